This is an optimization exercise on Yosys and OpenROAD, whose aim is small area and a short achievable clock period, not a production implementation.
Function was checked by simulation only, so behaviour that the tests miss may differ from the original.
Order is by start time. A run may have started before the one above it ended, and the first run may already hold edits.
The series may have gaps, and a smaller design here may also do less where the tests do not look.
No activity file was given, so power comes from the tool's default toggle rates.

[flow/config.mk]
export PLATFORM = sky130hd
export DESIGN_NAME = param_systolic_array
export DESIGN_NICKNAME = param_systolic_array
export VERILOG_FILES = /design/flow/design.v
export SDC_FILE = /design/flow/constraint.sdc
export NUM_CORES = 4
export LEC_CHECK = 0
export CAP_MARGIN = 20
export CORE_MARGIN = 2
export CORE_UTILIZATION = 35
export SLEW_MARGIN = 20
export SYNTH_HIERARCHICAL = 1
[flow/constraint.sdc]
create_clock -name core_clock -period 10.0 [get_ports {clk}]
set_input_delay 2.0000 -clock core_clock [delete_from_list [all_inputs] [get_ports {clk}]]
set_output_delay 2.0000 -clock core_clock [all_outputs]
set_load 0.01 [all_outputs]
[flow/design.v]
package sa_pkg;
  typedef enum logic [1:0] {
    S_IDLE   = 2'd0,
    S_LOAD   = 2'd1,
    S_DRAIN  = 2'd2,
    S_COMMIT = 2'd3
  } sa_state_e;
  localparam int SA_N_DEF  = 5;
  localparam int SA_DW_DEF = 8;
  function integer sa_acc_width(input integer n, input integer dw);
    sa_acc_width = 2 * dw + $clog2(n);
  endfunction
endpackage
module param_pe #(
  parameter int DW     = 8,
  parameter int AW     = 19,
  parameter bit SIGNED = 1'b0
) (
  input  logic          clk,
  input  logic          rst,
  input  logic          clear,
  input  logic [DW-1:0] act_in,
  input  logic [DW-1:0] weight,
  input  logic [AW-1:0] psum_in,
  output logic [DW-1:0] act_out,
  output logic [AW-1:0] psum_out
);
  logic [DW-1:0] act_q, act_d;
  logic [AW-1:0] psum_q, psum_d;
  logic [AW-1:0] act_ext, w_ext;
  always_comb begin
    act_ext = {{(AW-DW){SIGNED && act_in[DW-1]}}, act_in};
    w_ext   = {{(AW-DW){SIGNED && weight[DW-1]}}, weight};
    act_d   = clear ? '0 : act_in;
    psum_d  = clear ? '0 : psum_in + act_ext * w_ext;
  end
  always_ff @(posedge clk or posedge rst) begin
    if (rst) begin
      act_q  <= '0;
      psum_q <= '0;
    end else begin
      act_q  <= act_d;
      psum_q <= psum_d;
    end
  end
  assign act_out  = act_q;
  assign psum_out = psum_q;
endmodule
module sa_fa (
  input  logic a,
  input  logic b,
  input  logic c,
  output logic s,
  output logic co
);
  assign s  = a ^ b ^ c;
  assign co = (a & b) | (a & c) | (b & c);
endmodule
module param_systolic_array #(
  parameter int N      = sa_pkg::SA_N_DEF,
  parameter int DW     = sa_pkg::SA_DW_DEF,
  parameter int AW     = sa_pkg::sa_acc_width(N, DW),
  parameter bit SIGNED = 1'b0
) (
  input  logic            clk,
  input  logic            rst,
  input  logic            clear,
  input  logic            in_valid,
  output logic            in_ready,
  input  logic [N*DW-1:0] in_data,
  input  logic            w_valid,
  output logic            w_ready,
  input  logic [DW-1:0]   w_data,
  output logic            out_valid,
  output logic [N*AW-1:0] out_data,
  output sa_pkg::sa_state_e dbg_state
);
  localparam int NW = 25;
  localparam int VS = 9;
  sa_pkg::sa_state_e state_q, state_d;
  logic [4:0]  cnt_q, cnt_d;
  logic [VS-1:0] valid_q;
  logic        wzero_q;    
  logic [7:0]  shadow_q [NW];
  logic [7:0]  active_q [NW];
  logic [39:0] xd_q [7];
  logic        busy, take, in_fire, w_fire, commit;
  assign busy      = state_q[1];    
  assign in_ready  = ~busy & ~rst;
  assign w_ready   = ~busy & ~rst;
  assign take      = ~busy & ~clear;
  assign in_fire   = in_valid & take;
  assign w_fire    = w_valid & take;
  assign commit    = (state_q == sa_pkg::S_COMMIT);
  assign out_valid = valid_q[VS-1];
  assign dbg_state = state_q;
  always_comb begin
    state_d = state_q;
    cnt_d   = cnt_q;
    case (state_q)
      sa_pkg::S_IDLE, sa_pkg::S_LOAD: begin
        if (w_fire) begin
          if (cnt_q == 5'd24) begin
            state_d = sa_pkg::S_DRAIN;
            cnt_d   = 5'd0;
          end else begin
            state_d = sa_pkg::S_LOAD;
            cnt_d   = cnt_q + 5'd1;
          end
        end
      end
      sa_pkg::S_DRAIN:  if (valid_q == '0) state_d = sa_pkg::S_COMMIT;
      default:          state_d = sa_pkg::S_IDLE;
    endcase
    if (clear && (state_q == sa_pkg::S_LOAD || state_q == sa_pkg::S_DRAIN)) begin
      state_d = sa_pkg::S_IDLE;
      cnt_d   = 5'd0;
    end
  end
  always_ff @(posedge clk or posedge rst) begin
    if (rst) begin
      state_q <= sa_pkg::S_IDLE;
      cnt_q   <= '0;
      valid_q <= '0;
      wzero_q <= 1'b1;
    end else begin
      state_q <= state_d;
      cnt_q   <= cnt_d;
      valid_q <= {valid_q[VS-2:0] & {(VS-1){~clear}}, in_fire};
      if (commit) wzero_q <= 1'b0;
    end
  end
  always_ff @(posedge clk) begin
    if (w_fire) begin
      for (int k = 0; k < NW - 1; k++) shadow_q[k] <= shadow_q[k+1];
      shadow_q[NW-1] <= w_data;
    end
  end
  always_ff @(posedge clk) begin
    if (commit) begin
      for (int k = 0; k < NW; k++) active_q[k] <= shadow_q[k];
    end
  end
  always_ff @(posedge clk) begin
    xd_q[0] <= in_data & {40{~wzero_q}};
    for (int k = 1; k < 7; k++) xd_q[k] <= xd_q[k-1];
  end
  logic [39:0]  xs;
  logic [199:0] wa;
  assign xs = xd_q[6];
  for (genvar k = 0; k < NW; k++) begin : g_wa
    assign wa[k*8 +: 8] = active_q[k];
  end
  logic p0_1, p0_2, p0_3, p0_4, p0_5, p0_6, p0_7, p0_8, p0_9, p0_10, p0_11, p0_12, p0_13, p0_14, p0_15, p0_16;
  logic p0_17, p0_18, p0_19, p0_20, p0_21, p0_22, p0_23, p0_24, p0_25, p0_26, p0_27, p0_28, p0_29, p0_30, p0_31, p0_32;
  logic p0_33, p0_34, p0_35, p0_36, p0_37, p0_38, p0_39, p0_40, p0_41, p0_42, p0_43, p0_44, p0_45, p0_46, p0_47, p0_48;
  logic p0_49, p0_50, p0_51, p0_52, p0_53, p0_54, p0_55, p0_56, p0_57, p0_58, p0_59, p0_60, p0_61, p0_62, p0_63, p0_64;
  logic p0_65, p0_66, p0_67, p0_68, p0_69, p0_70, p0_71, p0_72, p0_73, p0_74, p0_75, p0_76, p0_77, p0_78, p0_79, p0_80;
  logic p0_81, p0_82, p0_83, p0_84, p0_85, p0_86, p0_87, p0_88, p0_89, p0_90, p0_91, p0_92, p0_93, p0_94, p0_95, p0_96;
  logic p0_97, p0_98, p0_99, p0_100, p0_101, p0_102, p0_103, p0_104, p0_105, p0_106, p0_107, p0_108, p0_109, p0_110, p0_111, p0_112;
  logic p0_113, p0_114, p0_115, p0_116, p0_117, p0_118, p0_119, p0_120, p0_121, p0_122, p0_123, p0_124, p0_125, p0_126, p0_127, p0_128;
  logic p0_129, p0_130, p0_131, p0_132, p0_133, p0_134, p0_135, p0_136, p0_137, p0_138, p0_139, p0_140, p0_141, p0_142, p0_143, p0_144;
  logic p0_145, p0_146, p0_147, p0_148, p0_149, p0_150, p0_151, p0_152, p0_153, p0_154, p0_155, p0_156, p0_157, p0_158, p0_159, p0_160;
  logic p0_161, p0_162, p0_163, p0_164, p0_165, p0_166, p0_167, p0_168, p0_169, p0_170, p0_171, p0_172, p0_173, p0_174, p0_175, p0_176;
  logic p0_177, p0_178, p0_179, p0_180, p0_181, p0_182, p0_183, p0_184, p0_185, p0_186, p0_187, p0_188, p0_189, p0_190, p0_191, p0_192;
  logic p0_193, p0_194, p0_195, p0_196, p0_197, p0_198, p0_199, p0_200, p0_201, p0_202, p0_203, p0_204, p0_205, p0_206, p0_207, p0_208;
  logic p0_209, p0_210, p0_211, p0_212, p0_213, p0_214, p0_215, p0_216, p0_217, p0_218, p0_219, p0_220, p0_221, p0_222, p0_223, p0_224;
  logic p0_225, p0_226, p0_227, p0_228, p0_229, p0_230, p0_231, p0_232, p0_233, p0_234, p0_235, p0_236, p0_237, p0_238, p0_239, p0_240;
  logic p0_241, p0_242, p0_243, p0_244, p0_245, p0_246, p0_247, p0_248, p0_249, p0_250, p0_251, p0_252, p0_253, p0_254, p0_255, p0_256;
  logic p0_257, p0_258, p0_259, p0_260, p0_261, p0_262, p0_263, p0_264, p0_265, p0_266, p0_267, p0_268, p0_269, p0_270, p0_271, p0_272;
  logic p0_273, p0_274, p0_275, p0_276, p0_277, p0_278, p0_279, p0_280, p0_281, p0_282, p0_283, p0_284, p0_285, p0_286, p0_287, p0_288;
  logic p0_289, p0_290, p0_291, p0_292, p0_293, p0_294, p0_295, p0_296, p0_297, p0_298, p0_299, p0_300, p0_301, p0_302, p0_303, p0_304;
  logic p0_305, p0_306, p0_307, p0_308, p0_309, p0_310, p0_311, p0_312, p0_313, p0_314, p0_315, p0_316, p0_317, p0_318, p0_319, p0_320;
  logic s0_321, c0_322, s0_323, c0_324, s0_325, c0_326, s0_327, c0_328, s0_329, c0_330, s0_331, c0_332, s0_333, c0_334, s0_335, c0_336;
  logic s0_337, c0_338, s0_339, c0_340, s0_341, c0_342, s0_343, c0_344, s0_345, c0_346, s0_347, c0_348, s0_349, c0_350, s0_351, c0_352;
  logic s0_353, c0_354, s0_355, c0_356, s0_357, c0_358, s0_359, c0_360, s0_361, c0_362, s0_363, c0_364, s0_365, c0_366, s0_367, c0_368;
  logic s0_369, c0_370, s0_371, c0_372, s0_373, c0_374, s0_375, c0_376, s0_377, c0_378, s0_379, c0_380, s0_381, c0_382, s0_383, c0_384;
  logic s0_385, c0_386, s0_387, c0_388, s0_389, c0_390, s0_391, c0_392, s0_393, c0_394, s0_395, c0_396, s0_397, c0_398, s0_399, c0_400;
  logic s0_401, c0_402, s0_403, c0_404, s0_405, c0_406, s0_407, c0_408, s0_409, c0_410, s0_411, c0_412, s0_413, c0_414, s0_415, c0_416;
  logic s0_417, c0_418, s0_419, c0_420, s0_421, c0_422, s0_423, c0_424, s0_425, c0_426, s0_427, c0_428, s0_429, c0_430, s0_431, c0_432;
  logic s0_433, c0_434, s0_435, c0_436, s0_437, c0_438, s0_439, c0_440, s0_441, c0_442, s0_443, c0_444, s0_445, c0_446, s0_447, c0_448;
  logic s0_449, c0_450, s0_451, c0_452, s0_453, c0_454, s0_455, c0_456, s0_457, c0_458, s0_459, c0_460, s0_461, c0_462, s0_463, c0_464;
  logic s0_465, c0_466, s0_467, c0_468, s0_469, c0_470, s0_471, c0_472, s0_473, c0_474, s0_475, c0_476, s0_477, c0_478, s0_479, c0_480;
  logic s0_481, c0_482, s0_483, c0_484, s0_485, c0_486, s0_487, c0_488, s0_489, c0_490, s0_491, c0_492, s0_493, c0_494, s0_495, c0_496;
  logic s0_497, c0_498, s0_499, c0_500, s0_501, c0_502, s0_503, c0_504, s0_505, c0_506, s0_507, c0_508, s0_509, c0_510, s0_511, c0_512;
  logic s0_513, c0_514, s0_515, c0_516, s0_517, c0_518, s0_519, c0_520, s0_521, c0_522, s0_523, c0_524, s0_525, c0_526, s0_527, c0_528;
  logic s0_529, c0_530, s0_531, c0_532, s0_533, c0_534, s0_535, c0_536, s0_537, c0_538, s0_539, c0_540, s0_541, c0_542, s0_543, c0_544;
  logic s0_545, c0_546, s0_547, c0_548, s0_549, c0_550, s0_551, c0_552, s0_553, c0_554, s0_555, c0_556, s0_557, c0_558, s0_559, c0_560;
  logic s0_561, c0_562, s0_563, c0_564, s0_565, c0_566, s0_567, c0_568, s0_569, c0_570, s0_571, c0_572, s0_573, c0_574, s0_575, c0_576;
  logic s0_577, c0_578, s0_579, c0_580, s0_581, c0_582, s0_583, c0_584, s0_585, c0_586, s0_587, c0_588, s0_589, c0_590, s0_591, c0_592;
  logic s0_593, c0_594, s0_595, c0_596, s0_597, c0_598, s0_599, c0_600, s0_601, c0_602, s0_603, c0_604, s0_605, c0_606, s0_607, c0_608;
  logic s0_609, c0_610, s0_611, c0_612, s0_613, c0_614, s0_615, c0_616, s0_617, c0_618, s0_619, c0_620, s0_621, c0_622, s0_623, c0_624;
  logic s0_625, c0_626, s0_627, c0_628, s0_629, c0_630, s0_631, c0_632, s0_633, c0_634, s0_635, c0_636, s0_637, c0_638, s0_639, c0_640;
  logic s0_641, c0_642, s0_643, c0_644, s0_645, c0_646, s0_647, c0_648, s0_649, c0_650, s0_651, c0_652, s0_653, c0_654, s0_655, c0_656;
  logic s0_657, c0_658, s0_659, c0_660, s0_661, c0_662, s0_663, c0_664, s0_665, c0_666, s0_667, c0_668, s0_669, c0_670, s0_671, c0_672;
  logic s0_673, c0_674, s0_675, c0_676, s0_677, c0_678, s0_679, c0_680, s0_681, c0_682, s0_683, c0_684, s0_685, c0_686, s0_687, c0_688;
  logic s0_689, c0_690, s0_691, c0_692, s0_693, c0_694, s0_695, c0_696, s0_697, c0_698, s0_699, c0_700, s0_701, c0_702, s0_703, c0_704;
  logic s0_705, c0_706, s0_707, c0_708, s0_709, c0_710, s0_711, c0_712, s0_713, c0_714, s0_715, c0_716, s0_717, c0_718, s0_719, c0_720;
  logic s0_721, c0_722, s0_723, c0_724, s0_725, c0_726, s0_727, c0_728, s0_729, c0_730, s0_731, c0_732, s0_733, c0_734, s0_735, c0_736;
  logic s0_737, c0_738, s0_739, c0_740, s0_741, c0_742, s0_743, c0_744, s0_745, c0_746, s0_747, c0_748, s0_749, c0_750, s0_751, c0_752;
  logic s0_753, c0_754, s0_755, c0_756, s0_757, c0_758, s0_759, c0_760, s0_761, c0_762, s0_763, c0_764, s0_765, c0_766, s0_767, c0_768;
  logic s0_769, c0_770, s0_771, c0_772, s0_773, c0_774, s0_775, c0_776, s0_777, c0_778, s0_779, c0_780, s0_781, c0_782, s0_783, c0_784;
  logic s0_785, c0_786, s0_787, c0_788, s0_789, c0_790, s0_791, c0_792, s0_793, c0_794, s0_795, c0_796, s0_797, c0_798, s0_799, c0_800;
  logic s0_801, c0_802, s0_803, c0_804, s0_805, c0_806, s0_807, c0_808, s0_809, c0_810, s0_811, c0_812, s0_813, c0_814, s0_815, c0_816;
  logic s0_817, c0_818, s0_819, c0_820, s0_821, c0_822, s0_823, c0_824, s0_825, c0_826, s0_827, c0_828, s0_829, c0_830, s0_831, c0_832;
  logic s0_833, c0_834, s0_835, c0_836, s0_837, c0_838, s0_839, c0_840, s0_841, c0_842, s0_843, c0_844, s0_845, c0_846, s0_847, c0_848;
  logic s0_849, c0_850, s0_851, c0_852, s0_853, c0_854, s0_855, c0_856, s0_857, c0_858, s0_859, c0_860, s0_861, c0_862, s0_863, c0_864;
  logic s0_865, c0_866, s0_867, c0_868, s0_869, c0_870, s0_871, c0_872, s0_873, c0_874, s0_875, c0_876, s0_877, c0_878, s0_879, c0_880;
  logic s0_881, c0_882, s0_883, c0_884, s0_885, c0_886, s0_887, c0_888, s0_889, c0_890, s0_891, c0_892, s0_893, c0_894, s0_895, c0_896;
  logic s0_897, c0_898, s0_899, c0_900, s0_901, c0_902, s0_903, c0_904, s0_905, c0_906, s0_907, c0_908, p1_909, p1_910, p1_911, p1_912;
  logic p1_913, p1_914, p1_915, p1_916, p1_917, p1_918, p1_919, p1_920, p1_921, p1_922, p1_923, p1_924, p1_925, p1_926, p1_927, p1_928;
  logic p1_929, p1_930, p1_931, p1_932, p1_933, p1_934, p1_935, p1_936, p1_937, p1_938, p1_939, p1_940, p1_941, p1_942, p1_943, p1_944;
  logic p1_945, p1_946, p1_947, p1_948, p1_949, p1_950, p1_951, p1_952, p1_953, p1_954, p1_955, p1_956, p1_957, p1_958, p1_959, p1_960;
  logic p1_961, p1_962, p1_963, p1_964, p1_965, p1_966, p1_967, p1_968, p1_969, p1_970, p1_971, p1_972, p1_973, p1_974, p1_975, p1_976;
  logic p1_977, p1_978, p1_979, p1_980, p1_981, p1_982, p1_983, p1_984, p1_985, p1_986, p1_987, p1_988, p1_989, p1_990, p1_991, p1_992;
  logic p1_993, p1_994, p1_995, p1_996, p1_997, p1_998, p1_999, p1_1000, p1_1001, p1_1002, p1_1003, p1_1004, p1_1005, p1_1006, p1_1007, p1_1008;
  logic p1_1009, p1_1010, p1_1011, p1_1012, p1_1013, p1_1014, p1_1015, p1_1016, p1_1017, p1_1018, p1_1019, p1_1020, p1_1021, p1_1022, p1_1023, p1_1024;
  logic p1_1025, p1_1026, p1_1027, p1_1028, p1_1029, p1_1030, p1_1031, p1_1032, p1_1033, p1_1034, p1_1035, p1_1036, p1_1037, p1_1038, p1_1039, p1_1040;
  logic p1_1041, p1_1042, p1_1043, p1_1044, p1_1045, p1_1046, p1_1047, p1_1048, p1_1049, p1_1050, p1_1051, p1_1052, p1_1053, p1_1054, p1_1055, p1_1056;
  logic p1_1057, p1_1058, p1_1059, p1_1060, p1_1061, p1_1062, p1_1063, p1_1064, p1_1065, p1_1066, p1_1067, p1_1068, p1_1069, p1_1070, p1_1071, p1_1072;
  logic p1_1073, p1_1074, p1_1075, p1_1076, p1_1077, p1_1078, p1_1079, p1_1080, p1_1081, p1_1082, p1_1083, p1_1084, p1_1085, p1_1086, p1_1087, p1_1088;
  logic p1_1089, p1_1090, p1_1091, p1_1092, p1_1093, p1_1094, p1_1095, p1_1096, p1_1097, p1_1098, p1_1099, p1_1100, p1_1101, p1_1102, p1_1103, p1_1104;
  logic p1_1105, p1_1106, p1_1107, p1_1108, p1_1109, p1_1110, p1_1111, p1_1112, p1_1113, p1_1114, p1_1115, p1_1116, p1_1117, p1_1118, p1_1119, p1_1120;
  logic p1_1121, p1_1122, p1_1123, p1_1124, p1_1125, p1_1126, p1_1127, p1_1128, p1_1129, p1_1130, p1_1131, p1_1132, p1_1133, p1_1134, p1_1135, p1_1136;
  logic p1_1137, p1_1138, p1_1139, p1_1140, p1_1141, p1_1142, p1_1143, p1_1144, p1_1145, p1_1146, p1_1147, p1_1148, p1_1149, p1_1150, p1_1151, p1_1152;
  logic p1_1153, p1_1154, p1_1155, p1_1156, p1_1157, p1_1158, p1_1159, p1_1160, p1_1161, p1_1162, p1_1163, p1_1164, p1_1165, p1_1166, p1_1167, p1_1168;
  logic p1_1169, p1_1170, p1_1171, p1_1172, p1_1173, p1_1174, p1_1175, p1_1176, p1_1177, p1_1178, p1_1179, p1_1180, p1_1181, p1_1182, p1_1183, p1_1184;
  logic p1_1185, p1_1186, p1_1187, p1_1188, p1_1189, p1_1190, p1_1191, p1_1192, p1_1193, p1_1194, p1_1195, p1_1196, p1_1197, p1_1198, p1_1199, p1_1200;
  logic p1_1201, p1_1202, p1_1203, p1_1204, p1_1205, p1_1206, p1_1207, p1_1208, p1_1209, p1_1210, p1_1211, p1_1212, p1_1213, p1_1214, p1_1215, p1_1216;
  logic p1_1217, p1_1218, p1_1219, p1_1220, p1_1221, p1_1222, p1_1223, p1_1224, p1_1225, p1_1226, p1_1227, p1_1228, s1_1229, c1_1230, s1_1231, c1_1232;
  logic s1_1233, c1_1234, s1_1235, c1_1236, s1_1237, c1_1238, s1_1239, c1_1240, s1_1241, c1_1242, s1_1243, c1_1244, s1_1245, c1_1246, s1_1247, c1_1248;
  logic s1_1249, c1_1250, s1_1251, c1_1252, s1_1253, c1_1254, s1_1255, c1_1256, s1_1257, c1_1258, s1_1259, c1_1260, s1_1261, c1_1262, s1_1263, c1_1264;
  logic s1_1265, c1_1266, s1_1267, c1_1268, s1_1269, c1_1270, s1_1271, c1_1272, s1_1273, c1_1274, s1_1275, c1_1276, s1_1277, c1_1278, s1_1279, c1_1280;
  logic s1_1281, c1_1282, s1_1283, c1_1284, s1_1285, c1_1286, s1_1287, c1_1288, s1_1289, c1_1290, s1_1291, c1_1292, s1_1293, c1_1294, s1_1295, c1_1296;
  logic s1_1297, c1_1298, s1_1299, c1_1300, s1_1301, c1_1302, s1_1303, c1_1304, s1_1305, c1_1306, s1_1307, c1_1308, s1_1309, c1_1310, s1_1311, c1_1312;
  logic s1_1313, c1_1314, s1_1315, c1_1316, s1_1317, c1_1318, s1_1319, c1_1320, s1_1321, c1_1322, s1_1323, c1_1324, s1_1325, c1_1326, s1_1327, c1_1328;
  logic s1_1329, c1_1330, s1_1331, c1_1332, s1_1333, c1_1334, s1_1335, c1_1336, s1_1337, c1_1338, s1_1339, c1_1340, s1_1341, c1_1342, s1_1343, c1_1344;
  logic s1_1345, c1_1346, s1_1347, c1_1348, s1_1349, c1_1350, s1_1351, c1_1352, s1_1353, c1_1354, s1_1355, c1_1356, s1_1357, c1_1358, s1_1359, c1_1360;
  logic s1_1361, c1_1362, s1_1363, c1_1364, s1_1365, c1_1366, s1_1367, c1_1368, s1_1369, c1_1370, s1_1371, c1_1372, s1_1373, c1_1374, s1_1375, c1_1376;
  logic s1_1377, c1_1378, s1_1379, c1_1380, s1_1381, c1_1382, s1_1383, c1_1384, s1_1385, c1_1386, s1_1387, c1_1388, s1_1389, c1_1390, s1_1391, c1_1392;
  logic s1_1393, c1_1394, s1_1395, c1_1396, s1_1397, c1_1398, s1_1399, c1_1400, s1_1401, c1_1402, s1_1403, c1_1404, s1_1405, c1_1406, s1_1407, c1_1408;
  logic s1_1409, c1_1410, s1_1411, c1_1412, s1_1413, c1_1414, s1_1415, c1_1416, s1_1417, c1_1418, s1_1419, c1_1420, s1_1421, c1_1422, s1_1423, c1_1424;
  logic s1_1425, c1_1426, s1_1427, c1_1428, s1_1429, c1_1430, s1_1431, c1_1432, s1_1433, c1_1434, s1_1435, c1_1436, s1_1437, c1_1438, s1_1439, c1_1440;
  logic s1_1441, c1_1442, s1_1443, c1_1444, s1_1445, c1_1446, s1_1447, c1_1448, s1_1449, c1_1450, s1_1451, c1_1452, s1_1453, c1_1454, s1_1455, c1_1456;
  logic s1_1457, c1_1458, s1_1459, c1_1460, s1_1461, c1_1462, s1_1463, c1_1464, s1_1465, c1_1466, s1_1467, c1_1468, s1_1469, c1_1470, s1_1471, c1_1472;
  logic s1_1473, c1_1474, s1_1475, c1_1476, s1_1477, c1_1478, s1_1479, c1_1480, s1_1481, c1_1482, s1_1483, c1_1484, s1_1485, c1_1486, s1_1487, c1_1488;
  logic s1_1489, c1_1490, s1_1491, c1_1492, s1_1493, c1_1494, s1_1495, c1_1496, s1_1497, c1_1498, s1_1499, c1_1500, s1_1501, c1_1502, s1_1503, c1_1504;
  logic s1_1505, c1_1506, s1_1507, c1_1508, s1_1509, c1_1510, s1_1511, c1_1512, s1_1513, c1_1514, s1_1515, c1_1516, s1_1517, c1_1518, s1_1519, c1_1520;
  logic s1_1521, c1_1522, s1_1523, c1_1524, s1_1525, c1_1526, s1_1527, c1_1528, s1_1529, c1_1530, s1_1531, c1_1532, s1_1533, c1_1534, s1_1535, c1_1536;
  logic s1_1537, c1_1538, s1_1539, c1_1540, s1_1541, c1_1542, s1_1543, c1_1544, s1_1545, c1_1546, s1_1547, c1_1548, s1_1549, c1_1550, s1_1551, c1_1552;
  logic s1_1553, c1_1554, s1_1555, c1_1556, s1_1557, c1_1558, s1_1559, c1_1560, s1_1561, c1_1562, s1_1563, c1_1564, s1_1565, c1_1566, s1_1567, c1_1568;
  logic s1_1569, c1_1570, s1_1571, c1_1572, s1_1573, c1_1574, s1_1575, c1_1576, s1_1577, c1_1578, s1_1579, c1_1580, s1_1581, c1_1582, s1_1583, c1_1584;
  logic s1_1585, c1_1586, s1_1587, c1_1588, s1_1589, c1_1590, s1_1591, c1_1592, s1_1593, c1_1594, s1_1595, c1_1596, s1_1597, c1_1598, s1_1599, c1_1600;
  logic s1_1601, c1_1602, s1_1603, c1_1604, s1_1605, c1_1606, s1_1607, c1_1608, s1_1609, c1_1610, s1_1611, c1_1612, s1_1613, c1_1614, s1_1615, c1_1616;
  logic s1_1617, c1_1618, s1_1619, c1_1620, s1_1621, c1_1622, s1_1623, c1_1624, s1_1625, c1_1626, s1_1627, c1_1628, s1_1629, c1_1630, s1_1631, c1_1632;
  logic s1_1633, c1_1634, s1_1635, c1_1636, s1_1637, c1_1638, s1_1639, c1_1640, s1_1641, c1_1642, s1_1643, c1_1644, s1_1645, c1_1646, s1_1647, c1_1648;
  logic s1_1649, c1_1650, s1_1651, c1_1652, s1_1653, c1_1654, s1_1655, c1_1656, s1_1657, c1_1658, s1_1659, c1_1660, s1_1661, c1_1662, s1_1663, c1_1664;
  logic s1_1665, c1_1666, s1_1667, c1_1668, s1_1669, c1_1670, s1_1671, c1_1672, s1_1673, c1_1674, s1_1675, c1_1676, s1_1677, c1_1678, s1_1679, c1_1680;
  logic s1_1681, c1_1682, s1_1683, c1_1684, s1_1685, c1_1686, s1_1687, c1_1688, s1_1689, c1_1690, s1_1691, c1_1692, s1_1693, c1_1694, s1_1695, c1_1696;
  logic s1_1697, c1_1698, s1_1699, c1_1700, s1_1701, c1_1702, s1_1703, c1_1704, s1_1705, c1_1706, s1_1707, c1_1708, s1_1709, c1_1710, s1_1711, c1_1712;
  logic s1_1713, c1_1714, s1_1715, c1_1716, s1_1717, c1_1718, s1_1719, c1_1720, s1_1721, c1_1722, s1_1723, c1_1724, s1_1725, c1_1726, s1_1727, c1_1728;
  logic s1_1729, c1_1730, s1_1731, c1_1732, s1_1733, c1_1734, s1_1735, c1_1736, s1_1737, c1_1738, s1_1739, c1_1740, s1_1741, c1_1742, s1_1743, c1_1744;
  logic s1_1745, c1_1746, s1_1747, c1_1748, s1_1749, c1_1750, s1_1751, c1_1752, s1_1753, c1_1754, s1_1755, c1_1756, s1_1757, c1_1758, s1_1759, c1_1760;
  logic s1_1761, c1_1762, s1_1763, c1_1764, s1_1765, c1_1766, s1_1767, c1_1768, s1_1769, c1_1770, s1_1771, c1_1772, s1_1773, c1_1774, s1_1775, c1_1776;
  logic s1_1777, c1_1778, s1_1779, c1_1780, s1_1781, c1_1782, s1_1783, c1_1784, s1_1785, c1_1786, s1_1787, c1_1788, s1_1789, c1_1790, s1_1791, c1_1792;
  logic s1_1793, c1_1794, s1_1795, c1_1796, s1_1797, c1_1798, s1_1799, c1_1800, s1_1801, c1_1802, s1_1803, c1_1804, s1_1805, c1_1806, s1_1807, c1_1808;
  logic s1_1809, c1_1810, s1_1811, c1_1812, s1_1813, c1_1814, s1_1815, c1_1816, p2_1817, p2_1818, p2_1819, p2_1820, p2_1821, p2_1822, p2_1823, p2_1824;
  logic p2_1825, p2_1826, p2_1827, p2_1828, p2_1829, p2_1830, p2_1831, p2_1832, p2_1833, p2_1834, p2_1835, p2_1836, p2_1837, p2_1838, p2_1839, p2_1840;
  logic p2_1841, p2_1842, p2_1843, p2_1844, p2_1845, p2_1846, p2_1847, p2_1848, p2_1849, p2_1850, p2_1851, p2_1852, p2_1853, p2_1854, p2_1855, p2_1856;
  logic p2_1857, p2_1858, p2_1859, p2_1860, p2_1861, p2_1862, p2_1863, p2_1864, p2_1865, p2_1866, p2_1867, p2_1868, p2_1869, p2_1870, p2_1871, p2_1872;
  logic p2_1873, p2_1874, p2_1875, p2_1876, p2_1877, p2_1878, p2_1879, p2_1880, p2_1881, p2_1882, p2_1883, p2_1884, p2_1885, p2_1886, p2_1887, p2_1888;
  logic p2_1889, p2_1890, p2_1891, p2_1892, p2_1893, p2_1894, p2_1895, p2_1896, p2_1897, p2_1898, p2_1899, p2_1900, p2_1901, p2_1902, p2_1903, p2_1904;
  logic p2_1905, p2_1906, p2_1907, p2_1908, p2_1909, p2_1910, p2_1911, p2_1912, p2_1913, p2_1914, p2_1915, p2_1916, p2_1917, p2_1918, p2_1919, p2_1920;
  logic p2_1921, p2_1922, p2_1923, p2_1924, p2_1925, p2_1926, p2_1927, p2_1928, p2_1929, p2_1930, p2_1931, p2_1932, p2_1933, p2_1934, p2_1935, p2_1936;
  logic p2_1937, p2_1938, p2_1939, p2_1940, p2_1941, p2_1942, p2_1943, p2_1944, p2_1945, p2_1946, p2_1947, p2_1948, p2_1949, p2_1950, p2_1951, p2_1952;
  logic p2_1953, p2_1954, p2_1955, p2_1956, p2_1957, p2_1958, p2_1959, p2_1960, p2_1961, p2_1962, p2_1963, p2_1964, p2_1965, p2_1966, p2_1967, p2_1968;
  logic p2_1969, p2_1970, p2_1971, p2_1972, p2_1973, p2_1974, p2_1975, p2_1976, p2_1977, p2_1978, p2_1979, p2_1980, p2_1981, p2_1982, p2_1983, p2_1984;
  logic p2_1985, p2_1986, p2_1987, p2_1988, p2_1989, p2_1990, p2_1991, p2_1992, p2_1993, p2_1994, p2_1995, p2_1996, p2_1997, p2_1998, p2_1999, p2_2000;
  logic p2_2001, p2_2002, p2_2003, p2_2004, p2_2005, p2_2006, p2_2007, p2_2008, p2_2009, p2_2010, p2_2011, p2_2012, p2_2013, p2_2014, p2_2015, p2_2016;
  logic p2_2017, p2_2018, p2_2019, p2_2020, p2_2021, p2_2022, p2_2023, p2_2024, p2_2025, p2_2026, p2_2027, p2_2028, p2_2029, p2_2030, p2_2031, p2_2032;
  logic p2_2033, p2_2034, p2_2035, p2_2036, p2_2037, p2_2038, p2_2039, p2_2040, p2_2041, p2_2042, p2_2043, p2_2044, p2_2045, p2_2046, p2_2047, p2_2048;
  logic p2_2049, p2_2050, p2_2051, p2_2052, p2_2053, p2_2054, p2_2055, p2_2056, p2_2057, p2_2058, p2_2059, p2_2060, p2_2061, p2_2062, p2_2063, p2_2064;
  logic p2_2065, p2_2066, p2_2067, p2_2068, p2_2069, p2_2070, p2_2071, p2_2072, p2_2073, p2_2074, p2_2075, p2_2076, p2_2077, p2_2078, p2_2079, p2_2080;
  logic p2_2081, p2_2082, p2_2083, p2_2084, p2_2085, p2_2086, p2_2087, p2_2088, p2_2089, p2_2090, p2_2091, p2_2092, p2_2093, p2_2094, p2_2095, p2_2096;
  logic p2_2097, p2_2098, p2_2099, p2_2100, p2_2101, p2_2102, p2_2103, p2_2104, p2_2105, p2_2106, p2_2107, p2_2108, p2_2109, p2_2110, p2_2111, p2_2112;
  logic p2_2113, p2_2114, p2_2115, p2_2116, p2_2117, p2_2118, p2_2119, p2_2120, p2_2121, p2_2122, p2_2123, p2_2124, p2_2125, p2_2126, p2_2127, p2_2128;
  logic p2_2129, p2_2130, p2_2131, p2_2132, p2_2133, p2_2134, p2_2135, p2_2136, s2_2137, c2_2138, s2_2139, c2_2140, s2_2141, c2_2142, s2_2143, c2_2144;
  logic s2_2145, c2_2146, s2_2147, c2_2148, s2_2149, c2_2150, s2_2151, c2_2152, s2_2153, c2_2154, s2_2155, c2_2156, s2_2157, c2_2158, s2_2159, c2_2160;
  logic s2_2161, c2_2162, s2_2163, c2_2164, s2_2165, c2_2166, s2_2167, c2_2168, s2_2169, c2_2170, s2_2171, c2_2172, s2_2173, c2_2174, s2_2175, c2_2176;
  logic s2_2177, c2_2178, s2_2179, c2_2180, s2_2181, c2_2182, s2_2183, c2_2184, s2_2185, c2_2186, s2_2187, c2_2188, s2_2189, c2_2190, s2_2191, c2_2192;
  logic s2_2193, c2_2194, s2_2195, c2_2196, s2_2197, c2_2198, s2_2199, c2_2200, s2_2201, c2_2202, s2_2203, c2_2204, s2_2205, c2_2206, s2_2207, c2_2208;
  logic s2_2209, c2_2210, s2_2211, c2_2212, s2_2213, c2_2214, s2_2215, c2_2216, s2_2217, c2_2218, s2_2219, c2_2220, s2_2221, c2_2222, s2_2223, c2_2224;
  logic s2_2225, c2_2226, s2_2227, c2_2228, s2_2229, c2_2230, s2_2231, c2_2232, s2_2233, c2_2234, s2_2235, c2_2236, s2_2237, c2_2238, s2_2239, c2_2240;
  logic s2_2241, c2_2242, s2_2243, c2_2244, s2_2245, c2_2246, s2_2247, c2_2248, s2_2249, c2_2250, s2_2251, c2_2252, s2_2253, c2_2254, s2_2255, c2_2256;
  logic s2_2257, c2_2258, s2_2259, c2_2260, s2_2261, c2_2262, s2_2263, c2_2264, s2_2265, c2_2266, s2_2267, c2_2268, s2_2269, c2_2270, s2_2271, c2_2272;
  logic s2_2273, c2_2274, s2_2275, c2_2276, s2_2277, c2_2278, s2_2279, c2_2280, s2_2281, c2_2282, s2_2283, c2_2284, s2_2285, c2_2286, s2_2287, c2_2288;
  logic s2_2289, c2_2290, s2_2291, c2_2292, s2_2293, c2_2294, s2_2295, c2_2296, s2_2297, c2_2298, s2_2299, c2_2300, s2_2301, c2_2302, s2_2303, c2_2304;
  logic s2_2305, c2_2306, s2_2307, c2_2308, s2_2309, c2_2310, s2_2311, c2_2312, s2_2313, c2_2314, s2_2315, c2_2316, s2_2317, c2_2318, s2_2319, c2_2320;
  logic s2_2321, c2_2322, s2_2323, c2_2324, s2_2325, c2_2326, s2_2327, c2_2328, s2_2329, c2_2330, s2_2331, c2_2332, s2_2333, c2_2334, s2_2335, c2_2336;
  logic s2_2337, c2_2338, s2_2339, c2_2340, s2_2341, c2_2342, s2_2343, c2_2344, s2_2345, c2_2346, s2_2347, c2_2348, s2_2349, c2_2350, s2_2351, c2_2352;
  logic s2_2353, c2_2354, s2_2355, c2_2356, s2_2357, c2_2358, s2_2359, c2_2360, s2_2361, c2_2362, s2_2363, c2_2364, s2_2365, c2_2366, s2_2367, c2_2368;
  logic s2_2369, c2_2370, s2_2371, c2_2372, s2_2373, c2_2374, s2_2375, c2_2376, s2_2377, c2_2378, s2_2379, c2_2380, s2_2381, c2_2382, s2_2383, c2_2384;
  logic s2_2385, c2_2386, s2_2387, c2_2388, s2_2389, c2_2390, s2_2391, c2_2392, s2_2393, c2_2394, s2_2395, c2_2396, s2_2397, c2_2398, s2_2399, c2_2400;
  logic s2_2401, c2_2402, s2_2403, c2_2404, s2_2405, c2_2406, s2_2407, c2_2408, s2_2409, c2_2410, s2_2411, c2_2412, s2_2413, c2_2414, s2_2415, c2_2416;
  logic s2_2417, c2_2418, s2_2419, c2_2420, s2_2421, c2_2422, s2_2423, c2_2424, s2_2425, c2_2426, s2_2427, c2_2428, s2_2429, c2_2430, s2_2431, c2_2432;
  logic s2_2433, c2_2434, s2_2435, c2_2436, s2_2437, c2_2438, s2_2439, c2_2440, s2_2441, c2_2442, s2_2443, c2_2444, s2_2445, c2_2446, s2_2447, c2_2448;
  logic s2_2449, c2_2450, s2_2451, c2_2452, s2_2453, c2_2454, s2_2455, c2_2456, s2_2457, c2_2458, s2_2459, c2_2460, s2_2461, c2_2462, s2_2463, c2_2464;
  logic s2_2465, c2_2466, s2_2467, c2_2468, s2_2469, c2_2470, s2_2471, c2_2472, s2_2473, c2_2474, s2_2475, c2_2476, s2_2477, c2_2478, s2_2479, c2_2480;
  logic s2_2481, c2_2482, s2_2483, c2_2484, s2_2485, c2_2486, s2_2487, c2_2488, s2_2489, c2_2490, s2_2491, c2_2492, s2_2493, c2_2494, s2_2495, c2_2496;
  logic s2_2497, c2_2498, s2_2499, c2_2500, s2_2501, c2_2502, s2_2503, c2_2504, s2_2505, c2_2506, s2_2507, c2_2508, s2_2509, c2_2510, s2_2511, c2_2512;
  logic s2_2513, c2_2514, s2_2515, c2_2516, s2_2517, c2_2518, s2_2519, c2_2520, s2_2521, c2_2522, s2_2523, c2_2524, s2_2525, c2_2526, s2_2527, c2_2528;
  logic s2_2529, c2_2530, s2_2531, c2_2532, s2_2533, c2_2534, s2_2535, c2_2536, s2_2537, c2_2538, s2_2539, c2_2540, s2_2541, c2_2542, s2_2543, c2_2544;
  logic s2_2545, c2_2546, s2_2547, c2_2548, s2_2549, c2_2550, s2_2551, c2_2552, s2_2553, c2_2554, s2_2555, c2_2556, s2_2557, c2_2558, s2_2559, c2_2560;
  logic s2_2561, c2_2562, s2_2563, c2_2564, s2_2565, c2_2566, s2_2567, c2_2568, s2_2569, c2_2570, s2_2571, c2_2572, s2_2573, c2_2574, s2_2575, c2_2576;
  logic s2_2577, c2_2578, s2_2579, c2_2580, s2_2581, c2_2582, s2_2583, c2_2584, s2_2585, c2_2586, s2_2587, c2_2588, s2_2589, c2_2590, s2_2591, c2_2592;
  logic s2_2593, c2_2594, s2_2595, c2_2596, s2_2597, c2_2598, s2_2599, c2_2600, s2_2601, c2_2602, s2_2603, c2_2604, s2_2605, c2_2606, s2_2607, c2_2608;
  logic s2_2609, c2_2610, s2_2611, c2_2612, s2_2613, c2_2614, s2_2615, c2_2616, s2_2617, c2_2618, s2_2619, c2_2620, s2_2621, c2_2622, s2_2623, c2_2624;
  logic s2_2625, c2_2626, s2_2627, c2_2628, s2_2629, c2_2630, s2_2631, c2_2632, s2_2633, c2_2634, s2_2635, c2_2636, s2_2637, c2_2638, s2_2639, c2_2640;
  logic s2_2641, c2_2642, s2_2643, c2_2644, s2_2645, c2_2646, s2_2647, c2_2648, s2_2649, c2_2650, s2_2651, c2_2652, s2_2653, c2_2654, s2_2655, c2_2656;
  logic s2_2657, c2_2658, s2_2659, c2_2660, s2_2661, c2_2662, s2_2663, c2_2664, s2_2665, c2_2666, s2_2667, c2_2668, s2_2669, c2_2670, s2_2671, c2_2672;
  logic s2_2673, c2_2674, s2_2675, c2_2676, s2_2677, c2_2678, s2_2679, c2_2680, s2_2681, c2_2682, s2_2683, c2_2684, s2_2685, c2_2686, s2_2687, c2_2688;
  logic s2_2689, c2_2690, s2_2691, c2_2692, s2_2693, c2_2694, s2_2695, c2_2696, s2_2697, c2_2698, s2_2699, c2_2700, s2_2701, c2_2702, s2_2703, c2_2704;
  logic s2_2705, c2_2706, s2_2707, c2_2708, s2_2709, c2_2710, s2_2711, c2_2712, s2_2713, c2_2714, s2_2715, c2_2716, s2_2717, c2_2718, s2_2719, c2_2720;
  logic s2_2721, c2_2722, s2_2723, c2_2724, p3_2725, p3_2726, p3_2727, p3_2728, p3_2729, p3_2730, p3_2731, p3_2732, p3_2733, p3_2734, p3_2735, p3_2736;
  logic p3_2737, p3_2738, p3_2739, p3_2740, p3_2741, p3_2742, p3_2743, p3_2744, p3_2745, p3_2746, p3_2747, p3_2748, p3_2749, p3_2750, p3_2751, p3_2752;
  logic p3_2753, p3_2754, p3_2755, p3_2756, p3_2757, p3_2758, p3_2759, p3_2760, p3_2761, p3_2762, p3_2763, p3_2764, p3_2765, p3_2766, p3_2767, p3_2768;
  logic p3_2769, p3_2770, p3_2771, p3_2772, p3_2773, p3_2774, p3_2775, p3_2776, p3_2777, p3_2778, p3_2779, p3_2780, p3_2781, p3_2782, p3_2783, p3_2784;
  logic p3_2785, p3_2786, p3_2787, p3_2788, p3_2789, p3_2790, p3_2791, p3_2792, p3_2793, p3_2794, p3_2795, p3_2796, p3_2797, p3_2798, p3_2799, p3_2800;
  logic p3_2801, p3_2802, p3_2803, p3_2804, p3_2805, p3_2806, p3_2807, p3_2808, p3_2809, p3_2810, p3_2811, p3_2812, p3_2813, p3_2814, p3_2815, p3_2816;
  logic p3_2817, p3_2818, p3_2819, p3_2820, p3_2821, p3_2822, p3_2823, p3_2824, p3_2825, p3_2826, p3_2827, p3_2828, p3_2829, p3_2830, p3_2831, p3_2832;
  logic p3_2833, p3_2834, p3_2835, p3_2836, p3_2837, p3_2838, p3_2839, p3_2840, p3_2841, p3_2842, p3_2843, p3_2844, p3_2845, p3_2846, p3_2847, p3_2848;
  logic p3_2849, p3_2850, p3_2851, p3_2852, p3_2853, p3_2854, p3_2855, p3_2856, p3_2857, p3_2858, p3_2859, p3_2860, p3_2861, p3_2862, p3_2863, p3_2864;
  logic p3_2865, p3_2866, p3_2867, p3_2868, p3_2869, p3_2870, p3_2871, p3_2872, p3_2873, p3_2874, p3_2875, p3_2876, p3_2877, p3_2878, p3_2879, p3_2880;
  logic p3_2881, p3_2882, p3_2883, p3_2884, p3_2885, p3_2886, p3_2887, p3_2888, p3_2889, p3_2890, p3_2891, p3_2892, p3_2893, p3_2894, p3_2895, p3_2896;
  logic p3_2897, p3_2898, p3_2899, p3_2900, p3_2901, p3_2902, p3_2903, p3_2904, p3_2905, p3_2906, p3_2907, p3_2908, p3_2909, p3_2910, p3_2911, p3_2912;
  logic p3_2913, p3_2914, p3_2915, p3_2916, p3_2917, p3_2918, p3_2919, p3_2920, p3_2921, p3_2922, p3_2923, p3_2924, p3_2925, p3_2926, p3_2927, p3_2928;
  logic p3_2929, p3_2930, p3_2931, p3_2932, p3_2933, p3_2934, p3_2935, p3_2936, p3_2937, p3_2938, p3_2939, p3_2940, p3_2941, p3_2942, p3_2943, p3_2944;
  logic p3_2945, p3_2946, p3_2947, p3_2948, p3_2949, p3_2950, p3_2951, p3_2952, p3_2953, p3_2954, p3_2955, p3_2956, p3_2957, p3_2958, p3_2959, p3_2960;
  logic p3_2961, p3_2962, p3_2963, p3_2964, p3_2965, p3_2966, p3_2967, p3_2968, p3_2969, p3_2970, p3_2971, p3_2972, p3_2973, p3_2974, p3_2975, p3_2976;
  logic p3_2977, p3_2978, p3_2979, p3_2980, p3_2981, p3_2982, p3_2983, p3_2984, p3_2985, p3_2986, p3_2987, p3_2988, p3_2989, p3_2990, p3_2991, p3_2992;
  logic p3_2993, p3_2994, p3_2995, p3_2996, p3_2997, p3_2998, p3_2999, p3_3000, p3_3001, p3_3002, p3_3003, p3_3004, p3_3005, p3_3006, p3_3007, p3_3008;
  logic p3_3009, p3_3010, p3_3011, p3_3012, p3_3013, p3_3014, p3_3015, p3_3016, p3_3017, p3_3018, p3_3019, p3_3020, p3_3021, p3_3022, p3_3023, p3_3024;
  logic p3_3025, p3_3026, p3_3027, p3_3028, p3_3029, p3_3030, p3_3031, p3_3032, p3_3033, p3_3034, p3_3035, p3_3036, p3_3037, p3_3038, p3_3039, p3_3040;
  logic p3_3041, p3_3042, p3_3043, p3_3044, s3_3045, c3_3046, s3_3047, c3_3048, s3_3049, c3_3050, s3_3051, c3_3052, s3_3053, c3_3054, s3_3055, c3_3056;
  logic s3_3057, c3_3058, s3_3059, c3_3060, s3_3061, c3_3062, s3_3063, c3_3064, s3_3065, c3_3066, s3_3067, c3_3068, s3_3069, c3_3070, s3_3071, c3_3072;
  logic s3_3073, c3_3074, s3_3075, c3_3076, s3_3077, c3_3078, s3_3079, c3_3080, s3_3081, c3_3082, s3_3083, c3_3084, s3_3085, c3_3086, s3_3087, c3_3088;
  logic s3_3089, c3_3090, s3_3091, c3_3092, s3_3093, c3_3094, s3_3095, c3_3096, s3_3097, c3_3098, s3_3099, c3_3100, s3_3101, c3_3102, s3_3103, c3_3104;
  logic s3_3105, c3_3106, s3_3107, c3_3108, s3_3109, c3_3110, s3_3111, c3_3112, s3_3113, c3_3114, s3_3115, c3_3116, s3_3117, c3_3118, s3_3119, c3_3120;
  logic s3_3121, c3_3122, s3_3123, c3_3124, s3_3125, c3_3126, s3_3127, c3_3128, s3_3129, c3_3130, s3_3131, c3_3132, s3_3133, c3_3134, s3_3135, c3_3136;
  logic s3_3137, c3_3138, s3_3139, c3_3140, s3_3141, c3_3142, s3_3143, c3_3144, s3_3145, c3_3146, s3_3147, c3_3148, s3_3149, c3_3150, s3_3151, c3_3152;
  logic s3_3153, c3_3154, s3_3155, c3_3156, s3_3157, c3_3158, s3_3159, c3_3160, s3_3161, c3_3162, s3_3163, c3_3164, s3_3165, c3_3166, s3_3167, c3_3168;
  logic s3_3169, c3_3170, s3_3171, c3_3172, s3_3173, c3_3174, s3_3175, c3_3176, s3_3177, c3_3178, s3_3179, c3_3180, s3_3181, c3_3182, s3_3183, c3_3184;
  logic s3_3185, c3_3186, s3_3187, c3_3188, s3_3189, c3_3190, s3_3191, c3_3192, s3_3193, c3_3194, s3_3195, c3_3196, s3_3197, c3_3198, s3_3199, c3_3200;
  logic s3_3201, c3_3202, s3_3203, c3_3204, s3_3205, c3_3206, s3_3207, c3_3208, s3_3209, c3_3210, s3_3211, c3_3212, s3_3213, c3_3214, s3_3215, c3_3216;
  logic s3_3217, c3_3218, s3_3219, c3_3220, s3_3221, c3_3222, s3_3223, c3_3224, s3_3225, c3_3226, s3_3227, c3_3228, s3_3229, c3_3230, s3_3231, c3_3232;
  logic s3_3233, c3_3234, s3_3235, c3_3236, s3_3237, c3_3238, s3_3239, c3_3240, s3_3241, c3_3242, s3_3243, c3_3244, s3_3245, c3_3246, s3_3247, c3_3248;
  logic s3_3249, c3_3250, s3_3251, c3_3252, s3_3253, c3_3254, s3_3255, c3_3256, s3_3257, c3_3258, s3_3259, c3_3260, s3_3261, c3_3262, s3_3263, c3_3264;
  logic s3_3265, c3_3266, s3_3267, c3_3268, s3_3269, c3_3270, s3_3271, c3_3272, s3_3273, c3_3274, s3_3275, c3_3276, s3_3277, c3_3278, s3_3279, c3_3280;
  logic s3_3281, c3_3282, s3_3283, c3_3284, s3_3285, c3_3286, s3_3287, c3_3288, s3_3289, c3_3290, s3_3291, c3_3292, s3_3293, c3_3294, s3_3295, c3_3296;
  logic s3_3297, c3_3298, s3_3299, c3_3300, s3_3301, c3_3302, s3_3303, c3_3304, s3_3305, c3_3306, s3_3307, c3_3308, s3_3309, c3_3310, s3_3311, c3_3312;
  logic s3_3313, c3_3314, s3_3315, c3_3316, s3_3317, c3_3318, s3_3319, c3_3320, s3_3321, c3_3322, s3_3323, c3_3324, s3_3325, c3_3326, s3_3327, c3_3328;
  logic s3_3329, c3_3330, s3_3331, c3_3332, s3_3333, c3_3334, s3_3335, c3_3336, s3_3337, c3_3338, s3_3339, c3_3340, s3_3341, c3_3342, s3_3343, c3_3344;
  logic s3_3345, c3_3346, s3_3347, c3_3348, s3_3349, c3_3350, s3_3351, c3_3352, s3_3353, c3_3354, s3_3355, c3_3356, s3_3357, c3_3358, s3_3359, c3_3360;
  logic s3_3361, c3_3362, s3_3363, c3_3364, s3_3365, c3_3366, s3_3367, c3_3368, s3_3369, c3_3370, s3_3371, c3_3372, s3_3373, c3_3374, s3_3375, c3_3376;
  logic s3_3377, c3_3378, s3_3379, c3_3380, s3_3381, c3_3382, s3_3383, c3_3384, s3_3385, c3_3386, s3_3387, c3_3388, s3_3389, c3_3390, s3_3391, c3_3392;
  logic s3_3393, c3_3394, s3_3395, c3_3396, s3_3397, c3_3398, s3_3399, c3_3400, s3_3401, c3_3402, s3_3403, c3_3404, s3_3405, c3_3406, s3_3407, c3_3408;
  logic s3_3409, c3_3410, s3_3411, c3_3412, s3_3413, c3_3414, s3_3415, c3_3416, s3_3417, c3_3418, s3_3419, c3_3420, s3_3421, c3_3422, s3_3423, c3_3424;
  logic s3_3425, c3_3426, s3_3427, c3_3428, s3_3429, c3_3430, s3_3431, c3_3432, s3_3433, c3_3434, s3_3435, c3_3436, s3_3437, c3_3438, s3_3439, c3_3440;
  logic s3_3441, c3_3442, s3_3443, c3_3444, s3_3445, c3_3446, s3_3447, c3_3448, s3_3449, c3_3450, s3_3451, c3_3452, s3_3453, c3_3454, s3_3455, c3_3456;
  logic s3_3457, c3_3458, s3_3459, c3_3460, s3_3461, c3_3462, s3_3463, c3_3464, s3_3465, c3_3466, s3_3467, c3_3468, s3_3469, c3_3470, s3_3471, c3_3472;
  logic s3_3473, c3_3474, s3_3475, c3_3476, s3_3477, c3_3478, s3_3479, c3_3480, s3_3481, c3_3482, s3_3483, c3_3484, s3_3485, c3_3486, s3_3487, c3_3488;
  logic s3_3489, c3_3490, s3_3491, c3_3492, s3_3493, c3_3494, s3_3495, c3_3496, s3_3497, c3_3498, s3_3499, c3_3500, s3_3501, c3_3502, s3_3503, c3_3504;
  logic s3_3505, c3_3506, s3_3507, c3_3508, s3_3509, c3_3510, s3_3511, c3_3512, s3_3513, c3_3514, s3_3515, c3_3516, s3_3517, c3_3518, s3_3519, c3_3520;
  logic s3_3521, c3_3522, s3_3523, c3_3524, s3_3525, c3_3526, s3_3527, c3_3528, s3_3529, c3_3530, s3_3531, c3_3532, s3_3533, c3_3534, s3_3535, c3_3536;
  logic s3_3537, c3_3538, s3_3539, c3_3540, s3_3541, c3_3542, s3_3543, c3_3544, s3_3545, c3_3546, s3_3547, c3_3548, s3_3549, c3_3550, s3_3551, c3_3552;
  logic s3_3553, c3_3554, s3_3555, c3_3556, s3_3557, c3_3558, s3_3559, c3_3560, s3_3561, c3_3562, s3_3563, c3_3564, s3_3565, c3_3566, s3_3567, c3_3568;
  logic s3_3569, c3_3570, s3_3571, c3_3572, s3_3573, c3_3574, s3_3575, c3_3576, s3_3577, c3_3578, s3_3579, c3_3580, s3_3581, c3_3582, s3_3583, c3_3584;
  logic s3_3585, c3_3586, s3_3587, c3_3588, s3_3589, c3_3590, s3_3591, c3_3592, s3_3593, c3_3594, s3_3595, c3_3596, s3_3597, c3_3598, s3_3599, c3_3600;
  logic s3_3601, c3_3602, s3_3603, c3_3604, s3_3605, c3_3606, s3_3607, c3_3608, s3_3609, c3_3610, s3_3611, c3_3612, s3_3613, c3_3614, s3_3615, c3_3616;
  logic s3_3617, c3_3618, s3_3619, c3_3620, s3_3621, c3_3622, s3_3623, c3_3624, s3_3625, c3_3626, s3_3627, c3_3628, s3_3629, c3_3630, s3_3631, c3_3632;
  logic p4_3633, p4_3634, p4_3635, p4_3636, p4_3637, p4_3638, p4_3639, p4_3640, p4_3641, p4_3642, p4_3643, p4_3644, p4_3645, p4_3646, p4_3647, p4_3648;
  logic p4_3649, p4_3650, p4_3651, p4_3652, p4_3653, p4_3654, p4_3655, p4_3656, p4_3657, p4_3658, p4_3659, p4_3660, p4_3661, p4_3662, p4_3663, p4_3664;
  logic p4_3665, p4_3666, p4_3667, p4_3668, p4_3669, p4_3670, p4_3671, p4_3672, p4_3673, p4_3674, p4_3675, p4_3676, p4_3677, p4_3678, p4_3679, p4_3680;
  logic p4_3681, p4_3682, p4_3683, p4_3684, p4_3685, p4_3686, p4_3687, p4_3688, p4_3689, p4_3690, p4_3691, p4_3692, p4_3693, p4_3694, p4_3695, p4_3696;
  logic p4_3697, p4_3698, p4_3699, p4_3700, p4_3701, p4_3702, p4_3703, p4_3704, p4_3705, p4_3706, p4_3707, p4_3708, p4_3709, p4_3710, p4_3711, p4_3712;
  logic p4_3713, p4_3714, p4_3715, p4_3716, p4_3717, p4_3718, p4_3719, p4_3720, p4_3721, p4_3722, p4_3723, p4_3724, p4_3725, p4_3726, p4_3727, p4_3728;
  logic p4_3729, p4_3730, p4_3731, p4_3732, p4_3733, p4_3734, p4_3735, p4_3736, p4_3737, p4_3738, p4_3739, p4_3740, p4_3741, p4_3742, p4_3743, p4_3744;
  logic p4_3745, p4_3746, p4_3747, p4_3748, p4_3749, p4_3750, p4_3751, p4_3752, p4_3753, p4_3754, p4_3755, p4_3756, p4_3757, p4_3758, p4_3759, p4_3760;
  logic p4_3761, p4_3762, p4_3763, p4_3764, p4_3765, p4_3766, p4_3767, p4_3768, p4_3769, p4_3770, p4_3771, p4_3772, p4_3773, p4_3774, p4_3775, p4_3776;
  logic p4_3777, p4_3778, p4_3779, p4_3780, p4_3781, p4_3782, p4_3783, p4_3784, p4_3785, p4_3786, p4_3787, p4_3788, p4_3789, p4_3790, p4_3791, p4_3792;
  logic p4_3793, p4_3794, p4_3795, p4_3796, p4_3797, p4_3798, p4_3799, p4_3800, p4_3801, p4_3802, p4_3803, p4_3804, p4_3805, p4_3806, p4_3807, p4_3808;
  logic p4_3809, p4_3810, p4_3811, p4_3812, p4_3813, p4_3814, p4_3815, p4_3816, p4_3817, p4_3818, p4_3819, p4_3820, p4_3821, p4_3822, p4_3823, p4_3824;
  logic p4_3825, p4_3826, p4_3827, p4_3828, p4_3829, p4_3830, p4_3831, p4_3832, p4_3833, p4_3834, p4_3835, p4_3836, p4_3837, p4_3838, p4_3839, p4_3840;
  logic p4_3841, p4_3842, p4_3843, p4_3844, p4_3845, p4_3846, p4_3847, p4_3848, p4_3849, p4_3850, p4_3851, p4_3852, p4_3853, p4_3854, p4_3855, p4_3856;
  logic p4_3857, p4_3858, p4_3859, p4_3860, p4_3861, p4_3862, p4_3863, p4_3864, p4_3865, p4_3866, p4_3867, p4_3868, p4_3869, p4_3870, p4_3871, p4_3872;
  logic p4_3873, p4_3874, p4_3875, p4_3876, p4_3877, p4_3878, p4_3879, p4_3880, p4_3881, p4_3882, p4_3883, p4_3884, p4_3885, p4_3886, p4_3887, p4_3888;
  logic p4_3889, p4_3890, p4_3891, p4_3892, p4_3893, p4_3894, p4_3895, p4_3896, p4_3897, p4_3898, p4_3899, p4_3900, p4_3901, p4_3902, p4_3903, p4_3904;
  logic p4_3905, p4_3906, p4_3907, p4_3908, p4_3909, p4_3910, p4_3911, p4_3912, p4_3913, p4_3914, p4_3915, p4_3916, p4_3917, p4_3918, p4_3919, p4_3920;
  logic p4_3921, p4_3922, p4_3923, p4_3924, p4_3925, p4_3926, p4_3927, p4_3928, p4_3929, p4_3930, p4_3931, p4_3932, p4_3933, p4_3934, p4_3935, p4_3936;
  logic p4_3937, p4_3938, p4_3939, p4_3940, p4_3941, p4_3942, p4_3943, p4_3944, p4_3945, p4_3946, p4_3947, p4_3948, p4_3949, p4_3950, p4_3951, p4_3952;
  logic s4_3953, c4_3954, s4_3955, c4_3956, s4_3957, c4_3958, s4_3959, c4_3960, s4_3961, c4_3962, s4_3963, c4_3964, s4_3965, c4_3966, s4_3967, c4_3968;
  logic s4_3969, c4_3970, s4_3971, c4_3972, s4_3973, c4_3974, s4_3975, c4_3976, s4_3977, c4_3978, s4_3979, c4_3980, s4_3981, c4_3982, s4_3983, c4_3984;
  logic s4_3985, c4_3986, s4_3987, c4_3988, s4_3989, c4_3990, s4_3991, c4_3992, s4_3993, c4_3994, s4_3995, c4_3996, s4_3997, c4_3998, s4_3999, c4_4000;
  logic s4_4001, c4_4002, s4_4003, c4_4004, s4_4005, c4_4006, s4_4007, c4_4008, s4_4009, c4_4010, s4_4011, c4_4012, s4_4013, c4_4014, s4_4015, c4_4016;
  logic s4_4017, c4_4018, s4_4019, c4_4020, s4_4021, c4_4022, s4_4023, c4_4024, s4_4025, c4_4026, s4_4027, c4_4028, s4_4029, c4_4030, s4_4031, c4_4032;
  logic s4_4033, c4_4034, s4_4035, c4_4036, s4_4037, c4_4038, s4_4039, c4_4040, s4_4041, c4_4042, s4_4043, c4_4044, s4_4045, c4_4046, s4_4047, c4_4048;
  logic s4_4049, c4_4050, s4_4051, c4_4052, s4_4053, c4_4054, s4_4055, c4_4056, s4_4057, c4_4058, s4_4059, c4_4060, s4_4061, c4_4062, s4_4063, c4_4064;
  logic s4_4065, c4_4066, s4_4067, c4_4068, s4_4069, c4_4070, s4_4071, c4_4072, s4_4073, c4_4074, s4_4075, c4_4076, s4_4077, c4_4078, s4_4079, c4_4080;
  logic s4_4081, c4_4082, s4_4083, c4_4084, s4_4085, c4_4086, s4_4087, c4_4088, s4_4089, c4_4090, s4_4091, c4_4092, s4_4093, c4_4094, s4_4095, c4_4096;
  logic s4_4097, c4_4098, s4_4099, c4_4100, s4_4101, c4_4102, s4_4103, c4_4104, s4_4105, c4_4106, s4_4107, c4_4108, s4_4109, c4_4110, s4_4111, c4_4112;
  logic s4_4113, c4_4114, s4_4115, c4_4116, s4_4117, c4_4118, s4_4119, c4_4120, s4_4121, c4_4122, s4_4123, c4_4124, s4_4125, c4_4126, s4_4127, c4_4128;
  logic s4_4129, c4_4130, s4_4131, c4_4132, s4_4133, c4_4134, s4_4135, c4_4136, s4_4137, c4_4138, s4_4139, c4_4140, s4_4141, c4_4142, s4_4143, c4_4144;
  logic s4_4145, c4_4146, s4_4147, c4_4148, s4_4149, c4_4150, s4_4151, c4_4152, s4_4153, c4_4154, s4_4155, c4_4156, s4_4157, c4_4158, s4_4159, c4_4160;
  logic s4_4161, c4_4162, s4_4163, c4_4164, s4_4165, c4_4166, s4_4167, c4_4168, s4_4169, c4_4170, s4_4171, c4_4172, s4_4173, c4_4174, s4_4175, c4_4176;
  logic s4_4177, c4_4178, s4_4179, c4_4180, s4_4181, c4_4182, s4_4183, c4_4184, s4_4185, c4_4186, s4_4187, c4_4188, s4_4189, c4_4190, s4_4191, c4_4192;
  logic s4_4193, c4_4194, s4_4195, c4_4196, s4_4197, c4_4198, s4_4199, c4_4200, s4_4201, c4_4202, s4_4203, c4_4204, s4_4205, c4_4206, s4_4207, c4_4208;
  logic s4_4209, c4_4210, s4_4211, c4_4212, s4_4213, c4_4214, s4_4215, c4_4216, s4_4217, c4_4218, s4_4219, c4_4220, s4_4221, c4_4222, s4_4223, c4_4224;
  logic s4_4225, c4_4226, s4_4227, c4_4228, s4_4229, c4_4230, s4_4231, c4_4232, s4_4233, c4_4234, s4_4235, c4_4236, s4_4237, c4_4238, s4_4239, c4_4240;
  logic s4_4241, c4_4242, s4_4243, c4_4244, s4_4245, c4_4246, s4_4247, c4_4248, s4_4249, c4_4250, s4_4251, c4_4252, s4_4253, c4_4254, s4_4255, c4_4256;
  logic s4_4257, c4_4258, s4_4259, c4_4260, s4_4261, c4_4262, s4_4263, c4_4264, s4_4265, c4_4266, s4_4267, c4_4268, s4_4269, c4_4270, s4_4271, c4_4272;
  logic s4_4273, c4_4274, s4_4275, c4_4276, s4_4277, c4_4278, s4_4279, c4_4280, s4_4281, c4_4282, s4_4283, c4_4284, s4_4285, c4_4286, s4_4287, c4_4288;
  logic s4_4289, c4_4290, s4_4291, c4_4292, s4_4293, c4_4294, s4_4295, c4_4296, s4_4297, c4_4298, s4_4299, c4_4300, s4_4301, c4_4302, s4_4303, c4_4304;
  logic s4_4305, c4_4306, s4_4307, c4_4308, s4_4309, c4_4310, s4_4311, c4_4312, s4_4313, c4_4314, s4_4315, c4_4316, s4_4317, c4_4318, s4_4319, c4_4320;
  logic s4_4321, c4_4322, s4_4323, c4_4324, s4_4325, c4_4326, s4_4327, c4_4328, s4_4329, c4_4330, s4_4331, c4_4332, s4_4333, c4_4334, s4_4335, c4_4336;
  logic s4_4337, c4_4338, s4_4339, c4_4340, s4_4341, c4_4342, s4_4343, c4_4344, s4_4345, c4_4346, s4_4347, c4_4348, s4_4349, c4_4350, s4_4351, c4_4352;
  logic s4_4353, c4_4354, s4_4355, c4_4356, s4_4357, c4_4358, s4_4359, c4_4360, s4_4361, c4_4362, s4_4363, c4_4364, s4_4365, c4_4366, s4_4367, c4_4368;
  logic s4_4369, c4_4370, s4_4371, c4_4372, s4_4373, c4_4374, s4_4375, c4_4376, s4_4377, c4_4378, s4_4379, c4_4380, s4_4381, c4_4382, s4_4383, c4_4384;
  logic s4_4385, c4_4386, s4_4387, c4_4388, s4_4389, c4_4390, s4_4391, c4_4392, s4_4393, c4_4394, s4_4395, c4_4396, s4_4397, c4_4398, s4_4399, c4_4400;
  logic s4_4401, c4_4402, s4_4403, c4_4404, s4_4405, c4_4406, s4_4407, c4_4408, s4_4409, c4_4410, s4_4411, c4_4412, s4_4413, c4_4414, s4_4415, c4_4416;
  logic s4_4417, c4_4418, s4_4419, c4_4420, s4_4421, c4_4422, s4_4423, c4_4424, s4_4425, c4_4426, s4_4427, c4_4428, s4_4429, c4_4430, s4_4431, c4_4432;
  logic s4_4433, c4_4434, s4_4435, c4_4436, s4_4437, c4_4438, s4_4439, c4_4440, s4_4441, c4_4442, s4_4443, c4_4444, s4_4445, c4_4446, s4_4447, c4_4448;
  logic s4_4449, c4_4450, s4_4451, c4_4452, s4_4453, c4_4454, s4_4455, c4_4456, s4_4457, c4_4458, s4_4459, c4_4460, s4_4461, c4_4462, s4_4463, c4_4464;
  logic s4_4465, c4_4466, s4_4467, c4_4468, s4_4469, c4_4470, s4_4471, c4_4472, s4_4473, c4_4474, s4_4475, c4_4476, s4_4477, c4_4478, s4_4479, c4_4480;
  logic s4_4481, c4_4482, s4_4483, c4_4484, s4_4485, c4_4486, s4_4487, c4_4488, s4_4489, c4_4490, s4_4491, c4_4492, s4_4493, c4_4494, s4_4495, c4_4496;
  logic s4_4497, c4_4498, s4_4499, c4_4500, s4_4501, c4_4502, s4_4503, c4_4504, s4_4505, c4_4506, s4_4507, c4_4508, s4_4509, c4_4510, s4_4511, c4_4512;
  logic s4_4513, c4_4514, s4_4515, c4_4516, s4_4517, c4_4518, s4_4519, c4_4520, s4_4521, c4_4522, s4_4523, c4_4524, s4_4525, c4_4526, s4_4527, c4_4528;
  logic s4_4529, c4_4530, s4_4531, c4_4532, s4_4533, c4_4534, s4_4535, c4_4536, s4_4537, c4_4538, s4_4539, c4_4540;
  assign p0_1 = ~(xs[0] & wa[0]);
  assign p0_2 = ~(xs[0] & wa[1]);
  assign p0_3 = ~(xs[0] & wa[2]);
  assign p0_4 = ~(xs[0] & wa[3]);
  assign p0_5 = ~(xs[0] & wa[4]);
  assign p0_6 = ~(xs[0] & wa[5]);
  assign p0_7 = ~(xs[0] & wa[6]);
  assign p0_8 = ~(xs[0] & wa[7]);
  assign p0_9 = ~(xs[1] & wa[0]);
  assign p0_10 = ~(xs[1] & wa[1]);
  assign p0_11 = ~(xs[1] & wa[2]);
  assign p0_12 = ~(xs[1] & wa[3]);
  assign p0_13 = ~(xs[1] & wa[4]);
  assign p0_14 = ~(xs[1] & wa[5]);
  assign p0_15 = ~(xs[1] & wa[6]);
  assign p0_16 = ~(xs[1] & wa[7]);
  assign p0_17 = ~(xs[2] & wa[0]);
  assign p0_18 = ~(xs[2] & wa[1]);
  assign p0_19 = ~(xs[2] & wa[2]);
  assign p0_20 = ~(xs[2] & wa[3]);
  assign p0_21 = ~(xs[2] & wa[4]);
  assign p0_22 = ~(xs[2] & wa[5]);
  assign p0_23 = ~(xs[2] & wa[6]);
  assign p0_24 = ~(xs[2] & wa[7]);
  assign p0_25 = ~(xs[3] & wa[0]);
  assign p0_26 = ~(xs[3] & wa[1]);
  assign p0_27 = ~(xs[3] & wa[2]);
  assign p0_28 = ~(xs[3] & wa[3]);
  assign p0_29 = ~(xs[3] & wa[4]);
  assign p0_30 = ~(xs[3] & wa[5]);
  assign p0_31 = ~(xs[3] & wa[6]);
  assign p0_32 = ~(xs[3] & wa[7]);
  assign p0_33 = ~(xs[4] & wa[0]);
  assign p0_34 = ~(xs[4] & wa[1]);
  assign p0_35 = ~(xs[4] & wa[2]);
  assign p0_36 = ~(xs[4] & wa[3]);
  assign p0_37 = ~(xs[4] & wa[4]);
  assign p0_38 = ~(xs[4] & wa[5]);
  assign p0_39 = ~(xs[4] & wa[6]);
  assign p0_40 = ~(xs[4] & wa[7]);
  assign p0_41 = ~(xs[5] & wa[0]);
  assign p0_42 = ~(xs[5] & wa[1]);
  assign p0_43 = ~(xs[5] & wa[2]);
  assign p0_44 = ~(xs[5] & wa[3]);
  assign p0_45 = ~(xs[5] & wa[4]);
  assign p0_46 = ~(xs[5] & wa[5]);
  assign p0_47 = ~(xs[5] & wa[6]);
  assign p0_48 = ~(xs[5] & wa[7]);
  assign p0_49 = ~(xs[6] & wa[0]);
  assign p0_50 = ~(xs[6] & wa[1]);
  assign p0_51 = ~(xs[6] & wa[2]);
  assign p0_52 = ~(xs[6] & wa[3]);
  assign p0_53 = ~(xs[6] & wa[4]);
  assign p0_54 = ~(xs[6] & wa[5]);
  assign p0_55 = ~(xs[6] & wa[6]);
  assign p0_56 = ~(xs[6] & wa[7]);
  assign p0_57 = ~(xs[7] & wa[0]);
  assign p0_58 = ~(xs[7] & wa[1]);
  assign p0_59 = ~(xs[7] & wa[2]);
  assign p0_60 = ~(xs[7] & wa[3]);
  assign p0_61 = ~(xs[7] & wa[4]);
  assign p0_62 = ~(xs[7] & wa[5]);
  assign p0_63 = ~(xs[7] & wa[6]);
  assign p0_64 = ~(xs[7] & wa[7]);
  assign p0_65 = ~(xs[8] & wa[40]);
  assign p0_66 = ~(xs[8] & wa[41]);
  assign p0_67 = ~(xs[8] & wa[42]);
  assign p0_68 = ~(xs[8] & wa[43]);
  assign p0_69 = ~(xs[8] & wa[44]);
  assign p0_70 = ~(xs[8] & wa[45]);
  assign p0_71 = ~(xs[8] & wa[46]);
  assign p0_72 = ~(xs[8] & wa[47]);
  assign p0_73 = ~(xs[9] & wa[40]);
  assign p0_74 = ~(xs[9] & wa[41]);
  assign p0_75 = ~(xs[9] & wa[42]);
  assign p0_76 = ~(xs[9] & wa[43]);
  assign p0_77 = ~(xs[9] & wa[44]);
  assign p0_78 = ~(xs[9] & wa[45]);
  assign p0_79 = ~(xs[9] & wa[46]);
  assign p0_80 = ~(xs[9] & wa[47]);
  assign p0_81 = ~(xs[10] & wa[40]);
  assign p0_82 = ~(xs[10] & wa[41]);
  assign p0_83 = ~(xs[10] & wa[42]);
  assign p0_84 = ~(xs[10] & wa[43]);
  assign p0_85 = ~(xs[10] & wa[44]);
  assign p0_86 = ~(xs[10] & wa[45]);
  assign p0_87 = ~(xs[10] & wa[46]);
  assign p0_88 = ~(xs[10] & wa[47]);
  assign p0_89 = ~(xs[11] & wa[40]);
  assign p0_90 = ~(xs[11] & wa[41]);
  assign p0_91 = ~(xs[11] & wa[42]);
  assign p0_92 = ~(xs[11] & wa[43]);
  assign p0_93 = ~(xs[11] & wa[44]);
  assign p0_94 = ~(xs[11] & wa[45]);
  assign p0_95 = ~(xs[11] & wa[46]);
  assign p0_96 = ~(xs[11] & wa[47]);
  assign p0_97 = ~(xs[12] & wa[40]);
  assign p0_98 = ~(xs[12] & wa[41]);
  assign p0_99 = ~(xs[12] & wa[42]);
  assign p0_100 = ~(xs[12] & wa[43]);
  assign p0_101 = ~(xs[12] & wa[44]);
  assign p0_102 = ~(xs[12] & wa[45]);
  assign p0_103 = ~(xs[12] & wa[46]);
  assign p0_104 = ~(xs[12] & wa[47]);
  assign p0_105 = ~(xs[13] & wa[40]);
  assign p0_106 = ~(xs[13] & wa[41]);
  assign p0_107 = ~(xs[13] & wa[42]);
  assign p0_108 = ~(xs[13] & wa[43]);
  assign p0_109 = ~(xs[13] & wa[44]);
  assign p0_110 = ~(xs[13] & wa[45]);
  assign p0_111 = ~(xs[13] & wa[46]);
  assign p0_112 = ~(xs[13] & wa[47]);
  assign p0_113 = ~(xs[14] & wa[40]);
  assign p0_114 = ~(xs[14] & wa[41]);
  assign p0_115 = ~(xs[14] & wa[42]);
  assign p0_116 = ~(xs[14] & wa[43]);
  assign p0_117 = ~(xs[14] & wa[44]);
  assign p0_118 = ~(xs[14] & wa[45]);
  assign p0_119 = ~(xs[14] & wa[46]);
  assign p0_120 = ~(xs[14] & wa[47]);
  assign p0_121 = ~(xs[15] & wa[40]);
  assign p0_122 = ~(xs[15] & wa[41]);
  assign p0_123 = ~(xs[15] & wa[42]);
  assign p0_124 = ~(xs[15] & wa[43]);
  assign p0_125 = ~(xs[15] & wa[44]);
  assign p0_126 = ~(xs[15] & wa[45]);
  assign p0_127 = ~(xs[15] & wa[46]);
  assign p0_128 = ~(xs[15] & wa[47]);
  assign p0_129 = ~(xs[16] & wa[80]);
  assign p0_130 = ~(xs[16] & wa[81]);
  assign p0_131 = ~(xs[16] & wa[82]);
  assign p0_132 = ~(xs[16] & wa[83]);
  assign p0_133 = ~(xs[16] & wa[84]);
  assign p0_134 = ~(xs[16] & wa[85]);
  assign p0_135 = ~(xs[16] & wa[86]);
  assign p0_136 = ~(xs[16] & wa[87]);
  assign p0_137 = ~(xs[17] & wa[80]);
  assign p0_138 = ~(xs[17] & wa[81]);
  assign p0_139 = ~(xs[17] & wa[82]);
  assign p0_140 = ~(xs[17] & wa[83]);
  assign p0_141 = ~(xs[17] & wa[84]);
  assign p0_142 = ~(xs[17] & wa[85]);
  assign p0_143 = ~(xs[17] & wa[86]);
  assign p0_144 = ~(xs[17] & wa[87]);
  assign p0_145 = ~(xs[18] & wa[80]);
  assign p0_146 = ~(xs[18] & wa[81]);
  assign p0_147 = ~(xs[18] & wa[82]);
  assign p0_148 = ~(xs[18] & wa[83]);
  assign p0_149 = ~(xs[18] & wa[84]);
  assign p0_150 = ~(xs[18] & wa[85]);
  assign p0_151 = ~(xs[18] & wa[86]);
  assign p0_152 = ~(xs[18] & wa[87]);
  assign p0_153 = ~(xs[19] & wa[80]);
  assign p0_154 = ~(xs[19] & wa[81]);
  assign p0_155 = ~(xs[19] & wa[82]);
  assign p0_156 = ~(xs[19] & wa[83]);
  assign p0_157 = ~(xs[19] & wa[84]);
  assign p0_158 = ~(xs[19] & wa[85]);
  assign p0_159 = ~(xs[19] & wa[86]);
  assign p0_160 = ~(xs[19] & wa[87]);
  assign p0_161 = ~(xs[20] & wa[80]);
  assign p0_162 = ~(xs[20] & wa[81]);
  assign p0_163 = ~(xs[20] & wa[82]);
  assign p0_164 = ~(xs[20] & wa[83]);
  assign p0_165 = ~(xs[20] & wa[84]);
  assign p0_166 = ~(xs[20] & wa[85]);
  assign p0_167 = ~(xs[20] & wa[86]);
  assign p0_168 = ~(xs[20] & wa[87]);
  assign p0_169 = ~(xs[21] & wa[80]);
  assign p0_170 = ~(xs[21] & wa[81]);
  assign p0_171 = ~(xs[21] & wa[82]);
  assign p0_172 = ~(xs[21] & wa[83]);
  assign p0_173 = ~(xs[21] & wa[84]);
  assign p0_174 = ~(xs[21] & wa[85]);
  assign p0_175 = ~(xs[21] & wa[86]);
  assign p0_176 = ~(xs[21] & wa[87]);
  assign p0_177 = ~(xs[22] & wa[80]);
  assign p0_178 = ~(xs[22] & wa[81]);
  assign p0_179 = ~(xs[22] & wa[82]);
  assign p0_180 = ~(xs[22] & wa[83]);
  assign p0_181 = ~(xs[22] & wa[84]);
  assign p0_182 = ~(xs[22] & wa[85]);
  assign p0_183 = ~(xs[22] & wa[86]);
  assign p0_184 = ~(xs[22] & wa[87]);
  assign p0_185 = ~(xs[23] & wa[80]);
  assign p0_186 = ~(xs[23] & wa[81]);
  assign p0_187 = ~(xs[23] & wa[82]);
  assign p0_188 = ~(xs[23] & wa[83]);
  assign p0_189 = ~(xs[23] & wa[84]);
  assign p0_190 = ~(xs[23] & wa[85]);
  assign p0_191 = ~(xs[23] & wa[86]);
  assign p0_192 = ~(xs[23] & wa[87]);
  assign p0_193 = ~(xs[24] & wa[120]);
  assign p0_194 = ~(xs[24] & wa[121]);
  assign p0_195 = ~(xs[24] & wa[122]);
  assign p0_196 = ~(xs[24] & wa[123]);
  assign p0_197 = ~(xs[24] & wa[124]);
  assign p0_198 = ~(xs[24] & wa[125]);
  assign p0_199 = ~(xs[24] & wa[126]);
  assign p0_200 = ~(xs[24] & wa[127]);
  assign p0_201 = ~(xs[25] & wa[120]);
  assign p0_202 = ~(xs[25] & wa[121]);
  assign p0_203 = ~(xs[25] & wa[122]);
  assign p0_204 = ~(xs[25] & wa[123]);
  assign p0_205 = ~(xs[25] & wa[124]);
  assign p0_206 = ~(xs[25] & wa[125]);
  assign p0_207 = ~(xs[25] & wa[126]);
  assign p0_208 = ~(xs[25] & wa[127]);
  assign p0_209 = ~(xs[26] & wa[120]);
  assign p0_210 = ~(xs[26] & wa[121]);
  assign p0_211 = ~(xs[26] & wa[122]);
  assign p0_212 = ~(xs[26] & wa[123]);
  assign p0_213 = ~(xs[26] & wa[124]);
  assign p0_214 = ~(xs[26] & wa[125]);
  assign p0_215 = ~(xs[26] & wa[126]);
  assign p0_216 = ~(xs[26] & wa[127]);
  assign p0_217 = ~(xs[27] & wa[120]);
  assign p0_218 = ~(xs[27] & wa[121]);
  assign p0_219 = ~(xs[27] & wa[122]);
  assign p0_220 = ~(xs[27] & wa[123]);
  assign p0_221 = ~(xs[27] & wa[124]);
  assign p0_222 = ~(xs[27] & wa[125]);
  assign p0_223 = ~(xs[27] & wa[126]);
  assign p0_224 = ~(xs[27] & wa[127]);
  assign p0_225 = ~(xs[28] & wa[120]);
  assign p0_226 = ~(xs[28] & wa[121]);
  assign p0_227 = ~(xs[28] & wa[122]);
  assign p0_228 = ~(xs[28] & wa[123]);
  assign p0_229 = ~(xs[28] & wa[124]);
  assign p0_230 = ~(xs[28] & wa[125]);
  assign p0_231 = ~(xs[28] & wa[126]);
  assign p0_232 = ~(xs[28] & wa[127]);
  assign p0_233 = ~(xs[29] & wa[120]);
  assign p0_234 = ~(xs[29] & wa[121]);
  assign p0_235 = ~(xs[29] & wa[122]);
  assign p0_236 = ~(xs[29] & wa[123]);
  assign p0_237 = ~(xs[29] & wa[124]);
  assign p0_238 = ~(xs[29] & wa[125]);
  assign p0_239 = ~(xs[29] & wa[126]);
  assign p0_240 = ~(xs[29] & wa[127]);
  assign p0_241 = ~(xs[30] & wa[120]);
  assign p0_242 = ~(xs[30] & wa[121]);
  assign p0_243 = ~(xs[30] & wa[122]);
  assign p0_244 = ~(xs[30] & wa[123]);
  assign p0_245 = ~(xs[30] & wa[124]);
  assign p0_246 = ~(xs[30] & wa[125]);
  assign p0_247 = ~(xs[30] & wa[126]);
  assign p0_248 = ~(xs[30] & wa[127]);
  assign p0_249 = ~(xs[31] & wa[120]);
  assign p0_250 = ~(xs[31] & wa[121]);
  assign p0_251 = ~(xs[31] & wa[122]);
  assign p0_252 = ~(xs[31] & wa[123]);
  assign p0_253 = ~(xs[31] & wa[124]);
  assign p0_254 = ~(xs[31] & wa[125]);
  assign p0_255 = ~(xs[31] & wa[126]);
  assign p0_256 = ~(xs[31] & wa[127]);
  assign p0_257 = ~(xs[32] & wa[160]);
  assign p0_258 = ~(xs[32] & wa[161]);
  assign p0_259 = ~(xs[32] & wa[162]);
  assign p0_260 = ~(xs[32] & wa[163]);
  assign p0_261 = ~(xs[32] & wa[164]);
  assign p0_262 = ~(xs[32] & wa[165]);
  assign p0_263 = ~(xs[32] & wa[166]);
  assign p0_264 = ~(xs[32] & wa[167]);
  assign p0_265 = ~(xs[33] & wa[160]);
  assign p0_266 = ~(xs[33] & wa[161]);
  assign p0_267 = ~(xs[33] & wa[162]);
  assign p0_268 = ~(xs[33] & wa[163]);
  assign p0_269 = ~(xs[33] & wa[164]);
  assign p0_270 = ~(xs[33] & wa[165]);
  assign p0_271 = ~(xs[33] & wa[166]);
  assign p0_272 = ~(xs[33] & wa[167]);
  assign p0_273 = ~(xs[34] & wa[160]);
  assign p0_274 = ~(xs[34] & wa[161]);
  assign p0_275 = ~(xs[34] & wa[162]);
  assign p0_276 = ~(xs[34] & wa[163]);
  assign p0_277 = ~(xs[34] & wa[164]);
  assign p0_278 = ~(xs[34] & wa[165]);
  assign p0_279 = ~(xs[34] & wa[166]);
  assign p0_280 = ~(xs[34] & wa[167]);
  assign p0_281 = ~(xs[35] & wa[160]);
  assign p0_282 = ~(xs[35] & wa[161]);
  assign p0_283 = ~(xs[35] & wa[162]);
  assign p0_284 = ~(xs[35] & wa[163]);
  assign p0_285 = ~(xs[35] & wa[164]);
  assign p0_286 = ~(xs[35] & wa[165]);
  assign p0_287 = ~(xs[35] & wa[166]);
  assign p0_288 = ~(xs[35] & wa[167]);
  assign p0_289 = ~(xs[36] & wa[160]);
  assign p0_290 = ~(xs[36] & wa[161]);
  assign p0_291 = ~(xs[36] & wa[162]);
  assign p0_292 = ~(xs[36] & wa[163]);
  assign p0_293 = ~(xs[36] & wa[164]);
  assign p0_294 = ~(xs[36] & wa[165]);
  assign p0_295 = ~(xs[36] & wa[166]);
  assign p0_296 = ~(xs[36] & wa[167]);
  assign p0_297 = ~(xs[37] & wa[160]);
  assign p0_298 = ~(xs[37] & wa[161]);
  assign p0_299 = ~(xs[37] & wa[162]);
  assign p0_300 = ~(xs[37] & wa[163]);
  assign p0_301 = ~(xs[37] & wa[164]);
  assign p0_302 = ~(xs[37] & wa[165]);
  assign p0_303 = ~(xs[37] & wa[166]);
  assign p0_304 = ~(xs[37] & wa[167]);
  assign p0_305 = ~(xs[38] & wa[160]);
  assign p0_306 = ~(xs[38] & wa[161]);
  assign p0_307 = ~(xs[38] & wa[162]);
  assign p0_308 = ~(xs[38] & wa[163]);
  assign p0_309 = ~(xs[38] & wa[164]);
  assign p0_310 = ~(xs[38] & wa[165]);
  assign p0_311 = ~(xs[38] & wa[166]);
  assign p0_312 = ~(xs[38] & wa[167]);
  assign p0_313 = ~(xs[39] & wa[160]);
  assign p0_314 = ~(xs[39] & wa[161]);
  assign p0_315 = ~(xs[39] & wa[162]);
  assign p0_316 = ~(xs[39] & wa[163]);
  assign p0_317 = ~(xs[39] & wa[164]);
  assign p0_318 = ~(xs[39] & wa[165]);
  assign p0_319 = ~(xs[39] & wa[166]);
  assign p0_320 = ~(xs[39] & wa[167]);
  sa_fa u_s0_321 (.a(p0_1), .b(p0_65), .c(p0_129), .s(s0_321), .co(c0_322));
  sa_fa u_s0_323 (.a(p0_193), .b(p0_257), .c(s0_321), .s(s0_323), .co(c0_324));
  sa_fa u_s0_325 (.a(p0_2), .b(p0_9), .c(p0_66), .s(s0_325), .co(c0_326));
  sa_fa u_s0_327 (.a(p0_73), .b(p0_130), .c(p0_137), .s(s0_327), .co(c0_328));
  sa_fa u_s0_329 (.a(p0_194), .b(p0_201), .c(p0_258), .s(s0_329), .co(c0_330));
  sa_fa u_s0_331 (.a(p0_265), .b(c0_322), .c(s0_325), .s(s0_331), .co(c0_332));
  sa_fa u_s0_333 (.a(s0_327), .b(s0_329), .c(c0_324), .s(s0_333), .co(c0_334));
  sa_fa u_s0_335 (.a(p0_3), .b(p0_10), .c(p0_17), .s(s0_335), .co(c0_336));
  sa_fa u_s0_337 (.a(p0_67), .b(p0_74), .c(p0_81), .s(s0_337), .co(c0_338));
  sa_fa u_s0_339 (.a(p0_131), .b(p0_138), .c(p0_145), .s(s0_339), .co(c0_340));
  sa_fa u_s0_341 (.a(p0_195), .b(p0_202), .c(p0_209), .s(s0_341), .co(c0_342));
  sa_fa u_s0_343 (.a(p0_259), .b(p0_266), .c(p0_273), .s(s0_343), .co(c0_344));
  sa_fa u_s0_345 (.a(c0_326), .b(c0_328), .c(c0_330), .s(s0_345), .co(c0_346));
  sa_fa u_s0_347 (.a(s0_335), .b(s0_337), .c(s0_339), .s(s0_347), .co(c0_348));
  sa_fa u_s0_349 (.a(s0_341), .b(s0_343), .c(c0_332), .s(s0_349), .co(c0_350));
  sa_fa u_s0_351 (.a(s0_345), .b(s0_347), .c(c0_334), .s(s0_351), .co(c0_352));
  sa_fa u_s0_353 (.a(p0_4), .b(p0_11), .c(p0_18), .s(s0_353), .co(c0_354));
  sa_fa u_s0_355 (.a(p0_25), .b(p0_68), .c(p0_75), .s(s0_355), .co(c0_356));
  sa_fa u_s0_357 (.a(p0_82), .b(p0_89), .c(p0_132), .s(s0_357), .co(c0_358));
  sa_fa u_s0_359 (.a(p0_139), .b(p0_146), .c(p0_153), .s(s0_359), .co(c0_360));
  sa_fa u_s0_361 (.a(p0_196), .b(p0_203), .c(p0_210), .s(s0_361), .co(c0_362));
  sa_fa u_s0_363 (.a(p0_217), .b(p0_260), .c(p0_267), .s(s0_363), .co(c0_364));
  sa_fa u_s0_365 (.a(p0_274), .b(p0_281), .c(c0_336), .s(s0_365), .co(c0_366));
  sa_fa u_s0_367 (.a(c0_338), .b(c0_340), .c(c0_342), .s(s0_367), .co(c0_368));
  sa_fa u_s0_369 (.a(c0_344), .b(s0_353), .c(s0_355), .s(s0_369), .co(c0_370));
  sa_fa u_s0_371 (.a(s0_357), .b(s0_359), .c(s0_361), .s(s0_371), .co(c0_372));
  sa_fa u_s0_373 (.a(s0_363), .b(c0_346), .c(c0_348), .s(s0_373), .co(c0_374));
  sa_fa u_s0_375 (.a(s0_365), .b(s0_367), .c(s0_369), .s(s0_375), .co(c0_376));
  sa_fa u_s0_377 (.a(s0_371), .b(c0_350), .c(s0_373), .s(s0_377), .co(c0_378));
  sa_fa u_s0_379 (.a(s0_375), .b(c0_352), .c(s0_377), .s(s0_379), .co(c0_380));
  sa_fa u_s0_381 (.a(p0_5), .b(p0_12), .c(p0_19), .s(s0_381), .co(c0_382));
  sa_fa u_s0_383 (.a(p0_26), .b(p0_33), .c(p0_69), .s(s0_383), .co(c0_384));
  sa_fa u_s0_385 (.a(p0_76), .b(p0_83), .c(p0_90), .s(s0_385), .co(c0_386));
  sa_fa u_s0_387 (.a(p0_97), .b(p0_133), .c(p0_140), .s(s0_387), .co(c0_388));
  sa_fa u_s0_389 (.a(p0_147), .b(p0_154), .c(p0_161), .s(s0_389), .co(c0_390));
  sa_fa u_s0_391 (.a(p0_197), .b(p0_204), .c(p0_211), .s(s0_391), .co(c0_392));
  sa_fa u_s0_393 (.a(p0_218), .b(p0_225), .c(p0_261), .s(s0_393), .co(c0_394));
  sa_fa u_s0_395 (.a(p0_268), .b(p0_275), .c(p0_282), .s(s0_395), .co(c0_396));
  sa_fa u_s0_397 (.a(p0_289), .b(c0_354), .c(c0_356), .s(s0_397), .co(c0_398));
  sa_fa u_s0_399 (.a(c0_358), .b(c0_360), .c(c0_362), .s(s0_399), .co(c0_400));
  sa_fa u_s0_401 (.a(c0_364), .b(s0_381), .c(s0_383), .s(s0_401), .co(c0_402));
  sa_fa u_s0_403 (.a(s0_385), .b(s0_387), .c(s0_389), .s(s0_403), .co(c0_404));
  sa_fa u_s0_405 (.a(s0_391), .b(s0_393), .c(s0_395), .s(s0_405), .co(c0_406));
  sa_fa u_s0_407 (.a(c0_366), .b(c0_368), .c(c0_370), .s(s0_407), .co(c0_408));
  sa_fa u_s0_409 (.a(c0_372), .b(s0_397), .c(s0_399), .s(s0_409), .co(c0_410));
  sa_fa u_s0_411 (.a(s0_401), .b(s0_403), .c(s0_405), .s(s0_411), .co(c0_412));
  sa_fa u_s0_413 (.a(c0_374), .b(c0_376), .c(s0_407), .s(s0_413), .co(c0_414));
  sa_fa u_s0_415 (.a(s0_409), .b(s0_411), .c(c0_378), .s(s0_415), .co(c0_416));
  sa_fa u_s0_417 (.a(s0_413), .b(c0_380), .c(s0_415), .s(s0_417), .co(c0_418));
  sa_fa u_s0_419 (.a(p0_6), .b(p0_13), .c(p0_20), .s(s0_419), .co(c0_420));
  sa_fa u_s0_421 (.a(p0_27), .b(p0_34), .c(p0_41), .s(s0_421), .co(c0_422));
  sa_fa u_s0_423 (.a(p0_70), .b(p0_77), .c(p0_84), .s(s0_423), .co(c0_424));
  sa_fa u_s0_425 (.a(p0_91), .b(p0_98), .c(p0_105), .s(s0_425), .co(c0_426));
  sa_fa u_s0_427 (.a(p0_134), .b(p0_141), .c(p0_148), .s(s0_427), .co(c0_428));
  sa_fa u_s0_429 (.a(p0_155), .b(p0_162), .c(p0_169), .s(s0_429), .co(c0_430));
  sa_fa u_s0_431 (.a(p0_198), .b(p0_205), .c(p0_212), .s(s0_431), .co(c0_432));
  sa_fa u_s0_433 (.a(p0_219), .b(p0_226), .c(p0_233), .s(s0_433), .co(c0_434));
  sa_fa u_s0_435 (.a(p0_262), .b(p0_269), .c(p0_276), .s(s0_435), .co(c0_436));
  sa_fa u_s0_437 (.a(p0_283), .b(p0_290), .c(p0_297), .s(s0_437), .co(c0_438));
  sa_fa u_s0_439 (.a(c0_382), .b(c0_384), .c(c0_386), .s(s0_439), .co(c0_440));
  sa_fa u_s0_441 (.a(c0_388), .b(c0_390), .c(c0_392), .s(s0_441), .co(c0_442));
  sa_fa u_s0_443 (.a(c0_394), .b(c0_396), .c(s0_419), .s(s0_443), .co(c0_444));
  sa_fa u_s0_445 (.a(s0_421), .b(s0_423), .c(s0_425), .s(s0_445), .co(c0_446));
  sa_fa u_s0_447 (.a(s0_427), .b(s0_429), .c(s0_431), .s(s0_447), .co(c0_448));
  sa_fa u_s0_449 (.a(s0_433), .b(s0_435), .c(s0_437), .s(s0_449), .co(c0_450));
  sa_fa u_s0_451 (.a(c0_398), .b(c0_400), .c(c0_402), .s(s0_451), .co(c0_452));
  sa_fa u_s0_453 (.a(c0_404), .b(c0_406), .c(s0_439), .s(s0_453), .co(c0_454));
  sa_fa u_s0_455 (.a(s0_441), .b(s0_443), .c(s0_445), .s(s0_455), .co(c0_456));
  sa_fa u_s0_457 (.a(s0_447), .b(s0_449), .c(c0_408), .s(s0_457), .co(c0_458));
  sa_fa u_s0_459 (.a(c0_410), .b(c0_412), .c(s0_451), .s(s0_459), .co(c0_460));
  sa_fa u_s0_461 (.a(s0_453), .b(s0_455), .c(c0_414), .s(s0_461), .co(c0_462));
  sa_fa u_s0_463 (.a(s0_457), .b(s0_459), .c(c0_416), .s(s0_463), .co(c0_464));
  sa_fa u_s0_465 (.a(s0_461), .b(c0_418), .c(s0_463), .s(s0_465), .co(c0_466));
  sa_fa u_s0_467 (.a(p0_7), .b(p0_14), .c(p0_21), .s(s0_467), .co(c0_468));
  sa_fa u_s0_469 (.a(p0_28), .b(p0_35), .c(p0_42), .s(s0_469), .co(c0_470));
  sa_fa u_s0_471 (.a(p0_49), .b(p0_71), .c(p0_78), .s(s0_471), .co(c0_472));
  sa_fa u_s0_473 (.a(p0_85), .b(p0_92), .c(p0_99), .s(s0_473), .co(c0_474));
  sa_fa u_s0_475 (.a(p0_106), .b(p0_113), .c(p0_135), .s(s0_475), .co(c0_476));
  sa_fa u_s0_477 (.a(p0_142), .b(p0_149), .c(p0_156), .s(s0_477), .co(c0_478));
  sa_fa u_s0_479 (.a(p0_163), .b(p0_170), .c(p0_177), .s(s0_479), .co(c0_480));
  sa_fa u_s0_481 (.a(p0_199), .b(p0_206), .c(p0_213), .s(s0_481), .co(c0_482));
  sa_fa u_s0_483 (.a(p0_220), .b(p0_227), .c(p0_234), .s(s0_483), .co(c0_484));
  sa_fa u_s0_485 (.a(p0_241), .b(p0_263), .c(p0_270), .s(s0_485), .co(c0_486));
  sa_fa u_s0_487 (.a(p0_277), .b(p0_284), .c(p0_291), .s(s0_487), .co(c0_488));
  sa_fa u_s0_489 (.a(p0_298), .b(p0_305), .c(c0_420), .s(s0_489), .co(c0_490));
  sa_fa u_s0_491 (.a(c0_422), .b(c0_424), .c(c0_426), .s(s0_491), .co(c0_492));
  sa_fa u_s0_493 (.a(c0_428), .b(c0_430), .c(c0_432), .s(s0_493), .co(c0_494));
  sa_fa u_s0_495 (.a(c0_434), .b(c0_436), .c(c0_438), .s(s0_495), .co(c0_496));
  sa_fa u_s0_497 (.a(s0_467), .b(s0_469), .c(s0_471), .s(s0_497), .co(c0_498));
  sa_fa u_s0_499 (.a(s0_473), .b(s0_475), .c(s0_477), .s(s0_499), .co(c0_500));
  sa_fa u_s0_501 (.a(s0_479), .b(s0_481), .c(s0_483), .s(s0_501), .co(c0_502));
  sa_fa u_s0_503 (.a(s0_485), .b(s0_487), .c(c0_440), .s(s0_503), .co(c0_504));
  sa_fa u_s0_505 (.a(c0_442), .b(c0_444), .c(c0_446), .s(s0_505), .co(c0_506));
  sa_fa u_s0_507 (.a(c0_448), .b(c0_450), .c(s0_489), .s(s0_507), .co(c0_508));
  sa_fa u_s0_509 (.a(s0_491), .b(s0_493), .c(s0_495), .s(s0_509), .co(c0_510));
  sa_fa u_s0_511 (.a(s0_497), .b(s0_499), .c(s0_501), .s(s0_511), .co(c0_512));
  sa_fa u_s0_513 (.a(c0_452), .b(c0_454), .c(s0_503), .s(s0_513), .co(c0_514));
  sa_fa u_s0_515 (.a(c0_456), .b(s0_505), .c(s0_507), .s(s0_515), .co(c0_516));
  sa_fa u_s0_517 (.a(s0_509), .b(s0_511), .c(c0_458), .s(s0_517), .co(c0_518));
  sa_fa u_s0_519 (.a(c0_460), .b(s0_513), .c(s0_515), .s(s0_519), .co(c0_520));
  sa_fa u_s0_521 (.a(c0_462), .b(s0_517), .c(s0_519), .s(s0_521), .co(c0_522));
  sa_fa u_s0_523 (.a(c0_464), .b(s0_521), .c(c0_466), .s(s0_523), .co(c0_524));
  sa_fa u_s0_525 (.a(p0_8), .b(p0_15), .c(p0_22), .s(s0_525), .co(c0_526));
  sa_fa u_s0_527 (.a(p0_29), .b(p0_36), .c(p0_43), .s(s0_527), .co(c0_528));
  sa_fa u_s0_529 (.a(p0_50), .b(p0_57), .c(p0_72), .s(s0_529), .co(c0_530));
  sa_fa u_s0_531 (.a(p0_79), .b(p0_86), .c(p0_93), .s(s0_531), .co(c0_532));
  sa_fa u_s0_533 (.a(p0_100), .b(p0_107), .c(p0_114), .s(s0_533), .co(c0_534));
  sa_fa u_s0_535 (.a(p0_121), .b(p0_136), .c(p0_143), .s(s0_535), .co(c0_536));
  sa_fa u_s0_537 (.a(p0_150), .b(p0_157), .c(p0_164), .s(s0_537), .co(c0_538));
  sa_fa u_s0_539 (.a(p0_171), .b(p0_178), .c(p0_185), .s(s0_539), .co(c0_540));
  sa_fa u_s0_541 (.a(p0_200), .b(p0_207), .c(p0_214), .s(s0_541), .co(c0_542));
  sa_fa u_s0_543 (.a(p0_221), .b(p0_228), .c(p0_235), .s(s0_543), .co(c0_544));
  sa_fa u_s0_545 (.a(p0_242), .b(p0_249), .c(p0_264), .s(s0_545), .co(c0_546));
  sa_fa u_s0_547 (.a(p0_271), .b(p0_278), .c(p0_285), .s(s0_547), .co(c0_548));
  sa_fa u_s0_549 (.a(p0_292), .b(p0_299), .c(p0_306), .s(s0_549), .co(c0_550));
  sa_fa u_s0_551 (.a(p0_313), .b(c0_468), .c(c0_470), .s(s0_551), .co(c0_552));
  sa_fa u_s0_553 (.a(c0_472), .b(c0_474), .c(c0_476), .s(s0_553), .co(c0_554));
  sa_fa u_s0_555 (.a(c0_478), .b(c0_480), .c(c0_482), .s(s0_555), .co(c0_556));
  sa_fa u_s0_557 (.a(c0_484), .b(c0_486), .c(c0_488), .s(s0_557), .co(c0_558));
  sa_fa u_s0_559 (.a(s0_525), .b(s0_527), .c(s0_529), .s(s0_559), .co(c0_560));
  sa_fa u_s0_561 (.a(s0_531), .b(s0_533), .c(s0_535), .s(s0_561), .co(c0_562));
  sa_fa u_s0_563 (.a(s0_537), .b(s0_539), .c(s0_541), .s(s0_563), .co(c0_564));
  sa_fa u_s0_565 (.a(s0_543), .b(s0_545), .c(s0_547), .s(s0_565), .co(c0_566));
  sa_fa u_s0_567 (.a(s0_549), .b(c0_490), .c(c0_492), .s(s0_567), .co(c0_568));
  sa_fa u_s0_569 (.a(c0_494), .b(c0_496), .c(c0_498), .s(s0_569), .co(c0_570));
  sa_fa u_s0_571 (.a(c0_500), .b(c0_502), .c(s0_551), .s(s0_571), .co(c0_572));
  sa_fa u_s0_573 (.a(s0_553), .b(s0_555), .c(s0_557), .s(s0_573), .co(c0_574));
  sa_fa u_s0_575 (.a(s0_559), .b(s0_561), .c(s0_563), .s(s0_575), .co(c0_576));
  sa_fa u_s0_577 (.a(s0_565), .b(c0_504), .c(c0_506), .s(s0_577), .co(c0_578));
  sa_fa u_s0_579 (.a(c0_508), .b(c0_510), .c(s0_567), .s(s0_579), .co(c0_580));
  sa_fa u_s0_581 (.a(c0_512), .b(s0_569), .c(s0_571), .s(s0_581), .co(c0_582));
  sa_fa u_s0_583 (.a(s0_573), .b(s0_575), .c(c0_514), .s(s0_583), .co(c0_584));
  sa_fa u_s0_585 (.a(c0_516), .b(s0_577), .c(s0_579), .s(s0_585), .co(c0_586));
  sa_fa u_s0_587 (.a(s0_581), .b(c0_518), .c(s0_583), .s(s0_587), .co(c0_588));
  sa_fa u_s0_589 (.a(c0_520), .b(s0_585), .c(s0_587), .s(s0_589), .co(c0_590));
  sa_fa u_s0_591 (.a(c0_522), .b(s0_589), .c(c0_524), .s(s0_591), .co(c0_592));
  sa_fa u_s0_593 (.a(p0_16), .b(p0_23), .c(p0_30), .s(s0_593), .co(c0_594));
  sa_fa u_s0_595 (.a(p0_37), .b(p0_44), .c(p0_51), .s(s0_595), .co(c0_596));
  sa_fa u_s0_597 (.a(p0_58), .b(p0_80), .c(p0_87), .s(s0_597), .co(c0_598));
  sa_fa u_s0_599 (.a(p0_94), .b(p0_101), .c(p0_108), .s(s0_599), .co(c0_600));
  sa_fa u_s0_601 (.a(p0_115), .b(p0_122), .c(p0_144), .s(s0_601), .co(c0_602));
  sa_fa u_s0_603 (.a(p0_151), .b(p0_158), .c(p0_165), .s(s0_603), .co(c0_604));
  sa_fa u_s0_605 (.a(p0_172), .b(p0_179), .c(p0_186), .s(s0_605), .co(c0_606));
  sa_fa u_s0_607 (.a(p0_208), .b(p0_215), .c(p0_222), .s(s0_607), .co(c0_608));
  sa_fa u_s0_609 (.a(p0_229), .b(p0_236), .c(p0_243), .s(s0_609), .co(c0_610));
  sa_fa u_s0_611 (.a(p0_250), .b(p0_272), .c(p0_279), .s(s0_611), .co(c0_612));
  sa_fa u_s0_613 (.a(p0_286), .b(p0_293), .c(p0_300), .s(s0_613), .co(c0_614));
  sa_fa u_s0_615 (.a(p0_307), .b(p0_314), .c(c0_526), .s(s0_615), .co(c0_616));
  sa_fa u_s0_617 (.a(c0_528), .b(c0_530), .c(c0_532), .s(s0_617), .co(c0_618));
  sa_fa u_s0_619 (.a(c0_534), .b(c0_536), .c(c0_538), .s(s0_619), .co(c0_620));
  sa_fa u_s0_621 (.a(c0_540), .b(c0_542), .c(c0_544), .s(s0_621), .co(c0_622));
  sa_fa u_s0_623 (.a(c0_546), .b(c0_548), .c(c0_550), .s(s0_623), .co(c0_624));
  sa_fa u_s0_625 (.a(s0_593), .b(s0_595), .c(s0_597), .s(s0_625), .co(c0_626));
  sa_fa u_s0_627 (.a(s0_599), .b(s0_601), .c(s0_603), .s(s0_627), .co(c0_628));
  sa_fa u_s0_629 (.a(s0_605), .b(s0_607), .c(s0_609), .s(s0_629), .co(c0_630));
  sa_fa u_s0_631 (.a(s0_611), .b(s0_613), .c(c0_552), .s(s0_631), .co(c0_632));
  sa_fa u_s0_633 (.a(c0_554), .b(c0_556), .c(c0_558), .s(s0_633), .co(c0_634));
  sa_fa u_s0_635 (.a(c0_560), .b(c0_562), .c(c0_564), .s(s0_635), .co(c0_636));
  sa_fa u_s0_637 (.a(c0_566), .b(s0_615), .c(s0_617), .s(s0_637), .co(c0_638));
  sa_fa u_s0_639 (.a(s0_619), .b(s0_621), .c(s0_623), .s(s0_639), .co(c0_640));
  sa_fa u_s0_641 (.a(s0_625), .b(s0_627), .c(s0_629), .s(s0_641), .co(c0_642));
  sa_fa u_s0_643 (.a(c0_568), .b(c0_570), .c(c0_572), .s(s0_643), .co(c0_644));
  sa_fa u_s0_645 (.a(c0_574), .b(s0_631), .c(s0_633), .s(s0_645), .co(c0_646));
  sa_fa u_s0_647 (.a(c0_576), .b(s0_635), .c(s0_637), .s(s0_647), .co(c0_648));
  sa_fa u_s0_649 (.a(s0_639), .b(s0_641), .c(c0_578), .s(s0_649), .co(c0_650));
  sa_fa u_s0_651 (.a(c0_580), .b(c0_582), .c(s0_643), .s(s0_651), .co(c0_652));
  sa_fa u_s0_653 (.a(s0_645), .b(s0_647), .c(c0_584), .s(s0_653), .co(c0_654));
  sa_fa u_s0_655 (.a(c0_586), .b(s0_649), .c(s0_651), .s(s0_655), .co(c0_656));
  sa_fa u_s0_657 (.a(c0_588), .b(s0_653), .c(s0_655), .s(s0_657), .co(c0_658));
  sa_fa u_s0_659 (.a(c0_590), .b(s0_657), .c(c0_592), .s(s0_659), .co(c0_660));
  sa_fa u_s0_661 (.a(p0_24), .b(p0_31), .c(p0_38), .s(s0_661), .co(c0_662));
  sa_fa u_s0_663 (.a(p0_45), .b(p0_52), .c(p0_59), .s(s0_663), .co(c0_664));
  sa_fa u_s0_665 (.a(p0_88), .b(p0_95), .c(p0_102), .s(s0_665), .co(c0_666));
  sa_fa u_s0_667 (.a(p0_109), .b(p0_116), .c(p0_123), .s(s0_667), .co(c0_668));
  sa_fa u_s0_669 (.a(p0_152), .b(p0_159), .c(p0_166), .s(s0_669), .co(c0_670));
  sa_fa u_s0_671 (.a(p0_173), .b(p0_180), .c(p0_187), .s(s0_671), .co(c0_672));
  sa_fa u_s0_673 (.a(p0_216), .b(p0_223), .c(p0_230), .s(s0_673), .co(c0_674));
  sa_fa u_s0_675 (.a(p0_237), .b(p0_244), .c(p0_251), .s(s0_675), .co(c0_676));
  sa_fa u_s0_677 (.a(p0_280), .b(p0_287), .c(p0_294), .s(s0_677), .co(c0_678));
  sa_fa u_s0_679 (.a(p0_301), .b(p0_308), .c(p0_315), .s(s0_679), .co(c0_680));
  sa_fa u_s0_681 (.a(c0_594), .b(c0_596), .c(c0_598), .s(s0_681), .co(c0_682));
  sa_fa u_s0_683 (.a(c0_600), .b(c0_602), .c(c0_604), .s(s0_683), .co(c0_684));
  sa_fa u_s0_685 (.a(c0_606), .b(c0_608), .c(c0_610), .s(s0_685), .co(c0_686));
  sa_fa u_s0_687 (.a(c0_612), .b(c0_614), .c(s0_661), .s(s0_687), .co(c0_688));
  sa_fa u_s0_689 (.a(s0_663), .b(s0_665), .c(s0_667), .s(s0_689), .co(c0_690));
  sa_fa u_s0_691 (.a(s0_669), .b(s0_671), .c(s0_673), .s(s0_691), .co(c0_692));
  sa_fa u_s0_693 (.a(s0_675), .b(s0_677), .c(s0_679), .s(s0_693), .co(c0_694));
  sa_fa u_s0_695 (.a(c0_616), .b(c0_618), .c(c0_620), .s(s0_695), .co(c0_696));
  sa_fa u_s0_697 (.a(c0_622), .b(c0_624), .c(c0_626), .s(s0_697), .co(c0_698));
  sa_fa u_s0_699 (.a(c0_628), .b(c0_630), .c(s0_681), .s(s0_699), .co(c0_700));
  sa_fa u_s0_701 (.a(s0_683), .b(s0_685), .c(s0_687), .s(s0_701), .co(c0_702));
  sa_fa u_s0_703 (.a(s0_689), .b(s0_691), .c(s0_693), .s(s0_703), .co(c0_704));
  sa_fa u_s0_705 (.a(c0_632), .b(c0_634), .c(c0_636), .s(s0_705), .co(c0_706));
  sa_fa u_s0_707 (.a(c0_638), .b(c0_640), .c(s0_695), .s(s0_707), .co(c0_708));
  sa_fa u_s0_709 (.a(c0_642), .b(s0_697), .c(s0_699), .s(s0_709), .co(c0_710));
  sa_fa u_s0_711 (.a(s0_701), .b(s0_703), .c(c0_644), .s(s0_711), .co(c0_712));
  sa_fa u_s0_713 (.a(c0_646), .b(c0_648), .c(s0_705), .s(s0_713), .co(c0_714));
  sa_fa u_s0_715 (.a(s0_707), .b(s0_709), .c(c0_650), .s(s0_715), .co(c0_716));
  sa_fa u_s0_717 (.a(c0_652), .b(s0_711), .c(s0_713), .s(s0_717), .co(c0_718));
  sa_fa u_s0_719 (.a(c0_654), .b(s0_715), .c(c0_656), .s(s0_719), .co(c0_720));
  sa_fa u_s0_721 (.a(s0_717), .b(c0_658), .c(s0_719), .s(s0_721), .co(c0_722));
  sa_fa u_s0_723 (.a(p0_32), .b(p0_39), .c(p0_46), .s(s0_723), .co(c0_724));
  sa_fa u_s0_725 (.a(p0_53), .b(p0_60), .c(p0_96), .s(s0_725), .co(c0_726));
  sa_fa u_s0_727 (.a(p0_103), .b(p0_110), .c(p0_117), .s(s0_727), .co(c0_728));
  sa_fa u_s0_729 (.a(p0_124), .b(p0_160), .c(p0_167), .s(s0_729), .co(c0_730));
  sa_fa u_s0_731 (.a(p0_174), .b(p0_181), .c(p0_188), .s(s0_731), .co(c0_732));
  sa_fa u_s0_733 (.a(p0_224), .b(p0_231), .c(p0_238), .s(s0_733), .co(c0_734));
  sa_fa u_s0_735 (.a(p0_245), .b(p0_252), .c(p0_288), .s(s0_735), .co(c0_736));
  sa_fa u_s0_737 (.a(p0_295), .b(p0_302), .c(p0_309), .s(s0_737), .co(c0_738));
  sa_fa u_s0_739 (.a(p0_316), .b(c0_662), .c(c0_664), .s(s0_739), .co(c0_740));
  sa_fa u_s0_741 (.a(c0_666), .b(c0_668), .c(c0_670), .s(s0_741), .co(c0_742));
  sa_fa u_s0_743 (.a(c0_672), .b(c0_674), .c(c0_676), .s(s0_743), .co(c0_744));
  sa_fa u_s0_745 (.a(c0_678), .b(c0_680), .c(s0_723), .s(s0_745), .co(c0_746));
  sa_fa u_s0_747 (.a(s0_725), .b(s0_727), .c(s0_729), .s(s0_747), .co(c0_748));
  sa_fa u_s0_749 (.a(s0_731), .b(s0_733), .c(s0_735), .s(s0_749), .co(c0_750));
  sa_fa u_s0_751 (.a(s0_737), .b(c0_682), .c(c0_684), .s(s0_751), .co(c0_752));
  sa_fa u_s0_753 (.a(c0_686), .b(c0_688), .c(c0_690), .s(s0_753), .co(c0_754));
  sa_fa u_s0_755 (.a(c0_692), .b(c0_694), .c(s0_739), .s(s0_755), .co(c0_756));
  sa_fa u_s0_757 (.a(s0_741), .b(s0_743), .c(s0_745), .s(s0_757), .co(c0_758));
  sa_fa u_s0_759 (.a(s0_747), .b(s0_749), .c(c0_696), .s(s0_759), .co(c0_760));
  sa_fa u_s0_761 (.a(c0_698), .b(c0_700), .c(s0_751), .s(s0_761), .co(c0_762));
  sa_fa u_s0_763 (.a(c0_702), .b(c0_704), .c(s0_753), .s(s0_763), .co(c0_764));
  sa_fa u_s0_765 (.a(s0_755), .b(s0_757), .c(s0_759), .s(s0_765), .co(c0_766));
  sa_fa u_s0_767 (.a(c0_706), .b(c0_708), .c(c0_710), .s(s0_767), .co(c0_768));
  sa_fa u_s0_769 (.a(s0_761), .b(s0_763), .c(c0_712), .s(s0_769), .co(c0_770));
  sa_fa u_s0_771 (.a(s0_765), .b(c0_714), .c(s0_767), .s(s0_771), .co(c0_772));
  sa_fa u_s0_773 (.a(c0_716), .b(s0_769), .c(c0_718), .s(s0_773), .co(c0_774));
  sa_fa u_s0_775 (.a(s0_771), .b(c0_720), .c(s0_773), .s(s0_775), .co(c0_776));
  sa_fa u_s0_777 (.a(p0_40), .b(p0_47), .c(p0_54), .s(s0_777), .co(c0_778));
  sa_fa u_s0_779 (.a(p0_61), .b(p0_104), .c(p0_111), .s(s0_779), .co(c0_780));
  sa_fa u_s0_781 (.a(p0_118), .b(p0_125), .c(p0_168), .s(s0_781), .co(c0_782));
  sa_fa u_s0_783 (.a(p0_175), .b(p0_182), .c(p0_189), .s(s0_783), .co(c0_784));
  sa_fa u_s0_785 (.a(p0_232), .b(p0_239), .c(p0_246), .s(s0_785), .co(c0_786));
  sa_fa u_s0_787 (.a(p0_253), .b(p0_296), .c(p0_303), .s(s0_787), .co(c0_788));
  sa_fa u_s0_789 (.a(p0_310), .b(p0_317), .c(c0_724), .s(s0_789), .co(c0_790));
  sa_fa u_s0_791 (.a(c0_726), .b(c0_728), .c(c0_730), .s(s0_791), .co(c0_792));
  sa_fa u_s0_793 (.a(c0_732), .b(c0_734), .c(c0_736), .s(s0_793), .co(c0_794));
  sa_fa u_s0_795 (.a(c0_738), .b(s0_777), .c(s0_779), .s(s0_795), .co(c0_796));
  sa_fa u_s0_797 (.a(s0_781), .b(s0_783), .c(s0_785), .s(s0_797), .co(c0_798));
  sa_fa u_s0_799 (.a(s0_787), .b(c0_740), .c(c0_742), .s(s0_799), .co(c0_800));
  sa_fa u_s0_801 (.a(c0_744), .b(c0_746), .c(c0_748), .s(s0_801), .co(c0_802));
  sa_fa u_s0_803 (.a(c0_750), .b(s0_789), .c(s0_791), .s(s0_803), .co(c0_804));
  sa_fa u_s0_805 (.a(s0_793), .b(s0_795), .c(s0_797), .s(s0_805), .co(c0_806));
  sa_fa u_s0_807 (.a(c0_752), .b(c0_754), .c(c0_756), .s(s0_807), .co(c0_808));
  sa_fa u_s0_809 (.a(s0_799), .b(c0_758), .c(s0_801), .s(s0_809), .co(c0_810));
  sa_fa u_s0_811 (.a(s0_803), .b(s0_805), .c(c0_760), .s(s0_811), .co(c0_812));
  sa_fa u_s0_813 (.a(c0_762), .b(c0_764), .c(s0_807), .s(s0_813), .co(c0_814));
  sa_fa u_s0_815 (.a(s0_809), .b(c0_766), .c(s0_811), .s(s0_815), .co(c0_816));
  sa_fa u_s0_817 (.a(c0_768), .b(s0_813), .c(c0_770), .s(s0_817), .co(c0_818));
  sa_fa u_s0_819 (.a(s0_815), .b(c0_772), .c(s0_817), .s(s0_819), .co(c0_820));
  sa_fa u_s0_821 (.a(c0_774), .b(s0_819), .c(c0_776), .s(s0_821), .co(c0_822));
  sa_fa u_s0_823 (.a(p0_48), .b(p0_55), .c(p0_62), .s(s0_823), .co(c0_824));
  sa_fa u_s0_825 (.a(p0_112), .b(p0_119), .c(p0_126), .s(s0_825), .co(c0_826));
  sa_fa u_s0_827 (.a(p0_176), .b(p0_183), .c(p0_190), .s(s0_827), .co(c0_828));
  sa_fa u_s0_829 (.a(p0_240), .b(p0_247), .c(p0_254), .s(s0_829), .co(c0_830));
  sa_fa u_s0_831 (.a(p0_304), .b(p0_311), .c(p0_318), .s(s0_831), .co(c0_832));
  sa_fa u_s0_833 (.a(c0_778), .b(c0_780), .c(c0_782), .s(s0_833), .co(c0_834));
  sa_fa u_s0_835 (.a(c0_784), .b(c0_786), .c(c0_788), .s(s0_835), .co(c0_836));
  sa_fa u_s0_837 (.a(s0_823), .b(s0_825), .c(s0_827), .s(s0_837), .co(c0_838));
  sa_fa u_s0_839 (.a(s0_829), .b(s0_831), .c(c0_790), .s(s0_839), .co(c0_840));
  sa_fa u_s0_841 (.a(c0_792), .b(c0_794), .c(c0_796), .s(s0_841), .co(c0_842));
  sa_fa u_s0_843 (.a(c0_798), .b(s0_833), .c(s0_835), .s(s0_843), .co(c0_844));
  sa_fa u_s0_845 (.a(s0_837), .b(c0_800), .c(c0_802), .s(s0_845), .co(c0_846));
  sa_fa u_s0_847 (.a(c0_804), .b(s0_839), .c(c0_806), .s(s0_847), .co(c0_848));
  sa_fa u_s0_849 (.a(s0_841), .b(s0_843), .c(c0_808), .s(s0_849), .co(c0_850));
  sa_fa u_s0_851 (.a(c0_810), .b(s0_845), .c(s0_847), .s(s0_851), .co(c0_852));
  sa_fa u_s0_853 (.a(c0_812), .b(c0_814), .c(s0_849), .s(s0_853), .co(c0_854));
  sa_fa u_s0_855 (.a(s0_851), .b(c0_816), .c(s0_853), .s(s0_855), .co(c0_856));
  sa_fa u_s0_857 (.a(c0_818), .b(s0_855), .c(c0_820), .s(s0_857), .co(c0_858));
  sa_fa u_s0_859 (.a(p0_56), .b(p0_63), .c(p0_120), .s(s0_859), .co(c0_860));
  sa_fa u_s0_861 (.a(p0_127), .b(p0_184), .c(p0_191), .s(s0_861), .co(c0_862));
  sa_fa u_s0_863 (.a(p0_248), .b(p0_255), .c(p0_312), .s(s0_863), .co(c0_864));
  sa_fa u_s0_865 (.a(p0_319), .b(c0_824), .c(c0_826), .s(s0_865), .co(c0_866));
  sa_fa u_s0_867 (.a(c0_828), .b(c0_830), .c(c0_832), .s(s0_867), .co(c0_868));
  sa_fa u_s0_869 (.a(s0_859), .b(s0_861), .c(s0_863), .s(s0_869), .co(c0_870));
  sa_fa u_s0_871 (.a(c0_834), .b(c0_836), .c(c0_838), .s(s0_871), .co(c0_872));
  sa_fa u_s0_873 (.a(s0_865), .b(s0_867), .c(s0_869), .s(s0_873), .co(c0_874));
  sa_fa u_s0_875 (.a(c0_840), .b(c0_842), .c(c0_844), .s(s0_875), .co(c0_876));
  sa_fa u_s0_877 (.a(s0_871), .b(s0_873), .c(c0_846), .s(s0_877), .co(c0_878));
  sa_fa u_s0_879 (.a(c0_848), .b(s0_875), .c(c0_850), .s(s0_879), .co(c0_880));
  sa_fa u_s0_881 (.a(s0_877), .b(c0_852), .c(c0_854), .s(s0_881), .co(c0_882));
  sa_fa u_s0_883 (.a(s0_879), .b(c0_856), .c(s0_881), .s(s0_883), .co(c0_884));
  sa_fa u_s0_885 (.a(p0_64), .b(p0_128), .c(p0_192), .s(s0_885), .co(c0_886));
  sa_fa u_s0_887 (.a(p0_256), .b(p0_320), .c(c0_860), .s(s0_887), .co(c0_888));
  sa_fa u_s0_889 (.a(c0_862), .b(c0_864), .c(s0_885), .s(s0_889), .co(c0_890));
  sa_fa u_s0_891 (.a(c0_866), .b(c0_868), .c(c0_870), .s(s0_891), .co(c0_892));
  sa_fa u_s0_893 (.a(s0_887), .b(s0_889), .c(c0_872), .s(s0_893), .co(c0_894));
  sa_fa u_s0_895 (.a(c0_874), .b(s0_891), .c(c0_876), .s(s0_895), .co(c0_896));
  sa_fa u_s0_897 (.a(s0_893), .b(c0_878), .c(s0_895), .s(s0_897), .co(c0_898));
  sa_fa u_s0_899 (.a(c0_880), .b(s0_897), .c(c0_882), .s(s0_899), .co(c0_900));
  sa_fa u_s0_901 (.a(c0_886), .b(c0_888), .c(c0_890), .s(s0_901), .co(c0_902));
  sa_fa u_s0_903 (.a(c0_892), .b(s0_901), .c(c0_894), .s(s0_903), .co(c0_904));
  sa_fa u_s0_905 (.a(c0_896), .b(s0_903), .c(c0_898), .s(s0_905), .co(c0_906));
  sa_fa u_s0_907 (.a(c0_902), .b(c0_904), .c(c0_906), .s(s0_907), .co(c0_908));
  assign p1_909 = ~(xs[0] & wa[8]);
  assign p1_910 = ~(xs[0] & wa[9]);
  assign p1_911 = ~(xs[0] & wa[10]);
  assign p1_912 = ~(xs[0] & wa[11]);
  assign p1_913 = ~(xs[0] & wa[12]);
  assign p1_914 = ~(xs[0] & wa[13]);
  assign p1_915 = ~(xs[0] & wa[14]);
  assign p1_916 = ~(xs[0] & wa[15]);
  assign p1_917 = ~(xs[1] & wa[8]);
  assign p1_918 = ~(xs[1] & wa[9]);
  assign p1_919 = ~(xs[1] & wa[10]);
  assign p1_920 = ~(xs[1] & wa[11]);
  assign p1_921 = ~(xs[1] & wa[12]);
  assign p1_922 = ~(xs[1] & wa[13]);
  assign p1_923 = ~(xs[1] & wa[14]);
  assign p1_924 = ~(xs[1] & wa[15]);
  assign p1_925 = ~(xs[2] & wa[8]);
  assign p1_926 = ~(xs[2] & wa[9]);
  assign p1_927 = ~(xs[2] & wa[10]);
  assign p1_928 = ~(xs[2] & wa[11]);
  assign p1_929 = ~(xs[2] & wa[12]);
  assign p1_930 = ~(xs[2] & wa[13]);
  assign p1_931 = ~(xs[2] & wa[14]);
  assign p1_932 = ~(xs[2] & wa[15]);
  assign p1_933 = ~(xs[3] & wa[8]);
  assign p1_934 = ~(xs[3] & wa[9]);
  assign p1_935 = ~(xs[3] & wa[10]);
  assign p1_936 = ~(xs[3] & wa[11]);
  assign p1_937 = ~(xs[3] & wa[12]);
  assign p1_938 = ~(xs[3] & wa[13]);
  assign p1_939 = ~(xs[3] & wa[14]);
  assign p1_940 = ~(xs[3] & wa[15]);
  assign p1_941 = ~(xs[4] & wa[8]);
  assign p1_942 = ~(xs[4] & wa[9]);
  assign p1_943 = ~(xs[4] & wa[10]);
  assign p1_944 = ~(xs[4] & wa[11]);
  assign p1_945 = ~(xs[4] & wa[12]);
  assign p1_946 = ~(xs[4] & wa[13]);
  assign p1_947 = ~(xs[4] & wa[14]);
  assign p1_948 = ~(xs[4] & wa[15]);
  assign p1_949 = ~(xs[5] & wa[8]);
  assign p1_950 = ~(xs[5] & wa[9]);
  assign p1_951 = ~(xs[5] & wa[10]);
  assign p1_952 = ~(xs[5] & wa[11]);
  assign p1_953 = ~(xs[5] & wa[12]);
  assign p1_954 = ~(xs[5] & wa[13]);
  assign p1_955 = ~(xs[5] & wa[14]);
  assign p1_956 = ~(xs[5] & wa[15]);
  assign p1_957 = ~(xs[6] & wa[8]);
  assign p1_958 = ~(xs[6] & wa[9]);
  assign p1_959 = ~(xs[6] & wa[10]);
  assign p1_960 = ~(xs[6] & wa[11]);
  assign p1_961 = ~(xs[6] & wa[12]);
  assign p1_962 = ~(xs[6] & wa[13]);
  assign p1_963 = ~(xs[6] & wa[14]);
  assign p1_964 = ~(xs[6] & wa[15]);
  assign p1_965 = ~(xs[7] & wa[8]);
  assign p1_966 = ~(xs[7] & wa[9]);
  assign p1_967 = ~(xs[7] & wa[10]);
  assign p1_968 = ~(xs[7] & wa[11]);
  assign p1_969 = ~(xs[7] & wa[12]);
  assign p1_970 = ~(xs[7] & wa[13]);
  assign p1_971 = ~(xs[7] & wa[14]);
  assign p1_972 = ~(xs[7] & wa[15]);
  assign p1_973 = ~(xs[8] & wa[48]);
  assign p1_974 = ~(xs[8] & wa[49]);
  assign p1_975 = ~(xs[8] & wa[50]);
  assign p1_976 = ~(xs[8] & wa[51]);
  assign p1_977 = ~(xs[8] & wa[52]);
  assign p1_978 = ~(xs[8] & wa[53]);
  assign p1_979 = ~(xs[8] & wa[54]);
  assign p1_980 = ~(xs[8] & wa[55]);
  assign p1_981 = ~(xs[9] & wa[48]);
  assign p1_982 = ~(xs[9] & wa[49]);
  assign p1_983 = ~(xs[9] & wa[50]);
  assign p1_984 = ~(xs[9] & wa[51]);
  assign p1_985 = ~(xs[9] & wa[52]);
  assign p1_986 = ~(xs[9] & wa[53]);
  assign p1_987 = ~(xs[9] & wa[54]);
  assign p1_988 = ~(xs[9] & wa[55]);
  assign p1_989 = ~(xs[10] & wa[48]);
  assign p1_990 = ~(xs[10] & wa[49]);
  assign p1_991 = ~(xs[10] & wa[50]);
  assign p1_992 = ~(xs[10] & wa[51]);
  assign p1_993 = ~(xs[10] & wa[52]);
  assign p1_994 = ~(xs[10] & wa[53]);
  assign p1_995 = ~(xs[10] & wa[54]);
  assign p1_996 = ~(xs[10] & wa[55]);
  assign p1_997 = ~(xs[11] & wa[48]);
  assign p1_998 = ~(xs[11] & wa[49]);
  assign p1_999 = ~(xs[11] & wa[50]);
  assign p1_1000 = ~(xs[11] & wa[51]);
  assign p1_1001 = ~(xs[11] & wa[52]);
  assign p1_1002 = ~(xs[11] & wa[53]);
  assign p1_1003 = ~(xs[11] & wa[54]);
  assign p1_1004 = ~(xs[11] & wa[55]);
  assign p1_1005 = ~(xs[12] & wa[48]);
  assign p1_1006 = ~(xs[12] & wa[49]);
  assign p1_1007 = ~(xs[12] & wa[50]);
  assign p1_1008 = ~(xs[12] & wa[51]);
  assign p1_1009 = ~(xs[12] & wa[52]);
  assign p1_1010 = ~(xs[12] & wa[53]);
  assign p1_1011 = ~(xs[12] & wa[54]);
  assign p1_1012 = ~(xs[12] & wa[55]);
  assign p1_1013 = ~(xs[13] & wa[48]);
  assign p1_1014 = ~(xs[13] & wa[49]);
  assign p1_1015 = ~(xs[13] & wa[50]);
  assign p1_1016 = ~(xs[13] & wa[51]);
  assign p1_1017 = ~(xs[13] & wa[52]);
  assign p1_1018 = ~(xs[13] & wa[53]);
  assign p1_1019 = ~(xs[13] & wa[54]);
  assign p1_1020 = ~(xs[13] & wa[55]);
  assign p1_1021 = ~(xs[14] & wa[48]);
  assign p1_1022 = ~(xs[14] & wa[49]);
  assign p1_1023 = ~(xs[14] & wa[50]);
  assign p1_1024 = ~(xs[14] & wa[51]);
  assign p1_1025 = ~(xs[14] & wa[52]);
  assign p1_1026 = ~(xs[14] & wa[53]);
  assign p1_1027 = ~(xs[14] & wa[54]);
  assign p1_1028 = ~(xs[14] & wa[55]);
  assign p1_1029 = ~(xs[15] & wa[48]);
  assign p1_1030 = ~(xs[15] & wa[49]);
  assign p1_1031 = ~(xs[15] & wa[50]);
  assign p1_1032 = ~(xs[15] & wa[51]);
  assign p1_1033 = ~(xs[15] & wa[52]);
  assign p1_1034 = ~(xs[15] & wa[53]);
  assign p1_1035 = ~(xs[15] & wa[54]);
  assign p1_1036 = ~(xs[15] & wa[55]);
  assign p1_1037 = ~(xs[16] & wa[88]);
  assign p1_1038 = ~(xs[16] & wa[89]);
  assign p1_1039 = ~(xs[16] & wa[90]);
  assign p1_1040 = ~(xs[16] & wa[91]);
  assign p1_1041 = ~(xs[16] & wa[92]);
  assign p1_1042 = ~(xs[16] & wa[93]);
  assign p1_1043 = ~(xs[16] & wa[94]);
  assign p1_1044 = ~(xs[16] & wa[95]);
  assign p1_1045 = ~(xs[17] & wa[88]);
  assign p1_1046 = ~(xs[17] & wa[89]);
  assign p1_1047 = ~(xs[17] & wa[90]);
  assign p1_1048 = ~(xs[17] & wa[91]);
  assign p1_1049 = ~(xs[17] & wa[92]);
  assign p1_1050 = ~(xs[17] & wa[93]);
  assign p1_1051 = ~(xs[17] & wa[94]);
  assign p1_1052 = ~(xs[17] & wa[95]);
  assign p1_1053 = ~(xs[18] & wa[88]);
  assign p1_1054 = ~(xs[18] & wa[89]);
  assign p1_1055 = ~(xs[18] & wa[90]);
  assign p1_1056 = ~(xs[18] & wa[91]);
  assign p1_1057 = ~(xs[18] & wa[92]);
  assign p1_1058 = ~(xs[18] & wa[93]);
  assign p1_1059 = ~(xs[18] & wa[94]);
  assign p1_1060 = ~(xs[18] & wa[95]);
  assign p1_1061 = ~(xs[19] & wa[88]);
  assign p1_1062 = ~(xs[19] & wa[89]);
  assign p1_1063 = ~(xs[19] & wa[90]);
  assign p1_1064 = ~(xs[19] & wa[91]);
  assign p1_1065 = ~(xs[19] & wa[92]);
  assign p1_1066 = ~(xs[19] & wa[93]);
  assign p1_1067 = ~(xs[19] & wa[94]);
  assign p1_1068 = ~(xs[19] & wa[95]);
  assign p1_1069 = ~(xs[20] & wa[88]);
  assign p1_1070 = ~(xs[20] & wa[89]);
  assign p1_1071 = ~(xs[20] & wa[90]);
  assign p1_1072 = ~(xs[20] & wa[91]);
  assign p1_1073 = ~(xs[20] & wa[92]);
  assign p1_1074 = ~(xs[20] & wa[93]);
  assign p1_1075 = ~(xs[20] & wa[94]);
  assign p1_1076 = ~(xs[20] & wa[95]);
  assign p1_1077 = ~(xs[21] & wa[88]);
  assign p1_1078 = ~(xs[21] & wa[89]);
  assign p1_1079 = ~(xs[21] & wa[90]);
  assign p1_1080 = ~(xs[21] & wa[91]);
  assign p1_1081 = ~(xs[21] & wa[92]);
  assign p1_1082 = ~(xs[21] & wa[93]);
  assign p1_1083 = ~(xs[21] & wa[94]);
  assign p1_1084 = ~(xs[21] & wa[95]);
  assign p1_1085 = ~(xs[22] & wa[88]);
  assign p1_1086 = ~(xs[22] & wa[89]);
  assign p1_1087 = ~(xs[22] & wa[90]);
  assign p1_1088 = ~(xs[22] & wa[91]);
  assign p1_1089 = ~(xs[22] & wa[92]);
  assign p1_1090 = ~(xs[22] & wa[93]);
  assign p1_1091 = ~(xs[22] & wa[94]);
  assign p1_1092 = ~(xs[22] & wa[95]);
  assign p1_1093 = ~(xs[23] & wa[88]);
  assign p1_1094 = ~(xs[23] & wa[89]);
  assign p1_1095 = ~(xs[23] & wa[90]);
  assign p1_1096 = ~(xs[23] & wa[91]);
  assign p1_1097 = ~(xs[23] & wa[92]);
  assign p1_1098 = ~(xs[23] & wa[93]);
  assign p1_1099 = ~(xs[23] & wa[94]);
  assign p1_1100 = ~(xs[23] & wa[95]);
  assign p1_1101 = ~(xs[24] & wa[128]);
  assign p1_1102 = ~(xs[24] & wa[129]);
  assign p1_1103 = ~(xs[24] & wa[130]);
  assign p1_1104 = ~(xs[24] & wa[131]);
  assign p1_1105 = ~(xs[24] & wa[132]);
  assign p1_1106 = ~(xs[24] & wa[133]);
  assign p1_1107 = ~(xs[24] & wa[134]);
  assign p1_1108 = ~(xs[24] & wa[135]);
  assign p1_1109 = ~(xs[25] & wa[128]);
  assign p1_1110 = ~(xs[25] & wa[129]);
  assign p1_1111 = ~(xs[25] & wa[130]);
  assign p1_1112 = ~(xs[25] & wa[131]);
  assign p1_1113 = ~(xs[25] & wa[132]);
  assign p1_1114 = ~(xs[25] & wa[133]);
  assign p1_1115 = ~(xs[25] & wa[134]);
  assign p1_1116 = ~(xs[25] & wa[135]);
  assign p1_1117 = ~(xs[26] & wa[128]);
  assign p1_1118 = ~(xs[26] & wa[129]);
  assign p1_1119 = ~(xs[26] & wa[130]);
  assign p1_1120 = ~(xs[26] & wa[131]);
  assign p1_1121 = ~(xs[26] & wa[132]);
  assign p1_1122 = ~(xs[26] & wa[133]);
  assign p1_1123 = ~(xs[26] & wa[134]);
  assign p1_1124 = ~(xs[26] & wa[135]);
  assign p1_1125 = ~(xs[27] & wa[128]);
  assign p1_1126 = ~(xs[27] & wa[129]);
  assign p1_1127 = ~(xs[27] & wa[130]);
  assign p1_1128 = ~(xs[27] & wa[131]);
  assign p1_1129 = ~(xs[27] & wa[132]);
  assign p1_1130 = ~(xs[27] & wa[133]);
  assign p1_1131 = ~(xs[27] & wa[134]);
  assign p1_1132 = ~(xs[27] & wa[135]);
  assign p1_1133 = ~(xs[28] & wa[128]);
  assign p1_1134 = ~(xs[28] & wa[129]);
  assign p1_1135 = ~(xs[28] & wa[130]);
  assign p1_1136 = ~(xs[28] & wa[131]);
  assign p1_1137 = ~(xs[28] & wa[132]);
  assign p1_1138 = ~(xs[28] & wa[133]);
  assign p1_1139 = ~(xs[28] & wa[134]);
  assign p1_1140 = ~(xs[28] & wa[135]);
  assign p1_1141 = ~(xs[29] & wa[128]);
  assign p1_1142 = ~(xs[29] & wa[129]);
  assign p1_1143 = ~(xs[29] & wa[130]);
  assign p1_1144 = ~(xs[29] & wa[131]);
  assign p1_1145 = ~(xs[29] & wa[132]);
  assign p1_1146 = ~(xs[29] & wa[133]);
  assign p1_1147 = ~(xs[29] & wa[134]);
  assign p1_1148 = ~(xs[29] & wa[135]);
  assign p1_1149 = ~(xs[30] & wa[128]);
  assign p1_1150 = ~(xs[30] & wa[129]);
  assign p1_1151 = ~(xs[30] & wa[130]);
  assign p1_1152 = ~(xs[30] & wa[131]);
  assign p1_1153 = ~(xs[30] & wa[132]);
  assign p1_1154 = ~(xs[30] & wa[133]);
  assign p1_1155 = ~(xs[30] & wa[134]);
  assign p1_1156 = ~(xs[30] & wa[135]);
  assign p1_1157 = ~(xs[31] & wa[128]);
  assign p1_1158 = ~(xs[31] & wa[129]);
  assign p1_1159 = ~(xs[31] & wa[130]);
  assign p1_1160 = ~(xs[31] & wa[131]);
  assign p1_1161 = ~(xs[31] & wa[132]);
  assign p1_1162 = ~(xs[31] & wa[133]);
  assign p1_1163 = ~(xs[31] & wa[134]);
  assign p1_1164 = ~(xs[31] & wa[135]);
  assign p1_1165 = ~(xs[32] & wa[168]);
  assign p1_1166 = ~(xs[32] & wa[169]);
  assign p1_1167 = ~(xs[32] & wa[170]);
  assign p1_1168 = ~(xs[32] & wa[171]);
  assign p1_1169 = ~(xs[32] & wa[172]);
  assign p1_1170 = ~(xs[32] & wa[173]);
  assign p1_1171 = ~(xs[32] & wa[174]);
  assign p1_1172 = ~(xs[32] & wa[175]);
  assign p1_1173 = ~(xs[33] & wa[168]);
  assign p1_1174 = ~(xs[33] & wa[169]);
  assign p1_1175 = ~(xs[33] & wa[170]);
  assign p1_1176 = ~(xs[33] & wa[171]);
  assign p1_1177 = ~(xs[33] & wa[172]);
  assign p1_1178 = ~(xs[33] & wa[173]);
  assign p1_1179 = ~(xs[33] & wa[174]);
  assign p1_1180 = ~(xs[33] & wa[175]);
  assign p1_1181 = ~(xs[34] & wa[168]);
  assign p1_1182 = ~(xs[34] & wa[169]);
  assign p1_1183 = ~(xs[34] & wa[170]);
  assign p1_1184 = ~(xs[34] & wa[171]);
  assign p1_1185 = ~(xs[34] & wa[172]);
  assign p1_1186 = ~(xs[34] & wa[173]);
  assign p1_1187 = ~(xs[34] & wa[174]);
  assign p1_1188 = ~(xs[34] & wa[175]);
  assign p1_1189 = ~(xs[35] & wa[168]);
  assign p1_1190 = ~(xs[35] & wa[169]);
  assign p1_1191 = ~(xs[35] & wa[170]);
  assign p1_1192 = ~(xs[35] & wa[171]);
  assign p1_1193 = ~(xs[35] & wa[172]);
  assign p1_1194 = ~(xs[35] & wa[173]);
  assign p1_1195 = ~(xs[35] & wa[174]);
  assign p1_1196 = ~(xs[35] & wa[175]);
  assign p1_1197 = ~(xs[36] & wa[168]);
  assign p1_1198 = ~(xs[36] & wa[169]);
  assign p1_1199 = ~(xs[36] & wa[170]);
  assign p1_1200 = ~(xs[36] & wa[171]);
  assign p1_1201 = ~(xs[36] & wa[172]);
  assign p1_1202 = ~(xs[36] & wa[173]);
  assign p1_1203 = ~(xs[36] & wa[174]);
  assign p1_1204 = ~(xs[36] & wa[175]);
  assign p1_1205 = ~(xs[37] & wa[168]);
  assign p1_1206 = ~(xs[37] & wa[169]);
  assign p1_1207 = ~(xs[37] & wa[170]);
  assign p1_1208 = ~(xs[37] & wa[171]);
  assign p1_1209 = ~(xs[37] & wa[172]);
  assign p1_1210 = ~(xs[37] & wa[173]);
  assign p1_1211 = ~(xs[37] & wa[174]);
  assign p1_1212 = ~(xs[37] & wa[175]);
  assign p1_1213 = ~(xs[38] & wa[168]);
  assign p1_1214 = ~(xs[38] & wa[169]);
  assign p1_1215 = ~(xs[38] & wa[170]);
  assign p1_1216 = ~(xs[38] & wa[171]);
  assign p1_1217 = ~(xs[38] & wa[172]);
  assign p1_1218 = ~(xs[38] & wa[173]);
  assign p1_1219 = ~(xs[38] & wa[174]);
  assign p1_1220 = ~(xs[38] & wa[175]);
  assign p1_1221 = ~(xs[39] & wa[168]);
  assign p1_1222 = ~(xs[39] & wa[169]);
  assign p1_1223 = ~(xs[39] & wa[170]);
  assign p1_1224 = ~(xs[39] & wa[171]);
  assign p1_1225 = ~(xs[39] & wa[172]);
  assign p1_1226 = ~(xs[39] & wa[173]);
  assign p1_1227 = ~(xs[39] & wa[174]);
  assign p1_1228 = ~(xs[39] & wa[175]);
  sa_fa u_s1_1229 (.a(p1_909), .b(p1_973), .c(p1_1037), .s(s1_1229), .co(c1_1230));
  sa_fa u_s1_1231 (.a(p1_1101), .b(p1_1165), .c(s1_1229), .s(s1_1231), .co(c1_1232));
  sa_fa u_s1_1233 (.a(p1_910), .b(p1_917), .c(p1_974), .s(s1_1233), .co(c1_1234));
  sa_fa u_s1_1235 (.a(p1_981), .b(p1_1038), .c(p1_1045), .s(s1_1235), .co(c1_1236));
  sa_fa u_s1_1237 (.a(p1_1102), .b(p1_1109), .c(p1_1166), .s(s1_1237), .co(c1_1238));
  sa_fa u_s1_1239 (.a(p1_1173), .b(c1_1230), .c(s1_1233), .s(s1_1239), .co(c1_1240));
  sa_fa u_s1_1241 (.a(s1_1235), .b(s1_1237), .c(c1_1232), .s(s1_1241), .co(c1_1242));
  sa_fa u_s1_1243 (.a(p1_911), .b(p1_918), .c(p1_925), .s(s1_1243), .co(c1_1244));
  sa_fa u_s1_1245 (.a(p1_975), .b(p1_982), .c(p1_989), .s(s1_1245), .co(c1_1246));
  sa_fa u_s1_1247 (.a(p1_1039), .b(p1_1046), .c(p1_1053), .s(s1_1247), .co(c1_1248));
  sa_fa u_s1_1249 (.a(p1_1103), .b(p1_1110), .c(p1_1117), .s(s1_1249), .co(c1_1250));
  sa_fa u_s1_1251 (.a(p1_1167), .b(p1_1174), .c(p1_1181), .s(s1_1251), .co(c1_1252));
  sa_fa u_s1_1253 (.a(c1_1234), .b(c1_1236), .c(c1_1238), .s(s1_1253), .co(c1_1254));
  sa_fa u_s1_1255 (.a(s1_1243), .b(s1_1245), .c(s1_1247), .s(s1_1255), .co(c1_1256));
  sa_fa u_s1_1257 (.a(s1_1249), .b(s1_1251), .c(c1_1240), .s(s1_1257), .co(c1_1258));
  sa_fa u_s1_1259 (.a(s1_1253), .b(s1_1255), .c(c1_1242), .s(s1_1259), .co(c1_1260));
  sa_fa u_s1_1261 (.a(p1_912), .b(p1_919), .c(p1_926), .s(s1_1261), .co(c1_1262));
  sa_fa u_s1_1263 (.a(p1_933), .b(p1_976), .c(p1_983), .s(s1_1263), .co(c1_1264));
  sa_fa u_s1_1265 (.a(p1_990), .b(p1_997), .c(p1_1040), .s(s1_1265), .co(c1_1266));
  sa_fa u_s1_1267 (.a(p1_1047), .b(p1_1054), .c(p1_1061), .s(s1_1267), .co(c1_1268));
  sa_fa u_s1_1269 (.a(p1_1104), .b(p1_1111), .c(p1_1118), .s(s1_1269), .co(c1_1270));
  sa_fa u_s1_1271 (.a(p1_1125), .b(p1_1168), .c(p1_1175), .s(s1_1271), .co(c1_1272));
  sa_fa u_s1_1273 (.a(p1_1182), .b(p1_1189), .c(c1_1244), .s(s1_1273), .co(c1_1274));
  sa_fa u_s1_1275 (.a(c1_1246), .b(c1_1248), .c(c1_1250), .s(s1_1275), .co(c1_1276));
  sa_fa u_s1_1277 (.a(c1_1252), .b(s1_1261), .c(s1_1263), .s(s1_1277), .co(c1_1278));
  sa_fa u_s1_1279 (.a(s1_1265), .b(s1_1267), .c(s1_1269), .s(s1_1279), .co(c1_1280));
  sa_fa u_s1_1281 (.a(s1_1271), .b(c1_1254), .c(c1_1256), .s(s1_1281), .co(c1_1282));
  sa_fa u_s1_1283 (.a(s1_1273), .b(s1_1275), .c(s1_1277), .s(s1_1283), .co(c1_1284));
  sa_fa u_s1_1285 (.a(s1_1279), .b(c1_1258), .c(s1_1281), .s(s1_1285), .co(c1_1286));
  sa_fa u_s1_1287 (.a(s1_1283), .b(c1_1260), .c(s1_1285), .s(s1_1287), .co(c1_1288));
  sa_fa u_s1_1289 (.a(p1_913), .b(p1_920), .c(p1_927), .s(s1_1289), .co(c1_1290));
  sa_fa u_s1_1291 (.a(p1_934), .b(p1_941), .c(p1_977), .s(s1_1291), .co(c1_1292));
  sa_fa u_s1_1293 (.a(p1_984), .b(p1_991), .c(p1_998), .s(s1_1293), .co(c1_1294));
  sa_fa u_s1_1295 (.a(p1_1005), .b(p1_1041), .c(p1_1048), .s(s1_1295), .co(c1_1296));
  sa_fa u_s1_1297 (.a(p1_1055), .b(p1_1062), .c(p1_1069), .s(s1_1297), .co(c1_1298));
  sa_fa u_s1_1299 (.a(p1_1105), .b(p1_1112), .c(p1_1119), .s(s1_1299), .co(c1_1300));
  sa_fa u_s1_1301 (.a(p1_1126), .b(p1_1133), .c(p1_1169), .s(s1_1301), .co(c1_1302));
  sa_fa u_s1_1303 (.a(p1_1176), .b(p1_1183), .c(p1_1190), .s(s1_1303), .co(c1_1304));
  sa_fa u_s1_1305 (.a(p1_1197), .b(c1_1262), .c(c1_1264), .s(s1_1305), .co(c1_1306));
  sa_fa u_s1_1307 (.a(c1_1266), .b(c1_1268), .c(c1_1270), .s(s1_1307), .co(c1_1308));
  sa_fa u_s1_1309 (.a(c1_1272), .b(s1_1289), .c(s1_1291), .s(s1_1309), .co(c1_1310));
  sa_fa u_s1_1311 (.a(s1_1293), .b(s1_1295), .c(s1_1297), .s(s1_1311), .co(c1_1312));
  sa_fa u_s1_1313 (.a(s1_1299), .b(s1_1301), .c(s1_1303), .s(s1_1313), .co(c1_1314));
  sa_fa u_s1_1315 (.a(c1_1274), .b(c1_1276), .c(c1_1278), .s(s1_1315), .co(c1_1316));
  sa_fa u_s1_1317 (.a(c1_1280), .b(s1_1305), .c(s1_1307), .s(s1_1317), .co(c1_1318));
  sa_fa u_s1_1319 (.a(s1_1309), .b(s1_1311), .c(s1_1313), .s(s1_1319), .co(c1_1320));
  sa_fa u_s1_1321 (.a(c1_1282), .b(c1_1284), .c(s1_1315), .s(s1_1321), .co(c1_1322));
  sa_fa u_s1_1323 (.a(s1_1317), .b(s1_1319), .c(c1_1286), .s(s1_1323), .co(c1_1324));
  sa_fa u_s1_1325 (.a(s1_1321), .b(c1_1288), .c(s1_1323), .s(s1_1325), .co(c1_1326));
  sa_fa u_s1_1327 (.a(p1_914), .b(p1_921), .c(p1_928), .s(s1_1327), .co(c1_1328));
  sa_fa u_s1_1329 (.a(p1_935), .b(p1_942), .c(p1_949), .s(s1_1329), .co(c1_1330));
  sa_fa u_s1_1331 (.a(p1_978), .b(p1_985), .c(p1_992), .s(s1_1331), .co(c1_1332));
  sa_fa u_s1_1333 (.a(p1_999), .b(p1_1006), .c(p1_1013), .s(s1_1333), .co(c1_1334));
  sa_fa u_s1_1335 (.a(p1_1042), .b(p1_1049), .c(p1_1056), .s(s1_1335), .co(c1_1336));
  sa_fa u_s1_1337 (.a(p1_1063), .b(p1_1070), .c(p1_1077), .s(s1_1337), .co(c1_1338));
  sa_fa u_s1_1339 (.a(p1_1106), .b(p1_1113), .c(p1_1120), .s(s1_1339), .co(c1_1340));
  sa_fa u_s1_1341 (.a(p1_1127), .b(p1_1134), .c(p1_1141), .s(s1_1341), .co(c1_1342));
  sa_fa u_s1_1343 (.a(p1_1170), .b(p1_1177), .c(p1_1184), .s(s1_1343), .co(c1_1344));
  sa_fa u_s1_1345 (.a(p1_1191), .b(p1_1198), .c(p1_1205), .s(s1_1345), .co(c1_1346));
  sa_fa u_s1_1347 (.a(c1_1290), .b(c1_1292), .c(c1_1294), .s(s1_1347), .co(c1_1348));
  sa_fa u_s1_1349 (.a(c1_1296), .b(c1_1298), .c(c1_1300), .s(s1_1349), .co(c1_1350));
  sa_fa u_s1_1351 (.a(c1_1302), .b(c1_1304), .c(s1_1327), .s(s1_1351), .co(c1_1352));
  sa_fa u_s1_1353 (.a(s1_1329), .b(s1_1331), .c(s1_1333), .s(s1_1353), .co(c1_1354));
  sa_fa u_s1_1355 (.a(s1_1335), .b(s1_1337), .c(s1_1339), .s(s1_1355), .co(c1_1356));
  sa_fa u_s1_1357 (.a(s1_1341), .b(s1_1343), .c(s1_1345), .s(s1_1357), .co(c1_1358));
  sa_fa u_s1_1359 (.a(c1_1306), .b(c1_1308), .c(c1_1310), .s(s1_1359), .co(c1_1360));
  sa_fa u_s1_1361 (.a(c1_1312), .b(c1_1314), .c(s1_1347), .s(s1_1361), .co(c1_1362));
  sa_fa u_s1_1363 (.a(s1_1349), .b(s1_1351), .c(s1_1353), .s(s1_1363), .co(c1_1364));
  sa_fa u_s1_1365 (.a(s1_1355), .b(s1_1357), .c(c1_1316), .s(s1_1365), .co(c1_1366));
  sa_fa u_s1_1367 (.a(c1_1318), .b(c1_1320), .c(s1_1359), .s(s1_1367), .co(c1_1368));
  sa_fa u_s1_1369 (.a(s1_1361), .b(s1_1363), .c(c1_1322), .s(s1_1369), .co(c1_1370));
  sa_fa u_s1_1371 (.a(s1_1365), .b(s1_1367), .c(c1_1324), .s(s1_1371), .co(c1_1372));
  sa_fa u_s1_1373 (.a(s1_1369), .b(c1_1326), .c(s1_1371), .s(s1_1373), .co(c1_1374));
  sa_fa u_s1_1375 (.a(p1_915), .b(p1_922), .c(p1_929), .s(s1_1375), .co(c1_1376));
  sa_fa u_s1_1377 (.a(p1_936), .b(p1_943), .c(p1_950), .s(s1_1377), .co(c1_1378));
  sa_fa u_s1_1379 (.a(p1_957), .b(p1_979), .c(p1_986), .s(s1_1379), .co(c1_1380));
  sa_fa u_s1_1381 (.a(p1_993), .b(p1_1000), .c(p1_1007), .s(s1_1381), .co(c1_1382));
  sa_fa u_s1_1383 (.a(p1_1014), .b(p1_1021), .c(p1_1043), .s(s1_1383), .co(c1_1384));
  sa_fa u_s1_1385 (.a(p1_1050), .b(p1_1057), .c(p1_1064), .s(s1_1385), .co(c1_1386));
  sa_fa u_s1_1387 (.a(p1_1071), .b(p1_1078), .c(p1_1085), .s(s1_1387), .co(c1_1388));
  sa_fa u_s1_1389 (.a(p1_1107), .b(p1_1114), .c(p1_1121), .s(s1_1389), .co(c1_1390));
  sa_fa u_s1_1391 (.a(p1_1128), .b(p1_1135), .c(p1_1142), .s(s1_1391), .co(c1_1392));
  sa_fa u_s1_1393 (.a(p1_1149), .b(p1_1171), .c(p1_1178), .s(s1_1393), .co(c1_1394));
  sa_fa u_s1_1395 (.a(p1_1185), .b(p1_1192), .c(p1_1199), .s(s1_1395), .co(c1_1396));
  sa_fa u_s1_1397 (.a(p1_1206), .b(p1_1213), .c(c1_1328), .s(s1_1397), .co(c1_1398));
  sa_fa u_s1_1399 (.a(c1_1330), .b(c1_1332), .c(c1_1334), .s(s1_1399), .co(c1_1400));
  sa_fa u_s1_1401 (.a(c1_1336), .b(c1_1338), .c(c1_1340), .s(s1_1401), .co(c1_1402));
  sa_fa u_s1_1403 (.a(c1_1342), .b(c1_1344), .c(c1_1346), .s(s1_1403), .co(c1_1404));
  sa_fa u_s1_1405 (.a(s1_1375), .b(s1_1377), .c(s1_1379), .s(s1_1405), .co(c1_1406));
  sa_fa u_s1_1407 (.a(s1_1381), .b(s1_1383), .c(s1_1385), .s(s1_1407), .co(c1_1408));
  sa_fa u_s1_1409 (.a(s1_1387), .b(s1_1389), .c(s1_1391), .s(s1_1409), .co(c1_1410));
  sa_fa u_s1_1411 (.a(s1_1393), .b(s1_1395), .c(c1_1348), .s(s1_1411), .co(c1_1412));
  sa_fa u_s1_1413 (.a(c1_1350), .b(c1_1352), .c(c1_1354), .s(s1_1413), .co(c1_1414));
  sa_fa u_s1_1415 (.a(c1_1356), .b(c1_1358), .c(s1_1397), .s(s1_1415), .co(c1_1416));
  sa_fa u_s1_1417 (.a(s1_1399), .b(s1_1401), .c(s1_1403), .s(s1_1417), .co(c1_1418));
  sa_fa u_s1_1419 (.a(s1_1405), .b(s1_1407), .c(s1_1409), .s(s1_1419), .co(c1_1420));
  sa_fa u_s1_1421 (.a(c1_1360), .b(c1_1362), .c(s1_1411), .s(s1_1421), .co(c1_1422));
  sa_fa u_s1_1423 (.a(c1_1364), .b(s1_1413), .c(s1_1415), .s(s1_1423), .co(c1_1424));
  sa_fa u_s1_1425 (.a(s1_1417), .b(s1_1419), .c(c1_1366), .s(s1_1425), .co(c1_1426));
  sa_fa u_s1_1427 (.a(c1_1368), .b(s1_1421), .c(s1_1423), .s(s1_1427), .co(c1_1428));
  sa_fa u_s1_1429 (.a(c1_1370), .b(s1_1425), .c(s1_1427), .s(s1_1429), .co(c1_1430));
  sa_fa u_s1_1431 (.a(c1_1372), .b(s1_1429), .c(c1_1374), .s(s1_1431), .co(c1_1432));
  sa_fa u_s1_1433 (.a(p1_916), .b(p1_923), .c(p1_930), .s(s1_1433), .co(c1_1434));
  sa_fa u_s1_1435 (.a(p1_937), .b(p1_944), .c(p1_951), .s(s1_1435), .co(c1_1436));
  sa_fa u_s1_1437 (.a(p1_958), .b(p1_965), .c(p1_980), .s(s1_1437), .co(c1_1438));
  sa_fa u_s1_1439 (.a(p1_987), .b(p1_994), .c(p1_1001), .s(s1_1439), .co(c1_1440));
  sa_fa u_s1_1441 (.a(p1_1008), .b(p1_1015), .c(p1_1022), .s(s1_1441), .co(c1_1442));
  sa_fa u_s1_1443 (.a(p1_1029), .b(p1_1044), .c(p1_1051), .s(s1_1443), .co(c1_1444));
  sa_fa u_s1_1445 (.a(p1_1058), .b(p1_1065), .c(p1_1072), .s(s1_1445), .co(c1_1446));
  sa_fa u_s1_1447 (.a(p1_1079), .b(p1_1086), .c(p1_1093), .s(s1_1447), .co(c1_1448));
  sa_fa u_s1_1449 (.a(p1_1108), .b(p1_1115), .c(p1_1122), .s(s1_1449), .co(c1_1450));
  sa_fa u_s1_1451 (.a(p1_1129), .b(p1_1136), .c(p1_1143), .s(s1_1451), .co(c1_1452));
  sa_fa u_s1_1453 (.a(p1_1150), .b(p1_1157), .c(p1_1172), .s(s1_1453), .co(c1_1454));
  sa_fa u_s1_1455 (.a(p1_1179), .b(p1_1186), .c(p1_1193), .s(s1_1455), .co(c1_1456));
  sa_fa u_s1_1457 (.a(p1_1200), .b(p1_1207), .c(p1_1214), .s(s1_1457), .co(c1_1458));
  sa_fa u_s1_1459 (.a(p1_1221), .b(c1_1376), .c(c1_1378), .s(s1_1459), .co(c1_1460));
  sa_fa u_s1_1461 (.a(c1_1380), .b(c1_1382), .c(c1_1384), .s(s1_1461), .co(c1_1462));
  sa_fa u_s1_1463 (.a(c1_1386), .b(c1_1388), .c(c1_1390), .s(s1_1463), .co(c1_1464));
  sa_fa u_s1_1465 (.a(c1_1392), .b(c1_1394), .c(c1_1396), .s(s1_1465), .co(c1_1466));
  sa_fa u_s1_1467 (.a(s1_1433), .b(s1_1435), .c(s1_1437), .s(s1_1467), .co(c1_1468));
  sa_fa u_s1_1469 (.a(s1_1439), .b(s1_1441), .c(s1_1443), .s(s1_1469), .co(c1_1470));
  sa_fa u_s1_1471 (.a(s1_1445), .b(s1_1447), .c(s1_1449), .s(s1_1471), .co(c1_1472));
  sa_fa u_s1_1473 (.a(s1_1451), .b(s1_1453), .c(s1_1455), .s(s1_1473), .co(c1_1474));
  sa_fa u_s1_1475 (.a(s1_1457), .b(c1_1398), .c(c1_1400), .s(s1_1475), .co(c1_1476));
  sa_fa u_s1_1477 (.a(c1_1402), .b(c1_1404), .c(c1_1406), .s(s1_1477), .co(c1_1478));
  sa_fa u_s1_1479 (.a(c1_1408), .b(c1_1410), .c(s1_1459), .s(s1_1479), .co(c1_1480));
  sa_fa u_s1_1481 (.a(s1_1461), .b(s1_1463), .c(s1_1465), .s(s1_1481), .co(c1_1482));
  sa_fa u_s1_1483 (.a(s1_1467), .b(s1_1469), .c(s1_1471), .s(s1_1483), .co(c1_1484));
  sa_fa u_s1_1485 (.a(s1_1473), .b(c1_1412), .c(c1_1414), .s(s1_1485), .co(c1_1486));
  sa_fa u_s1_1487 (.a(c1_1416), .b(c1_1418), .c(s1_1475), .s(s1_1487), .co(c1_1488));
  sa_fa u_s1_1489 (.a(c1_1420), .b(s1_1477), .c(s1_1479), .s(s1_1489), .co(c1_1490));
  sa_fa u_s1_1491 (.a(s1_1481), .b(s1_1483), .c(c1_1422), .s(s1_1491), .co(c1_1492));
  sa_fa u_s1_1493 (.a(c1_1424), .b(s1_1485), .c(s1_1487), .s(s1_1493), .co(c1_1494));
  sa_fa u_s1_1495 (.a(s1_1489), .b(c1_1426), .c(s1_1491), .s(s1_1495), .co(c1_1496));
  sa_fa u_s1_1497 (.a(c1_1428), .b(s1_1493), .c(s1_1495), .s(s1_1497), .co(c1_1498));
  sa_fa u_s1_1499 (.a(c1_1430), .b(s1_1497), .c(c1_1432), .s(s1_1499), .co(c1_1500));
  sa_fa u_s1_1501 (.a(p1_924), .b(p1_931), .c(p1_938), .s(s1_1501), .co(c1_1502));
  sa_fa u_s1_1503 (.a(p1_945), .b(p1_952), .c(p1_959), .s(s1_1503), .co(c1_1504));
  sa_fa u_s1_1505 (.a(p1_966), .b(p1_988), .c(p1_995), .s(s1_1505), .co(c1_1506));
  sa_fa u_s1_1507 (.a(p1_1002), .b(p1_1009), .c(p1_1016), .s(s1_1507), .co(c1_1508));
  sa_fa u_s1_1509 (.a(p1_1023), .b(p1_1030), .c(p1_1052), .s(s1_1509), .co(c1_1510));
  sa_fa u_s1_1511 (.a(p1_1059), .b(p1_1066), .c(p1_1073), .s(s1_1511), .co(c1_1512));
  sa_fa u_s1_1513 (.a(p1_1080), .b(p1_1087), .c(p1_1094), .s(s1_1513), .co(c1_1514));
  sa_fa u_s1_1515 (.a(p1_1116), .b(p1_1123), .c(p1_1130), .s(s1_1515), .co(c1_1516));
  sa_fa u_s1_1517 (.a(p1_1137), .b(p1_1144), .c(p1_1151), .s(s1_1517), .co(c1_1518));
  sa_fa u_s1_1519 (.a(p1_1158), .b(p1_1180), .c(p1_1187), .s(s1_1519), .co(c1_1520));
  sa_fa u_s1_1521 (.a(p1_1194), .b(p1_1201), .c(p1_1208), .s(s1_1521), .co(c1_1522));
  sa_fa u_s1_1523 (.a(p1_1215), .b(p1_1222), .c(c1_1434), .s(s1_1523), .co(c1_1524));
  sa_fa u_s1_1525 (.a(c1_1436), .b(c1_1438), .c(c1_1440), .s(s1_1525), .co(c1_1526));
  sa_fa u_s1_1527 (.a(c1_1442), .b(c1_1444), .c(c1_1446), .s(s1_1527), .co(c1_1528));
  sa_fa u_s1_1529 (.a(c1_1448), .b(c1_1450), .c(c1_1452), .s(s1_1529), .co(c1_1530));
  sa_fa u_s1_1531 (.a(c1_1454), .b(c1_1456), .c(c1_1458), .s(s1_1531), .co(c1_1532));
  sa_fa u_s1_1533 (.a(s1_1501), .b(s1_1503), .c(s1_1505), .s(s1_1533), .co(c1_1534));
  sa_fa u_s1_1535 (.a(s1_1507), .b(s1_1509), .c(s1_1511), .s(s1_1535), .co(c1_1536));
  sa_fa u_s1_1537 (.a(s1_1513), .b(s1_1515), .c(s1_1517), .s(s1_1537), .co(c1_1538));
  sa_fa u_s1_1539 (.a(s1_1519), .b(s1_1521), .c(c1_1460), .s(s1_1539), .co(c1_1540));
  sa_fa u_s1_1541 (.a(c1_1462), .b(c1_1464), .c(c1_1466), .s(s1_1541), .co(c1_1542));
  sa_fa u_s1_1543 (.a(c1_1468), .b(c1_1470), .c(c1_1472), .s(s1_1543), .co(c1_1544));
  sa_fa u_s1_1545 (.a(c1_1474), .b(s1_1523), .c(s1_1525), .s(s1_1545), .co(c1_1546));
  sa_fa u_s1_1547 (.a(s1_1527), .b(s1_1529), .c(s1_1531), .s(s1_1547), .co(c1_1548));
  sa_fa u_s1_1549 (.a(s1_1533), .b(s1_1535), .c(s1_1537), .s(s1_1549), .co(c1_1550));
  sa_fa u_s1_1551 (.a(c1_1476), .b(c1_1478), .c(c1_1480), .s(s1_1551), .co(c1_1552));
  sa_fa u_s1_1553 (.a(c1_1482), .b(s1_1539), .c(s1_1541), .s(s1_1553), .co(c1_1554));
  sa_fa u_s1_1555 (.a(c1_1484), .b(s1_1543), .c(s1_1545), .s(s1_1555), .co(c1_1556));
  sa_fa u_s1_1557 (.a(s1_1547), .b(s1_1549), .c(c1_1486), .s(s1_1557), .co(c1_1558));
  sa_fa u_s1_1559 (.a(c1_1488), .b(c1_1490), .c(s1_1551), .s(s1_1559), .co(c1_1560));
  sa_fa u_s1_1561 (.a(s1_1553), .b(s1_1555), .c(c1_1492), .s(s1_1561), .co(c1_1562));
  sa_fa u_s1_1563 (.a(c1_1494), .b(s1_1557), .c(s1_1559), .s(s1_1563), .co(c1_1564));
  sa_fa u_s1_1565 (.a(c1_1496), .b(s1_1561), .c(s1_1563), .s(s1_1565), .co(c1_1566));
  sa_fa u_s1_1567 (.a(c1_1498), .b(s1_1565), .c(c1_1500), .s(s1_1567), .co(c1_1568));
  sa_fa u_s1_1569 (.a(p1_932), .b(p1_939), .c(p1_946), .s(s1_1569), .co(c1_1570));
  sa_fa u_s1_1571 (.a(p1_953), .b(p1_960), .c(p1_967), .s(s1_1571), .co(c1_1572));
  sa_fa u_s1_1573 (.a(p1_996), .b(p1_1003), .c(p1_1010), .s(s1_1573), .co(c1_1574));
  sa_fa u_s1_1575 (.a(p1_1017), .b(p1_1024), .c(p1_1031), .s(s1_1575), .co(c1_1576));
  sa_fa u_s1_1577 (.a(p1_1060), .b(p1_1067), .c(p1_1074), .s(s1_1577), .co(c1_1578));
  sa_fa u_s1_1579 (.a(p1_1081), .b(p1_1088), .c(p1_1095), .s(s1_1579), .co(c1_1580));
  sa_fa u_s1_1581 (.a(p1_1124), .b(p1_1131), .c(p1_1138), .s(s1_1581), .co(c1_1582));
  sa_fa u_s1_1583 (.a(p1_1145), .b(p1_1152), .c(p1_1159), .s(s1_1583), .co(c1_1584));
  sa_fa u_s1_1585 (.a(p1_1188), .b(p1_1195), .c(p1_1202), .s(s1_1585), .co(c1_1586));
  sa_fa u_s1_1587 (.a(p1_1209), .b(p1_1216), .c(p1_1223), .s(s1_1587), .co(c1_1588));
  sa_fa u_s1_1589 (.a(c1_1502), .b(c1_1504), .c(c1_1506), .s(s1_1589), .co(c1_1590));
  sa_fa u_s1_1591 (.a(c1_1508), .b(c1_1510), .c(c1_1512), .s(s1_1591), .co(c1_1592));
  sa_fa u_s1_1593 (.a(c1_1514), .b(c1_1516), .c(c1_1518), .s(s1_1593), .co(c1_1594));
  sa_fa u_s1_1595 (.a(c1_1520), .b(c1_1522), .c(s1_1569), .s(s1_1595), .co(c1_1596));
  sa_fa u_s1_1597 (.a(s1_1571), .b(s1_1573), .c(s1_1575), .s(s1_1597), .co(c1_1598));
  sa_fa u_s1_1599 (.a(s1_1577), .b(s1_1579), .c(s1_1581), .s(s1_1599), .co(c1_1600));
  sa_fa u_s1_1601 (.a(s1_1583), .b(s1_1585), .c(s1_1587), .s(s1_1601), .co(c1_1602));
  sa_fa u_s1_1603 (.a(c1_1524), .b(c1_1526), .c(c1_1528), .s(s1_1603), .co(c1_1604));
  sa_fa u_s1_1605 (.a(c1_1530), .b(c1_1532), .c(c1_1534), .s(s1_1605), .co(c1_1606));
  sa_fa u_s1_1607 (.a(c1_1536), .b(c1_1538), .c(s1_1589), .s(s1_1607), .co(c1_1608));
  sa_fa u_s1_1609 (.a(s1_1591), .b(s1_1593), .c(s1_1595), .s(s1_1609), .co(c1_1610));
  sa_fa u_s1_1611 (.a(s1_1597), .b(s1_1599), .c(s1_1601), .s(s1_1611), .co(c1_1612));
  sa_fa u_s1_1613 (.a(c1_1540), .b(c1_1542), .c(c1_1544), .s(s1_1613), .co(c1_1614));
  sa_fa u_s1_1615 (.a(c1_1546), .b(c1_1548), .c(s1_1603), .s(s1_1615), .co(c1_1616));
  sa_fa u_s1_1617 (.a(c1_1550), .b(s1_1605), .c(s1_1607), .s(s1_1617), .co(c1_1618));
  sa_fa u_s1_1619 (.a(s1_1609), .b(s1_1611), .c(c1_1552), .s(s1_1619), .co(c1_1620));
  sa_fa u_s1_1621 (.a(c1_1554), .b(c1_1556), .c(s1_1613), .s(s1_1621), .co(c1_1622));
  sa_fa u_s1_1623 (.a(s1_1615), .b(s1_1617), .c(c1_1558), .s(s1_1623), .co(c1_1624));
  sa_fa u_s1_1625 (.a(c1_1560), .b(s1_1619), .c(s1_1621), .s(s1_1625), .co(c1_1626));
  sa_fa u_s1_1627 (.a(c1_1562), .b(s1_1623), .c(c1_1564), .s(s1_1627), .co(c1_1628));
  sa_fa u_s1_1629 (.a(s1_1625), .b(c1_1566), .c(s1_1627), .s(s1_1629), .co(c1_1630));
  sa_fa u_s1_1631 (.a(p1_940), .b(p1_947), .c(p1_954), .s(s1_1631), .co(c1_1632));
  sa_fa u_s1_1633 (.a(p1_961), .b(p1_968), .c(p1_1004), .s(s1_1633), .co(c1_1634));
  sa_fa u_s1_1635 (.a(p1_1011), .b(p1_1018), .c(p1_1025), .s(s1_1635), .co(c1_1636));
  sa_fa u_s1_1637 (.a(p1_1032), .b(p1_1068), .c(p1_1075), .s(s1_1637), .co(c1_1638));
  sa_fa u_s1_1639 (.a(p1_1082), .b(p1_1089), .c(p1_1096), .s(s1_1639), .co(c1_1640));
  sa_fa u_s1_1641 (.a(p1_1132), .b(p1_1139), .c(p1_1146), .s(s1_1641), .co(c1_1642));
  sa_fa u_s1_1643 (.a(p1_1153), .b(p1_1160), .c(p1_1196), .s(s1_1643), .co(c1_1644));
  sa_fa u_s1_1645 (.a(p1_1203), .b(p1_1210), .c(p1_1217), .s(s1_1645), .co(c1_1646));
  sa_fa u_s1_1647 (.a(p1_1224), .b(c1_1570), .c(c1_1572), .s(s1_1647), .co(c1_1648));
  sa_fa u_s1_1649 (.a(c1_1574), .b(c1_1576), .c(c1_1578), .s(s1_1649), .co(c1_1650));
  sa_fa u_s1_1651 (.a(c1_1580), .b(c1_1582), .c(c1_1584), .s(s1_1651), .co(c1_1652));
  sa_fa u_s1_1653 (.a(c1_1586), .b(c1_1588), .c(s1_1631), .s(s1_1653), .co(c1_1654));
  sa_fa u_s1_1655 (.a(s1_1633), .b(s1_1635), .c(s1_1637), .s(s1_1655), .co(c1_1656));
  sa_fa u_s1_1657 (.a(s1_1639), .b(s1_1641), .c(s1_1643), .s(s1_1657), .co(c1_1658));
  sa_fa u_s1_1659 (.a(s1_1645), .b(c1_1590), .c(c1_1592), .s(s1_1659), .co(c1_1660));
  sa_fa u_s1_1661 (.a(c1_1594), .b(c1_1596), .c(c1_1598), .s(s1_1661), .co(c1_1662));
  sa_fa u_s1_1663 (.a(c1_1600), .b(c1_1602), .c(s1_1647), .s(s1_1663), .co(c1_1664));
  sa_fa u_s1_1665 (.a(s1_1649), .b(s1_1651), .c(s1_1653), .s(s1_1665), .co(c1_1666));
  sa_fa u_s1_1667 (.a(s1_1655), .b(s1_1657), .c(c1_1604), .s(s1_1667), .co(c1_1668));
  sa_fa u_s1_1669 (.a(c1_1606), .b(c1_1608), .c(s1_1659), .s(s1_1669), .co(c1_1670));
  sa_fa u_s1_1671 (.a(c1_1610), .b(c1_1612), .c(s1_1661), .s(s1_1671), .co(c1_1672));
  sa_fa u_s1_1673 (.a(s1_1663), .b(s1_1665), .c(s1_1667), .s(s1_1673), .co(c1_1674));
  sa_fa u_s1_1675 (.a(c1_1614), .b(c1_1616), .c(c1_1618), .s(s1_1675), .co(c1_1676));
  sa_fa u_s1_1677 (.a(s1_1669), .b(s1_1671), .c(c1_1620), .s(s1_1677), .co(c1_1678));
  sa_fa u_s1_1679 (.a(s1_1673), .b(c1_1622), .c(s1_1675), .s(s1_1679), .co(c1_1680));
  sa_fa u_s1_1681 (.a(c1_1624), .b(s1_1677), .c(c1_1626), .s(s1_1681), .co(c1_1682));
  sa_fa u_s1_1683 (.a(s1_1679), .b(c1_1628), .c(s1_1681), .s(s1_1683), .co(c1_1684));
  sa_fa u_s1_1685 (.a(p1_948), .b(p1_955), .c(p1_962), .s(s1_1685), .co(c1_1686));
  sa_fa u_s1_1687 (.a(p1_969), .b(p1_1012), .c(p1_1019), .s(s1_1687), .co(c1_1688));
  sa_fa u_s1_1689 (.a(p1_1026), .b(p1_1033), .c(p1_1076), .s(s1_1689), .co(c1_1690));
  sa_fa u_s1_1691 (.a(p1_1083), .b(p1_1090), .c(p1_1097), .s(s1_1691), .co(c1_1692));
  sa_fa u_s1_1693 (.a(p1_1140), .b(p1_1147), .c(p1_1154), .s(s1_1693), .co(c1_1694));
  sa_fa u_s1_1695 (.a(p1_1161), .b(p1_1204), .c(p1_1211), .s(s1_1695), .co(c1_1696));
  sa_fa u_s1_1697 (.a(p1_1218), .b(p1_1225), .c(c1_1632), .s(s1_1697), .co(c1_1698));
  sa_fa u_s1_1699 (.a(c1_1634), .b(c1_1636), .c(c1_1638), .s(s1_1699), .co(c1_1700));
  sa_fa u_s1_1701 (.a(c1_1640), .b(c1_1642), .c(c1_1644), .s(s1_1701), .co(c1_1702));
  sa_fa u_s1_1703 (.a(c1_1646), .b(s1_1685), .c(s1_1687), .s(s1_1703), .co(c1_1704));
  sa_fa u_s1_1705 (.a(s1_1689), .b(s1_1691), .c(s1_1693), .s(s1_1705), .co(c1_1706));
  sa_fa u_s1_1707 (.a(s1_1695), .b(c1_1648), .c(c1_1650), .s(s1_1707), .co(c1_1708));
  sa_fa u_s1_1709 (.a(c1_1652), .b(c1_1654), .c(c1_1656), .s(s1_1709), .co(c1_1710));
  sa_fa u_s1_1711 (.a(c1_1658), .b(s1_1697), .c(s1_1699), .s(s1_1711), .co(c1_1712));
  sa_fa u_s1_1713 (.a(s1_1701), .b(s1_1703), .c(s1_1705), .s(s1_1713), .co(c1_1714));
  sa_fa u_s1_1715 (.a(c1_1660), .b(c1_1662), .c(c1_1664), .s(s1_1715), .co(c1_1716));
  sa_fa u_s1_1717 (.a(s1_1707), .b(c1_1666), .c(s1_1709), .s(s1_1717), .co(c1_1718));
  sa_fa u_s1_1719 (.a(s1_1711), .b(s1_1713), .c(c1_1668), .s(s1_1719), .co(c1_1720));
  sa_fa u_s1_1721 (.a(c1_1670), .b(c1_1672), .c(s1_1715), .s(s1_1721), .co(c1_1722));
  sa_fa u_s1_1723 (.a(s1_1717), .b(c1_1674), .c(s1_1719), .s(s1_1723), .co(c1_1724));
  sa_fa u_s1_1725 (.a(c1_1676), .b(s1_1721), .c(c1_1678), .s(s1_1725), .co(c1_1726));
  sa_fa u_s1_1727 (.a(s1_1723), .b(c1_1680), .c(s1_1725), .s(s1_1727), .co(c1_1728));
  sa_fa u_s1_1729 (.a(c1_1682), .b(s1_1727), .c(c1_1684), .s(s1_1729), .co(c1_1730));
  sa_fa u_s1_1731 (.a(p1_956), .b(p1_963), .c(p1_970), .s(s1_1731), .co(c1_1732));
  sa_fa u_s1_1733 (.a(p1_1020), .b(p1_1027), .c(p1_1034), .s(s1_1733), .co(c1_1734));
  sa_fa u_s1_1735 (.a(p1_1084), .b(p1_1091), .c(p1_1098), .s(s1_1735), .co(c1_1736));
  sa_fa u_s1_1737 (.a(p1_1148), .b(p1_1155), .c(p1_1162), .s(s1_1737), .co(c1_1738));
  sa_fa u_s1_1739 (.a(p1_1212), .b(p1_1219), .c(p1_1226), .s(s1_1739), .co(c1_1740));
  sa_fa u_s1_1741 (.a(c1_1686), .b(c1_1688), .c(c1_1690), .s(s1_1741), .co(c1_1742));
  sa_fa u_s1_1743 (.a(c1_1692), .b(c1_1694), .c(c1_1696), .s(s1_1743), .co(c1_1744));
  sa_fa u_s1_1745 (.a(s1_1731), .b(s1_1733), .c(s1_1735), .s(s1_1745), .co(c1_1746));
  sa_fa u_s1_1747 (.a(s1_1737), .b(s1_1739), .c(c1_1698), .s(s1_1747), .co(c1_1748));
  sa_fa u_s1_1749 (.a(c1_1700), .b(c1_1702), .c(c1_1704), .s(s1_1749), .co(c1_1750));
  sa_fa u_s1_1751 (.a(c1_1706), .b(s1_1741), .c(s1_1743), .s(s1_1751), .co(c1_1752));
  sa_fa u_s1_1753 (.a(s1_1745), .b(c1_1708), .c(c1_1710), .s(s1_1753), .co(c1_1754));
  sa_fa u_s1_1755 (.a(c1_1712), .b(s1_1747), .c(c1_1714), .s(s1_1755), .co(c1_1756));
  sa_fa u_s1_1757 (.a(s1_1749), .b(s1_1751), .c(c1_1716), .s(s1_1757), .co(c1_1758));
  sa_fa u_s1_1759 (.a(c1_1718), .b(s1_1753), .c(s1_1755), .s(s1_1759), .co(c1_1760));
  sa_fa u_s1_1761 (.a(c1_1720), .b(c1_1722), .c(s1_1757), .s(s1_1761), .co(c1_1762));
  sa_fa u_s1_1763 (.a(s1_1759), .b(c1_1724), .c(s1_1761), .s(s1_1763), .co(c1_1764));
  sa_fa u_s1_1765 (.a(c1_1726), .b(s1_1763), .c(c1_1728), .s(s1_1765), .co(c1_1766));
  sa_fa u_s1_1767 (.a(p1_964), .b(p1_971), .c(p1_1028), .s(s1_1767), .co(c1_1768));
  sa_fa u_s1_1769 (.a(p1_1035), .b(p1_1092), .c(p1_1099), .s(s1_1769), .co(c1_1770));
  sa_fa u_s1_1771 (.a(p1_1156), .b(p1_1163), .c(p1_1220), .s(s1_1771), .co(c1_1772));
  sa_fa u_s1_1773 (.a(p1_1227), .b(c1_1732), .c(c1_1734), .s(s1_1773), .co(c1_1774));
  sa_fa u_s1_1775 (.a(c1_1736), .b(c1_1738), .c(c1_1740), .s(s1_1775), .co(c1_1776));
  sa_fa u_s1_1777 (.a(s1_1767), .b(s1_1769), .c(s1_1771), .s(s1_1777), .co(c1_1778));
  sa_fa u_s1_1779 (.a(c1_1742), .b(c1_1744), .c(c1_1746), .s(s1_1779), .co(c1_1780));
  sa_fa u_s1_1781 (.a(s1_1773), .b(s1_1775), .c(s1_1777), .s(s1_1781), .co(c1_1782));
  sa_fa u_s1_1783 (.a(c1_1748), .b(c1_1750), .c(c1_1752), .s(s1_1783), .co(c1_1784));
  sa_fa u_s1_1785 (.a(s1_1779), .b(s1_1781), .c(c1_1754), .s(s1_1785), .co(c1_1786));
  sa_fa u_s1_1787 (.a(c1_1756), .b(s1_1783), .c(c1_1758), .s(s1_1787), .co(c1_1788));
  sa_fa u_s1_1789 (.a(s1_1785), .b(c1_1760), .c(c1_1762), .s(s1_1789), .co(c1_1790));
  sa_fa u_s1_1791 (.a(s1_1787), .b(c1_1764), .c(s1_1789), .s(s1_1791), .co(c1_1792));
  sa_fa u_s1_1793 (.a(p1_972), .b(p1_1036), .c(p1_1100), .s(s1_1793), .co(c1_1794));
  sa_fa u_s1_1795 (.a(p1_1164), .b(p1_1228), .c(c1_1768), .s(s1_1795), .co(c1_1796));
  sa_fa u_s1_1797 (.a(c1_1770), .b(c1_1772), .c(s1_1793), .s(s1_1797), .co(c1_1798));
  sa_fa u_s1_1799 (.a(c1_1774), .b(c1_1776), .c(c1_1778), .s(s1_1799), .co(c1_1800));
  sa_fa u_s1_1801 (.a(s1_1795), .b(s1_1797), .c(c1_1780), .s(s1_1801), .co(c1_1802));
  sa_fa u_s1_1803 (.a(c1_1782), .b(s1_1799), .c(c1_1784), .s(s1_1803), .co(c1_1804));
  sa_fa u_s1_1805 (.a(s1_1801), .b(c1_1786), .c(s1_1803), .s(s1_1805), .co(c1_1806));
  sa_fa u_s1_1807 (.a(c1_1788), .b(s1_1805), .c(c1_1790), .s(s1_1807), .co(c1_1808));
  sa_fa u_s1_1809 (.a(c1_1794), .b(c1_1796), .c(c1_1798), .s(s1_1809), .co(c1_1810));
  sa_fa u_s1_1811 (.a(c1_1800), .b(s1_1809), .c(c1_1802), .s(s1_1811), .co(c1_1812));
  sa_fa u_s1_1813 (.a(c1_1804), .b(s1_1811), .c(c1_1806), .s(s1_1813), .co(c1_1814));
  sa_fa u_s1_1815 (.a(c1_1810), .b(c1_1812), .c(c1_1814), .s(s1_1815), .co(c1_1816));
  assign p2_1817 = ~(xs[0] & wa[16]);
  assign p2_1818 = ~(xs[0] & wa[17]);
  assign p2_1819 = ~(xs[0] & wa[18]);
  assign p2_1820 = ~(xs[0] & wa[19]);
  assign p2_1821 = ~(xs[0] & wa[20]);
  assign p2_1822 = ~(xs[0] & wa[21]);
  assign p2_1823 = ~(xs[0] & wa[22]);
  assign p2_1824 = ~(xs[0] & wa[23]);
  assign p2_1825 = ~(xs[1] & wa[16]);
  assign p2_1826 = ~(xs[1] & wa[17]);
  assign p2_1827 = ~(xs[1] & wa[18]);
  assign p2_1828 = ~(xs[1] & wa[19]);
  assign p2_1829 = ~(xs[1] & wa[20]);
  assign p2_1830 = ~(xs[1] & wa[21]);
  assign p2_1831 = ~(xs[1] & wa[22]);
  assign p2_1832 = ~(xs[1] & wa[23]);
  assign p2_1833 = ~(xs[2] & wa[16]);
  assign p2_1834 = ~(xs[2] & wa[17]);
  assign p2_1835 = ~(xs[2] & wa[18]);
  assign p2_1836 = ~(xs[2] & wa[19]);
  assign p2_1837 = ~(xs[2] & wa[20]);
  assign p2_1838 = ~(xs[2] & wa[21]);
  assign p2_1839 = ~(xs[2] & wa[22]);
  assign p2_1840 = ~(xs[2] & wa[23]);
  assign p2_1841 = ~(xs[3] & wa[16]);
  assign p2_1842 = ~(xs[3] & wa[17]);
  assign p2_1843 = ~(xs[3] & wa[18]);
  assign p2_1844 = ~(xs[3] & wa[19]);
  assign p2_1845 = ~(xs[3] & wa[20]);
  assign p2_1846 = ~(xs[3] & wa[21]);
  assign p2_1847 = ~(xs[3] & wa[22]);
  assign p2_1848 = ~(xs[3] & wa[23]);
  assign p2_1849 = ~(xs[4] & wa[16]);
  assign p2_1850 = ~(xs[4] & wa[17]);
  assign p2_1851 = ~(xs[4] & wa[18]);
  assign p2_1852 = ~(xs[4] & wa[19]);
  assign p2_1853 = ~(xs[4] & wa[20]);
  assign p2_1854 = ~(xs[4] & wa[21]);
  assign p2_1855 = ~(xs[4] & wa[22]);
  assign p2_1856 = ~(xs[4] & wa[23]);
  assign p2_1857 = ~(xs[5] & wa[16]);
  assign p2_1858 = ~(xs[5] & wa[17]);
  assign p2_1859 = ~(xs[5] & wa[18]);
  assign p2_1860 = ~(xs[5] & wa[19]);
  assign p2_1861 = ~(xs[5] & wa[20]);
  assign p2_1862 = ~(xs[5] & wa[21]);
  assign p2_1863 = ~(xs[5] & wa[22]);
  assign p2_1864 = ~(xs[5] & wa[23]);
  assign p2_1865 = ~(xs[6] & wa[16]);
  assign p2_1866 = ~(xs[6] & wa[17]);
  assign p2_1867 = ~(xs[6] & wa[18]);
  assign p2_1868 = ~(xs[6] & wa[19]);
  assign p2_1869 = ~(xs[6] & wa[20]);
  assign p2_1870 = ~(xs[6] & wa[21]);
  assign p2_1871 = ~(xs[6] & wa[22]);
  assign p2_1872 = ~(xs[6] & wa[23]);
  assign p2_1873 = ~(xs[7] & wa[16]);
  assign p2_1874 = ~(xs[7] & wa[17]);
  assign p2_1875 = ~(xs[7] & wa[18]);
  assign p2_1876 = ~(xs[7] & wa[19]);
  assign p2_1877 = ~(xs[7] & wa[20]);
  assign p2_1878 = ~(xs[7] & wa[21]);
  assign p2_1879 = ~(xs[7] & wa[22]);
  assign p2_1880 = ~(xs[7] & wa[23]);
  assign p2_1881 = ~(xs[8] & wa[56]);
  assign p2_1882 = ~(xs[8] & wa[57]);
  assign p2_1883 = ~(xs[8] & wa[58]);
  assign p2_1884 = ~(xs[8] & wa[59]);
  assign p2_1885 = ~(xs[8] & wa[60]);
  assign p2_1886 = ~(xs[8] & wa[61]);
  assign p2_1887 = ~(xs[8] & wa[62]);
  assign p2_1888 = ~(xs[8] & wa[63]);
  assign p2_1889 = ~(xs[9] & wa[56]);
  assign p2_1890 = ~(xs[9] & wa[57]);
  assign p2_1891 = ~(xs[9] & wa[58]);
  assign p2_1892 = ~(xs[9] & wa[59]);
  assign p2_1893 = ~(xs[9] & wa[60]);
  assign p2_1894 = ~(xs[9] & wa[61]);
  assign p2_1895 = ~(xs[9] & wa[62]);
  assign p2_1896 = ~(xs[9] & wa[63]);
  assign p2_1897 = ~(xs[10] & wa[56]);
  assign p2_1898 = ~(xs[10] & wa[57]);
  assign p2_1899 = ~(xs[10] & wa[58]);
  assign p2_1900 = ~(xs[10] & wa[59]);
  assign p2_1901 = ~(xs[10] & wa[60]);
  assign p2_1902 = ~(xs[10] & wa[61]);
  assign p2_1903 = ~(xs[10] & wa[62]);
  assign p2_1904 = ~(xs[10] & wa[63]);
  assign p2_1905 = ~(xs[11] & wa[56]);
  assign p2_1906 = ~(xs[11] & wa[57]);
  assign p2_1907 = ~(xs[11] & wa[58]);
  assign p2_1908 = ~(xs[11] & wa[59]);
  assign p2_1909 = ~(xs[11] & wa[60]);
  assign p2_1910 = ~(xs[11] & wa[61]);
  assign p2_1911 = ~(xs[11] & wa[62]);
  assign p2_1912 = ~(xs[11] & wa[63]);
  assign p2_1913 = ~(xs[12] & wa[56]);
  assign p2_1914 = ~(xs[12] & wa[57]);
  assign p2_1915 = ~(xs[12] & wa[58]);
  assign p2_1916 = ~(xs[12] & wa[59]);
  assign p2_1917 = ~(xs[12] & wa[60]);
  assign p2_1918 = ~(xs[12] & wa[61]);
  assign p2_1919 = ~(xs[12] & wa[62]);
  assign p2_1920 = ~(xs[12] & wa[63]);
  assign p2_1921 = ~(xs[13] & wa[56]);
  assign p2_1922 = ~(xs[13] & wa[57]);
  assign p2_1923 = ~(xs[13] & wa[58]);
  assign p2_1924 = ~(xs[13] & wa[59]);
  assign p2_1925 = ~(xs[13] & wa[60]);
  assign p2_1926 = ~(xs[13] & wa[61]);
  assign p2_1927 = ~(xs[13] & wa[62]);
  assign p2_1928 = ~(xs[13] & wa[63]);
  assign p2_1929 = ~(xs[14] & wa[56]);
  assign p2_1930 = ~(xs[14] & wa[57]);
  assign p2_1931 = ~(xs[14] & wa[58]);
  assign p2_1932 = ~(xs[14] & wa[59]);
  assign p2_1933 = ~(xs[14] & wa[60]);
  assign p2_1934 = ~(xs[14] & wa[61]);
  assign p2_1935 = ~(xs[14] & wa[62]);
  assign p2_1936 = ~(xs[14] & wa[63]);
  assign p2_1937 = ~(xs[15] & wa[56]);
  assign p2_1938 = ~(xs[15] & wa[57]);
  assign p2_1939 = ~(xs[15] & wa[58]);
  assign p2_1940 = ~(xs[15] & wa[59]);
  assign p2_1941 = ~(xs[15] & wa[60]);
  assign p2_1942 = ~(xs[15] & wa[61]);
  assign p2_1943 = ~(xs[15] & wa[62]);
  assign p2_1944 = ~(xs[15] & wa[63]);
  assign p2_1945 = ~(xs[16] & wa[96]);
  assign p2_1946 = ~(xs[16] & wa[97]);
  assign p2_1947 = ~(xs[16] & wa[98]);
  assign p2_1948 = ~(xs[16] & wa[99]);
  assign p2_1949 = ~(xs[16] & wa[100]);
  assign p2_1950 = ~(xs[16] & wa[101]);
  assign p2_1951 = ~(xs[16] & wa[102]);
  assign p2_1952 = ~(xs[16] & wa[103]);
  assign p2_1953 = ~(xs[17] & wa[96]);
  assign p2_1954 = ~(xs[17] & wa[97]);
  assign p2_1955 = ~(xs[17] & wa[98]);
  assign p2_1956 = ~(xs[17] & wa[99]);
  assign p2_1957 = ~(xs[17] & wa[100]);
  assign p2_1958 = ~(xs[17] & wa[101]);
  assign p2_1959 = ~(xs[17] & wa[102]);
  assign p2_1960 = ~(xs[17] & wa[103]);
  assign p2_1961 = ~(xs[18] & wa[96]);
  assign p2_1962 = ~(xs[18] & wa[97]);
  assign p2_1963 = ~(xs[18] & wa[98]);
  assign p2_1964 = ~(xs[18] & wa[99]);
  assign p2_1965 = ~(xs[18] & wa[100]);
  assign p2_1966 = ~(xs[18] & wa[101]);
  assign p2_1967 = ~(xs[18] & wa[102]);
  assign p2_1968 = ~(xs[18] & wa[103]);
  assign p2_1969 = ~(xs[19] & wa[96]);
  assign p2_1970 = ~(xs[19] & wa[97]);
  assign p2_1971 = ~(xs[19] & wa[98]);
  assign p2_1972 = ~(xs[19] & wa[99]);
  assign p2_1973 = ~(xs[19] & wa[100]);
  assign p2_1974 = ~(xs[19] & wa[101]);
  assign p2_1975 = ~(xs[19] & wa[102]);
  assign p2_1976 = ~(xs[19] & wa[103]);
  assign p2_1977 = ~(xs[20] & wa[96]);
  assign p2_1978 = ~(xs[20] & wa[97]);
  assign p2_1979 = ~(xs[20] & wa[98]);
  assign p2_1980 = ~(xs[20] & wa[99]);
  assign p2_1981 = ~(xs[20] & wa[100]);
  assign p2_1982 = ~(xs[20] & wa[101]);
  assign p2_1983 = ~(xs[20] & wa[102]);
  assign p2_1984 = ~(xs[20] & wa[103]);
  assign p2_1985 = ~(xs[21] & wa[96]);
  assign p2_1986 = ~(xs[21] & wa[97]);
  assign p2_1987 = ~(xs[21] & wa[98]);
  assign p2_1988 = ~(xs[21] & wa[99]);
  assign p2_1989 = ~(xs[21] & wa[100]);
  assign p2_1990 = ~(xs[21] & wa[101]);
  assign p2_1991 = ~(xs[21] & wa[102]);
  assign p2_1992 = ~(xs[21] & wa[103]);
  assign p2_1993 = ~(xs[22] & wa[96]);
  assign p2_1994 = ~(xs[22] & wa[97]);
  assign p2_1995 = ~(xs[22] & wa[98]);
  assign p2_1996 = ~(xs[22] & wa[99]);
  assign p2_1997 = ~(xs[22] & wa[100]);
  assign p2_1998 = ~(xs[22] & wa[101]);
  assign p2_1999 = ~(xs[22] & wa[102]);
  assign p2_2000 = ~(xs[22] & wa[103]);
  assign p2_2001 = ~(xs[23] & wa[96]);
  assign p2_2002 = ~(xs[23] & wa[97]);
  assign p2_2003 = ~(xs[23] & wa[98]);
  assign p2_2004 = ~(xs[23] & wa[99]);
  assign p2_2005 = ~(xs[23] & wa[100]);
  assign p2_2006 = ~(xs[23] & wa[101]);
  assign p2_2007 = ~(xs[23] & wa[102]);
  assign p2_2008 = ~(xs[23] & wa[103]);
  assign p2_2009 = ~(xs[24] & wa[136]);
  assign p2_2010 = ~(xs[24] & wa[137]);
  assign p2_2011 = ~(xs[24] & wa[138]);
  assign p2_2012 = ~(xs[24] & wa[139]);
  assign p2_2013 = ~(xs[24] & wa[140]);
  assign p2_2014 = ~(xs[24] & wa[141]);
  assign p2_2015 = ~(xs[24] & wa[142]);
  assign p2_2016 = ~(xs[24] & wa[143]);
  assign p2_2017 = ~(xs[25] & wa[136]);
  assign p2_2018 = ~(xs[25] & wa[137]);
  assign p2_2019 = ~(xs[25] & wa[138]);
  assign p2_2020 = ~(xs[25] & wa[139]);
  assign p2_2021 = ~(xs[25] & wa[140]);
  assign p2_2022 = ~(xs[25] & wa[141]);
  assign p2_2023 = ~(xs[25] & wa[142]);
  assign p2_2024 = ~(xs[25] & wa[143]);
  assign p2_2025 = ~(xs[26] & wa[136]);
  assign p2_2026 = ~(xs[26] & wa[137]);
  assign p2_2027 = ~(xs[26] & wa[138]);
  assign p2_2028 = ~(xs[26] & wa[139]);
  assign p2_2029 = ~(xs[26] & wa[140]);
  assign p2_2030 = ~(xs[26] & wa[141]);
  assign p2_2031 = ~(xs[26] & wa[142]);
  assign p2_2032 = ~(xs[26] & wa[143]);
  assign p2_2033 = ~(xs[27] & wa[136]);
  assign p2_2034 = ~(xs[27] & wa[137]);
  assign p2_2035 = ~(xs[27] & wa[138]);
  assign p2_2036 = ~(xs[27] & wa[139]);
  assign p2_2037 = ~(xs[27] & wa[140]);
  assign p2_2038 = ~(xs[27] & wa[141]);
  assign p2_2039 = ~(xs[27] & wa[142]);
  assign p2_2040 = ~(xs[27] & wa[143]);
  assign p2_2041 = ~(xs[28] & wa[136]);
  assign p2_2042 = ~(xs[28] & wa[137]);
  assign p2_2043 = ~(xs[28] & wa[138]);
  assign p2_2044 = ~(xs[28] & wa[139]);
  assign p2_2045 = ~(xs[28] & wa[140]);
  assign p2_2046 = ~(xs[28] & wa[141]);
  assign p2_2047 = ~(xs[28] & wa[142]);
  assign p2_2048 = ~(xs[28] & wa[143]);
  assign p2_2049 = ~(xs[29] & wa[136]);
  assign p2_2050 = ~(xs[29] & wa[137]);
  assign p2_2051 = ~(xs[29] & wa[138]);
  assign p2_2052 = ~(xs[29] & wa[139]);
  assign p2_2053 = ~(xs[29] & wa[140]);
  assign p2_2054 = ~(xs[29] & wa[141]);
  assign p2_2055 = ~(xs[29] & wa[142]);
  assign p2_2056 = ~(xs[29] & wa[143]);
  assign p2_2057 = ~(xs[30] & wa[136]);
  assign p2_2058 = ~(xs[30] & wa[137]);
  assign p2_2059 = ~(xs[30] & wa[138]);
  assign p2_2060 = ~(xs[30] & wa[139]);
  assign p2_2061 = ~(xs[30] & wa[140]);
  assign p2_2062 = ~(xs[30] & wa[141]);
  assign p2_2063 = ~(xs[30] & wa[142]);
  assign p2_2064 = ~(xs[30] & wa[143]);
  assign p2_2065 = ~(xs[31] & wa[136]);
  assign p2_2066 = ~(xs[31] & wa[137]);
  assign p2_2067 = ~(xs[31] & wa[138]);
  assign p2_2068 = ~(xs[31] & wa[139]);
  assign p2_2069 = ~(xs[31] & wa[140]);
  assign p2_2070 = ~(xs[31] & wa[141]);
  assign p2_2071 = ~(xs[31] & wa[142]);
  assign p2_2072 = ~(xs[31] & wa[143]);
  assign p2_2073 = ~(xs[32] & wa[176]);
  assign p2_2074 = ~(xs[32] & wa[177]);
  assign p2_2075 = ~(xs[32] & wa[178]);
  assign p2_2076 = ~(xs[32] & wa[179]);
  assign p2_2077 = ~(xs[32] & wa[180]);
  assign p2_2078 = ~(xs[32] & wa[181]);
  assign p2_2079 = ~(xs[32] & wa[182]);
  assign p2_2080 = ~(xs[32] & wa[183]);
  assign p2_2081 = ~(xs[33] & wa[176]);
  assign p2_2082 = ~(xs[33] & wa[177]);
  assign p2_2083 = ~(xs[33] & wa[178]);
  assign p2_2084 = ~(xs[33] & wa[179]);
  assign p2_2085 = ~(xs[33] & wa[180]);
  assign p2_2086 = ~(xs[33] & wa[181]);
  assign p2_2087 = ~(xs[33] & wa[182]);
  assign p2_2088 = ~(xs[33] & wa[183]);
  assign p2_2089 = ~(xs[34] & wa[176]);
  assign p2_2090 = ~(xs[34] & wa[177]);
  assign p2_2091 = ~(xs[34] & wa[178]);
  assign p2_2092 = ~(xs[34] & wa[179]);
  assign p2_2093 = ~(xs[34] & wa[180]);
  assign p2_2094 = ~(xs[34] & wa[181]);
  assign p2_2095 = ~(xs[34] & wa[182]);
  assign p2_2096 = ~(xs[34] & wa[183]);
  assign p2_2097 = ~(xs[35] & wa[176]);
  assign p2_2098 = ~(xs[35] & wa[177]);
  assign p2_2099 = ~(xs[35] & wa[178]);
  assign p2_2100 = ~(xs[35] & wa[179]);
  assign p2_2101 = ~(xs[35] & wa[180]);
  assign p2_2102 = ~(xs[35] & wa[181]);
  assign p2_2103 = ~(xs[35] & wa[182]);
  assign p2_2104 = ~(xs[35] & wa[183]);
  assign p2_2105 = ~(xs[36] & wa[176]);
  assign p2_2106 = ~(xs[36] & wa[177]);
  assign p2_2107 = ~(xs[36] & wa[178]);
  assign p2_2108 = ~(xs[36] & wa[179]);
  assign p2_2109 = ~(xs[36] & wa[180]);
  assign p2_2110 = ~(xs[36] & wa[181]);
  assign p2_2111 = ~(xs[36] & wa[182]);
  assign p2_2112 = ~(xs[36] & wa[183]);
  assign p2_2113 = ~(xs[37] & wa[176]);
  assign p2_2114 = ~(xs[37] & wa[177]);
  assign p2_2115 = ~(xs[37] & wa[178]);
  assign p2_2116 = ~(xs[37] & wa[179]);
  assign p2_2117 = ~(xs[37] & wa[180]);
  assign p2_2118 = ~(xs[37] & wa[181]);
  assign p2_2119 = ~(xs[37] & wa[182]);
  assign p2_2120 = ~(xs[37] & wa[183]);
  assign p2_2121 = ~(xs[38] & wa[176]);
  assign p2_2122 = ~(xs[38] & wa[177]);
  assign p2_2123 = ~(xs[38] & wa[178]);
  assign p2_2124 = ~(xs[38] & wa[179]);
  assign p2_2125 = ~(xs[38] & wa[180]);
  assign p2_2126 = ~(xs[38] & wa[181]);
  assign p2_2127 = ~(xs[38] & wa[182]);
  assign p2_2128 = ~(xs[38] & wa[183]);
  assign p2_2129 = ~(xs[39] & wa[176]);
  assign p2_2130 = ~(xs[39] & wa[177]);
  assign p2_2131 = ~(xs[39] & wa[178]);
  assign p2_2132 = ~(xs[39] & wa[179]);
  assign p2_2133 = ~(xs[39] & wa[180]);
  assign p2_2134 = ~(xs[39] & wa[181]);
  assign p2_2135 = ~(xs[39] & wa[182]);
  assign p2_2136 = ~(xs[39] & wa[183]);
  sa_fa u_s2_2137 (.a(p2_1817), .b(p2_1881), .c(p2_1945), .s(s2_2137), .co(c2_2138));
  sa_fa u_s2_2139 (.a(p2_2009), .b(p2_2073), .c(s2_2137), .s(s2_2139), .co(c2_2140));
  sa_fa u_s2_2141 (.a(p2_1818), .b(p2_1825), .c(p2_1882), .s(s2_2141), .co(c2_2142));
  sa_fa u_s2_2143 (.a(p2_1889), .b(p2_1946), .c(p2_1953), .s(s2_2143), .co(c2_2144));
  sa_fa u_s2_2145 (.a(p2_2010), .b(p2_2017), .c(p2_2074), .s(s2_2145), .co(c2_2146));
  sa_fa u_s2_2147 (.a(p2_2081), .b(c2_2138), .c(s2_2141), .s(s2_2147), .co(c2_2148));
  sa_fa u_s2_2149 (.a(s2_2143), .b(s2_2145), .c(c2_2140), .s(s2_2149), .co(c2_2150));
  sa_fa u_s2_2151 (.a(p2_1819), .b(p2_1826), .c(p2_1833), .s(s2_2151), .co(c2_2152));
  sa_fa u_s2_2153 (.a(p2_1883), .b(p2_1890), .c(p2_1897), .s(s2_2153), .co(c2_2154));
  sa_fa u_s2_2155 (.a(p2_1947), .b(p2_1954), .c(p2_1961), .s(s2_2155), .co(c2_2156));
  sa_fa u_s2_2157 (.a(p2_2011), .b(p2_2018), .c(p2_2025), .s(s2_2157), .co(c2_2158));
  sa_fa u_s2_2159 (.a(p2_2075), .b(p2_2082), .c(p2_2089), .s(s2_2159), .co(c2_2160));
  sa_fa u_s2_2161 (.a(c2_2142), .b(c2_2144), .c(c2_2146), .s(s2_2161), .co(c2_2162));
  sa_fa u_s2_2163 (.a(s2_2151), .b(s2_2153), .c(s2_2155), .s(s2_2163), .co(c2_2164));
  sa_fa u_s2_2165 (.a(s2_2157), .b(s2_2159), .c(c2_2148), .s(s2_2165), .co(c2_2166));
  sa_fa u_s2_2167 (.a(s2_2161), .b(s2_2163), .c(c2_2150), .s(s2_2167), .co(c2_2168));
  sa_fa u_s2_2169 (.a(p2_1820), .b(p2_1827), .c(p2_1834), .s(s2_2169), .co(c2_2170));
  sa_fa u_s2_2171 (.a(p2_1841), .b(p2_1884), .c(p2_1891), .s(s2_2171), .co(c2_2172));
  sa_fa u_s2_2173 (.a(p2_1898), .b(p2_1905), .c(p2_1948), .s(s2_2173), .co(c2_2174));
  sa_fa u_s2_2175 (.a(p2_1955), .b(p2_1962), .c(p2_1969), .s(s2_2175), .co(c2_2176));
  sa_fa u_s2_2177 (.a(p2_2012), .b(p2_2019), .c(p2_2026), .s(s2_2177), .co(c2_2178));
  sa_fa u_s2_2179 (.a(p2_2033), .b(p2_2076), .c(p2_2083), .s(s2_2179), .co(c2_2180));
  sa_fa u_s2_2181 (.a(p2_2090), .b(p2_2097), .c(c2_2152), .s(s2_2181), .co(c2_2182));
  sa_fa u_s2_2183 (.a(c2_2154), .b(c2_2156), .c(c2_2158), .s(s2_2183), .co(c2_2184));
  sa_fa u_s2_2185 (.a(c2_2160), .b(s2_2169), .c(s2_2171), .s(s2_2185), .co(c2_2186));
  sa_fa u_s2_2187 (.a(s2_2173), .b(s2_2175), .c(s2_2177), .s(s2_2187), .co(c2_2188));
  sa_fa u_s2_2189 (.a(s2_2179), .b(c2_2162), .c(c2_2164), .s(s2_2189), .co(c2_2190));
  sa_fa u_s2_2191 (.a(s2_2181), .b(s2_2183), .c(s2_2185), .s(s2_2191), .co(c2_2192));
  sa_fa u_s2_2193 (.a(s2_2187), .b(c2_2166), .c(s2_2189), .s(s2_2193), .co(c2_2194));
  sa_fa u_s2_2195 (.a(s2_2191), .b(c2_2168), .c(s2_2193), .s(s2_2195), .co(c2_2196));
  sa_fa u_s2_2197 (.a(p2_1821), .b(p2_1828), .c(p2_1835), .s(s2_2197), .co(c2_2198));
  sa_fa u_s2_2199 (.a(p2_1842), .b(p2_1849), .c(p2_1885), .s(s2_2199), .co(c2_2200));
  sa_fa u_s2_2201 (.a(p2_1892), .b(p2_1899), .c(p2_1906), .s(s2_2201), .co(c2_2202));
  sa_fa u_s2_2203 (.a(p2_1913), .b(p2_1949), .c(p2_1956), .s(s2_2203), .co(c2_2204));
  sa_fa u_s2_2205 (.a(p2_1963), .b(p2_1970), .c(p2_1977), .s(s2_2205), .co(c2_2206));
  sa_fa u_s2_2207 (.a(p2_2013), .b(p2_2020), .c(p2_2027), .s(s2_2207), .co(c2_2208));
  sa_fa u_s2_2209 (.a(p2_2034), .b(p2_2041), .c(p2_2077), .s(s2_2209), .co(c2_2210));
  sa_fa u_s2_2211 (.a(p2_2084), .b(p2_2091), .c(p2_2098), .s(s2_2211), .co(c2_2212));
  sa_fa u_s2_2213 (.a(p2_2105), .b(c2_2170), .c(c2_2172), .s(s2_2213), .co(c2_2214));
  sa_fa u_s2_2215 (.a(c2_2174), .b(c2_2176), .c(c2_2178), .s(s2_2215), .co(c2_2216));
  sa_fa u_s2_2217 (.a(c2_2180), .b(s2_2197), .c(s2_2199), .s(s2_2217), .co(c2_2218));
  sa_fa u_s2_2219 (.a(s2_2201), .b(s2_2203), .c(s2_2205), .s(s2_2219), .co(c2_2220));
  sa_fa u_s2_2221 (.a(s2_2207), .b(s2_2209), .c(s2_2211), .s(s2_2221), .co(c2_2222));
  sa_fa u_s2_2223 (.a(c2_2182), .b(c2_2184), .c(c2_2186), .s(s2_2223), .co(c2_2224));
  sa_fa u_s2_2225 (.a(c2_2188), .b(s2_2213), .c(s2_2215), .s(s2_2225), .co(c2_2226));
  sa_fa u_s2_2227 (.a(s2_2217), .b(s2_2219), .c(s2_2221), .s(s2_2227), .co(c2_2228));
  sa_fa u_s2_2229 (.a(c2_2190), .b(c2_2192), .c(s2_2223), .s(s2_2229), .co(c2_2230));
  sa_fa u_s2_2231 (.a(s2_2225), .b(s2_2227), .c(c2_2194), .s(s2_2231), .co(c2_2232));
  sa_fa u_s2_2233 (.a(s2_2229), .b(c2_2196), .c(s2_2231), .s(s2_2233), .co(c2_2234));
  sa_fa u_s2_2235 (.a(p2_1822), .b(p2_1829), .c(p2_1836), .s(s2_2235), .co(c2_2236));
  sa_fa u_s2_2237 (.a(p2_1843), .b(p2_1850), .c(p2_1857), .s(s2_2237), .co(c2_2238));
  sa_fa u_s2_2239 (.a(p2_1886), .b(p2_1893), .c(p2_1900), .s(s2_2239), .co(c2_2240));
  sa_fa u_s2_2241 (.a(p2_1907), .b(p2_1914), .c(p2_1921), .s(s2_2241), .co(c2_2242));
  sa_fa u_s2_2243 (.a(p2_1950), .b(p2_1957), .c(p2_1964), .s(s2_2243), .co(c2_2244));
  sa_fa u_s2_2245 (.a(p2_1971), .b(p2_1978), .c(p2_1985), .s(s2_2245), .co(c2_2246));
  sa_fa u_s2_2247 (.a(p2_2014), .b(p2_2021), .c(p2_2028), .s(s2_2247), .co(c2_2248));
  sa_fa u_s2_2249 (.a(p2_2035), .b(p2_2042), .c(p2_2049), .s(s2_2249), .co(c2_2250));
  sa_fa u_s2_2251 (.a(p2_2078), .b(p2_2085), .c(p2_2092), .s(s2_2251), .co(c2_2252));
  sa_fa u_s2_2253 (.a(p2_2099), .b(p2_2106), .c(p2_2113), .s(s2_2253), .co(c2_2254));
  sa_fa u_s2_2255 (.a(c2_2198), .b(c2_2200), .c(c2_2202), .s(s2_2255), .co(c2_2256));
  sa_fa u_s2_2257 (.a(c2_2204), .b(c2_2206), .c(c2_2208), .s(s2_2257), .co(c2_2258));
  sa_fa u_s2_2259 (.a(c2_2210), .b(c2_2212), .c(s2_2235), .s(s2_2259), .co(c2_2260));
  sa_fa u_s2_2261 (.a(s2_2237), .b(s2_2239), .c(s2_2241), .s(s2_2261), .co(c2_2262));
  sa_fa u_s2_2263 (.a(s2_2243), .b(s2_2245), .c(s2_2247), .s(s2_2263), .co(c2_2264));
  sa_fa u_s2_2265 (.a(s2_2249), .b(s2_2251), .c(s2_2253), .s(s2_2265), .co(c2_2266));
  sa_fa u_s2_2267 (.a(c2_2214), .b(c2_2216), .c(c2_2218), .s(s2_2267), .co(c2_2268));
  sa_fa u_s2_2269 (.a(c2_2220), .b(c2_2222), .c(s2_2255), .s(s2_2269), .co(c2_2270));
  sa_fa u_s2_2271 (.a(s2_2257), .b(s2_2259), .c(s2_2261), .s(s2_2271), .co(c2_2272));
  sa_fa u_s2_2273 (.a(s2_2263), .b(s2_2265), .c(c2_2224), .s(s2_2273), .co(c2_2274));
  sa_fa u_s2_2275 (.a(c2_2226), .b(c2_2228), .c(s2_2267), .s(s2_2275), .co(c2_2276));
  sa_fa u_s2_2277 (.a(s2_2269), .b(s2_2271), .c(c2_2230), .s(s2_2277), .co(c2_2278));
  sa_fa u_s2_2279 (.a(s2_2273), .b(s2_2275), .c(c2_2232), .s(s2_2279), .co(c2_2280));
  sa_fa u_s2_2281 (.a(s2_2277), .b(c2_2234), .c(s2_2279), .s(s2_2281), .co(c2_2282));
  sa_fa u_s2_2283 (.a(p2_1823), .b(p2_1830), .c(p2_1837), .s(s2_2283), .co(c2_2284));
  sa_fa u_s2_2285 (.a(p2_1844), .b(p2_1851), .c(p2_1858), .s(s2_2285), .co(c2_2286));
  sa_fa u_s2_2287 (.a(p2_1865), .b(p2_1887), .c(p2_1894), .s(s2_2287), .co(c2_2288));
  sa_fa u_s2_2289 (.a(p2_1901), .b(p2_1908), .c(p2_1915), .s(s2_2289), .co(c2_2290));
  sa_fa u_s2_2291 (.a(p2_1922), .b(p2_1929), .c(p2_1951), .s(s2_2291), .co(c2_2292));
  sa_fa u_s2_2293 (.a(p2_1958), .b(p2_1965), .c(p2_1972), .s(s2_2293), .co(c2_2294));
  sa_fa u_s2_2295 (.a(p2_1979), .b(p2_1986), .c(p2_1993), .s(s2_2295), .co(c2_2296));
  sa_fa u_s2_2297 (.a(p2_2015), .b(p2_2022), .c(p2_2029), .s(s2_2297), .co(c2_2298));
  sa_fa u_s2_2299 (.a(p2_2036), .b(p2_2043), .c(p2_2050), .s(s2_2299), .co(c2_2300));
  sa_fa u_s2_2301 (.a(p2_2057), .b(p2_2079), .c(p2_2086), .s(s2_2301), .co(c2_2302));
  sa_fa u_s2_2303 (.a(p2_2093), .b(p2_2100), .c(p2_2107), .s(s2_2303), .co(c2_2304));
  sa_fa u_s2_2305 (.a(p2_2114), .b(p2_2121), .c(c2_2236), .s(s2_2305), .co(c2_2306));
  sa_fa u_s2_2307 (.a(c2_2238), .b(c2_2240), .c(c2_2242), .s(s2_2307), .co(c2_2308));
  sa_fa u_s2_2309 (.a(c2_2244), .b(c2_2246), .c(c2_2248), .s(s2_2309), .co(c2_2310));
  sa_fa u_s2_2311 (.a(c2_2250), .b(c2_2252), .c(c2_2254), .s(s2_2311), .co(c2_2312));
  sa_fa u_s2_2313 (.a(s2_2283), .b(s2_2285), .c(s2_2287), .s(s2_2313), .co(c2_2314));
  sa_fa u_s2_2315 (.a(s2_2289), .b(s2_2291), .c(s2_2293), .s(s2_2315), .co(c2_2316));
  sa_fa u_s2_2317 (.a(s2_2295), .b(s2_2297), .c(s2_2299), .s(s2_2317), .co(c2_2318));
  sa_fa u_s2_2319 (.a(s2_2301), .b(s2_2303), .c(c2_2256), .s(s2_2319), .co(c2_2320));
  sa_fa u_s2_2321 (.a(c2_2258), .b(c2_2260), .c(c2_2262), .s(s2_2321), .co(c2_2322));
  sa_fa u_s2_2323 (.a(c2_2264), .b(c2_2266), .c(s2_2305), .s(s2_2323), .co(c2_2324));
  sa_fa u_s2_2325 (.a(s2_2307), .b(s2_2309), .c(s2_2311), .s(s2_2325), .co(c2_2326));
  sa_fa u_s2_2327 (.a(s2_2313), .b(s2_2315), .c(s2_2317), .s(s2_2327), .co(c2_2328));
  sa_fa u_s2_2329 (.a(c2_2268), .b(c2_2270), .c(s2_2319), .s(s2_2329), .co(c2_2330));
  sa_fa u_s2_2331 (.a(c2_2272), .b(s2_2321), .c(s2_2323), .s(s2_2331), .co(c2_2332));
  sa_fa u_s2_2333 (.a(s2_2325), .b(s2_2327), .c(c2_2274), .s(s2_2333), .co(c2_2334));
  sa_fa u_s2_2335 (.a(c2_2276), .b(s2_2329), .c(s2_2331), .s(s2_2335), .co(c2_2336));
  sa_fa u_s2_2337 (.a(c2_2278), .b(s2_2333), .c(s2_2335), .s(s2_2337), .co(c2_2338));
  sa_fa u_s2_2339 (.a(c2_2280), .b(s2_2337), .c(c2_2282), .s(s2_2339), .co(c2_2340));
  sa_fa u_s2_2341 (.a(p2_1824), .b(p2_1831), .c(p2_1838), .s(s2_2341), .co(c2_2342));
  sa_fa u_s2_2343 (.a(p2_1845), .b(p2_1852), .c(p2_1859), .s(s2_2343), .co(c2_2344));
  sa_fa u_s2_2345 (.a(p2_1866), .b(p2_1873), .c(p2_1888), .s(s2_2345), .co(c2_2346));
  sa_fa u_s2_2347 (.a(p2_1895), .b(p2_1902), .c(p2_1909), .s(s2_2347), .co(c2_2348));
  sa_fa u_s2_2349 (.a(p2_1916), .b(p2_1923), .c(p2_1930), .s(s2_2349), .co(c2_2350));
  sa_fa u_s2_2351 (.a(p2_1937), .b(p2_1952), .c(p2_1959), .s(s2_2351), .co(c2_2352));
  sa_fa u_s2_2353 (.a(p2_1966), .b(p2_1973), .c(p2_1980), .s(s2_2353), .co(c2_2354));
  sa_fa u_s2_2355 (.a(p2_1987), .b(p2_1994), .c(p2_2001), .s(s2_2355), .co(c2_2356));
  sa_fa u_s2_2357 (.a(p2_2016), .b(p2_2023), .c(p2_2030), .s(s2_2357), .co(c2_2358));
  sa_fa u_s2_2359 (.a(p2_2037), .b(p2_2044), .c(p2_2051), .s(s2_2359), .co(c2_2360));
  sa_fa u_s2_2361 (.a(p2_2058), .b(p2_2065), .c(p2_2080), .s(s2_2361), .co(c2_2362));
  sa_fa u_s2_2363 (.a(p2_2087), .b(p2_2094), .c(p2_2101), .s(s2_2363), .co(c2_2364));
  sa_fa u_s2_2365 (.a(p2_2108), .b(p2_2115), .c(p2_2122), .s(s2_2365), .co(c2_2366));
  sa_fa u_s2_2367 (.a(p2_2129), .b(c2_2284), .c(c2_2286), .s(s2_2367), .co(c2_2368));
  sa_fa u_s2_2369 (.a(c2_2288), .b(c2_2290), .c(c2_2292), .s(s2_2369), .co(c2_2370));
  sa_fa u_s2_2371 (.a(c2_2294), .b(c2_2296), .c(c2_2298), .s(s2_2371), .co(c2_2372));
  sa_fa u_s2_2373 (.a(c2_2300), .b(c2_2302), .c(c2_2304), .s(s2_2373), .co(c2_2374));
  sa_fa u_s2_2375 (.a(s2_2341), .b(s2_2343), .c(s2_2345), .s(s2_2375), .co(c2_2376));
  sa_fa u_s2_2377 (.a(s2_2347), .b(s2_2349), .c(s2_2351), .s(s2_2377), .co(c2_2378));
  sa_fa u_s2_2379 (.a(s2_2353), .b(s2_2355), .c(s2_2357), .s(s2_2379), .co(c2_2380));
  sa_fa u_s2_2381 (.a(s2_2359), .b(s2_2361), .c(s2_2363), .s(s2_2381), .co(c2_2382));
  sa_fa u_s2_2383 (.a(s2_2365), .b(c2_2306), .c(c2_2308), .s(s2_2383), .co(c2_2384));
  sa_fa u_s2_2385 (.a(c2_2310), .b(c2_2312), .c(c2_2314), .s(s2_2385), .co(c2_2386));
  sa_fa u_s2_2387 (.a(c2_2316), .b(c2_2318), .c(s2_2367), .s(s2_2387), .co(c2_2388));
  sa_fa u_s2_2389 (.a(s2_2369), .b(s2_2371), .c(s2_2373), .s(s2_2389), .co(c2_2390));
  sa_fa u_s2_2391 (.a(s2_2375), .b(s2_2377), .c(s2_2379), .s(s2_2391), .co(c2_2392));
  sa_fa u_s2_2393 (.a(s2_2381), .b(c2_2320), .c(c2_2322), .s(s2_2393), .co(c2_2394));
  sa_fa u_s2_2395 (.a(c2_2324), .b(c2_2326), .c(s2_2383), .s(s2_2395), .co(c2_2396));
  sa_fa u_s2_2397 (.a(c2_2328), .b(s2_2385), .c(s2_2387), .s(s2_2397), .co(c2_2398));
  sa_fa u_s2_2399 (.a(s2_2389), .b(s2_2391), .c(c2_2330), .s(s2_2399), .co(c2_2400));
  sa_fa u_s2_2401 (.a(c2_2332), .b(s2_2393), .c(s2_2395), .s(s2_2401), .co(c2_2402));
  sa_fa u_s2_2403 (.a(s2_2397), .b(c2_2334), .c(s2_2399), .s(s2_2403), .co(c2_2404));
  sa_fa u_s2_2405 (.a(c2_2336), .b(s2_2401), .c(s2_2403), .s(s2_2405), .co(c2_2406));
  sa_fa u_s2_2407 (.a(c2_2338), .b(s2_2405), .c(c2_2340), .s(s2_2407), .co(c2_2408));
  sa_fa u_s2_2409 (.a(p2_1832), .b(p2_1839), .c(p2_1846), .s(s2_2409), .co(c2_2410));
  sa_fa u_s2_2411 (.a(p2_1853), .b(p2_1860), .c(p2_1867), .s(s2_2411), .co(c2_2412));
  sa_fa u_s2_2413 (.a(p2_1874), .b(p2_1896), .c(p2_1903), .s(s2_2413), .co(c2_2414));
  sa_fa u_s2_2415 (.a(p2_1910), .b(p2_1917), .c(p2_1924), .s(s2_2415), .co(c2_2416));
  sa_fa u_s2_2417 (.a(p2_1931), .b(p2_1938), .c(p2_1960), .s(s2_2417), .co(c2_2418));
  sa_fa u_s2_2419 (.a(p2_1967), .b(p2_1974), .c(p2_1981), .s(s2_2419), .co(c2_2420));
  sa_fa u_s2_2421 (.a(p2_1988), .b(p2_1995), .c(p2_2002), .s(s2_2421), .co(c2_2422));
  sa_fa u_s2_2423 (.a(p2_2024), .b(p2_2031), .c(p2_2038), .s(s2_2423), .co(c2_2424));
  sa_fa u_s2_2425 (.a(p2_2045), .b(p2_2052), .c(p2_2059), .s(s2_2425), .co(c2_2426));
  sa_fa u_s2_2427 (.a(p2_2066), .b(p2_2088), .c(p2_2095), .s(s2_2427), .co(c2_2428));
  sa_fa u_s2_2429 (.a(p2_2102), .b(p2_2109), .c(p2_2116), .s(s2_2429), .co(c2_2430));
  sa_fa u_s2_2431 (.a(p2_2123), .b(p2_2130), .c(c2_2342), .s(s2_2431), .co(c2_2432));
  sa_fa u_s2_2433 (.a(c2_2344), .b(c2_2346), .c(c2_2348), .s(s2_2433), .co(c2_2434));
  sa_fa u_s2_2435 (.a(c2_2350), .b(c2_2352), .c(c2_2354), .s(s2_2435), .co(c2_2436));
  sa_fa u_s2_2437 (.a(c2_2356), .b(c2_2358), .c(c2_2360), .s(s2_2437), .co(c2_2438));
  sa_fa u_s2_2439 (.a(c2_2362), .b(c2_2364), .c(c2_2366), .s(s2_2439), .co(c2_2440));
  sa_fa u_s2_2441 (.a(s2_2409), .b(s2_2411), .c(s2_2413), .s(s2_2441), .co(c2_2442));
  sa_fa u_s2_2443 (.a(s2_2415), .b(s2_2417), .c(s2_2419), .s(s2_2443), .co(c2_2444));
  sa_fa u_s2_2445 (.a(s2_2421), .b(s2_2423), .c(s2_2425), .s(s2_2445), .co(c2_2446));
  sa_fa u_s2_2447 (.a(s2_2427), .b(s2_2429), .c(c2_2368), .s(s2_2447), .co(c2_2448));
  sa_fa u_s2_2449 (.a(c2_2370), .b(c2_2372), .c(c2_2374), .s(s2_2449), .co(c2_2450));
  sa_fa u_s2_2451 (.a(c2_2376), .b(c2_2378), .c(c2_2380), .s(s2_2451), .co(c2_2452));
  sa_fa u_s2_2453 (.a(c2_2382), .b(s2_2431), .c(s2_2433), .s(s2_2453), .co(c2_2454));
  sa_fa u_s2_2455 (.a(s2_2435), .b(s2_2437), .c(s2_2439), .s(s2_2455), .co(c2_2456));
  sa_fa u_s2_2457 (.a(s2_2441), .b(s2_2443), .c(s2_2445), .s(s2_2457), .co(c2_2458));
  sa_fa u_s2_2459 (.a(c2_2384), .b(c2_2386), .c(c2_2388), .s(s2_2459), .co(c2_2460));
  sa_fa u_s2_2461 (.a(c2_2390), .b(s2_2447), .c(s2_2449), .s(s2_2461), .co(c2_2462));
  sa_fa u_s2_2463 (.a(c2_2392), .b(s2_2451), .c(s2_2453), .s(s2_2463), .co(c2_2464));
  sa_fa u_s2_2465 (.a(s2_2455), .b(s2_2457), .c(c2_2394), .s(s2_2465), .co(c2_2466));
  sa_fa u_s2_2467 (.a(c2_2396), .b(c2_2398), .c(s2_2459), .s(s2_2467), .co(c2_2468));
  sa_fa u_s2_2469 (.a(s2_2461), .b(s2_2463), .c(c2_2400), .s(s2_2469), .co(c2_2470));
  sa_fa u_s2_2471 (.a(c2_2402), .b(s2_2465), .c(s2_2467), .s(s2_2471), .co(c2_2472));
  sa_fa u_s2_2473 (.a(c2_2404), .b(s2_2469), .c(s2_2471), .s(s2_2473), .co(c2_2474));
  sa_fa u_s2_2475 (.a(c2_2406), .b(s2_2473), .c(c2_2408), .s(s2_2475), .co(c2_2476));
  sa_fa u_s2_2477 (.a(p2_1840), .b(p2_1847), .c(p2_1854), .s(s2_2477), .co(c2_2478));
  sa_fa u_s2_2479 (.a(p2_1861), .b(p2_1868), .c(p2_1875), .s(s2_2479), .co(c2_2480));
  sa_fa u_s2_2481 (.a(p2_1904), .b(p2_1911), .c(p2_1918), .s(s2_2481), .co(c2_2482));
  sa_fa u_s2_2483 (.a(p2_1925), .b(p2_1932), .c(p2_1939), .s(s2_2483), .co(c2_2484));
  sa_fa u_s2_2485 (.a(p2_1968), .b(p2_1975), .c(p2_1982), .s(s2_2485), .co(c2_2486));
  sa_fa u_s2_2487 (.a(p2_1989), .b(p2_1996), .c(p2_2003), .s(s2_2487), .co(c2_2488));
  sa_fa u_s2_2489 (.a(p2_2032), .b(p2_2039), .c(p2_2046), .s(s2_2489), .co(c2_2490));
  sa_fa u_s2_2491 (.a(p2_2053), .b(p2_2060), .c(p2_2067), .s(s2_2491), .co(c2_2492));
  sa_fa u_s2_2493 (.a(p2_2096), .b(p2_2103), .c(p2_2110), .s(s2_2493), .co(c2_2494));
  sa_fa u_s2_2495 (.a(p2_2117), .b(p2_2124), .c(p2_2131), .s(s2_2495), .co(c2_2496));
  sa_fa u_s2_2497 (.a(c2_2410), .b(c2_2412), .c(c2_2414), .s(s2_2497), .co(c2_2498));
  sa_fa u_s2_2499 (.a(c2_2416), .b(c2_2418), .c(c2_2420), .s(s2_2499), .co(c2_2500));
  sa_fa u_s2_2501 (.a(c2_2422), .b(c2_2424), .c(c2_2426), .s(s2_2501), .co(c2_2502));
  sa_fa u_s2_2503 (.a(c2_2428), .b(c2_2430), .c(s2_2477), .s(s2_2503), .co(c2_2504));
  sa_fa u_s2_2505 (.a(s2_2479), .b(s2_2481), .c(s2_2483), .s(s2_2505), .co(c2_2506));
  sa_fa u_s2_2507 (.a(s2_2485), .b(s2_2487), .c(s2_2489), .s(s2_2507), .co(c2_2508));
  sa_fa u_s2_2509 (.a(s2_2491), .b(s2_2493), .c(s2_2495), .s(s2_2509), .co(c2_2510));
  sa_fa u_s2_2511 (.a(c2_2432), .b(c2_2434), .c(c2_2436), .s(s2_2511), .co(c2_2512));
  sa_fa u_s2_2513 (.a(c2_2438), .b(c2_2440), .c(c2_2442), .s(s2_2513), .co(c2_2514));
  sa_fa u_s2_2515 (.a(c2_2444), .b(c2_2446), .c(s2_2497), .s(s2_2515), .co(c2_2516));
  sa_fa u_s2_2517 (.a(s2_2499), .b(s2_2501), .c(s2_2503), .s(s2_2517), .co(c2_2518));
  sa_fa u_s2_2519 (.a(s2_2505), .b(s2_2507), .c(s2_2509), .s(s2_2519), .co(c2_2520));
  sa_fa u_s2_2521 (.a(c2_2448), .b(c2_2450), .c(c2_2452), .s(s2_2521), .co(c2_2522));
  sa_fa u_s2_2523 (.a(c2_2454), .b(c2_2456), .c(s2_2511), .s(s2_2523), .co(c2_2524));
  sa_fa u_s2_2525 (.a(c2_2458), .b(s2_2513), .c(s2_2515), .s(s2_2525), .co(c2_2526));
  sa_fa u_s2_2527 (.a(s2_2517), .b(s2_2519), .c(c2_2460), .s(s2_2527), .co(c2_2528));
  sa_fa u_s2_2529 (.a(c2_2462), .b(c2_2464), .c(s2_2521), .s(s2_2529), .co(c2_2530));
  sa_fa u_s2_2531 (.a(s2_2523), .b(s2_2525), .c(c2_2466), .s(s2_2531), .co(c2_2532));
  sa_fa u_s2_2533 (.a(c2_2468), .b(s2_2527), .c(s2_2529), .s(s2_2533), .co(c2_2534));
  sa_fa u_s2_2535 (.a(c2_2470), .b(s2_2531), .c(c2_2472), .s(s2_2535), .co(c2_2536));
  sa_fa u_s2_2537 (.a(s2_2533), .b(c2_2474), .c(s2_2535), .s(s2_2537), .co(c2_2538));
  sa_fa u_s2_2539 (.a(p2_1848), .b(p2_1855), .c(p2_1862), .s(s2_2539), .co(c2_2540));
  sa_fa u_s2_2541 (.a(p2_1869), .b(p2_1876), .c(p2_1912), .s(s2_2541), .co(c2_2542));
  sa_fa u_s2_2543 (.a(p2_1919), .b(p2_1926), .c(p2_1933), .s(s2_2543), .co(c2_2544));
  sa_fa u_s2_2545 (.a(p2_1940), .b(p2_1976), .c(p2_1983), .s(s2_2545), .co(c2_2546));
  sa_fa u_s2_2547 (.a(p2_1990), .b(p2_1997), .c(p2_2004), .s(s2_2547), .co(c2_2548));
  sa_fa u_s2_2549 (.a(p2_2040), .b(p2_2047), .c(p2_2054), .s(s2_2549), .co(c2_2550));
  sa_fa u_s2_2551 (.a(p2_2061), .b(p2_2068), .c(p2_2104), .s(s2_2551), .co(c2_2552));
  sa_fa u_s2_2553 (.a(p2_2111), .b(p2_2118), .c(p2_2125), .s(s2_2553), .co(c2_2554));
  sa_fa u_s2_2555 (.a(p2_2132), .b(c2_2478), .c(c2_2480), .s(s2_2555), .co(c2_2556));
  sa_fa u_s2_2557 (.a(c2_2482), .b(c2_2484), .c(c2_2486), .s(s2_2557), .co(c2_2558));
  sa_fa u_s2_2559 (.a(c2_2488), .b(c2_2490), .c(c2_2492), .s(s2_2559), .co(c2_2560));
  sa_fa u_s2_2561 (.a(c2_2494), .b(c2_2496), .c(s2_2539), .s(s2_2561), .co(c2_2562));
  sa_fa u_s2_2563 (.a(s2_2541), .b(s2_2543), .c(s2_2545), .s(s2_2563), .co(c2_2564));
  sa_fa u_s2_2565 (.a(s2_2547), .b(s2_2549), .c(s2_2551), .s(s2_2565), .co(c2_2566));
  sa_fa u_s2_2567 (.a(s2_2553), .b(c2_2498), .c(c2_2500), .s(s2_2567), .co(c2_2568));
  sa_fa u_s2_2569 (.a(c2_2502), .b(c2_2504), .c(c2_2506), .s(s2_2569), .co(c2_2570));
  sa_fa u_s2_2571 (.a(c2_2508), .b(c2_2510), .c(s2_2555), .s(s2_2571), .co(c2_2572));
  sa_fa u_s2_2573 (.a(s2_2557), .b(s2_2559), .c(s2_2561), .s(s2_2573), .co(c2_2574));
  sa_fa u_s2_2575 (.a(s2_2563), .b(s2_2565), .c(c2_2512), .s(s2_2575), .co(c2_2576));
  sa_fa u_s2_2577 (.a(c2_2514), .b(c2_2516), .c(s2_2567), .s(s2_2577), .co(c2_2578));
  sa_fa u_s2_2579 (.a(c2_2518), .b(c2_2520), .c(s2_2569), .s(s2_2579), .co(c2_2580));
  sa_fa u_s2_2581 (.a(s2_2571), .b(s2_2573), .c(s2_2575), .s(s2_2581), .co(c2_2582));
  sa_fa u_s2_2583 (.a(c2_2522), .b(c2_2524), .c(c2_2526), .s(s2_2583), .co(c2_2584));
  sa_fa u_s2_2585 (.a(s2_2577), .b(s2_2579), .c(c2_2528), .s(s2_2585), .co(c2_2586));
  sa_fa u_s2_2587 (.a(s2_2581), .b(c2_2530), .c(s2_2583), .s(s2_2587), .co(c2_2588));
  sa_fa u_s2_2589 (.a(c2_2532), .b(s2_2585), .c(c2_2534), .s(s2_2589), .co(c2_2590));
  sa_fa u_s2_2591 (.a(s2_2587), .b(c2_2536), .c(s2_2589), .s(s2_2591), .co(c2_2592));
  sa_fa u_s2_2593 (.a(p2_1856), .b(p2_1863), .c(p2_1870), .s(s2_2593), .co(c2_2594));
  sa_fa u_s2_2595 (.a(p2_1877), .b(p2_1920), .c(p2_1927), .s(s2_2595), .co(c2_2596));
  sa_fa u_s2_2597 (.a(p2_1934), .b(p2_1941), .c(p2_1984), .s(s2_2597), .co(c2_2598));
  sa_fa u_s2_2599 (.a(p2_1991), .b(p2_1998), .c(p2_2005), .s(s2_2599), .co(c2_2600));
  sa_fa u_s2_2601 (.a(p2_2048), .b(p2_2055), .c(p2_2062), .s(s2_2601), .co(c2_2602));
  sa_fa u_s2_2603 (.a(p2_2069), .b(p2_2112), .c(p2_2119), .s(s2_2603), .co(c2_2604));
  sa_fa u_s2_2605 (.a(p2_2126), .b(p2_2133), .c(c2_2540), .s(s2_2605), .co(c2_2606));
  sa_fa u_s2_2607 (.a(c2_2542), .b(c2_2544), .c(c2_2546), .s(s2_2607), .co(c2_2608));
  sa_fa u_s2_2609 (.a(c2_2548), .b(c2_2550), .c(c2_2552), .s(s2_2609), .co(c2_2610));
  sa_fa u_s2_2611 (.a(c2_2554), .b(s2_2593), .c(s2_2595), .s(s2_2611), .co(c2_2612));
  sa_fa u_s2_2613 (.a(s2_2597), .b(s2_2599), .c(s2_2601), .s(s2_2613), .co(c2_2614));
  sa_fa u_s2_2615 (.a(s2_2603), .b(c2_2556), .c(c2_2558), .s(s2_2615), .co(c2_2616));
  sa_fa u_s2_2617 (.a(c2_2560), .b(c2_2562), .c(c2_2564), .s(s2_2617), .co(c2_2618));
  sa_fa u_s2_2619 (.a(c2_2566), .b(s2_2605), .c(s2_2607), .s(s2_2619), .co(c2_2620));
  sa_fa u_s2_2621 (.a(s2_2609), .b(s2_2611), .c(s2_2613), .s(s2_2621), .co(c2_2622));
  sa_fa u_s2_2623 (.a(c2_2568), .b(c2_2570), .c(c2_2572), .s(s2_2623), .co(c2_2624));
  sa_fa u_s2_2625 (.a(s2_2615), .b(c2_2574), .c(s2_2617), .s(s2_2625), .co(c2_2626));
  sa_fa u_s2_2627 (.a(s2_2619), .b(s2_2621), .c(c2_2576), .s(s2_2627), .co(c2_2628));
  sa_fa u_s2_2629 (.a(c2_2578), .b(c2_2580), .c(s2_2623), .s(s2_2629), .co(c2_2630));
  sa_fa u_s2_2631 (.a(s2_2625), .b(c2_2582), .c(s2_2627), .s(s2_2631), .co(c2_2632));
  sa_fa u_s2_2633 (.a(c2_2584), .b(s2_2629), .c(c2_2586), .s(s2_2633), .co(c2_2634));
  sa_fa u_s2_2635 (.a(s2_2631), .b(c2_2588), .c(s2_2633), .s(s2_2635), .co(c2_2636));
  sa_fa u_s2_2637 (.a(c2_2590), .b(s2_2635), .c(c2_2592), .s(s2_2637), .co(c2_2638));
  sa_fa u_s2_2639 (.a(p2_1864), .b(p2_1871), .c(p2_1878), .s(s2_2639), .co(c2_2640));
  sa_fa u_s2_2641 (.a(p2_1928), .b(p2_1935), .c(p2_1942), .s(s2_2641), .co(c2_2642));
  sa_fa u_s2_2643 (.a(p2_1992), .b(p2_1999), .c(p2_2006), .s(s2_2643), .co(c2_2644));
  sa_fa u_s2_2645 (.a(p2_2056), .b(p2_2063), .c(p2_2070), .s(s2_2645), .co(c2_2646));
  sa_fa u_s2_2647 (.a(p2_2120), .b(p2_2127), .c(p2_2134), .s(s2_2647), .co(c2_2648));
  sa_fa u_s2_2649 (.a(c2_2594), .b(c2_2596), .c(c2_2598), .s(s2_2649), .co(c2_2650));
  sa_fa u_s2_2651 (.a(c2_2600), .b(c2_2602), .c(c2_2604), .s(s2_2651), .co(c2_2652));
  sa_fa u_s2_2653 (.a(s2_2639), .b(s2_2641), .c(s2_2643), .s(s2_2653), .co(c2_2654));
  sa_fa u_s2_2655 (.a(s2_2645), .b(s2_2647), .c(c2_2606), .s(s2_2655), .co(c2_2656));
  sa_fa u_s2_2657 (.a(c2_2608), .b(c2_2610), .c(c2_2612), .s(s2_2657), .co(c2_2658));
  sa_fa u_s2_2659 (.a(c2_2614), .b(s2_2649), .c(s2_2651), .s(s2_2659), .co(c2_2660));
  sa_fa u_s2_2661 (.a(s2_2653), .b(c2_2616), .c(c2_2618), .s(s2_2661), .co(c2_2662));
  sa_fa u_s2_2663 (.a(c2_2620), .b(s2_2655), .c(c2_2622), .s(s2_2663), .co(c2_2664));
  sa_fa u_s2_2665 (.a(s2_2657), .b(s2_2659), .c(c2_2624), .s(s2_2665), .co(c2_2666));
  sa_fa u_s2_2667 (.a(c2_2626), .b(s2_2661), .c(s2_2663), .s(s2_2667), .co(c2_2668));
  sa_fa u_s2_2669 (.a(c2_2628), .b(c2_2630), .c(s2_2665), .s(s2_2669), .co(c2_2670));
  sa_fa u_s2_2671 (.a(s2_2667), .b(c2_2632), .c(s2_2669), .s(s2_2671), .co(c2_2672));
  sa_fa u_s2_2673 (.a(c2_2634), .b(s2_2671), .c(c2_2636), .s(s2_2673), .co(c2_2674));
  sa_fa u_s2_2675 (.a(p2_1872), .b(p2_1879), .c(p2_1936), .s(s2_2675), .co(c2_2676));
  sa_fa u_s2_2677 (.a(p2_1943), .b(p2_2000), .c(p2_2007), .s(s2_2677), .co(c2_2678));
  sa_fa u_s2_2679 (.a(p2_2064), .b(p2_2071), .c(p2_2128), .s(s2_2679), .co(c2_2680));
  sa_fa u_s2_2681 (.a(p2_2135), .b(c2_2640), .c(c2_2642), .s(s2_2681), .co(c2_2682));
  sa_fa u_s2_2683 (.a(c2_2644), .b(c2_2646), .c(c2_2648), .s(s2_2683), .co(c2_2684));
  sa_fa u_s2_2685 (.a(s2_2675), .b(s2_2677), .c(s2_2679), .s(s2_2685), .co(c2_2686));
  sa_fa u_s2_2687 (.a(c2_2650), .b(c2_2652), .c(c2_2654), .s(s2_2687), .co(c2_2688));
  sa_fa u_s2_2689 (.a(s2_2681), .b(s2_2683), .c(s2_2685), .s(s2_2689), .co(c2_2690));
  sa_fa u_s2_2691 (.a(c2_2656), .b(c2_2658), .c(c2_2660), .s(s2_2691), .co(c2_2692));
  sa_fa u_s2_2693 (.a(s2_2687), .b(s2_2689), .c(c2_2662), .s(s2_2693), .co(c2_2694));
  sa_fa u_s2_2695 (.a(c2_2664), .b(s2_2691), .c(c2_2666), .s(s2_2695), .co(c2_2696));
  sa_fa u_s2_2697 (.a(s2_2693), .b(c2_2668), .c(c2_2670), .s(s2_2697), .co(c2_2698));
  sa_fa u_s2_2699 (.a(s2_2695), .b(c2_2672), .c(s2_2697), .s(s2_2699), .co(c2_2700));
  sa_fa u_s2_2701 (.a(p2_1880), .b(p2_1944), .c(p2_2008), .s(s2_2701), .co(c2_2702));
  sa_fa u_s2_2703 (.a(p2_2072), .b(p2_2136), .c(c2_2676), .s(s2_2703), .co(c2_2704));
  sa_fa u_s2_2705 (.a(c2_2678), .b(c2_2680), .c(s2_2701), .s(s2_2705), .co(c2_2706));
  sa_fa u_s2_2707 (.a(c2_2682), .b(c2_2684), .c(c2_2686), .s(s2_2707), .co(c2_2708));
  sa_fa u_s2_2709 (.a(s2_2703), .b(s2_2705), .c(c2_2688), .s(s2_2709), .co(c2_2710));
  sa_fa u_s2_2711 (.a(c2_2690), .b(s2_2707), .c(c2_2692), .s(s2_2711), .co(c2_2712));
  sa_fa u_s2_2713 (.a(s2_2709), .b(c2_2694), .c(s2_2711), .s(s2_2713), .co(c2_2714));
  sa_fa u_s2_2715 (.a(c2_2696), .b(s2_2713), .c(c2_2698), .s(s2_2715), .co(c2_2716));
  sa_fa u_s2_2717 (.a(c2_2702), .b(c2_2704), .c(c2_2706), .s(s2_2717), .co(c2_2718));
  sa_fa u_s2_2719 (.a(c2_2708), .b(s2_2717), .c(c2_2710), .s(s2_2719), .co(c2_2720));
  sa_fa u_s2_2721 (.a(c2_2712), .b(s2_2719), .c(c2_2714), .s(s2_2721), .co(c2_2722));
  sa_fa u_s2_2723 (.a(c2_2718), .b(c2_2720), .c(c2_2722), .s(s2_2723), .co(c2_2724));
  assign p3_2725 = ~(xs[0] & wa[24]);
  assign p3_2726 = ~(xs[0] & wa[25]);
  assign p3_2727 = ~(xs[0] & wa[26]);
  assign p3_2728 = ~(xs[0] & wa[27]);
  assign p3_2729 = ~(xs[0] & wa[28]);
  assign p3_2730 = ~(xs[0] & wa[29]);
  assign p3_2731 = ~(xs[0] & wa[30]);
  assign p3_2732 = ~(xs[0] & wa[31]);
  assign p3_2733 = ~(xs[1] & wa[24]);
  assign p3_2734 = ~(xs[1] & wa[25]);
  assign p3_2735 = ~(xs[1] & wa[26]);
  assign p3_2736 = ~(xs[1] & wa[27]);
  assign p3_2737 = ~(xs[1] & wa[28]);
  assign p3_2738 = ~(xs[1] & wa[29]);
  assign p3_2739 = ~(xs[1] & wa[30]);
  assign p3_2740 = ~(xs[1] & wa[31]);
  assign p3_2741 = ~(xs[2] & wa[24]);
  assign p3_2742 = ~(xs[2] & wa[25]);
  assign p3_2743 = ~(xs[2] & wa[26]);
  assign p3_2744 = ~(xs[2] & wa[27]);
  assign p3_2745 = ~(xs[2] & wa[28]);
  assign p3_2746 = ~(xs[2] & wa[29]);
  assign p3_2747 = ~(xs[2] & wa[30]);
  assign p3_2748 = ~(xs[2] & wa[31]);
  assign p3_2749 = ~(xs[3] & wa[24]);
  assign p3_2750 = ~(xs[3] & wa[25]);
  assign p3_2751 = ~(xs[3] & wa[26]);
  assign p3_2752 = ~(xs[3] & wa[27]);
  assign p3_2753 = ~(xs[3] & wa[28]);
  assign p3_2754 = ~(xs[3] & wa[29]);
  assign p3_2755 = ~(xs[3] & wa[30]);
  assign p3_2756 = ~(xs[3] & wa[31]);
  assign p3_2757 = ~(xs[4] & wa[24]);
  assign p3_2758 = ~(xs[4] & wa[25]);
  assign p3_2759 = ~(xs[4] & wa[26]);
  assign p3_2760 = ~(xs[4] & wa[27]);
  assign p3_2761 = ~(xs[4] & wa[28]);
  assign p3_2762 = ~(xs[4] & wa[29]);
  assign p3_2763 = ~(xs[4] & wa[30]);
  assign p3_2764 = ~(xs[4] & wa[31]);
  assign p3_2765 = ~(xs[5] & wa[24]);
  assign p3_2766 = ~(xs[5] & wa[25]);
  assign p3_2767 = ~(xs[5] & wa[26]);
  assign p3_2768 = ~(xs[5] & wa[27]);
  assign p3_2769 = ~(xs[5] & wa[28]);
  assign p3_2770 = ~(xs[5] & wa[29]);
  assign p3_2771 = ~(xs[5] & wa[30]);
  assign p3_2772 = ~(xs[5] & wa[31]);
  assign p3_2773 = ~(xs[6] & wa[24]);
  assign p3_2774 = ~(xs[6] & wa[25]);
  assign p3_2775 = ~(xs[6] & wa[26]);
  assign p3_2776 = ~(xs[6] & wa[27]);
  assign p3_2777 = ~(xs[6] & wa[28]);
  assign p3_2778 = ~(xs[6] & wa[29]);
  assign p3_2779 = ~(xs[6] & wa[30]);
  assign p3_2780 = ~(xs[6] & wa[31]);
  assign p3_2781 = ~(xs[7] & wa[24]);
  assign p3_2782 = ~(xs[7] & wa[25]);
  assign p3_2783 = ~(xs[7] & wa[26]);
  assign p3_2784 = ~(xs[7] & wa[27]);
  assign p3_2785 = ~(xs[7] & wa[28]);
  assign p3_2786 = ~(xs[7] & wa[29]);
  assign p3_2787 = ~(xs[7] & wa[30]);
  assign p3_2788 = ~(xs[7] & wa[31]);
  assign p3_2789 = ~(xs[8] & wa[64]);
  assign p3_2790 = ~(xs[8] & wa[65]);
  assign p3_2791 = ~(xs[8] & wa[66]);
  assign p3_2792 = ~(xs[8] & wa[67]);
  assign p3_2793 = ~(xs[8] & wa[68]);
  assign p3_2794 = ~(xs[8] & wa[69]);
  assign p3_2795 = ~(xs[8] & wa[70]);
  assign p3_2796 = ~(xs[8] & wa[71]);
  assign p3_2797 = ~(xs[9] & wa[64]);
  assign p3_2798 = ~(xs[9] & wa[65]);
  assign p3_2799 = ~(xs[9] & wa[66]);
  assign p3_2800 = ~(xs[9] & wa[67]);
  assign p3_2801 = ~(xs[9] & wa[68]);
  assign p3_2802 = ~(xs[9] & wa[69]);
  assign p3_2803 = ~(xs[9] & wa[70]);
  assign p3_2804 = ~(xs[9] & wa[71]);
  assign p3_2805 = ~(xs[10] & wa[64]);
  assign p3_2806 = ~(xs[10] & wa[65]);
  assign p3_2807 = ~(xs[10] & wa[66]);
  assign p3_2808 = ~(xs[10] & wa[67]);
  assign p3_2809 = ~(xs[10] & wa[68]);
  assign p3_2810 = ~(xs[10] & wa[69]);
  assign p3_2811 = ~(xs[10] & wa[70]);
  assign p3_2812 = ~(xs[10] & wa[71]);
  assign p3_2813 = ~(xs[11] & wa[64]);
  assign p3_2814 = ~(xs[11] & wa[65]);
  assign p3_2815 = ~(xs[11] & wa[66]);
  assign p3_2816 = ~(xs[11] & wa[67]);
  assign p3_2817 = ~(xs[11] & wa[68]);
  assign p3_2818 = ~(xs[11] & wa[69]);
  assign p3_2819 = ~(xs[11] & wa[70]);
  assign p3_2820 = ~(xs[11] & wa[71]);
  assign p3_2821 = ~(xs[12] & wa[64]);
  assign p3_2822 = ~(xs[12] & wa[65]);
  assign p3_2823 = ~(xs[12] & wa[66]);
  assign p3_2824 = ~(xs[12] & wa[67]);
  assign p3_2825 = ~(xs[12] & wa[68]);
  assign p3_2826 = ~(xs[12] & wa[69]);
  assign p3_2827 = ~(xs[12] & wa[70]);
  assign p3_2828 = ~(xs[12] & wa[71]);
  assign p3_2829 = ~(xs[13] & wa[64]);
  assign p3_2830 = ~(xs[13] & wa[65]);
  assign p3_2831 = ~(xs[13] & wa[66]);
  assign p3_2832 = ~(xs[13] & wa[67]);
  assign p3_2833 = ~(xs[13] & wa[68]);
  assign p3_2834 = ~(xs[13] & wa[69]);
  assign p3_2835 = ~(xs[13] & wa[70]);
  assign p3_2836 = ~(xs[13] & wa[71]);
  assign p3_2837 = ~(xs[14] & wa[64]);
  assign p3_2838 = ~(xs[14] & wa[65]);
  assign p3_2839 = ~(xs[14] & wa[66]);
  assign p3_2840 = ~(xs[14] & wa[67]);
  assign p3_2841 = ~(xs[14] & wa[68]);
  assign p3_2842 = ~(xs[14] & wa[69]);
  assign p3_2843 = ~(xs[14] & wa[70]);
  assign p3_2844 = ~(xs[14] & wa[71]);
  assign p3_2845 = ~(xs[15] & wa[64]);
  assign p3_2846 = ~(xs[15] & wa[65]);
  assign p3_2847 = ~(xs[15] & wa[66]);
  assign p3_2848 = ~(xs[15] & wa[67]);
  assign p3_2849 = ~(xs[15] & wa[68]);
  assign p3_2850 = ~(xs[15] & wa[69]);
  assign p3_2851 = ~(xs[15] & wa[70]);
  assign p3_2852 = ~(xs[15] & wa[71]);
  assign p3_2853 = ~(xs[16] & wa[104]);
  assign p3_2854 = ~(xs[16] & wa[105]);
  assign p3_2855 = ~(xs[16] & wa[106]);
  assign p3_2856 = ~(xs[16] & wa[107]);
  assign p3_2857 = ~(xs[16] & wa[108]);
  assign p3_2858 = ~(xs[16] & wa[109]);
  assign p3_2859 = ~(xs[16] & wa[110]);
  assign p3_2860 = ~(xs[16] & wa[111]);
  assign p3_2861 = ~(xs[17] & wa[104]);
  assign p3_2862 = ~(xs[17] & wa[105]);
  assign p3_2863 = ~(xs[17] & wa[106]);
  assign p3_2864 = ~(xs[17] & wa[107]);
  assign p3_2865 = ~(xs[17] & wa[108]);
  assign p3_2866 = ~(xs[17] & wa[109]);
  assign p3_2867 = ~(xs[17] & wa[110]);
  assign p3_2868 = ~(xs[17] & wa[111]);
  assign p3_2869 = ~(xs[18] & wa[104]);
  assign p3_2870 = ~(xs[18] & wa[105]);
  assign p3_2871 = ~(xs[18] & wa[106]);
  assign p3_2872 = ~(xs[18] & wa[107]);
  assign p3_2873 = ~(xs[18] & wa[108]);
  assign p3_2874 = ~(xs[18] & wa[109]);
  assign p3_2875 = ~(xs[18] & wa[110]);
  assign p3_2876 = ~(xs[18] & wa[111]);
  assign p3_2877 = ~(xs[19] & wa[104]);
  assign p3_2878 = ~(xs[19] & wa[105]);
  assign p3_2879 = ~(xs[19] & wa[106]);
  assign p3_2880 = ~(xs[19] & wa[107]);
  assign p3_2881 = ~(xs[19] & wa[108]);
  assign p3_2882 = ~(xs[19] & wa[109]);
  assign p3_2883 = ~(xs[19] & wa[110]);
  assign p3_2884 = ~(xs[19] & wa[111]);
  assign p3_2885 = ~(xs[20] & wa[104]);
  assign p3_2886 = ~(xs[20] & wa[105]);
  assign p3_2887 = ~(xs[20] & wa[106]);
  assign p3_2888 = ~(xs[20] & wa[107]);
  assign p3_2889 = ~(xs[20] & wa[108]);
  assign p3_2890 = ~(xs[20] & wa[109]);
  assign p3_2891 = ~(xs[20] & wa[110]);
  assign p3_2892 = ~(xs[20] & wa[111]);
  assign p3_2893 = ~(xs[21] & wa[104]);
  assign p3_2894 = ~(xs[21] & wa[105]);
  assign p3_2895 = ~(xs[21] & wa[106]);
  assign p3_2896 = ~(xs[21] & wa[107]);
  assign p3_2897 = ~(xs[21] & wa[108]);
  assign p3_2898 = ~(xs[21] & wa[109]);
  assign p3_2899 = ~(xs[21] & wa[110]);
  assign p3_2900 = ~(xs[21] & wa[111]);
  assign p3_2901 = ~(xs[22] & wa[104]);
  assign p3_2902 = ~(xs[22] & wa[105]);
  assign p3_2903 = ~(xs[22] & wa[106]);
  assign p3_2904 = ~(xs[22] & wa[107]);
  assign p3_2905 = ~(xs[22] & wa[108]);
  assign p3_2906 = ~(xs[22] & wa[109]);
  assign p3_2907 = ~(xs[22] & wa[110]);
  assign p3_2908 = ~(xs[22] & wa[111]);
  assign p3_2909 = ~(xs[23] & wa[104]);
  assign p3_2910 = ~(xs[23] & wa[105]);
  assign p3_2911 = ~(xs[23] & wa[106]);
  assign p3_2912 = ~(xs[23] & wa[107]);
  assign p3_2913 = ~(xs[23] & wa[108]);
  assign p3_2914 = ~(xs[23] & wa[109]);
  assign p3_2915 = ~(xs[23] & wa[110]);
  assign p3_2916 = ~(xs[23] & wa[111]);
  assign p3_2917 = ~(xs[24] & wa[144]);
  assign p3_2918 = ~(xs[24] & wa[145]);
  assign p3_2919 = ~(xs[24] & wa[146]);
  assign p3_2920 = ~(xs[24] & wa[147]);
  assign p3_2921 = ~(xs[24] & wa[148]);
  assign p3_2922 = ~(xs[24] & wa[149]);
  assign p3_2923 = ~(xs[24] & wa[150]);
  assign p3_2924 = ~(xs[24] & wa[151]);
  assign p3_2925 = ~(xs[25] & wa[144]);
  assign p3_2926 = ~(xs[25] & wa[145]);
  assign p3_2927 = ~(xs[25] & wa[146]);
  assign p3_2928 = ~(xs[25] & wa[147]);
  assign p3_2929 = ~(xs[25] & wa[148]);
  assign p3_2930 = ~(xs[25] & wa[149]);
  assign p3_2931 = ~(xs[25] & wa[150]);
  assign p3_2932 = ~(xs[25] & wa[151]);
  assign p3_2933 = ~(xs[26] & wa[144]);
  assign p3_2934 = ~(xs[26] & wa[145]);
  assign p3_2935 = ~(xs[26] & wa[146]);
  assign p3_2936 = ~(xs[26] & wa[147]);
  assign p3_2937 = ~(xs[26] & wa[148]);
  assign p3_2938 = ~(xs[26] & wa[149]);
  assign p3_2939 = ~(xs[26] & wa[150]);
  assign p3_2940 = ~(xs[26] & wa[151]);
  assign p3_2941 = ~(xs[27] & wa[144]);
  assign p3_2942 = ~(xs[27] & wa[145]);
  assign p3_2943 = ~(xs[27] & wa[146]);
  assign p3_2944 = ~(xs[27] & wa[147]);
  assign p3_2945 = ~(xs[27] & wa[148]);
  assign p3_2946 = ~(xs[27] & wa[149]);
  assign p3_2947 = ~(xs[27] & wa[150]);
  assign p3_2948 = ~(xs[27] & wa[151]);
  assign p3_2949 = ~(xs[28] & wa[144]);
  assign p3_2950 = ~(xs[28] & wa[145]);
  assign p3_2951 = ~(xs[28] & wa[146]);
  assign p3_2952 = ~(xs[28] & wa[147]);
  assign p3_2953 = ~(xs[28] & wa[148]);
  assign p3_2954 = ~(xs[28] & wa[149]);
  assign p3_2955 = ~(xs[28] & wa[150]);
  assign p3_2956 = ~(xs[28] & wa[151]);
  assign p3_2957 = ~(xs[29] & wa[144]);
  assign p3_2958 = ~(xs[29] & wa[145]);
  assign p3_2959 = ~(xs[29] & wa[146]);
  assign p3_2960 = ~(xs[29] & wa[147]);
  assign p3_2961 = ~(xs[29] & wa[148]);
  assign p3_2962 = ~(xs[29] & wa[149]);
  assign p3_2963 = ~(xs[29] & wa[150]);
  assign p3_2964 = ~(xs[29] & wa[151]);
  assign p3_2965 = ~(xs[30] & wa[144]);
  assign p3_2966 = ~(xs[30] & wa[145]);
  assign p3_2967 = ~(xs[30] & wa[146]);
  assign p3_2968 = ~(xs[30] & wa[147]);
  assign p3_2969 = ~(xs[30] & wa[148]);
  assign p3_2970 = ~(xs[30] & wa[149]);
  assign p3_2971 = ~(xs[30] & wa[150]);
  assign p3_2972 = ~(xs[30] & wa[151]);
  assign p3_2973 = ~(xs[31] & wa[144]);
  assign p3_2974 = ~(xs[31] & wa[145]);
  assign p3_2975 = ~(xs[31] & wa[146]);
  assign p3_2976 = ~(xs[31] & wa[147]);
  assign p3_2977 = ~(xs[31] & wa[148]);
  assign p3_2978 = ~(xs[31] & wa[149]);
  assign p3_2979 = ~(xs[31] & wa[150]);
  assign p3_2980 = ~(xs[31] & wa[151]);
  assign p3_2981 = ~(xs[32] & wa[184]);
  assign p3_2982 = ~(xs[32] & wa[185]);
  assign p3_2983 = ~(xs[32] & wa[186]);
  assign p3_2984 = ~(xs[32] & wa[187]);
  assign p3_2985 = ~(xs[32] & wa[188]);
  assign p3_2986 = ~(xs[32] & wa[189]);
  assign p3_2987 = ~(xs[32] & wa[190]);
  assign p3_2988 = ~(xs[32] & wa[191]);
  assign p3_2989 = ~(xs[33] & wa[184]);
  assign p3_2990 = ~(xs[33] & wa[185]);
  assign p3_2991 = ~(xs[33] & wa[186]);
  assign p3_2992 = ~(xs[33] & wa[187]);
  assign p3_2993 = ~(xs[33] & wa[188]);
  assign p3_2994 = ~(xs[33] & wa[189]);
  assign p3_2995 = ~(xs[33] & wa[190]);
  assign p3_2996 = ~(xs[33] & wa[191]);
  assign p3_2997 = ~(xs[34] & wa[184]);
  assign p3_2998 = ~(xs[34] & wa[185]);
  assign p3_2999 = ~(xs[34] & wa[186]);
  assign p3_3000 = ~(xs[34] & wa[187]);
  assign p3_3001 = ~(xs[34] & wa[188]);
  assign p3_3002 = ~(xs[34] & wa[189]);
  assign p3_3003 = ~(xs[34] & wa[190]);
  assign p3_3004 = ~(xs[34] & wa[191]);
  assign p3_3005 = ~(xs[35] & wa[184]);
  assign p3_3006 = ~(xs[35] & wa[185]);
  assign p3_3007 = ~(xs[35] & wa[186]);
  assign p3_3008 = ~(xs[35] & wa[187]);
  assign p3_3009 = ~(xs[35] & wa[188]);
  assign p3_3010 = ~(xs[35] & wa[189]);
  assign p3_3011 = ~(xs[35] & wa[190]);
  assign p3_3012 = ~(xs[35] & wa[191]);
  assign p3_3013 = ~(xs[36] & wa[184]);
  assign p3_3014 = ~(xs[36] & wa[185]);
  assign p3_3015 = ~(xs[36] & wa[186]);
  assign p3_3016 = ~(xs[36] & wa[187]);
  assign p3_3017 = ~(xs[36] & wa[188]);
  assign p3_3018 = ~(xs[36] & wa[189]);
  assign p3_3019 = ~(xs[36] & wa[190]);
  assign p3_3020 = ~(xs[36] & wa[191]);
  assign p3_3021 = ~(xs[37] & wa[184]);
  assign p3_3022 = ~(xs[37] & wa[185]);
  assign p3_3023 = ~(xs[37] & wa[186]);
  assign p3_3024 = ~(xs[37] & wa[187]);
  assign p3_3025 = ~(xs[37] & wa[188]);
  assign p3_3026 = ~(xs[37] & wa[189]);
  assign p3_3027 = ~(xs[37] & wa[190]);
  assign p3_3028 = ~(xs[37] & wa[191]);
  assign p3_3029 = ~(xs[38] & wa[184]);
  assign p3_3030 = ~(xs[38] & wa[185]);
  assign p3_3031 = ~(xs[38] & wa[186]);
  assign p3_3032 = ~(xs[38] & wa[187]);
  assign p3_3033 = ~(xs[38] & wa[188]);
  assign p3_3034 = ~(xs[38] & wa[189]);
  assign p3_3035 = ~(xs[38] & wa[190]);
  assign p3_3036 = ~(xs[38] & wa[191]);
  assign p3_3037 = ~(xs[39] & wa[184]);
  assign p3_3038 = ~(xs[39] & wa[185]);
  assign p3_3039 = ~(xs[39] & wa[186]);
  assign p3_3040 = ~(xs[39] & wa[187]);
  assign p3_3041 = ~(xs[39] & wa[188]);
  assign p3_3042 = ~(xs[39] & wa[189]);
  assign p3_3043 = ~(xs[39] & wa[190]);
  assign p3_3044 = ~(xs[39] & wa[191]);
  sa_fa u_s3_3045 (.a(p3_2725), .b(p3_2789), .c(p3_2853), .s(s3_3045), .co(c3_3046));
  sa_fa u_s3_3047 (.a(p3_2917), .b(p3_2981), .c(s3_3045), .s(s3_3047), .co(c3_3048));
  sa_fa u_s3_3049 (.a(p3_2726), .b(p3_2733), .c(p3_2790), .s(s3_3049), .co(c3_3050));
  sa_fa u_s3_3051 (.a(p3_2797), .b(p3_2854), .c(p3_2861), .s(s3_3051), .co(c3_3052));
  sa_fa u_s3_3053 (.a(p3_2918), .b(p3_2925), .c(p3_2982), .s(s3_3053), .co(c3_3054));
  sa_fa u_s3_3055 (.a(p3_2989), .b(c3_3046), .c(s3_3049), .s(s3_3055), .co(c3_3056));
  sa_fa u_s3_3057 (.a(s3_3051), .b(s3_3053), .c(c3_3048), .s(s3_3057), .co(c3_3058));
  sa_fa u_s3_3059 (.a(p3_2727), .b(p3_2734), .c(p3_2741), .s(s3_3059), .co(c3_3060));
  sa_fa u_s3_3061 (.a(p3_2791), .b(p3_2798), .c(p3_2805), .s(s3_3061), .co(c3_3062));
  sa_fa u_s3_3063 (.a(p3_2855), .b(p3_2862), .c(p3_2869), .s(s3_3063), .co(c3_3064));
  sa_fa u_s3_3065 (.a(p3_2919), .b(p3_2926), .c(p3_2933), .s(s3_3065), .co(c3_3066));
  sa_fa u_s3_3067 (.a(p3_2983), .b(p3_2990), .c(p3_2997), .s(s3_3067), .co(c3_3068));
  sa_fa u_s3_3069 (.a(c3_3050), .b(c3_3052), .c(c3_3054), .s(s3_3069), .co(c3_3070));
  sa_fa u_s3_3071 (.a(s3_3059), .b(s3_3061), .c(s3_3063), .s(s3_3071), .co(c3_3072));
  sa_fa u_s3_3073 (.a(s3_3065), .b(s3_3067), .c(c3_3056), .s(s3_3073), .co(c3_3074));
  sa_fa u_s3_3075 (.a(s3_3069), .b(s3_3071), .c(c3_3058), .s(s3_3075), .co(c3_3076));
  sa_fa u_s3_3077 (.a(p3_2728), .b(p3_2735), .c(p3_2742), .s(s3_3077), .co(c3_3078));
  sa_fa u_s3_3079 (.a(p3_2749), .b(p3_2792), .c(p3_2799), .s(s3_3079), .co(c3_3080));
  sa_fa u_s3_3081 (.a(p3_2806), .b(p3_2813), .c(p3_2856), .s(s3_3081), .co(c3_3082));
  sa_fa u_s3_3083 (.a(p3_2863), .b(p3_2870), .c(p3_2877), .s(s3_3083), .co(c3_3084));
  sa_fa u_s3_3085 (.a(p3_2920), .b(p3_2927), .c(p3_2934), .s(s3_3085), .co(c3_3086));
  sa_fa u_s3_3087 (.a(p3_2941), .b(p3_2984), .c(p3_2991), .s(s3_3087), .co(c3_3088));
  sa_fa u_s3_3089 (.a(p3_2998), .b(p3_3005), .c(c3_3060), .s(s3_3089), .co(c3_3090));
  sa_fa u_s3_3091 (.a(c3_3062), .b(c3_3064), .c(c3_3066), .s(s3_3091), .co(c3_3092));
  sa_fa u_s3_3093 (.a(c3_3068), .b(s3_3077), .c(s3_3079), .s(s3_3093), .co(c3_3094));
  sa_fa u_s3_3095 (.a(s3_3081), .b(s3_3083), .c(s3_3085), .s(s3_3095), .co(c3_3096));
  sa_fa u_s3_3097 (.a(s3_3087), .b(c3_3070), .c(c3_3072), .s(s3_3097), .co(c3_3098));
  sa_fa u_s3_3099 (.a(s3_3089), .b(s3_3091), .c(s3_3093), .s(s3_3099), .co(c3_3100));
  sa_fa u_s3_3101 (.a(s3_3095), .b(c3_3074), .c(s3_3097), .s(s3_3101), .co(c3_3102));
  sa_fa u_s3_3103 (.a(s3_3099), .b(c3_3076), .c(s3_3101), .s(s3_3103), .co(c3_3104));
  sa_fa u_s3_3105 (.a(p3_2729), .b(p3_2736), .c(p3_2743), .s(s3_3105), .co(c3_3106));
  sa_fa u_s3_3107 (.a(p3_2750), .b(p3_2757), .c(p3_2793), .s(s3_3107), .co(c3_3108));
  sa_fa u_s3_3109 (.a(p3_2800), .b(p3_2807), .c(p3_2814), .s(s3_3109), .co(c3_3110));
  sa_fa u_s3_3111 (.a(p3_2821), .b(p3_2857), .c(p3_2864), .s(s3_3111), .co(c3_3112));
  sa_fa u_s3_3113 (.a(p3_2871), .b(p3_2878), .c(p3_2885), .s(s3_3113), .co(c3_3114));
  sa_fa u_s3_3115 (.a(p3_2921), .b(p3_2928), .c(p3_2935), .s(s3_3115), .co(c3_3116));
  sa_fa u_s3_3117 (.a(p3_2942), .b(p3_2949), .c(p3_2985), .s(s3_3117), .co(c3_3118));
  sa_fa u_s3_3119 (.a(p3_2992), .b(p3_2999), .c(p3_3006), .s(s3_3119), .co(c3_3120));
  sa_fa u_s3_3121 (.a(p3_3013), .b(c3_3078), .c(c3_3080), .s(s3_3121), .co(c3_3122));
  sa_fa u_s3_3123 (.a(c3_3082), .b(c3_3084), .c(c3_3086), .s(s3_3123), .co(c3_3124));
  sa_fa u_s3_3125 (.a(c3_3088), .b(s3_3105), .c(s3_3107), .s(s3_3125), .co(c3_3126));
  sa_fa u_s3_3127 (.a(s3_3109), .b(s3_3111), .c(s3_3113), .s(s3_3127), .co(c3_3128));
  sa_fa u_s3_3129 (.a(s3_3115), .b(s3_3117), .c(s3_3119), .s(s3_3129), .co(c3_3130));
  sa_fa u_s3_3131 (.a(c3_3090), .b(c3_3092), .c(c3_3094), .s(s3_3131), .co(c3_3132));
  sa_fa u_s3_3133 (.a(c3_3096), .b(s3_3121), .c(s3_3123), .s(s3_3133), .co(c3_3134));
  sa_fa u_s3_3135 (.a(s3_3125), .b(s3_3127), .c(s3_3129), .s(s3_3135), .co(c3_3136));
  sa_fa u_s3_3137 (.a(c3_3098), .b(c3_3100), .c(s3_3131), .s(s3_3137), .co(c3_3138));
  sa_fa u_s3_3139 (.a(s3_3133), .b(s3_3135), .c(c3_3102), .s(s3_3139), .co(c3_3140));
  sa_fa u_s3_3141 (.a(s3_3137), .b(c3_3104), .c(s3_3139), .s(s3_3141), .co(c3_3142));
  sa_fa u_s3_3143 (.a(p3_2730), .b(p3_2737), .c(p3_2744), .s(s3_3143), .co(c3_3144));
  sa_fa u_s3_3145 (.a(p3_2751), .b(p3_2758), .c(p3_2765), .s(s3_3145), .co(c3_3146));
  sa_fa u_s3_3147 (.a(p3_2794), .b(p3_2801), .c(p3_2808), .s(s3_3147), .co(c3_3148));
  sa_fa u_s3_3149 (.a(p3_2815), .b(p3_2822), .c(p3_2829), .s(s3_3149), .co(c3_3150));
  sa_fa u_s3_3151 (.a(p3_2858), .b(p3_2865), .c(p3_2872), .s(s3_3151), .co(c3_3152));
  sa_fa u_s3_3153 (.a(p3_2879), .b(p3_2886), .c(p3_2893), .s(s3_3153), .co(c3_3154));
  sa_fa u_s3_3155 (.a(p3_2922), .b(p3_2929), .c(p3_2936), .s(s3_3155), .co(c3_3156));
  sa_fa u_s3_3157 (.a(p3_2943), .b(p3_2950), .c(p3_2957), .s(s3_3157), .co(c3_3158));
  sa_fa u_s3_3159 (.a(p3_2986), .b(p3_2993), .c(p3_3000), .s(s3_3159), .co(c3_3160));
  sa_fa u_s3_3161 (.a(p3_3007), .b(p3_3014), .c(p3_3021), .s(s3_3161), .co(c3_3162));
  sa_fa u_s3_3163 (.a(c3_3106), .b(c3_3108), .c(c3_3110), .s(s3_3163), .co(c3_3164));
  sa_fa u_s3_3165 (.a(c3_3112), .b(c3_3114), .c(c3_3116), .s(s3_3165), .co(c3_3166));
  sa_fa u_s3_3167 (.a(c3_3118), .b(c3_3120), .c(s3_3143), .s(s3_3167), .co(c3_3168));
  sa_fa u_s3_3169 (.a(s3_3145), .b(s3_3147), .c(s3_3149), .s(s3_3169), .co(c3_3170));
  sa_fa u_s3_3171 (.a(s3_3151), .b(s3_3153), .c(s3_3155), .s(s3_3171), .co(c3_3172));
  sa_fa u_s3_3173 (.a(s3_3157), .b(s3_3159), .c(s3_3161), .s(s3_3173), .co(c3_3174));
  sa_fa u_s3_3175 (.a(c3_3122), .b(c3_3124), .c(c3_3126), .s(s3_3175), .co(c3_3176));
  sa_fa u_s3_3177 (.a(c3_3128), .b(c3_3130), .c(s3_3163), .s(s3_3177), .co(c3_3178));
  sa_fa u_s3_3179 (.a(s3_3165), .b(s3_3167), .c(s3_3169), .s(s3_3179), .co(c3_3180));
  sa_fa u_s3_3181 (.a(s3_3171), .b(s3_3173), .c(c3_3132), .s(s3_3181), .co(c3_3182));
  sa_fa u_s3_3183 (.a(c3_3134), .b(c3_3136), .c(s3_3175), .s(s3_3183), .co(c3_3184));
  sa_fa u_s3_3185 (.a(s3_3177), .b(s3_3179), .c(c3_3138), .s(s3_3185), .co(c3_3186));
  sa_fa u_s3_3187 (.a(s3_3181), .b(s3_3183), .c(c3_3140), .s(s3_3187), .co(c3_3188));
  sa_fa u_s3_3189 (.a(s3_3185), .b(c3_3142), .c(s3_3187), .s(s3_3189), .co(c3_3190));
  sa_fa u_s3_3191 (.a(p3_2731), .b(p3_2738), .c(p3_2745), .s(s3_3191), .co(c3_3192));
  sa_fa u_s3_3193 (.a(p3_2752), .b(p3_2759), .c(p3_2766), .s(s3_3193), .co(c3_3194));
  sa_fa u_s3_3195 (.a(p3_2773), .b(p3_2795), .c(p3_2802), .s(s3_3195), .co(c3_3196));
  sa_fa u_s3_3197 (.a(p3_2809), .b(p3_2816), .c(p3_2823), .s(s3_3197), .co(c3_3198));
  sa_fa u_s3_3199 (.a(p3_2830), .b(p3_2837), .c(p3_2859), .s(s3_3199), .co(c3_3200));
  sa_fa u_s3_3201 (.a(p3_2866), .b(p3_2873), .c(p3_2880), .s(s3_3201), .co(c3_3202));
  sa_fa u_s3_3203 (.a(p3_2887), .b(p3_2894), .c(p3_2901), .s(s3_3203), .co(c3_3204));
  sa_fa u_s3_3205 (.a(p3_2923), .b(p3_2930), .c(p3_2937), .s(s3_3205), .co(c3_3206));
  sa_fa u_s3_3207 (.a(p3_2944), .b(p3_2951), .c(p3_2958), .s(s3_3207), .co(c3_3208));
  sa_fa u_s3_3209 (.a(p3_2965), .b(p3_2987), .c(p3_2994), .s(s3_3209), .co(c3_3210));
  sa_fa u_s3_3211 (.a(p3_3001), .b(p3_3008), .c(p3_3015), .s(s3_3211), .co(c3_3212));
  sa_fa u_s3_3213 (.a(p3_3022), .b(p3_3029), .c(c3_3144), .s(s3_3213), .co(c3_3214));
  sa_fa u_s3_3215 (.a(c3_3146), .b(c3_3148), .c(c3_3150), .s(s3_3215), .co(c3_3216));
  sa_fa u_s3_3217 (.a(c3_3152), .b(c3_3154), .c(c3_3156), .s(s3_3217), .co(c3_3218));
  sa_fa u_s3_3219 (.a(c3_3158), .b(c3_3160), .c(c3_3162), .s(s3_3219), .co(c3_3220));
  sa_fa u_s3_3221 (.a(s3_3191), .b(s3_3193), .c(s3_3195), .s(s3_3221), .co(c3_3222));
  sa_fa u_s3_3223 (.a(s3_3197), .b(s3_3199), .c(s3_3201), .s(s3_3223), .co(c3_3224));
  sa_fa u_s3_3225 (.a(s3_3203), .b(s3_3205), .c(s3_3207), .s(s3_3225), .co(c3_3226));
  sa_fa u_s3_3227 (.a(s3_3209), .b(s3_3211), .c(c3_3164), .s(s3_3227), .co(c3_3228));
  sa_fa u_s3_3229 (.a(c3_3166), .b(c3_3168), .c(c3_3170), .s(s3_3229), .co(c3_3230));
  sa_fa u_s3_3231 (.a(c3_3172), .b(c3_3174), .c(s3_3213), .s(s3_3231), .co(c3_3232));
  sa_fa u_s3_3233 (.a(s3_3215), .b(s3_3217), .c(s3_3219), .s(s3_3233), .co(c3_3234));
  sa_fa u_s3_3235 (.a(s3_3221), .b(s3_3223), .c(s3_3225), .s(s3_3235), .co(c3_3236));
  sa_fa u_s3_3237 (.a(c3_3176), .b(c3_3178), .c(s3_3227), .s(s3_3237), .co(c3_3238));
  sa_fa u_s3_3239 (.a(c3_3180), .b(s3_3229), .c(s3_3231), .s(s3_3239), .co(c3_3240));
  sa_fa u_s3_3241 (.a(s3_3233), .b(s3_3235), .c(c3_3182), .s(s3_3241), .co(c3_3242));
  sa_fa u_s3_3243 (.a(c3_3184), .b(s3_3237), .c(s3_3239), .s(s3_3243), .co(c3_3244));
  sa_fa u_s3_3245 (.a(c3_3186), .b(s3_3241), .c(s3_3243), .s(s3_3245), .co(c3_3246));
  sa_fa u_s3_3247 (.a(c3_3188), .b(s3_3245), .c(c3_3190), .s(s3_3247), .co(c3_3248));
  sa_fa u_s3_3249 (.a(p3_2732), .b(p3_2739), .c(p3_2746), .s(s3_3249), .co(c3_3250));
  sa_fa u_s3_3251 (.a(p3_2753), .b(p3_2760), .c(p3_2767), .s(s3_3251), .co(c3_3252));
  sa_fa u_s3_3253 (.a(p3_2774), .b(p3_2781), .c(p3_2796), .s(s3_3253), .co(c3_3254));
  sa_fa u_s3_3255 (.a(p3_2803), .b(p3_2810), .c(p3_2817), .s(s3_3255), .co(c3_3256));
  sa_fa u_s3_3257 (.a(p3_2824), .b(p3_2831), .c(p3_2838), .s(s3_3257), .co(c3_3258));
  sa_fa u_s3_3259 (.a(p3_2845), .b(p3_2860), .c(p3_2867), .s(s3_3259), .co(c3_3260));
  sa_fa u_s3_3261 (.a(p3_2874), .b(p3_2881), .c(p3_2888), .s(s3_3261), .co(c3_3262));
  sa_fa u_s3_3263 (.a(p3_2895), .b(p3_2902), .c(p3_2909), .s(s3_3263), .co(c3_3264));
  sa_fa u_s3_3265 (.a(p3_2924), .b(p3_2931), .c(p3_2938), .s(s3_3265), .co(c3_3266));
  sa_fa u_s3_3267 (.a(p3_2945), .b(p3_2952), .c(p3_2959), .s(s3_3267), .co(c3_3268));
  sa_fa u_s3_3269 (.a(p3_2966), .b(p3_2973), .c(p3_2988), .s(s3_3269), .co(c3_3270));
  sa_fa u_s3_3271 (.a(p3_2995), .b(p3_3002), .c(p3_3009), .s(s3_3271), .co(c3_3272));
  sa_fa u_s3_3273 (.a(p3_3016), .b(p3_3023), .c(p3_3030), .s(s3_3273), .co(c3_3274));
  sa_fa u_s3_3275 (.a(p3_3037), .b(c3_3192), .c(c3_3194), .s(s3_3275), .co(c3_3276));
  sa_fa u_s3_3277 (.a(c3_3196), .b(c3_3198), .c(c3_3200), .s(s3_3277), .co(c3_3278));
  sa_fa u_s3_3279 (.a(c3_3202), .b(c3_3204), .c(c3_3206), .s(s3_3279), .co(c3_3280));
  sa_fa u_s3_3281 (.a(c3_3208), .b(c3_3210), .c(c3_3212), .s(s3_3281), .co(c3_3282));
  sa_fa u_s3_3283 (.a(s3_3249), .b(s3_3251), .c(s3_3253), .s(s3_3283), .co(c3_3284));
  sa_fa u_s3_3285 (.a(s3_3255), .b(s3_3257), .c(s3_3259), .s(s3_3285), .co(c3_3286));
  sa_fa u_s3_3287 (.a(s3_3261), .b(s3_3263), .c(s3_3265), .s(s3_3287), .co(c3_3288));
  sa_fa u_s3_3289 (.a(s3_3267), .b(s3_3269), .c(s3_3271), .s(s3_3289), .co(c3_3290));
  sa_fa u_s3_3291 (.a(s3_3273), .b(c3_3214), .c(c3_3216), .s(s3_3291), .co(c3_3292));
  sa_fa u_s3_3293 (.a(c3_3218), .b(c3_3220), .c(c3_3222), .s(s3_3293), .co(c3_3294));
  sa_fa u_s3_3295 (.a(c3_3224), .b(c3_3226), .c(s3_3275), .s(s3_3295), .co(c3_3296));
  sa_fa u_s3_3297 (.a(s3_3277), .b(s3_3279), .c(s3_3281), .s(s3_3297), .co(c3_3298));
  sa_fa u_s3_3299 (.a(s3_3283), .b(s3_3285), .c(s3_3287), .s(s3_3299), .co(c3_3300));
  sa_fa u_s3_3301 (.a(s3_3289), .b(c3_3228), .c(c3_3230), .s(s3_3301), .co(c3_3302));
  sa_fa u_s3_3303 (.a(c3_3232), .b(c3_3234), .c(s3_3291), .s(s3_3303), .co(c3_3304));
  sa_fa u_s3_3305 (.a(c3_3236), .b(s3_3293), .c(s3_3295), .s(s3_3305), .co(c3_3306));
  sa_fa u_s3_3307 (.a(s3_3297), .b(s3_3299), .c(c3_3238), .s(s3_3307), .co(c3_3308));
  sa_fa u_s3_3309 (.a(c3_3240), .b(s3_3301), .c(s3_3303), .s(s3_3309), .co(c3_3310));
  sa_fa u_s3_3311 (.a(s3_3305), .b(c3_3242), .c(s3_3307), .s(s3_3311), .co(c3_3312));
  sa_fa u_s3_3313 (.a(c3_3244), .b(s3_3309), .c(s3_3311), .s(s3_3313), .co(c3_3314));
  sa_fa u_s3_3315 (.a(c3_3246), .b(s3_3313), .c(c3_3248), .s(s3_3315), .co(c3_3316));
  sa_fa u_s3_3317 (.a(p3_2740), .b(p3_2747), .c(p3_2754), .s(s3_3317), .co(c3_3318));
  sa_fa u_s3_3319 (.a(p3_2761), .b(p3_2768), .c(p3_2775), .s(s3_3319), .co(c3_3320));
  sa_fa u_s3_3321 (.a(p3_2782), .b(p3_2804), .c(p3_2811), .s(s3_3321), .co(c3_3322));
  sa_fa u_s3_3323 (.a(p3_2818), .b(p3_2825), .c(p3_2832), .s(s3_3323), .co(c3_3324));
  sa_fa u_s3_3325 (.a(p3_2839), .b(p3_2846), .c(p3_2868), .s(s3_3325), .co(c3_3326));
  sa_fa u_s3_3327 (.a(p3_2875), .b(p3_2882), .c(p3_2889), .s(s3_3327), .co(c3_3328));
  sa_fa u_s3_3329 (.a(p3_2896), .b(p3_2903), .c(p3_2910), .s(s3_3329), .co(c3_3330));
  sa_fa u_s3_3331 (.a(p3_2932), .b(p3_2939), .c(p3_2946), .s(s3_3331), .co(c3_3332));
  sa_fa u_s3_3333 (.a(p3_2953), .b(p3_2960), .c(p3_2967), .s(s3_3333), .co(c3_3334));
  sa_fa u_s3_3335 (.a(p3_2974), .b(p3_2996), .c(p3_3003), .s(s3_3335), .co(c3_3336));
  sa_fa u_s3_3337 (.a(p3_3010), .b(p3_3017), .c(p3_3024), .s(s3_3337), .co(c3_3338));
  sa_fa u_s3_3339 (.a(p3_3031), .b(p3_3038), .c(c3_3250), .s(s3_3339), .co(c3_3340));
  sa_fa u_s3_3341 (.a(c3_3252), .b(c3_3254), .c(c3_3256), .s(s3_3341), .co(c3_3342));
  sa_fa u_s3_3343 (.a(c3_3258), .b(c3_3260), .c(c3_3262), .s(s3_3343), .co(c3_3344));
  sa_fa u_s3_3345 (.a(c3_3264), .b(c3_3266), .c(c3_3268), .s(s3_3345), .co(c3_3346));
  sa_fa u_s3_3347 (.a(c3_3270), .b(c3_3272), .c(c3_3274), .s(s3_3347), .co(c3_3348));
  sa_fa u_s3_3349 (.a(s3_3317), .b(s3_3319), .c(s3_3321), .s(s3_3349), .co(c3_3350));
  sa_fa u_s3_3351 (.a(s3_3323), .b(s3_3325), .c(s3_3327), .s(s3_3351), .co(c3_3352));
  sa_fa u_s3_3353 (.a(s3_3329), .b(s3_3331), .c(s3_3333), .s(s3_3353), .co(c3_3354));
  sa_fa u_s3_3355 (.a(s3_3335), .b(s3_3337), .c(c3_3276), .s(s3_3355), .co(c3_3356));
  sa_fa u_s3_3357 (.a(c3_3278), .b(c3_3280), .c(c3_3282), .s(s3_3357), .co(c3_3358));
  sa_fa u_s3_3359 (.a(c3_3284), .b(c3_3286), .c(c3_3288), .s(s3_3359), .co(c3_3360));
  sa_fa u_s3_3361 (.a(c3_3290), .b(s3_3339), .c(s3_3341), .s(s3_3361), .co(c3_3362));
  sa_fa u_s3_3363 (.a(s3_3343), .b(s3_3345), .c(s3_3347), .s(s3_3363), .co(c3_3364));
  sa_fa u_s3_3365 (.a(s3_3349), .b(s3_3351), .c(s3_3353), .s(s3_3365), .co(c3_3366));
  sa_fa u_s3_3367 (.a(c3_3292), .b(c3_3294), .c(c3_3296), .s(s3_3367), .co(c3_3368));
  sa_fa u_s3_3369 (.a(c3_3298), .b(s3_3355), .c(s3_3357), .s(s3_3369), .co(c3_3370));
  sa_fa u_s3_3371 (.a(c3_3300), .b(s3_3359), .c(s3_3361), .s(s3_3371), .co(c3_3372));
  sa_fa u_s3_3373 (.a(s3_3363), .b(s3_3365), .c(c3_3302), .s(s3_3373), .co(c3_3374));
  sa_fa u_s3_3375 (.a(c3_3304), .b(c3_3306), .c(s3_3367), .s(s3_3375), .co(c3_3376));
  sa_fa u_s3_3377 (.a(s3_3369), .b(s3_3371), .c(c3_3308), .s(s3_3377), .co(c3_3378));
  sa_fa u_s3_3379 (.a(c3_3310), .b(s3_3373), .c(s3_3375), .s(s3_3379), .co(c3_3380));
  sa_fa u_s3_3381 (.a(c3_3312), .b(s3_3377), .c(s3_3379), .s(s3_3381), .co(c3_3382));
  sa_fa u_s3_3383 (.a(c3_3314), .b(s3_3381), .c(c3_3316), .s(s3_3383), .co(c3_3384));
  sa_fa u_s3_3385 (.a(p3_2748), .b(p3_2755), .c(p3_2762), .s(s3_3385), .co(c3_3386));
  sa_fa u_s3_3387 (.a(p3_2769), .b(p3_2776), .c(p3_2783), .s(s3_3387), .co(c3_3388));
  sa_fa u_s3_3389 (.a(p3_2812), .b(p3_2819), .c(p3_2826), .s(s3_3389), .co(c3_3390));
  sa_fa u_s3_3391 (.a(p3_2833), .b(p3_2840), .c(p3_2847), .s(s3_3391), .co(c3_3392));
  sa_fa u_s3_3393 (.a(p3_2876), .b(p3_2883), .c(p3_2890), .s(s3_3393), .co(c3_3394));
  sa_fa u_s3_3395 (.a(p3_2897), .b(p3_2904), .c(p3_2911), .s(s3_3395), .co(c3_3396));
  sa_fa u_s3_3397 (.a(p3_2940), .b(p3_2947), .c(p3_2954), .s(s3_3397), .co(c3_3398));
  sa_fa u_s3_3399 (.a(p3_2961), .b(p3_2968), .c(p3_2975), .s(s3_3399), .co(c3_3400));
  sa_fa u_s3_3401 (.a(p3_3004), .b(p3_3011), .c(p3_3018), .s(s3_3401), .co(c3_3402));
  sa_fa u_s3_3403 (.a(p3_3025), .b(p3_3032), .c(p3_3039), .s(s3_3403), .co(c3_3404));
  sa_fa u_s3_3405 (.a(c3_3318), .b(c3_3320), .c(c3_3322), .s(s3_3405), .co(c3_3406));
  sa_fa u_s3_3407 (.a(c3_3324), .b(c3_3326), .c(c3_3328), .s(s3_3407), .co(c3_3408));
  sa_fa u_s3_3409 (.a(c3_3330), .b(c3_3332), .c(c3_3334), .s(s3_3409), .co(c3_3410));
  sa_fa u_s3_3411 (.a(c3_3336), .b(c3_3338), .c(s3_3385), .s(s3_3411), .co(c3_3412));
  sa_fa u_s3_3413 (.a(s3_3387), .b(s3_3389), .c(s3_3391), .s(s3_3413), .co(c3_3414));
  sa_fa u_s3_3415 (.a(s3_3393), .b(s3_3395), .c(s3_3397), .s(s3_3415), .co(c3_3416));
  sa_fa u_s3_3417 (.a(s3_3399), .b(s3_3401), .c(s3_3403), .s(s3_3417), .co(c3_3418));
  sa_fa u_s3_3419 (.a(c3_3340), .b(c3_3342), .c(c3_3344), .s(s3_3419), .co(c3_3420));
  sa_fa u_s3_3421 (.a(c3_3346), .b(c3_3348), .c(c3_3350), .s(s3_3421), .co(c3_3422));
  sa_fa u_s3_3423 (.a(c3_3352), .b(c3_3354), .c(s3_3405), .s(s3_3423), .co(c3_3424));
  sa_fa u_s3_3425 (.a(s3_3407), .b(s3_3409), .c(s3_3411), .s(s3_3425), .co(c3_3426));
  sa_fa u_s3_3427 (.a(s3_3413), .b(s3_3415), .c(s3_3417), .s(s3_3427), .co(c3_3428));
  sa_fa u_s3_3429 (.a(c3_3356), .b(c3_3358), .c(c3_3360), .s(s3_3429), .co(c3_3430));
  sa_fa u_s3_3431 (.a(c3_3362), .b(c3_3364), .c(s3_3419), .s(s3_3431), .co(c3_3432));
  sa_fa u_s3_3433 (.a(c3_3366), .b(s3_3421), .c(s3_3423), .s(s3_3433), .co(c3_3434));
  sa_fa u_s3_3435 (.a(s3_3425), .b(s3_3427), .c(c3_3368), .s(s3_3435), .co(c3_3436));
  sa_fa u_s3_3437 (.a(c3_3370), .b(c3_3372), .c(s3_3429), .s(s3_3437), .co(c3_3438));
  sa_fa u_s3_3439 (.a(s3_3431), .b(s3_3433), .c(c3_3374), .s(s3_3439), .co(c3_3440));
  sa_fa u_s3_3441 (.a(c3_3376), .b(s3_3435), .c(s3_3437), .s(s3_3441), .co(c3_3442));
  sa_fa u_s3_3443 (.a(c3_3378), .b(s3_3439), .c(c3_3380), .s(s3_3443), .co(c3_3444));
  sa_fa u_s3_3445 (.a(s3_3441), .b(c3_3382), .c(s3_3443), .s(s3_3445), .co(c3_3446));
  sa_fa u_s3_3447 (.a(p3_2756), .b(p3_2763), .c(p3_2770), .s(s3_3447), .co(c3_3448));
  sa_fa u_s3_3449 (.a(p3_2777), .b(p3_2784), .c(p3_2820), .s(s3_3449), .co(c3_3450));
  sa_fa u_s3_3451 (.a(p3_2827), .b(p3_2834), .c(p3_2841), .s(s3_3451), .co(c3_3452));
  sa_fa u_s3_3453 (.a(p3_2848), .b(p3_2884), .c(p3_2891), .s(s3_3453), .co(c3_3454));
  sa_fa u_s3_3455 (.a(p3_2898), .b(p3_2905), .c(p3_2912), .s(s3_3455), .co(c3_3456));
  sa_fa u_s3_3457 (.a(p3_2948), .b(p3_2955), .c(p3_2962), .s(s3_3457), .co(c3_3458));
  sa_fa u_s3_3459 (.a(p3_2969), .b(p3_2976), .c(p3_3012), .s(s3_3459), .co(c3_3460));
  sa_fa u_s3_3461 (.a(p3_3019), .b(p3_3026), .c(p3_3033), .s(s3_3461), .co(c3_3462));
  sa_fa u_s3_3463 (.a(p3_3040), .b(c3_3386), .c(c3_3388), .s(s3_3463), .co(c3_3464));
  sa_fa u_s3_3465 (.a(c3_3390), .b(c3_3392), .c(c3_3394), .s(s3_3465), .co(c3_3466));
  sa_fa u_s3_3467 (.a(c3_3396), .b(c3_3398), .c(c3_3400), .s(s3_3467), .co(c3_3468));
  sa_fa u_s3_3469 (.a(c3_3402), .b(c3_3404), .c(s3_3447), .s(s3_3469), .co(c3_3470));
  sa_fa u_s3_3471 (.a(s3_3449), .b(s3_3451), .c(s3_3453), .s(s3_3471), .co(c3_3472));
  sa_fa u_s3_3473 (.a(s3_3455), .b(s3_3457), .c(s3_3459), .s(s3_3473), .co(c3_3474));
  sa_fa u_s3_3475 (.a(s3_3461), .b(c3_3406), .c(c3_3408), .s(s3_3475), .co(c3_3476));
  sa_fa u_s3_3477 (.a(c3_3410), .b(c3_3412), .c(c3_3414), .s(s3_3477), .co(c3_3478));
  sa_fa u_s3_3479 (.a(c3_3416), .b(c3_3418), .c(s3_3463), .s(s3_3479), .co(c3_3480));
  sa_fa u_s3_3481 (.a(s3_3465), .b(s3_3467), .c(s3_3469), .s(s3_3481), .co(c3_3482));
  sa_fa u_s3_3483 (.a(s3_3471), .b(s3_3473), .c(c3_3420), .s(s3_3483), .co(c3_3484));
  sa_fa u_s3_3485 (.a(c3_3422), .b(c3_3424), .c(s3_3475), .s(s3_3485), .co(c3_3486));
  sa_fa u_s3_3487 (.a(c3_3426), .b(c3_3428), .c(s3_3477), .s(s3_3487), .co(c3_3488));
  sa_fa u_s3_3489 (.a(s3_3479), .b(s3_3481), .c(s3_3483), .s(s3_3489), .co(c3_3490));
  sa_fa u_s3_3491 (.a(c3_3430), .b(c3_3432), .c(c3_3434), .s(s3_3491), .co(c3_3492));
  sa_fa u_s3_3493 (.a(s3_3485), .b(s3_3487), .c(c3_3436), .s(s3_3493), .co(c3_3494));
  sa_fa u_s3_3495 (.a(s3_3489), .b(c3_3438), .c(s3_3491), .s(s3_3495), .co(c3_3496));
  sa_fa u_s3_3497 (.a(c3_3440), .b(s3_3493), .c(c3_3442), .s(s3_3497), .co(c3_3498));
  sa_fa u_s3_3499 (.a(s3_3495), .b(c3_3444), .c(s3_3497), .s(s3_3499), .co(c3_3500));
  sa_fa u_s3_3501 (.a(p3_2764), .b(p3_2771), .c(p3_2778), .s(s3_3501), .co(c3_3502));
  sa_fa u_s3_3503 (.a(p3_2785), .b(p3_2828), .c(p3_2835), .s(s3_3503), .co(c3_3504));
  sa_fa u_s3_3505 (.a(p3_2842), .b(p3_2849), .c(p3_2892), .s(s3_3505), .co(c3_3506));
  sa_fa u_s3_3507 (.a(p3_2899), .b(p3_2906), .c(p3_2913), .s(s3_3507), .co(c3_3508));
  sa_fa u_s3_3509 (.a(p3_2956), .b(p3_2963), .c(p3_2970), .s(s3_3509), .co(c3_3510));
  sa_fa u_s3_3511 (.a(p3_2977), .b(p3_3020), .c(p3_3027), .s(s3_3511), .co(c3_3512));
  sa_fa u_s3_3513 (.a(p3_3034), .b(p3_3041), .c(c3_3448), .s(s3_3513), .co(c3_3514));
  sa_fa u_s3_3515 (.a(c3_3450), .b(c3_3452), .c(c3_3454), .s(s3_3515), .co(c3_3516));
  sa_fa u_s3_3517 (.a(c3_3456), .b(c3_3458), .c(c3_3460), .s(s3_3517), .co(c3_3518));
  sa_fa u_s3_3519 (.a(c3_3462), .b(s3_3501), .c(s3_3503), .s(s3_3519), .co(c3_3520));
  sa_fa u_s3_3521 (.a(s3_3505), .b(s3_3507), .c(s3_3509), .s(s3_3521), .co(c3_3522));
  sa_fa u_s3_3523 (.a(s3_3511), .b(c3_3464), .c(c3_3466), .s(s3_3523), .co(c3_3524));
  sa_fa u_s3_3525 (.a(c3_3468), .b(c3_3470), .c(c3_3472), .s(s3_3525), .co(c3_3526));
  sa_fa u_s3_3527 (.a(c3_3474), .b(s3_3513), .c(s3_3515), .s(s3_3527), .co(c3_3528));
  sa_fa u_s3_3529 (.a(s3_3517), .b(s3_3519), .c(s3_3521), .s(s3_3529), .co(c3_3530));
  sa_fa u_s3_3531 (.a(c3_3476), .b(c3_3478), .c(c3_3480), .s(s3_3531), .co(c3_3532));
  sa_fa u_s3_3533 (.a(s3_3523), .b(c3_3482), .c(s3_3525), .s(s3_3533), .co(c3_3534));
  sa_fa u_s3_3535 (.a(s3_3527), .b(s3_3529), .c(c3_3484), .s(s3_3535), .co(c3_3536));
  sa_fa u_s3_3537 (.a(c3_3486), .b(c3_3488), .c(s3_3531), .s(s3_3537), .co(c3_3538));
  sa_fa u_s3_3539 (.a(s3_3533), .b(c3_3490), .c(s3_3535), .s(s3_3539), .co(c3_3540));
  sa_fa u_s3_3541 (.a(c3_3492), .b(s3_3537), .c(c3_3494), .s(s3_3541), .co(c3_3542));
  sa_fa u_s3_3543 (.a(s3_3539), .b(c3_3496), .c(s3_3541), .s(s3_3543), .co(c3_3544));
  sa_fa u_s3_3545 (.a(c3_3498), .b(s3_3543), .c(c3_3500), .s(s3_3545), .co(c3_3546));
  sa_fa u_s3_3547 (.a(p3_2772), .b(p3_2779), .c(p3_2786), .s(s3_3547), .co(c3_3548));
  sa_fa u_s3_3549 (.a(p3_2836), .b(p3_2843), .c(p3_2850), .s(s3_3549), .co(c3_3550));
  sa_fa u_s3_3551 (.a(p3_2900), .b(p3_2907), .c(p3_2914), .s(s3_3551), .co(c3_3552));
  sa_fa u_s3_3553 (.a(p3_2964), .b(p3_2971), .c(p3_2978), .s(s3_3553), .co(c3_3554));
  sa_fa u_s3_3555 (.a(p3_3028), .b(p3_3035), .c(p3_3042), .s(s3_3555), .co(c3_3556));
  sa_fa u_s3_3557 (.a(c3_3502), .b(c3_3504), .c(c3_3506), .s(s3_3557), .co(c3_3558));
  sa_fa u_s3_3559 (.a(c3_3508), .b(c3_3510), .c(c3_3512), .s(s3_3559), .co(c3_3560));
  sa_fa u_s3_3561 (.a(s3_3547), .b(s3_3549), .c(s3_3551), .s(s3_3561), .co(c3_3562));
  sa_fa u_s3_3563 (.a(s3_3553), .b(s3_3555), .c(c3_3514), .s(s3_3563), .co(c3_3564));
  sa_fa u_s3_3565 (.a(c3_3516), .b(c3_3518), .c(c3_3520), .s(s3_3565), .co(c3_3566));
  sa_fa u_s3_3567 (.a(c3_3522), .b(s3_3557), .c(s3_3559), .s(s3_3567), .co(c3_3568));
  sa_fa u_s3_3569 (.a(s3_3561), .b(c3_3524), .c(c3_3526), .s(s3_3569), .co(c3_3570));
  sa_fa u_s3_3571 (.a(c3_3528), .b(s3_3563), .c(c3_3530), .s(s3_3571), .co(c3_3572));
  sa_fa u_s3_3573 (.a(s3_3565), .b(s3_3567), .c(c3_3532), .s(s3_3573), .co(c3_3574));
  sa_fa u_s3_3575 (.a(c3_3534), .b(s3_3569), .c(s3_3571), .s(s3_3575), .co(c3_3576));
  sa_fa u_s3_3577 (.a(c3_3536), .b(c3_3538), .c(s3_3573), .s(s3_3577), .co(c3_3578));
  sa_fa u_s3_3579 (.a(s3_3575), .b(c3_3540), .c(s3_3577), .s(s3_3579), .co(c3_3580));
  sa_fa u_s3_3581 (.a(c3_3542), .b(s3_3579), .c(c3_3544), .s(s3_3581), .co(c3_3582));
  sa_fa u_s3_3583 (.a(p3_2780), .b(p3_2787), .c(p3_2844), .s(s3_3583), .co(c3_3584));
  sa_fa u_s3_3585 (.a(p3_2851), .b(p3_2908), .c(p3_2915), .s(s3_3585), .co(c3_3586));
  sa_fa u_s3_3587 (.a(p3_2972), .b(p3_2979), .c(p3_3036), .s(s3_3587), .co(c3_3588));
  sa_fa u_s3_3589 (.a(p3_3043), .b(c3_3548), .c(c3_3550), .s(s3_3589), .co(c3_3590));
  sa_fa u_s3_3591 (.a(c3_3552), .b(c3_3554), .c(c3_3556), .s(s3_3591), .co(c3_3592));
  sa_fa u_s3_3593 (.a(s3_3583), .b(s3_3585), .c(s3_3587), .s(s3_3593), .co(c3_3594));
  sa_fa u_s3_3595 (.a(c3_3558), .b(c3_3560), .c(c3_3562), .s(s3_3595), .co(c3_3596));
  sa_fa u_s3_3597 (.a(s3_3589), .b(s3_3591), .c(s3_3593), .s(s3_3597), .co(c3_3598));
  sa_fa u_s3_3599 (.a(c3_3564), .b(c3_3566), .c(c3_3568), .s(s3_3599), .co(c3_3600));
  sa_fa u_s3_3601 (.a(s3_3595), .b(s3_3597), .c(c3_3570), .s(s3_3601), .co(c3_3602));
  sa_fa u_s3_3603 (.a(c3_3572), .b(s3_3599), .c(c3_3574), .s(s3_3603), .co(c3_3604));
  sa_fa u_s3_3605 (.a(s3_3601), .b(c3_3576), .c(c3_3578), .s(s3_3605), .co(c3_3606));
  sa_fa u_s3_3607 (.a(s3_3603), .b(c3_3580), .c(s3_3605), .s(s3_3607), .co(c3_3608));
  sa_fa u_s3_3609 (.a(p3_2788), .b(p3_2852), .c(p3_2916), .s(s3_3609), .co(c3_3610));
  sa_fa u_s3_3611 (.a(p3_2980), .b(p3_3044), .c(c3_3584), .s(s3_3611), .co(c3_3612));
  sa_fa u_s3_3613 (.a(c3_3586), .b(c3_3588), .c(s3_3609), .s(s3_3613), .co(c3_3614));
  sa_fa u_s3_3615 (.a(c3_3590), .b(c3_3592), .c(c3_3594), .s(s3_3615), .co(c3_3616));
  sa_fa u_s3_3617 (.a(s3_3611), .b(s3_3613), .c(c3_3596), .s(s3_3617), .co(c3_3618));
  sa_fa u_s3_3619 (.a(c3_3598), .b(s3_3615), .c(c3_3600), .s(s3_3619), .co(c3_3620));
  sa_fa u_s3_3621 (.a(s3_3617), .b(c3_3602), .c(s3_3619), .s(s3_3621), .co(c3_3622));
  sa_fa u_s3_3623 (.a(c3_3604), .b(s3_3621), .c(c3_3606), .s(s3_3623), .co(c3_3624));
  sa_fa u_s3_3625 (.a(c3_3610), .b(c3_3612), .c(c3_3614), .s(s3_3625), .co(c3_3626));
  sa_fa u_s3_3627 (.a(c3_3616), .b(s3_3625), .c(c3_3618), .s(s3_3627), .co(c3_3628));
  sa_fa u_s3_3629 (.a(c3_3620), .b(s3_3627), .c(c3_3622), .s(s3_3629), .co(c3_3630));
  sa_fa u_s3_3631 (.a(c3_3626), .b(c3_3628), .c(c3_3630), .s(s3_3631), .co(c3_3632));
  assign p4_3633 = ~(xs[0] & wa[32]);
  assign p4_3634 = ~(xs[0] & wa[33]);
  assign p4_3635 = ~(xs[0] & wa[34]);
  assign p4_3636 = ~(xs[0] & wa[35]);
  assign p4_3637 = ~(xs[0] & wa[36]);
  assign p4_3638 = ~(xs[0] & wa[37]);
  assign p4_3639 = ~(xs[0] & wa[38]);
  assign p4_3640 = ~(xs[0] & wa[39]);
  assign p4_3641 = ~(xs[1] & wa[32]);
  assign p4_3642 = ~(xs[1] & wa[33]);
  assign p4_3643 = ~(xs[1] & wa[34]);
  assign p4_3644 = ~(xs[1] & wa[35]);
  assign p4_3645 = ~(xs[1] & wa[36]);
  assign p4_3646 = ~(xs[1] & wa[37]);
  assign p4_3647 = ~(xs[1] & wa[38]);
  assign p4_3648 = ~(xs[1] & wa[39]);
  assign p4_3649 = ~(xs[2] & wa[32]);
  assign p4_3650 = ~(xs[2] & wa[33]);
  assign p4_3651 = ~(xs[2] & wa[34]);
  assign p4_3652 = ~(xs[2] & wa[35]);
  assign p4_3653 = ~(xs[2] & wa[36]);
  assign p4_3654 = ~(xs[2] & wa[37]);
  assign p4_3655 = ~(xs[2] & wa[38]);
  assign p4_3656 = ~(xs[2] & wa[39]);
  assign p4_3657 = ~(xs[3] & wa[32]);
  assign p4_3658 = ~(xs[3] & wa[33]);
  assign p4_3659 = ~(xs[3] & wa[34]);
  assign p4_3660 = ~(xs[3] & wa[35]);
  assign p4_3661 = ~(xs[3] & wa[36]);
  assign p4_3662 = ~(xs[3] & wa[37]);
  assign p4_3663 = ~(xs[3] & wa[38]);
  assign p4_3664 = ~(xs[3] & wa[39]);
  assign p4_3665 = ~(xs[4] & wa[32]);
  assign p4_3666 = ~(xs[4] & wa[33]);
  assign p4_3667 = ~(xs[4] & wa[34]);
  assign p4_3668 = ~(xs[4] & wa[35]);
  assign p4_3669 = ~(xs[4] & wa[36]);
  assign p4_3670 = ~(xs[4] & wa[37]);
  assign p4_3671 = ~(xs[4] & wa[38]);
  assign p4_3672 = ~(xs[4] & wa[39]);
  assign p4_3673 = ~(xs[5] & wa[32]);
  assign p4_3674 = ~(xs[5] & wa[33]);
  assign p4_3675 = ~(xs[5] & wa[34]);
  assign p4_3676 = ~(xs[5] & wa[35]);
  assign p4_3677 = ~(xs[5] & wa[36]);
  assign p4_3678 = ~(xs[5] & wa[37]);
  assign p4_3679 = ~(xs[5] & wa[38]);
  assign p4_3680 = ~(xs[5] & wa[39]);
  assign p4_3681 = ~(xs[6] & wa[32]);
  assign p4_3682 = ~(xs[6] & wa[33]);
  assign p4_3683 = ~(xs[6] & wa[34]);
  assign p4_3684 = ~(xs[6] & wa[35]);
  assign p4_3685 = ~(xs[6] & wa[36]);
  assign p4_3686 = ~(xs[6] & wa[37]);
  assign p4_3687 = ~(xs[6] & wa[38]);
  assign p4_3688 = ~(xs[6] & wa[39]);
  assign p4_3689 = ~(xs[7] & wa[32]);
  assign p4_3690 = ~(xs[7] & wa[33]);
  assign p4_3691 = ~(xs[7] & wa[34]);
  assign p4_3692 = ~(xs[7] & wa[35]);
  assign p4_3693 = ~(xs[7] & wa[36]);
  assign p4_3694 = ~(xs[7] & wa[37]);
  assign p4_3695 = ~(xs[7] & wa[38]);
  assign p4_3696 = ~(xs[7] & wa[39]);
  assign p4_3697 = ~(xs[8] & wa[72]);
  assign p4_3698 = ~(xs[8] & wa[73]);
  assign p4_3699 = ~(xs[8] & wa[74]);
  assign p4_3700 = ~(xs[8] & wa[75]);
  assign p4_3701 = ~(xs[8] & wa[76]);
  assign p4_3702 = ~(xs[8] & wa[77]);
  assign p4_3703 = ~(xs[8] & wa[78]);
  assign p4_3704 = ~(xs[8] & wa[79]);
  assign p4_3705 = ~(xs[9] & wa[72]);
  assign p4_3706 = ~(xs[9] & wa[73]);
  assign p4_3707 = ~(xs[9] & wa[74]);
  assign p4_3708 = ~(xs[9] & wa[75]);
  assign p4_3709 = ~(xs[9] & wa[76]);
  assign p4_3710 = ~(xs[9] & wa[77]);
  assign p4_3711 = ~(xs[9] & wa[78]);
  assign p4_3712 = ~(xs[9] & wa[79]);
  assign p4_3713 = ~(xs[10] & wa[72]);
  assign p4_3714 = ~(xs[10] & wa[73]);
  assign p4_3715 = ~(xs[10] & wa[74]);
  assign p4_3716 = ~(xs[10] & wa[75]);
  assign p4_3717 = ~(xs[10] & wa[76]);
  assign p4_3718 = ~(xs[10] & wa[77]);
  assign p4_3719 = ~(xs[10] & wa[78]);
  assign p4_3720 = ~(xs[10] & wa[79]);
  assign p4_3721 = ~(xs[11] & wa[72]);
  assign p4_3722 = ~(xs[11] & wa[73]);
  assign p4_3723 = ~(xs[11] & wa[74]);
  assign p4_3724 = ~(xs[11] & wa[75]);
  assign p4_3725 = ~(xs[11] & wa[76]);
  assign p4_3726 = ~(xs[11] & wa[77]);
  assign p4_3727 = ~(xs[11] & wa[78]);
  assign p4_3728 = ~(xs[11] & wa[79]);
  assign p4_3729 = ~(xs[12] & wa[72]);
  assign p4_3730 = ~(xs[12] & wa[73]);
  assign p4_3731 = ~(xs[12] & wa[74]);
  assign p4_3732 = ~(xs[12] & wa[75]);
  assign p4_3733 = ~(xs[12] & wa[76]);
  assign p4_3734 = ~(xs[12] & wa[77]);
  assign p4_3735 = ~(xs[12] & wa[78]);
  assign p4_3736 = ~(xs[12] & wa[79]);
  assign p4_3737 = ~(xs[13] & wa[72]);
  assign p4_3738 = ~(xs[13] & wa[73]);
  assign p4_3739 = ~(xs[13] & wa[74]);
  assign p4_3740 = ~(xs[13] & wa[75]);
  assign p4_3741 = ~(xs[13] & wa[76]);
  assign p4_3742 = ~(xs[13] & wa[77]);
  assign p4_3743 = ~(xs[13] & wa[78]);
  assign p4_3744 = ~(xs[13] & wa[79]);
  assign p4_3745 = ~(xs[14] & wa[72]);
  assign p4_3746 = ~(xs[14] & wa[73]);
  assign p4_3747 = ~(xs[14] & wa[74]);
  assign p4_3748 = ~(xs[14] & wa[75]);
  assign p4_3749 = ~(xs[14] & wa[76]);
  assign p4_3750 = ~(xs[14] & wa[77]);
  assign p4_3751 = ~(xs[14] & wa[78]);
  assign p4_3752 = ~(xs[14] & wa[79]);
  assign p4_3753 = ~(xs[15] & wa[72]);
  assign p4_3754 = ~(xs[15] & wa[73]);
  assign p4_3755 = ~(xs[15] & wa[74]);
  assign p4_3756 = ~(xs[15] & wa[75]);
  assign p4_3757 = ~(xs[15] & wa[76]);
  assign p4_3758 = ~(xs[15] & wa[77]);
  assign p4_3759 = ~(xs[15] & wa[78]);
  assign p4_3760 = ~(xs[15] & wa[79]);
  assign p4_3761 = ~(xs[16] & wa[112]);
  assign p4_3762 = ~(xs[16] & wa[113]);
  assign p4_3763 = ~(xs[16] & wa[114]);
  assign p4_3764 = ~(xs[16] & wa[115]);
  assign p4_3765 = ~(xs[16] & wa[116]);
  assign p4_3766 = ~(xs[16] & wa[117]);
  assign p4_3767 = ~(xs[16] & wa[118]);
  assign p4_3768 = ~(xs[16] & wa[119]);
  assign p4_3769 = ~(xs[17] & wa[112]);
  assign p4_3770 = ~(xs[17] & wa[113]);
  assign p4_3771 = ~(xs[17] & wa[114]);
  assign p4_3772 = ~(xs[17] & wa[115]);
  assign p4_3773 = ~(xs[17] & wa[116]);
  assign p4_3774 = ~(xs[17] & wa[117]);
  assign p4_3775 = ~(xs[17] & wa[118]);
  assign p4_3776 = ~(xs[17] & wa[119]);
  assign p4_3777 = ~(xs[18] & wa[112]);
  assign p4_3778 = ~(xs[18] & wa[113]);
  assign p4_3779 = ~(xs[18] & wa[114]);
  assign p4_3780 = ~(xs[18] & wa[115]);
  assign p4_3781 = ~(xs[18] & wa[116]);
  assign p4_3782 = ~(xs[18] & wa[117]);
  assign p4_3783 = ~(xs[18] & wa[118]);
  assign p4_3784 = ~(xs[18] & wa[119]);
  assign p4_3785 = ~(xs[19] & wa[112]);
  assign p4_3786 = ~(xs[19] & wa[113]);
  assign p4_3787 = ~(xs[19] & wa[114]);
  assign p4_3788 = ~(xs[19] & wa[115]);
  assign p4_3789 = ~(xs[19] & wa[116]);
  assign p4_3790 = ~(xs[19] & wa[117]);
  assign p4_3791 = ~(xs[19] & wa[118]);
  assign p4_3792 = ~(xs[19] & wa[119]);
  assign p4_3793 = ~(xs[20] & wa[112]);
  assign p4_3794 = ~(xs[20] & wa[113]);
  assign p4_3795 = ~(xs[20] & wa[114]);
  assign p4_3796 = ~(xs[20] & wa[115]);
  assign p4_3797 = ~(xs[20] & wa[116]);
  assign p4_3798 = ~(xs[20] & wa[117]);
  assign p4_3799 = ~(xs[20] & wa[118]);
  assign p4_3800 = ~(xs[20] & wa[119]);
  assign p4_3801 = ~(xs[21] & wa[112]);
  assign p4_3802 = ~(xs[21] & wa[113]);
  assign p4_3803 = ~(xs[21] & wa[114]);
  assign p4_3804 = ~(xs[21] & wa[115]);
  assign p4_3805 = ~(xs[21] & wa[116]);
  assign p4_3806 = ~(xs[21] & wa[117]);
  assign p4_3807 = ~(xs[21] & wa[118]);
  assign p4_3808 = ~(xs[21] & wa[119]);
  assign p4_3809 = ~(xs[22] & wa[112]);
  assign p4_3810 = ~(xs[22] & wa[113]);
  assign p4_3811 = ~(xs[22] & wa[114]);
  assign p4_3812 = ~(xs[22] & wa[115]);
  assign p4_3813 = ~(xs[22] & wa[116]);
  assign p4_3814 = ~(xs[22] & wa[117]);
  assign p4_3815 = ~(xs[22] & wa[118]);
  assign p4_3816 = ~(xs[22] & wa[119]);
  assign p4_3817 = ~(xs[23] & wa[112]);
  assign p4_3818 = ~(xs[23] & wa[113]);
  assign p4_3819 = ~(xs[23] & wa[114]);
  assign p4_3820 = ~(xs[23] & wa[115]);
  assign p4_3821 = ~(xs[23] & wa[116]);
  assign p4_3822 = ~(xs[23] & wa[117]);
  assign p4_3823 = ~(xs[23] & wa[118]);
  assign p4_3824 = ~(xs[23] & wa[119]);
  assign p4_3825 = ~(xs[24] & wa[152]);
  assign p4_3826 = ~(xs[24] & wa[153]);
  assign p4_3827 = ~(xs[24] & wa[154]);
  assign p4_3828 = ~(xs[24] & wa[155]);
  assign p4_3829 = ~(xs[24] & wa[156]);
  assign p4_3830 = ~(xs[24] & wa[157]);
  assign p4_3831 = ~(xs[24] & wa[158]);
  assign p4_3832 = ~(xs[24] & wa[159]);
  assign p4_3833 = ~(xs[25] & wa[152]);
  assign p4_3834 = ~(xs[25] & wa[153]);
  assign p4_3835 = ~(xs[25] & wa[154]);
  assign p4_3836 = ~(xs[25] & wa[155]);
  assign p4_3837 = ~(xs[25] & wa[156]);
  assign p4_3838 = ~(xs[25] & wa[157]);
  assign p4_3839 = ~(xs[25] & wa[158]);
  assign p4_3840 = ~(xs[25] & wa[159]);
  assign p4_3841 = ~(xs[26] & wa[152]);
  assign p4_3842 = ~(xs[26] & wa[153]);
  assign p4_3843 = ~(xs[26] & wa[154]);
  assign p4_3844 = ~(xs[26] & wa[155]);
  assign p4_3845 = ~(xs[26] & wa[156]);
  assign p4_3846 = ~(xs[26] & wa[157]);
  assign p4_3847 = ~(xs[26] & wa[158]);
  assign p4_3848 = ~(xs[26] & wa[159]);
  assign p4_3849 = ~(xs[27] & wa[152]);
  assign p4_3850 = ~(xs[27] & wa[153]);
  assign p4_3851 = ~(xs[27] & wa[154]);
  assign p4_3852 = ~(xs[27] & wa[155]);
  assign p4_3853 = ~(xs[27] & wa[156]);
  assign p4_3854 = ~(xs[27] & wa[157]);
  assign p4_3855 = ~(xs[27] & wa[158]);
  assign p4_3856 = ~(xs[27] & wa[159]);
  assign p4_3857 = ~(xs[28] & wa[152]);
  assign p4_3858 = ~(xs[28] & wa[153]);
  assign p4_3859 = ~(xs[28] & wa[154]);
  assign p4_3860 = ~(xs[28] & wa[155]);
  assign p4_3861 = ~(xs[28] & wa[156]);
  assign p4_3862 = ~(xs[28] & wa[157]);
  assign p4_3863 = ~(xs[28] & wa[158]);
  assign p4_3864 = ~(xs[28] & wa[159]);
  assign p4_3865 = ~(xs[29] & wa[152]);
  assign p4_3866 = ~(xs[29] & wa[153]);
  assign p4_3867 = ~(xs[29] & wa[154]);
  assign p4_3868 = ~(xs[29] & wa[155]);
  assign p4_3869 = ~(xs[29] & wa[156]);
  assign p4_3870 = ~(xs[29] & wa[157]);
  assign p4_3871 = ~(xs[29] & wa[158]);
  assign p4_3872 = ~(xs[29] & wa[159]);
  assign p4_3873 = ~(xs[30] & wa[152]);
  assign p4_3874 = ~(xs[30] & wa[153]);
  assign p4_3875 = ~(xs[30] & wa[154]);
  assign p4_3876 = ~(xs[30] & wa[155]);
  assign p4_3877 = ~(xs[30] & wa[156]);
  assign p4_3878 = ~(xs[30] & wa[157]);
  assign p4_3879 = ~(xs[30] & wa[158]);
  assign p4_3880 = ~(xs[30] & wa[159]);
  assign p4_3881 = ~(xs[31] & wa[152]);
  assign p4_3882 = ~(xs[31] & wa[153]);
  assign p4_3883 = ~(xs[31] & wa[154]);
  assign p4_3884 = ~(xs[31] & wa[155]);
  assign p4_3885 = ~(xs[31] & wa[156]);
  assign p4_3886 = ~(xs[31] & wa[157]);
  assign p4_3887 = ~(xs[31] & wa[158]);
  assign p4_3888 = ~(xs[31] & wa[159]);
  assign p4_3889 = ~(xs[32] & wa[192]);
  assign p4_3890 = ~(xs[32] & wa[193]);
  assign p4_3891 = ~(xs[32] & wa[194]);
  assign p4_3892 = ~(xs[32] & wa[195]);
  assign p4_3893 = ~(xs[32] & wa[196]);
  assign p4_3894 = ~(xs[32] & wa[197]);
  assign p4_3895 = ~(xs[32] & wa[198]);
  assign p4_3896 = ~(xs[32] & wa[199]);
  assign p4_3897 = ~(xs[33] & wa[192]);
  assign p4_3898 = ~(xs[33] & wa[193]);
  assign p4_3899 = ~(xs[33] & wa[194]);
  assign p4_3900 = ~(xs[33] & wa[195]);
  assign p4_3901 = ~(xs[33] & wa[196]);
  assign p4_3902 = ~(xs[33] & wa[197]);
  assign p4_3903 = ~(xs[33] & wa[198]);
  assign p4_3904 = ~(xs[33] & wa[199]);
  assign p4_3905 = ~(xs[34] & wa[192]);
  assign p4_3906 = ~(xs[34] & wa[193]);
  assign p4_3907 = ~(xs[34] & wa[194]);
  assign p4_3908 = ~(xs[34] & wa[195]);
  assign p4_3909 = ~(xs[34] & wa[196]);
  assign p4_3910 = ~(xs[34] & wa[197]);
  assign p4_3911 = ~(xs[34] & wa[198]);
  assign p4_3912 = ~(xs[34] & wa[199]);
  assign p4_3913 = ~(xs[35] & wa[192]);
  assign p4_3914 = ~(xs[35] & wa[193]);
  assign p4_3915 = ~(xs[35] & wa[194]);
  assign p4_3916 = ~(xs[35] & wa[195]);
  assign p4_3917 = ~(xs[35] & wa[196]);
  assign p4_3918 = ~(xs[35] & wa[197]);
  assign p4_3919 = ~(xs[35] & wa[198]);
  assign p4_3920 = ~(xs[35] & wa[199]);
  assign p4_3921 = ~(xs[36] & wa[192]);
  assign p4_3922 = ~(xs[36] & wa[193]);
  assign p4_3923 = ~(xs[36] & wa[194]);
  assign p4_3924 = ~(xs[36] & wa[195]);
  assign p4_3925 = ~(xs[36] & wa[196]);
  assign p4_3926 = ~(xs[36] & wa[197]);
  assign p4_3927 = ~(xs[36] & wa[198]);
  assign p4_3928 = ~(xs[36] & wa[199]);
  assign p4_3929 = ~(xs[37] & wa[192]);
  assign p4_3930 = ~(xs[37] & wa[193]);
  assign p4_3931 = ~(xs[37] & wa[194]);
  assign p4_3932 = ~(xs[37] & wa[195]);
  assign p4_3933 = ~(xs[37] & wa[196]);
  assign p4_3934 = ~(xs[37] & wa[197]);
  assign p4_3935 = ~(xs[37] & wa[198]);
  assign p4_3936 = ~(xs[37] & wa[199]);
  assign p4_3937 = ~(xs[38] & wa[192]);
  assign p4_3938 = ~(xs[38] & wa[193]);
  assign p4_3939 = ~(xs[38] & wa[194]);
  assign p4_3940 = ~(xs[38] & wa[195]);
  assign p4_3941 = ~(xs[38] & wa[196]);
  assign p4_3942 = ~(xs[38] & wa[197]);
  assign p4_3943 = ~(xs[38] & wa[198]);
  assign p4_3944 = ~(xs[38] & wa[199]);
  assign p4_3945 = ~(xs[39] & wa[192]);
  assign p4_3946 = ~(xs[39] & wa[193]);
  assign p4_3947 = ~(xs[39] & wa[194]);
  assign p4_3948 = ~(xs[39] & wa[195]);
  assign p4_3949 = ~(xs[39] & wa[196]);
  assign p4_3950 = ~(xs[39] & wa[197]);
  assign p4_3951 = ~(xs[39] & wa[198]);
  assign p4_3952 = ~(xs[39] & wa[199]);
  sa_fa u_s4_3953 (.a(p4_3633), .b(p4_3697), .c(p4_3761), .s(s4_3953), .co(c4_3954));
  sa_fa u_s4_3955 (.a(p4_3825), .b(p4_3889), .c(s4_3953), .s(s4_3955), .co(c4_3956));
  sa_fa u_s4_3957 (.a(p4_3634), .b(p4_3641), .c(p4_3698), .s(s4_3957), .co(c4_3958));
  sa_fa u_s4_3959 (.a(p4_3705), .b(p4_3762), .c(p4_3769), .s(s4_3959), .co(c4_3960));
  sa_fa u_s4_3961 (.a(p4_3826), .b(p4_3833), .c(p4_3890), .s(s4_3961), .co(c4_3962));
  sa_fa u_s4_3963 (.a(p4_3897), .b(c4_3954), .c(s4_3957), .s(s4_3963), .co(c4_3964));
  sa_fa u_s4_3965 (.a(s4_3959), .b(s4_3961), .c(c4_3956), .s(s4_3965), .co(c4_3966));
  sa_fa u_s4_3967 (.a(p4_3635), .b(p4_3642), .c(p4_3649), .s(s4_3967), .co(c4_3968));
  sa_fa u_s4_3969 (.a(p4_3699), .b(p4_3706), .c(p4_3713), .s(s4_3969), .co(c4_3970));
  sa_fa u_s4_3971 (.a(p4_3763), .b(p4_3770), .c(p4_3777), .s(s4_3971), .co(c4_3972));
  sa_fa u_s4_3973 (.a(p4_3827), .b(p4_3834), .c(p4_3841), .s(s4_3973), .co(c4_3974));
  sa_fa u_s4_3975 (.a(p4_3891), .b(p4_3898), .c(p4_3905), .s(s4_3975), .co(c4_3976));
  sa_fa u_s4_3977 (.a(c4_3958), .b(c4_3960), .c(c4_3962), .s(s4_3977), .co(c4_3978));
  sa_fa u_s4_3979 (.a(s4_3967), .b(s4_3969), .c(s4_3971), .s(s4_3979), .co(c4_3980));
  sa_fa u_s4_3981 (.a(s4_3973), .b(s4_3975), .c(c4_3964), .s(s4_3981), .co(c4_3982));
  sa_fa u_s4_3983 (.a(s4_3977), .b(s4_3979), .c(c4_3966), .s(s4_3983), .co(c4_3984));
  sa_fa u_s4_3985 (.a(p4_3636), .b(p4_3643), .c(p4_3650), .s(s4_3985), .co(c4_3986));
  sa_fa u_s4_3987 (.a(p4_3657), .b(p4_3700), .c(p4_3707), .s(s4_3987), .co(c4_3988));
  sa_fa u_s4_3989 (.a(p4_3714), .b(p4_3721), .c(p4_3764), .s(s4_3989), .co(c4_3990));
  sa_fa u_s4_3991 (.a(p4_3771), .b(p4_3778), .c(p4_3785), .s(s4_3991), .co(c4_3992));
  sa_fa u_s4_3993 (.a(p4_3828), .b(p4_3835), .c(p4_3842), .s(s4_3993), .co(c4_3994));
  sa_fa u_s4_3995 (.a(p4_3849), .b(p4_3892), .c(p4_3899), .s(s4_3995), .co(c4_3996));
  sa_fa u_s4_3997 (.a(p4_3906), .b(p4_3913), .c(c4_3968), .s(s4_3997), .co(c4_3998));
  sa_fa u_s4_3999 (.a(c4_3970), .b(c4_3972), .c(c4_3974), .s(s4_3999), .co(c4_4000));
  sa_fa u_s4_4001 (.a(c4_3976), .b(s4_3985), .c(s4_3987), .s(s4_4001), .co(c4_4002));
  sa_fa u_s4_4003 (.a(s4_3989), .b(s4_3991), .c(s4_3993), .s(s4_4003), .co(c4_4004));
  sa_fa u_s4_4005 (.a(s4_3995), .b(c4_3978), .c(c4_3980), .s(s4_4005), .co(c4_4006));
  sa_fa u_s4_4007 (.a(s4_3997), .b(s4_3999), .c(s4_4001), .s(s4_4007), .co(c4_4008));
  sa_fa u_s4_4009 (.a(s4_4003), .b(c4_3982), .c(s4_4005), .s(s4_4009), .co(c4_4010));
  sa_fa u_s4_4011 (.a(s4_4007), .b(c4_3984), .c(s4_4009), .s(s4_4011), .co(c4_4012));
  sa_fa u_s4_4013 (.a(p4_3637), .b(p4_3644), .c(p4_3651), .s(s4_4013), .co(c4_4014));
  sa_fa u_s4_4015 (.a(p4_3658), .b(p4_3665), .c(p4_3701), .s(s4_4015), .co(c4_4016));
  sa_fa u_s4_4017 (.a(p4_3708), .b(p4_3715), .c(p4_3722), .s(s4_4017), .co(c4_4018));
  sa_fa u_s4_4019 (.a(p4_3729), .b(p4_3765), .c(p4_3772), .s(s4_4019), .co(c4_4020));
  sa_fa u_s4_4021 (.a(p4_3779), .b(p4_3786), .c(p4_3793), .s(s4_4021), .co(c4_4022));
  sa_fa u_s4_4023 (.a(p4_3829), .b(p4_3836), .c(p4_3843), .s(s4_4023), .co(c4_4024));
  sa_fa u_s4_4025 (.a(p4_3850), .b(p4_3857), .c(p4_3893), .s(s4_4025), .co(c4_4026));
  sa_fa u_s4_4027 (.a(p4_3900), .b(p4_3907), .c(p4_3914), .s(s4_4027), .co(c4_4028));
  sa_fa u_s4_4029 (.a(p4_3921), .b(c4_3986), .c(c4_3988), .s(s4_4029), .co(c4_4030));
  sa_fa u_s4_4031 (.a(c4_3990), .b(c4_3992), .c(c4_3994), .s(s4_4031), .co(c4_4032));
  sa_fa u_s4_4033 (.a(c4_3996), .b(s4_4013), .c(s4_4015), .s(s4_4033), .co(c4_4034));
  sa_fa u_s4_4035 (.a(s4_4017), .b(s4_4019), .c(s4_4021), .s(s4_4035), .co(c4_4036));
  sa_fa u_s4_4037 (.a(s4_4023), .b(s4_4025), .c(s4_4027), .s(s4_4037), .co(c4_4038));
  sa_fa u_s4_4039 (.a(c4_3998), .b(c4_4000), .c(c4_4002), .s(s4_4039), .co(c4_4040));
  sa_fa u_s4_4041 (.a(c4_4004), .b(s4_4029), .c(s4_4031), .s(s4_4041), .co(c4_4042));
  sa_fa u_s4_4043 (.a(s4_4033), .b(s4_4035), .c(s4_4037), .s(s4_4043), .co(c4_4044));
  sa_fa u_s4_4045 (.a(c4_4006), .b(c4_4008), .c(s4_4039), .s(s4_4045), .co(c4_4046));
  sa_fa u_s4_4047 (.a(s4_4041), .b(s4_4043), .c(c4_4010), .s(s4_4047), .co(c4_4048));
  sa_fa u_s4_4049 (.a(s4_4045), .b(c4_4012), .c(s4_4047), .s(s4_4049), .co(c4_4050));
  sa_fa u_s4_4051 (.a(p4_3638), .b(p4_3645), .c(p4_3652), .s(s4_4051), .co(c4_4052));
  sa_fa u_s4_4053 (.a(p4_3659), .b(p4_3666), .c(p4_3673), .s(s4_4053), .co(c4_4054));
  sa_fa u_s4_4055 (.a(p4_3702), .b(p4_3709), .c(p4_3716), .s(s4_4055), .co(c4_4056));
  sa_fa u_s4_4057 (.a(p4_3723), .b(p4_3730), .c(p4_3737), .s(s4_4057), .co(c4_4058));
  sa_fa u_s4_4059 (.a(p4_3766), .b(p4_3773), .c(p4_3780), .s(s4_4059), .co(c4_4060));
  sa_fa u_s4_4061 (.a(p4_3787), .b(p4_3794), .c(p4_3801), .s(s4_4061), .co(c4_4062));
  sa_fa u_s4_4063 (.a(p4_3830), .b(p4_3837), .c(p4_3844), .s(s4_4063), .co(c4_4064));
  sa_fa u_s4_4065 (.a(p4_3851), .b(p4_3858), .c(p4_3865), .s(s4_4065), .co(c4_4066));
  sa_fa u_s4_4067 (.a(p4_3894), .b(p4_3901), .c(p4_3908), .s(s4_4067), .co(c4_4068));
  sa_fa u_s4_4069 (.a(p4_3915), .b(p4_3922), .c(p4_3929), .s(s4_4069), .co(c4_4070));
  sa_fa u_s4_4071 (.a(c4_4014), .b(c4_4016), .c(c4_4018), .s(s4_4071), .co(c4_4072));
  sa_fa u_s4_4073 (.a(c4_4020), .b(c4_4022), .c(c4_4024), .s(s4_4073), .co(c4_4074));
  sa_fa u_s4_4075 (.a(c4_4026), .b(c4_4028), .c(s4_4051), .s(s4_4075), .co(c4_4076));
  sa_fa u_s4_4077 (.a(s4_4053), .b(s4_4055), .c(s4_4057), .s(s4_4077), .co(c4_4078));
  sa_fa u_s4_4079 (.a(s4_4059), .b(s4_4061), .c(s4_4063), .s(s4_4079), .co(c4_4080));
  sa_fa u_s4_4081 (.a(s4_4065), .b(s4_4067), .c(s4_4069), .s(s4_4081), .co(c4_4082));
  sa_fa u_s4_4083 (.a(c4_4030), .b(c4_4032), .c(c4_4034), .s(s4_4083), .co(c4_4084));
  sa_fa u_s4_4085 (.a(c4_4036), .b(c4_4038), .c(s4_4071), .s(s4_4085), .co(c4_4086));
  sa_fa u_s4_4087 (.a(s4_4073), .b(s4_4075), .c(s4_4077), .s(s4_4087), .co(c4_4088));
  sa_fa u_s4_4089 (.a(s4_4079), .b(s4_4081), .c(c4_4040), .s(s4_4089), .co(c4_4090));
  sa_fa u_s4_4091 (.a(c4_4042), .b(c4_4044), .c(s4_4083), .s(s4_4091), .co(c4_4092));
  sa_fa u_s4_4093 (.a(s4_4085), .b(s4_4087), .c(c4_4046), .s(s4_4093), .co(c4_4094));
  sa_fa u_s4_4095 (.a(s4_4089), .b(s4_4091), .c(c4_4048), .s(s4_4095), .co(c4_4096));
  sa_fa u_s4_4097 (.a(s4_4093), .b(c4_4050), .c(s4_4095), .s(s4_4097), .co(c4_4098));
  sa_fa u_s4_4099 (.a(p4_3639), .b(p4_3646), .c(p4_3653), .s(s4_4099), .co(c4_4100));
  sa_fa u_s4_4101 (.a(p4_3660), .b(p4_3667), .c(p4_3674), .s(s4_4101), .co(c4_4102));
  sa_fa u_s4_4103 (.a(p4_3681), .b(p4_3703), .c(p4_3710), .s(s4_4103), .co(c4_4104));
  sa_fa u_s4_4105 (.a(p4_3717), .b(p4_3724), .c(p4_3731), .s(s4_4105), .co(c4_4106));
  sa_fa u_s4_4107 (.a(p4_3738), .b(p4_3745), .c(p4_3767), .s(s4_4107), .co(c4_4108));
  sa_fa u_s4_4109 (.a(p4_3774), .b(p4_3781), .c(p4_3788), .s(s4_4109), .co(c4_4110));
  sa_fa u_s4_4111 (.a(p4_3795), .b(p4_3802), .c(p4_3809), .s(s4_4111), .co(c4_4112));
  sa_fa u_s4_4113 (.a(p4_3831), .b(p4_3838), .c(p4_3845), .s(s4_4113), .co(c4_4114));
  sa_fa u_s4_4115 (.a(p4_3852), .b(p4_3859), .c(p4_3866), .s(s4_4115), .co(c4_4116));
  sa_fa u_s4_4117 (.a(p4_3873), .b(p4_3895), .c(p4_3902), .s(s4_4117), .co(c4_4118));
  sa_fa u_s4_4119 (.a(p4_3909), .b(p4_3916), .c(p4_3923), .s(s4_4119), .co(c4_4120));
  sa_fa u_s4_4121 (.a(p4_3930), .b(p4_3937), .c(c4_4052), .s(s4_4121), .co(c4_4122));
  sa_fa u_s4_4123 (.a(c4_4054), .b(c4_4056), .c(c4_4058), .s(s4_4123), .co(c4_4124));
  sa_fa u_s4_4125 (.a(c4_4060), .b(c4_4062), .c(c4_4064), .s(s4_4125), .co(c4_4126));
  sa_fa u_s4_4127 (.a(c4_4066), .b(c4_4068), .c(c4_4070), .s(s4_4127), .co(c4_4128));
  sa_fa u_s4_4129 (.a(s4_4099), .b(s4_4101), .c(s4_4103), .s(s4_4129), .co(c4_4130));
  sa_fa u_s4_4131 (.a(s4_4105), .b(s4_4107), .c(s4_4109), .s(s4_4131), .co(c4_4132));
  sa_fa u_s4_4133 (.a(s4_4111), .b(s4_4113), .c(s4_4115), .s(s4_4133), .co(c4_4134));
  sa_fa u_s4_4135 (.a(s4_4117), .b(s4_4119), .c(c4_4072), .s(s4_4135), .co(c4_4136));
  sa_fa u_s4_4137 (.a(c4_4074), .b(c4_4076), .c(c4_4078), .s(s4_4137), .co(c4_4138));
  sa_fa u_s4_4139 (.a(c4_4080), .b(c4_4082), .c(s4_4121), .s(s4_4139), .co(c4_4140));
  sa_fa u_s4_4141 (.a(s4_4123), .b(s4_4125), .c(s4_4127), .s(s4_4141), .co(c4_4142));
  sa_fa u_s4_4143 (.a(s4_4129), .b(s4_4131), .c(s4_4133), .s(s4_4143), .co(c4_4144));
  sa_fa u_s4_4145 (.a(c4_4084), .b(c4_4086), .c(s4_4135), .s(s4_4145), .co(c4_4146));
  sa_fa u_s4_4147 (.a(c4_4088), .b(s4_4137), .c(s4_4139), .s(s4_4147), .co(c4_4148));
  sa_fa u_s4_4149 (.a(s4_4141), .b(s4_4143), .c(c4_4090), .s(s4_4149), .co(c4_4150));
  sa_fa u_s4_4151 (.a(c4_4092), .b(s4_4145), .c(s4_4147), .s(s4_4151), .co(c4_4152));
  sa_fa u_s4_4153 (.a(c4_4094), .b(s4_4149), .c(s4_4151), .s(s4_4153), .co(c4_4154));
  sa_fa u_s4_4155 (.a(c4_4096), .b(s4_4153), .c(c4_4098), .s(s4_4155), .co(c4_4156));
  sa_fa u_s4_4157 (.a(p4_3640), .b(p4_3647), .c(p4_3654), .s(s4_4157), .co(c4_4158));
  sa_fa u_s4_4159 (.a(p4_3661), .b(p4_3668), .c(p4_3675), .s(s4_4159), .co(c4_4160));
  sa_fa u_s4_4161 (.a(p4_3682), .b(p4_3689), .c(p4_3704), .s(s4_4161), .co(c4_4162));
  sa_fa u_s4_4163 (.a(p4_3711), .b(p4_3718), .c(p4_3725), .s(s4_4163), .co(c4_4164));
  sa_fa u_s4_4165 (.a(p4_3732), .b(p4_3739), .c(p4_3746), .s(s4_4165), .co(c4_4166));
  sa_fa u_s4_4167 (.a(p4_3753), .b(p4_3768), .c(p4_3775), .s(s4_4167), .co(c4_4168));
  sa_fa u_s4_4169 (.a(p4_3782), .b(p4_3789), .c(p4_3796), .s(s4_4169), .co(c4_4170));
  sa_fa u_s4_4171 (.a(p4_3803), .b(p4_3810), .c(p4_3817), .s(s4_4171), .co(c4_4172));
  sa_fa u_s4_4173 (.a(p4_3832), .b(p4_3839), .c(p4_3846), .s(s4_4173), .co(c4_4174));
  sa_fa u_s4_4175 (.a(p4_3853), .b(p4_3860), .c(p4_3867), .s(s4_4175), .co(c4_4176));
  sa_fa u_s4_4177 (.a(p4_3874), .b(p4_3881), .c(p4_3896), .s(s4_4177), .co(c4_4178));
  sa_fa u_s4_4179 (.a(p4_3903), .b(p4_3910), .c(p4_3917), .s(s4_4179), .co(c4_4180));
  sa_fa u_s4_4181 (.a(p4_3924), .b(p4_3931), .c(p4_3938), .s(s4_4181), .co(c4_4182));
  sa_fa u_s4_4183 (.a(p4_3945), .b(c4_4100), .c(c4_4102), .s(s4_4183), .co(c4_4184));
  sa_fa u_s4_4185 (.a(c4_4104), .b(c4_4106), .c(c4_4108), .s(s4_4185), .co(c4_4186));
  sa_fa u_s4_4187 (.a(c4_4110), .b(c4_4112), .c(c4_4114), .s(s4_4187), .co(c4_4188));
  sa_fa u_s4_4189 (.a(c4_4116), .b(c4_4118), .c(c4_4120), .s(s4_4189), .co(c4_4190));
  sa_fa u_s4_4191 (.a(s4_4157), .b(s4_4159), .c(s4_4161), .s(s4_4191), .co(c4_4192));
  sa_fa u_s4_4193 (.a(s4_4163), .b(s4_4165), .c(s4_4167), .s(s4_4193), .co(c4_4194));
  sa_fa u_s4_4195 (.a(s4_4169), .b(s4_4171), .c(s4_4173), .s(s4_4195), .co(c4_4196));
  sa_fa u_s4_4197 (.a(s4_4175), .b(s4_4177), .c(s4_4179), .s(s4_4197), .co(c4_4198));
  sa_fa u_s4_4199 (.a(s4_4181), .b(c4_4122), .c(c4_4124), .s(s4_4199), .co(c4_4200));
  sa_fa u_s4_4201 (.a(c4_4126), .b(c4_4128), .c(c4_4130), .s(s4_4201), .co(c4_4202));
  sa_fa u_s4_4203 (.a(c4_4132), .b(c4_4134), .c(s4_4183), .s(s4_4203), .co(c4_4204));
  sa_fa u_s4_4205 (.a(s4_4185), .b(s4_4187), .c(s4_4189), .s(s4_4205), .co(c4_4206));
  sa_fa u_s4_4207 (.a(s4_4191), .b(s4_4193), .c(s4_4195), .s(s4_4207), .co(c4_4208));
  sa_fa u_s4_4209 (.a(s4_4197), .b(c4_4136), .c(c4_4138), .s(s4_4209), .co(c4_4210));
  sa_fa u_s4_4211 (.a(c4_4140), .b(c4_4142), .c(s4_4199), .s(s4_4211), .co(c4_4212));
  sa_fa u_s4_4213 (.a(c4_4144), .b(s4_4201), .c(s4_4203), .s(s4_4213), .co(c4_4214));
  sa_fa u_s4_4215 (.a(s4_4205), .b(s4_4207), .c(c4_4146), .s(s4_4215), .co(c4_4216));
  sa_fa u_s4_4217 (.a(c4_4148), .b(s4_4209), .c(s4_4211), .s(s4_4217), .co(c4_4218));
  sa_fa u_s4_4219 (.a(s4_4213), .b(c4_4150), .c(s4_4215), .s(s4_4219), .co(c4_4220));
  sa_fa u_s4_4221 (.a(c4_4152), .b(s4_4217), .c(s4_4219), .s(s4_4221), .co(c4_4222));
  sa_fa u_s4_4223 (.a(c4_4154), .b(s4_4221), .c(c4_4156), .s(s4_4223), .co(c4_4224));
  sa_fa u_s4_4225 (.a(p4_3648), .b(p4_3655), .c(p4_3662), .s(s4_4225), .co(c4_4226));
  sa_fa u_s4_4227 (.a(p4_3669), .b(p4_3676), .c(p4_3683), .s(s4_4227), .co(c4_4228));
  sa_fa u_s4_4229 (.a(p4_3690), .b(p4_3712), .c(p4_3719), .s(s4_4229), .co(c4_4230));
  sa_fa u_s4_4231 (.a(p4_3726), .b(p4_3733), .c(p4_3740), .s(s4_4231), .co(c4_4232));
  sa_fa u_s4_4233 (.a(p4_3747), .b(p4_3754), .c(p4_3776), .s(s4_4233), .co(c4_4234));
  sa_fa u_s4_4235 (.a(p4_3783), .b(p4_3790), .c(p4_3797), .s(s4_4235), .co(c4_4236));
  sa_fa u_s4_4237 (.a(p4_3804), .b(p4_3811), .c(p4_3818), .s(s4_4237), .co(c4_4238));
  sa_fa u_s4_4239 (.a(p4_3840), .b(p4_3847), .c(p4_3854), .s(s4_4239), .co(c4_4240));
  sa_fa u_s4_4241 (.a(p4_3861), .b(p4_3868), .c(p4_3875), .s(s4_4241), .co(c4_4242));
  sa_fa u_s4_4243 (.a(p4_3882), .b(p4_3904), .c(p4_3911), .s(s4_4243), .co(c4_4244));
  sa_fa u_s4_4245 (.a(p4_3918), .b(p4_3925), .c(p4_3932), .s(s4_4245), .co(c4_4246));
  sa_fa u_s4_4247 (.a(p4_3939), .b(p4_3946), .c(c4_4158), .s(s4_4247), .co(c4_4248));
  sa_fa u_s4_4249 (.a(c4_4160), .b(c4_4162), .c(c4_4164), .s(s4_4249), .co(c4_4250));
  sa_fa u_s4_4251 (.a(c4_4166), .b(c4_4168), .c(c4_4170), .s(s4_4251), .co(c4_4252));
  sa_fa u_s4_4253 (.a(c4_4172), .b(c4_4174), .c(c4_4176), .s(s4_4253), .co(c4_4254));
  sa_fa u_s4_4255 (.a(c4_4178), .b(c4_4180), .c(c4_4182), .s(s4_4255), .co(c4_4256));
  sa_fa u_s4_4257 (.a(s4_4225), .b(s4_4227), .c(s4_4229), .s(s4_4257), .co(c4_4258));
  sa_fa u_s4_4259 (.a(s4_4231), .b(s4_4233), .c(s4_4235), .s(s4_4259), .co(c4_4260));
  sa_fa u_s4_4261 (.a(s4_4237), .b(s4_4239), .c(s4_4241), .s(s4_4261), .co(c4_4262));
  sa_fa u_s4_4263 (.a(s4_4243), .b(s4_4245), .c(c4_4184), .s(s4_4263), .co(c4_4264));
  sa_fa u_s4_4265 (.a(c4_4186), .b(c4_4188), .c(c4_4190), .s(s4_4265), .co(c4_4266));
  sa_fa u_s4_4267 (.a(c4_4192), .b(c4_4194), .c(c4_4196), .s(s4_4267), .co(c4_4268));
  sa_fa u_s4_4269 (.a(c4_4198), .b(s4_4247), .c(s4_4249), .s(s4_4269), .co(c4_4270));
  sa_fa u_s4_4271 (.a(s4_4251), .b(s4_4253), .c(s4_4255), .s(s4_4271), .co(c4_4272));
  sa_fa u_s4_4273 (.a(s4_4257), .b(s4_4259), .c(s4_4261), .s(s4_4273), .co(c4_4274));
  sa_fa u_s4_4275 (.a(c4_4200), .b(c4_4202), .c(c4_4204), .s(s4_4275), .co(c4_4276));
  sa_fa u_s4_4277 (.a(c4_4206), .b(s4_4263), .c(s4_4265), .s(s4_4277), .co(c4_4278));
  sa_fa u_s4_4279 (.a(c4_4208), .b(s4_4267), .c(s4_4269), .s(s4_4279), .co(c4_4280));
  sa_fa u_s4_4281 (.a(s4_4271), .b(s4_4273), .c(c4_4210), .s(s4_4281), .co(c4_4282));
  sa_fa u_s4_4283 (.a(c4_4212), .b(c4_4214), .c(s4_4275), .s(s4_4283), .co(c4_4284));
  sa_fa u_s4_4285 (.a(s4_4277), .b(s4_4279), .c(c4_4216), .s(s4_4285), .co(c4_4286));
  sa_fa u_s4_4287 (.a(c4_4218), .b(s4_4281), .c(s4_4283), .s(s4_4287), .co(c4_4288));
  sa_fa u_s4_4289 (.a(c4_4220), .b(s4_4285), .c(s4_4287), .s(s4_4289), .co(c4_4290));
  sa_fa u_s4_4291 (.a(c4_4222), .b(s4_4289), .c(c4_4224), .s(s4_4291), .co(c4_4292));
  sa_fa u_s4_4293 (.a(p4_3656), .b(p4_3663), .c(p4_3670), .s(s4_4293), .co(c4_4294));
  sa_fa u_s4_4295 (.a(p4_3677), .b(p4_3684), .c(p4_3691), .s(s4_4295), .co(c4_4296));
  sa_fa u_s4_4297 (.a(p4_3720), .b(p4_3727), .c(p4_3734), .s(s4_4297), .co(c4_4298));
  sa_fa u_s4_4299 (.a(p4_3741), .b(p4_3748), .c(p4_3755), .s(s4_4299), .co(c4_4300));
  sa_fa u_s4_4301 (.a(p4_3784), .b(p4_3791), .c(p4_3798), .s(s4_4301), .co(c4_4302));
  sa_fa u_s4_4303 (.a(p4_3805), .b(p4_3812), .c(p4_3819), .s(s4_4303), .co(c4_4304));
  sa_fa u_s4_4305 (.a(p4_3848), .b(p4_3855), .c(p4_3862), .s(s4_4305), .co(c4_4306));
  sa_fa u_s4_4307 (.a(p4_3869), .b(p4_3876), .c(p4_3883), .s(s4_4307), .co(c4_4308));
  sa_fa u_s4_4309 (.a(p4_3912), .b(p4_3919), .c(p4_3926), .s(s4_4309), .co(c4_4310));
  sa_fa u_s4_4311 (.a(p4_3933), .b(p4_3940), .c(p4_3947), .s(s4_4311), .co(c4_4312));
  sa_fa u_s4_4313 (.a(c4_4226), .b(c4_4228), .c(c4_4230), .s(s4_4313), .co(c4_4314));
  sa_fa u_s4_4315 (.a(c4_4232), .b(c4_4234), .c(c4_4236), .s(s4_4315), .co(c4_4316));
  sa_fa u_s4_4317 (.a(c4_4238), .b(c4_4240), .c(c4_4242), .s(s4_4317), .co(c4_4318));
  sa_fa u_s4_4319 (.a(c4_4244), .b(c4_4246), .c(s4_4293), .s(s4_4319), .co(c4_4320));
  sa_fa u_s4_4321 (.a(s4_4295), .b(s4_4297), .c(s4_4299), .s(s4_4321), .co(c4_4322));
  sa_fa u_s4_4323 (.a(s4_4301), .b(s4_4303), .c(s4_4305), .s(s4_4323), .co(c4_4324));
  sa_fa u_s4_4325 (.a(s4_4307), .b(s4_4309), .c(s4_4311), .s(s4_4325), .co(c4_4326));
  sa_fa u_s4_4327 (.a(c4_4248), .b(c4_4250), .c(c4_4252), .s(s4_4327), .co(c4_4328));
  sa_fa u_s4_4329 (.a(c4_4254), .b(c4_4256), .c(c4_4258), .s(s4_4329), .co(c4_4330));
  sa_fa u_s4_4331 (.a(c4_4260), .b(c4_4262), .c(s4_4313), .s(s4_4331), .co(c4_4332));
  sa_fa u_s4_4333 (.a(s4_4315), .b(s4_4317), .c(s4_4319), .s(s4_4333), .co(c4_4334));
  sa_fa u_s4_4335 (.a(s4_4321), .b(s4_4323), .c(s4_4325), .s(s4_4335), .co(c4_4336));
  sa_fa u_s4_4337 (.a(c4_4264), .b(c4_4266), .c(c4_4268), .s(s4_4337), .co(c4_4338));
  sa_fa u_s4_4339 (.a(c4_4270), .b(c4_4272), .c(s4_4327), .s(s4_4339), .co(c4_4340));
  sa_fa u_s4_4341 (.a(c4_4274), .b(s4_4329), .c(s4_4331), .s(s4_4341), .co(c4_4342));
  sa_fa u_s4_4343 (.a(s4_4333), .b(s4_4335), .c(c4_4276), .s(s4_4343), .co(c4_4344));
  sa_fa u_s4_4345 (.a(c4_4278), .b(c4_4280), .c(s4_4337), .s(s4_4345), .co(c4_4346));
  sa_fa u_s4_4347 (.a(s4_4339), .b(s4_4341), .c(c4_4282), .s(s4_4347), .co(c4_4348));
  sa_fa u_s4_4349 (.a(c4_4284), .b(s4_4343), .c(s4_4345), .s(s4_4349), .co(c4_4350));
  sa_fa u_s4_4351 (.a(c4_4286), .b(s4_4347), .c(c4_4288), .s(s4_4351), .co(c4_4352));
  sa_fa u_s4_4353 (.a(s4_4349), .b(c4_4290), .c(s4_4351), .s(s4_4353), .co(c4_4354));
  sa_fa u_s4_4355 (.a(p4_3664), .b(p4_3671), .c(p4_3678), .s(s4_4355), .co(c4_4356));
  sa_fa u_s4_4357 (.a(p4_3685), .b(p4_3692), .c(p4_3728), .s(s4_4357), .co(c4_4358));
  sa_fa u_s4_4359 (.a(p4_3735), .b(p4_3742), .c(p4_3749), .s(s4_4359), .co(c4_4360));
  sa_fa u_s4_4361 (.a(p4_3756), .b(p4_3792), .c(p4_3799), .s(s4_4361), .co(c4_4362));
  sa_fa u_s4_4363 (.a(p4_3806), .b(p4_3813), .c(p4_3820), .s(s4_4363), .co(c4_4364));
  sa_fa u_s4_4365 (.a(p4_3856), .b(p4_3863), .c(p4_3870), .s(s4_4365), .co(c4_4366));
  sa_fa u_s4_4367 (.a(p4_3877), .b(p4_3884), .c(p4_3920), .s(s4_4367), .co(c4_4368));
  sa_fa u_s4_4369 (.a(p4_3927), .b(p4_3934), .c(p4_3941), .s(s4_4369), .co(c4_4370));
  sa_fa u_s4_4371 (.a(p4_3948), .b(c4_4294), .c(c4_4296), .s(s4_4371), .co(c4_4372));
  sa_fa u_s4_4373 (.a(c4_4298), .b(c4_4300), .c(c4_4302), .s(s4_4373), .co(c4_4374));
  sa_fa u_s4_4375 (.a(c4_4304), .b(c4_4306), .c(c4_4308), .s(s4_4375), .co(c4_4376));
  sa_fa u_s4_4377 (.a(c4_4310), .b(c4_4312), .c(s4_4355), .s(s4_4377), .co(c4_4378));
  sa_fa u_s4_4379 (.a(s4_4357), .b(s4_4359), .c(s4_4361), .s(s4_4379), .co(c4_4380));
  sa_fa u_s4_4381 (.a(s4_4363), .b(s4_4365), .c(s4_4367), .s(s4_4381), .co(c4_4382));
  sa_fa u_s4_4383 (.a(s4_4369), .b(c4_4314), .c(c4_4316), .s(s4_4383), .co(c4_4384));
  sa_fa u_s4_4385 (.a(c4_4318), .b(c4_4320), .c(c4_4322), .s(s4_4385), .co(c4_4386));
  sa_fa u_s4_4387 (.a(c4_4324), .b(c4_4326), .c(s4_4371), .s(s4_4387), .co(c4_4388));
  sa_fa u_s4_4389 (.a(s4_4373), .b(s4_4375), .c(s4_4377), .s(s4_4389), .co(c4_4390));
  sa_fa u_s4_4391 (.a(s4_4379), .b(s4_4381), .c(c4_4328), .s(s4_4391), .co(c4_4392));
  sa_fa u_s4_4393 (.a(c4_4330), .b(c4_4332), .c(s4_4383), .s(s4_4393), .co(c4_4394));
  sa_fa u_s4_4395 (.a(c4_4334), .b(c4_4336), .c(s4_4385), .s(s4_4395), .co(c4_4396));
  sa_fa u_s4_4397 (.a(s4_4387), .b(s4_4389), .c(s4_4391), .s(s4_4397), .co(c4_4398));
  sa_fa u_s4_4399 (.a(c4_4338), .b(c4_4340), .c(c4_4342), .s(s4_4399), .co(c4_4400));
  sa_fa u_s4_4401 (.a(s4_4393), .b(s4_4395), .c(c4_4344), .s(s4_4401), .co(c4_4402));
  sa_fa u_s4_4403 (.a(s4_4397), .b(c4_4346), .c(s4_4399), .s(s4_4403), .co(c4_4404));
  sa_fa u_s4_4405 (.a(c4_4348), .b(s4_4401), .c(c4_4350), .s(s4_4405), .co(c4_4406));
  sa_fa u_s4_4407 (.a(s4_4403), .b(c4_4352), .c(s4_4405), .s(s4_4407), .co(c4_4408));
  sa_fa u_s4_4409 (.a(p4_3672), .b(p4_3679), .c(p4_3686), .s(s4_4409), .co(c4_4410));
  sa_fa u_s4_4411 (.a(p4_3693), .b(p4_3736), .c(p4_3743), .s(s4_4411), .co(c4_4412));
  sa_fa u_s4_4413 (.a(p4_3750), .b(p4_3757), .c(p4_3800), .s(s4_4413), .co(c4_4414));
  sa_fa u_s4_4415 (.a(p4_3807), .b(p4_3814), .c(p4_3821), .s(s4_4415), .co(c4_4416));
  sa_fa u_s4_4417 (.a(p4_3864), .b(p4_3871), .c(p4_3878), .s(s4_4417), .co(c4_4418));
  sa_fa u_s4_4419 (.a(p4_3885), .b(p4_3928), .c(p4_3935), .s(s4_4419), .co(c4_4420));
  sa_fa u_s4_4421 (.a(p4_3942), .b(p4_3949), .c(c4_4356), .s(s4_4421), .co(c4_4422));
  sa_fa u_s4_4423 (.a(c4_4358), .b(c4_4360), .c(c4_4362), .s(s4_4423), .co(c4_4424));
  sa_fa u_s4_4425 (.a(c4_4364), .b(c4_4366), .c(c4_4368), .s(s4_4425), .co(c4_4426));
  sa_fa u_s4_4427 (.a(c4_4370), .b(s4_4409), .c(s4_4411), .s(s4_4427), .co(c4_4428));
  sa_fa u_s4_4429 (.a(s4_4413), .b(s4_4415), .c(s4_4417), .s(s4_4429), .co(c4_4430));
  sa_fa u_s4_4431 (.a(s4_4419), .b(c4_4372), .c(c4_4374), .s(s4_4431), .co(c4_4432));
  sa_fa u_s4_4433 (.a(c4_4376), .b(c4_4378), .c(c4_4380), .s(s4_4433), .co(c4_4434));
  sa_fa u_s4_4435 (.a(c4_4382), .b(s4_4421), .c(s4_4423), .s(s4_4435), .co(c4_4436));
  sa_fa u_s4_4437 (.a(s4_4425), .b(s4_4427), .c(s4_4429), .s(s4_4437), .co(c4_4438));
  sa_fa u_s4_4439 (.a(c4_4384), .b(c4_4386), .c(c4_4388), .s(s4_4439), .co(c4_4440));
  sa_fa u_s4_4441 (.a(s4_4431), .b(c4_4390), .c(s4_4433), .s(s4_4441), .co(c4_4442));
  sa_fa u_s4_4443 (.a(s4_4435), .b(s4_4437), .c(c4_4392), .s(s4_4443), .co(c4_4444));
  sa_fa u_s4_4445 (.a(c4_4394), .b(c4_4396), .c(s4_4439), .s(s4_4445), .co(c4_4446));
  sa_fa u_s4_4447 (.a(s4_4441), .b(c4_4398), .c(s4_4443), .s(s4_4447), .co(c4_4448));
  sa_fa u_s4_4449 (.a(c4_4400), .b(s4_4445), .c(c4_4402), .s(s4_4449), .co(c4_4450));
  sa_fa u_s4_4451 (.a(s4_4447), .b(c4_4404), .c(s4_4449), .s(s4_4451), .co(c4_4452));
  sa_fa u_s4_4453 (.a(c4_4406), .b(s4_4451), .c(c4_4408), .s(s4_4453), .co(c4_4454));
  sa_fa u_s4_4455 (.a(p4_3680), .b(p4_3687), .c(p4_3694), .s(s4_4455), .co(c4_4456));
  sa_fa u_s4_4457 (.a(p4_3744), .b(p4_3751), .c(p4_3758), .s(s4_4457), .co(c4_4458));
  sa_fa u_s4_4459 (.a(p4_3808), .b(p4_3815), .c(p4_3822), .s(s4_4459), .co(c4_4460));
  sa_fa u_s4_4461 (.a(p4_3872), .b(p4_3879), .c(p4_3886), .s(s4_4461), .co(c4_4462));
  sa_fa u_s4_4463 (.a(p4_3936), .b(p4_3943), .c(p4_3950), .s(s4_4463), .co(c4_4464));
  sa_fa u_s4_4465 (.a(c4_4410), .b(c4_4412), .c(c4_4414), .s(s4_4465), .co(c4_4466));
  sa_fa u_s4_4467 (.a(c4_4416), .b(c4_4418), .c(c4_4420), .s(s4_4467), .co(c4_4468));
  sa_fa u_s4_4469 (.a(s4_4455), .b(s4_4457), .c(s4_4459), .s(s4_4469), .co(c4_4470));
  sa_fa u_s4_4471 (.a(s4_4461), .b(s4_4463), .c(c4_4422), .s(s4_4471), .co(c4_4472));
  sa_fa u_s4_4473 (.a(c4_4424), .b(c4_4426), .c(c4_4428), .s(s4_4473), .co(c4_4474));
  sa_fa u_s4_4475 (.a(c4_4430), .b(s4_4465), .c(s4_4467), .s(s4_4475), .co(c4_4476));
  sa_fa u_s4_4477 (.a(s4_4469), .b(c4_4432), .c(c4_4434), .s(s4_4477), .co(c4_4478));
  sa_fa u_s4_4479 (.a(c4_4436), .b(s4_4471), .c(c4_4438), .s(s4_4479), .co(c4_4480));
  sa_fa u_s4_4481 (.a(s4_4473), .b(s4_4475), .c(c4_4440), .s(s4_4481), .co(c4_4482));
  sa_fa u_s4_4483 (.a(c4_4442), .b(s4_4477), .c(s4_4479), .s(s4_4483), .co(c4_4484));
  sa_fa u_s4_4485 (.a(c4_4444), .b(c4_4446), .c(s4_4481), .s(s4_4485), .co(c4_4486));
  sa_fa u_s4_4487 (.a(s4_4483), .b(c4_4448), .c(s4_4485), .s(s4_4487), .co(c4_4488));
  sa_fa u_s4_4489 (.a(c4_4450), .b(s4_4487), .c(c4_4452), .s(s4_4489), .co(c4_4490));
  sa_fa u_s4_4491 (.a(p4_3688), .b(p4_3695), .c(p4_3752), .s(s4_4491), .co(c4_4492));
  sa_fa u_s4_4493 (.a(p4_3759), .b(p4_3816), .c(p4_3823), .s(s4_4493), .co(c4_4494));
  sa_fa u_s4_4495 (.a(p4_3880), .b(p4_3887), .c(p4_3944), .s(s4_4495), .co(c4_4496));
  sa_fa u_s4_4497 (.a(p4_3951), .b(c4_4456), .c(c4_4458), .s(s4_4497), .co(c4_4498));
  sa_fa u_s4_4499 (.a(c4_4460), .b(c4_4462), .c(c4_4464), .s(s4_4499), .co(c4_4500));
  sa_fa u_s4_4501 (.a(s4_4491), .b(s4_4493), .c(s4_4495), .s(s4_4501), .co(c4_4502));
  sa_fa u_s4_4503 (.a(c4_4466), .b(c4_4468), .c(c4_4470), .s(s4_4503), .co(c4_4504));
  sa_fa u_s4_4505 (.a(s4_4497), .b(s4_4499), .c(s4_4501), .s(s4_4505), .co(c4_4506));
  sa_fa u_s4_4507 (.a(c4_4472), .b(c4_4474), .c(c4_4476), .s(s4_4507), .co(c4_4508));
  sa_fa u_s4_4509 (.a(s4_4503), .b(s4_4505), .c(c4_4478), .s(s4_4509), .co(c4_4510));
  sa_fa u_s4_4511 (.a(c4_4480), .b(s4_4507), .c(c4_4482), .s(s4_4511), .co(c4_4512));
  sa_fa u_s4_4513 (.a(s4_4509), .b(c4_4484), .c(c4_4486), .s(s4_4513), .co(c4_4514));
  sa_fa u_s4_4515 (.a(s4_4511), .b(c4_4488), .c(s4_4513), .s(s4_4515), .co(c4_4516));
  sa_fa u_s4_4517 (.a(p4_3696), .b(p4_3760), .c(p4_3824), .s(s4_4517), .co(c4_4518));
  sa_fa u_s4_4519 (.a(p4_3888), .b(p4_3952), .c(c4_4492), .s(s4_4519), .co(c4_4520));
  sa_fa u_s4_4521 (.a(c4_4494), .b(c4_4496), .c(s4_4517), .s(s4_4521), .co(c4_4522));
  sa_fa u_s4_4523 (.a(c4_4498), .b(c4_4500), .c(c4_4502), .s(s4_4523), .co(c4_4524));
  sa_fa u_s4_4525 (.a(s4_4519), .b(s4_4521), .c(c4_4504), .s(s4_4525), .co(c4_4526));
  sa_fa u_s4_4527 (.a(c4_4506), .b(s4_4523), .c(c4_4508), .s(s4_4527), .co(c4_4528));
  sa_fa u_s4_4529 (.a(s4_4525), .b(c4_4510), .c(s4_4527), .s(s4_4529), .co(c4_4530));
  sa_fa u_s4_4531 (.a(c4_4512), .b(s4_4529), .c(c4_4514), .s(s4_4531), .co(c4_4532));
  sa_fa u_s4_4533 (.a(c4_4518), .b(c4_4520), .c(c4_4522), .s(s4_4533), .co(c4_4534));
  sa_fa u_s4_4535 (.a(c4_4524), .b(s4_4533), .c(c4_4526), .s(s4_4535), .co(c4_4536));
  sa_fa u_s4_4537 (.a(c4_4528), .b(s4_4535), .c(c4_4530), .s(s4_4537), .co(c4_4538));
  sa_fa u_s4_4539 (.a(c4_4534), .b(c4_4536), .c(c4_4538), .s(s4_4539), .co(c4_4540));
  logic [18:0] csa0_q, csb0_q, csa0_d, csb0_d;
  logic [18:0] csa1_q, csb1_q, csa1_d, csb1_d;
  logic [18:0] csa2_q, csb2_q, csa2_d, csb2_d;
  logic [18:0] csa3_q, csb3_q, csa3_d, csb3_d;
  logic [18:0] csa4_q, csb4_q, csa4_d, csb4_d;
  assign csa0_d[0] = s0_323;
  assign csb0_d[0] = 1'b1;
  assign csa0_d[1] = s0_331;
  assign csb0_d[1] = s0_333;
  assign csa0_d[2] = s0_349;
  assign csb0_d[2] = s0_351;
  assign csa0_d[3] = s0_379;
  assign csb0_d[3] = 1'b1;
  assign csa0_d[4] = s0_417;
  assign csb0_d[4] = 1'b1;
  assign csa0_d[5] = s0_465;
  assign csb0_d[5] = 1'b1;
  assign csa0_d[6] = s0_523;
  assign csb0_d[6] = 1'b1;
  assign csa0_d[7] = s0_591;
  assign csb0_d[7] = 1'b1;
  assign csa0_d[8] = s0_659;
  assign csb0_d[8] = 1'b1;
  assign csa0_d[9] = c0_660;
  assign csb0_d[9] = s0_721;
  assign csa0_d[10] = c0_722;
  assign csb0_d[10] = s0_775;
  assign csa0_d[11] = s0_821;
  assign csb0_d[11] = 1'b1;
  assign csa0_d[12] = c0_822;
  assign csb0_d[12] = s0_857;
  assign csa0_d[13] = c0_858;
  assign csb0_d[13] = s0_883;
  assign csa0_d[14] = c0_884;
  assign csb0_d[14] = s0_899;
  assign csa0_d[15] = c0_900;
  assign csb0_d[15] = s0_905;
  assign csa0_d[16] = s0_907;
  assign csb0_d[16] = 1'b1;
  assign csa0_d[17] = c0_908;
  assign csb0_d[17] = 1'b1;
  assign csa0_d[18] = 1'b1;
  assign csb0_d[18] = 1'b1;
  assign csa1_d[0] = s1_1231;
  assign csb1_d[0] = 1'b1;
  assign csa1_d[1] = s1_1239;
  assign csb1_d[1] = s1_1241;
  assign csa1_d[2] = s1_1257;
  assign csb1_d[2] = s1_1259;
  assign csa1_d[3] = s1_1287;
  assign csb1_d[3] = 1'b1;
  assign csa1_d[4] = s1_1325;
  assign csb1_d[4] = 1'b1;
  assign csa1_d[5] = s1_1373;
  assign csb1_d[5] = 1'b1;
  assign csa1_d[6] = s1_1431;
  assign csb1_d[6] = 1'b1;
  assign csa1_d[7] = s1_1499;
  assign csb1_d[7] = 1'b1;
  assign csa1_d[8] = s1_1567;
  assign csb1_d[8] = 1'b1;
  assign csa1_d[9] = c1_1568;
  assign csb1_d[9] = s1_1629;
  assign csa1_d[10] = c1_1630;
  assign csb1_d[10] = s1_1683;
  assign csa1_d[11] = s1_1729;
  assign csb1_d[11] = 1'b1;
  assign csa1_d[12] = c1_1730;
  assign csb1_d[12] = s1_1765;
  assign csa1_d[13] = c1_1766;
  assign csb1_d[13] = s1_1791;
  assign csa1_d[14] = c1_1792;
  assign csb1_d[14] = s1_1807;
  assign csa1_d[15] = c1_1808;
  assign csb1_d[15] = s1_1813;
  assign csa1_d[16] = s1_1815;
  assign csb1_d[16] = 1'b1;
  assign csa1_d[17] = c1_1816;
  assign csb1_d[17] = 1'b1;
  assign csa1_d[18] = 1'b1;
  assign csb1_d[18] = 1'b1;
  assign csa2_d[0] = s2_2139;
  assign csb2_d[0] = 1'b1;
  assign csa2_d[1] = s2_2147;
  assign csb2_d[1] = s2_2149;
  assign csa2_d[2] = s2_2165;
  assign csb2_d[2] = s2_2167;
  assign csa2_d[3] = s2_2195;
  assign csb2_d[3] = 1'b1;
  assign csa2_d[4] = s2_2233;
  assign csb2_d[4] = 1'b1;
  assign csa2_d[5] = s2_2281;
  assign csb2_d[5] = 1'b1;
  assign csa2_d[6] = s2_2339;
  assign csb2_d[6] = 1'b1;
  assign csa2_d[7] = s2_2407;
  assign csb2_d[7] = 1'b1;
  assign csa2_d[8] = s2_2475;
  assign csb2_d[8] = 1'b1;
  assign csa2_d[9] = c2_2476;
  assign csb2_d[9] = s2_2537;
  assign csa2_d[10] = c2_2538;
  assign csb2_d[10] = s2_2591;
  assign csa2_d[11] = s2_2637;
  assign csb2_d[11] = 1'b1;
  assign csa2_d[12] = c2_2638;
  assign csb2_d[12] = s2_2673;
  assign csa2_d[13] = c2_2674;
  assign csb2_d[13] = s2_2699;
  assign csa2_d[14] = c2_2700;
  assign csb2_d[14] = s2_2715;
  assign csa2_d[15] = c2_2716;
  assign csb2_d[15] = s2_2721;
  assign csa2_d[16] = s2_2723;
  assign csb2_d[16] = 1'b1;
  assign csa2_d[17] = c2_2724;
  assign csb2_d[17] = 1'b1;
  assign csa2_d[18] = 1'b1;
  assign csb2_d[18] = 1'b1;
  assign csa3_d[0] = s3_3047;
  assign csb3_d[0] = 1'b1;
  assign csa3_d[1] = s3_3055;
  assign csb3_d[1] = s3_3057;
  assign csa3_d[2] = s3_3073;
  assign csb3_d[2] = s3_3075;
  assign csa3_d[3] = s3_3103;
  assign csb3_d[3] = 1'b1;
  assign csa3_d[4] = s3_3141;
  assign csb3_d[4] = 1'b1;
  assign csa3_d[5] = s3_3189;
  assign csb3_d[5] = 1'b1;
  assign csa3_d[6] = s3_3247;
  assign csb3_d[6] = 1'b1;
  assign csa3_d[7] = s3_3315;
  assign csb3_d[7] = 1'b1;
  assign csa3_d[8] = s3_3383;
  assign csb3_d[8] = 1'b1;
  assign csa3_d[9] = c3_3384;
  assign csb3_d[9] = s3_3445;
  assign csa3_d[10] = c3_3446;
  assign csb3_d[10] = s3_3499;
  assign csa3_d[11] = s3_3545;
  assign csb3_d[11] = 1'b1;
  assign csa3_d[12] = c3_3546;
  assign csb3_d[12] = s3_3581;
  assign csa3_d[13] = c3_3582;
  assign csb3_d[13] = s3_3607;
  assign csa3_d[14] = c3_3608;
  assign csb3_d[14] = s3_3623;
  assign csa3_d[15] = c3_3624;
  assign csb3_d[15] = s3_3629;
  assign csa3_d[16] = s3_3631;
  assign csb3_d[16] = 1'b1;
  assign csa3_d[17] = c3_3632;
  assign csb3_d[17] = 1'b1;
  assign csa3_d[18] = 1'b1;
  assign csb3_d[18] = 1'b1;
  assign csa4_d[0] = s4_3955;
  assign csb4_d[0] = 1'b1;
  assign csa4_d[1] = s4_3963;
  assign csb4_d[1] = s4_3965;
  assign csa4_d[2] = s4_3981;
  assign csb4_d[2] = s4_3983;
  assign csa4_d[3] = s4_4011;
  assign csb4_d[3] = 1'b1;
  assign csa4_d[4] = s4_4049;
  assign csb4_d[4] = 1'b1;
  assign csa4_d[5] = s4_4097;
  assign csb4_d[5] = 1'b1;
  assign csa4_d[6] = s4_4155;
  assign csb4_d[6] = 1'b1;
  assign csa4_d[7] = s4_4223;
  assign csb4_d[7] = 1'b1;
  assign csa4_d[8] = s4_4291;
  assign csb4_d[8] = 1'b1;
  assign csa4_d[9] = c4_4292;
  assign csb4_d[9] = s4_4353;
  assign csa4_d[10] = c4_4354;
  assign csb4_d[10] = s4_4407;
  assign csa4_d[11] = s4_4453;
  assign csb4_d[11] = 1'b1;
  assign csa4_d[12] = c4_4454;
  assign csb4_d[12] = s4_4489;
  assign csa4_d[13] = c4_4490;
  assign csb4_d[13] = s4_4515;
  assign csa4_d[14] = c4_4516;
  assign csb4_d[14] = s4_4531;
  assign csa4_d[15] = c4_4532;
  assign csb4_d[15] = s4_4537;
  assign csa4_d[16] = s4_4539;
  assign csb4_d[16] = 1'b1;
  assign csa4_d[17] = c4_4540;
  assign csb4_d[17] = 1'b1;
  assign csa4_d[18] = 1'b1;
  assign csb4_d[18] = 1'b1;
  always_ff @(posedge clk) begin
    csa0_q <= csa0_d;
    csb0_q <= csb0_d;
    csa1_q <= csa1_d;
    csb1_q <= csb1_d;
    csa2_q <= csa2_d;
    csb2_q <= csb2_d;
    csa3_q <= csa3_d;
    csb3_q <= csb3_d;
    csa4_q <= csa4_d;
    csb4_q <= csb4_d;
  end
  logic [18:0] y_q [N];
  always_ff @(posedge clk) begin
    y_q[0] <= (~csa0_q) + (~csb0_q);
    y_q[1] <= (~csa1_q) + (~csb1_q);
    y_q[2] <= (~csa2_q) + (~csb2_q);
    y_q[3] <= (~csa3_q) + (~csb3_q);
    y_q[4] <= (~csa4_q) + (~csb4_q);
  end
  for (genvar j = 0; j < N; j++) begin : g_out
    assign out_data[j*AW +: AW] = y_q[j];
  end
endmodule
[flow/run.sh]
#!/bin/bash
# synth_recipe.tcl (not shown) runs the flow's synth.tcl, then flattens the netlist and writes it again
# the make line also repeats each setting of config.mk as NAME=value (left out here)
make -C /OpenROAD-flow-scripts/flow DESIGN_CONFIG=/design/flow/config.mk WORK_HOME=/design/flow/orfs CLKGATE_MAP_FILE= SYNTH_SCRIPT=/design/flow/synth_recipe.tcl finish
==> results.sh, run 1 <==
export IMPL_drive_above_1_share=0.0461
export IMPL_cts_sinks=922
export IMPL_holdPathEnd="xd_q[4][36]$_DFF_P_"
export IMPL_path_max_fanout=24
export IMPL_max_freq_mhz=158
export IMPL_hold_viol=0
export IMPL_drv_slew=0
export IMPL_cts_clk_slew_worst_paths_ns=0.08
export IMPL_avgViaCountPerCell=5.33
export IMPL_p_int_mw=10.3
export IMPL_placement_rows=155
export IMPL_wl_per_cell_microns=26.6
export IMPL_worstPathRequired_ns=10.57
export IMPL_io_buffer_count=152
export IMPL_synth_yosys_seq_area_share=0.359
export IMPL_pwr_share_comb=0.459
export IMPL_setup_violations=0
export IMPL_area_growth_pct=11.0
export IMPL_reg2reg_depth=12
export IMPL_synth_edf_count=400
export IMPL_core_area_sq_mm=0.178
export IMPL_grt_max_degree=183
export IMPL_relSlewSlack=0.250
export IMPL_min_period_over_period=0.631
export IMPL_hold_depth=0
export IMPL_initial_core_util=0.352
export IMPL_area_sequential_sq_mm=0.0226
export IMPL_worst_pin_slew_ns=1.12
export IMPL_drc=0
export IMPL_dp_hpwl_microns=133000
export IMPL_grt_usage=0.216
export IMPL_synthArstFlopShare=0.0184
export IMPL_rr_startpoint="xd_q[6][8]$_DFF_P_"
export IMPL_p_per_area_mw_per_mm2=231
export IMPL_drtAntennaViolNets=0
export IMPL_critPathArrivalTime_ns=6.88
export IMPL_syn_area_sq_mm=0.0628
export IMPL_hp_class="flip-flop to flip-flop"
export IMPL_drt_iter0_markers=4357
export IMPL_fin_setup_tns_ns=0
export IMPL_fin_nets=6378
export IMPL_ys_ff_latch=922
export IMPL_nFillCells=16659
export IMPL_die_w_microns=428
export IMPL_first_global_vias=43533
export IMPL_synth_cell_types=57
export IMPL_hold_start="xd_q[3][36]$_DFF_P_"
export IMPL_synth_ff_type="dfxtp_1"
export IMPL_vias=38603
export IMPL_multi_input_area_sq_mm=0.0385
export IMPL_grt_pass1_wl_microns=285000
export IMPL_gp_congestion=0.938
export IMPL_place_area_sq_mm=0.0663
export IMPL_fin_skew_ns=0.0772
export IMPL_syn_nets=6446
export IMPL_antenna_found_initial=4
export IMPL_r2r_setup_slack_ns=3.69
export IMPL_rsz0062_at_grt="no"
export IMPL_pwr_share_clk=0.235
export IMPL_p_sw_frac=0.360
export IMPL_fin_util=0.391
export IMPL_drt_first_pass_iters=6
export IMPL_totalWireLength_microns=193000
export IMPL_final_cell_mix="1621 x nand2_1, 1475 x fa_1, 502 x dfxtp_1"
export IMPL_min_period_ns=6.31
export IMPL_clk_latency_ns=0.74
export IMPL_synth_cells=4872
export IMPL_cts_setup_buffers=0
export IMPL_maxCapViolCount=0
export IMPL_ctsHoldBuffers=0
export IMPL_ioPinCount=153
export IMPL_final_common_cell="nand2_1"
export IMPL_die_area_sq_mm=0.183
export IMPL_p_sw_mw=5.80
export IMPL_yosysWarnings=11
export IMPL_cts_resized=0
export IMPL_p_seq_frac=0.307
export IMPL_die_h_microns=428
export IMPL_irDropWorstVdd_mv=0.196
export IMPL_cts_htree_levels=3
export IMPL_cts_max_path_buffers=3
export IMPL_setup_worst_path_end_class="flip-flop"
export IMPL_p_leak_nw=24.0
export IMPL_cts_made_buffers=96
export IMPL_path_class="flip-flop to flip-flop"
export IMPL_cts_root_buffer="clkbuf_16"
export IMPL_regToRegEndpoint="csa3_q[8]$_DFF_P_"
export IMPL_avgSynthCellArea_sq_um=12.9
export IMPL_status="finished clean"
export IMPL_grt_ovfl_total=0
export IMPL_fin_area_sq_mm=0.0697
export IMPL_cts_tree="built"
export IMPL_start_kind="flip-flop"
[power by group through the flow]
stage               logic [mW]  registers, mW  clock network (mW)
detailed placement        7.54           5.03                   0
global placement          7.43           5.03                   0
floorplan                 5.01           5.01                   0
CTS                       7.61           4.96                3.90
finish                    7.39           4.94                3.78
global route              8.55           5.00                4.03
[flip-flops by register name, summed over array words and instances (netlist names)]
register and count:
active_q 200, cnt_q 5, csa0_q 18, csa1_q 18
csa2_q 18, csa3_q 18, csa4_q 18, csb0_q 8
csb1_q 8, csb2_q 8, csb3_q 8, csb4_q 8
shadow_q 200, state_q 2, valid_q 9, wzero_q 1
xd_q 280, y_q 95
[routing by layer]
layer  vias to the layer above  share of wire  track usage
met5                         -       0.000078      0.00208
met4                         2          0.074        0.129
met3                       831           0.11       0.0620
met2                      2864           0.46        0.338
met1                     20088           0.36        0.265
li1                      14818              -            -
[Yosys stat by module, one instance, submodules excluded]
module | area, sq um | flops+latches | cells | copies in the design
param_systolic_array | 33400 | 922 | 3402 | 1
sa_fa | 20.0 | 0 | 1 | 1470
[area by class of cell]
class | count | area share
multi-input combinational | 3473 | 0.552
sequential | 922 | 0.323
tap | 2355 | 0.0423
clock buffer | 117 | 0.0382
timing repair buffer | 205 | 0.0277
clock inverter | 60 | 0.0106
inverter | 106 | 0.00571
antenna | 4 | 0.000144
[Yosys cell counts, types with 8 or more instances]
library cell / number / area [sq um]
nand2_1: 1621 / 6080
fa_1: 1475 / 29500
dfxtp_1: 505 / 10100
edfxtp_1: 400 / 12000
clkbuf_1: 236 / 886
buf_1: 133 / 499
inv_1: 106 / 398
nor2b_1: 57 / 357
xnor2_1: 48 / 420
ha_1: 46 / 576
a21oi_1: 33 / 165
nor2_1: 30 / 113
xor2_1: 24 / 210
dfrtp_1: 16 / 400
nor3_1: 13 / 65.1
a21o_1: 11 / 82.6
nor4_1: 10 / 62.6
a31oi_1: 8 / 50.1
nand3_1: 8 / 40.0
or3_1: 8 / 50.1
[stage by stage]
| stage | std cells | power (mW) | setup slack (ns) | hold slack [ns] |
|---|---|---|---|---|
| 3_3_place_gp | 7061 | 12.5 | 3.83 | 0.310 |
| 5_1_grt | 7238 | 17.6 | 3.60 | 0.317 |
| 2_1_floorplan | 4872 | 10.0 | 1.72 | 0.310 |
| 6_report | 7242 | 16.1 | 3.69 | 0.318 |
| 3_5_place_dp | 7061 | 12.6 | 3.73 | 0.312 |
| 4_1_cts | 7238 | 16.5 | 3.71 | 0.318 |
[critical path, stage by stage (launching register included)]
cell and delay (ns):
dfxtp_1 1.06, buf_4 0.53, nand2_1 0.15, fa_1 0.53, fa_1 0.42, fa_1 0.52
fa_1 0.43, fa_1 0.40, fa_1 0.43, fa_1 0.42, fa_1 0.39, fa_1 0.39
fa_1 0.43
[kinds of logic after synthesis]
kind of cell | synth area share
AOI/OAI and AO/OA | 0.00984
xor gates and xnor gates | 0.0100
adders and majority gates | 0.479
buffers and inverters | 0.0286
DFF | 0.359
muxes | 0.000498
and+or+nand+nor | 0.112
[worst max path at each step]
stage                            start  cells after the start                endpoint
finish              xd_q[6][8]$_DFF_P_                     12       csa3_q[8]$_DFF_P_
floorplan                      w_valid                      4  state_q[0]$_DFFE_PP0P_
global placement    xd_q[6][8]$_DFF_P_                     12       csa4_q[8]$_DFF_P_
CTS                 xd_q[6][8]$_DFF_P_                     12       csa2_q[8]$_DFF_P_
detailed placement  xd_q[6][8]$_DFF_P_                     12       csa2_q[8]$_DFF_P_
global route        xd_q[6][8]$_DFF_P_                     12       csa3_q[8]$_DFF_P_
==> run 2: too many edits to list; what changed since run 1 <==
flow/design.v: 3726 -> 2780 lines; modules unchanged: 1
  sa_pp3: new, 9 lines
  param_systolic_array: edited, 3668 -> 2748 lines, shown in part
  removed: param_pe
==> module sa_pp3 as of run 2 <==
module sa_pp3 (
  input  logic [2:0] s,
  input  logic       a,
  input  logic       b,
  input  logic       c,
  output logic       y
);
  assign y = ~((s[0] & a) | (s[1] & b) | (s[2] & c));
endmodule
==> module param_systolic_array, changes in run 2, first 55 of 6196 lines <==
@@ -22,9 +22,10 @@
   sa_pkg::sa_state_e state_q, state_d;
-  logic [4:0]  cnt_q, cnt_d;
+  logic [4:0]    cnt_q, cnt_d;
   logic [VS-1:0] valid_q;
-  logic        wzero_q;    
-  logic [7:0]  shadow_q [NW];
-  logic [7:0]  active_q [NW];
-  logic [39:0] xd_q [7];
-  logic        busy, take, in_fire, w_fire, commit;
+  logic          wzero_q;    
+  logic [7:0]    shadow_q [NW];
+  logic [7:0]    active_q [NW];
+  logic [39:0]   xd_q [7];
+  logic [8:0]    x3_q [N];   
+  logic          busy, take, in_fire, w_fire, commit;
   assign busy      = state_q[1];    
@@ -88,6 +89,6 @@
     for (int k = 1; k < 7; k++) xd_q[k] <= xd_q[k-1];
+    for (int i = 0; i < N; i++)
+      x3_q[i] <= 9'(({2'b0, xd_q[5][i*8 +: 8]} + {1'b0, xd_q[5][i*8 +: 8], 1'b0}) >> 1);
   end
-  logic [39:0]  xs;
   logic [199:0] wa;
-  assign xs = xd_q[6];
   for (genvar k = 0; k < NW; k++) begin : g_wa
@@ -95,2 +96,222 @@
   end
+  logic [7:0] xs0;
+  logic [9:0] x30;
+  assign xs0 = xd_q[6][7:0];
+  assign x30 = {x3_q[0], xs0[0]};
+  logic [7:0] xs1;
+  logic [9:0] x31;
+  assign xs1 = xd_q[6][15:8];
+  assign x31 = {x3_q[1], xs1[0]};
+  logic [7:0] xs2;
+  logic [9:0] x32;
+  assign xs2 = xd_q[6][23:16];
+  assign x32 = {x3_q[2], xs2[0]};
+  logic [7:0] xs3;
+  logic [9:0] x33;
+  assign xs3 = xd_q[6][31:24];
+  assign x33 = {x3_q[3], xs3[0]};
+  logic [7:0] xs4;
+  logic [9:0] x34;
+  assign xs4 = xd_q[6][39:32];
+  assign x34 = {x3_q[4], xs4[0]};
+  logic [2:0] sel_0_0_0;
+  assign sel_0_0_0 = {wa[1] & wa[0], wa[1] & ~wa[0], ~wa[1] & wa[0]};
+  logic [2:0] sel_0_0_1;
+  assign sel_0_0_1 = {wa[3] & wa[2], wa[3] & ~wa[2], ~wa[3] & wa[2]};
+  logic [2:0] sel_0_0_2;
+  assign sel_0_0_2 = {wa[5] & wa[4], wa[5] & ~wa[4], ~wa[5] & wa[4]};
+  logic [2:0] sel_0_0_3;
--- a/flow/config.mk
+++ b/flow/config.mk
@@ -10,2 +10,3 @@
 export CORE_UTILIZATION = 35
+export SETUP_SLACK_MARGIN = 5
 export SLEW_MARGIN = 20
==> run 2 against run 1 <==
  * Routed wire length increased by 10%
  * Cell count decreased by 10%
  * Count of clock-buffer cells in the layout increased by 9
  * Combinational power decreased by 19%
  * Worst hold slack got worse by 0.00059 ns
==> results.sh, run 2 <==
export IMPL_ys_ff_latch=1002
export IMPL_synth_ff_type="dfxtp_1"
export IMPL_place_area_sq_mm=0.0620
export IMPL_setup_violations=0
export IMPL_yosys_top_cells_area="fa_1 31%, edfxtp_1 21%, dfxtp_1 20%"
export IMPL_avgViaCountPerCell=6.26
export IMPL_fin_nets=5253
export IMPL_drt_first_pass_iters=17
export IMPL_start_kind="input pin"
export IMPL_largest_register_ffs=280
export IMPL_fin_cells=6496
export IMPL_synth_cells=3965
export IMPL_syn_area_sq_mm=0.0574
export IMPL_irDropWorstVdd_mv=0.184
export IMPL_fin_setup_tns_ns=0
export IMPL_path_class="input pin to output port"
export IMPL_setup_worst_path_end_class="output port"
export IMPL_status="finished clean"
export IMPL_vias=40656
export IMPL_cts_sinks=1002
export IMPL_yosys_area_top_type="fa_1"
export IMPL_cts_setup_buffers=0
export IMPL_die_area_sq_mm=0.167
export IMPL_cts_clk_slew_worst_paths_ns=0.06
export IMPL_core_area_sq_mm=0.163
export IMPL_cts_made_buffers=104
export IMPL_max_freq_mhz=207
export IMPL_hp_class="flip-flop to flip-flop"
export IMPL_worstPathRequired_ns=8.00
export IMPL_dp_cells=6298
export IMPL_syn_nets=4989
export IMPL_yosysMostFrequentCell="fa_1"
export IMPL_relSlewSlack=0.188
export IMPL_placement_rows=148
export IMPL_initial_core_util=0.353
export IMPL_setup_ws_ns=5.17
export IMPL_gp_congestion=0.934
export IMPL_reg_top3="xd_q x280, active_q x200, shadow_q x200"
export IMPL_critPathArrivalTime_ns=2.83
export IMPL_antenna_found_initial=7
export IMPL_min_period_over_period=0.483
export IMPL_p_leak_nw=22.1
export IMPL_dp_hpwl_microns=146000
export IMPL_wl_per_cell_microns=32.7
export IMPL_totalWireLength_microns=212000
export IMPL_synth_edf_count=400
export IMPL_path_max_fanout=2
export IMPL_grt_pass1_wl_microns=296000
export IMPL_final_common_cell="fa_1"
export IMPL_cts_root_buffer="clkbuf_16"
export IMPL_final_cell_mix="885 x fa_1, 700 x a222oi_1, 546 x dfxtp_1"
export IMPL_reg2reg_depth=7
export IMPL_maxCapViolCount=0
export IMPL_grt_max_degree=177
export IMPL_ctsHoldBuffers=0
export IMPL_power_mw=15.8
export IMPL_grt_ovfl_total=0
export IMPL_cts_max_path_buffers=3
export IMPL_fin_area_sq_mm=0.0657
export IMPL_synth_cell_types=55
export IMPL_worst_pin_slew_ns=1.22
export IMPL_fin_util=0.403
export IMPL_nFillCells=15221
export IMPL_io_buffer_count=152
export IMPL_r2r_setup_slack_ns=5.40
export IMPL_p_per_area_mw_per_mm2=240
export IMPL_die_h_microns=409
export IMPL_synth_yosys_seq_area_share=0.420
export IMPL_cts_htree_levels=3
export IMPL_first_global_vias=41140
export IMPL_avgSynthCellArea_sq_um=14.5
export IMPL_yosysWarnings=12
export IMPL_grt_usage=0.247
export IMPL_die_w_microns=409
export IMPL_fin_skew_ns=0.0678
export IMPL_drv_slew=0
export IMPL_drt_iter0_markers=11162
export IMPL_min_period_ns=4.83
export IMPL_regMostFlops="xd_q"
export IMPL_synthArstFlopShare=0.0170
export IMPL_drtAntennaViolNets=0
export IMPL_drc=0
export IMPL_cts_tree="built"
export IMPL_area_growth_pct=14.4
export IMPL_pre_cts_ws_ns=4.89
export IMPL_cts_resized=2
export IMPL_clk_latency_ns=0.75
export IMPL_rsz0062_at_grt="no"
export IMPL_hold_depth=0
export IMPL_hold_viol=0
export IMPL_drive_above_1_share=0.0905
export IMPL_synthTopCellsByCount="885 x fa_1, 700 x a222oi_1, 585 x dfxtp_1"
export IMPL_holdWs_ns=0.317
export IMPL_ioPinCount=153
export IMPL_yosys_area_top_type_share=0.308
## run 2: worst max-delay path: stages
cell             delay (ns)
clkdlybuf4s50_1        0.48
nor2_1                 0.05
dlygate4sd2_1          0.30
## run 2: path summary, 6_finish.rpt
kind                                          start                   end
worst max-delay path                            rst              in_ready
worst min-delay path            xd_q[2][38]$_DFF_P_   xd_q[3][38]$_DFF_P_
worst max register to register   x3_q[2][2]$_DFF_P_       r2_11_1$_DFF_P_
worst min register to register  xd_q[2][38]$_DFF_P_   xd_q[3][38]$_DFF_P_
max in group asynchronous                       rst  valid_q[6]$_DFF_PP0_
min in group asynchronous                       rst  cnt_q[1]$_DFFE_PP0P_
## run 2: area by class of cell
class	count	area (sq um)	area share
multi-input combinational	2777	32600	0.496
sequential	1002	24200	0.368
clock buffer	126	2770	0.0421
tap	2175	2720	0.0414
timing repair buffer	205	1940	0.0296
clock inverter	70	941	0.0143
inverter	139	522	0.00794
antenna	2	5.00	0.0000762
## run 2: cells by family after synthesis
logic type / synth area share
DFF: 0.420
and+or+nand+nor: 0.0702
adders and majority gates: 0.327
xor gates and xnor gates: 0.0139
buffers and inverters: 0.0123
AOI/OAI and AO/OA: 0.137
muxes: 0.0196
## run 2: modules after synthesis (local to each module, per instance)
| module | flops+latches | cells |
|---|---|---|
| sa_fa | 0 | 1 |
| sa_pp3 | 0 | 1 |
| param_systolic_array | 1002 | 2390 |
## run 2: report_power, final
part / internal, mW / switching [mW] / leakage (nW)
combinational: 2.78 / 3.17 / 11.5
clock: 2.36 / 1.75 / 1.79
sequential: 5.02 / 0.719 / 8.83
## run 2: per-layer routing
metal | global-route usage | wire (microns)
met5 | 0 | 33
met4 | 0.126 | 13600
met3 | 0.0924 | 32600
met2 | 0.357 | 88500
met1 | 0.325 | 77500
==> inputs of run 3 (changes only) <==
--- a/flow/design.v
+++ b/flow/design.v
@@ -32,2 +32,10 @@
 endmodule
+module sa_pp2 (
+  input  logic [1:0] s,
+  input  logic       b,
+  input  logic       c,
+  output logic       y
+);
+  assign y = ~((s[0] & b) | (s[1] & c));
+endmodule
 module param_systolic_array #(
@@ -523,3 +531,3 @@
   sa_pp3 u_p0_8 (.s(sel_0_0_0), .a(xs0[7]), .b(xs0[6]), .c(x30[7]), .y(p0_8));
-  assign p0_9 = ~((sel_0_0_0[1] & xs0[7]) | (sel_0_0_0[2] & x30[8]));
+  sa_pp2 u_p0_9 (.s(sel_0_0_0[2:1]), .b(xs0[7]), .c(x30[8]), .y(p0_9));
   assign p0_10 = ~(sel_0_0_0[2] & x30[9]);
@@ -533,3 +541,3 @@
   sa_pp3 u_p0_18 (.s(sel_0_0_1), .a(xs0[7]), .b(xs0[6]), .c(x30[7]), .y(p0_18));
-  assign p0_19 = ~((sel_0_0_1[1] & xs0[7]) | (sel_0_0_1[2] & x30[8]));
+  sa_pp2 u_p0_19 (.s(sel_0_0_1[2:1]), .b(xs0[7]), .c(x30[8]), .y(p0_19));
   assign p0_20 = ~(sel_0_0_1[2] & x30[9]);
@@ -543,3 +551,3 @@
   sa_pp3 u_p0_28 (.s(sel_0_0_2), .a(xs0[7]), .b(xs0[6]), .c(x30[7]), .y(p0_28));
-  assign p0_29 = ~((sel_0_0_2[1] & xs0[7]) | (sel_0_0_2[2] & x30[8]));
+  sa_pp2 u_p0_29 (.s(sel_0_0_2[2:1]), .b(xs0[7]), .c(x30[8]), .y(p0_29));
   assign p0_30 = ~(sel_0_0_2[2] & x30[9]);
@@ -553,3 +561,3 @@
   sa_pp3 u_p0_38 (.s(sel_0_0_3), .a(xs0[7]), .b(xs0[6]), .c(x30[7]), .y(p0_38));
-  assign p0_39 = ~((sel_0_0_3[1] & xs0[7]) | (sel_0_0_3[2] & x30[8]));
+  sa_pp2 u_p0_39 (.s(sel_0_0_3[2:1]), .b(xs0[7]), .c(x30[8]), .y(p0_39));
   assign p0_40 = ~(sel_0_0_3[2] & x30[9]);
@@ -563,3 +571,3 @@
   sa_pp3 u_p0_48 (.s(sel_1_0_0), .a(xs1[7]), .b(xs1[6]), .c(x31[7]), .y(p0_48));
-  assign p0_49 = ~((sel_1_0_0[1] & xs1[7]) | (sel_1_0_0[2] & x31[8]));
+  sa_pp2 u_p0_49 (.s(sel_1_0_0[2:1]), .b(xs1[7]), .c(x31[8]), .y(p0_49));
   assign p0_50 = ~(sel_1_0_0[2] & x31[9]);
@@ -573,3 +581,3 @@
   sa_pp3 u_p0_58 (.s(sel_1_0_1), .a(xs1[7]), .b(xs1[6]), .c(x31[7]), .y(p0_58));
-  assign p0_59 = ~((sel_1_0_1[1] & xs1[7]) | (sel_1_0_1[2] & x31[8]));
+  sa_pp2 u_p0_59 (.s(sel_1_0_1[2:1]), .b(xs1[7]), .c(x31[8]), .y(p0_59));
   assign p0_60 = ~(sel_1_0_1[2] & x31[9]);
@@ -583,3 +591,3 @@
   sa_pp3 u_p0_68 (.s(sel_1_0_2), .a(xs1[7]), .b(xs1[6]), .c(x31[7]), .y(p0_68));
-  assign p0_69 = ~((sel_1_0_2[1] & xs1[7]) | (sel_1_0_2[2] & x31[8]));
+  sa_pp2 u_p0_69 (.s(sel_1_0_2[2:1]), .b(xs1[7]), .c(x31[8]), .y(p0_69));
   assign p0_70 = ~(sel_1_0_2[2] & x31[9]);
@@ -593,3 +601,3 @@
   sa_pp3 u_p0_78 (.s(sel_1_0_3), .a(xs1[7]), .b(xs1[6]), .c(x31[7]), .y(p0_78));
-  assign p0_79 = ~((sel_1_0_3[1] & xs1[7]) | (sel_1_0_3[2] & x31[8]));
+  sa_pp2 u_p0_79 (.s(sel_1_0_3[2:1]), .b(xs1[7]), .c(x31[8]), .y(p0_79));
   assign p0_80 = ~(sel_1_0_3[2] & x31[9]);
@@ -603,3 +611,3 @@
   sa_pp3 u_p0_88 (.s(sel_2_0_0), .a(xs2[7]), .b(xs2[6]), .c(x32[7]), .y(p0_88));
-  assign p0_89 = ~((sel_2_0_0[1] & xs2[7]) | (sel_2_0_0[2] & x32[8]));
+  sa_pp2 u_p0_89 (.s(sel_2_0_0[2:1]), .b(xs2[7]), .c(x32[8]), .y(p0_89));
   assign p0_90 = ~(sel_2_0_0[2] & x32[9]);
@@ -613,3 +621,3 @@
   sa_pp3 u_p0_98 (.s(sel_2_0_1), .a(xs2[7]), .b(xs2[6]), .c(x32[7]), .y(p0_98));
-  assign p0_99 = ~((sel_2_0_1[1] & xs2[7]) | (sel_2_0_1[2] & x32[8]));
+  sa_pp2 u_p0_99 (.s(sel_2_0_1[2:1]), .b(xs2[7]), .c(x32[8]), .y(p0_99));
   assign p0_100 = ~(sel_2_0_1[2] & x32[9]);
@@ -623,3 +631,3 @@
   sa_pp3 u_p0_108 (.s(sel_2_0_2), .a(xs2[7]), .b(xs2[6]), .c(x32[7]), .y(p0_108));
-  assign p0_109 = ~((sel_2_0_2[1] & xs2[7]) | (sel_2_0_2[2] & x32[8]));
+  sa_pp2 u_p0_109 (.s(sel_2_0_2[2:1]), .b(xs2[7]), .c(x32[8]), .y(p0_109));
   assign p0_110 = ~(sel_2_0_2[2] & x32[9]);
@@ -633,3 +641,3 @@
   sa_pp3 u_p0_118 (.s(sel_2_0_3), .a(xs2[7]), .b(xs2[6]), .c(x32[7]), .y(p0_118));
-  assign p0_119 = ~((sel_2_0_3[1] & xs2[7]) | (sel_2_0_3[2] & x32[8]));
+  sa_pp2 u_p0_119 (.s(sel_2_0_3[2:1]), .b(xs2[7]), .c(x32[8]), .y(p0_119));
   assign p0_120 = ~(sel_2_0_3[2] & x32[9]);
@@ -643,3 +651,3 @@
   sa_pp3 u_p0_128 (.s(sel_3_0_0), .a(xs3[7]), .b(xs3[6]), .c(x33[7]), .y(p0_128));
-  assign p0_129 = ~((sel_3_0_0[1] & xs3[7]) | (sel_3_0_0[2] & x33[8]));
+  sa_pp2 u_p0_129 (.s(sel_3_0_0[2:1]), .b(xs3[7]), .c(x33[8]), .y(p0_129));
   assign p0_130 = ~(sel_3_0_0[2] & x33[9]);
@@ -653,3 +661,3 @@
   sa_pp3 u_p0_138 (.s(sel_3_0_1), .a(xs3[7]), .b(xs3[6]), .c(x33[7]), .y(p0_138));
-  assign p0_139 = ~((sel_3_0_1[1] & xs3[7]) | (sel_3_0_1[2] & x33[8]));
+  sa_pp2 u_p0_139 (.s(sel_3_0_1[2:1]), .b(xs3[7]), .c(x33[8]), .y(p0_139));
   assign p0_140 = ~(sel_3_0_1[2] & x33[9]);
@@ -663,3 +671,3 @@
   sa_pp3 u_p0_148 (.s(sel_3_0_2), .a(xs3[7]), .b(xs3[6]), .c(x33[7]), .y(p0_148));
-  assign p0_149 = ~((sel_3_0_2[1] & xs3[7]) | (sel_3_0_2[2] & x33[8]));
+  sa_pp2 u_p0_149 (.s(sel_3_0_2[2:1]), .b(xs3[7]), .c(x33[8]), .y(p0_149));
   assign p0_150 = ~(sel_3_0_2[2] & x33[9]);
@@ -673,3 +681,3 @@
   sa_pp3 u_p0_158 (.s(sel_3_0_3), .a(xs3[7]), .b(xs3[6]), .c(x33[7]), .y(p0_158));
-  assign p0_159 = ~((sel_3_0_3[1] & xs3[7]) | (sel_3_0_3[2] & x33[8]));
+  sa_pp2 u_p0_159 (.s(sel_3_0_3[2:1]), .b(xs3[7]), .c(x33[8]), .y(p0_159));
   assign p0_160 = ~(sel_3_0_3[2] & x33[9]);
@@ -683,3 +691,3 @@
   sa_pp3 u_p0_168 (.s(sel_4_0_0), .a(xs4[7]), .b(xs4[6]), .c(x34[7]), .y(p0_168));
-  assign p0_169 = ~((sel_4_0_0[1] & xs4[7]) | (sel_4_0_0[2] & x34[8]));
+  sa_pp2 u_p0_169 (.s(sel_4_0_0[2:1]), .b(xs4[7]), .c(x34[8]), .y(p0_169));
   assign p0_170 = ~(sel_4_0_0[2] & x34[9]);
@@ -693,3 +701,3 @@
   sa_pp3 u_p0_178 (.s(sel_4_0_1), .a(xs4[7]), .b(xs4[6]), .c(x34[7]), .y(p0_178));
-  assign p0_179 = ~((sel_4_0_1[1] & xs4[7]) | (sel_4_0_1[2] & x34[8]));
+  sa_pp2 u_p0_179 (.s(sel_4_0_1[2:1]), .b(xs4[7]), .c(x34[8]), .y(p0_179));
   assign p0_180 = ~(sel_4_0_1[2] & x34[9]);
@@ -703,3 +711,3 @@
   sa_pp3 u_p0_188 (.s(sel_4_0_2), .a(xs4[7]), .b(xs4[6]), .c(x34[7]), .y(p0_188));
-  assign p0_189 = ~((sel_4_0_2[1] & xs4[7]) | (sel_4_0_2[2] & x34[8]));
+  sa_pp2 u_p0_189 (.s(sel_4_0_2[2:1]), .b(xs4[7]), .c(x34[8]), .y(p0_189));
   assign p0_190 = ~(sel_4_0_2[2] & x34[9]);
@@ -713,3 +721,3 @@
   sa_pp3 u_p0_198 (.s(sel_4_0_3), .a(xs4[7]), .b(xs4[6]), .c(x34[7]), .y(p0_198));
-  assign p0_199 = ~((sel_4_0_3[1] & xs4[7]) | (sel_4_0_3[2] & x34[8]));
+  sa_pp2 u_p0_199 (.s(sel_4_0_3[2:1]), .b(xs4[7]), .c(x34[8]), .y(p0_199));
   assign p0_200 = ~(sel_4_0_3[2] & x34[9]);
@@ -890,3 +898,3 @@
   sa_pp3 u_p1_542 (.s(sel_0_1_0), .a(xs0[7]), .b(xs0[6]), .c(x30[7]), .y(p1_542));
-  assign p1_543 = ~((sel_0_1_0[1] & xs0[7]) | (sel_0_1_0[2] & x30[8]));
+  sa_pp2 u_p1_543 (.s(sel_0_1_0[2:1]), .b(xs0[7]), .c(x30[8]), .y(p1_543));
   assign p1_544 = ~(sel_0_1_0[2] & x30[9]);
@@ -900,3 +908,3 @@
   sa_pp3 u_p1_552 (.s(sel_0_1_1), .a(xs0[7]), .b(xs0[6]), .c(x30[7]), .y(p1_552));
-  assign p1_553 = ~((sel_0_1_1[1] & xs0[7]) | (sel_0_1_1[2] & x30[8]));
+  sa_pp2 u_p1_553 (.s(sel_0_1_1[2:1]), .b(xs0[7]), .c(x30[8]), .y(p1_553));
   assign p1_554 = ~(sel_0_1_1[2] & x30[9]);
@@ -910,3 +918,3 @@
   sa_pp3 u_p1_562 (.s(sel_0_1_2), .a(xs0[7]), .b(xs0[6]), .c(x30[7]), .y(p1_562));
-  assign p1_563 = ~((sel_0_1_2[1] & xs0[7]) | (sel_0_1_2[2] & x30[8]));
+  sa_pp2 u_p1_563 (.s(sel_0_1_2[2:1]), .b(xs0[7]), .c(x30[8]), .y(p1_563));
   assign p1_564 = ~(sel_0_1_2[2] & x30[9]);
@@ -920,3 +928,3 @@
   sa_pp3 u_p1_572 (.s(sel_0_1_3), .a(xs0[7]), .b(xs0[6]), .c(x30[7]), .y(p1_572));
-  assign p1_573 = ~((sel_0_1_3[1] & xs0[7]) | (sel_0_1_3[2] & x30[8]));
+  sa_pp2 u_p1_573 (.s(sel_0_1_3[2:1]), .b(xs0[7]), .c(x30[8]), .y(p1_573));
   assign p1_574 = ~(sel_0_1_3[2] & x30[9]);
@@ -930,3 +938,3 @@
   sa_pp3 u_p1_582 (.s(sel_1_1_0), .a(xs1[7]), .b(xs1[6]), .c(x31[7]), .y(p1_582));
-  assign p1_583 = ~((sel_1_1_0[1] & xs1[7]) | (sel_1_1_0[2] & x31[8]));
+  sa_pp2 u_p1_583 (.s(sel_1_1_0[2:1]), .b(xs1[7]), .c(x31[8]), .y(p1_583));
   assign p1_584 = ~(sel_1_1_0[2] & x31[9]);
@@ -940,3 +948,3 @@
   sa_pp3 u_p1_592 (.s(sel_1_1_1), .a(xs1[7]), .b(xs1[6]), .c(x31[7]), .y(p1_592));
-  assign p1_593 = ~((sel_1_1_1[1] & xs1[7]) | (sel_1_1_1[2] & x31[8]));
+  sa_pp2 u_p1_593 (.s(sel_1_1_1[2:1]), .b(xs1[7]), .c(x31[8]), .y(p1_593));
   assign p1_594 = ~(sel_1_1_1[2] & x31[9]);
@@ -950,3 +958,3 @@
   sa_pp3 u_p1_602 (.s(sel_1_1_2), .a(xs1[7]), .b(xs1[6]), .c(x31[7]), .y(p1_602));
-  assign p1_603 = ~((sel_1_1_2[1] & xs1[7]) | (sel_1_1_2[2] & x31[8]));
+  sa_pp2 u_p1_603 (.s(sel_1_1_2[2:1]), .b(xs1[7]), .c(x31[8]), .y(p1_603));
   assign p1_604 = ~(sel_1_1_2[2] & x31[9]);
@@ -960,3 +968,3 @@
   sa_pp3 u_p1_612 (.s(sel_1_1_3), .a(xs1[7]), .b(xs1[6]), .c(x31[7]), .y(p1_612));
-  assign p1_613 = ~((sel_1_1_3[1] & xs1[7]) | (sel_1_1_3[2] & x31[8]));
+  sa_pp2 u_p1_613 (.s(sel_1_1_3[2:1]), .b(xs1[7]), .c(x31[8]), .y(p1_613));
   assign p1_614 = ~(sel_1_1_3[2] & x31[9]);
@@ -970,3 +978,3 @@
   sa_pp3 u_p1_622 (.s(sel_2_1_0), .a(xs2[7]), .b(xs2[6]), .c(x32[7]), .y(p1_622));
-  assign p1_623 = ~((sel_2_1_0[1] & xs2[7]) | (sel_2_1_0[2] & x32[8]));
+  sa_pp2 u_p1_623 (.s(sel_2_1_0[2:1]), .b(xs2[7]), .c(x32[8]), .y(p1_623));
   assign p1_624 = ~(sel_2_1_0[2] & x32[9]);
@@ -980,3 +988,3 @@
   sa_pp3 u_p1_632 (.s(sel_2_1_1), .a(xs2[7]), .b(xs2[6]), .c(x32[7]), .y(p1_632));
-  assign p1_633 = ~((sel_2_1_1[1] & xs2[7]) | (sel_2_1_1[2] & x32[8]));
+  sa_pp2 u_p1_633 (.s(sel_2_1_1[2:1]), .b(xs2[7]), .c(x32[8]), .y(p1_633));
   assign p1_634 = ~(sel_2_1_1[2] & x32[9]);
@@ -990,3 +998,3 @@
   sa_pp3 u_p1_642 (.s(sel_2_1_2), .a(xs2[7]), .b(xs2[6]), .c(x32[7]), .y(p1_642));
-  assign p1_643 = ~((sel_2_1_2[1] & xs2[7]) | (sel_2_1_2[2] & x32[8]));
+  sa_pp2 u_p1_643 (.s(sel_2_1_2[2:1]), .b(xs2[7]), .c(x32[8]), .y(p1_643));
   assign p1_644 = ~(sel_2_1_2[2] & x32[9]);
@@ -1000,3 +1008,3 @@
   sa_pp3 u_p1_652 (.s(sel_2_1_3), .a(xs2[7]), .b(xs2[6]), .c(x32[7]), .y(p1_652));
-  assign p1_653 = ~((sel_2_1_3[1] & xs2[7]) | (sel_2_1_3[2] & x32[8]));
+  sa_pp2 u_p1_653 (.s(sel_2_1_3[2:1]), .b(xs2[7]), .c(x32[8]), .y(p1_653));
   assign p1_654 = ~(sel_2_1_3[2] & x32[9]);
@@ -1010,3 +1018,3 @@
   sa_pp3 u_p1_662 (.s(sel_3_1_0), .a(xs3[7]), .b(xs3[6]), .c(x33[7]), .y(p1_662));
-  assign p1_663 = ~((sel_3_1_0[1] & xs3[7]) | (sel_3_1_0[2] & x33[8]));
+  sa_pp2 u_p1_663 (.s(sel_3_1_0[2:1]), .b(xs3[7]), .c(x33[8]), .y(p1_663));
   assign p1_664 = ~(sel_3_1_0[2] & x33[9]);
@@ -1020,3 +1028,3 @@
   sa_pp3 u_p1_672 (.s(sel_3_1_1), .a(xs3[7]), .b(xs3[6]), .c(x33[7]), .y(p1_672));
-  assign p1_673 = ~((sel_3_1_1[1] & xs3[7]) | (sel_3_1_1[2] & x33[8]));
+  sa_pp2 u_p1_673 (.s(sel_3_1_1[2:1]), .b(xs3[7]), .c(x33[8]), .y(p1_673));
   assign p1_674 = ~(sel_3_1_1[2] & x33[9]);
@@ -1030,3 +1038,3 @@
   sa_pp3 u_p1_682 (.s(sel_3_1_2), .a(xs3[7]), .b(xs3[6]), .c(x33[7]), .y(p1_682));
-  assign p1_683 = ~((sel_3_1_2[1] & xs3[7]) | (sel_3_1_2[2] & x33[8]));
+  sa_pp2 u_p1_683 (.s(sel_3_1_2[2:1]), .b(xs3[7]), .c(x33[8]), .y(p1_683));
   assign p1_684 = ~(sel_3_1_2[2] & x33[9]);
@@ -1040,3 +1048,3 @@
   sa_pp3 u_p1_692 (.s(sel_3_1_3), .a(xs3[7]), .b(xs3[6]), .c(x33[7]), .y(p1_692));
-  assign p1_693 = ~((sel_3_1_3[1] & xs3[7]) | (sel_3_1_3[2] & x33[8]));
+  sa_pp2 u_p1_693 (.s(sel_3_1_3[2:1]), .b(xs3[7]), .c(x33[8]), .y(p1_693));
   assign p1_694 = ~(sel_3_1_3[2] & x33[9]);
@@ -1050,3 +1058,3 @@
   sa_pp3 u_p1_702 (.s(sel_4_1_0), .a(xs4[7]), .b(xs4[6]), .c(x34[7]), .y(p1_702));
-  assign p1_703 = ~((sel_4_1_0[1] & xs4[7]) | (sel_4_1_0[2] & x34[8]));
+  sa_pp2 u_p1_703 (.s(sel_4_1_0[2:1]), .b(xs4[7]), .c(x34[8]), .y(p1_703));
   assign p1_704 = ~(sel_4_1_0[2] & x34[9]);
@@ -1060,3 +1068,3 @@
   sa_pp3 u_p1_712 (.s(sel_4_1_1), .a(xs4[7]), .b(xs4[6]), .c(x34[7]), .y(p1_712));
-  assign p1_713 = ~((sel_4_1_1[1] & xs4[7]) | (sel_4_1_1[2] & x34[8]));
+  sa_pp2 u_p1_713 (.s(sel_4_1_1[2:1]), .b(xs4[7]), .c(x34[8]), .y(p1_713));
   assign p1_714 = ~(sel_4_1_1[2] & x34[9]);
@@ -1070,3 +1078,3 @@
   sa_pp3 u_p1_722 (.s(sel_4_1_2), .a(xs4[7]), .b(xs4[6]), .c(x34[7]), .y(p1_722));
-  assign p1_723 = ~((sel_4_1_2[1] & xs4[7]) | (sel_4_1_2[2] & x34[8]));
+  sa_pp2 u_p1_723 (.s(sel_4_1_2[2:1]), .b(xs4[7]), .c(x34[8]), .y(p1_723));
   assign p1_724 = ~(sel_4_1_2[2] & x34[9]);
@@ -1080,3 +1088,3 @@
   sa_pp3 u_p1_732 (.s(sel_4_1_3), .a(xs4[7]), .b(xs4[6]), .c(x34[7]), .y(p1_732));
-  assign p1_733 = ~((sel_4_1_3[1] & xs4[7]) | (sel_4_1_3[2] & x34[8]));
+  sa_pp2 u_p1_733 (.s(sel_4_1_3[2:1]), .b(xs4[7]), .c(x34[8]), .y(p1_733));
   assign p1_734 = ~(sel_4_1_3[2] & x34[9]);
@@ -1257,3 +1265,3 @@
   sa_pp3 u_p2_1076 (.s(sel_0_2_0), .a(xs0[7]), .b(xs0[6]), .c(x30[7]), .y(p2_1076));
-  assign p2_1077 = ~((sel_0_2_0[1] & xs0[7]) | (sel_0_2_0[2] & x30[8]));
+  sa_pp2 u_p2_1077 (.s(sel_0_2_0[2:1]), .b(xs0[7]), .c(x30[8]), .y(p2_1077));
   assign p2_1078 = ~(sel_0_2_0[2] & x30[9]);
@@ -1267,3 +1275,3 @@
   sa_pp3 u_p2_1086 (.s(sel_0_2_1), .a(xs0[7]), .b(xs0[6]), .c(x30[7]), .y(p2_1086));
-  assign p2_1087 = ~((sel_0_2_1[1] & xs0[7]) | (sel_0_2_1[2] & x30[8]));
+  sa_pp2 u_p2_1087 (.s(sel_0_2_1[2:1]), .b(xs0[7]), .c(x30[8]), .y(p2_1087));
   assign p2_1088 = ~(sel_0_2_1[2] & x30[9]);
@@ -1277,3 +1285,3 @@
   sa_pp3 u_p2_1096 (.s(sel_0_2_2), .a(xs0[7]), .b(xs0[6]), .c(x30[7]), .y(p2_1096));
-  assign p2_1097 = ~((sel_0_2_2[1] & xs0[7]) | (sel_0_2_2[2] & x30[8]));
+  sa_pp2 u_p2_1097 (.s(sel_0_2_2[2:1]), .b(xs0[7]), .c(x30[8]), .y(p2_1097));
   assign p2_1098 = ~(sel_0_2_2[2] & x30[9]);
@@ -1287,3 +1295,3 @@
   sa_pp3 u_p2_1106 (.s(sel_0_2_3), .a(xs0[7]), .b(xs0[6]), .c(x30[7]), .y(p2_1106));
-  assign p2_1107 = ~((sel_0_2_3[1] & xs0[7]) | (sel_0_2_3[2] & x30[8]));
+  sa_pp2 u_p2_1107 (.s(sel_0_2_3[2:1]), .b(xs0[7]), .c(x30[8]), .y(p2_1107));
   assign p2_1108 = ~(sel_0_2_3[2] & x30[9]);
@@ -1297,3 +1305,3 @@
   sa_pp3 u_p2_1116 (.s(sel_1_2_0), .a(xs1[7]), .b(xs1[6]), .c(x31[7]), .y(p2_1116));
-  assign p2_1117 = ~((sel_1_2_0[1] & xs1[7]) | (sel_1_2_0[2] & x31[8]));
+  sa_pp2 u_p2_1117 (.s(sel_1_2_0[2:1]), .b(xs1[7]), .c(x31[8]), .y(p2_1117));
   assign p2_1118 = ~(sel_1_2_0[2] & x31[9]);
@@ -1307,3 +1315,3 @@
   sa_pp3 u_p2_1126 (.s(sel_1_2_1), .a(xs1[7]), .b(xs1[6]), .c(x31[7]), .y(p2_1126));
-  assign p2_1127 = ~((sel_1_2_1[1] & xs1[7]) | (sel_1_2_1[2] & x31[8]));
+  sa_pp2 u_p2_1127 (.s(sel_1_2_1[2:1]), .b(xs1[7]), .c(x31[8]), .y(p2_1127));
   assign p2_1128 = ~(sel_1_2_1[2] & x31[9]);
@@ -1317,3 +1325,3 @@
   sa_pp3 u_p2_1136 (.s(sel_1_2_2), .a(xs1[7]), .b(xs1[6]), .c(x31[7]), .y(p2_1136));
-  assign p2_1137 = ~((sel_1_2_2[1] & xs1[7]) | (sel_1_2_2[2] & x31[8]));
+  sa_pp2 u_p2_1137 (.s(sel_1_2_2[2:1]), .b(xs1[7]), .c(x31[8]), .y(p2_1137));
   assign p2_1138 = ~(sel_1_2_2[2] & x31[9]);
@@ -1327,3 +1335,3 @@
   sa_pp3 u_p2_1146 (.s(sel_1_2_3), .a(xs1[7]), .b(xs1[6]), .c(x31[7]), .y(p2_1146));
-  assign p2_1147 = ~((sel_1_2_3[1] & xs1[7]) | (sel_1_2_3[2] & x31[8]));
+  sa_pp2 u_p2_1147 (.s(sel_1_2_3[2:1]), .b(xs1[7]), .c(x31[8]), .y(p2_1147));
   assign p2_1148 = ~(sel_1_2_3[2] & x31[9]);
@@ -1337,3 +1345,3 @@
   sa_pp3 u_p2_1156 (.s(sel_2_2_0), .a(xs2[7]), .b(xs2[6]), .c(x32[7]), .y(p2_1156));
-  assign p2_1157 = ~((sel_2_2_0[1] & xs2[7]) | (sel_2_2_0[2] & x32[8]));
+  sa_pp2 u_p2_1157 (.s(sel_2_2_0[2:1]), .b(xs2[7]), .c(x32[8]), .y(p2_1157));
   assign p2_1158 = ~(sel_2_2_0[2] & x32[9]);
@@ -1347,3 +1355,3 @@
   sa_pp3 u_p2_1166 (.s(sel_2_2_1), .a(xs2[7]), .b(xs2[6]), .c(x32[7]), .y(p2_1166));
-  assign p2_1167 = ~((sel_2_2_1[1] & xs2[7]) | (sel_2_2_1[2] & x32[8]));
+  sa_pp2 u_p2_1167 (.s(sel_2_2_1[2:1]), .b(xs2[7]), .c(x32[8]), .y(p2_1167));
   assign p2_1168 = ~(sel_2_2_1[2] & x32[9]);
@@ -1357,3 +1365,3 @@
   sa_pp3 u_p2_1176 (.s(sel_2_2_2), .a(xs2[7]), .b(xs2[6]), .c(x32[7]), .y(p2_1176));
-  assign p2_1177 = ~((sel_2_2_2[1] & xs2[7]) | (sel_2_2_2[2] & x32[8]));
+  sa_pp2 u_p2_1177 (.s(sel_2_2_2[2:1]), .b(xs2[7]), .c(x32[8]), .y(p2_1177));
   assign p2_1178 = ~(sel_2_2_2[2] & x32[9]);
@@ -1367,3 +1375,3 @@
   sa_pp3 u_p2_1186 (.s(sel_2_2_3), .a(xs2[7]), .b(xs2[6]), .c(x32[7]), .y(p2_1186));
-  assign p2_1187 = ~((sel_2_2_3[1] & xs2[7]) | (sel_2_2_3[2] & x32[8]));
+  sa_pp2 u_p2_1187 (.s(sel_2_2_3[2:1]), .b(xs2[7]), .c(x32[8]), .y(p2_1187));
   assign p2_1188 = ~(sel_2_2_3[2] & x32[9]);
@@ -1377,3 +1385,3 @@
   sa_pp3 u_p2_1196 (.s(sel_3_2_0), .a(xs3[7]), .b(xs3[6]), .c(x33[7]), .y(p2_1196));
-  assign p2_1197 = ~((sel_3_2_0[1] & xs3[7]) | (sel_3_2_0[2] & x33[8]));
+  sa_pp2 u_p2_1197 (.s(sel_3_2_0[2:1]), .b(xs3[7]), .c(x33[8]), .y(p2_1197));
   assign p2_1198 = ~(sel_3_2_0[2] & x33[9]);
@@ -1387,3 +1395,3 @@
   sa_pp3 u_p2_1206 (.s(sel_3_2_1), .a(xs3[7]), .b(xs3[6]), .c(x33[7]), .y(p2_1206));
-  assign p2_1207 = ~((sel_3_2_1[1] & xs3[7]) | (sel_3_2_1[2] & x33[8]));
+  sa_pp2 u_p2_1207 (.s(sel_3_2_1[2:1]), .b(xs3[7]), .c(x33[8]), .y(p2_1207));
   assign p2_1208 = ~(sel_3_2_1[2] & x33[9]);
@@ -1397,3 +1405,3 @@
   sa_pp3 u_p2_1216 (.s(sel_3_2_2), .a(xs3[7]), .b(xs3[6]), .c(x33[7]), .y(p2_1216));
-  assign p2_1217 = ~((sel_3_2_2[1] & xs3[7]) | (sel_3_2_2[2] & x33[8]));
+  sa_pp2 u_p2_1217 (.s(sel_3_2_2[2:1]), .b(xs3[7]), .c(x33[8]), .y(p2_1217));
   assign p2_1218 = ~(sel_3_2_2[2] & x33[9]);
@@ -1407,3 +1415,3 @@
   sa_pp3 u_p2_1226 (.s(sel_3_2_3), .a(xs3[7]), .b(xs3[6]), .c(x33[7]), .y(p2_1226));
-  assign p2_1227 = ~((sel_3_2_3[1] & xs3[7]) | (sel_3_2_3[2] & x33[8]));
+  sa_pp2 u_p2_1227 (.s(sel_3_2_3[2:1]), .b(xs3[7]), .c(x33[8]), .y(p2_1227));
   assign p2_1228 = ~(sel_3_2_3[2] & x33[9]);
@@ -1417,3 +1425,3 @@
   sa_pp3 u_p2_1236 (.s(sel_4_2_0), .a(xs4[7]), .b(xs4[6]), .c(x34[7]), .y(p2_1236));
-  assign p2_1237 = ~((sel_4_2_0[1] & xs4[7]) | (sel_4_2_0[2] & x34[8]));
+  sa_pp2 u_p2_1237 (.s(sel_4_2_0[2:1]), .b(xs4[7]), .c(x34[8]), .y(p2_1237));
   assign p2_1238 = ~(sel_4_2_0[2] & x34[9]);
@@ -1427,3 +1435,3 @@
   sa_pp3 u_p2_1246 (.s(sel_4_2_1), .a(xs4[7]), .b(xs4[6]), .c(x34[7]), .y(p2_1246));
-  assign p2_1247 = ~((sel_4_2_1[1] & xs4[7]) | (sel_4_2_1[2] & x34[8]));
+  sa_pp2 u_p2_1247 (.s(sel_4_2_1[2:1]), .b(xs4[7]), .c(x34[8]), .y(p2_1247));
   assign p2_1248 = ~(sel_4_2_1[2] & x34[9]);
@@ -1437,3 +1445,3 @@
   sa_pp3 u_p2_1256 (.s(sel_4_2_2), .a(xs4[7]), .b(xs4[6]), .c(x34[7]), .y(p2_1256));
-  assign p2_1257 = ~((sel_4_2_2[1] & xs4[7]) | (sel_4_2_2[2] & x34[8]));
+  sa_pp2 u_p2_1257 (.s(sel_4_2_2[2:1]), .b(xs4[7]), .c(x34[8]), .y(p2_1257));
   assign p2_1258 = ~(sel_4_2_2[2] & x34[9]);
@@ -1447,3 +1455,3 @@
   sa_pp3 u_p2_1266 (.s(sel_4_2_3), .a(xs4[7]), .b(xs4[6]), .c(x34[7]), .y(p2_1266));
-  assign p2_1267 = ~((sel_4_2_3[1] & xs4[7]) | (sel_4_2_3[2] & x34[8]));
+  sa_pp2 u_p2_1267 (.s(sel_4_2_3[2:1]), .b(xs4[7]), .c(x34[8]), .y(p2_1267));
   assign p2_1268 = ~(sel_4_2_3[2] & x34[9]);
@@ -1624,3 +1632,3 @@
   sa_pp3 u_p3_1610 (.s(sel_0_3_0), .a(xs0[7]), .b(xs0[6]), .c(x30[7]), .y(p3_1610));
-  assign p3_1611 = ~((sel_0_3_0[1] & xs0[7]) | (sel_0_3_0[2] & x30[8]));
+  sa_pp2 u_p3_1611 (.s(sel_0_3_0[2:1]), .b(xs0[7]), .c(x30[8]), .y(p3_1611));
   assign p3_1612 = ~(sel_0_3_0[2] & x30[9]);
@@ -1634,3 +1642,3 @@
   sa_pp3 u_p3_1620 (.s(sel_0_3_1), .a(xs0[7]), .b(xs0[6]), .c(x30[7]), .y(p3_1620));
-  assign p3_1621 = ~((sel_0_3_1[1] & xs0[7]) | (sel_0_3_1[2] & x30[8]));
+  sa_pp2 u_p3_1621 (.s(sel_0_3_1[2:1]), .b(xs0[7]), .c(x30[8]), .y(p3_1621));
   assign p3_1622 = ~(sel_0_3_1[2] & x30[9]);
@@ -1644,3 +1652,3 @@
   sa_pp3 u_p3_1630 (.s(sel_0_3_2), .a(xs0[7]), .b(xs0[6]), .c(x30[7]), .y(p3_1630));
-  assign p3_1631 = ~((sel_0_3_2[1] & xs0[7]) | (sel_0_3_2[2] & x30[8]));
+  sa_pp2 u_p3_1631 (.s(sel_0_3_2[2:1]), .b(xs0[7]), .c(x30[8]), .y(p3_1631));
   assign p3_1632 = ~(sel_0_3_2[2] & x30[9]);
@@ -1654,3 +1662,3 @@
   sa_pp3 u_p3_1640 (.s(sel_0_3_3), .a(xs0[7]), .b(xs0[6]), .c(x30[7]), .y(p3_1640));
-  assign p3_1641 = ~((sel_0_3_3[1] & xs0[7]) | (sel_0_3_3[2] & x30[8]));
+  sa_pp2 u_p3_1641 (.s(sel_0_3_3[2:1]), .b(xs0[7]), .c(x30[8]), .y(p3_1641));
   assign p3_1642 = ~(sel_0_3_3[2] & x30[9]);
@@ -1664,3 +1672,3 @@
   sa_pp3 u_p3_1650 (.s(sel_1_3_0), .a(xs1[7]), .b(xs1[6]), .c(x31[7]), .y(p3_1650));
-  assign p3_1651 = ~((sel_1_3_0[1] & xs1[7]) | (sel_1_3_0[2] & x31[8]));
+  sa_pp2 u_p3_1651 (.s(sel_1_3_0[2:1]), .b(xs1[7]), .c(x31[8]), .y(p3_1651));
   assign p3_1652 = ~(sel_1_3_0[2] & x31[9]);
@@ -1674,3 +1682,3 @@
   sa_pp3 u_p3_1660 (.s(sel_1_3_1), .a(xs1[7]), .b(xs1[6]), .c(x31[7]), .y(p3_1660));
-  assign p3_1661 = ~((sel_1_3_1[1] & xs1[7]) | (sel_1_3_1[2] & x31[8]));
+  sa_pp2 u_p3_1661 (.s(sel_1_3_1[2:1]), .b(xs1[7]), .c(x31[8]), .y(p3_1661));
   assign p3_1662 = ~(sel_1_3_1[2] & x31[9]);
@@ -1684,3 +1692,3 @@
   sa_pp3 u_p3_1670 (.s(sel_1_3_2), .a(xs1[7]), .b(xs1[6]), .c(x31[7]), .y(p3_1670));
-  assign p3_1671 = ~((sel_1_3_2[1] & xs1[7]) | (sel_1_3_2[2] & x31[8]));
+  sa_pp2 u_p3_1671 (.s(sel_1_3_2[2:1]), .b(xs1[7]), .c(x31[8]), .y(p3_1671));
   assign p3_1672 = ~(sel_1_3_2[2] & x31[9]);
@@ -1694,3 +1702,3 @@
   sa_pp3 u_p3_1680 (.s(sel_1_3_3), .a(xs1[7]), .b(xs1[6]), .c(x31[7]), .y(p3_1680));
-  assign p3_1681 = ~((sel_1_3_3[1] & xs1[7]) | (sel_1_3_3[2] & x31[8]));
+  sa_pp2 u_p3_1681 (.s(sel_1_3_3[2:1]), .b(xs1[7]), .c(x31[8]), .y(p3_1681));
   assign p3_1682 = ~(sel_1_3_3[2] & x31[9]);
@@ -1704,3 +1712,3 @@
   sa_pp3 u_p3_1690 (.s(sel_2_3_0), .a(xs2[7]), .b(xs2[6]), .c(x32[7]), .y(p3_1690));
-  assign p3_1691 = ~((sel_2_3_0[1] & xs2[7]) | (sel_2_3_0[2] & x32[8]));
+  sa_pp2 u_p3_1691 (.s(sel_2_3_0[2:1]), .b(xs2[7]), .c(x32[8]), .y(p3_1691));
   assign p3_1692 = ~(sel_2_3_0[2] & x32[9]);
@@ -1714,3 +1722,3 @@
   sa_pp3 u_p3_1700 (.s(sel_2_3_1), .a(xs2[7]), .b(xs2[6]), .c(x32[7]), .y(p3_1700));
-  assign p3_1701 = ~((sel_2_3_1[1] & xs2[7]) | (sel_2_3_1[2] & x32[8]));
+  sa_pp2 u_p3_1701 (.s(sel_2_3_1[2:1]), .b(xs2[7]), .c(x32[8]), .y(p3_1701));
   assign p3_1702 = ~(sel_2_3_1[2] & x32[9]);
@@ -1724,3 +1732,3 @@
   sa_pp3 u_p3_1710 (.s(sel_2_3_2), .a(xs2[7]), .b(xs2[6]), .c(x32[7]), .y(p3_1710));
-  assign p3_1711 = ~((sel_2_3_2[1] & xs2[7]) | (sel_2_3_2[2] & x32[8]));
+  sa_pp2 u_p3_1711 (.s(sel_2_3_2[2:1]), .b(xs2[7]), .c(x32[8]), .y(p3_1711));
   assign p3_1712 = ~(sel_2_3_2[2] & x32[9]);
@@ -1734,3 +1742,3 @@
   sa_pp3 u_p3_1720 (.s(sel_2_3_3), .a(xs2[7]), .b(xs2[6]), .c(x32[7]), .y(p3_1720));
-  assign p3_1721 = ~((sel_2_3_3[1] & xs2[7]) | (sel_2_3_3[2] & x32[8]));
+  sa_pp2 u_p3_1721 (.s(sel_2_3_3[2:1]), .b(xs2[7]), .c(x32[8]), .y(p3_1721));
   assign p3_1722 = ~(sel_2_3_3[2] & x32[9]);
@@ -1744,3 +1752,3 @@
   sa_pp3 u_p3_1730 (.s(sel_3_3_0), .a(xs3[7]), .b(xs3[6]), .c(x33[7]), .y(p3_1730));
-  assign p3_1731 = ~((sel_3_3_0[1] & xs3[7]) | (sel_3_3_0[2] & x33[8]));
+  sa_pp2 u_p3_1731 (.s(sel_3_3_0[2:1]), .b(xs3[7]), .c(x33[8]), .y(p3_1731));
   assign p3_1732 = ~(sel_3_3_0[2] & x33[9]);
@@ -1754,3 +1762,3 @@
   sa_pp3 u_p3_1740 (.s(sel_3_3_1), .a(xs3[7]), .b(xs3[6]), .c(x33[7]), .y(p3_1740));
-  assign p3_1741 = ~((sel_3_3_1[1] & xs3[7]) | (sel_3_3_1[2] & x33[8]));
+  sa_pp2 u_p3_1741 (.s(sel_3_3_1[2:1]), .b(xs3[7]), .c(x33[8]), .y(p3_1741));
   assign p3_1742 = ~(sel_3_3_1[2] & x33[9]);
@@ -1764,3 +1772,3 @@
   sa_pp3 u_p3_1750 (.s(sel_3_3_2), .a(xs3[7]), .b(xs3[6]), .c(x33[7]), .y(p3_1750));
-  assign p3_1751 = ~((sel_3_3_2[1] & xs3[7]) | (sel_3_3_2[2] & x33[8]));
+  sa_pp2 u_p3_1751 (.s(sel_3_3_2[2:1]), .b(xs3[7]), .c(x33[8]), .y(p3_1751));
   assign p3_1752 = ~(sel_3_3_2[2] & x33[9]);
@@ -1774,3 +1782,3 @@
   sa_pp3 u_p3_1760 (.s(sel_3_3_3), .a(xs3[7]), .b(xs3[6]), .c(x33[7]), .y(p3_1760));
-  assign p3_1761 = ~((sel_3_3_3[1] & xs3[7]) | (sel_3_3_3[2] & x33[8]));
+  sa_pp2 u_p3_1761 (.s(sel_3_3_3[2:1]), .b(xs3[7]), .c(x33[8]), .y(p3_1761));
   assign p3_1762 = ~(sel_3_3_3[2] & x33[9]);
@@ -1784,3 +1792,3 @@
   sa_pp3 u_p3_1770 (.s(sel_4_3_0), .a(xs4[7]), .b(xs4[6]), .c(x34[7]), .y(p3_1770));
-  assign p3_1771 = ~((sel_4_3_0[1] & xs4[7]) | (sel_4_3_0[2] & x34[8]));
+  sa_pp2 u_p3_1771 (.s(sel_4_3_0[2:1]), .b(xs4[7]), .c(x34[8]), .y(p3_1771));
   assign p3_1772 = ~(sel_4_3_0[2] & x34[9]);
@@ -1794,3 +1802,3 @@
   sa_pp3 u_p3_1780 (.s(sel_4_3_1), .a(xs4[7]), .b(xs4[6]), .c(x34[7]), .y(p3_1780));
-  assign p3_1781 = ~((sel_4_3_1[1] & xs4[7]) | (sel_4_3_1[2] & x34[8]));
+  sa_pp2 u_p3_1781 (.s(sel_4_3_1[2:1]), .b(xs4[7]), .c(x34[8]), .y(p3_1781));
   assign p3_1782 = ~(sel_4_3_1[2] & x34[9]);
@@ -1804,3 +1812,3 @@
   sa_pp3 u_p3_1790 (.s(sel_4_3_2), .a(xs4[7]), .b(xs4[6]), .c(x34[7]), .y(p3_1790));
-  assign p3_1791 = ~((sel_4_3_2[1] & xs4[7]) | (sel_4_3_2[2] & x34[8]));
+  sa_pp2 u_p3_1791 (.s(sel_4_3_2[2:1]), .b(xs4[7]), .c(x34[8]), .y(p3_1791));
   assign p3_1792 = ~(sel_4_3_2[2] & x34[9]);
@@ -1814,3 +1822,3 @@
   sa_pp3 u_p3_1800 (.s(sel_4_3_3), .a(xs4[7]), .b(xs4[6]), .c(x34[7]), .y(p3_1800));
-  assign p3_1801 = ~((sel_4_3_3[1] & xs4[7]) | (sel_4_3_3[2] & x34[8]));
+  sa_pp2 u_p3_1801 (.s(sel_4_3_3[2:1]), .b(xs4[7]), .c(x34[8]), .y(p3_1801));
   assign p3_1802 = ~(sel_4_3_3[2] & x34[9]);
@@ -1991,3 +1999,3 @@
   sa_pp3 u_p4_2144 (.s(sel_0_4_0), .a(xs0[7]), .b(xs0[6]), .c(x30[7]), .y(p4_2144));
-  assign p4_2145 = ~((sel_0_4_0[1] & xs0[7]) | (sel_0_4_0[2] & x30[8]));
+  sa_pp2 u_p4_2145 (.s(sel_0_4_0[2:1]), .b(xs0[7]), .c(x30[8]), .y(p4_2145));
   assign p4_2146 = ~(sel_0_4_0[2] & x30[9]);
@@ -2001,3 +2009,3 @@
   sa_pp3 u_p4_2154 (.s(sel_0_4_1), .a(xs0[7]), .b(xs0[6]), .c(x30[7]), .y(p4_2154));
-  assign p4_2155 = ~((sel_0_4_1[1] & xs0[7]) | (sel_0_4_1[2] & x30[8]));
+  sa_pp2 u_p4_2155 (.s(sel_0_4_1[2:1]), .b(xs0[7]), .c(x30[8]), .y(p4_2155));
   assign p4_2156 = ~(sel_0_4_1[2] & x30[9]);
@@ -2011,3 +2019,3 @@
   sa_pp3 u_p4_2164 (.s(sel_0_4_2), .a(xs0[7]), .b(xs0[6]), .c(x30[7]), .y(p4_2164));
-  assign p4_2165 = ~((sel_0_4_2[1] & xs0[7]) | (sel_0_4_2[2] & x30[8]));
+  sa_pp2 u_p4_2165 (.s(sel_0_4_2[2:1]), .b(xs0[7]), .c(x30[8]), .y(p4_2165));
   assign p4_2166 = ~(sel_0_4_2[2] & x30[9]);
@@ -2021,3 +2029,3 @@
   sa_pp3 u_p4_2174 (.s(sel_0_4_3), .a(xs0[7]), .b(xs0[6]), .c(x30[7]), .y(p4_2174));
-  assign p4_2175 = ~((sel_0_4_3[1] & xs0[7]) | (sel_0_4_3[2] & x30[8]));
+  sa_pp2 u_p4_2175 (.s(sel_0_4_3[2:1]), .b(xs0[7]), .c(x30[8]), .y(p4_2175));
   assign p4_2176 = ~(sel_0_4_3[2] & x30[9]);
@@ -2031,3 +2039,3 @@
   sa_pp3 u_p4_2184 (.s(sel_1_4_0), .a(xs1[7]), .b(xs1[6]), .c(x31[7]), .y(p4_2184));
-  assign p4_2185 = ~((sel_1_4_0[1] & xs1[7]) | (sel_1_4_0[2] & x31[8]));
+  sa_pp2 u_p4_2185 (.s(sel_1_4_0[2:1]), .b(xs1[7]), .c(x31[8]), .y(p4_2185));
   assign p4_2186 = ~(sel_1_4_0[2] & x31[9]);
@@ -2041,3 +2049,3 @@
   sa_pp3 u_p4_2194 (.s(sel_1_4_1), .a(xs1[7]), .b(xs1[6]), .c(x31[7]), .y(p4_2194));
-  assign p4_2195 = ~((sel_1_4_1[1] & xs1[7]) | (sel_1_4_1[2] & x31[8]));
+  sa_pp2 u_p4_2195 (.s(sel_1_4_1[2:1]), .b(xs1[7]), .c(x31[8]), .y(p4_2195));
   assign p4_2196 = ~(sel_1_4_1[2] & x31[9]);
@@ -2051,3 +2059,3 @@
   sa_pp3 u_p4_2204 (.s(sel_1_4_2), .a(xs1[7]), .b(xs1[6]), .c(x31[7]), .y(p4_2204));
-  assign p4_2205 = ~((sel_1_4_2[1] & xs1[7]) | (sel_1_4_2[2] & x31[8]));
+  sa_pp2 u_p4_2205 (.s(sel_1_4_2[2:1]), .b(xs1[7]), .c(x31[8]), .y(p4_2205));
   assign p4_2206 = ~(sel_1_4_2[2] & x31[9]);
@@ -2061,3 +2069,3 @@
   sa_pp3 u_p4_2214 (.s(sel_1_4_3), .a(xs1[7]), .b(xs1[6]), .c(x31[7]), .y(p4_2214));
-  assign p4_2215 = ~((sel_1_4_3[1] & xs1[7]) | (sel_1_4_3[2] & x31[8]));
+  sa_pp2 u_p4_2215 (.s(sel_1_4_3[2:1]), .b(xs1[7]), .c(x31[8]), .y(p4_2215));
   assign p4_2216 = ~(sel_1_4_3[2] & x31[9]);
@@ -2071,3 +2079,3 @@
   sa_pp3 u_p4_2224 (.s(sel_2_4_0), .a(xs2[7]), .b(xs2[6]), .c(x32[7]), .y(p4_2224));
-  assign p4_2225 = ~((sel_2_4_0[1] & xs2[7]) | (sel_2_4_0[2] & x32[8]));
+  sa_pp2 u_p4_2225 (.s(sel_2_4_0[2:1]), .b(xs2[7]), .c(x32[8]), .y(p4_2225));
   assign p4_2226 = ~(sel_2_4_0[2] & x32[9]);
@@ -2081,3 +2089,3 @@
   sa_pp3 u_p4_2234 (.s(sel_2_4_1), .a(xs2[7]), .b(xs2[6]), .c(x32[7]), .y(p4_2234));
-  assign p4_2235 = ~((sel_2_4_1[1] & xs2[7]) | (sel_2_4_1[2] & x32[8]));
+  sa_pp2 u_p4_2235 (.s(sel_2_4_1[2:1]), .b(xs2[7]), .c(x32[8]), .y(p4_2235));
   assign p4_2236 = ~(sel_2_4_1[2] & x32[9]);
@@ -2091,3 +2099,3 @@
   sa_pp3 u_p4_2244 (.s(sel_2_4_2), .a(xs2[7]), .b(xs2[6]), .c(x32[7]), .y(p4_2244));
-  assign p4_2245 = ~((sel_2_4_2[1] & xs2[7]) | (sel_2_4_2[2] & x32[8]));
+  sa_pp2 u_p4_2245 (.s(sel_2_4_2[2:1]), .b(xs2[7]), .c(x32[8]), .y(p4_2245));
   assign p4_2246 = ~(sel_2_4_2[2] & x32[9]);
@@ -2101,3 +2109,3 @@
   sa_pp3 u_p4_2254 (.s(sel_2_4_3), .a(xs2[7]), .b(xs2[6]), .c(x32[7]), .y(p4_2254));
-  assign p4_2255 = ~((sel_2_4_3[1] & xs2[7]) | (sel_2_4_3[2] & x32[8]));
+  sa_pp2 u_p4_2255 (.s(sel_2_4_3[2:1]), .b(xs2[7]), .c(x32[8]), .y(p4_2255));
   assign p4_2256 = ~(sel_2_4_3[2] & x32[9]);
@@ -2111,3 +2119,3 @@
   sa_pp3 u_p4_2264 (.s(sel_3_4_0), .a(xs3[7]), .b(xs3[6]), .c(x33[7]), .y(p4_2264));
-  assign p4_2265 = ~((sel_3_4_0[1] & xs3[7]) | (sel_3_4_0[2] & x33[8]));
+  sa_pp2 u_p4_2265 (.s(sel_3_4_0[2:1]), .b(xs3[7]), .c(x33[8]), .y(p4_2265));
   assign p4_2266 = ~(sel_3_4_0[2] & x33[9]);
@@ -2121,3 +2129,3 @@
   sa_pp3 u_p4_2274 (.s(sel_3_4_1), .a(xs3[7]), .b(xs3[6]), .c(x33[7]), .y(p4_2274));
-  assign p4_2275 = ~((sel_3_4_1[1] & xs3[7]) | (sel_3_4_1[2] & x33[8]));
+  sa_pp2 u_p4_2275 (.s(sel_3_4_1[2:1]), .b(xs3[7]), .c(x33[8]), .y(p4_2275));
   assign p4_2276 = ~(sel_3_4_1[2] & x33[9]);
@@ -2131,3 +2139,3 @@
   sa_pp3 u_p4_2284 (.s(sel_3_4_2), .a(xs3[7]), .b(xs3[6]), .c(x33[7]), .y(p4_2284));
-  assign p4_2285 = ~((sel_3_4_2[1] & xs3[7]) | (sel_3_4_2[2] & x33[8]));
+  sa_pp2 u_p4_2285 (.s(sel_3_4_2[2:1]), .b(xs3[7]), .c(x33[8]), .y(p4_2285));
   assign p4_2286 = ~(sel_3_4_2[2] & x33[9]);
@@ -2141,3 +2149,3 @@
   sa_pp3 u_p4_2294 (.s(sel_3_4_3), .a(xs3[7]), .b(xs3[6]), .c(x33[7]), .y(p4_2294));
-  assign p4_2295 = ~((sel_3_4_3[1] & xs3[7]) | (sel_3_4_3[2] & x33[8]));
+  sa_pp2 u_p4_2295 (.s(sel_3_4_3[2:1]), .b(xs3[7]), .c(x33[8]), .y(p4_2295));
   assign p4_2296 = ~(sel_3_4_3[2] & x33[9]);
@@ -2151,3 +2159,3 @@
   sa_pp3 u_p4_2304 (.s(sel_4_4_0), .a(xs4[7]), .b(xs4[6]), .c(x34[7]), .y(p4_2304));
-  assign p4_2305 = ~((sel_4_4_0[1] & xs4[7]) | (sel_4_4_0[2] & x34[8]));
+  sa_pp2 u_p4_2305 (.s(sel_4_4_0[2:1]), .b(xs4[7]), .c(x34[8]), .y(p4_2305));
   assign p4_2306 = ~(sel_4_4_0[2] & x34[9]);
@@ -2161,3 +2169,3 @@
   sa_pp3 u_p4_2314 (.s(sel_4_4_1), .a(xs4[7]), .b(xs4[6]), .c(x34[7]), .y(p4_2314));
-  assign p4_2315 = ~((sel_4_4_1[1] & xs4[7]) | (sel_4_4_1[2] & x34[8]));
+  sa_pp2 u_p4_2315 (.s(sel_4_4_1[2:1]), .b(xs4[7]), .c(x34[8]), .y(p4_2315));
   assign p4_2316 = ~(sel_4_4_1[2] & x34[9]);
@@ -2171,3 +2179,3 @@
   sa_pp3 u_p4_2324 (.s(sel_4_4_2), .a(xs4[7]), .b(xs4[6]), .c(x34[7]), .y(p4_2324));
-  assign p4_2325 = ~((sel_4_4_2[1] & xs4[7]) | (sel_4_4_2[2] & x34[8]));
+  sa_pp2 u_p4_2325 (.s(sel_4_4_2[2:1]), .b(xs4[7]), .c(x34[8]), .y(p4_2325));
   assign p4_2326 = ~(sel_4_4_2[2] & x34[9]);
@@ -2181,3 +2189,3 @@
   sa_pp3 u_p4_2334 (.s(sel_4_4_3), .a(xs4[7]), .b(xs4[6]), .c(x34[7]), .y(p4_2334));
-  assign p4_2335 = ~((sel_4_4_3[1] & xs4[7]) | (sel_4_4_3[2] & x34[8]));
+  sa_pp2 u_p4_2335 (.s(sel_4_4_3[2:1]), .b(xs4[7]), .c(x34[8]), .y(p4_2335));
   assign p4_2336 = ~(sel_4_4_3[2] & x34[9]);
==> flow/flow/run.sh (new file) <==
#!/bin/bash
set -uo pipefail
bash standard.sh SETUP_SLACK_MARGIN=5.65 "BUFFER_PORTS_ARGS=-buffer_cell sky130_fd_sc_hd__buf_1" finish > standard_flow.log 2>&1
status=$?
tail -40 standard_flow.log
exit $status
==> flow/standard.sh (new file) <==
#!/bin/bash
# synth_recipe.tcl (not shown) runs the flow's synth.tcl, then flattens the netlist and writes it again
# the make line also repeats each setting of config.mk as NAME=value (left out here)
make -C /OpenROAD-flow-scripts/flow DESIGN_CONFIG=/design/flow/config.mk WORK_HOME=/design/flow/orfs CLKGATE_MAP_FILE= SYNTH_SCRIPT=/design/flow/synth_recipe.tcl "${@:-finish}"
--- a/flow/config.mk
+++ b/flow/config.mk
@@ -8,5 +8,8 @@
 export CAP_MARGIN = 20
+export CELL_PAD_IN_SITES_DETAIL_PLACEMENT = 1
+export CELL_PAD_IN_SITES_GLOBAL_PLACEMENT = 1
 export CORE_MARGIN = 2
-export CORE_UTILIZATION = 35
-export SETUP_SLACK_MARGIN = 5
+export CORE_UTILIZATION = 45
+export CTS_BUF_LIST = sky130_fd_sc_hd__clkbuf_4 sky130_fd_sc_hd__clkbuf_8
+export PLACE_DENSITY = 0.5
 export SLEW_MARGIN = 20
removed: flow/run.sh
==> run 3 against run 2 <==
  * Synthesized area down 0.67%
  * Sequential cell count is the same
  * Cell count fell by 7.6%
  * Synthesized cell count is 3.3% lower
  * Setup slack better by 0.48 ns
  * Sequential share of layout area increased by 0.83 points
  * Critical endpoint is now r1_11_1$_DFF_P_
  * Largest cell class unchanged
  * Register-to-register slack gained 0.25 ns
  * Sequential power is 3% higher
  * Combinational power up 35%
==> results.sh, run 3 <==
export IMPL_reg_top3="xd_q x280, active_q x200, shadow_q x200"
export IMPL_largest_register_ffs=280
export IMPL_cts_made_buffers=165
export IMPL_grt_max_degree=82
export IMPL_path_class="flip-flop to flip-flop"
export IMPL_yosys_top_cells_area="fa_1 31%, edfxtp_1 21%, dfxtp_1 21%"
export IMPL_nFillCells=12207
export IMPL_worst_pin_slew_ns=0.993
export IMPL_syn_nets=4859
export IMPL_final_common_cell="fa_1"
export IMPL_multi_input_area_sq_mm=0.0327
export IMPL_area_growth_pct=13.0
export IMPL_cts_root_buffer="clkbuf_8"
export IMPL_avgSynthCellArea_sq_um=14.9
export IMPL_yosysMostFrequentCell="fa_1"
export IMPL_vias=41577
export IMPL_worstPathRequired_ns=10.79
export IMPL_min_period_over_period=0.435
export IMPL_yosys_area_top_type_share=0.310
export IMPL_drc=0
export IMPL_die_h_microns=360
export IMPL_drive_above_1_share=0.160
export IMPL_drv_slew=0
export IMPL_synth_edf_count=400
export IMPL_hp_class="flip-flop to flip-flop"
export IMPL_core_area_sq_mm=0.126
export IMPL_avgViaCountPerCell=6.93
export IMPL_die_w_microns=360
export IMPL_synth_yosys_seq_area_share=0.423
export IMPL_cts_tree="built"
export IMPL_min_period_ns=4.35
export IMPL_placement_rows=130
export IMPL_p_per_area_mw_per_mm2=276
export IMPL_antenna_found_initial=17
export IMPL_synth_cell_types=56
export IMPL_maxCapViolCount=0
export IMPL_start_kind="flip-flop"
export IMPL_fin_nets=5230
export IMPL_ioPinCount=153
export IMPL_holdPathEnd="xd_q[5][23]$_DFF_P_"
export IMPL_relSlewSlack=0.338
export IMPL_clk_latency_ns=0.93
export IMPL_final_cell_mix="869 x fa_1, 700 x a222oi_1, 541 x dfxtp_1"
export IMPL_reg2reg_depth=7
export IMPL_setup_worst_path_end_class="flip-flop"
export IMPL_syn_area_sq_mm=0.0571
export IMPL_yosysWarnings=12
export IMPL_drt_iter0_markers=9113
export IMPL_setup_violations=0
export IMPL_die_area_sq_mm=0.130
export IMPL_synthTopCellsByCount="885 x fa_1, 700 x a222oi_1, 585 x dfxtp_1"
export IMPL_synth_ff_type="dfxtp_1"
export IMPL_first_global_vias=44880
export IMPL_gp_congestion=0.921
export IMPL_dp_hpwl_microns=156000
export IMPL_rr_startpoint="x3_q[1][2]$_DFF_P_"
export IMPL_hold_depth=0
export IMPL_wl_per_cell_microns=37.7
export IMPL_critPathArrivalTime_ns=5.14
export IMPL_area_sequential_sq_mm=0.0243
export IMPL_holdWs_ns=0.313
export IMPL_drt_first_pass_iters=14
export IMPL_rsz0062_at_grt="yes"
export IMPL_cts_max_path_buffers=3
export IMPL_grt_ovfl_total=0
export IMPL_io_buffer_count=152
export IMPL_regMostFlops="xd_q"
export IMPL_p_leak_nw=21.7
export IMPL_cts_sinks=1002
export IMPL_grt_pass1_wl_microns=323000
export IMPL_ctsHoldBuffers=0
export IMPL_synth_cells=3835
export IMPL_hold_viol=0
export IMPL_totalWireLength_microns=226000
export IMPL_regToRegEndpoint="r1_11_1$_DFF_P_"
export IMPL_path_max_fanout=20
export IMPL_ys_ff_latch=1002
export IMPL_r2r_setup_slack_ns=5.65
export IMPL_synthArstFlopShare=0.0170
export IMPL_hold_start="xd_q[4][23]$_DFF_P_"
export IMPL_drtAntennaViolNets=0
export IMPL_cts_clk_slew_worst_paths_ns=0.07
export IMPL_yosys_area_top_type="fa_1"
export IMPL_fin_skew_ns=0.0499
export IMPL_cts_htree_levels=4
export IMPL_max_freq_mhz=230
export IMPL_grt_usage=0.349
export IMPL_irDropWorstVdd_mv=0.267
export IMPL_status="finished clean"
export IMPL_initial_core_util=0.454
export IMPL_fin_setup_tns_ns=0
-- run 3: cell types whose count changed in the layout (fill, tap and decap cells not counted), sizes merged, moves of 100 or more --
cell,previous run,this run
clkbuf,126,235
buf,53,232
mux2,100,0
a22oi,0,100
clkdlybuf4s50,150,0
nand2,329,226
-- run 3: logic make-up (layout without fill, tap and decap cells) --
logic type | count (synthesis) | after routing | share of synthesized area
compound gates | 927 | 927 | 0.159
xor+xnor | 93 | 93 | 0.0143
fa+ha+maj | 971 | 971 | 0.329
buf+inv | 163 | 666 | 0.0109
flops | 1002 | 1002 | 0.423
other cells | 0 | 12 | 0
simple gates | 679 | 679 | 0.0637
-- run 3: worst max-delay path by stage --
stage                               from                        end  slack (ns)  cells after the start
2_1_floorplan                    w_valid       cnt_q[2]$_DFFE_PP0P_        1.17                      4
3_3_place_gp                       clear  shadow_q[24][6]$_DFFE_PP_        5.51                      4
3_5_place_dp                       clear  shadow_q[24][7]$_DFFE_PP_        5.46                      4
4_1_cts              xd_q[6][15]$_DFF_P_            r4_10_1$_DFF_P_        5.58                      8
5_1_grt        active_q[17][3]$_DFFE_PN_             r2_7_0$_DFF_P_        5.61                      8
6_report              x3_q[1][2]$_DFF_P_            r1_11_1$_DFF_P_        5.65                      7
-- run 3: layout make-up --
cell class,count,area share
multi-input cells,2670,0.508
flip-flops and latches,1002,0.377
clock buffers,235,0.0459
well taps,1650,0.0320
repair buffers,232,0.0198
clock inverters,64,0.00951
inverters,135,0.00786
diodes,12,0.000466
-- run 3: critical path: stages (launching register included) --
cell	delay (ns)
dfxtp_2	0.63
a222oi_1	0.71
fa_1	0.55
fa_1	0.42
fa_1	0.44
fa_1	0.50
fa_1	0.56
fa_1	0.42
-- run 3: Yosys stat by module (local to each module, per instance) --
module | cells | cell area (sq um) | copies in the design | flops+latches
param_systolic_array | 2160 | 31300 | 1 | 1002
sa_fa | 1 | 20.0 | 875 | 0
sa_pp2 | 1 | 12.5 | 100 | 0
sa_pp3 | 1 | 10.0 | 700 | 0
-- run 3: layer usage --
metal | GRT usage | share of wire | up-vias | wire, microns
li1 | - | - | 15985 | -
met1 | 0.433 | 0.36 | 21438 | 80600
met2 | 0.544 | 0.46 | 3378 | 103000
met3 | 0.106 | 0.12 | 774 | 27600
met4 | 0.193 | 0.065 | 2 | 14700
met5 | 0 | 0.000053 | - | 12
-- run 3: report_power, final --
| part | switching [mW] | internal, mW |
|---|---|---|
| Combinational | 4.48 | 3.55 |
| Clock | 1.75 | 2.10 |
| Sequential | 0.716 | 5.18 |
| Total | 6.95 | 10.8 |
-- run 3: timing repair --
| action | CTS | global route |
|---|---|---|
| setup buffers | 0 | 19 |
| gates resized for setup | 15 | 228 |
| gates cloned | 0 | 0 |
| setup endpoints to repair | 21 | 49 |
| pin swaps | 2 | 78 |
-- run 3: through the flow --
| stage | area (sq um) | util | power [mW] | std cells | worst slack, ns |
|---|---|---|---|---|---|
| floorplan | 57100 | - | 11.0 | 3835 | 1.17 |
| global placement | 60100 | 0.478 | 13.7 | 5670 | 5.51 |
| detailed placement | 60100 | 0.478 | 14.0 | 5670 | 5.46 |
| CTS | 63700 | 0.507 | 18.0 | 5969 | 5.58 |
| global route | 64500 | 0.513 | 19.2 | 5992 | 5.61 |
| finish | 64500 | 0.513 | 17.8 | 6000 | 5.65 |
==> inputs of run 4 (changes only) <==
==> flow/design.v: back to that of run 2 <==
==> flow/flow/run.sh (replaced) <==
#!/bin/bash
set -uo pipefail
bash standard.sh SETUP_SLACK_MARGIN=5.6 finish > standard_flow.log 2>&1
status=$?
tail -40 standard_flow.log
exit $status
==> flow/config.mk (replaced) <==
export PLATFORM = sky130hd
export DESIGN_NAME = param_systolic_array
export DESIGN_NICKNAME = param_systolic_array
export VERILOG_FILES = /design/flow/design.v
export SDC_FILE = /design/flow/constraint.sdc
export NUM_CORES = 4
export LEC_CHECK = 0
export CAP_MARGIN = 20
export CORE_MARGIN = 2
export CORE_UTILIZATION = 35
export SLEW_MARGIN = 20
export SYNTH_HIERARCHICAL = 1
==> run 4 against run 3 <==
  * Critical path type unchanged
  * Non-clock buffer count is 5 higher
  * Sequential cell count stayed put
  * Global-route usage is 10 points lower
  * Still clean on timing, DRC and antenna
  * Sequential power is 3% lower
  * Die area is 29% higher
==> results.sh, run 4 <==
export IMPL_status="finished clean"
export IMPL_pwr_share_comb=0.378
export IMPL_min_period_ns=4.46
export IMPL_reg2reg_depth=7
export IMPL_cts_max_path_buffers=3
export IMPL_p_leak_nw=22.5
export IMPL_cts_clk_slew_worst_paths_ns=0.06
export IMPL_cts_made_buffers=104
export IMPL_pwr_share_clk=0.259
export IMPL_die_w_microns=409
export IMPL_max_freq_mhz=224
export IMPL_hp_class="flip-flop to flip-flop"
export IMPL_synth_edf_count=400
export IMPL_grt_max_degree=177
export IMPL_grt_ovfl_total=0
export IMPL_synthTopCellsByCount="885 x fa_1, 700 x a222oi_1, 585 x dfxtp_1"
export IMPL_drtAntennaViolNets=0
export IMPL_io_buffer_count=152
export IMPL_placement_rows=148
export IMPL_synth_cells=3965
export IMPL_die_area_sq_mm=0.167
export IMPL_p_sw_mw=5.64
export IMPL_irDropWorstVdd_mv=0.184
export IMPL_setup_violations=0
export IMPL_maxCapViolCount=0
export IMPL_ioPinCount=153
export IMPL_nFillCells=15202
export IMPL_regToRegEndpoint="r2_7_0$_DFF_P_"
export IMPL_final_cell_mix="871 x fa_1, 700 x a222oi_1, 546 x dfxtp_1"
export IMPL_totalWireLength_microns=213000
export IMPL_r2r_setup_slack_ns=5.54
export IMPL_path_max_fanout=20
export IMPL_cts_root_buffer="clkbuf_16"
export IMPL_largest_register_ffs=280
export IMPL_fin_nets=5285
export IMPL_yosys_top_cells_area="fa_1 31%, edfxtp_1 21%, dfxtp_1 20%"
export IMPL_avgSynthCellArea_sq_um=14.5
export IMPL_regMostFlops="xd_q"
export IMPL_grt_usage=0.247
export IMPL_setup_worst_path_end_class="flip-flop"
export IMPL_multi_input_area_sq_mm=0.0329
export IMPL_p_seq_frac=0.363
export IMPL_dp_hpwl_microns=146000
export IMPL_clk_latency_ns=0.75
export IMPL_drc=0
export IMPL_p_int_mw=10.2
export IMPL_start_kind="flip-flop"
export IMPL_setup_ws_ns=5.54
export IMPL_ys_ff_latch=1002
export IMPL_synth_yosys_seq_area_share=0.420
export IMPL_path_class="flip-flop to flip-flop"
export IMPL_reg_top3="xd_q x280, active_q x200, shadow_q x200"
export IMPL_crit_path_max_incr_delay_ns=1.04
export IMPL_p_sw_frac=0.357
export IMPL_synth_ff_type="dfxtp_1"
export IMPL_drv_slew=0
export IMPL_avgViaCountPerCell=6.25
export IMPL_crit_chain="a222oi_1 -> fa_1 -> fa_1 -> fa_1 -> fa_1 -> fa_1 -> fa_1"
export IMPL_rr_startpoint="x3_q[1][1]$_DFF_P_"
export IMPL_yosysMostFrequentCell="fa_1"
export IMPL_yosys_area_top_type_share=0.308
export IMPL_cts_tree="built"
export IMPL_wl_per_cell_microns=32.6
export IMPL_crit_path_top_delay_cell="dfxtp_2"
export IMPL_final_common_cell="fa_1"
export IMPL_gp_congestion=0.934
export IMPL_p_per_area_mw_per_mm2=238
export IMPL_die_h_microns=409
export IMPL_area_sequential_sq_mm=0.0243
export IMPL_syn_nets=4989
export IMPL_cp_endpoint="r2_7_0$_DFF_P_"
export IMPL_startpoint="x3_q[1][1]$_DFF_P_"
export IMPL_worstPathRequired_ns=10.56
export IMPL_rsz0062_at_grt="yes"
export IMPL_antenna_found_initial=6
export IMPL_grt_pass1_wl_microns=296000
export IMPL_drt_iter0_markers=11199
export IMPL_cts_htree_levels=3
export IMPL_core_area_sq_mm=0.163
export IMPL_cpMostUsedCell="fa_1"
export IMPL_min_period_over_period=0.446
export IMPL_critPathArrivalTime_ns=5.01
export IMPL_syn_area_sq_mm=0.0574
export IMPL_initial_core_util=0.353
export IMPL_synth_cell_types=55
export IMPL_fin_setup_tns_ns=0
export IMPL_drt_first_pass_iters=13
export IMPL_drive_above_1_share=0.117
export IMPL_synthArstFlopShare=0.0170
export IMPL_vias=40836
export IMPL_worst_pin_slew_ns=1.16
export IMPL_cts_sinks=1002
export IMPL_fin_skew_ns=0.0697
export IMPL_pre_cts_ws_ns=4.89
export IMPL_hold_viol=0
export IMPL_holdWs_ns=0.316
export IMPL_relSlewSlack=0.229
export IMPL_area_growth_pct=15.5
export IMPL_yosys_area_top_type="fa_1"
export IMPL_first_global_vias=41134
export IMPL_yosysWarnings=12
run 4: cell types whose count changed in the layout (fill, tap and decap cells not counted), sizes merged, moves of 9 or more:
cell,change
nand2,+103
buf,-144
clkinv,-10
clkbuf,-109
a21oi,-10
nor2b,-9
clkdlybuf4s50,+149
mux2,+100
a22oi,-100
diode,-9
run 4: power by group through the flow:
stage,registers [mW],clock network (mW),logic [mW]
2_1_floorplan,5.54,0,3.84
3_3_place_gp,5.75,0,5.93
3_5_place_dp,5.76,0,6.01
4_1_cts,5.68,4.21,6.07
5_1_grt,5.76,4.36,6.74
6_report,5.74,4.10,5.97
run 4: through the flow:
step	utilization	power, mW	cell area [sq um]	std cells
after global placement	0.380	11.7	62000	6298
after floorplan	-	9.39	57400	3965
after detailed placement	0.380	11.8	62000	6298
after global routing	0.407	16.9	66300	6526
final	0.407	15.8	66300	6529
after CTS	0.403	16.0	65700	6494
run 4: worst min path at each step:
stage / startpoint / end / depth (start not counted)
after floorplan: xd_q[0][0]$_DFF_P_ / xd_q[1][0]$_DFF_P_ / 0
after global placement: xd_q[3][16]$_DFF_P_ / xd_q[4][16]$_DFF_P_ / 0
after detailed placement: xd_q[0][15]$_DFF_P_ / xd_q[1][15]$_DFF_P_ / 0
after CTS: xd_q[4][0]$_DFF_P_ / xd_q[5][0]$_DFF_P_ / 0
after global routing: xd_q[2][4]$_DFF_P_ / xd_q[3][4]$_DFF_P_ / 0
final: xd_q[2][38]$_DFF_P_ / xd_q[3][38]$_DFF_P_ / 0
run 4: worst max-delay path, delay by kind of cell (launching register included):
kind | cells | cell delay (ns)
AO/OA/AOI/OAI | 1 | 0.33
flip-flops | 1 | 1.04
adder cells (fa/ha/maj) | 6 | 2.89
run 4: layout make-up:
| cell class | instances | share of cell area |
|---|---|---|
| Sequential cell | 1002 | 0.366 |
| Clock inverter | 70 | 0.0142 |
| Antenna cell | 3 | 0.000113 |
| Tap cell | 2175 | 0.0410 |
| Timing Repair Buffer | 237 | 0.0338 |
| Multi-Input combinational cell | 2777 | 0.495 |
| Clock buffer | 126 | 0.0417 |
| Inverter | 139 | 0.00787 |
run 4: logic make-up after synthesis:
| kind of cell | count (synthesis) | share of synthesized area |
|---|---|---|
| AOI/OAI and AO/OA | 828 | 0.137 |
| and+or+nand+nor | 787 | 0.0702 |
| xor gates and xnor gates | 91 | 0.0139 |
| DFF | 1002 | 0.420 |
| buffers and inverters | 186 | 0.0123 |
| adders and majority gates | 971 | 0.327 |
| muxes | 100 | 0.0196 |
run 4: timing repair:
action,CTS,global route
gates resized for setup,17,149
pin swaps,2,66
setup buffers,0,32
hold buffers,0,0
endpoints found under the setup margin,7,36
run 4: per-module statistics from Yosys (local to each module, per instance):
module                cells  copies in the design  area, sq um
param_systolic_array   2390                     1        32900
sa_fa                     1                   875         20.0
sa_pp3                    1                   700         10.0
run 4: per-layer routing:
layer / up-vias / track usage / wire, microns
met5: - / 0 / 17
li1: 16091 / - / -
met3: 723 / 0.0917 / 32300
met2: 3574 / 0.357 / 89000
met1: 20444 / 0.326 / 78200
met4: 4 / 0.125 / 13300
==> inputs of run 5 (changes only) <==
==> flow/design.v: back to that of run 3 <==
==> flow/flow/run.sh (replaced) <==
#!/bin/bash
set -uo pipefail
bash standard.sh SETUP_SLACK_MARGIN=5.7 "BUFFER_PORTS_ARGS=-buffer_cell sky130_fd_sc_hd__buf_1" finish > standard_flow.log 2>&1
status=$?
tail -40 standard_flow.log
exit $status
--- a/flow/config.mk
+++ b/flow/config.mk
@@ -8,4 +8,10 @@
 export CAP_MARGIN = 20
+export CELL_PAD_IN_SITES_DETAIL_PLACEMENT = 1
+export CELL_PAD_IN_SITES_GLOBAL_PLACEMENT = 1
 export CORE_MARGIN = 2
-export CORE_UTILIZATION = 35
+export CORE_UTILIZATION = 45
+export CTS_BUF_LIST = sky130_fd_sc_hd__clkbuf_4 sky130_fd_sc_hd__clkbuf_8
+export CTS_CLUSTER_DIAMETER = 60
+export CTS_CLUSTER_SIZE = 12
+export PLACE_DENSITY = 0.5
 export SLEW_MARGIN = 20
==> run 5 against run 4 <==
  * Still clean
  * Synthesized area shrank 0.67%
  * Combinational power grew 34%
  * Register-to-register slack gained 0.12 ns
  * Sequential cell count is the same
  * Non-clock buffer count grew 13
  * Sequential power grew 3.7%
  * Count of clock-buffer cells in the layout grew 12
  * Setup slack gained 0.12 ns
  * Highest routed layer unchanged
==> results.sh, run 5 <==
export IMPL_status="finished clean"
export IMPL_initial_core_util=0.454
export IMPL_placement_rows=130
export IMPL_reg_top3="xd_q x280, active_q x200, shadow_q x200"
export IMPL_path_class="flip-flop to flip-flop"
export IMPL_relSlewSlack=0.272
export IMPL_clk_latency_ns=0.84
export IMPL_die_area_sq_mm=0.130
export IMPL_fin_setup_tns_ns=0
export IMPL_path_max_fanout=20
export IMPL_cts_max_path_buffers=3
export IMPL_area_sequential_sq_mm=0.0243
export IMPL_p_sw_mw=6.69
export IMPL_p_leak_nw=21.2
export IMPL_antenna_found_initial=9
export IMPL_gp_congestion=0.965
export IMPL_p_sw_frac=0.402
export IMPL_cts_clk_slew_worst_paths_ns=0.08
export IMPL_cts_tree="built"
export IMPL_yosys_top_cells_area="fa_1 31%, edfxtp_1 21%, dfxtp_1 21%"
export IMPL_final_common_cell="fa_1"
export IMPL_grt_max_degree=194
export IMPL_pwr_share_clk=0.161
export IMPL_power_mw=16.6
export IMPL_largest_register_ffs=280
export IMPL_grt_ovfl_total=0
export IMPL_holdWs_ns=0.294
export IMPL_cts_htree_levels=3
export IMPL_fin_skew_ns=0.0479
export IMPL_setup_violations=0
export IMPL_p_int_mw=9.96
export IMPL_synth_yosys_seq_area_share=0.423
export IMPL_regMostFlops="xd_q"
export IMPL_io_buffer_count=152
export IMPL_ioPinCount=153
export IMPL_ctsHoldBuffers=0
export IMPL_wl_per_cell_microns=38.6
export IMPL_die_h_microns=360
export IMPL_multi_input_area_sq_mm=0.0331
export IMPL_hold_viol=0
export IMPL_irDropWorstVdd_mv=0.237
export IMPL_p_seq_frac=0.358
export IMPL_worst_pin_slew_ns=1.09
export IMPL_yosys_area_top_type="fa_1"
export IMPL_syn_nets=4859
export IMPL_yosysMostFrequentCell="fa_1"
export IMPL_drtAntennaViolNets=0
export IMPL_yosys_area_top_type_share=0.310
export IMPL_vias=41271
export IMPL_first_global_vias=44539
export IMPL_avgSynthCellArea_sq_um=14.9
export IMPL_pwr_share_comb=0.481
export IMPL_critPathArrivalTime_ns=5.02
export IMPL_rsz0062_at_grt="yes"
export IMPL_setup_worst_path_end_class="flip-flop"
export IMPL_maxCapViolCount=0
export IMPL_synth_cells=3835
export IMPL_grt_usage=0.349
export IMPL_die_w_microns=360
export IMPL_min_period_ns=4.34
export IMPL_drt_iter0_markers=9546
export IMPL_synth_ff_type="dfxtp_1"
export IMPL_final_cell_mix="846 x fa_1, 700 x a222oi_1, 535 x dfxtp_1"
export IMPL_p_per_area_mw_per_mm2=262
export IMPL_drv_slew=0
export IMPL_area_growth_pct=11.5
export IMPL_synthArstFlopShare=0.0170
export IMPL_drc=0
export IMPL_dp_hpwl_microns=157000
export IMPL_synthTopCellsByCount="885 x fa_1, 700 x a222oi_1, 585 x dfxtp_1"
export IMPL_cts_root_buffer="clkbuf_8"
export IMPL_core_area_sq_mm=0.126
export IMPL_max_freq_mhz=231
export IMPL_nFillCells=12238
export IMPL_cts_sinks=1002
export IMPL_min_period_over_period=0.434
export IMPL_yosysWarnings=12
export IMPL_drive_above_1_share=0.164
export IMPL_hp_class="flip-flop to flip-flop"
export IMPL_synth_edf_count=400
export IMPL_ys_ff_latch=1002
export IMPL_drt_first_pass_iters=17
export IMPL_worstPathRequired_ns=10.68
export IMPL_syn_area_sq_mm=0.0571
export IMPL_cts_made_buffers=105
export IMPL_fin_nets=5188
export IMPL_avgViaCountPerCell=7.01
export IMPL_grt_pass1_wl_microns=323000
export IMPL_totalWireLength_microns=227000
export IMPL_start_kind="flip-flop"
export IMPL_synth_cell_types=56
run 5: cell count changes in the layout (fill, tap and decap cells not counted), moves of 28 or more:
cell and delta:
buf_1 +149, clkbuf_16 -103, clkbuf_4 +28, mux2_2 -100, a22oi_2 +100, and2_1 -33, clkdlybuf4s50_1 -149, clkbuf_8 +101
nor2b_2 +99, nor2b_1 -107, nand2_1 -102
run 5: worst paths after layout:
kind / start / end / slack (ns) / depth (start not counted)
min in group asynchronous: rst / cnt_q[2]$_DFFE_PP0P_ / 1.26 / 2
worst min-delay path: xd_q[4][10]$_DFF_P_ / xd_q[5][10]$_DFF_P_ / 0.29 / 0
max in group asynchronous: rst / valid_q[7]$_DFF_PP0_ / 8.30 / 2
worst min register to register: xd_q[4][10]$_DFF_P_ / xd_q[5][10]$_DFF_P_ / 0.29 / 0
worst max register to register: x3_q[3][2]$_DFF_P_ / r2_7_0$_DFF_P_ / 5.66 / 7
worst max-delay path: x3_q[3][2]$_DFF_P_ / r2_7_0$_DFF_P_ / 5.66 / 7
run 5: cell type report:
type                       instances  share of cell area
antenna                            8            0.000315
clock buffer                     138              0.0270
clock inverter                    31             0.00507
sequential                      1002               0.382
multi-input combinational       2670               0.520
timing repair buffer             250              0.0253
inverter                         135             0.00797
tap                             1650              0.0325
run 5: modules after synthesis, one instance, submodules excluded:
module / cells inside / times used / cell area, sq um
sa_pp2: 1 / 100 / 12.5
sa_fa: 1 / 875 / 20.0
param_systolic_array: 2160 / 1 / 31300
sa_pp3: 1 / 700 / 10.0
run 5: critical path, cell delays in order, from the launching register on:
cell,delay (ns)
dfxtp_2,0.97
a222oi_1,0.25
fa_1,0.69
fa_1,0.47
fa_1,0.42
fa_1,0.43
fa_1,0.51
fa_1,0.40
run 5: power groups by stage:
| stage | combinational, mW | clock, mW | sequential (mW) |
|---|---|---|---|
| 6_report | 8.01 | 2.68 | 5.95 |
| 5_1_grt | 9.12 | 2.93 | 5.99 |
| 4_1_cts | 8.11 | 2.78 | 5.89 |
| 3_5_place_dp | 7.99 | 0 | 5.97 |
| 3_3_place_gp | 7.75 | 0 | 5.95 |
| 2_1_floorplan | 5.25 | 0 | 5.75 |
run 5: repair_timing:
item / CTS / global route
cloned: 2 / 1
setup buffers: 4 / 35
endpoints found under the setup margin: 42 / 55
gates resized for setup: 86 / 316
pin swaps: 27 / 152
run 5: per-layer routing:
layer | global-route usage | wire (microns)
met1 | 0.432 | 79700
met2 | 0.544 | 104000
met3 | 0.0992 | 27500
met4 | 0.212 | 16200
met5 | 0 | 13
run 5: per-stage QoR:
stage	area (sq um)	cells	worst slack [ns]	utilization
floorplan	57100	3835	1.17	-
global placement	60100	5664	5.55	0.478
detailed placement	60100	5664	5.45	0.478
CTS	62500	5839	5.69	0.497
global route	63600	5877	5.68	0.506
finish	63600	5884	5.66	0.506
run 5: kinds of logic after synthesis:
logic type,count (synthesis),synth area share
AOI/OAI and AO/OA,927,0.159
xor gates and xnor gates,93,0.0143
adders and majority gates,971,0.329
buffers and inverters,163,0.0109
DFF,1002,0.423
and+or+nand+nor,679,0.0637
==> inputs of run 6 (changes only) <==
--- a/flow/config.mk
+++ b/flow/config.mk
@@ -8,6 +8,4 @@
 export CAP_MARGIN = 20
-export CELL_PAD_IN_SITES_DETAIL_PLACEMENT = 1
-export CELL_PAD_IN_SITES_GLOBAL_PLACEMENT = 1
 export CORE_MARGIN = 2
-export CORE_UTILIZATION = 45
+export CORE_UTILIZATION = 35
 export CTS_BUF_LIST = sky130_fd_sc_hd__clkbuf_4 sky130_fd_sc_hd__clkbuf_8
@@ -15,3 +13,2 @@
 export CTS_CLUSTER_SIZE = 12
-export PLACE_DENSITY = 0.5
 export SLEW_MARGIN = 20
==> run 6 against run 5 <==
  * Non-clock buffer count fell by 20
  * Clock power increased by 3%
  * Clock skew increased by 0.024 ns
  * Count of clock-buffer cells in the layout grew 13
  * Via count shrank 0.83%
  * Critical endpoint is now w_ready
  * Still clean
  * Sequential cell count is the same
  * Critical path type is now input pin to output port
  * Highest routed layer unchanged
  * Die area up 28%
==> results.sh, run 6 <==
export IMPL_path_class="input pin to output port"
export IMPL_area_growth_pct=11.8
export IMPL_status="finished clean"
export IMPL_cts_clk_slew_worst_paths_ns=0.08
export IMPL_gp_congestion=0.959
export IMPL_fin_util=0.393
export IMPL_yosysWarnings=12
export IMPL_worst_pin_slew_ns=1.08
export IMPL_drt_first_pass_iters=15
export IMPL_grt_max_degree=197
export IMPL_fin_nets=5168
export IMPL_fin_skew_ns=0.0718
export IMPL_final_common_cell="fa_1"
export IMPL_placement_rows=148
export IMPL_yosys_top_cells_area="fa_1 31%, edfxtp_1 21%, dfxtp_1 21%"
export IMPL_drtAntennaViolNets=0
export IMPL_avgViaCountPerCell=6.40
export IMPL_fin_setup_tns_ns=0
export IMPL_irDropWorstVdd_mv=0.141
export IMPL_synthArstFlopShare=0.0170
export IMPL_synth_ff_type="dfxtp_1"
export IMPL_totalWireLength_microns=205000
export IMPL_synthTopCellsByCount="885 x fa_1, 700 x a222oi_1, 585 x dfxtp_1"
export IMPL_yosysMostFrequentCell="fa_1"
export IMPL_yosys_area_top_type="fa_1"
export IMPL_synth_edf_count=400
export IMPL_largest_register_ffs=280
export IMPL_drc=0
export IMPL_maxCapViolCount=0
export IMPL_max_freq_mhz=231
export IMPL_p_leak_nw=21.0
export IMPL_ys_ff_latch=1002
export IMPL_synth_cells=3835
export IMPL_hold_viol=0
export IMPL_syn_nets=4859
export IMPL_first_global_vias=41592
export IMPL_clk_latency_ns=0.90
export IMPL_final_cell_mix="868 x fa_1, 700 x a222oi_1, 542 x dfxtp_1"
export IMPL_yosys_area_top_type_share=0.310
export IMPL_die_area_sq_mm=0.166
export IMPL_io_buffer_count=152
export IMPL_regMostFlops="xd_q"
export IMPL_min_period_over_period=0.433
export IMPL_worstPathRequired_ns=8.00
export IMPL_cts_sinks=1002
export IMPL_path_max_fanout=2
export IMPL_cts_root_buffer="clkbuf_8"
export IMPL_grt_usage=0.241
export IMPL_syn_area_sq_mm=0.0571
export IMPL_setup_violations=0
export IMPL_r2r_setup_slack_ns=5.67
export IMPL_synth_cell_types=56
export IMPL_synth_yosys_seq_area_share=0.423
export IMPL_cts_tree="built"
export IMPL_antenna_found_initial=15
export IMPL_initial_core_util=0.351
export IMPL_vias=40930
export IMPL_min_period_ns=4.33
export IMPL_drt_iter0_markers=11639
export IMPL_grt_ovfl_total=0
export IMPL_avgSynthCellArea_sq_um=14.9
export IMPL_drv_slew=0
export IMPL_setup_worst_path_end_class="output port"
export IMPL_die_w_microns=408
export IMPL_wl_per_cell_microns=32.0
export IMPL_critPathArrivalTime_ns=2.33
export IMPL_start_kind="input pin"
export IMPL_reg_top3="xd_q x280, active_q x200, shadow_q x200"
export IMPL_cts_htree_levels=3
export IMPL_p_per_area_mw_per_mm2=257
export IMPL_drive_above_1_share=0.142
export IMPL_relSlewSlack=0.278
export IMPL_ioPinCount=153
export IMPL_core_area_sq_mm=0.162
export IMPL_grt_pass1_wl_microns=291000
export IMPL_dp_hpwl_microns=140000
export IMPL_cts_max_path_buffers=3
export IMPL_hp_class="flip-flop to flip-flop"
export IMPL_die_h_microns=408
export IMPL_nFillCells=15307
export IMPL_cts_made_buffers=105
export IMPL_rsz0062_at_grt="yes"
run 6: cell count changes in the layout (fill, tap and decap cells not counted), sizes merged:
cell      delta
buf         -18
clkbuf      +13
clkinv       -6
inv          +4
clkinvlp     -3
diode        -3
bufbuf       -2
run 6: metrics by stage:
stage	cell area [sq um]	setup WS (ns)	std cells	hold WS, ns	power [mW]
CTS	63000	5.66	6372	0.277	16.5
detailed placement	60800	5.54	6194	0.312	13.7
floorplan	57100	1.17	3835	0.310	11.0
global placement	60800	5.57	6194	0.310	13.5
global route	63800	5.65	6391	0.281	17.8
finish	63800	5.67	6394	0.269	16.4
run 6: kinds of logic after synthesis:
family                     synth area share
xor gates and xnor gates             0.0143
adders and majority gates             0.329
DFF                                   0.423
and+or+nand+nor                      0.0637
AOI/OAI and AO/OA                     0.159
buffers and inverters                0.0109
run 6: final timing paths:
| kind | startpoint | to | cells past startpoint |
|---|---|---|---|
| max in group asynchronous | rst | valid_q[6]$_DFF_PP0_ | 2 |
| setup reg to reg | xd_q[6][4]$_DFF_P_ | r0_11_1$_DFF_P_ | 9 |
| setup / recovery | rst | w_ready | 3 |
| hold / removal | xd_q[3][16]$_DFF_P_ | xd_q[4][16]$_DFF_P_ | 0 |
| min in group asynchronous | rst | cnt_q[2]$_DFFE_PP0P_ | 2 |
| hold reg to reg | xd_q[3][16]$_DFF_P_ | xd_q[4][16]$_DFF_P_ | 0 |
run 6: power breakdown:
group | total, mW | switching (mW) | leakage [nW] | internal [mW]
Combinational | 7.81 | 4.31 | 11.0 | 3.50
Sequential | 5.84 | 0.668 | 8.84 | 5.17
Clock | 2.76 | 1.50 | 1.14 | 1.26
Total | 16.4 | 6.48 | 21.0 | 9.93
run 6: area by class of cell:
| type | count | area (sq um) | share of cell area |
|---|---|---|---|
| antenna | 5 | 12.5 | 0.000196 |
| clock buffer | 151 | 1820 | 0.0286 |
| clock inverter | 26 | 317 | 0.00496 |
| inverter | 135 | 507 | 0.00794 |
| multi-input combinational | 2670 | 32800 | 0.514 |
| sequential | 1002 | 24300 | 0.381 |
| tap | 2175 | 2720 | 0.0427 |
| timing repair buffer | 230 | 1380 | 0.0216 |
run 6: timing repair:
| item | in CTS | in global routing |
|---|---|---|
| gates cloned | 0 | 1 |
| setup endpoints to repair | 29 | 53 |
| gates resized for setup | 37 | 241 |
| endpoints found under the hold margin | 0 | 0 |
| pin swaps | 14 | 102 |
| hold buffers | 0 | 0 |
| setup buffers | 1 | 15 |
run 6: per-module statistics from Yosys (local to each module, per instance):
| module | cells | flops+latches | cell area (sq um) |
|---|---|---|---|
| sa_fa | 1 | 0 | 20.0 |
| sa_pp3 | 1 | 0 | 10.0 |
| param_systolic_array | 2160 | 1002 | 31300 |
| sa_pp2 | 1 | 0 | 12.5 |
run 6: layer usage:
metal	track usage	wire [microns]	share of wire
met1	0.307	73200	0.36
met2	0.348	85100	0.42
met3	0.0944	31600	0.15
met4	0.133	14700	0.072
met5	0	65	0.00032
run 6: worst max-delay path, cell delays in order:
cell and delay, ns:
buf_6 0.10, nor2_4 0.09, buf_2 0.14

-- separate check: timing with driven ports --
No port has a modelled driver above. Below, the same layouts with a new extraction and two added sets of constraints. Step 1 assumes that a clkbuf_16 drives the clock port and a buf_2 every other input. Step 2 also shifts input and output timing later by t, the mid clock arrival at the registers, as if the neighbouring blocks saw the same clock. a / b / c = ideal / step 1 / step 2; a / b = the first two.
run | t (ns) | slack for setup (ns) | latest minus earliest clock arrival (ns)
run 1 | 0.786 | 3.687 / 3.687 / 3.687 | 0.077 / 0.077
run 2 | 0.799 | 5.165 / 5.140 / 5.140 | 0.084 / 0.084
run 3 | 0.989 | 5.645 / 5.622 / 5.454 | 0.051 / 0.050
run 4 | 0.797 | 5.544 / 5.544 / 5.415 | 0.082 / 0.083
run 5 | 0.893 | 5.665 / 5.665 / 5.399 | 0.059 / 0.059
run 6 | 0.939 | 5.665 / 5.631 / 5.631 | 0.076 / 0.076
After both steps setup and hold are still met in every run listed. For run 5, which loses most, drivers alone change the setup slack by 0.000 ns; drivers and shift together by -0.266 ns.
